Background: an optimization exercise with open tools, aiming at small area and a short achievable clock period. Do not read the settings as production practice. Function was checked by simulation only, so behaviour that the tests miss may differ from the original. Runs are listed by start time; runs that overlapped did not see each other's results, and the first one shown may already differ from the original design. The series may have gaps, and a smaller design here may also do less where the tests do not look.

$ cat design/flow/design.v
package arrmul_pkg;
  typedef enum logic [1:0] {w8 = 2'd0, w16 = 2'd1, w32 = 2'd2, w64 = 2'd3} ww_e;
  localparam logic [4:0] aluadd    = 5'h00;
  localparam logic [4:0] aluwmuleu = 5'h10;
  localparam logic [4:0] aluwmulou = 5'h11;
  localparam logic [4:0] aluwmules = 5'h12;
  localparam logic [4:0] aluwmulos = 5'h13;
  function automatic logic is_wmul(input logic [4:0] op);
    is_wmul = op == aluwmuleu || op == aluwmulou || op == aluwmules || op == aluwmulos;
  endfunction
endpackage
module mul16_lane (
  input  logic [15:0] a,
  input  logic [15:0] b,
  input  logic        sgn,
  input  logic        w16,
  output logic [31:0] p
);
  logic [31:0] a32, row, s, c, maj, kill, corr;
  logic [15:0] alo, ahi;
  logic        neg;
  always_comb begin
    alo = {{8{sgn & a[7]}}, a[7:0]};
    ahi = {{8{sgn & a[15]}}, a[15:8]};
    a32 = {{16{sgn & a[15]}}, a};
    kill = w16 ? 32'h0 : 32'h0001_0000;
    s = '0;
    c = '0;
    corr = '0;
    row = '0;
    maj = '0;
    neg = 1'b0;
    for (int j = 0; j < 16; j++) begin
      row = w16 ? (b[j] ? a32 << j : 32'h0) : j < 8 ? {16'h0, b[j] ? alo << j : 16'h0} : {b[j] ? ahi << (j - 8) : 16'h0, 16'h0};
      neg = sgn && (j == 15 || (!w16 && j == 7));
      row = neg ? ~row & (w16 ? 32'hffff_ffff : j < 8 ? 32'h0000_ffff : 32'hffff_0000) : row;
      corr = neg ? corr | ((!w16 && j == 15) ? 32'h0001_0000 : 32'h1) : corr;
      maj = (s & c) | (s & row) | (c & row);
      s = s ^ c ^ row;
      c = {maj[30:0], 1'b0} & ~kill;
    end
    maj = (s & c) | (s & corr) | (c & corr);
    s = s ^ c ^ corr;
    c = {maj[30:0], 1'b0} & ~kill;
    p = w16 ? s + c : {s[31:16] + c[31:16], s[15:0] + c[15:0]};
  end
endmodule
module arrmul (
  input  logic         clk,
  input  logic         reset,
  input  logic [0:127] reg_A,
  input  logic [0:127] reg_B,
  input  logic [0:1]   ctrl_ww,
  input  logic [0:4]   alu_op,
  output logic [0:127] result
);
  logic        odd, sgn, is16, valid;
  logic [31:0] prod [4];
  logic [0:127] nxt;
  assign odd = alu_op == arrmul_pkg::aluwmulou || alu_op == arrmul_pkg::aluwmulos;
  assign sgn = alu_op == arrmul_pkg::aluwmules || alu_op == arrmul_pkg::aluwmulos;
  assign is16 = ctrl_ww == arrmul_pkg::w16;
  assign valid = arrmul_pkg::is_wmul(alu_op) && (ctrl_ww == arrmul_pkg::w8 || ctrl_ww == arrmul_pkg::w16);
  for (genvar k = 0; k < 4; k++) begin : g_lane
    logic [31:0] xa, xb;
    logic [15:0] a, b;
    assign xa = reg_A[32*k +: 32];
    assign xb = reg_B[32*k +: 32];
    assign a = is16 ? (odd ? xa[15:0] : xa[31:16]) : (odd ? {xa[23:16], xa[7:0]} : {xa[31:24], xa[15:8]});
    assign b = is16 ? (odd ? xb[15:0] : xb[31:16]) : (odd ? {xb[23:16], xb[7:0]} : {xb[31:24], xb[15:8]});
    mul16_lane u_mul (.a(a), .b(b), .sgn(sgn), .w16(is16), .p(prod[k]));
  end
  assign nxt = valid ? {prod[0], prod[1], prod[2], prod[3]} : '0;
  always_ff @(posedge clk or negedge reset) begin
    if (!reset) result <= '0;
    else result <= nxt;
  end
endmodule
$ cat design/flow/run.sh
#!/bin/bash
# synth_recipe.tcl (not shown) runs the flow's synth.tcl, then flattens the netlist and writes it again
# the make line also repeats each setting of config.mk as NAME=value (left out here)
make -C /OpenROAD-flow-scripts/flow DESIGN_CONFIG=/design/flow/config.mk WORK_HOME=/design/flow/orfs CLKGATE_MAP_FILE= SYNTH_SCRIPT=/design/flow/synth_recipe.tcl finish
$ cat design/flow/config.mk
export PLATFORM = sky130hd
export DESIGN_NAME = arrmul
export DESIGN_NICKNAME = arrmul
export VERILOG_FILES = /design/flow/design.v
export SDC_FILE = /design/flow/constraint.sdc
export NUM_CORES = 4
export LEC_CHECK = 0
export CAP_MARGIN = 20
export CORE_MARGIN = 2
export CORE_UTILIZATION = 40
export SLEW_MARGIN = 20
$ cat design/flow/constraint.sdc
create_clock -name core_clock -period 15.0 [get_ports {clk}]
set_input_delay 3.0000 -clock core_clock [delete_from_list [all_inputs] [get_ports {clk}]]
set_output_delay 3.0000 -clock core_clock [all_outputs]
set_load 0.01 [all_outputs]
==> impl_results.md, run 1 <==
* Worst-path clk slew at 0.07 ns
* Crit end category: flip-flop
* Mapped cell area at 47700 µm²
* Num CTS Buffers at 17
* Worst rel slew slack at 33.4%
* Synth Warn # at 3
* Hold slack at 2.57 ns
* Number of gates resized after CTS at 0
* Tcrit/Tclk final at 96.3%
* Maximum fanout along the worst path at 25
* Overflow after GRT at 0
* Max-cap violations at 0
* Max Slew Vio Count at 0
* Hold Crit Class: in2async
* Async set-or-reset flop fraction in the synthesized netlist at 100%
* Slew @ Worst Pin at 0.988 ns
* Met3 GRT Util at 3.36%
* Slowest cell on the critical path: clkdlybuf4s50_1
* Biggest registers after layout: result x128
* Syn nets at 7128
* Arrival @ worst endpoint at 14.83 ns
* Row count at 126
* # hold bufs at CTS at 0
* CTS tree: built
* Fmax at 0.0692 GHz
* Mapped Avg Cell Area at 8.97 µm²
* Die width at 349 µm
* Distinct cells, synth at 77
* Minimum clock period at 14.45 ns
* Final setup margin at 0.549 ns
* Clock root cell: clkbuf_16
* Top_reg_cell synth: dfrtp_1
* Hold Violations, Final at 0
* Initial DRC count at 1991
* Final routed DRC violation total at 0
* Overall Global Routing Usage at 22.7%
* Worst setup endpoint: result[67]$_DFF_PN0_
* CTS Sinks at 128
* Gp weighted congestion at 0.925
* Vias/cell at 5.22
* Count of port buffers added during placement at 392
* Vias in the first global route at 39600
* Share of layout cells above drive strength 1 at 7.39%
* Pre-antenna DRT Iters at 7
* CTS Buffer Depth at 2
* Largest area contributor in the netlist: fa_1
* Most common cell after layout, fill and taps aside: nand2_1
* First-pass GRT wire length at 217000 µm
* Crit-path most repeated cell: fa_1
* Max reg flops at 128
* Most frequent cells in the layout: nand2_1, fa_1, ha_1
* CP startpoint: alu_op[0]
* Final net count at 7571
* EDFF count, synth at 0
* Placeable Area at 118000 µm²
* Global-route layer with the greatest usage: met2
* H-tree levels at 4
* Setup violations, final at 0
* Status: timing/DRC/antenna clean
* Flops & latches, synth at 128
* Gate Count Post-Synth at 5311
* Largest cells by area after synthesis: fa_1, ha_1, nand2_1
* Wirelength per Cell at 18.3 µm
* GR Util met2 at 37.0%
* Setup crit start kind: primary input
* Die Height at 349 µm
* GR Util met1 at 32.2%
* Register with the most flip-flops: result
* Post-route ant nets at 0
* Critical Path Max Stage Delay at 0.52 ns
* Largest net degree at the start of global routing at 89
* Vias post-DR at 38200
* Detail Placement HPWL at 115000 µm
* Antenna violations before repair at 5
* P&R area growth vs syn at 16.4%
* Sequential cell area fraction in the yosys report at 6.72%
* Post-CTS Setup Bufs at 0
* Yosys top cell area share at 41.3%
* Placement Setup Slack at -0.277 ns
* Crit Path Class: in2reg
* Worst path required time at 15.38 ns
* Starting Density at 40.4%
* DRT Wirelength at 133000 µm
* # IOs at 393
* Die area at 122000 µm²
[metrics by stage]
stage	setup TNS, ns	instances	utilization, %	cell area [µm²]
2_1_floorplan	0	5311	-	47700
3_3_place_gp	-1.09	7270	46.4	54800
3_5_place_dp	-0.805	7271	46.4	54800
4_1_cts	0	7303	46.9	55400
5_1_grt	-0.0132	7303	47.0	55500
6_report	0	7306	47.0	55500
[cell type report]
class / instances / area (µm²)
Antenna cell: 3 / 7.51
Clock buffer: 17 / 425
Clock inverter: 15 / 164
Fill cell: 11500 / 62600
Inverter: 562 / 2110
Multi-Input combinational cell: 4336 / 41100
Sequential cell: 128 / 3200
Tap cell: 1536 / 1920
Timing Repair Buffer: 709 / 6500
[Yosys cell counts, drive strengths merged, types with 3 or more instances]
cell type     n
nand2      1131
fa          984
ha          568
inv         562
nor2        417
a21oi       193
xnor2       157
buf         150
clkbuf      135
dfrtp       128
o21ai       105
a31oi       104
a21o         78
and2         77
nor2b        61
nand3        57
nor3         56
and3         49
o21a         38
xor2         34
mux2i        27
nand2b       23
a211oi       22
o21bai       17
nand4        15
or2          13
or3          12
nor3b        11
o31ai        11
o211ai       10
and4          7
a2111oi       6
nor4          6
a211o         4
a221oi        4
a31o          4
o22ai         4
o41ai         4
a21boi        3
o2111ai       3
o31a          3
[metal layers]
layer  routed length, µm  part of all wire (%)
met5                  27                 0.020
met4                1920                   1.4
met2               62200                    47
met3                7570                   5.7
met1               61800                    46
[worst max-delay path: cells and delay by family]
kind | cells | cell delay [ns]
compound gates | 5 | 1.25
fa+ha+maj | 18 | 7.87
simple gates | 6 | 1.05
buf+inv | 8 | 1.51
xor+xnor | 1 | 0.10
[logic make-up after synthesis]
logic type      synth area share (%)
flops                           6.72
simple gates                    17.2
compound gates                  8.60
fa+ha+maj                       56.2
xor+xnor                        3.53
buf+inv                         7.19
mux                            0.567
[worst min-delay path by stage]
stage	startpoint	endpoint	slack [ns]	cells past startpoint
floorplan	reset	result[0]$_DFF_PN0_	2.70	0
global placement	reset	result[116]$_DFF_PN0_	3.18	1
detailed placement	reset	result[115]$_DFF_PN0_	3.19	1
CTS	reset	result[115]$_DFF_PN0_	2.59	1
global route	reset	result[115]$_DFF_PN0_	2.64	1
finish	reset	result[116]$_DFF_PN0_	2.57	1
Power of run 1 is not shown: the default activity estimate is doubtful for this run.
==> inputs of run 2 (changes only) <==
==> design/flow/design.v (replaced) <==
package arrmul_pkg;
  typedef enum logic [1:0] {w8 = 2'd0, w16 = 2'd1, w32 = 2'd2, w64 = 2'd3} ww_e;
  localparam logic [4:0] aluadd    = 5'h00;
  localparam logic [4:0] aluwmuleu = 5'h10;
  localparam logic [4:0] aluwmulou = 5'h11;
  localparam logic [4:0] aluwmules = 5'h12;
  localparam logic [4:0] aluwmulos = 5'h13;
  function automatic logic is_wmul(input logic [4:0] op);
    is_wmul = op == aluwmuleu || op == aluwmulou || op == aluwmules || op == aluwmulos;
  endfunction
endpackage
module mul16_lane (
  input  logic [15:0] a,     
  input  logic [15:0] b,
  input  logic        sv,    
  input  logic        w16,   
  output logic [31:0] p
);
  logic s8, s16;
  logic [7:0] ag_lo, bg_lo;
  logic [15:0] ag, bg;
  logic [31:0] x, y, sum;
  assign s8 = sv & ~w16;
  assign s16 = sv & w16;
  assign ag_lo = a[7:0] & {8{w16}};
  assign bg_lo = b[7:0] & {8{w16}};
  assign ag = {8'h00, ag_lo};
  assign bg = {8'h00, bg_lo};
  logic pp1, pp2, pp3, pp4, pp5, pp6, pp7, pp8, pp9, pp10, pp11, pp12, pp13, pp14, pp15, pp16;
  logic pp17, pp18, pp19, pp20, pp21, pp22, pp23, pp24, pp25, pp26, pp27, pp28, pp29, pp30, pp31, pp32;
  logic pp33, pp34, pp35, pp36, pp37, pp38, pp39, pp40, pp41, pp42, pp43, pp44, pp45, pp46, pp47, pp48;
  logic pp49, pp50, pp51, pp52, pp53, pp54, pp55, pp56, pp57, pp58, pp59, pp60, pp61, pp62, pp63, pp64;
  logic pp65, pp66, pp67, pp68, pp69, pp70, pp71, pp72, pp73, pp74, pp75, pp76, pp77, pp78, pp79, pp80;
  logic pp81, pp82, pp83, pp84, pp85, pp86, pp87, pp88, pp89, pp90, pp91, pp92, pp93, pp94, pp95, pp96;
  logic pp97, pp98, pp99, pp100, pp101, pp102, pp103, pp104, pp105, pp106, pp107, pp108, pp109, pp110, pp111, pp112;
  logic pp113, pp114, pp115, pp116, pp117, pp118, pp119, pp120, pp121, pp122, pp123, pp124, pp125, pp126, pp127, pp128;
  logic pp129, pp130, pp131, pp132, pp133, pp134, pp135, pp136, pp137, pp138, pp139, pp140, pp141, pp142, pp143, pp144;
  logic pp145, pp146, pp147, pp148, pp149, pp150, pp151, pp152, pp153, pp154, pp155, pp156, pp157, pp158, pp159, pp160;
  logic pp161, pp162, pp163, pp164, pp165, pp166, pp167, pp168, pp169, pp170, pp171, pp172, pp173, pp174, pp175, pp176;
  logic pp177, pp178, pp179, pp180, pp181, pp182, pp183, pp184, pp185, pp186, pp187, pp188, pp189, pp190, pp191, pp192;
  logic pp193, pp194, pp195, pp196, pp197, pp198, pp199, pp200, pp201, pp202, pp203, pp204, pp205, pp206, pp207, pp208;
  logic pp209, pp210, pp211, pp212, pp213, pp214, pp215, pp216, pp217, pp218, pp219, pp220, pp221, pp222, pp223, pp224;
  logic pp225, pp226, pp227, pp228, pp229, pp230, pp231, pp232, pp233, pp234, pp235, pp236, pp237, pp238, pp239, pp240;
  logic pp241, pp242, pp243, pp244, pp245, pp246, pp247, pp248, pp249, pp250, pp251, pp252, pp253, pp254, pp255, pp256;
  logic s257, c258, s259, c260, s261, c262, s263, c264, s265, c266, s267, c268, s269, c270, s271, c272;
  logic s273, c274, s275, c276, s277, c278, s279, c280, s281, c282, s283, c284, s285, c286, s287, c288;
  logic s289, c290, s291, c292, s293, c294, s295, c296, s297, c298, s299, c300, s301, c302, s303, c304;
  logic s305, c306, s307, c308, s309, c310, s311, c312, s313, c314, s315, c316, s317, c318, s319, c320;
  logic s321, c322, s323, c324, s325, c326, s327, c328, s329, c330, s331, c332, s333, c334, s335, c336;
  logic s337, c338, s339, c340, s341, c342, s343, c344, s345, c346, s347, c348, s349, c350, s351, c352;
  logic s353, c354, s355, c356, s357, c358, s359, c360, s361, c362, s363, c364, s365, c366, s367, c368;
  logic s369, c370, s371, c372, s373, c374, s375, c376, s377, c378, s379, c380, s381, c382, s383, c384;
  logic s385, c386, s387, c388, s389, c390, s391, c392, s393, c394, s395, c396, s397, c398, s399, c400;
  logic s401, c402, s403, c404, s405, c406, s407, c408, s409, c410, s411, c412, s413, c414, s415, c416;
  logic s417, c418, s419, c420, s421, c422, s423, c424, s425, c426, s427, c428, s429, c430, s431, c432;
  logic s433, c434, s435, c436, s437, c438, s439, c440, s441, c442, s443, c444, s445, c446, s447, c448;
  logic s449, c450, s451, c452, s453, c454, s455, c456, s457, c458, s459, c460, s461, c462, s463, c464;
  logic s465, c466, s467, c468, s469, c470, s471, c472, s473, c474, s475, c476, s477, c478, s479, c480;
  logic s481, c482, s483, c484, s485, c486, s487, c488, s489, c490, s491, c492, s493, c494, s495, c496;
  logic s497, c498, s499, c500, s501, c502, s503, c504, s505, c506, s507, c508, s509, c510, s511, c512;
  logic s513, c514, s515, c516, s517, c518, s519, c520, s521, c522, s523, c524, s525, c526, s527, c528;
  logic s529, c530, s531, c532, s533, c534, s535, c536, s537, c538, s539, c540, s541, c542, s543, c544;
  logic s545, c546, s547, c548, s549, c550, s551, c552, s553, c554, s555, c556, s557, c558, s559, c560;
  logic s561, c562, s563, c564, s565, c566, s567, c568, s569, c570, s571, c572, s573, c574, s575, c576;
  logic s577, c578, s579, c580, s581, c582, s583, c584, s585, c586, s587, c588, s589, c590, s591, c592;
  logic s593, c594, s595, c596, s597, c598, s599, c600, s601, c602, s603, c604, s605, c606, s607, c608;
  logic s609, c610, s611, c612, s613, c614, s615, c616, s617, c618, s619, c620, s621, c622, s623, c624;
  logic s625, c626, s627, c628, s629, c630, s631, c632, s633, c634, s635, c636, s637, c638, s639, c640;
  logic s641, c642, s643, c644, s645, c646, s647, c648, s649, c650, s651, c652, s653, c654, s655, c656;
  logic s657, c658, s659, c660, s661, c662, s663, c664, s665, c666, s667, c668, s669, c670, s671, c672;
  logic s673, c674, s675, c676, s677, c678, s679, c680, s681, c682, s683, c684, s685, c686, s687, c688;
  logic s689, c690, s691, c692;
  assign pp1 = (a[0] & b[0]);
  assign pp2 = (a[0] & b[1]);
  assign pp3 = (a[0] & b[2]);
  assign pp4 = (a[0] & b[3]);
  assign pp5 = (a[0] & b[4]);
  assign pp6 = (a[0] & b[5]);
  assign pp7 = (a[0] & b[6]);
  assign pp8 = ((a[0] & b[7]) ^ s8);
  assign pp9 = (ag[0] & b[8]);
  assign pp10 = (ag[0] & b[9]);
  assign pp11 = (ag[0] & b[10]);
  assign pp12 = (ag[0] & b[11]);
  assign pp13 = (ag[0] & b[12]);
  assign pp14 = (ag[0] & b[13]);
  assign pp15 = (ag[0] & b[14]);
  assign pp16 = ((ag[0] & b[15]) ^ s16);
  assign pp17 = (a[1] & b[0]);
  assign pp18 = (a[1] & b[1]);
  assign pp19 = (a[1] & b[2]);
  assign pp20 = (a[1] & b[3]);
  assign pp21 = (a[1] & b[4]);
  assign pp22 = (a[1] & b[5]);
  assign pp23 = (a[1] & b[6]);
  assign pp24 = ((a[1] & b[7]) ^ s8);
  assign pp25 = (ag[1] & b[8]);
  assign pp26 = (ag[1] & b[9]);
  assign pp27 = (ag[1] & b[10]);
  assign pp28 = (ag[1] & b[11]);
  assign pp29 = (ag[1] & b[12]);
  assign pp30 = (ag[1] & b[13]);
  assign pp31 = (ag[1] & b[14]);
  assign pp32 = ((ag[1] & b[15]) ^ s16);
  assign pp33 = (a[2] & b[0]);
  assign pp34 = (a[2] & b[1]);
  assign pp35 = (a[2] & b[2]);
  assign pp36 = (a[2] & b[3]);
  assign pp37 = (a[2] & b[4]);
  assign pp38 = (a[2] & b[5]);
  assign pp39 = (a[2] & b[6]);
  assign pp40 = ((a[2] & b[7]) ^ s8);
  assign pp41 = (ag[2] & b[8]);
  assign pp42 = (ag[2] & b[9]);
  assign pp43 = (ag[2] & b[10]);
  assign pp44 = (ag[2] & b[11]);
  assign pp45 = (ag[2] & b[12]);
  assign pp46 = (ag[2] & b[13]);
  assign pp47 = (ag[2] & b[14]);
  assign pp48 = ((ag[2] & b[15]) ^ s16);
  assign pp49 = (a[3] & b[0]);
  assign pp50 = (a[3] & b[1]);
  assign pp51 = (a[3] & b[2]);
  assign pp52 = (a[3] & b[3]);
  assign pp53 = (a[3] & b[4]);
  assign pp54 = (a[3] & b[5]);
  assign pp55 = (a[3] & b[6]);
  assign pp56 = ((a[3] & b[7]) ^ s8);
  assign pp57 = (ag[3] & b[8]);
  assign pp58 = (ag[3] & b[9]);
  assign pp59 = (ag[3] & b[10]);
  assign pp60 = (ag[3] & b[11]);
  assign pp61 = (ag[3] & b[12]);
  assign pp62 = (ag[3] & b[13]);
  assign pp63 = (ag[3] & b[14]);
  assign pp64 = ((ag[3] & b[15]) ^ s16);
  assign pp65 = (a[4] & b[0]);
  assign pp66 = (a[4] & b[1]);
  assign pp67 = (a[4] & b[2]);
  assign pp68 = (a[4] & b[3]);
  assign pp69 = (a[4] & b[4]);
  assign pp70 = (a[4] & b[5]);
  assign pp71 = (a[4] & b[6]);
  assign pp72 = ((a[4] & b[7]) ^ s8);
  assign pp73 = (ag[4] & b[8]);
  assign pp74 = (ag[4] & b[9]);
  assign pp75 = (ag[4] & b[10]);
  assign pp76 = (ag[4] & b[11]);
  assign pp77 = (ag[4] & b[12]);
  assign pp78 = (ag[4] & b[13]);
  assign pp79 = (ag[4] & b[14]);
  assign pp80 = ((ag[4] & b[15]) ^ s16);
  assign pp81 = (a[5] & b[0]);
  assign pp82 = (a[5] & b[1]);
  assign pp83 = (a[5] & b[2]);
  assign pp84 = (a[5] & b[3]);
  assign pp85 = (a[5] & b[4]);
  assign pp86 = (a[5] & b[5]);
  assign pp87 = (a[5] & b[6]);
  assign pp88 = ((a[5] & b[7]) ^ s8);
  assign pp89 = (ag[5] & b[8]);
  assign pp90 = (ag[5] & b[9]);
  assign pp91 = (ag[5] & b[10]);
  assign pp92 = (ag[5] & b[11]);
  assign pp93 = (ag[5] & b[12]);
  assign pp94 = (ag[5] & b[13]);
  assign pp95 = (ag[5] & b[14]);
  assign pp96 = ((ag[5] & b[15]) ^ s16);
  assign pp97 = (a[6] & b[0]);
  assign pp98 = (a[6] & b[1]);
  assign pp99 = (a[6] & b[2]);
  assign pp100 = (a[6] & b[3]);
  assign pp101 = (a[6] & b[4]);
  assign pp102 = (a[6] & b[5]);
  assign pp103 = (a[6] & b[6]);
  assign pp104 = ((a[6] & b[7]) ^ s8);
  assign pp105 = (ag[6] & b[8]);
  assign pp106 = (ag[6] & b[9]);
  assign pp107 = (ag[6] & b[10]);
  assign pp108 = (ag[6] & b[11]);
  assign pp109 = (ag[6] & b[12]);
  assign pp110 = (ag[6] & b[13]);
  assign pp111 = (ag[6] & b[14]);
  assign pp112 = ((ag[6] & b[15]) ^ s16);
  assign pp113 = ((a[7] & b[0]) ^ s8);
  assign pp114 = ((a[7] & b[1]) ^ s8);
  assign pp115 = ((a[7] & b[2]) ^ s8);
  assign pp116 = ((a[7] & b[3]) ^ s8);
  assign pp117 = ((a[7] & b[4]) ^ s8);
  assign pp118 = ((a[7] & b[5]) ^ s8);
  assign pp119 = ((a[7] & b[6]) ^ s8);
  assign pp120 = (a[7] & b[7]);
  assign pp121 = (ag[7] & b[8]);
  assign pp122 = (ag[7] & b[9]);
  assign pp123 = (ag[7] & b[10]);
  assign pp124 = (ag[7] & b[11]);
  assign pp125 = (ag[7] & b[12]);
  assign pp126 = (ag[7] & b[13]);
  assign pp127 = (ag[7] & b[14]);
  assign pp128 = ((ag[7] & b[15]) ^ s16);
  assign pp129 = (a[8] & bg[0]);
  assign pp130 = (a[8] & bg[1]);
  assign pp131 = (a[8] & bg[2]);
  assign pp132 = (a[8] & bg[3]);
  assign pp133 = (a[8] & bg[4]);
  assign pp134 = (a[8] & bg[5]);
  assign pp135 = (a[8] & bg[6]);
  assign pp136 = (a[8] & bg[7]);
  assign pp137 = (a[8] & b[8]);
  assign pp138 = (a[8] & b[9]);
  assign pp139 = (a[8] & b[10]);
  assign pp140 = (a[8] & b[11]);
  assign pp141 = (a[8] & b[12]);
  assign pp142 = (a[8] & b[13]);
  assign pp143 = (a[8] & b[14]);
  assign pp144 = ((a[8] & b[15]) ^ sv);
  assign pp145 = (a[9] & bg[0]);
  assign pp146 = (a[9] & bg[1]);
  assign pp147 = (a[9] & bg[2]);
  assign pp148 = (a[9] & bg[3]);
  assign pp149 = (a[9] & bg[4]);
  assign pp150 = (a[9] & bg[5]);
  assign pp151 = (a[9] & bg[6]);
  assign pp152 = (a[9] & bg[7]);
  assign pp153 = (a[9] & b[8]);
  assign pp154 = (a[9] & b[9]);
  assign pp155 = (a[9] & b[10]);
  assign pp156 = (a[9] & b[11]);
  assign pp157 = (a[9] & b[12]);
  assign pp158 = (a[9] & b[13]);
  assign pp159 = (a[9] & b[14]);
  assign pp160 = ((a[9] & b[15]) ^ sv);
  assign pp161 = (a[10] & bg[0]);
  assign pp162 = (a[10] & bg[1]);
  assign pp163 = (a[10] & bg[2]);
  assign pp164 = (a[10] & bg[3]);
  assign pp165 = (a[10] & bg[4]);
  assign pp166 = (a[10] & bg[5]);
  assign pp167 = (a[10] & bg[6]);
  assign pp168 = (a[10] & bg[7]);
  assign pp169 = (a[10] & b[8]);
  assign pp170 = (a[10] & b[9]);
  assign pp171 = (a[10] & b[10]);
  assign pp172 = (a[10] & b[11]);
  assign pp173 = (a[10] & b[12]);
  assign pp174 = (a[10] & b[13]);
  assign pp175 = (a[10] & b[14]);
  assign pp176 = ((a[10] & b[15]) ^ sv);
  assign pp177 = (a[11] & bg[0]);
  assign pp178 = (a[11] & bg[1]);
  assign pp179 = (a[11] & bg[2]);
  assign pp180 = (a[11] & bg[3]);
  assign pp181 = (a[11] & bg[4]);
  assign pp182 = (a[11] & bg[5]);
  assign pp183 = (a[11] & bg[6]);
  assign pp184 = (a[11] & bg[7]);
  assign pp185 = (a[11] & b[8]);
  assign pp186 = (a[11] & b[9]);
  assign pp187 = (a[11] & b[10]);
  assign pp188 = (a[11] & b[11]);
  assign pp189 = (a[11] & b[12]);
  assign pp190 = (a[11] & b[13]);
  assign pp191 = (a[11] & b[14]);
  assign pp192 = ((a[11] & b[15]) ^ sv);
  assign pp193 = (a[12] & bg[0]);
  assign pp194 = (a[12] & bg[1]);
  assign pp195 = (a[12] & bg[2]);
  assign pp196 = (a[12] & bg[3]);
  assign pp197 = (a[12] & bg[4]);
  assign pp198 = (a[12] & bg[5]);
  assign pp199 = (a[12] & bg[6]);
  assign pp200 = (a[12] & bg[7]);
  assign pp201 = (a[12] & b[8]);
  assign pp202 = (a[12] & b[9]);
  assign pp203 = (a[12] & b[10]);
  assign pp204 = (a[12] & b[11]);
  assign pp205 = (a[12] & b[12]);
  assign pp206 = (a[12] & b[13]);
  assign pp207 = (a[12] & b[14]);
  assign pp208 = ((a[12] & b[15]) ^ sv);
  assign pp209 = (a[13] & bg[0]);
  assign pp210 = (a[13] & bg[1]);
  assign pp211 = (a[13] & bg[2]);
  assign pp212 = (a[13] & bg[3]);
  assign pp213 = (a[13] & bg[4]);
  assign pp214 = (a[13] & bg[5]);
  assign pp215 = (a[13] & bg[6]);
  assign pp216 = (a[13] & bg[7]);
  assign pp217 = (a[13] & b[8]);
  assign pp218 = (a[13] & b[9]);
  assign pp219 = (a[13] & b[10]);
  assign pp220 = (a[13] & b[11]);
  assign pp221 = (a[13] & b[12]);
  assign pp222 = (a[13] & b[13]);
  assign pp223 = (a[13] & b[14]);
  assign pp224 = ((a[13] & b[15]) ^ sv);
  assign pp225 = (a[14] & bg[0]);
  assign pp226 = (a[14] & bg[1]);
  assign pp227 = (a[14] & bg[2]);
  assign pp228 = (a[14] & bg[3]);
  assign pp229 = (a[14] & bg[4]);
  assign pp230 = (a[14] & bg[5]);
  assign pp231 = (a[14] & bg[6]);
  assign pp232 = (a[14] & bg[7]);
  assign pp233 = (a[14] & b[8]);
  assign pp234 = (a[14] & b[9]);
  assign pp235 = (a[14] & b[10]);
  assign pp236 = (a[14] & b[11]);
  assign pp237 = (a[14] & b[12]);
  assign pp238 = (a[14] & b[13]);
  assign pp239 = (a[14] & b[14]);
  assign pp240 = ((a[14] & b[15]) ^ sv);
  assign pp241 = ((a[15] & bg[0]) ^ s16);
  assign pp242 = ((a[15] & bg[1]) ^ s16);
  assign pp243 = ((a[15] & bg[2]) ^ s16);
  assign pp244 = ((a[15] & bg[3]) ^ s16);
  assign pp245 = ((a[15] & bg[4]) ^ s16);
  assign pp246 = ((a[15] & bg[5]) ^ s16);
  assign pp247 = ((a[15] & bg[6]) ^ s16);
  assign pp248 = ((a[15] & bg[7]) ^ s16);
  assign pp249 = ((a[15] & b[8]) ^ sv);
  assign pp250 = ((a[15] & b[9]) ^ sv);
  assign pp251 = ((a[15] & b[10]) ^ sv);
  assign pp252 = ((a[15] & b[11]) ^ sv);
  assign pp253 = ((a[15] & b[12]) ^ sv);
  assign pp254 = ((a[15] & b[13]) ^ sv);
  assign pp255 = ((a[15] & b[14]) ^ sv);
  assign pp256 = (a[15] & b[15]);
  assign s257 = pp134 ^ pp14;
  assign c258 = pp134 & pp14;
  assign s259 = pp105 ^ pp120 ^ pp135;
  assign c260 = (pp105 & pp120) | (pp105 & pp135) | (pp120 & pp135);
  assign s261 = pp15 ^ pp150;
  assign c262 = pp15 & pp150;
  assign s263 = pp106 ^ pp121 ^ pp136;
  assign c264 = (pp106 & pp121) | (pp106 & pp136) | (pp121 & pp136);
  assign s265 = pp151 ^ pp166 ^ pp181;
  assign c266 = (pp151 & pp166) | (pp151 & pp181) | (pp166 & pp181);
  assign s267 = pp196 ^ pp211;
  assign c268 = pp196 & pp211;
  assign s269 = pp107 ^ pp122 ^ pp137;
  assign c270 = (pp107 & pp122) | (pp107 & pp137) | (pp122 & pp137);
  assign s271 = pp152 ^ pp167 ^ pp182;
  assign c272 = (pp152 & pp167) | (pp152 & pp182) | (pp167 & pp182);
  assign s273 = pp197 ^ pp212 ^ pp227;
  assign c274 = (pp197 & pp212) | (pp197 & pp227) | (pp212 & pp227);
  assign s275 = pp108 ^ pp123 ^ pp138;
  assign c276 = (pp108 & pp123) | (pp108 & pp138) | (pp123 & pp138);
  assign s277 = pp153 ^ pp168 ^ pp183;
  assign c278 = (pp153 & pp168) | (pp153 & pp183) | (pp168 & pp183);
  assign s279 = pp109 ^ pp124 ^ pp139;
  assign c280 = (pp109 & pp124) | (pp109 & pp139) | (pp124 & pp139);
  assign s281 = pp129 ^ pp39;
  assign c282 = pp129 & pp39;
  assign s283 = pp10 ^ pp100 ^ pp130;
  assign c284 = (pp10 & pp100) | (pp10 & pp130) | (pp100 & pp130);
  assign s285 = pp101 ^ pp11 ^ pp131;
  assign c286 = (pp101 & pp11) | (pp101 & pp131) | (pp11 & pp131);
  assign s287 = pp146 ^ pp161;
  assign c288 = pp146 & pp161;
  assign s289 = pp102 ^ pp12 ^ pp132;
  assign c290 = (pp102 & pp12) | (pp102 & pp132) | (pp12 & pp132);
  assign s291 = pp147 ^ pp162 ^ pp177;
  assign c292 = (pp147 & pp162) | (pp147 & pp177) | (pp162 & pp177);
  assign s293 = pp27 ^ pp42;
  assign c294 = pp27 & pp42;
  assign s295 = pp103 ^ pp13 ^ pp133;
  assign c296 = (pp103 & pp13) | (pp103 & pp133) | (pp13 & pp133);
  assign s297 = pp148 ^ pp163 ^ pp178;
  assign c298 = (pp148 & pp163) | (pp148 & pp178) | (pp163 & pp178);
  assign s299 = pp193 ^ pp28 ^ pp43;
  assign c300 = (pp193 & pp28) | (pp193 & pp43) | (pp28 & pp43);
  assign s301 = pp58 ^ pp73;
  assign c302 = pp58 & pp73;
  assign s303 = pp149 ^ pp164 ^ pp179;
  assign c304 = (pp149 & pp164) | (pp149 & pp179) | (pp164 & pp179);
  assign s305 = pp194 ^ pp209 ^ pp29;
  assign c306 = (pp194 & pp209) | (pp194 & pp29) | (pp209 & pp29);
  assign s307 = pp44 ^ pp59 ^ pp74;
  assign c308 = (pp44 & pp59) | (pp44 & pp74) | (pp59 & pp74);
  assign s309 = pp89 ^ pp104 ^ pp119;
  assign c310 = (pp89 & pp104) | (pp89 & pp119) | (pp104 & pp119);
  assign s311 = pp165 ^ pp180 ^ pp195;
  assign c312 = (pp165 & pp180) | (pp165 & pp195) | (pp180 & pp195);
  assign s313 = pp210 ^ pp225 ^ pp30;
  assign c314 = (pp210 & pp225) | (pp210 & pp30) | (pp225 & pp30);
  assign s315 = pp45 ^ pp60 ^ pp75;
  assign c316 = (pp45 & pp60) | (pp45 & pp75) | (pp60 & pp75);
  assign s317 = pp90 ^ c258 ^ s261;
  assign c318 = (pp90 & c258) | (pp90 & s261) | (c258 & s261);
  assign s319 = pp226 ^ pp31 ^ pp46;
  assign c320 = (pp226 & pp31) | (pp226 & pp46) | (pp31 & pp46);
  assign s321 = pp61 ^ pp76 ^ pp91;
  assign c322 = (pp61 & pp76) | (pp61 & pp91) | (pp76 & pp91);
  assign s323 = pp16 ^ pp241 ^ c262;
  assign c324 = (pp16 & pp241) | (pp16 & c262) | (pp241 & c262);
  assign s325 = s267 ^ c260 ^ s263;
  assign c326 = (s267 & c260) | (s267 & s263) | (c260 & s263);
  assign s327 = pp47 ^ pp62 ^ pp77;
  assign c328 = (pp47 & pp62) | (pp47 & pp77) | (pp62 & pp77);
  assign s329 = pp92 ^ s16 ^ pp242;
  assign c330 = (pp92 & s16) | (pp92 & pp242) | (s16 & pp242);
  assign s331 = pp32 ^ c268 ^ c264;
  assign c332 = (pp32 & c268) | (pp32 & c264) | (c268 & c264);
  assign s333 = c266 ^ s269 ^ s271;
  assign c334 = (c266 & s269) | (c266 & s271) | (s269 & s271);
  assign s335 = pp198 ^ pp213 ^ pp228;
  assign c336 = (pp198 & pp213) | (pp198 & pp228) | (pp213 & pp228);
  assign s337 = pp63 ^ pp78 ^ pp93;
  assign c338 = (pp63 & pp78) | (pp63 & pp93) | (pp78 & pp93);
  assign s339 = pp243 ^ pp48 ^ c270;
  assign c340 = (pp243 & pp48) | (pp243 & c270) | (pp48 & c270);
  assign s341 = c272 ^ c274 ^ s275;
  assign c342 = (c272 & c274) | (c272 & s275) | (c274 & s275);
  assign s343 = pp154 ^ pp169 ^ pp184;
  assign c344 = (pp154 & pp169) | (pp154 & pp184) | (pp169 & pp184);
  assign s345 = pp199 ^ pp214 ^ pp229;
  assign c346 = (pp199 & pp214) | (pp199 & pp229) | (pp214 & pp229);
  assign s347 = pp79 ^ pp94 ^ pp244;
  assign c348 = (pp79 & pp94) | (pp79 & pp244) | (pp94 & pp244);
  assign s349 = pp64 ^ c276 ^ c278;
  assign c350 = (pp64 & c276) | (pp64 & c278) | (c276 & c278);
  assign s351 = pp110 ^ pp125 ^ pp140;
  assign c352 = (pp110 & pp125) | (pp110 & pp140) | (pp125 & pp140);
  assign s353 = pp155 ^ pp170 ^ pp185;
  assign c354 = (pp155 & pp170) | (pp155 & pp185) | (pp170 & pp185);
  assign s355 = pp200 ^ pp215 ^ pp230;
  assign c356 = (pp200 & pp215) | (pp200 & pp230) | (pp215 & pp230);
  assign s357 = pp95 ^ pp245 ^ pp80;
  assign c358 = (pp95 & pp245) | (pp95 & pp80) | (pp245 & pp80);
  assign s359 = pp111 ^ pp126 ^ pp141;
  assign c360 = (pp111 & pp126) | (pp111 & pp141) | (pp126 & pp141);
  assign s361 = pp156 ^ pp171 ^ pp186;
  assign c362 = (pp156 & pp171) | (pp156 & pp186) | (pp171 & pp186);
  assign s363 = pp201 ^ pp216 ^ pp231;
  assign c364 = (pp201 & pp216) | (pp201 & pp231) | (pp216 & pp231);
  assign s365 = pp127 ^ pp142 ^ pp157;
  assign c366 = (pp127 & pp142) | (pp127 & pp157) | (pp142 & pp157);
  assign s367 = pp172 ^ pp187 ^ pp202;
  assign c368 = (pp172 & pp187) | (pp172 & pp202) | (pp187 & pp202);
  assign s369 = pp143 ^ pp158 ^ pp173;
  assign c370 = (pp143 & pp158) | (pp143 & pp173) | (pp158 & pp173);
  assign s371 = pp22 ^ pp37;
  assign c372 = pp22 & pp37;
  assign s373 = pp23 ^ pp38 ^ pp53;
  assign c374 = (pp23 & pp38) | (pp23 & pp53) | (pp38 & pp53);
  assign s375 = pp68 ^ pp83;
  assign c376 = pp68 & pp83;
  assign s377 = pp54 ^ pp69 ^ pp84;
  assign c378 = (pp54 & pp69) | (pp54 & pp84) | (pp69 & pp84);
  assign s379 = pp9 ^ pp99 ^ s8;
  assign c380 = (pp9 & pp99) | (pp9 & s8) | (pp99 & s8);
  assign s381 = pp114 ^ pp24;
  assign c382 = pp114 & pp24;
  assign s383 = pp145 ^ pp25 ^ pp55;
  assign c384 = (pp145 & pp25) | (pp145 & pp55) | (pp25 & pp55);
  assign s385 = pp70 ^ pp85 ^ pp115;
  assign c386 = (pp70 & pp85) | (pp70 & pp115) | (pp85 & pp115);
  assign s387 = pp40 ^ c282 ^ s283;
  assign c388 = (pp40 & c282) | (pp40 & s283) | (c282 & s283);
  assign s389 = pp26 ^ pp41 ^ pp71;
  assign c390 = (pp26 & pp41) | (pp26 & pp71) | (pp41 & pp71);
  assign s391 = pp86 ^ pp116 ^ pp56;
  assign c392 = (pp86 & pp116) | (pp86 & pp56) | (pp116 & pp56);
  assign s393 = s287 ^ c284 ^ s285;
  assign c394 = (s287 & c284) | (s287 & s285) | (c284 & s285);
  assign s395 = pp57 ^ pp87 ^ pp117;
  assign c396 = (pp57 & pp87) | (pp57 & pp117) | (pp87 & pp117);
  assign s397 = pp72 ^ c288 ^ s293;
  assign c398 = (pp72 & c288) | (pp72 & s293) | (c288 & s293);
  assign s399 = c286 ^ s289 ^ s291;
  assign c400 = (c286 & s289) | (c286 & s291) | (s289 & s291);
  assign s401 = pp118 ^ pp88 ^ c294;
  assign c402 = (pp118 & pp88) | (pp118 & c294) | (pp88 & c294);
  assign s403 = s301 ^ c290 ^ c292;
  assign c404 = (s301 & c290) | (s301 & c292) | (c290 & c292);
  assign s405 = s295 ^ s297 ^ s299;
  assign c406 = (s295 & s297) | (s295 & s299) | (s297 & s299);
  assign s407 = c302 ^ s257 ^ c296;
  assign c408 = (c302 & s257) | (c302 & c296) | (s257 & c296);
  assign s409 = c298 ^ c300 ^ s303;
  assign c410 = (c298 & c300) | (c298 & s303) | (c300 & s303);
  assign s411 = s305 ^ s307 ^ s309;
  assign c412 = (s305 & s307) | (s305 & s309) | (s307 & s309);
  assign s413 = c304 ^ c306 ^ c308;
  assign c414 = (c304 & c306) | (c304 & c308) | (c306 & c308);
  assign s415 = c310 ^ s259 ^ s311;
  assign c416 = (c310 & s259) | (c310 & s311) | (s259 & s311);
  assign s417 = s313 ^ s315 ^ s317;
  assign c418 = (s313 & s315) | (s313 & s317) | (s315 & s317);
  assign s419 = c312 ^ c314 ^ c316;
  assign c420 = (c312 & c314) | (c312 & c316) | (c314 & c316);
  assign s421 = s265 ^ s319 ^ s321;
  assign c422 = (s265 & s319) | (s265 & s321) | (s319 & s321);
  assign s423 = c318 ^ s323 ^ s325;
  assign c424 = (c318 & s323) | (c318 & s325) | (s323 & s325);
  assign s425 = c320 ^ c322 ^ s273;
  assign c426 = (c320 & c322) | (c320 & s273) | (c322 & s273);
  assign s427 = s327 ^ s329 ^ c324;
  assign c428 = (s327 & s329) | (s327 & c324) | (s329 & c324);
  assign s429 = c326 ^ s331 ^ s333;
  assign c430 = (c326 & s331) | (c326 & s333) | (s331 & s333);
  assign s431 = c328 ^ c330 ^ s277;
  assign c432 = (c328 & c330) | (c328 & s277) | (c330 & s277);
  assign s433 = s335 ^ s337 ^ c332;
  assign c434 = (s335 & s337) | (s335 & c332) | (s337 & c332);
  assign s435 = c334 ^ s339 ^ s341;
  assign c436 = (c334 & s339) | (c334 & s341) | (s339 & s341);
  assign s437 = c336 ^ c338 ^ s279;
  assign c438 = (c336 & c338) | (c336 & s279) | (c338 & s279);
  assign s439 = s343 ^ s345 ^ s347;
  assign c440 = (s343 & s345) | (s343 & s347) | (s345 & s347);
  assign s441 = c340 ^ c342 ^ s349;
  assign c442 = (c340 & c342) | (c340 & s349) | (c342 & s349);
  assign s443 = c280 ^ c344 ^ c346;
  assign c444 = (c280 & c344) | (c280 & c346) | (c344 & c346);
  assign s445 = c348 ^ s351 ^ s353;
  assign c446 = (c348 & s351) | (c348 & s353) | (s351 & s353);
  assign s447 = s355 ^ s357 ^ c350;
  assign c448 = (s355 & s357) | (s355 & c350) | (s357 & c350);
  assign s449 = pp246 ^ pp96 ^ c352;
  assign c450 = (pp246 & pp96) | (pp246 & c352) | (pp96 & c352);
  assign s451 = c354 ^ c356 ^ c358;
  assign c452 = (c354 & c356) | (c354 & c358) | (c356 & c358);
  assign s453 = s359 ^ s361 ^ s363;
  assign c454 = (s359 & s361) | (s359 & s363) | (s361 & s363);
  assign s455 = pp217 ^ pp232 ^ pp112;
  assign c456 = (pp217 & pp232) | (pp217 & pp112) | (pp232 & pp112);
  assign s457 = pp247 ^ c360 ^ c362;
  assign c458 = (pp247 & c360) | (pp247 & c362) | (c360 & c362);
  assign s459 = c364 ^ s365 ^ s367;
  assign c460 = (c364 & s365) | (c364 & s367) | (s365 & s367);
  assign s461 = pp188 ^ pp203 ^ pp218;
  assign c462 = (pp188 & pp203) | (pp188 & pp218) | (pp203 & pp218);
  assign s463 = pp233 ^ pp128 ^ pp248;
  assign c464 = (pp233 & pp128) | (pp233 & pp248) | (pp128 & pp248);
  assign s465 = c366 ^ c368 ^ s369;
  assign c466 = (c366 & c368) | (c366 & s369) | (c368 & s369);
  assign s467 = pp159 ^ pp174 ^ pp189;
  assign c468 = (pp159 & pp174) | (pp159 & pp189) | (pp174 & pp189);
  assign s469 = pp204 ^ pp219 ^ pp234;
  assign c470 = (pp204 & pp219) | (pp204 & pp234) | (pp219 & pp234);
  assign s471 = pp144 ^ pp249 ^ c370;
  assign c472 = (pp144 & pp249) | (pp144 & c370) | (pp249 & c370);
  assign s473 = pp175 ^ pp190 ^ pp205;
  assign c474 = (pp175 & pp190) | (pp175 & pp205) | (pp190 & pp205);
  assign s475 = pp220 ^ pp235 ^ s8;
  assign c476 = (pp220 & pp235) | (pp220 & s8) | (pp235 & s8);
  assign s477 = pp160 ^ pp250;
  assign c478 = pp160 & pp250;
  assign s479 = pp191 ^ pp206 ^ pp221;
  assign c480 = (pp191 & pp206) | (pp191 & pp221) | (pp206 & pp221);
  assign s481 = pp236 ^ pp176;
  assign c482 = pp236 & pp176;
  assign s483 = pp207 ^ pp222;
  assign c484 = pp207 & pp222;
  assign s485 = pp20 ^ pp35;
  assign c486 = pp20 & pp35;
  assign s487 = pp21 ^ pp36 ^ pp51;
  assign c488 = (pp21 & pp36) | (pp21 & pp51) | (pp36 & pp51);
  assign s489 = pp6 ^ pp66;
  assign c490 = pp6 & pp66;
  assign s491 = pp52 ^ pp67 ^ pp7;
  assign c492 = (pp52 & pp67) | (pp52 & pp7) | (pp67 & pp7);
  assign s493 = pp82 ^ pp97 ^ s371;
  assign c494 = (pp82 & pp97) | (pp82 & s371) | (pp97 & s371);
  assign s495 = pp98 ^ pp113 ^ pp8;
  assign c496 = (pp98 & pp113) | (pp98 & pp8) | (pp113 & pp8);
  assign s497 = c372 ^ s375 ^ s373;
  assign c498 = (c372 & s375) | (c372 & s373) | (s375 & s373);
  assign s499 = c376 ^ s281 ^ c374;
  assign c500 = (c376 & s281) | (c376 & c374) | (s281 & c374);
  assign s501 = s381 ^ s377 ^ s379;
  assign c502 = (s381 & s377) | (s381 & s379) | (s377 & s379);
  assign s503 = c382 ^ c378 ^ c380;
  assign c504 = (c382 & c378) | (c382 & c380) | (c378 & c380);
  assign s505 = s383 ^ s385 ^ s387;
  assign c506 = (s383 & s385) | (s383 & s387) | (s385 & s387);
  assign s507 = c384 ^ c386 ^ s389;
  assign c508 = (c384 & c386) | (c384 & s389) | (c386 & s389);
  assign s509 = s391 ^ c388 ^ s393;
  assign c510 = (s391 & c388) | (s391 & s393) | (c388 & s393);
  assign s511 = c390 ^ c392 ^ s395;
  assign c512 = (c390 & c392) | (c390 & s395) | (c392 & s395);
  assign s513 = s397 ^ c394 ^ s399;
  assign c514 = (s397 & c394) | (s397 & s399) | (c394 & s399);
  assign s515 = c396 ^ c398 ^ s401;
  assign c516 = (c396 & c398) | (c396 & s401) | (c398 & s401);
  assign s517 = c400 ^ s403 ^ s405;
  assign c518 = (c400 & s403) | (c400 & s405) | (s403 & s405);
  assign s519 = c402 ^ c404 ^ c406;
  assign c520 = (c402 & c404) | (c402 & c406) | (c404 & c406);
  assign s521 = s407 ^ s409 ^ s411;
  assign c522 = (s407 & s409) | (s407 & s411) | (s409 & s411);
  assign s523 = c408 ^ c410 ^ s413;
  assign c524 = (c408 & c410) | (c408 & s413) | (c410 & s413);
  assign s525 = c412 ^ s415 ^ s417;
  assign c526 = (c412 & s415) | (c412 & s417) | (s415 & s417);
  assign s527 = c414 ^ c416 ^ s419;
  assign c528 = (c414 & c416) | (c414 & s419) | (c416 & s419);
  assign s529 = s421 ^ c418 ^ s423;
  assign c530 = (s421 & c418) | (s421 & s423) | (c418 & s423);
  assign s531 = c420 ^ c422 ^ s425;
  assign c532 = (c420 & c422) | (c420 & s425) | (c422 & s425);
  assign s533 = s427 ^ c424 ^ s429;
  assign c534 = (s427 & c424) | (s427 & s429) | (c424 & s429);
  assign s535 = c426 ^ s431 ^ c428;
  assign c536 = (c426 & s431) | (c426 & c428) | (s431 & c428);
  assign s537 = s433 ^ c430 ^ s435;
  assign c538 = (s433 & c430) | (s433 & s435) | (c430 & s435);
  assign s539 = c432 ^ s437 ^ s439;
  assign c540 = (c432 & s437) | (c432 & s439) | (s437 & s439);
  assign s541 = c434 ^ c436 ^ s441;
  assign c542 = (c434 & c436) | (c434 & s441) | (c436 & s441);
  assign s543 = c438 ^ s443 ^ c440;
  assign c544 = (c438 & s443) | (c438 & c440) | (s443 & c440);
  assign s545 = s445 ^ c442 ^ s447;
  assign c546 = (s445 & c442) | (s445 & s447) | (c442 & s447);
  assign s547 = c444 ^ c446 ^ s449;
  assign c548 = (c444 & c446) | (c444 & s449) | (c446 & s449);
  assign s549 = s451 ^ s453 ^ c448;
  assign c550 = (s451 & s453) | (s451 & c448) | (s453 & c448);
  assign s551 = s455 ^ c450 ^ c452;
  assign c552 = (s455 & c450) | (s455 & c452) | (c450 & c452);
  assign s553 = c454 ^ s457 ^ s459;
  assign c554 = (c454 & s457) | (c454 & s459) | (s457 & s459);
  assign s555 = c456 ^ s461 ^ s463;
  assign c556 = (c456 & s461) | (c456 & s463) | (s461 & s463);
  assign s557 = c458 ^ c460 ^ s465;
  assign c558 = (c458 & c460) | (c458 & s465) | (c460 & s465);
  assign s559 = c462 ^ c464 ^ s467;
  assign c560 = (c462 & c464) | (c462 & s467) | (c464 & s467);
  assign s561 = s469 ^ c466 ^ s471;
  assign c562 = (s469 & c466) | (s469 & s471) | (c466 & s471);
  assign s563 = c468 ^ c470 ^ s477;
  assign c564 = (c468 & c470) | (c468 & s477) | (c470 & s477);
  assign s565 = s473 ^ s475 ^ c472;
  assign c566 = (s473 & s475) | (s473 & c472) | (s475 & c472);
  assign s567 = pp251 ^ c478 ^ c474;
  assign c568 = (pp251 & c478) | (pp251 & c474) | (c478 & c474);
  assign s569 = s481 ^ c476 ^ s479;
  assign c570 = (s481 & c476) | (s481 & s479) | (c476 & s479);
  assign s571 = pp237 ^ pp192 ^ pp252;
  assign c572 = (pp237 & pp192) | (pp237 & pp252) | (pp192 & pp252);
  assign s573 = s483 ^ c482 ^ c480;
  assign c574 = (s483 & c482) | (s483 & c480) | (c482 & c480);
  assign s575 = pp223 ^ pp238 ^ pp208;
  assign c576 = (pp223 & pp238) | (pp223 & pp208) | (pp238 & pp208);
  assign s577 = pp253 ^ c484;
  assign c578 = pp253 & c484;
  assign s579 = pp239 ^ pp224;
  assign c580 = pp239 & pp224;
  assign s581 = pp19 ^ pp34;
  assign c582 = pp19 & pp34;
  assign s583 = pp5 ^ pp50 ^ pp65;
  assign c584 = (pp5 & pp50) | (pp5 & pp65) | (pp50 & pp65);
  assign s585 = pp81 ^ c486 ^ s489;
  assign c586 = (pp81 & c486) | (pp81 & s489) | (c486 & s489);
  assign s587 = c490 ^ c488 ^ s491;
  assign c588 = (c490 & c488) | (c490 & s491) | (c488 & s491);
  assign s589 = c492 ^ s495 ^ c494;
  assign c590 = (c492 & s495) | (c492 & c494) | (s495 & c494);
  assign s591 = c496 ^ c498 ^ s499;
  assign c592 = (c496 & c498) | (c496 & s499) | (c498 & s499);
  assign s593 = c500 ^ s503 ^ c502;
  assign c594 = (c500 & s503) | (c500 & c502) | (s503 & c502);
  assign s595 = c504 ^ s507 ^ c506;
  assign c596 = (c504 & s507) | (c504 & c506) | (s507 & c506);
  assign s597 = c508 ^ s511 ^ c510;
  assign c598 = (c508 & s511) | (c508 & c510) | (s511 & c510);
  assign s599 = c512 ^ s515 ^ c514;
  assign c600 = (c512 & s515) | (c512 & c514) | (s515 & c514);
  assign s601 = c516 ^ c518 ^ s519;
  assign c602 = (c516 & c518) | (c516 & s519) | (c518 & s519);
  assign s603 = c520 ^ s523 ^ c522;
  assign c604 = (c520 & s523) | (c520 & c522) | (s523 & c522);
  assign s605 = c524 ^ s527 ^ c526;
  assign c606 = (c524 & s527) | (c524 & c526) | (s527 & c526);
  assign s607 = c528 ^ s531 ^ c530;
  assign c608 = (c528 & s531) | (c528 & c530) | (s531 & c530);
  assign s609 = c532 ^ s535 ^ c534;
  assign c610 = (c532 & s535) | (c532 & c534) | (s535 & c534);
  assign s611 = c536 ^ s539 ^ c538;
  assign c612 = (c536 & s539) | (c536 & c538) | (s539 & c538);
  assign s613 = c540 ^ s543 ^ c542;
  assign c614 = (c540 & s543) | (c540 & c542) | (s543 & c542);
  assign s615 = c544 ^ s547 ^ c546;
  assign c616 = (c544 & s547) | (c544 & c546) | (s547 & c546);
  assign s617 = c548 ^ s551 ^ s553;
  assign c618 = (c548 & s551) | (c548 & s553) | (s551 & s553);
  assign s619 = s555 ^ c552 ^ c554;
  assign c620 = (s555 & c552) | (s555 & c554) | (c552 & c554);
  assign s621 = c556 ^ s559 ^ c558;
  assign c622 = (c556 & s559) | (c556 & c558) | (s559 & c558);
  assign s623 = c560 ^ s563 ^ c562;
  assign c624 = (c560 & s563) | (c560 & c562) | (s563 & c562);
  assign s625 = c564 ^ s567 ^ s569;
  assign c626 = (c564 & s567) | (c564 & s569) | (s567 & s569);
  assign s627 = s571 ^ c568 ^ c570;
  assign c628 = (s571 & c568) | (s571 & c570) | (c568 & c570);
  assign s629 = c572 ^ s577 ^ s575;
  assign c630 = (c572 & s577) | (c572 & s575) | (s577 & s575);
  assign s631 = pp254 ^ s579 ^ c578;
  assign c632 = (pp254 & s579) | (pp254 & c578) | (s579 & c578);
  assign s633 = pp240 ^ pp255;
  assign c634 = pp240 & pp255;
  assign s635 = pp18 ^ pp3;
  assign c636 = pp18 & pp3;
  assign s637 = pp4 ^ pp49 ^ s581;
  assign c638 = (pp4 & pp49) | (pp4 & s581) | (pp49 & s581);
  assign s639 = c582 ^ s485 ^ s583;
  assign c640 = (c582 & s485) | (c582 & s583) | (s485 & s583);
  assign s641 = c584 ^ s487 ^ s585;
  assign c642 = (c584 & s487) | (c584 & s585) | (s487 & s585);
  assign s643 = c586 ^ s493 ^ s587;
  assign c644 = (c586 & s493) | (c586 & s587) | (s493 & s587);
  assign s645 = c588 ^ s497 ^ s589;
  assign c646 = (c588 & s497) | (c588 & s589) | (s497 & s589);
  assign s647 = s501 ^ c590 ^ s591;
  assign c648 = (s501 & c590) | (s501 & s591) | (c590 & s591);
  assign s649 = c592 ^ s593 ^ s505;
  assign c650 = (c592 & s593) | (c592 & s505) | (s593 & s505);
  assign s651 = c594 ^ s509 ^ s595;
  assign c652 = (c594 & s509) | (c594 & s595) | (s509 & s595);
  assign s653 = s513 ^ c596 ^ s597;
  assign c654 = (s513 & c596) | (s513 & s597) | (c596 & s597);
  assign s655 = s517 ^ c598 ^ s599;
  assign c656 = (s517 & c598) | (s517 & s599) | (c598 & s599);
  assign s657 = s521 ^ c600 ^ s601;
  assign c658 = (s521 & c600) | (s521 & s601) | (c600 & s601);
  assign s659 = c602 ^ s525 ^ s603;
  assign c660 = (c602 & s525) | (c602 & s603) | (s525 & s603);
  assign s661 = c604 ^ s529 ^ s605;
  assign c662 = (c604 & s529) | (c604 & s605) | (s529 & s605);
  assign s663 = s533 ^ c606 ^ s607;
  assign c664 = (s533 & c606) | (s533 & s607) | (c606 & s607);
  assign s665 = s537 ^ c608 ^ s609;
  assign c666 = (s537 & c608) | (s537 & s609) | (c608 & s609);
  assign s667 = s541 ^ c610 ^ s611;
  assign c668 = (s541 & c610) | (s541 & s611) | (c610 & s611);
  assign s669 = s545 ^ c612 ^ s613;
  assign c670 = (s545 & c612) | (s545 & s613) | (c612 & s613);
  assign s671 = s549 ^ c614 ^ s615;
  assign c672 = (s549 & c614) | (s549 & s615) | (c614 & s615);
  assign s673 = c550 ^ s617 ^ c616;
  assign c674 = (c550 & s617) | (c550 & c616) | (s617 & c616);
  assign s675 = s557 ^ c618 ^ s619;
  assign c676 = (s557 & c618) | (s557 & s619) | (c618 & s619);
  assign s677 = s561 ^ c620 ^ s621;
  assign c678 = (s561 & c620) | (s561 & s621) | (c620 & s621);
  assign s679 = s565 ^ c622 ^ s623;
  assign c680 = (s565 & c622) | (s565 & s623) | (c622 & s623);
  assign s681 = c566 ^ s625 ^ c624;
  assign c682 = (c566 & s625) | (c566 & c624) | (s625 & c624);
  assign s683 = s573 ^ c626 ^ s627;
  assign c684 = (s573 & c626) | (s573 & s627) | (c626 & s627);
  assign s685 = c574 ^ s629 ^ c628;
  assign c686 = (c574 & s629) | (c574 & c628) | (s629 & c628);
  assign s687 = c576 ^ s631 ^ c630;
  assign c688 = (c576 & s631) | (c576 & c630) | (s631 & c630);
  assign s689 = c580 ^ s633 ^ c632;
  assign c690 = (c580 & s633) | (c580 & c632) | (s633 & c632);
  assign s691 = pp256 ^ c634;
  assign c692 = pp256 & c634;
  assign x = {c692, c690, c688, c686, c684, c682, c680, c678, c676, c674, c672, c670, c668, c666, c664, c662, c660, c658, c656, c654, c652, c650, c648, c646, c644, c642, c640, c638, c636, s635, pp17, pp1};
  assign y = {1'b0, s691, s689, s687, s685, s683, s681, s679, s677, s675, s673, s671, s669, s667, s665, s663, s661, s659, s657, s655, s653, s651, s649, s647, s645, s643, s641, s639, s637, pp33, pp2, 1'b0};
  logic [31:0] g0, p0;
  assign g0 = x & y;
  assign p0 = x ^ y;
  logic gs1_1, ps1_1;
  assign gs1_1 = g0[1] | (p0[1] & g0[0]);
  assign ps1_1 = p0[1] & p0[0];
  logic gs1_3, ps1_3;
  assign gs1_3 = g0[3] | (p0[3] & g0[2]);
  assign ps1_3 = p0[3] & p0[2];
  logic gs1_5, ps1_5;
  assign gs1_5 = g0[5] | (p0[5] & g0[4]);
  assign ps1_5 = p0[5] & p0[4];
  logic gs1_7, ps1_7;
  assign gs1_7 = g0[7] | (p0[7] & g0[6]);
  assign ps1_7 = p0[7] & p0[6];
  logic gs1_9, ps1_9;
  assign gs1_9 = g0[9] | (p0[9] & g0[8]);
  assign ps1_9 = p0[9] & p0[8];
  logic gs1_11, ps1_11;
  assign gs1_11 = g0[11] | (p0[11] & g0[10]);
  assign ps1_11 = p0[11] & p0[10];
  logic gs1_13, ps1_13;
  assign gs1_13 = g0[13] | (p0[13] & g0[12]);
  assign ps1_13 = p0[13] & p0[12];
  logic gs1_15, ps1_15;
  assign gs1_15 = g0[15] | (p0[15] & g0[14]);
  assign ps1_15 = p0[15] & p0[14];
  logic gs1_17, ps1_17;
  assign gs1_17 = g0[17] | (p0[17] & g0[16]);
  assign ps1_17 = p0[17] & p0[16];
  logic gs1_19, ps1_19;
  assign gs1_19 = g0[19] | (p0[19] & g0[18]);
  assign ps1_19 = p0[19] & p0[18];
  logic gs1_21, ps1_21;
  assign gs1_21 = g0[21] | (p0[21] & g0[20]);
  assign ps1_21 = p0[21] & p0[20];
  logic gs1_23, ps1_23;
  assign gs1_23 = g0[23] | (p0[23] & g0[22]);
  assign ps1_23 = p0[23] & p0[22];
  logic gs1_25, ps1_25;
  assign gs1_25 = g0[25] | (p0[25] & g0[24]);
  assign ps1_25 = p0[25] & p0[24];
  logic gs1_27, ps1_27;
  assign gs1_27 = g0[27] | (p0[27] & g0[26]);
  assign ps1_27 = p0[27] & p0[26];
  logic gs1_29, ps1_29;
  assign gs1_29 = g0[29] | (p0[29] & g0[28]);
  assign ps1_29 = p0[29] & p0[28];
  logic gs1_31, ps1_31;
  assign gs1_31 = g0[31] | (p0[31] & g0[30]);
  assign ps1_31 = p0[31] & p0[30];
  logic gs2_2, ps2_2;
  assign gs2_2 = g0[2] | (p0[2] & gs1_1);
  assign ps2_2 = p0[2] & ps1_1;
  logic gs2_3, ps2_3;
  assign gs2_3 = gs1_3 | (ps1_3 & gs1_1);
  assign ps2_3 = ps1_3 & ps1_1;
  logic gs2_6, ps2_6;
  assign gs2_6 = g0[6] | (p0[6] & gs1_5);
  assign ps2_6 = p0[6] & ps1_5;
  logic gs2_7, ps2_7;
  assign gs2_7 = gs1_7 | (ps1_7 & gs1_5);
  assign ps2_7 = ps1_7 & ps1_5;
  logic gs2_10, ps2_10;
  assign gs2_10 = g0[10] | (p0[10] & gs1_9);
  assign ps2_10 = p0[10] & ps1_9;
  logic gs2_11, ps2_11;
  assign gs2_11 = gs1_11 | (ps1_11 & gs1_9);
  assign ps2_11 = ps1_11 & ps1_9;
  logic gs2_14, ps2_14;
  assign gs2_14 = g0[14] | (p0[14] & gs1_13);
  assign ps2_14 = p0[14] & ps1_13;
  logic gs2_15, ps2_15;
  assign gs2_15 = gs1_15 | (ps1_15 & gs1_13);
  assign ps2_15 = ps1_15 & ps1_13;
  logic gs2_18, ps2_18;
  assign gs2_18 = g0[18] | (p0[18] & gs1_17);
  assign ps2_18 = p0[18] & ps1_17;
  logic gs2_19, ps2_19;
  assign gs2_19 = gs1_19 | (ps1_19 & gs1_17);
  assign ps2_19 = ps1_19 & ps1_17;
  logic gs2_22, ps2_22;
  assign gs2_22 = g0[22] | (p0[22] & gs1_21);
  assign ps2_22 = p0[22] & ps1_21;
  logic gs2_23, ps2_23;
  assign gs2_23 = gs1_23 | (ps1_23 & gs1_21);
  assign ps2_23 = ps1_23 & ps1_21;
  logic gs2_26, ps2_26;
  assign gs2_26 = g0[26] | (p0[26] & gs1_25);
  assign ps2_26 = p0[26] & ps1_25;
  logic gs2_27, ps2_27;
  assign gs2_27 = gs1_27 | (ps1_27 & gs1_25);
  assign ps2_27 = ps1_27 & ps1_25;
  logic gs2_30, ps2_30;
  assign gs2_30 = g0[30] | (p0[30] & gs1_29);
  assign ps2_30 = p0[30] & ps1_29;
  logic gs2_31, ps2_31;
  assign gs2_31 = gs1_31 | (ps1_31 & gs1_29);
  assign ps2_31 = ps1_31 & ps1_29;
  logic gs4_4, ps4_4;
  assign gs4_4 = g0[4] | (p0[4] & gs2_3);
  assign ps4_4 = p0[4] & ps2_3;
  logic gs4_5, ps4_5;
  assign gs4_5 = gs1_5 | (ps1_5 & gs2_3);
  assign ps4_5 = ps1_5 & ps2_3;
  logic gs4_6, ps4_6;
  assign gs4_6 = gs2_6 | (ps2_6 & gs2_3);
  assign ps4_6 = ps2_6 & ps2_3;
  logic gs4_7, ps4_7;
  assign gs4_7 = gs2_7 | (ps2_7 & gs2_3);
  assign ps4_7 = ps2_7 & ps2_3;
  logic gs4_12, ps4_12;
  assign gs4_12 = g0[12] | (p0[12] & gs2_11);
  assign ps4_12 = p0[12] & ps2_11;
  logic gs4_13, ps4_13;
  assign gs4_13 = gs1_13 | (ps1_13 & gs2_11);
  assign ps4_13 = ps1_13 & ps2_11;
  logic gs4_14, ps4_14;
  assign gs4_14 = gs2_14 | (ps2_14 & gs2_11);
  assign ps4_14 = ps2_14 & ps2_11;
  logic gs4_15, ps4_15;
  assign gs4_15 = gs2_15 | (ps2_15 & gs2_11);
  assign ps4_15 = ps2_15 & ps2_11;
  logic gs4_20, ps4_20;
  assign gs4_20 = g0[20] | (p0[20] & gs2_19);
  assign ps4_20 = p0[20] & ps2_19;
  logic gs4_21, ps4_21;
  assign gs4_21 = gs1_21 | (ps1_21 & gs2_19);
  assign ps4_21 = ps1_21 & ps2_19;
  logic gs4_22, ps4_22;
  assign gs4_22 = gs2_22 | (ps2_22 & gs2_19);
  assign ps4_22 = ps2_22 & ps2_19;
  logic gs4_23, ps4_23;
  assign gs4_23 = gs2_23 | (ps2_23 & gs2_19);
  assign ps4_23 = ps2_23 & ps2_19;
  logic gs4_28, ps4_28;
  assign gs4_28 = g0[28] | (p0[28] & gs2_27);
  assign ps4_28 = p0[28] & ps2_27;
  logic gs4_29, ps4_29;
  assign gs4_29 = gs1_29 | (ps1_29 & gs2_27);
  assign ps4_29 = ps1_29 & ps2_27;
  logic gs4_30, ps4_30;
  assign gs4_30 = gs2_30 | (ps2_30 & gs2_27);
  assign ps4_30 = ps2_30 & ps2_27;
  logic gs4_31, ps4_31;
  assign gs4_31 = gs2_31 | (ps2_31 & gs2_27);
  assign ps4_31 = ps2_31 & ps2_27;
  logic gs8_8, ps8_8;
  assign gs8_8 = g0[8] | (p0[8] & gs4_7);
  assign ps8_8 = p0[8] & ps4_7;
  logic gs8_9, ps8_9;
  assign gs8_9 = gs1_9 | (ps1_9 & gs4_7);
  assign ps8_9 = ps1_9 & ps4_7;
  logic gs8_10, ps8_10;
  assign gs8_10 = gs2_10 | (ps2_10 & gs4_7);
  assign ps8_10 = ps2_10 & ps4_7;
  logic gs8_11, ps8_11;
  assign gs8_11 = gs2_11 | (ps2_11 & gs4_7);
  assign ps8_11 = ps2_11 & ps4_7;
  logic gs8_12, ps8_12;
  assign gs8_12 = gs4_12 | (ps4_12 & gs4_7);
  assign ps8_12 = ps4_12 & ps4_7;
  logic gs8_13, ps8_13;
  assign gs8_13 = gs4_13 | (ps4_13 & gs4_7);
  assign ps8_13 = ps4_13 & ps4_7;
  logic gs8_14, ps8_14;
  assign gs8_14 = gs4_14 | (ps4_14 & gs4_7);
  assign ps8_14 = ps4_14 & ps4_7;
  logic gs8_15, ps8_15;
  assign gs8_15 = gs4_15 | (ps4_15 & gs4_7);
  assign ps8_15 = ps4_15 & ps4_7;
  logic gs8_24, ps8_24;
  assign gs8_24 = g0[24] | (p0[24] & gs4_23);
  assign ps8_24 = p0[24] & ps4_23;
  logic gs8_25, ps8_25;
  assign gs8_25 = gs1_25 | (ps1_25 & gs4_23);
  assign ps8_25 = ps1_25 & ps4_23;
  logic gs8_26, ps8_26;
  assign gs8_26 = gs2_26 | (ps2_26 & gs4_23);
  assign ps8_26 = ps2_26 & ps4_23;
  logic gs8_27, ps8_27;
  assign gs8_27 = gs2_27 | (ps2_27 & gs4_23);
  assign ps8_27 = ps2_27 & ps4_23;
  logic gs8_28, ps8_28;
  assign gs8_28 = gs4_28 | (ps4_28 & gs4_23);
  assign ps8_28 = ps4_28 & ps4_23;
  logic gs8_29, ps8_29;
  assign gs8_29 = gs4_29 | (ps4_29 & gs4_23);
  assign ps8_29 = ps4_29 & ps4_23;
  logic gs8_30, ps8_30;
  assign gs8_30 = gs4_30 | (ps4_30 & gs4_23);
  assign ps8_30 = ps4_30 & ps4_23;
  logic gs8_31, ps8_31;
  assign gs8_31 = gs4_31 | (ps4_31 & gs4_23);
  assign ps8_31 = ps4_31 & ps4_23;
  logic gs16_16, ps16_16;
  assign gs16_16 = g0[16] | (p0[16] & gs8_15);
  assign ps16_16 = p0[16] & ps8_15;
  logic gs16_17, ps16_17;
  assign gs16_17 = gs1_17 | (ps1_17 & gs8_15);
  assign ps16_17 = ps1_17 & ps8_15;
  logic gs16_18, ps16_18;
  assign gs16_18 = gs2_18 | (ps2_18 & gs8_15);
  assign ps16_18 = ps2_18 & ps8_15;
  logic gs16_19, ps16_19;
  assign gs16_19 = gs2_19 | (ps2_19 & gs8_15);
  assign ps16_19 = ps2_19 & ps8_15;
  logic gs16_20, ps16_20;
  assign gs16_20 = gs4_20 | (ps4_20 & gs8_15);
  assign ps16_20 = ps4_20 & ps8_15;
  logic gs16_21, ps16_21;
  assign gs16_21 = gs4_21 | (ps4_21 & gs8_15);
  assign ps16_21 = ps4_21 & ps8_15;
  logic gs16_22, ps16_22;
  assign gs16_22 = gs4_22 | (ps4_22 & gs8_15);
  assign ps16_22 = ps4_22 & ps8_15;
  logic gs16_23, ps16_23;
  assign gs16_23 = gs4_23 | (ps4_23 & gs8_15);
  assign ps16_23 = ps4_23 & ps8_15;
  logic gs16_24, ps16_24;
  assign gs16_24 = gs8_24 | (ps8_24 & gs8_15);
  assign ps16_24 = ps8_24 & ps8_15;
  logic gs16_25, ps16_25;
  assign gs16_25 = gs8_25 | (ps8_25 & gs8_15);
  assign ps16_25 = ps8_25 & ps8_15;
  logic gs16_26, ps16_26;
  assign gs16_26 = gs8_26 | (ps8_26 & gs8_15);
  assign ps16_26 = ps8_26 & ps8_15;
  logic gs16_27, ps16_27;
  assign gs16_27 = gs8_27 | (ps8_27 & gs8_15);
  assign ps16_27 = ps8_27 & ps8_15;
  logic gs16_28, ps16_28;
  assign gs16_28 = gs8_28 | (ps8_28 & gs8_15);
  assign ps16_28 = ps8_28 & ps8_15;
  logic gs16_29, ps16_29;
  assign gs16_29 = gs8_29 | (ps8_29 & gs8_15);
  assign ps16_29 = ps8_29 & ps8_15;
  logic gs16_30, ps16_30;
  assign gs16_30 = gs8_30 | (ps8_30 & gs8_15);
  assign ps16_30 = ps8_30 & ps8_15;
  logic gs16_31, ps16_31;
  assign gs16_31 = gs8_31 | (ps8_31 & gs8_15);
  assign ps16_31 = ps8_31 & ps8_15;
  assign sum = {p0[31] ^ gs16_30, p0[30] ^ gs16_29, p0[29] ^ gs16_28, p0[28] ^ gs16_27, p0[27] ^ gs16_26, p0[26] ^ gs16_25, p0[25] ^ gs16_24, p0[24] ^ gs16_23, p0[23] ^ gs16_22, p0[22] ^ gs16_21, p0[21] ^ gs16_20, p0[20] ^ gs16_19, p0[19] ^ gs16_18, p0[18] ^ gs16_17, p0[17] ^ gs16_16, p0[16] ^ gs8_15, p0[15] ^ gs8_14, p0[14] ^ gs8_13, p0[13] ^ gs8_12, p0[12] ^ gs8_11, p0[11] ^ gs8_10, p0[10] ^ gs8_9, p0[9] ^ gs8_8, p0[8] ^ gs4_7, p0[7] ^ gs4_6, p0[6] ^ gs4_5, p0[5] ^ gs4_4, p0[4] ^ gs2_3, p0[3] ^ gs2_2, p0[2] ^ gs1_1, p0[1] ^ g0[0], p0[0]};
  assign p = {sum[31] ^ sv, sum[30:16], sum[15] ^ s8, sum[14:0]};
endmodule
module arrmul (
  input  logic         clk,
  input  logic         reset,
  input  logic [0:127] reg_A,
  input  logic [0:127] reg_B,
  input  logic [0:1]   ctrl_ww,
  input  logic [0:4]   alu_op,
  output logic [0:127] result
);
  logic        odd, sv, is16, valid;
  logic        sel_e, sel_o, sel_e16, sel_e8, sel_o16, sel_o8;
  logic [31:0] prod [4];
  logic [0:127] nxt;
  assign valid = arrmul_pkg::is_wmul(alu_op) && (ctrl_ww == arrmul_pkg::w8 || ctrl_ww == arrmul_pkg::w16);
  assign odd = alu_op == arrmul_pkg::aluwmulou || alu_op == arrmul_pkg::aluwmulos;
  assign sv = valid && (alu_op == arrmul_pkg::aluwmules || alu_op == arrmul_pkg::aluwmulos);
  assign is16 = ctrl_ww == arrmul_pkg::w16;
  assign sel_e = valid & ~odd;
  assign sel_o = valid & odd;
  assign sel_e16 = sel_e & is16;
  assign sel_e8 = sel_e & ~is16;
  assign sel_o16 = sel_o & is16;
  assign sel_o8 = sel_o & ~is16;
  for (genvar k = 0; k < 4; k++) begin : g_lane
    logic [31:0] xa, xb;
    logic [15:0] a, b;
    assign xa = reg_A[32*k +: 32];
    assign xb = reg_B[32*k +: 32];
    assign a[15:8] = ({8{sel_e}} & xa[31:24]) | ({8{sel_o16}} & xa[15:8]) | ({8{sel_o8}} & xa[23:16]);
    assign a[7:0] = ({8{sel_o}} & xa[7:0]) | ({8{sel_e16}} & xa[23:16]) | ({8{sel_e8}} & xa[15:8]);
    assign b[15:8] = ({8{sel_e}} & xb[31:24]) | ({8{sel_o16}} & xb[15:8]) | ({8{sel_o8}} & xb[23:16]);
    assign b[7:0] = ({8{sel_o}} & xb[7:0]) | ({8{sel_e16}} & xb[23:16]) | ({8{sel_e8}} & xb[15:8]);
    mul16_lane u_mul (.a(a), .b(b), .sv(sv), .w16(is16), .p(prod[k]));
  end
  assign nxt = {prod[0], prod[1], prod[2], prod[3]};
  always_ff @(posedge clk or negedge reset) begin
    if (!reset) result <= '0;
    else result <= nxt;
  end
endmodule
==> impl_results.md, run 2 <==
* Worst rel slew slack at 21.2%
* Final routed DRC violation total at 0
* EDFF count, synth at 0
* DRT Wirelength at 126000 µm
* Flops & latches, synth at 128
* Arrival @ worst endpoint at 11.44 ns
* Count leader, synth: inv_1
* Biggest registers after layout: result x128
* Largest net degree at the start of global routing at 144
* Slowest cell on the critical path: o21ai_0
* Crit-path most repeated cell: fa_1
* Fmax at 0.0905 GHz
* Setup crit start kind: primary input
* Worst path required time at 15.39 ns
* CTS Sinks at 128
* Multi-input logic area at 30700 µm²
* Maximum fanout along the worst path at 83
* Gp weighted congestion at 0.992
* Distinct cells, synth at 60
* H-tree levels at 4
* Overflow after GRT at 0
* Max Slew Vio Count at 0
* Num CTS Buffers at 17
* Most frequent cells after synthesis: inv_1, fa_1, nor2_1, nand2_1, ha_1
* Register with the most flip-flops: result
* Yosys top cell area share at 42.6%
* Setup TNS at 0 ns
* Mapped Avg Cell Area at 8.50 µm²
* Count of port buffers added during placement at 392
* Most frequent cells in the layout: inv_1, fa_1, nor2_1
* Vias/cell at 5.19
* RSZ-0062 raised after global routing: no
* Largest area contributor in the netlist: fa_1
* Critical Path Max Stage Delay at 0.91 ns
* Starting Density at 40.3%
* Die Height at 311 µm
* Mapped cell area at 37600 µm²
* Async set-or-reset flop fraction in the synthesized netlist at 100%
* Max reg flops at 128
* Main combinational cell family by area after synthesis: adder cells
* Sequential cell area fraction in the yosys report at 8.52%
* Worst-path clk slew at 0.07 ns
* Syn nets at 5693
* FF/Latch Area at 3200 µm²
* Largest cells by area after synthesis: fa_1, dfrtp_1, inv_1
* Fill cell count at 9212
* Post-route ant nets at 0
* Hold Crit Class: in2async
* Xor/xnor share of the synthesized area at 6.38%
* CP cell instances: clkbuf_8 -> buf_12 -> mux2i_1 -> o21ai_0 -> nand2_1 -> nor2_1 -> nand2_1 -> fa_1 -> fa_1 -> fa_1 -> fa_1 -> fa_1 -> inv_1 -> fa_1 -> ha_1 -> nand2_1 -> o21ai_0 -> a221o_1 -> a31o_2 -> o2111ai_1 -> a31oi_1 -> a21oi_1 -> o21bai_1 -> xnor2_1
* Max-cap violations at 0
* Post-synthesis simple-gate area fraction at 17.2%
* Final net count at 6011
* Status: timing/DRC/antenna clean
* Crit Path Class: in2reg
* CTS tree: built
* Share of layout cells above drive strength 1 at 2.65%
* Vias in the first global route at 33000
* Number of gates resized after CTS at 0
* Final std cells w/o fill at 6010
* Setup violations, final at 0
* Top_reg_cell synth: dfrtp_1
* # IOs at 393
* Wirelength per Cell at 21.0 µm
* Antenna violations before repair at 2
* Detail Placement HPWL at 105000 µm
* Hold slack at 2.35 ns
* Clock root cell: clkbuf_16
* First-pass GRT wire length at 194000 µm
* Gate Count Post-Synth at 4424
* Mux share of post-synthesis cell area at 3.51%
* Hold Violations, Final at 0
* Post-CTS Setup Bufs at 0
* Placeable Area at 93200 µm²
* CTS Buffer Depth at 2
* Tcrit/Tclk final at 73.7%
* Slew @ Worst Pin at 1.17 ns
* Minimum clock period at 11.05 ns
* Die area at 96500 µm²
* Synth Warn # at 2
* # hold bufs at CTS at 0
* Die width at 311 µm
* Pre-antenna DRT Iters at 6
* Row count at 112
* DP Cell Count at 5977
* Crit end category: flip-flop
* Adder-cell area share of the yosys netlist at 49.4%
* Overall Global Routing Usage at 26.7%
* Vias post-DR at 31200
* Initial DRC count at 2402
* P&R area growth vs syn at 16.1%
* Post-synthesis compound-gate area fraction at 4.96%
* Most common cell after layout, fill and taps aside: inv_1
-- run 2: cell count changes in the layout (fill, tap and decap cells not counted), moves of 82 or more --
cell     change
nand2_1    -494
ha_1       -364
nor2_1     +285
inv_1      +275
buf_4      -244
fa_1       -184
a21oi_1    -125
mux2i_1    +105
xor2_1      +82
-- run 2: how the worst max path moves through the flow --
stage,start,cells past startpoint,endpoint,slack [ns]
finish,ctrl_ww[1],24,result[64]$_DFF_PN0_,3.95
global route,ctrl_ww[1],24,result[64]$_DFF_PN0_,3.58
CTS,ctrl_ww[1],22,result[33]$_DFF_PN0_,3.93
detailed placement,ctrl_ww[1],22,result[33]$_DFF_PN0_,3.36
global placement,ctrl_ww[1],22,result[33]$_DFF_PN0_,3.43
floorplan,ctrl_ww[0],23,result[64]$_DFF_PN0_,5.33
-- run 2: cell families (layout without fill, tap and decap cells) --
family          after synthesis  in the layout
mux                         132            132
xor+xnor                    274            274
buf+inv                     986           1317
flops                       128            128
simple gates               1593           1593
other cells                   0              1
fa+ha+maj                  1004           1004
compound gates              307            307
-- run 2: metal layers --
layer  up-vias  GRT usage, %  share of wire, %
li1      13900             -                 -
met1     15600          34.6                40
met2      1440          43.3                47
met3       251          6.07               8.8
met4         4          10.3               4.0
met5         -             0             0.021
-- run 2: through the flow --
step	utilization (%)	instance area, µm²	worst slack [ns]
2_1_floorplan	-	37600	5.33
3_3_place_gp	46.2	43000	3.43
3_5_place_dp	46.2	43000	3.36
4_1_cts	46.8	43700	3.93
5_1_grt	46.8	43700	3.58
6_report	46.8	43700	3.95
-- run 2: cell type report --
class	count	area share, %
multi-input combinational	3310	70.4
timing repair buffer	451	10.1
sequential	128	7.34
inverter	834	7.17
tap	1254	3.59
clock buffer	21	1.10
clock inverter	11	0.295
antenna	1	0.00573
-- run 2: worst max-delay path: cells and delay by family --
kind,cells,cell delay (ns)
AOI/OAI and AO/OA,8,2.43
xor gates and xnor gates,1,0.13
buffers and inverters,3,0.93
muxes,1,0.16
and+or+nand+nor,4,1.22
adders and majority gates,7,3.31
Power of run 2 is not shown: the default activity estimate is doubtful for this run.
## Run 3: large edit since run 2, in outline
design/flow/design.v: 1052 -> 853 lines; modules unchanged: 1
  mul_fa: new, 10 lines
  mul_ha: new, 9 lines
  mul16_lane: edited, 1001 -> 783 lines, shown in part
==> module mul_fa as of run 3 <==
module mul_fa (
  input  logic a,
  input  logic b,
  input  logic c,
  output logic s,
  output logic co
);
  assign s = a ^ b ^ c;
  assign co = (a & b) | (a & c) | (b & c);
endmodule
==> module mul_ha as of run 3 <==
module mul_ha (
  input  logic a,
  input  logic b,
  output logic s,
  output logic co
);
  assign s = a ^ b;
  assign co = a & b;
endmodule
==> module mul16_lane as of run 3, first 29 of 783 lines <==
module mul16_lane (
  input  logic [15:0] a,     
  input  logic [15:0] b,
  input  logic        sv,    
  input  logic        w16,   
  output logic [31:0] p
);
  logic s8, s16;
  logic [7:0] ag_lo, bg_lo;
  logic [15:0] ag, bg;
  logic [31:0] x, y, sum;
  assign s8 = sv & ~w16;
  assign s16 = sv & w16;
  assign ag_lo = a[7:0] & {8{w16}};
  assign bg_lo = b[7:0] & {8{w16}};
  assign ag = {8'h00, ag_lo};
  assign bg = {8'h00, bg_lo};
  logic pp1, pp2, pp3, pp4, pp5, pp6, pp7, pp8, pp9, pp10, pp11, pp12, pp13, pp14, pp15, pp16;
  logic pp17, pp18, pp19, pp20, pp21, pp22, pp23, pp24, pp25, pp26, pp27, pp28, pp29, pp30, pp31, pp32;
  logic pp33, pp34, pp35, pp36, pp37, pp38, pp39, pp40, pp41, pp42, pp43, pp44, pp45, pp46, pp47, pp48;
  logic pp49, pp50, pp51, pp52, pp53, pp54, pp55, pp56, pp57, pp58, pp59, pp60, pp61, pp62, pp63, pp64;
  logic pp65, pp66, pp67, pp68, pp69, pp70, pp71, pp72, pp73, pp74, pp75, pp76, pp77, pp78, pp79, pp80;
  logic pp81, pp82, pp83, pp84, pp85, pp86, pp87, pp88, pp89, pp90, pp91, pp92, pp93, pp94, pp95, pp96;
  logic pp97, pp98, pp99, pp100, pp101, pp102, pp103, pp104, pp105, pp106, pp107, pp108, pp109, pp110, pp111, pp112;
  logic pp113, pp114, pp115, pp116, pp117, pp118, pp119, pp120, pp121, pp122, pp123, pp124, pp125, pp126, pp127, pp128;
  logic pp129, pp130, pp131, pp132, pp133, pp134, pp135, pp136, pp137, pp138, pp139, pp140, pp141, pp142, pp143, pp144;
  logic pp145, pp146, pp147, pp148, pp149, pp150, pp151, pp152, pp153, pp154, pp155, pp156, pp157, pp158, pp159, pp160;
  logic pp161, pp162, pp163, pp164, pp165, pp166, pp167, pp168, pp169, pp170, pp171, pp172, pp173, pp174, pp175, pp176;
  logic pp177, pp178, pp179, pp180, pp181, pp182, pp183, pp184, pp185, pp186, pp187, pp188, pp189, pp190, pp191, pp192;
--- a/design/flow/config.mk
+++ b/design/flow/config.mk
@@ -10,2 +10,3 @@
 export CORE_UTILIZATION = 40
 export SLEW_MARGIN = 20
+export SYNTH_HIERARCHICAL = 1
==> impl_results.md, run 3 <==
* Maximum fanout along the worst path at 77
* Post-synthesis simple-gate area fraction at 20.7%
* Max reg flops at 128
* Top_reg_cell synth: dfrtp_1
* Hold Crit Class: in2async
* H-tree levels at 4
* Final routed DRC violation total at 0
* Sequential cell area fraction in the yosys report at 8.46%
* Largest cells by area after synthesis: fa_1, dfrtp_1, and2_1
* Crit path max-delay family: adder cells
* Share of layout cells above drive strength 1 at 8.74%
* Pre-antenna DRT Iters at 7
* Fmax at 0.0978 GHz
* Critical Path Max Stage Delay at 0.88 ns
* Crit Path Class: in2reg
* Vias/cell at 5.54
* Wirelength per Cell at 23.6 µm
* Die area at 97200 µm²
* Slowest cell on the critical path: a211oi_4
* Largest area contributor in the netlist: fa_1
* First-pass GRT wire length at 191000 µm
* Overflow after GRT at 0
* Status: timing/DRC/antenna clean
* CTS Buffer Depth at 2
* Clock root cell: clkbuf_16
* Multi-input logic area at 33600 µm²
* Initial DRC count at 1936
* # hold bufs at CTS at 0
* Crit-path most repeated cell: fa_1
* CP cell instances: clkdlybuf4s50_1 -> or4b_4 -> buf_12 -> a211oi_4 -> and3_1 -> fa_1 -> fa_1 -> fa_1 -> fa_1 -> fa_1 -> fa_1 -> ha_1 -> a21o_1 -> a221o_1 -> a221oi_2 -> a2bb2oi_2 -> o211ai_1 -> a31oi_1 -> xnor2_1
* Most common cell after layout, fill and taps aside: fa_1
* Number of gates resized after CTS at 0
* Placeable Area at 93600 µm²
* Count leader, synth: fa_1
* Die width at 312 µm
* Gate Count Post-Synth at 3589
* Overall Global Routing Usage at 25.7%
* Async set-or-reset flop fraction in the synthesized netlist at 100%
* Post-route ant nets at 0
* CTS Sinks at 128
* Minimum clock period at 10.23 ns
* Hold Violations, Final at 0
* Num CTS Buffers at 17
* Detail Placement HPWL at 88200 µm
* Setup violations, final at 0
* Register with the most flip-flops: result
* DRT Wirelength at 121000 µm
* P&R area growth vs syn at 16.8%
* Setup crit start kind: primary input
* Mapped cell area at 37900 µm²
* Post-synthesis compound-gate area fraction at 8.07%
* Tcrit/Tclk final at 68.2%
* # IOs at 393
* Syn nets at 4862
* Most frequent cells in the layout: fa_1, and2_1, and3_1
* Setup TNS at 0 ns
* Die Height at 312 µm
* Worst path required time at 15.45 ns
* Xor/xnor share of the synthesized area at 6.38%
* Arrival @ worst endpoint at 10.68 ns
* Slew @ Worst Pin at 1.13 ns
* Antenna violations before repair at 5
* Count of port buffers added during placement at 392
* Yosys top cell area share at 42.5%
* Vias in the first global route at 31100
* Crit path buf inv count at 2
* Worst-path clk slew at 0.08 ns
* Vias post-DR at 28400
* Max Slew Vio Count at 0
* RSZ-0062 raised after global routing: no
* Final net count at 5126
* Starting Density at 40.5%
* Mapped Avg Cell Area at 10.6 µm²
* Mux share of post-synthesis cell area at 3.38%
* Crit end category: flip-flop
* Distinct cells, synth at 48
* Row count at 112
* FF/Latch Area at 3200 µm²
* Synth Warn # at 8
* Worst rel slew slack at 24.2%
* Post-CTS Setup Bufs at 0
* Fill cell count at 8828
* Main combinational cell family by area after synthesis: adder cells
* Adder-cell area share of the yosys netlist at 49.2%
* Gp weighted congestion at 0.853
* Most frequent cells after synthesis: fa_1, and2_1, and3_1, xnor2_1, clkbuf_1
* Largest net degree at the start of global routing at 205
* Biggest registers after layout: result x128
* EDFF count, synth at 0
* Flops & latches, synth at 128
* CTS tree: built
* Max-cap violations at 0
-- run 3: metal layers --
metal  vias to the layer above  GRT usage, %  part of all wire [%]
li1                      12400             -                     -
met2                      1035          41.4                    48
met3                       163          4.84                   7.0
met4                         4          6.86                   2.1
met1                     14800          35.5                    43
met5                         -             0                 0.022
-- run 3: cell type report --
class	count	area share, %
multi-input cells	3119	76.0
flip-flops and latches	128	7.24
repair buffers	521	11.2
clock inverters	15	0.523
clock buffers	17	0.961
diodes	1	0.00565
well taps	1254	3.55
inverters	66	0.565
-- run 3: through the flow --
step | worst slack [ns] | hold WS, ns | cell area, µm² | cells | utilization [%]
global route | 4.52 | 2.30 | 44300 | 5121 | 47.3
floorplan | 5.70 | 2.70 | 37900 | 3589 | -
detailed placement | 4.17 | 2.87 | 43600 | 5088 | 46.6
CTS | 4.74 | 2.27 | 44200 | 5120 | 47.3
global placement | 4.25 | 2.87 | 43600 | 5088 | 46.6
finish | 4.77 | 2.30 | 44300 | 5121 | 47.3
-- run 3: modules after synthesis (local to each module, per instance) --
module / times used / cell area, µm²
arrmul: 1 / 7010
mul_fa: 788 / 20.0
mul16_lane: 4 / 3510
mul_ha: 84 / 12.5
-- run 3: path summary, 6_finish.rpt --
path / from / end / slack, ns / cells after the start
min in group core_clock: reg_B[63] / result[63]$_DFF_PN0_ / 3.47 / 5
worst min-delay path: reset / result[47]$_DFF_PN0_ / 2.30 / 1
worst max-delay path: ctrl_ww[0] / result[64]$_DFF_PN0_ / 4.77 / 19
max in group asynchronous: reset / result[103]$_DFF_PN0_ / 11.51 / 2
-- run 3: logic make-up after synthesis --
| kind of cell | Yosys count |
|---|---|
| adders and majority gates | 1008 |
| xor gates and xnor gates | 276 |
| AOI/OAI and AO/OA | 328 |
| muxes | 128 |
| DFF | 128 |
| and+or+nand+nor | 1379 |
| buffers and inverters | 342 |
Power of run 3 is not shown: the default activity estimate is doubtful for this run.
==> inputs of run 4 (changes only) <==
==> design/flow/design.v: back to that of run 2 <==
--- a/design/flow/config.mk
+++ b/design/flow/config.mk
@@ -9,4 +9,4 @@
 export CORE_MARGIN = 2
 export CORE_UTILIZATION = 40
+export SETUP_SLACK_MARGIN = 4
 export SLEW_MARGIN = 20
-export SYNTH_HIERARCHICAL = 1
==> impl_results.md, run 4 <==
* Async set-or-reset flop fraction in the synthesized netlist at 100%
* Area after DPL at 43000 µm²
* Slew @ Worst Pin at 1.16 ns
* RSZ-0062 raised after global routing: yes
* Worst-path clk slew at 0.07 ns
* Hold Crit Class: in2async
* Largest net degree at the start of global routing at 144
* EDFF count, synth at 0
* Placement Setup Slack at 3.36 ns
* Max reg flops at 128
* Max Slew Vio Count at 0
* Slowest cell on the critical path: o21ai_0
* Biggest registers after layout: result x128
* Yosys top cell area share at 42.6%
* Worst rel slew slack at 21.6%
* Share of layout cells above drive strength 1 at 2.80%
* Post-route ant nets at 0
* Detail Placement HPWL at 105000 µm
* Num CTS Buffers at 17
* Maximum fanout along the worst path at 84
* Overall Global Routing Usage at 26.7%
* Vias in the first global route at 33000
* Crit end category: flip-flop
* Register with the most flip-flops: result
* Fin area at 43700 µm²
* Status: timing/DRC/antenna clean
* Setup TNS at 0 ns
* Fmax at 0.0933 GHz
* # IOs at 393
* Crit Path Class: in2reg
* Row count at 112
* Arrival @ worst endpoint at 11.11 ns
* Largest area contributor in the netlist: fa_1
* P&R area growth vs syn at 16.3%
* Antenna violations before repair at 3
* First-pass GRT wire length at 194000 µm
* DRT Wirelength at 127000 µm
* Final core occ at 46.9%
* Most common cell after layout, fill and taps aside: inv_1
* Crit-path most repeated cell: fa_1
* Vias/cell at 5.20
* CP startpoint: ctrl_ww[1]
* Worst setup endpoint: result[64]$_DFF_PN0_
* Count of port buffers added during placement at 392
* Distinct cells, synth at 60
* Syn nets at 5693
* Hold Violations, Final at 0
* Setup violations, final at 0
* CTS Sinks at 128
* Die width at 311 µm
* H-tree levels at 4
* Count leader, synth: inv_1
* Die area at 96500 µm²
* Most frequent cells in the layout: inv_1, fa_1, nor2_1
* Mapped Avg Cell Area at 8.50 µm²
* Final net count at 6012
* Pre-antenna DRT Iters at 6
* Wirelength per Cell at 21.0 µm
* Top_reg_cell synth: dfrtp_1
* Sequential cell area fraction in the yosys report at 8.52%
* Critical Path Max Stage Delay at 0.68 ns
* Gp weighted congestion at 0.992
* CTS tree: built
* Minimum clock period at 10.71 ns
* Final setup margin at 4.29 ns
* Most frequent cells after synthesis: inv_1, fa_1, nor2_1, nand2_1, ha_1
* Placeable Area at 93200 µm²
* Vias post-DR at 31300
* Largest cells by area after synthesis: fa_1, dfrtp_1, inv_1
* Starting Density at 40.3%
* Tcrit/Tclk final at 71.4%
* Overflow after GRT at 0
* Setup crit start kind: primary input
* Flops & latches, synth at 128
* CTS Buffer Depth at 2
* Post-CTS Setup Bufs at 0
* Mapped cell area at 37600 µm²
* Initial DRC count at 2394
* Synth Warn # at 2
* Gate Count Post-Synth at 4424
* Max-cap violations at 0
* Die Height at 311 µm
* Final routed DRC violation total at 0
* Clock root cell: clkbuf_16
* Worst path required time at 15.39 ns
==> run 4: stage by stage <==
step | hold WS [ns] | instances
after floorplan | 2.70 | 4424
after global placement | 2.90 | 5977
after detailed placement | 2.90 | 5977
after CTS | 2.32 | 6009
after global routing | 2.36 | 6010
final | 2.35 | 6012
==> run 4: critical path, delay by kind of cell <==
kind                       cells  cell delay, ns
muxes                          1            0.20
xor gates and xnor gates       1            0.13
buffers and inverters          5            1.06
AOI/OAI and AO/OA              9            2.45
and+or+nand+nor                3            1.13
adders and majority gates      6            2.85
==> run 4: what timing repair did <==
| item | 4_1_cts | 5_1_grt |
|---|---|---|
| hold buffers | 0 | 0 |
| setup endpoints to repair | 2 | 27 |
| gates cloned | 0 | 1 |
| resized for setup | 2 | 18 |
==> run 4: layer usage <==
| metal | GRT usage, % | share of wire (%) | vias to the layer above |
|---|---|---|---|
| li1 | - | - | 13900 |
| met1 | 34.6 | 40 | 15600 |
| met2 | 43.3 | 47 | 1476 |
| met3 | 6.07 | 9.4 | 243 |
| met4 | 10.3 | 3.9 | 4 |
| met5 | 0 | 0.021 | - |
==> run 4: cell families (layout without fill, tap and decap cells) <==
family	after synthesis	in the layout	synth area share [%]
AND/OR/NAND/NOR	1593	1594	17.2
adder cells (fa/ha/maj)	1004	1004	49.4
buffers and inverters	986	1317	9.99
AO/OA/AOI/OAI	307	307	4.96
XOR/XNOR	274	274	6.38
multiplexers	132	132	3.51
flip-flops	128	128	8.52
other	0	2	0
==> run 4: worst min path at each step <==
stage | end | slack (ns) | start
detailed placement | result[76]$_DFF_PN0_ | 2.90 | reset
CTS | result[75]$_DFF_PN0_ | 2.32 | reset
floorplan | result[0]$_DFF_PN0_ | 2.70 | reset
global placement | result[75]$_DFF_PN0_ | 2.90 | reset
global route | result[72]$_DFF_PN0_ | 2.36 | reset
finish | result[75]$_DFF_PN0_ | 2.35 | reset
==> run 4: area by class of cell <==
cell class | instances | area, µm²
fill | 9216 | 49500
multi-input combinational | 3311 | 30800
timing repair buffer | 451 | 4440
sequential | 128 | 3200
inverter | 834 | 3130
tap | 1254 | 1570
clock buffer | 21 | 480
clock inverter | 11 | 129
antenna | 2 | 5.00
Power of run 4 is not shown: the default activity estimate is doubtful for this run.
==> inputs of run 5 (changes only) <==
==> design/flow/design.v: back to that of run 3 <==
==> design/flow/flow/run.sh (new file) <==
#!/bin/bash
# Standard ORFS layout with extra make settings from flow/make_args.txt (one VAR=value per
# line): the port buffers' cell and timing-repair margins. make's full output goes to make.log.
set -euo pipefail
args=()
while IFS= read -r line; do
  [[ -z "$line" || "$line" == \#* ]] && continue
  args+=("$line")
done < flow/make_args.txt
bash standard.sh "${args[@]}" finish > make.log 2>&1
==> design/flow/flow/make_args.txt (new file) <==
BUFFER_PORTS_ARGS=-buffer_cell sky130_fd_sc_hd__buf_1
SETUP_SLACK_MARGIN=5
==> design/flow/standard.sh (new file) <==
#!/bin/bash
# synth_recipe.tcl (not shown) runs the flow's synth.tcl, then flattens the netlist and writes it again
# the make line also repeats each setting of config.mk as NAME=value (left out here)
make -C /OpenROAD-flow-scripts/flow DESIGN_CONFIG=/design/flow/config.mk WORK_HOME=/design/flow/orfs CLKGATE_MAP_FILE= SYNTH_SCRIPT=/design/flow/synth_recipe.tcl "${@:-finish}"
--- a/design/flow/config.mk
+++ b/design/flow/config.mk
@@ -9,4 +9,4 @@
 export CORE_MARGIN = 2
 export CORE_UTILIZATION = 40
-export SETUP_SLACK_MARGIN = 4
 export SLEW_MARGIN = 20
+export SYNTH_HIERARCHICAL = 1
removed: design/flow/run.sh
==> impl_results.md, run 5 <==
* Status: timing/DRC/antenna clean
* Count of port buffers added during placement at 392
* Post-route ant nets at 0
* Yosys top cell area share at 42.5%
* Crit end category: flip-flop
* Vias post-DR at 28300
* Maximum fanout along the worst path at 32
* CTS Sinks at 128
* Main combinational cell family by area after synthesis: adder cells
* Distinct cells, synth at 48
* RSZ-0062 raised after global routing: yes
* Async set-or-reset flop fraction in the synthesized netlist at 100%
* Hold Crit Class: in2async
* EDFF count, synth at 0
* # IOs at 393
* Row count at 112
* Most frequent cells in the layout: fa_1, and2_1, and3_1
* Largest cells by area after synthesis: fa_1, dfrtp_1, and2_1
* Largest area contributor in the netlist: fa_1
* Biggest registers after layout: result x128
* Crit Path Class: in2reg
* Overflow after GRT at 0
* Die area at 97200 µm²
* Setup violations, final at 0
* Num CTS Buffers at 17
* Multi-input logic area at 33500 µm²
* Detail Placement HPWL at 86400 µm
* Post-synthesis compound-gate area fraction at 8.07%
* Met3 routed WL at 9110 µm
* Synth Warn # at 8
* Final net count at 5142
* Largest net degree at the start of global routing at 259
* Gp weighted congestion at 0.872
* Sequential cell area fraction in the yosys report at 8.46%
* Adder-cell area share of the yosys netlist at 49.2%
* Register with the most flip-flops: result
* Max-cap violations at 0
* Vias/cell at 5.50
* Share of layout cells above drive strength 1 at 9.07%
* CTS tree: built
* Worst path required time at 15.39 ns
* Wirelength per Cell at 22.8 µm
* Fill cell count at 8970
* Hold slack at 2.40 ns
* Vias in the first global route at 31200
* Placeable Area at 93600 µm²
* Overall Global Routing Usage at 24.9%
* CTS Buffer Depth at 2
* Gate Count Post-Synth at 3589
* First-pass GRT wire length at 185000 µm
* Syn nets at 4862
* Initial DRC count at 1922
* Die Height at 312 µm
* Mux share of post-synthesis cell area at 3.38%
* Tcrit/Tclk final at 64.9%
* # hold bufs at CTS at 0
* Top_reg_cell synth: dfrtp_1
* Slew @ Worst Pin at 1.11 ns
* Max reg flops at 128
* Die width at 312 µm
* Flops & latches, synth at 128
* Worst-path clk slew at 0.07 ns
* FF/Latch Area at 3200 µm²
* M1 wire length at 48800 µm
* P&R area growth vs syn at 10.4%
* Hold Violations, Final at 0
* Met2 wire length at 56200 µm
* Most common cell after layout, fill and taps aside: fa_1
* Max Slew Vio Count at 0
* Post-synthesis simple-gate area fraction at 20.7%
* Mapped Avg Cell Area at 10.6 µm²
* Minimum clock period at 9.74 ns
* H-tree levels at 4
* Setup TNS at 0 ns
* Most frequent cells after synthesis: fa_1, and2_1, and3_1, xnor2_1, clkbuf_1
* Fmax at 0.103 GHz
* Setup crit start kind: primary input
* Clock root cell: clkbuf_16
* Arrival @ worst endpoint at 10.13 ns
* Count leader, synth: fa_1
* DRT Wirelength at 117000 µm
* Xor/xnor share of the synthesized area at 6.38%
* Worst rel slew slack at 25.9%
* Mapped cell area at 37900 µm²
* Antenna violations before repair at 5
* Final core occ at 44.7%
* Final routed DRC violation total at 0
* Pre-antenna DRT Iters at 5
* Starting Density at 40.5%
* Top Layer Used: met5
run 5: cell count changes after synthesis, sizes merged, moves of 86 or more:
cell	previous run	this run
a211oi	14	132
nor2	699	121
nand2	634	196
o21ai	151	28
and3	1	448
inv	834	66
and2	9	480
nand3	114	12
clkbuf	83	214
xnor2	158	244
run 5: per-module statistics from Yosys (local to each module, per instance):
module	flip-flops and latches	cells	copies in the design	area (µm²)
mul_fa	0	1	788	20.0
mul16_lane	0	536	4	3510
arrmul	128	573	1	7010
mul_ha	0	1	84	12.5
run 5: per-stage QoR:
step	setup slack [ns]	cell area, µm²	instances
final	5.26	41800	5137
after global routing	5.00	41800	5134
after CTS	5.17	41700	5125
after detailed placement	4.40	41100	5095
after global placement	4.57	41100	5095
after floorplan	5.70	37900	3589
run 5: worst paths after layout:
check	start	end	slack (ns)	cells past startpoint
max	ctrl_ww[0]	result[108]$_DFF_PN0_	5.26	18
min	reset	result[51]$_DFF_PN0_	2.40	1
max in group asynchronous	reset	result[110]$_DFF_PN0_	11.39	2
min in group core_clock	reg_B[63]	result[63]$_DFF_PN0_	3.14	5
run 5: timing repair:
| action | CTS | global route |
|---|---|---|
| gates resized for setup | 1 | 7 |
| setup buffers | 0 | 9 |
| setup endpoints to repair | 1 | 28 |
| pin swaps | 0 | 4 |
| gates cloned | 0 | 0 |
run 5: cells by family after synthesis:
| group | Yosys count |
|---|---|
| AOI/OAI and AO/OA | 328 |
| xor gates and xnor gates | 276 |
| adders and majority gates | 1008 |
| buffers and inverters | 342 |
| DFF | 128 |
| muxes | 128 |
| and+or+nand+nor | 1379 |
run 5: final cells by class:
type	instances	share of cell area (%)
inverters	66	0.605
multi-input cells	3119	80.2
flip-flops and latches	128	7.66
clock inverters	10	0.272
repair buffers	537	6.39
well taps	1254	3.75
clock buffers	20	1.09
diodes	3	0.0180
run 5: per-layer routing:
layer  global-route usage [%]  vias to the layer above
li1                         -                    12400
met1                     32.6                    14600
met2                     40.6                     1075
met5                        0                        -
met3                     5.82                      186
met4                     8.07                        8
run 5: critical path, cell delays in order:
cell and delay [ns]:
buf_1 0.13, or4b_4 0.89, nor2_4 0.23, buf_4 0.49
nor2b_4 0.67, xnor2_1 0.19, fa_1 0.55, fa_1 0.45
fa_1 0.39, fa_1 0.51, fa_1 0.44, ha_1 0.39
a21oi_1 0.20, nand2_1 0.09, a221oi_2 0.51, a21oi_2 0.17
o31ai_4 0.33, a21boi_0 0.44
Power of run 5 is not shown: the default activity estimate is doubtful for this run.
==> inputs of run 6 (changes only) <==
==> design/flow/flow/make_args.txt (replaced) <==
BUFFER_PORTS_ARGS=-buffer_cell sky130_fd_sc_hd__buf_1
SETUP_SLACK_MARGIN=8
==> impl_results.md, run 6 <==
* Hold Violations, Final at 0
* Vias/cell at 5.56
* # IOs at 393
* Crit path buf inv count at 7
* Register with the most flip-flops: result
* Worst path required time at 15.44 ns
* Placeable Area at 93600 µm²
* Largest cells by area after synthesis: fa_1, dfrtp_1, and2_1
* Max Slew Vio Count at 0
* Initial DRC count at 2256
* Crit path max-delay family: adder cells
* Vias post-DR at 30100
* Hold Crit Class: in2async
* Worst rel slew slack at 48.5%
* Critical Path Max Stage Delay at 0.66 ns
* Antenna violations before repair at 6
* Detail Placement HPWL at 90700 µm
* Worst-path clk slew at 0.08 ns
* Share of layout cells above drive strength 1 at 21.6%
* Fmax at 0.112 GHz
* Fill cell count at 8526
* Wirelength per Cell at 24.8 µm
* Num CTS Buffers at 17
* Final routed DRC violation total at 0
* Starting Density at 40.5%
* Synth Warn # at 8
* Setup crit start kind: primary input
* Distinct cells, synth at 48
* Yosys top cell area share at 42.5%
* Largest net degree at the start of global routing at 287
* Max reg flops at 128
* Die Height at 312 µm
* Count leader, synth: fa_1
* Row count at 112
* Async set-or-reset flop fraction in the synthesized netlist at 100%
* Die area at 97200 µm²
* Minimum clock period at 8.96 ns
* RSZ-0062 raised after global routing: yes
* First-pass GRT wire length at 203000 µm
* Tcrit/Tclk final at 59.7%
* Mapped Avg Cell Area at 10.6 µm²
* Most frequent cells after synthesis: fa_1, and2_1, and3_1, xnor2_1, clkbuf_1
* CTS tree: built
* Crit Path Class: in2reg
* Gate Count Post-Synth at 3589
* FF/Latch Area at 3200 µm²
* Arrival @ worst endpoint at 9.40 ns
* Clock root cell: clkbuf_16
* Status: timing/DRC/antenna clean
* Top_reg_cell synth: dfrtp_1
* Overflow after GRT at 0
* CP cell instances: buf_8 -> or4b_4 -> buf_4 -> buf_8 -> buf_16 -> a211oi_4 -> buf_4 -> buf_6 -> and3_4 -> fa_1 -> fa_2 -> fa_2 -> fa_1 -> fa_1 -> ha_4 -> and2_1 -> a221o_1 -> a221oi_4 -> buf_4 -> a211o_4 -> o211ai_1 -> a31oi_1 -> xnor2_1
* Setup violations, final at 0
* Final net count at 5418
* DRT Wirelength at 134000 µm
* # hold bufs at CTS at 0
* Mapped cell area at 37900 µm²
* Die width at 312 µm
* Count of port buffers added during placement at 392
* CTS Buffer Depth at 2
* Syn nets at 4862
* Post-route ant nets at 0
* Maximum fanout along the worst path at 5
* Setup TNS at 0 ns
* Biggest registers after layout: result x128
* EDFF count, synth at 0
* CTS Sinks at 128
* Overall Global Routing Usage at 27.7%
* Flops & latches, synth at 128
* Crit end category: flip-flop
* Max-cap violations at 0
* Slowest cell on the critical path: or4b_4
* H-tree levels at 4
* Vias in the first global route at 32600
* Largest area contributor in the netlist: fa_1
* Multi-input logic area at 35500 µm²
* P&R area growth vs syn at 24.4%
* Sequential cell area fraction in the yosys report at 8.46%
* Pre-antenna DRT Iters at 8
* Gp weighted congestion at 0.854
* Most frequent cells in the layout: fa_1, and2_1, and3_1
* Most common cell after layout, fill and taps aside: fa_1
* Slew @ Worst Pin at 0.758 ns
[run 6: cell counts after synthesis]
Identical to the previous run, type by type.
[run 6: cell families after synthesis]
logic type      share of synthesized area, %
simple gates                            20.7
compound gates                          8.07
xor+xnor                                6.38
mux                                     3.38
buf+inv                                 3.80
flops                                   8.46
fa+ha+maj                               49.2
[run 6: repair_timing]
| action | CTS | global route |
|---|---|---|
| setup buffers | 206 | 68 |
| endpoints found under the hold margin | 0 | 0 |
| resized for setup | 312 | 146 |
| cloned | 19 | 7 |
| pin swaps | 113 | 109 |
| endpoints found under the setup margin | 112 | 97 |
[run 6: modules after synthesis, one instance, submodules excluded]
module	cell area, µm²	times used	flip-flops and latches
mul16_lane	3510	4	0
arrmul	7010	1	128
mul_ha	12.5	84	0
mul_fa	20.0	788	0
[run 6: worst max-delay path by stage]
stage               start              endpoint  slack (ns)  cells after the start
2_1_floorplan  ctrl_ww[0]   result[0]$_DFF_PN0_        6.17                     20
3_3_place_gp   ctrl_ww[1]  result[64]$_DFF_PN0_        4.23                     19
3_5_place_dp   ctrl_ww[0]  result[32]$_DFF_PN0_        4.24                     20
4_1_cts         alu_op[2]  result[32]$_DFF_PN0_        6.08                     22
5_1_grt         alu_op[1]  result[32]$_DFF_PN0_        5.90                     23
6_report        alu_op[1]  result[32]$_DFF_PN0_        6.04                     23
[run 6: final cells by class]
class / instances / area share, %
repair buffers: 810 / 12.6
clock inverters: 14 / 0.406
flip-flops and latches: 128 / 6.80
well taps: 1254 / 3.33
multi-input cells: 3122 / 75.4
inverters: 66 / 0.560
clock buffers: 18 / 0.911
diodes: 2 / 0.0106
[run 6: per-layer routing]
metal | share of wire, % | up-vias | wire, µm | global-route usage [%]
met2 | 46 | 1246 | 61400 | 43.8
met3 | 7.9 | 222 | 10600 | 5.44
li1 | - | 13000 | - | -
met4 | 3.0 | 4 | 3990 | 7.86
met1 | 43 | 15600 | 57900 | 38.7
met5 | 0.020 | - | 27 | 0
[run 6: metrics by stage]
stage / area, µm² / setup slack, ns / util (%) / hold slack, ns / std cells
finish: 47100 / 6.04 / 50.3 / 2.45 / 5414
global route: 47100 / 5.90 / 50.3 / 2.47 / 5413
CTS: 45800 / 6.08 / 48.9 / 2.46 / 5337
detailed placement: 41500 / 4.24 / 44.3 / 3.04 / 5080
global placement: 41500 / 4.23 / 44.3 / 3.03 / 5080
floorplan: 38800 / 6.17 / - / 2.70 / 3589
Power of run 6 is not shown: the default activity estimate is doubtful for this run.
==> inputs of run 7 (changes only) <==
--- a/design/flow/design.v
+++ b/design/flow/design.v
@@ -30,20 +30,27 @@
 endmodule
 module mul16_lane (
-  input  logic [15:0] a,     
-  input  logic [15:0] b,
-  input  logic        sv,    
-  input  logic        w16,   
+  input  logic [31:0] xa,
+  input  logic [31:0] xb,
+  input  logic        sel_e,     
+  input  logic        sel_o,     
+  input  logic        sel_e16,   
+  input  logic        sel_e8,    
+  input  logic        sel_o16,   
+  input  logic        sel_o8,    
+  input  logic        sv,        
+  input  logic        w16,       
   output logic [31:0] p
 );
   logic s8, s16;
-  logic [7:0] ag_lo, bg_lo;
-  logic [15:0] ag, bg;
+  logic [15:0] a, b, ag, bg;
   logic [31:0] x, y, sum;
   assign s8 = sv & ~w16;
   assign s16 = sv & w16;
-  assign ag_lo = a[7:0] & {8{w16}};
-  assign bg_lo = b[7:0] & {8{w16}};
-  assign ag = {8'h00, ag_lo};
-  assign bg = {8'h00, bg_lo};
+  assign a[15:8] = ({8{sel_e}} & xa[31:24]) | ({8{sel_o16}} & xa[15:8]) | ({8{sel_o8}} & xa[23:16]);
+  assign a[7:0] = ({8{sel_o}} & xa[7:0]) | ({8{sel_e16}} & xa[23:16]) | ({8{sel_e8}} & xa[15:8]);
+  assign b[15:8] = ({8{sel_e}} & xb[31:24]) | ({8{sel_o16}} & xb[15:8]) | ({8{sel_o8}} & xb[23:16]);
+  assign b[7:0] = ({8{sel_o}} & xb[7:0]) | ({8{sel_e16}} & xb[23:16]) | ({8{sel_e8}} & xb[15:8]);
+  assign ag = {8'h00, ({8{sel_o16}} & xa[7:0]) | ({8{sel_e16}} & xa[23:16])};
+  assign bg = {8'h00, ({8{sel_o16}} & xb[7:0]) | ({8{sel_e16}} & xb[23:16])};
   logic pp1, pp2, pp3, pp4, pp5, pp6, pp7, pp8, pp9, pp10, pp11, pp12, pp13, pp14, pp15, pp16;
   logic pp17, pp18, pp19, pp20, pp21, pp22, pp23, pp24, pp25, pp26, pp27, pp28, pp29, pp30, pp31, pp32;
@@ -425,14 +432,14 @@
   mul_fa u_s411 (.a(s305), .b(s307), .c(s309), .s(s411), .co(c412));
   mul_fa u_s413 (.a(c304), .b(c306), .c(c308), .s(s413), .co(c414));
-  mul_fa u_s415 (.a(c310), .b(s259), .c(s311), .s(s415), .co(c416));
-  mul_fa u_s417 (.a(s313), .b(s315), .c(s317), .s(s417), .co(c418));
+  mul_fa u_s415 (.a(s259), .b(s311), .c(s313), .s(s415), .co(c416));
+  mul_fa u_s417 (.a(s315), .b(c310), .c(s317), .s(s417), .co(c418));
   mul_fa u_s419 (.a(c312), .b(c314), .c(c316), .s(s419), .co(c420));
   mul_fa u_s421 (.a(s265), .b(s319), .c(s321), .s(s421), .co(c422));
   mul_fa u_s423 (.a(c318), .b(s323), .c(s325), .s(s423), .co(c424));
   mul_fa u_s425 (.a(c320), .b(c322), .c(s273), .s(s425), .co(c426));
-  mul_fa u_s427 (.a(s327), .b(s329), .c(c324), .s(s427), .co(c428));
+  mul_fa u_s427 (.a(s327), .b(c324), .c(s329), .s(s427), .co(c428));
   mul_fa u_s429 (.a(c326), .b(s331), .c(s333), .s(s429), .co(c430));
-  mul_fa u_s431 (.a(c328), .b(c330), .c(s277), .s(s431), .co(c432));
-  mul_fa u_s433 (.a(s335), .b(s337), .c(c332), .s(s433), .co(c434));
+  mul_fa u_s431 (.a(c328), .b(s277), .c(s335), .s(s431), .co(c432));
+  mul_fa u_s433 (.a(s337), .b(c330), .c(c332), .s(s433), .co(c434));
   mul_fa u_s435 (.a(c334), .b(s339), .c(s341), .s(s435), .co(c436));
   mul_fa u_s437 (.a(c336), .b(c338), .c(s279), .s(s437), .co(c438));
@@ -440,9 +447,9 @@
   mul_fa u_s441 (.a(c340), .b(c342), .c(s349), .s(s441), .co(c442));
   mul_fa u_s443 (.a(c280), .b(c344), .c(c346), .s(s443), .co(c444));
-  mul_fa u_s445 (.a(c348), .b(s351), .c(s353), .s(s445), .co(c446));
-  mul_fa u_s447 (.a(s355), .b(s357), .c(c350), .s(s447), .co(c448));
+  mul_fa u_s445 (.a(s351), .b(s353), .c(s355), .s(s445), .co(c446));
+  mul_fa u_s447 (.a(c348), .b(s357), .c(c350), .s(s447), .co(c448));
   mul_fa u_s449 (.a(pp246), .b(pp96), .c(c352), .s(s449), .co(c450));
-  mul_fa u_s451 (.a(c354), .b(c356), .c(c358), .s(s451), .co(c452));
-  mul_fa u_s453 (.a(s359), .b(s361), .c(s363), .s(s453), .co(c454));
+  mul_fa u_s451 (.a(c354), .b(c356), .c(s359), .s(s451), .co(c452));
+  mul_fa u_s453 (.a(s361), .b(s363), .c(c358), .s(s453), .co(c454));
   mul_fa u_s455 (.a(pp217), .b(pp232), .c(pp112), .s(s455), .co(c456));
   mul_fa u_s457 (.a(pp247), .b(c360), .c(c362), .s(s457), .co(c458));
@@ -469,7 +476,7 @@
   mul_fa u_s499 (.a(c376), .b(s281), .c(c374), .s(s499), .co(c500));
   mul_fa u_s501 (.a(s381), .b(s377), .c(s379), .s(s501), .co(c502));
-  mul_fa u_s503 (.a(c382), .b(c378), .c(c380), .s(s503), .co(c504));
-  mul_fa u_s505 (.a(s383), .b(s385), .c(s387), .s(s505), .co(c506));
-  mul_fa u_s507 (.a(c384), .b(c386), .c(s389), .s(s507), .co(c508));
+  mul_fa u_s503 (.a(c382), .b(c378), .c(s383), .s(s503), .co(c504));
+  mul_fa u_s505 (.a(c380), .b(s385), .c(s387), .s(s505), .co(c506));
+  mul_fa u_s507 (.a(c384), .b(s389), .c(c386), .s(s507), .co(c508));
   mul_fa u_s509 (.a(s391), .b(c388), .c(s393), .s(s509), .co(c510));
   mul_fa u_s511 (.a(c390), .b(c392), .c(s395), .s(s511), .co(c512));
@@ -480,5 +487,5 @@
   mul_fa u_s521 (.a(s407), .b(s409), .c(s411), .s(s521), .co(c522));
   mul_fa u_s523 (.a(c408), .b(c410), .c(s413), .s(s523), .co(c524));
-  mul_fa u_s525 (.a(c412), .b(s415), .c(s417), .s(s525), .co(c526));
+  mul_fa u_s525 (.a(s415), .b(c412), .c(s417), .s(s525), .co(c526));
   mul_fa u_s527 (.a(c414), .b(c416), .c(s419), .s(s527), .co(c528));
   mul_fa u_s529 (.a(s421), .b(c418), .c(s423), .s(s529), .co(c530));
@@ -489,18 +496,18 @@
   mul_fa u_s539 (.a(c432), .b(s437), .c(s439), .s(s539), .co(c540));
   mul_fa u_s541 (.a(c434), .b(c436), .c(s441), .s(s541), .co(c542));
-  mul_fa u_s543 (.a(c438), .b(s443), .c(c440), .s(s543), .co(c544));
-  mul_fa u_s545 (.a(s445), .b(c442), .c(s447), .s(s545), .co(c546));
+  mul_fa u_s543 (.a(c438), .b(s443), .c(s445), .s(s543), .co(c544));
+  mul_fa u_s545 (.a(c440), .b(c442), .c(s447), .s(s545), .co(c546));
   mul_fa u_s547 (.a(c444), .b(c446), .c(s449), .s(s547), .co(c548));
   mul_fa u_s549 (.a(s451), .b(s453), .c(c448), .s(s549), .co(c550));
   mul_fa u_s551 (.a(s455), .b(c450), .c(c452), .s(s551), .co(c552));
-  mul_fa u_s553 (.a(c454), .b(s457), .c(s459), .s(s553), .co(c554));
-  mul_fa u_s555 (.a(c456), .b(s461), .c(s463), .s(s555), .co(c556));
+  mul_fa u_s553 (.a(s457), .b(c454), .c(s459), .s(s553), .co(c554));
+  mul_fa u_s555 (.a(s461), .b(c456), .c(s463), .s(s555), .co(c556));
   mul_fa u_s557 (.a(c458), .b(c460), .c(s465), .s(s557), .co(c558));
-  mul_fa u_s559 (.a(c462), .b(c464), .c(s467), .s(s559), .co(c560));
-  mul_fa u_s561 (.a(s469), .b(c466), .c(s471), .s(s561), .co(c562));
+  mul_fa u_s559 (.a(c462), .b(s467), .c(s469), .s(s559), .co(c560));
+  mul_fa u_s561 (.a(c464), .b(c466), .c(s471), .s(s561), .co(c562));
   mul_fa u_s563 (.a(c468), .b(c470), .c(s477), .s(s563), .co(c564));
   mul_fa u_s565 (.a(s473), .b(s475), .c(c472), .s(s565), .co(c566));
   mul_fa u_s567 (.a(pp251), .b(c478), .c(c474), .s(s567), .co(c568));
-  mul_fa u_s569 (.a(s481), .b(c476), .c(s479), .s(s569), .co(c570));
+  mul_fa u_s569 (.a(s481), .b(s479), .c(c476), .s(s569), .co(c570));
   mul_fa u_s571 (.a(pp237), .b(pp192), .c(pp252), .s(s571), .co(c572));
   mul_fa u_s573 (.a(s483), .b(c482), .c(c480), .s(s573), .co(c574));
@@ -524,13 +531,13 @@
   mul_fa u_s609 (.a(c532), .b(s535), .c(c534), .s(s609), .co(c610));
   mul_fa u_s611 (.a(c536), .b(s539), .c(c538), .s(s611), .co(c612));
-  mul_fa u_s613 (.a(c540), .b(s543), .c(c542), .s(s613), .co(c614));
-  mul_fa u_s615 (.a(c544), .b(s547), .c(c546), .s(s615), .co(c616));
+  mul_fa u_s613 (.a(s543), .b(c540), .c(c542), .s(s613), .co(c614));
+  mul_fa u_s615 (.a(c544), .b(s547), .c(s549), .s(s615), .co(c616));
   mul_fa u_s617 (.a(c548), .b(s551), .c(s553), .s(s617), .co(c618));
   mul_fa u_s619 (.a(s555), .b(c552), .c(c554), .s(s619), .co(c620));
-  mul_fa u_s621 (.a(c556), .b(s559), .c(c558), .s(s621), .co(c622));
+  mul_fa u_s621 (.a(s559), .b(c556), .c(c558), .s(s621), .co(c622));
   mul_fa u_s623 (.a(c560), .b(s563), .c(c562), .s(s623), .co(c624));
   mul_fa u_s625 (.a(c564), .b(s567), .c(s569), .s(s625), .co(c626));
-  mul_fa u_s627 (.a(s571), .b(c568), .c(c570), .s(s627), .co(c628));
-  mul_fa u_s629 (.a(c572), .b(s577), .c(s575), .s(s629), .co(c630));
+  mul_fa u_s627 (.a(s571), .b(c568), .c(s573), .s(s627), .co(c628));
+  mul_fa u_s629 (.a(s577), .b(c572), .c(s575), .s(s629), .co(c630));
   mul_fa u_s631 (.a(pp254), .b(s579), .c(c578), .s(s631), .co(c632));
   mul_ha u_s633 (.a(pp240), .b(pp255), .s(s633), .co(c634));
@@ -542,10 +549,10 @@
   mul_fa u_s645 (.a(c588), .b(s497), .c(s589), .s(s645), .co(c646));
   mul_fa u_s647 (.a(s501), .b(c590), .c(s591), .s(s647), .co(c648));
-  mul_fa u_s649 (.a(c592), .b(s593), .c(s505), .s(s649), .co(c650));
+  mul_fa u_s649 (.a(c592), .b(s505), .c(s593), .s(s649), .co(c650));
   mul_fa u_s651 (.a(c594), .b(s509), .c(s595), .s(s651), .co(c652));
   mul_fa u_s653 (.a(s513), .b(c596), .c(s597), .s(s653), .co(c654));
   mul_fa u_s655 (.a(s517), .b(c598), .c(s599), .s(s655), .co(c656));
   mul_fa u_s657 (.a(s521), .b(c600), .c(s601), .s(s657), .co(c658));
-  mul_fa u_s659 (.a(c602), .b(s525), .c(s603), .s(s659), .co(c660));
+  mul_fa u_s659 (.a(s525), .b(c602), .c(s603), .s(s659), .co(c660));
   mul_fa u_s661 (.a(c604), .b(s529), .c(s605), .s(s661), .co(c662));
   mul_fa u_s663 (.a(s533), .b(c606), .c(s607), .s(s663), .co(c664));
@@ -553,5 +560,5 @@
   mul_fa u_s667 (.a(s541), .b(c610), .c(s611), .s(s667), .co(c668));
   mul_fa u_s669 (.a(s545), .b(c612), .c(s613), .s(s669), .co(c670));
-  mul_fa u_s671 (.a(s549), .b(c614), .c(s615), .s(s671), .co(c672));
+  mul_fa u_s671 (.a(c546), .b(c614), .c(s615), .s(s671), .co(c672));
   mul_fa u_s673 (.a(c550), .b(s617), .c(c616), .s(s673), .co(c674));
   mul_fa u_s675 (.a(s557), .b(c618), .c(s619), .s(s675), .co(c676));
@@ -559,5 +566,5 @@
   mul_fa u_s679 (.a(s565), .b(c622), .c(s623), .s(s679), .co(c680));
   mul_fa u_s681 (.a(c566), .b(s625), .c(c624), .s(s681), .co(c682));
-  mul_fa u_s683 (.a(s573), .b(c626), .c(s627), .s(s683), .co(c684));
+  mul_fa u_s683 (.a(c570), .b(s627), .c(c626), .s(s683), .co(c684));
   mul_fa u_s685 (.a(c574), .b(s629), .c(c628), .s(s685), .co(c686));
   mul_fa u_s687 (.a(c576), .b(s631), .c(c630), .s(s687), .co(c688));
@@ -836,13 +843,9 @@
   assign sel_o8 = sel_o & ~is16;
   for (genvar k = 0; k < 4; k++) begin : g_lane
-    logic [31:0] xa, xb;
-    logic [15:0] a, b;
-    assign xa = reg_A[32*k +: 32];
-    assign xb = reg_B[32*k +: 32];
-    assign a[15:8] = ({8{sel_e}} & xa[31:24]) | ({8{sel_o16}} & xa[15:8]) | ({8{sel_o8}} & xa[23:16]);
-    assign a[7:0] = ({8{sel_o}} & xa[7:0]) | ({8{sel_e16}} & xa[23:16]) | ({8{sel_e8}} & xa[15:8]);
-    assign b[15:8] = ({8{sel_e}} & xb[31:24]) | ({8{sel_o16}} & xb[15:8]) | ({8{sel_o8}} & xb[23:16]);
-    assign b[7:0] = ({8{sel_o}} & xb[7:0]) | ({8{sel_e16}} & xb[23:16]) | ({8{sel_e8}} & xb[15:8]);
-    mul16_lane u_mul (.a(a), .b(b), .sv(sv), .w16(is16), .p(prod[k]));
+    mul16_lane u_mul (
+      .xa(reg_A[32*k +: 32]), .xb(reg_B[32*k +: 32]),
+      .sel_e(sel_e), .sel_o(sel_o), .sel_e16(sel_e16), .sel_e8(sel_e8), .sel_o16(sel_o16), .sel_o8(sel_o8),
+      .sv(sv), .w16(is16), .p(prod[k])
+    );
   end
   assign nxt = {prod[0], prod[1], prod[2], prod[3]};
==> design/flow/flow/make_args.txt (replaced) <==
BUFFER_PORTS_ARGS=-buffer_cell sky130_fd_sc_hd__buf_1
SETUP_SLACK_MARGIN=5
==> impl_results.md, run 7 <==
* Mux share of post-synthesis cell area at 0%
* Clock root cell: clkbuf_16
* Hold Crit Class: in2async
* Die width at 293 µm
* Most frequent cells after synthesis: nor2_1, fa_1, ha_1, xnor2_1, clkbuf_1
* Gate Count Post-Synth at 3270
* Wirelength per Cell at 22.5 µm
* Placeable Area at 82200 µm²
* Largest area contributor in the netlist: fa_1
* Final routed DRC violation total at 0
* Worst-path clk slew at 0.07 ns
* P&R area growth vs syn at 12.5%
* Distinct cells, synth at 47
* Top Layer Used: met4
* Overall Global Routing Usage at 25.7%
* Crit Path Class: in2reg
* Main combinational cell family by area after synthesis: adder cells
* Hold Violations, Final at 0
* Arrival @ worst endpoint at 10.19 ns
* Die Height at 293 µm
* Vias in the first global route at 30000
* Setup TNS at 0 ns
* Detail Placement HPWL at 82800 µm
* # IOs at 393
* M1 wire length at 42700 µm
* Register with the most flip-flops: result
* Die area at 85700 µm²
* Top_reg_cell synth: dfrtp_1
* Post-synthesis simple-gate area fraction at 14.5%
* Largest cells by area after synthesis: fa_1, nor2_1, dfrtp_1
* Worst rel slew slack at 20.4%
* Count leader, synth: nor2_1
* Post-route ant nets at 0
* Starting Density at 40.5%
* Met3 routed WL at 8940 µm
* Status: timing/DRC/antenna clean
* Fmax at 0.102 GHz
* Slew @ Worst Pin at 1.19 ns
* Most common cell after layout, fill and taps aside: nor2_1
* Mapped Avg Cell Area at 10.2 µm²
* Tcrit/Tclk final at 65.4%
* Biggest registers after layout: result x128
* Max-cap violations at 0
* Share of layout cells above drive strength 1 at 7.19%
* Mapped cell area at 33300 µm²
* Async set-or-reset flop fraction in the synthesized netlist at 100%
* Pre-antenna DRT Iters at 9
* Yosys top cell area share at 48.3%
* H-tree levels at 4
* Maximum fanout along the worst path at 45
* Sequential cell area fraction in the yosys report at 9.61%
* Minimum clock period at 9.80 ns
* Count of port buffers added during placement at 392
* Gp weighted congestion at 0.932
* Max reg flops at 128
* Overflow after GRT at 0
* First-pass GRT wire length at 170000 µm
* CTS Buffer Depth at 2
* EDFF count, synth at 0
* Multi-input logic area at 29400 µm²
* Most frequent cells in the layout: nor2_1, fa_1, buf_1
* Final std cells w/o fill at 4771
* Adder-cell area share of the yosys netlist at 55.9%
* Synth Warn # at 8
* DP Cell Count at 4730
* Max Slew Vio Count at 0
* CTS tree: built
* FF/Latch Area at 3200 µm²
* Antenna violations before repair at 0
* Num CTS Buffers at 17
* Vias post-DR at 27500
* Post-synthesis compound-gate area fraction at 10.3%
* CTS Sinks at 128
* # hold bufs at CTS at 0
* Setup crit start kind: primary input
* Met2 wire length at 51900 µm
* Vias/cell at 5.77
* Xor/xnor share of the synthesized area at 7.04%
* RSZ-0062 raised after global routing: yes
* Fill cell count at 7905
* Setup violations, final at 0
* Crit end category: flip-flop
* DRT Wirelength at 107000 µm
* Flops & latches, synth at 128
* Syn nets at 4543
* Final net count at 4960
* Row count at 105
* Worst path required time at 15.38 ns
* Initial DRC count at 2585
* Largest net degree at the start of global routing at 65
## run 7: cell count changes after synthesis, sizes merged, moves of 36 or more
cell    delta
a211oi   -108
a21oi     +36
a222oi   +128
a22oi     +64
and2     -476
and3     -440
buf       -41
clkbuf    -70
mux2i    -128
nand2    -146
nor2     +943
nor2b     -65
xnor2     -68
xor2      +60
## run 7: final timing paths
kind	startpoint	end	slack, ns	depth (start not counted)
min in group core_clock	reg_A[55]	result[63]$_DFF_PN0_	2.89	3
max in group asynchronous	reset	result[39]$_DFF_PN0_	10.71	3
max	ctrl_ww[0]	result[37]$_DFF_PN0_	5.20	21
min	reset	result[113]$_DFF_PN0_	2.49	1
## run 7: metrics by stage
step | area (µm²) | worst slack, ns | utilization [%] | hold slack (ns)
after floorplan | 33400 | 5.13 | - | 2.70
after global placement | 36800 | 4.39 | 44.7 | 3.04
after detailed placement | 36800 | 4.24 | 44.7 | 3.04
after CTS | 37400 | 4.88 | 45.4 | 2.48
after global routing | 37500 | 5.00 | 45.6 | 2.52
final | 37500 | 5.20 | 45.6 | 2.49
## run 7: per-layer routing
layer | vias to the layer above | global-route usage, %
met5 | - | 0
met4 | 0 | 8.72
met3 | 222 | 4.63
met2 | 1387 | 43.2
met1 | 14100 | 33.6
li1 | 11800 | -
## run 7: cells by family (layout without fill, tap and decap cells)
logic type               Yosys count  count (layout)
buffers and inverters            226             654
XOR/XNOR                         268             268
AO/OA/AOI/OAI                    416             416
flip-flops                       128             128
other                              0               1
adder cells (fa/ha/maj)         1008            1008
AND/OR/NAND/NOR                 1224            1226
## run 7: critical path, stage by stage
cell      delay [ns]
buf_1           0.08
or3_2           0.73
nor3_4          0.38
buf_4           0.29
buf_6           0.35
a22oi_1         0.37
nor2_1          0.22
ha_1            0.26
fa_1            0.51
fa_1            0.43
fa_1            0.39
fa_1            0.54
fa_1            0.46
ha_1            0.37
nand4_1         0.19
inv_1           0.10
a221oi_4        0.48
a211o_2         0.30
nand2_1         0.14
a2111o_1        0.45
o311ai_1        0.08
## run 7: modules after synthesis (local to each module, per instance)
module / flops+latches / times used / cell area, µm²
mul_fa: 0 / 788 / 20.0
mul16_lane: 0 / 4 / 3310
mul_ha: 0 / 84 / 12.5
arrmul: 128 / 1 / 3270
## run 7: layout make-up
class / instances / area share [%]
Tap cell: 1070 / 3.57
Multi-Input combinational cell: 2918 / 78.4
Timing Repair Buffer: 561 / 7.38
Sequential cell: 128 / 8.54
Antenna cell: 1 / 0.00667
Clock inverter: 15 / 0.390
Inverter: 61 / 0.611
Clock buffer: 17 / 1.13
## run 7: timing repair
action                     in CTS  in global routing
cloned                          1                  1
setup buffers                   0                  4
resized for setup               2                 16
pin swaps                       1                  3
setup endpoints to repair      20                 58
Power of run 7 is not shown: the default activity estimate is doubtful for this run.
==> inputs of run 8 (changes only) <==
--- a/design/flow/design.v
+++ b/design/flow/design.v
@@ -39,12 +39,10 @@
   input  logic        sel_o8,    
   input  logic        sv,        
-  input  logic        w16,       
+  input  logic        s8,        
+  input  logic        s16,       
   output logic [31:0] p
 );
-  logic s8, s16;
   logic [15:0] a, b, ag, bg;
   logic [31:0] x, y, sum;
-  assign s8 = sv & ~w16;
-  assign s16 = sv & w16;
   assign a[15:8] = ({8{sel_e}} & xa[31:24]) | ({8{sel_o16}} & xa[15:8]) | ({8{sel_o8}} & xa[23:16]);
   assign a[7:0] = ({8{sel_o}} & xa[7:0]) | ({8{sel_e16}} & xa[23:16]) | ({8{sel_e8}} & xa[15:8]);
@@ -828,23 +826,27 @@
   output logic [0:127] result
 );
-  logic        odd, sv, is16, valid;
-  logic        sel_e, sel_o, sel_e16, sel_e8, sel_o16, sel_o8;
+  logic        mul, w8, w16, sgn, odd;
+  logic        sel_e, sel_o, sel_e16, sel_e8, sel_o16, sel_o8, sv, s8, s16;
   logic [31:0] prod [4];
   logic [0:127] nxt;
-  assign valid = arrmul_pkg::is_wmul(alu_op) && (ctrl_ww == arrmul_pkg::w8 || ctrl_ww == arrmul_pkg::w16);
-  assign odd = alu_op == arrmul_pkg::aluwmulou || alu_op == arrmul_pkg::aluwmulos;
-  assign sv = valid && (alu_op == arrmul_pkg::aluwmules || alu_op == arrmul_pkg::aluwmulos);
-  assign is16 = ctrl_ww == arrmul_pkg::w16;
-  assign sel_e = valid & ~odd;
-  assign sel_o = valid & odd;
-  assign sel_e16 = sel_e & is16;
-  assign sel_e8 = sel_e & ~is16;
-  assign sel_o16 = sel_o & is16;
-  assign sel_o8 = sel_o & ~is16;
+  assign mul = alu_op[0:2] == 3'b100;   
+  assign w8 = ctrl_ww == arrmul_pkg::w8;
+  assign w16 = ctrl_ww == arrmul_pkg::w16;
+  assign sgn = alu_op[3];
+  assign odd = alu_op[4];
+  assign sel_e = mul & ~odd & (w8 | w16);
+  assign sel_o = mul & odd & (w8 | w16);
+  assign sel_e16 = mul & ~odd & w16;
+  assign sel_e8 = mul & ~odd & w8;
+  assign sel_o16 = mul & odd & w16;
+  assign sel_o8 = mul & odd & w8;
+  assign sv = mul & sgn & (w8 | w16);
+  assign s8 = mul & sgn & w8;
+  assign s16 = mul & sgn & w16;
   for (genvar k = 0; k < 4; k++) begin : g_lane
     mul16_lane u_mul (
       .xa(reg_A[32*k +: 32]), .xb(reg_B[32*k +: 32]),
       .sel_e(sel_e), .sel_o(sel_o), .sel_e16(sel_e16), .sel_e8(sel_e8), .sel_o16(sel_o16), .sel_o8(sel_o8),
-      .sv(sv), .w16(is16), .p(prod[k])
+      .sv(sv), .s8(s8), .s16(s16), .p(prod[k])
     );
   end
==> impl_results.md, run 8 <==
* Most common cell after layout, fill and taps aside: nor2_1
* Minimum clock period at 9.73 ns
* Wirelength per Cell at 23.5 µm
* Antenna violations before repair at 5
* Num CTS Buffers at 17
* Gate Count Post-Synth at 3260
* Final std cells w/o fill at 4748
* Worst rel slew slack at 18.9%
* CTS Buffer Depth at 2
* Setup crit start kind: primary input
* Met3 GRT Util at 5.89%
* Slew @ Worst Pin at 1.22 ns
* CTS Sinks at 128
* Distinct cells, synth at 54
* Post-route ant nets at 0
* Vias post-DR at 27800
* Final routed DRC violation total at 0
* Slowest cell on the critical path: fa_1
* Row count at 105
* First-pass GRT wire length at 175000 µm
* Sequential cell area fraction in the yosys report at 9.61%
* Global-route layer with the greatest usage: met2
* Max-cap violations at 0
* Initial DRC count at 2839
* Mapped cell area at 33300 µm²
* Arrival @ worst endpoint at 10.12 ns
* Max Slew Vio Count at 0
* Placeable Area at 82200 µm²
* Die Height at 293 µm
* CP cell instances: clkdlybuf4s15_2 -> nor2b_1 -> and3_2 -> buf_6 -> a222oi_1 -> buf_4 -> nor2_1 -> fa_1 -> fa_1 -> fa_1 -> fa_1 -> fa_1 -> fa_1 -> ha_1 -> a21oi_1 -> o21ai_0 -> a221oi_2 -> nand2_2 -> a2111o_1 -> o311ai_1
* Crit path max-delay family: adder cells
* Tcrit/Tclk final at 64.9%
* Most frequent cells in the layout: nor2_1, fa_1, buf_1
* Hold Crit Class: in2async
* Starting Density at 40.5%
* Largest net degree at the start of global routing at 65
* Async set-or-reset flop fraction in the synthesized netlist at 100%
* Final net count at 4936
* Largest area contributor in the netlist: fa_1
* Critical Path Max Stage Delay at 0.54 ns
* Overflow after GRT at 0
* Hold Violations, Final at 0
* Mapped Avg Cell Area at 10.2 µm²
* Vias/cell at 5.85
* DRT Wirelength at 112000 µm
* Worst-path clk slew at 0.08 ns
* Clock root cell: clkbuf_16
* Synth Warn # at 8
* Syn nets at 4533
* Gp weighted congestion at 0.925
* P&R area growth vs syn at 12.2%
* Pre-antenna DRT Iters at 11
* GR Util met1 at 35.9%
* Top_reg_cell synth: dfrtp_1
* Crit path buf inv count at 3
* Hold slack at 2.46 ns
* Crit Path Class: in2reg
* Die width at 293 µm
* Count of port buffers added during placement at 392
* Detail Placement HPWL at 83500 µm
* Max reg flops at 128
* Die area at 85700 µm²
* H-tree levels at 4
* Vias in the first global route at 30100
* Fmax at 0.103 GHz
* Register with the most flip-flops: result
* Worst path required time at 15.38 ns
* Largest cells by area after synthesis: fa_1, nor2_1, dfrtp_1
* Most frequent cells after synthesis: nor2_1, fa_1, xor2_1, ha_1, clkbuf_1
* Count leader, synth: nor2_1
* CTS tree: built
* Biggest registers after layout: result x128
* Yosys top cell area share at 48.3%
* DP Cell Count at 4697
* EDFF count, synth at 0
* Flops & latches, synth at 128
* Crit-path most repeated cell: fa_1
* Maximum fanout along the worst path at 48
* # IOs at 393
* Share of layout cells above drive strength 1 at 7.18%
* Overall Global Routing Usage at 26.9%
* RSZ-0062 raised after global routing: no
* Status: timing/DRC/antenna clean
* GR Util met2 at 43.1%
* Setup violations, final at 0
* Setup TNS at 0 ns
* Crit end category: flip-flop
* Fill cell count at 7952
## run 8: cell count changes after synthesis, moves of 5 or more
cell / previous run / this run
buf_2: 5 / 0
buf_1: 12 / 4
xnor2_1: 176 / 52
clkbuf_1: 144 / 164
xor2_1: 92 / 216
inv_1: 61 / 52
nand2_1: 50 / 36
a211oi_1: 20 / 12
## run 8: layout make-up
cell class                      instances  area [µm²]  area share, %
Inverter                               52         195          0.522
Timing Repair Buffer                  552        2680           7.17
Tap cell                             1070        1340           3.58
Multi-Input combinational cell       2912       29400           78.5
Antenna cell                            2        5.00         0.0134
Clock inverter                         15         200          0.535
Sequential cell                       128        3200           8.56
Clock buffer                           17         425           1.14
## run 8: metrics by stage
stage	worst slack [ns]	util, %	instance area [µm²]
after global placement	4.42	44.4	36500
after global routing	4.97	45.5	37400
after floorplan	5.81	-	33300
after CTS	4.99	45.4	37300
after detailed placement	4.25	44.5	36600
final	5.27	45.5	37400
## run 8: kinds of logic after synthesis
| kind of cell | count (synthesis) | share of synthesized area, % |
|---|---|---|
| AND/OR/NAND/NOR | 1224 | 14.7 |
| AO/OA/AOI/OAI | 408 | 10.1 |
| buffers and inverters | 224 | 2.57 |
| adder cells (fa/ha/maj) | 1008 | 55.9 |
| XOR/XNOR | 268 | 7.04 |
| flip-flops | 128 | 9.61 |
## run 8: per-layer routing
layer | up-vias | part of all wire (%) | wire, µm
li1 | 11700 | - | -
met1 | 14200 | 40 | 44500
met2 | 1585 | 47 | 52300
met3 | 261 | 9.8 | 11000
met4 | 4 | 3.6 | 4030
met5 | - | 0.024 | 27
## run 8: worst paths after layout
path / start / endpoint / slack [ns] / cells past startpoint
worst max-delay path: alu_op[0] / result[101]$_DFF_PN0_ / 5.27 / 20
worst min-delay path: reset / result[109]$_DFF_PN0_ / 2.46 / 1
max in group asynchronous: reset / result[84]$_DFF_PN0_ / 11.35 / 2
min in group core_clock: reg_B[119] / result[127]$_DFF_PN0_ / 3.00 / 4
## run 8: per-module statistics from Yosys (local to each module, per instance)
module,flops+latches,times used
arrmul,128,1
mul_ha,0,84
mul16_lane,0,4
mul_fa,0,788
## run 8: what timing repair did
| item | in CTS | in global routing |
|---|---|---|
| gates resized for setup | 10 | 5 |
| hold endpoints to repair | 0 | 0 |
| gates cloned | 4 | 0 |
| hold buffers | 0 | 0 |
| pin swaps | 4 | 1 |
| setup buffers | 4 | 4 |
| endpoints found under the setup margin | 8 | 39 |
Power of run 8 is not shown: the default activity estimate is doubtful for this run.
==> inputs of run 9 (changes only) <==
--- a/design/flow/design.v
+++ b/design/flow/design.v
@@ -38,4 +38,5 @@
   input  logic        sel_o16,   
   input  logic        sel_o8,    
+  input  logic        valid,     
   input  logic        sv,        
   input  logic        s8,        
@@ -47,8 +48,8 @@
   assign a[15:8] = ({8{sel_e}} & xa[31:24]) | ({8{sel_o16}} & xa[15:8]) | ({8{sel_o8}} & xa[23:16]);
   assign a[7:0] = ({8{sel_o}} & xa[7:0]) | ({8{sel_e16}} & xa[23:16]) | ({8{sel_e8}} & xa[15:8]);
-  assign b[15:8] = ({8{sel_e}} & xb[31:24]) | ({8{sel_o16}} & xb[15:8]) | ({8{sel_o8}} & xb[23:16]);
-  assign b[7:0] = ({8{sel_o}} & xb[7:0]) | ({8{sel_e16}} & xb[23:16]) | ({8{sel_e8}} & xb[15:8]);
+  assign b[15:8] = {8{valid}} & (({8{sel_e}} & xb[31:24]) | ({8{sel_o16}} & xb[15:8]) | ({8{sel_o8}} & xb[23:16]));
+  assign b[7:0] = {8{valid}} & (({8{sel_o}} & xb[7:0]) | ({8{sel_e16}} & xb[23:16]) | ({8{sel_e8}} & xb[15:8]));
   assign ag = {8'h00, ({8{sel_o16}} & xa[7:0]) | ({8{sel_e16}} & xa[23:16])};
-  assign bg = {8'h00, ({8{sel_o16}} & xb[7:0]) | ({8{sel_e16}} & xb[23:16])};
+  assign bg = {8'h00, {8{valid}} & (({8{sel_o16}} & xb[7:0]) | ({8{sel_e16}} & xb[23:16]))};
   logic pp1, pp2, pp3, pp4, pp5, pp6, pp7, pp8, pp9, pp10, pp11, pp12, pp13, pp14, pp15, pp16;
   logic pp17, pp18, pp19, pp20, pp21, pp22, pp23, pp24, pp25, pp26, pp27, pp28, pp29, pp30, pp31, pp32;
@@ -826,5 +827,5 @@
   output logic [0:127] result
 );
-  logic        mul, w8, w16, sgn, odd;
+  logic        mul, w8, w16, sgn, odd, valid;
   logic        sel_e, sel_o, sel_e16, sel_e8, sel_o16, sel_o8, sv, s8, s16;
   logic [31:0] prod [4];
@@ -835,10 +836,11 @@
   assign sgn = alu_op[3];
   assign odd = alu_op[4];
-  assign sel_e = mul & ~odd & (w8 | w16);
-  assign sel_o = mul & odd & (w8 | w16);
-  assign sel_e16 = mul & ~odd & w16;
-  assign sel_e8 = mul & ~odd & w8;
-  assign sel_o16 = mul & odd & w16;
-  assign sel_o8 = mul & odd & w8;
+  assign sel_e = ~odd;
+  assign sel_o = odd;
+  assign sel_e16 = ~odd & ctrl_ww[1];
+  assign sel_e8 = ~odd & ~ctrl_ww[1];
+  assign sel_o16 = odd & ctrl_ww[1];
+  assign sel_o8 = odd & ~ctrl_ww[1];
+  assign valid = mul & (w8 | w16);
   assign sv = mul & sgn & (w8 | w16);
   assign s8 = mul & sgn & w8;
@@ -848,5 +850,5 @@
       .xa(reg_A[32*k +: 32]), .xb(reg_B[32*k +: 32]),
       .sel_e(sel_e), .sel_o(sel_o), .sel_e16(sel_e16), .sel_e8(sel_e8), .sel_o16(sel_o16), .sel_o8(sel_o8),
-      .sv(sv), .s8(s8), .s16(s16), .p(prod[k])
+      .valid(valid), .sv(sv), .s8(s8), .s16(s16), .p(prod[k])
     );
   end
==> impl_results.md, run 9 <==
* Status: timing/DRC/antenna clean
* Crit-path most repeated cell: fa_1
* Post-route ant nets at 0
* Worst path required time at 15.42 ns
* Hold Crit Class: in2async
* Most common cell after layout, fill and taps aside: nor2_1
* Die area at 86800 µm²
* Final net count at 4971
* Initial DRC count at 2602
* EDFF count, synth at 0
* # hold bufs at CTS at 0
* Yosys top cell area share at 47.6%
* Share of layout cells above drive strength 1 at 4.69%
* Setup crit start kind: primary input
* Antenna violations before repair at 2
* First-pass GRT wire length at 170000 µm
* Fmax at 0.103 GHz
* Vias in the first global route at 29300
* Biggest registers after layout: result x128
* Largest cells by area after synthesis: fa_1, nor2_1, dfrtp_1
* Gate Count Post-Synth at 3393
* CTS tree: built
* Register with the most flip-flops: result
* Distinct cells, synth at 46
* RSZ-0062 raised after global routing: no
* H-tree levels at 4
* Sequential cell area fraction in the yosys report at 9.48%
* Wirelength per Cell at 22.7 µm
* Overall Global Routing Usage at 25.9%
* Row count at 106
* Placeable Area at 83700 µm²
* Slew @ Worst Pin at 1.39 ns
* Max Slew Vio Count at 0
* Worst rel slew slack at 7.59%
* Hold slack at 2.49 ns
* Setup violations, final at 0
* Vias post-DR at 27400
* Max-cap violations at 0
* Top_reg_cell synth: dfrtp_1
* Async set-or-reset flop fraction in the synthesized netlist at 100%
* CP cell instances: clkbuf_4 -> nor2_4 -> buf_4 -> buf_4 -> a222oi_1 -> nand2b_1 -> nor2_1 -> xor2_1 -> fa_1 -> fa_1 -> fa_1 -> fa_1 -> fa_1 -> ha_1 -> a21oi_1 -> nand2_1 -> a221oi_1 -> a211o_1 -> o211ai_1 -> a31oi_1 -> xnor2_1
* Num CTS Buffers at 17
* Critical Path Max Stage Delay at 0.59 ns
* Gp weighted congestion at 0.910
* Slowest cell on the critical path: a221oi_1
* Arrival @ worst endpoint at 10.15 ns
* Area after DPL at 36600 µm²
* # IOs at 393
* Crit end category: flip-flop
* Minimum clock period at 9.73 ns
* Setup TNS at 0 ns
* Mapped Avg Cell Area at 9.96 µm²
* Die width at 295 µm
* Most frequent cells in the layout: nor2_1, fa_1, buf_1
* Largest area contributor in the netlist: fa_1
* Fill cell count at 8147
* Max reg flops at 128
* Hold Violations, Final at 0
* Syn nets at 4666
* Final routed DRC violation total at 0
* Ant. Diodes at 0
* Clock root cell: clkbuf_16
* Flops & latches, synth at 128
* Final core occ at 44.6%
* Count of port buffers added during placement at 392
* Top Layer Used: met5
* DRT Wirelength at 110000 µm
* Count leader, synth: nor2_1
* Maximum fanout along the worst path at 25
* P&R area growth vs syn at 10.4%
* Fin area at 37300 µm²
* Starting Density at 40.4%
* Crit Path Class: in2reg
* Most frequent cells after synthesis: nor2_1, fa_1, xor2_1, ha_1, clkbuf_1
* Largest net degree at the start of global routing at 76
* Die Height at 295 µm
* Met3 routed WL at 9360 µm
* Worst-path clk slew at 0.09 ns
* Detail Placement HPWL at 83900 µm
* M1 wire length at 44900 µm
* Mapped cell area at 33800 µm²
* Tcrit/Tclk final at 64.9%
* Synth Warn # at 8
* Met2 wire length at 51500 µm
* CTS Sinks at 128
* Pre-antenna DRT Iters at 9
* CTS Buffer Depth at 2
* Vias/cell at 5.65
* Overflow after GRT at 0
-- run 9: worst paths after layout --
check	start	endpoint	slack, ns	depth (start not counted)
worst max-delay path	alu_op[4]	result[96]$_DFF_PN0_	5.27	21
min in group core_clock	reg_A[23]	result[31]$_DFF_PN0_	3.05	4
max in group asynchronous	reset	result[14]$_DFF_PN0_	11.31	2
worst min-delay path	reset	result[115]$_DFF_PN0_	2.49	1
-- run 9: critical path, delay by kind of cell --
family | cells | cell delay, ns
xor gates and xnor gates | 2 | 0.34
adders and majority gates | 6 | 2.62
and+or+nand+nor | 4 | 1.16
buffers and inverters | 3 | 1.16
AOI/OAI and AO/OA | 6 | 1.75
-- run 9: routing by layer --
layer | vias up | track usage (%)
met5 | - | 0
met3 | 197 | 5.11
met4 | 4 | 9.74
li1 | 11700 | -
met2 | 1369 | 41.4
met1 | 14100 | 35.0
-- run 9: repair_timing --
item | CTS | global route
setup buffers | 2 | 0
resized for setup | 8 | 14
endpoints found under the setup margin | 50 | 61
cloned | 1 | 2
pin swaps | 2 | 2
-- run 9: kinds of logic (layout without fill, tap and decap cells) --
logic type	count (synthesis)	count (layout)	synth area share, %
AOI/OAI and AO/OA	396	396	9.24
xor gates and xnor gates	276	276	7.15
adders and majority gates	1008	1008	55.2
buffers and inverters	285	600	3.36
DFF	128	128	9.48
and+or+nand+nor	1300	1303	15.6
-- run 9: area by class of cell --
| cell class | instances | area (µm²) | share of cell area (%) |
|---|---|---|---|
| Sequential cell | 128 | 3200 | 8.59 |
| Multi-Input combinational cell | 2983 | 29500 | 79.2 |
| Inverter | 73 | 277 | 0.741 |
| Clock inverter | 13 | 150 | 0.403 |
| Tap cell | 1134 | 1420 | 3.80 |
| Timing Repair Buffer | 495 | 2270 | 6.08 |
| Clock buffer | 19 | 443 | 1.19 |
-- run 9: Yosys stat by module, one instance, submodules excluded --
module / cells inside / flops+latches / times used
arrmul: 137 / 128 / 1
mul_fa: 1 / 0 / 788
mul16_lane: 596 / 0 / 4
mul_ha: 1 / 0 / 84
-- run 9: through the flow --
step                      cells  setup slack, ns
after global routing       4845             5.01
after global placement     4805             3.95
after detailed placement   4807             3.84
after floorplan            3393             5.38
final                      4845             5.27
after CTS                  4842             5.00
Power of run 9 is not shown: the default activity estimate is doubtful for this run.
==> inputs of run 10 (changes only) <==
==> design/flow/flow/make_args.txt (replaced) <==
BUFFER_PORTS_ARGS=-buffer_cell sky130_fd_sc_hd__buf_1
SETUP_SLACK_MARGIN=5
MATCH_CELL_FOOTPRINT=0
==> impl_results.md, run 10 <==
* Syn nets at 4666
* Max-cap violations at 0
* Max reg flops at 128
* Yosys top cell area share at 47.6%
* Max Slew Vio Count at 0
* Synth Warn # at 8
* Pre-antenna DRT Iters at 11
* Initial DRC count at 2650
* # hold bufs at CTS at 0
* CTS Buffer Depth at 2
* Placeable Area at 83700 µm²
* Setup crit start kind: primary input
* Fill cell count at 8150
* Async set-or-reset flop fraction in the synthesized netlist at 100%
* Biggest registers after layout: result x128
* First-pass GRT wire length at 170000 µm
* P&R area growth vs syn at 10.6%
* Register with the most flip-flops: result
* Distinct cells, synth at 46
* Die Height at 295 µm
* # IOs at 393
* H-tree levels at 4
* Row count at 106
* Maximum fanout along the worst path at 75
* Count of port buffers added during placement at 392
* Slowest cell on the critical path: a221oi_1
* Largest area contributor in the netlist: fa_1
* Critical Path Max Stage Delay at 0.63 ns
* Flops & latches, synth at 128
* Slew @ Worst Pin at 1.42 ns
* Tcrit/Tclk final at 65.3%
* Worst rel slew slack at 5.34%
* Setup violations, final at 0
* Vias post-DR at 27400
* Mapped cell area at 33800 µm²
* Largest cells by area after synthesis: fa_1, nor2_1, dfrtp_1
* Ant. Diodes at 0
* Num CTS Buffers at 17
* CP cell instances: clkbuf_2 -> nor2b_4 -> buf_4 -> buf_8 -> a222oi_1 -> nand2b_1 -> nor2_1 -> xor2_1 -> fa_1 -> fa_1 -> fa_1 -> fa_1 -> fa_1 -> ha_1 -> a21oi_1 -> nand2_1 -> a221oi_1 -> a21oi_1 -> o221ai_1 -> a21oi_1 -> xor2_1
* Antenna violations before repair at 3
* Wirelength per Cell at 22.6 µm
* Worst-path clk slew at 0.09 ns
* Final routed DRC violation total at 0
* Gp weighted congestion at 0.910
* Die width at 295 µm
* Share of layout cells above drive strength 1 at 4.91%
* Crit Path Class: in2reg
* Top_reg_cell synth: dfrtp_1
* Gate Count Post-Synth at 3393
* Most frequent cells after synthesis: nor2_1, fa_1, xor2_1, ha_1, clkbuf_1
* Vias in the first global route at 29300
* Setup TNS at 0 ns
* Mapped Avg Cell Area at 9.96 µm²
* Count leader, synth: nor2_1
* Post-route ant nets at 0
* Most common cell after layout, fill and taps aside: nor2_1
* Hold Violations, Final at 0
* Overflow after GRT at 0
* Crit end category: flip-flop
* DRT Wirelength at 110000 µm
* Most frequent cells in the layout: nor2_1, fa_1, buf_1
* Sequential cell area fraction in the yosys report at 9.48%
* RSZ-0062 raised after global routing: no
* Detail Placement HPWL at 84000 µm
* Overall Global Routing Usage at 26.0%
* Final net count at 4971
* CTS tree: built
* Minimum clock period at 9.79 ns
* CTS Sinks at 128
* Status: timing/DRC/antenna clean
* Fmax at 0.102 GHz
* Largest net degree at the start of global routing at 76
* Clock root cell: clkbuf_16
* Crit-path most repeated cell: fa_1
* Arrival @ worst endpoint at 10.18 ns
* Worst path required time at 15.38 ns
* Vias/cell at 5.66
* Die area at 86800 µm²
* Starting Density at 40.4%
* Hold Crit Class: in2async
* EDFF count, synth at 0
run 10: per-module statistics from Yosys (local to each module, per instance):
module,flip-flops and latches,copies in the design
arrmul,128,1
mul16_lane,0,4
mul_ha,0,84
mul_fa,0,788
run 10: layout make-up:
type / count / area, µm² / area share (%)
Sequential cell: 128 / 3200 / 8.57
Inverter: 73 / 277 / 0.740
Multi-Input combinational cell: 2982 / 29600 / 79.1
Timing Repair Buffer: 496 / 2280 / 6.11
Clock buffer: 19 / 443 / 1.19
Tap cell: 1134 / 1420 / 3.80
Clock inverter: 12 / 184 / 0.492
run 10: critical path: cells and delay by family:
family          cells  cell delay, ns
buf+inv             3            1.29
simple gates        4            0.91
compound gates      6            1.87
fa+ha+maj           6            2.65
xor+xnor            2            0.38
run 10: logic make-up after synthesis:
kind of cell	synth area share [%]
compound gates	9.24
fa+ha+maj	55.2
xor+xnor	7.15
simple gates	15.6
flops	9.48
buf+inv	3.36
run 10: repair_timing:
action	CTS	global route
cloned	1	1
resized for setup	6	25
setup buffers	2	0
pin swaps	2	1
setup endpoints to repair	50	59
run 10: how the worst max path moves through the flow:
| stage | start | endpoint | slack (ns) | cells after the start |
|---|---|---|---|---|
| 3_3_place_gp | alu_op[4] | result[32]$_DFF_PN0_ | 3.95 | 21 |
| 5_1_grt | alu_op[4] | result[43]$_DFF_PN0_ | 5.00 | 21 |
| 4_1_cts | alu_op[4] | result[32]$_DFF_PN0_ | 4.98 | 21 |
| 2_1_floorplan | alu_op[4] | result[0]$_DFF_PN0_ | 5.38 | 22 |
| 6_report | ctrl_ww[1] | result[73]$_DFF_PN0_ | 5.21 | 21 |
| 3_5_place_dp | alu_op[4] | result[32]$_DFF_PN0_ | 3.84 | 21 |
run 10: metrics by stage:
stage | std cells | hold WS [ns] | setup WS (ns) | util, % | area [µm²]
2_1_floorplan | 3393 | 2.70 | 5.38 | - | 33800
3_3_place_gp | 4805 | 3.03 | 3.95 | 43.7 | 36600
3_5_place_dp | 4807 | 3.04 | 3.84 | 43.7 | 36600
4_1_cts | 4841 | 2.45 | 4.98 | 44.5 | 37300
5_1_grt | 4844 | 2.49 | 5.00 | 44.6 | 37400
6_report | 4844 | 2.48 | 5.21 | 44.6 | 37400
run 10: layer usage:
metal	track usage, %	vias up	share of wire, %
met1	35.0	14100	41
met5	0	-	0.036
met2	41.5	1380	47
li1	-	11700	-
met3	5.22	215	8.9
met4	9.68	6	3.5
Power of run 10 is not shown: the default activity estimate is doubtful for this run.
==> inputs of run 11 (changes only) <==
==> design/flow/flow/make_args.txt (replaced) <==
BUFFER_PORTS_ARGS=-buffer_cell sky130_fd_sc_hd__buf_1
SETUP_SLACK_MARGIN=7
==> impl_results.md, run 11 <==
* Most frequent cells in the layout: nor2_1, fa_1, buf_1
* Placement Setup Slack at 4.12 ns
* EDFF count, synth at 0
* Row count at 106
* CTS Buffer Depth at 2
* Initial DRC count at 2900
* Distinct cells, synth at 46
* Die Height at 295 µm
* FF/Latch Area at 3200 µm²
* Vias/cell at 5.72
* Vias in the first global route at 31200
* Largest net degree at the start of global routing at 49
* Mapped cell area at 33800 µm²
* Top_reg_cell synth: dfrtp_1
* Crit end category: flip-flop
* First-pass GRT wire length at 187000 µm
* Post-route ant nets at 0
* Sequential cell area fraction in the yosys report at 9.48%
* Max reg flops at 128
* Register with the most flip-flops: result
* H-tree levels at 4
* Final core occ at 50.1%
* Placeable Area at 83700 µm²
* Yosys top cell area share at 47.6%
* Biggest registers after layout: result x128
* P&R area growth vs syn at 24.0%
* Hold Violations, Final at 0
* CTS Sinks at 128
* Minimum clock period at 8.51 ns
* Count of port buffers added during placement at 392
* Final routed DRC violation total at 0
* Setup violations, final at 0
* Pre-antenna DRT Iters at 11
* Starting Density at 40.4%
* Multi-input logic area at 31300 µm²
* Share of layout cells above drive strength 1 at 18.5%
* CTS tree: built
* Antenna violations before repair at 4
* Most common cell after layout, fill and taps aside: nor2_1
* Setup crit start kind: primary input
* Final setup margin at 6.49 ns
* Setup TNS at 0 ns
* RSZ-0062 raised after global routing: yes
* Count leader, synth: nor2_1
* Overflow after GRT at 0
* CP cell instances: clkbuf_16 -> buf_12 -> buf_6 -> a222oi_1 -> nand2b_2 -> nor2_2 -> fa_2 -> fa_2 -> fa_1 -> fa_2 -> fa_2 -> fa_1 -> ha_1 -> a21oi_4 -> o21ai_2 -> a221o_1 -> a31oi_2 -> buf_4 -> o21a_1 -> nor2b_4 -> xnor2_2
* Overall Global Routing Usage at 29.0%
* Die width at 295 µm
* Hold Crit Class: in2async
* Vias post-DR at 29100
* Fill cell count at 7709
* Maximum fanout along the worst path at 41
* Wirelength per Cell at 24.8 µm
* Crit path buf inv count at 4
* # IOs at 393
* Syn nets at 4666
* Gp weighted congestion at 0.892
* Largest cells by area after synthesis: fa_1, nor2_1, dfrtp_1
* Die area at 86800 µm²
* Most frequent cells after synthesis: nor2_1, fa_1, xor2_1, ha_1, clkbuf_1
* Worst-path clk slew at 0.07 ns
* Fmax at 0.117 GHz
* Crit-path most repeated cell: fa_2
* Largest area contributor in the netlist: fa_1
* Max Slew Vio Count at 0
* Status: timing/DRC/antenna clean
* Arrival @ worst endpoint at 8.94 ns
* Detail Placement HPWL at 84700 µm
* Critical path depth in cells at 21
* Crit path max-delay family: adder cells
* Num CTS Buffers at 17
* Mapped Avg Cell Area at 9.96 µm²
* Max-cap violations at 0
* Critical Path Max Stage Delay at 0.57 ns
* Worst path required time at 15.42 ns
* Worst rel slew slack at 32.6%
* Gate Count Post-Synth at 3393
* Synth Warn # at 8
* Flops & latches, synth at 128
* # hold bufs at CTS at 0
* Tcrit/Tclk final at 56.8%
* Async set-or-reset flop fraction in the synthesized netlist at 100%
* Clock root cell: clkbuf_16
* DRT Wirelength at 126000 µm
* Final net count at 5208
* Crit Path Class: in2reg
* Slowest cell on the critical path: a222oi_1
* Slew @ Worst Pin at 1.01 ns
run 11: cell counts after synthesis:
No cell type changed its count.
run 11: cell families (layout without fill, tap and decap cells):
| logic type | Yosys count | in the layout | synth area share (%) |
|---|---|---|---|
| AND/OR/NAND/NOR | 1300 | 1305 | 15.6 |
| adder cells (fa/ha/maj) | 1008 | 1008 | 55.2 |
| AO/OA/AOI/OAI | 396 | 396 | 9.24 |
| buffers and inverters | 285 | 835 | 3.36 |
| XOR/XNOR | 276 | 276 | 7.15 |
| flip-flops | 128 | 128 | 9.48 |
| other | 0 | 2 | 0 |
run 11: repair_timing:
| action | in CTS | in global routing |
|---|---|---|
| gates cloned | 19 | 7 |
| endpoints found under the setup margin | 96 | 75 |
| setup buffers | 173 | 51 |
| resized for setup | 228 | 139 |
| pin swaps | 42 | 84 |
run 11: worst max path at each step:
stage / startpoint / to / slack, ns
2_1_floorplan: ctrl_ww[0] / result[0]$_DFF_PN0_ / 6.27
3_3_place_gp: alu_op[4] / result[2]$_DFF_PN0_ / 4.11
3_5_place_dp: alu_op[4] / result[32]$_DFF_PN0_ / 4.12
4_1_cts: ctrl_ww[1] / result[32]$_DFF_PN0_ / 6.57
5_1_grt: alu_op[4] / result[35]$_DFF_PN0_ / 6.31
6_report: alu_op[4] / result[35]$_DFF_PN0_ / 6.49
run 11: metal layers:
| layer | share of wire [%] | global-route usage [%] | wire length [µm] | up-vias |
|---|---|---|---|---|
| met5 | 0.022 | 0 | 28 | - |
| met4 | 4.4 | 13.5 | 5580 | 4 |
| met3 | 9.5 | 6.93 | 11900 | 303 |
| met2 | 47 | 46.1 | 58700 | 1634 |
| met1 | 40 | 37.4 | 49900 | 14900 |
| li1 | - | - | - | 12200 |
run 11: area by class of cell:
cell class	instances	share of cell area, %
diodes	2	0.0119
clock buffers	19	1.03
clock inverters	13	0.561
inverters	73	0.663
multi-input cells	2985	74.8
flip-flops and latches	128	7.64
well taps	1134	3.39
repair buffers	729	11.9
repair inverters	1	0.0179
run 11: per-stage QoR:
step	instances	area, µm²	hold slack [ns]
floorplan	3393	34900	2.70
global placement	4797	37200	3.13
detailed placement	4800	37200	3.14
CTS	5024	40800	2.58
global route	5083	41900	2.61
finish	5084	41900	2.57
run 11: per-module statistics from Yosys (local to each module, per instance):
module | area, µm² | flops+latches | times used
arrmul | 3270 | 128 | 1
mul16_lane | 3420 | 0 | 4
mul_fa | 20.0 | 0 | 788
mul_ha | 12.5 | 0 | 84
Power of run 11 is not shown: the default activity estimate is doubtful for this run.
==> inputs of run 12 (changes only) <==
--- a/design/flow/design.v
+++ b/design/flow/design.v
@@ -29,4 +29,23 @@
   assign co = a & b;
 endmodule
+module mul_gp (
+  input  logic gh,
+  input  logic ph,
+  input  logic gl,
+  input  logic pl,
+  output logic g,
+  output logic p
+);
+  assign g = gh | (ph & gl);
+  assign p = ph & pl;
+endmodule
+module mul_gp0 (
+  input  logic gh,
+  input  logic ph,
+  input  logic gl,
+  output logic g
+);
+  assign g = gh | (ph & gl);
+endmodule
 module mul16_lane (
   input  logic [31:0] xa,
@@ -45,5 +64,4 @@
 );
   logic [15:0] a, b, ag, bg;
-  logic [31:0] x, y, sum;
   assign a[15:8] = ({8{sel_e}} & xa[31:24]) | ({8{sel_o16}} & xa[15:8]) | ({8{sel_o8}} & xa[23:16]);
   assign a[7:0] = ({8{sel_o}} & xa[7:0]) | ({8{sel_e16}} & xa[23:16]) | ({8{sel_e8}} & xa[15:8]);
@@ -95,5 +113,16 @@
   logic s657, c658, s659, c660, s661, c662, s663, c664, s665, c666, s667, c668, s669, c670, s671, c672;
   logic s673, c674, s675, c676, s677, c678, s679, c680, s681, c682, s683, c684, s685, c686, s687, c688;
-  logic s689, c690, s691, c692;
+  logic s689, c690, s691, c692, g693, p694, g695, p696, g697, p698, g699, p700, g701, p702, g703, p704;
+  logic g705, p706, g707, p708, g709, p710, g711, p712, g713, p714, g715, p716, g717, p718, g719, p720;
+  logic g721, p722, g723, p724, g725, p726, g727, p728, g729, p730, g731, p732, g733, p734, g735, p736;
+  logic g737, p738, g739, p740, g741, p742, g743, p744, g745, p746, g747, p748, g749, p750, g751, p752;
+  logic G753, P754, G755, P756, G757, P758, G759, P760, G761, P762, G763, P764, G765, P766, G767, P768;
+  logic G769, P770, G771, P772, G773, P774, G775, P776, G777, P778, G779, P780, G781, P782, G783, P784;
+  logic G785, P786, G787, P788, G789, P790, G791, P792, G793, P794, G795, P796, G797, P798, G799, P800;
+  logic G801, P802, G803, P804, G805, P806, G807, P808, G809, P810, G811, P812, G813, P814, G815, P816;
+  logic G817, P818, G819, P820, G821, P822, G823, P824, G825, P826, G827, P828, G829, P830, G831, P832;
+  logic G833, P834, G835, P836, G837, P838, G839, P840, G841, P842, G843, P844, G845, P846, G847, P848;
+  logic G849, P850, G851, P852, G853, P854, G855, P856, G857, P858, G859, P860, G861, P862, G863, P864;
+  logic G865, P866, G867, P868, G869, P870, G871, P872, G873, P874, G875, P876;
   assign pp1 = (a[0] & b[0]);
   assign pp2 = (a[0] & b[1]);
@@ -570,251 +599,97 @@
   mul_fa u_s689 (.a(c580), .b(s633), .c(c632), .s(s689), .co(c690));
   mul_ha u_s691 (.a(pp256), .b(c634), .s(s691), .co(c692));
-  assign x = {c692, c690, c688, c686, c684, c682, c680, c678, c676, c674, c672, c670, c668, c666, c664, c662, c660, c658, c656, c654, c652, c650, c648, c646, c644, c642, c640, c638, c636, s635, pp17, pp1};
-  assign y = {1'b0, s691, s689, s687, s685, s683, s681, s679, s677, s675, s673, s671, s669, s667, s665, s663, s661, s659, s657, s655, s653, s651, s649, s647, s645, s643, s641, s639, s637, pp33, pp2, 1'b0};
-  logic [31:0] g0, p0;
-  assign g0 = x & y;
-  assign p0 = x ^ y;
-  logic gs1_1, ps1_1;
-  assign gs1_1 = g0[1] | (p0[1] & g0[0]);
-  assign ps1_1 = p0[1] & p0[0];
-  logic gs1_3, ps1_3;
-  assign gs1_3 = g0[3] | (p0[3] & g0[2]);
-  assign ps1_3 = p0[3] & p0[2];
-  logic gs1_5, ps1_5;
-  assign gs1_5 = g0[5] | (p0[5] & g0[4]);
-  assign ps1_5 = p0[5] & p0[4];
-  logic gs1_7, ps1_7;
-  assign gs1_7 = g0[7] | (p0[7] & g0[6]);
-  assign ps1_7 = p0[7] & p0[6];
-  logic gs1_9, ps1_9;
-  assign gs1_9 = g0[9] | (p0[9] & g0[8]);
-  assign ps1_9 = p0[9] & p0[8];
-  logic gs1_11, ps1_11;
-  assign gs1_11 = g0[11] | (p0[11] & g0[10]);
-  assign ps1_11 = p0[11] & p0[10];
-  logic gs1_13, ps1_13;
-  assign gs1_13 = g0[13] | (p0[13] & g0[12]);
-  assign ps1_13 = p0[13] & p0[12];
-  logic gs1_15, ps1_15;
-  assign gs1_15 = g0[15] | (p0[15] & g0[14]);
-  assign ps1_15 = p0[15] & p0[14];
-  logic gs1_17, ps1_17;
-  assign gs1_17 = g0[17] | (p0[17] & g0[16]);
-  assign ps1_17 = p0[17] & p0[16];
-  logic gs1_19, ps1_19;
-  assign gs1_19 = g0[19] | (p0[19] & g0[18]);
-  assign ps1_19 = p0[19] & p0[18];
-  logic gs1_21, ps1_21;
-  assign gs1_21 = g0[21] | (p0[21] & g0[20]);
-  assign ps1_21 = p0[21] & p0[20];
-  logic gs1_23, ps1_23;
-  assign gs1_23 = g0[23] | (p0[23] & g0[22]);
-  assign ps1_23 = p0[23] & p0[22];
-  logic gs1_25, ps1_25;
-  assign gs1_25 = g0[25] | (p0[25] & g0[24]);
-  assign ps1_25 = p0[25] & p0[24];
-  logic gs1_27, ps1_27;
-  assign gs1_27 = g0[27] | (p0[27] & g0[26]);
-  assign ps1_27 = p0[27] & p0[26];
-  logic gs1_29, ps1_29;
-  assign gs1_29 = g0[29] | (p0[29] & g0[28]);
-  assign ps1_29 = p0[29] & p0[28];
-  logic gs1_31, ps1_31;
-  assign gs1_31 = g0[31] | (p0[31] & g0[30]);
-  assign ps1_31 = p0[31] & p0[30];
-  logic gs2_2, ps2_2;
-  assign gs2_2 = g0[2] | (p0[2] & gs1_1);
-  assign ps2_2 = p0[2] & ps1_1;
-  logic gs2_3, ps2_3;
-  assign gs2_3 = gs1_3 | (ps1_3 & gs1_1);
-  assign ps2_3 = ps1_3 & ps1_1;
-  logic gs2_6, ps2_6;
-  assign gs2_6 = g0[6] | (p0[6] & gs1_5);
-  assign ps2_6 = p0[6] & ps1_5;
-  logic gs2_7, ps2_7;
-  assign gs2_7 = gs1_7 | (ps1_7 & gs1_5);
-  assign ps2_7 = ps1_7 & ps1_5;
-  logic gs2_10, ps2_10;
-  assign gs2_10 = g0[10] | (p0[10] & gs1_9);
-  assign ps2_10 = p0[10] & ps1_9;
-  logic gs2_11, ps2_11;
-  assign gs2_11 = gs1_11 | (ps1_11 & gs1_9);
-  assign ps2_11 = ps1_11 & ps1_9;
-  logic gs2_14, ps2_14;
-  assign gs2_14 = g0[14] | (p0[14] & gs1_13);
-  assign ps2_14 = p0[14] & ps1_13;
-  logic gs2_15, ps2_15;
-  assign gs2_15 = gs1_15 | (ps1_15 & gs1_13);
-  assign ps2_15 = ps1_15 & ps1_13;
-  logic gs2_18, ps2_18;
-  assign gs2_18 = g0[18] | (p0[18] & gs1_17);
-  assign ps2_18 = p0[18] & ps1_17;
-  logic gs2_19, ps2_19;
-  assign gs2_19 = gs1_19 | (ps1_19 & gs1_17);
-  assign ps2_19 = ps1_19 & ps1_17;
-  logic gs2_22, ps2_22;
-  assign gs2_22 = g0[22] | (p0[22] & gs1_21);
-  assign ps2_22 = p0[22] & ps1_21;
-  logic gs2_23, ps2_23;
-  assign gs2_23 = gs1_23 | (ps1_23 & gs1_21);
-  assign ps2_23 = ps1_23 & ps1_21;
-  logic gs2_26, ps2_26;
-  assign gs2_26 = g0[26] | (p0[26] & gs1_25);
-  assign ps2_26 = p0[26] & ps1_25;
-  logic gs2_27, ps2_27;
-  assign gs2_27 = gs1_27 | (ps1_27 & gs1_25);
-  assign ps2_27 = ps1_27 & ps1_25;
-  logic gs2_30, ps2_30;
-  assign gs2_30 = g0[30] | (p0[30] & gs1_29);
-  assign ps2_30 = p0[30] & ps1_29;
-  logic gs2_31, ps2_31;
-  assign gs2_31 = gs1_31 | (ps1_31 & gs1_29);
-  assign ps2_31 = ps1_31 & ps1_29;
-  logic gs4_4, ps4_4;
-  assign gs4_4 = g0[4] | (p0[4] & gs2_3);
-  assign ps4_4 = p0[4] & ps2_3;
-  logic gs4_5, ps4_5;
-  assign gs4_5 = gs1_5 | (ps1_5 & gs2_3);
-  assign ps4_5 = ps1_5 & ps2_3;
-  logic gs4_6, ps4_6;
-  assign gs4_6 = gs2_6 | (ps2_6 & gs2_3);
-  assign ps4_6 = ps2_6 & ps2_3;
-  logic gs4_7, ps4_7;
-  assign gs4_7 = gs2_7 | (ps2_7 & gs2_3);
-  assign ps4_7 = ps2_7 & ps2_3;
-  logic gs4_12, ps4_12;
-  assign gs4_12 = g0[12] | (p0[12] & gs2_11);
-  assign ps4_12 = p0[12] & ps2_11;
-  logic gs4_13, ps4_13;
-  assign gs4_13 = gs1_13 | (ps1_13 & gs2_11);
-  assign ps4_13 = ps1_13 & ps2_11;
-  logic gs4_14, ps4_14;
-  assign gs4_14 = gs2_14 | (ps2_14 & gs2_11);
-  assign ps4_14 = ps2_14 & ps2_11;
-  logic gs4_15, ps4_15;
-  assign gs4_15 = gs2_15 | (ps2_15 & gs2_11);
-  assign ps4_15 = ps2_15 & ps2_11;
-  logic gs4_20, ps4_20;
-  assign gs4_20 = g0[20] | (p0[20] & gs2_19);
-  assign ps4_20 = p0[20] & ps2_19;
-  logic gs4_21, ps4_21;
-  assign gs4_21 = gs1_21 | (ps1_21 & gs2_19);
-  assign ps4_21 = ps1_21 & ps2_19;
-  logic gs4_22, ps4_22;
-  assign gs4_22 = gs2_22 | (ps2_22 & gs2_19);
-  assign ps4_22 = ps2_22 & ps2_19;
-  logic gs4_23, ps4_23;
-  assign gs4_23 = gs2_23 | (ps2_23 & gs2_19);
-  assign ps4_23 = ps2_23 & ps2_19;
-  logic gs4_28, ps4_28;
-  assign gs4_28 = g0[28] | (p0[28] & gs2_27);
-  assign ps4_28 = p0[28] & ps2_27;
-  logic gs4_29, ps4_29;
-  assign gs4_29 = gs1_29 | (ps1_29 & gs2_27);
-  assign ps4_29 = ps1_29 & ps2_27;
-  logic gs4_30, ps4_30;
-  assign gs4_30 = gs2_30 | (ps2_30 & gs2_27);
-  assign ps4_30 = ps2_30 & ps2_27;
-  logic gs4_31, ps4_31;
-  assign gs4_31 = gs2_31 | (ps2_31 & gs2_27);
-  assign ps4_31 = ps2_31 & ps2_27;
-  logic gs8_8, ps8_8;
-  assign gs8_8 = g0[8] | (p0[8] & gs4_7);
-  assign ps8_8 = p0[8] & ps4_7;
-  logic gs8_9, ps8_9;
-  assign gs8_9 = gs1_9 | (ps1_9 & gs4_7);
-  assign ps8_9 = ps1_9 & ps4_7;
-  logic gs8_10, ps8_10;
-  assign gs8_10 = gs2_10 | (ps2_10 & gs4_7);
-  assign ps8_10 = ps2_10 & ps4_7;
-  logic gs8_11, ps8_11;
-  assign gs8_11 = gs2_11 | (ps2_11 & gs4_7);
-  assign ps8_11 = ps2_11 & ps4_7;
-  logic gs8_12, ps8_12;
-  assign gs8_12 = gs4_12 | (ps4_12 & gs4_7);
-  assign ps8_12 = ps4_12 & ps4_7;
-  logic gs8_13, ps8_13;
-  assign gs8_13 = gs4_13 | (ps4_13 & gs4_7);
-  assign ps8_13 = ps4_13 & ps4_7;
-  logic gs8_14, ps8_14;
-  assign gs8_14 = gs4_14 | (ps4_14 & gs4_7);
-  assign ps8_14 = ps4_14 & ps4_7;
-  logic gs8_15, ps8_15;
-  assign gs8_15 = gs4_15 | (ps4_15 & gs4_7);
-  assign ps8_15 = ps4_15 & ps4_7;
-  logic gs8_24, ps8_24;
-  assign gs8_24 = g0[24] | (p0[24] & gs4_23);
-  assign ps8_24 = p0[24] & ps4_23;
-  logic gs8_25, ps8_25;
-  assign gs8_25 = gs1_25 | (ps1_25 & gs4_23);
-  assign ps8_25 = ps1_25 & ps4_23;
-  logic gs8_26, ps8_26;
-  assign gs8_26 = gs2_26 | (ps2_26 & gs4_23);
-  assign ps8_26 = ps2_26 & ps4_23;
-  logic gs8_27, ps8_27;
-  assign gs8_27 = gs2_27 | (ps2_27 & gs4_23);
-  assign ps8_27 = ps2_27 & ps4_23;
-  logic gs8_28, ps8_28;
-  assign gs8_28 = gs4_28 | (ps4_28 & gs4_23);
-  assign ps8_28 = ps4_28 & ps4_23;
-  logic gs8_29, ps8_29;
-  assign gs8_29 = gs4_29 | (ps4_29 & gs4_23);
-  assign ps8_29 = ps4_29 & ps4_23;
-  logic gs8_30, ps8_30;
-  assign gs8_30 = gs4_30 | (ps4_30 & gs4_23);
-  assign ps8_30 = ps4_30 & ps4_23;
-  logic gs8_31, ps8_31;
-  assign gs8_31 = gs4_31 | (ps4_31 & gs4_23);
-  assign ps8_31 = ps4_31 & ps4_23;
-  logic gs16_16, ps16_16;
-  assign gs16_16 = g0[16] | (p0[16] & gs8_15);
-  assign ps16_16 = p0[16] & ps8_15;
-  logic gs16_17, ps16_17;
-  assign gs16_17 = gs1_17 | (ps1_17 & gs8_15);
-  assign ps16_17 = ps1_17 & ps8_15;
-  logic gs16_18, ps16_18;
-  assign gs16_18 = gs2_18 | (ps2_18 & gs8_15);
-  assign ps16_18 = ps2_18 & ps8_15;
-  logic gs16_19, ps16_19;
-  assign gs16_19 = gs2_19 | (ps2_19 & gs8_15);
-  assign ps16_19 = ps2_19 & ps8_15;
-  logic gs16_20, ps16_20;
-  assign gs16_20 = gs4_20 | (ps4_20 & gs8_15);
-  assign ps16_20 = ps4_20 & ps8_15;
-  logic gs16_21, ps16_21;
-  assign gs16_21 = gs4_21 | (ps4_21 & gs8_15);
-  assign ps16_21 = ps4_21 & ps8_15;
-  logic gs16_22, ps16_22;
-  assign gs16_22 = gs4_22 | (ps4_22 & gs8_15);
-  assign ps16_22 = ps4_22 & ps8_15;
-  logic gs16_23, ps16_23;
-  assign gs16_23 = gs4_23 | (ps4_23 & gs8_15);
-  assign ps16_23 = ps4_23 & ps8_15;
-  logic gs16_24, ps16_24;
-  assign gs16_24 = gs8_24 | (ps8_24 & gs8_15);
-  assign ps16_24 = ps8_24 & ps8_15;
-  logic gs16_25, ps16_25;
-  assign gs16_25 = gs8_25 | (ps8_25 & gs8_15);
-  assign ps16_25 = ps8_25 & ps8_15;
-  logic gs16_26, ps16_26;
-  assign gs16_26 = gs8_26 | (ps8_26 & gs8_15);
-  assign ps16_26 = ps8_26 & ps8_15;
-  logic gs16_27, ps16_27;
-  assign gs16_27 = gs8_27 | (ps8_27 & gs8_15);
-  assign ps16_27 = ps8_27 & ps8_15;
-  logic gs16_28, ps16_28;
-  assign gs16_28 = gs8_28 | (ps8_28 & gs8_15);
-  assign ps16_28 = ps8_28 & ps8_15;
-  logic gs16_29, ps16_29;
-  assign gs16_29 = gs8_29 | (ps8_29 & gs8_15);
-  assign ps16_29 = ps8_29 & ps8_15;
-  logic gs16_30, ps16_30;
-  assign gs16_30 = gs8_30 | (ps8_30 & gs8_15);
-  assign ps16_30 = ps8_30 & ps8_15;
-  logic gs16_31, ps16_31;
-  assign gs16_31 = gs8_31 | (ps8_31 & gs8_15);
-  assign ps16_31 = ps8_31 & ps8_15;
-  assign sum = {p0[31] ^ gs16_30, p0[30] ^ gs16_29, p0[29] ^ gs16_28, p0[28] ^ gs16_27, p0[27] ^ gs16_26, p0[26] ^ gs16_25, p0[25] ^ gs16_24, p0[24] ^ gs16_23, p0[23] ^ gs16_22, p0[22] ^ gs16_21, p0[21] ^ gs16_20, p0[20] ^ gs16_19, p0[19] ^ gs16_18, p0[18] ^ gs16_17, p0[17] ^ gs16_16, p0[16] ^ gs8_15, p0[15] ^ gs8_14, p0[14] ^ gs8_13, p0[13] ^ gs8_12, p0[12] ^ gs8_11, p0[11] ^ gs8_10, p0[10] ^ gs8_9, p0[9] ^ gs8_8, p0[8] ^ gs4_7, p0[7] ^ gs4_6, p0[6] ^ gs4_5, p0[5] ^ gs4_4, p0[4] ^ gs2_3, p0[3] ^ gs2_2, p0[2] ^ gs1_1, p0[1] ^ g0[0], p0[0]};
-  assign p = {sum[31] ^ sv, sum[30:16], sum[15] ^ s8, sum[14:0]};
+  mul_ha u_p694 (.a(pp17), .b(pp2), .s(p694), .co(g693));
+  mul_ha u_p696 (.a(s635), .b(pp33), .s(p696), .co(g695));
+  mul_ha u_p698 (.a(c636), .b(s637), .s(p698), .co(g697));
+  mul_ha u_p700 (.a(c638), .b(s639), .s(p700), .co(g699));
+  mul_ha u_p702 (.a(c640), .b(s641), .s(p702), .co(g701));
+  mul_ha u_p704 (.a(c642), .b(s643), .s(p704), .co(g703));
+  mul_ha u_p706 (.a(c644), .b(s645), .s(p706), .co(g705));
+  mul_ha u_p708 (.a(c646), .b(s647), .s(p708), .co(g707));
+  mul_ha u_p710 (.a(c648), .b(s649), .s(p710), .co(g709));
+  mul_ha u_p712 (.a(c650), .b(s651), .s(p712), .co(g711));
+  mul_ha u_p714 (.a(c652), .b(s653), .s(p714), .co(g713));
+  mul_ha u_p716 (.a(c654), .b(s655), .s(p716), .co(g715));
+  mul_ha u_p718 (.a(c656), .b(s657), .s(p718), .co(g717));
+  mul_ha u_p720 (.a(c658), .b(s659), .s(p720), .co(g719));
+  mul_ha u_p722 (.a(c660), .b(s661), .s(p722), .co(g721));
+  mul_ha u_p724 (.a(c662), .b(s663), .s(p724), .co(g723));
+  mul_ha u_p726 (.a(c664), .b(s665), .s(p726), .co(g725));
+  mul_ha u_p728 (.a(c666), .b(s667), .s(p728), .co(g727));
+  mul_ha u_p730 (.a(c668), .b(s669), .s(p730), .co(g729));
+  mul_ha u_p732 (.a(c670), .b(s671), .s(p732), .co(g731));
+  mul_ha u_p734 (.a(c672), .b(s673), .s(p734), .co(g733));
+  mul_ha u_p736 (.a(c674), .b(s675), .s(p736), .co(g735));
+  mul_ha u_p738 (.a(c676), .b(s677), .s(p738), .co(g737));
+  mul_ha u_p740 (.a(c678), .b(s679), .s(p740), .co(g739));
+  mul_ha u_p742 (.a(c680), .b(s681), .s(p742), .co(g741));
+  mul_ha u_p744 (.a(c682), .b(s683), .s(p744), .co(g743));
+  mul_ha u_p746 (.a(c684), .b(s685), .s(p746), .co(g745));
+  mul_ha u_p748 (.a(c686), .b(s687), .s(p748), .co(g747));
+  mul_ha u_p750 (.a(c688), .b(s689), .s(p750), .co(g749));
+  mul_ha u_p752 (.a(c690), .b(s691), .s(p752), .co(g751));
+  mul_gp0 u_G753 (.gh(g693), .ph(p694), .gl(1'b0), .g(G753));
+  mul_gp0 u_G755 (.gh(g695), .ph(p696), .gl(G753), .g(G755));
+  mul_gp0 u_G757 (.gh(g697), .ph(p698), .gl(G755), .g(G757));
+  mul_gp0 u_G759 (.gh(g699), .ph(p700), .gl(G757), .g(G759));
+  mul_gp0 u_G761 (.gh(g701), .ph(p702), .gl(G759), .g(G761));
+  mul_gp0 u_G763 (.gh(g703), .ph(p704), .gl(G761), .g(G763));
+  mul_gp0 u_G765 (.gh(g705), .ph(p706), .gl(G763), .g(G765));
+  mul_gp0 u_G767 (.gh(g707), .ph(p708), .gl(G765), .g(G767));
+  mul_gp0 u_G769 (.gh(g709), .ph(p710), .gl(G767), .g(G769));
+  mul_gp0 u_G771 (.gh(g711), .ph(p712), .gl(G769), .g(G771));
+  mul_gp0 u_G773 (.gh(g713), .ph(p714), .gl(G771), .g(G773));
+  mul_gp0 u_G775 (.gh(g715), .ph(p716), .gl(G773), .g(G775));
+  mul_gp0 u_G777 (.gh(g717), .ph(p718), .gl(G775), .g(G777));
+  mul_gp0 u_G779 (.gh(g719), .ph(p720), .gl(G777), .g(G779));
+  mul_gp0 u_G781 (.gh(g721), .ph(p722), .gl(G779), .g(G781));
+  mul_gp0 u_G783 (.gh(g723), .ph(p724), .gl(G781), .g(G783));
+  mul_gp0 u_G785 (.gh(g725), .ph(p726), .gl(G783), .g(G785));
+  mul_gp0 u_G787 (.gh(g727), .ph(p728), .gl(G785), .g(G787));
+  mul_gp u_G789 (.gh(g729), .ph(p730), .gl(g727), .pl(p728), .g(G789), .p(P790));
+  mul_gp0 u_G791 (.gh(G789), .ph(P790), .gl(G785), .g(G791));
+  mul_gp u_G793 (.gh(g731), .ph(p732), .gl(G789), .pl(P790), .g(G793), .p(P794));
+  mul_gp0 u_G795 (.gh(G793), .ph(P794), .gl(G785), .g(G795));
+  mul_gp u_G797 (.gh(g733), .ph(p734), .gl(G793), .pl(P794), .g(G797), .p(P798));
+  mul_gp0 u_G799 (.gh(G797), .ph(P798), .gl(G785), .g(G799));
+  mul_gp u_G801 (.gh(g735), .ph(p736), .gl(g733), .pl(p734), .g(G801), .p(P802));
+  mul_gp u_G803 (.gh(G801), .ph(P802), .gl(G793), .pl(P794), .g(G803), .p(P804));
+  mul_gp0 u_G805 (.gh(G803), .ph(P804), .gl(G785), .g(G805));
+  mul_gp u_G807 (.gh(g737), .ph(p738), .gl(G801), .pl(P802), .g(G807), .p(P808));
+  mul_gp u_G809 (.gh(G807), .ph(P808), .gl(G793), .pl(P794), .g(G809), .p(P810));
+  mul_gp0 u_G811 (.gh(G809), .ph(P810), .gl(G785), .g(G811));
+  mul_gp u_G813 (.gh(g739), .ph(p740), .gl(g737), .pl(p738), .g(G813), .p(P814));
+  mul_gp u_G815 (.gh(G813), .ph(P814), .gl(G801), .pl(P802), .g(G815), .p(P816));
+  mul_gp u_G817 (.gh(G815), .ph(P816), .gl(G793), .pl(P794), .g(G817), .p(P818));
+  mul_gp0 u_G819 (.gh(G817), .ph(P818), .gl(G785), .g(G819));
+  mul_gp u_G821 (.gh(g741), .ph(p742), .gl(G813), .pl(P814), .g(G821), .p(P822));
+  mul_gp u_G823 (.gh(G821), .ph(P822), .gl(G801), .pl(P802), .g(G823), .p(P824));
+  mul_gp u_G825 (.gh(G823), .ph(P824), .gl(G793), .pl(P794), .g(G825), .p(P826));
+  mul_gp0 u_G827 (.gh(G825), .ph(P826), .gl(G785), .g(G827));
+  mul_gp u_G829 (.gh(g743), .ph(p744), .gl(G821), .pl(P822), .g(G829), .p(P830));
+  mul_gp u_G831 (.gh(G829), .ph(P830), .gl(G801), .pl(P802), .g(G831), .p(P832));
+  mul_gp u_G833 (.gh(G831), .ph(P832), .gl(G793), .pl(P794), .g(G833), .p(P834));
+  mul_gp0 u_G835 (.gh(G833), .ph(P834), .gl(G785), .g(G835));
+  mul_gp u_G837 (.gh(g745), .ph(p746), .gl(g743), .pl(p744), .g(G837), .p(P838));
+  mul_gp u_G839 (.gh(G837), .ph(P838), .gl(G821), .pl(P822), .g(G839), .p(P840));
+  mul_gp u_G841 (.gh(G839), .ph(P840), .gl(G801), .pl(P802), .g(G841), .p(P842));
+  mul_gp u_G843 (.gh(G841), .ph(P842), .gl(G793), .pl(P794), .g(G843), .p(P844));
+  mul_gp0 u_G845 (.gh(G843), .ph(P844), .gl(G785), .g(G845));
+  mul_gp u_G847 (.gh(g747), .ph(p748), .gl(G837), .pl(P838), .g(G847), .p(P848));
+  mul_gp u_G849 (.gh(G847), .ph(P848), .gl(G821), .pl(P822), .g(G849), .p(P850));
+  mul_gp u_G851 (.gh(G849), .ph(P850), .gl(G801), .pl(P802), .g(G851), .p(P852));
+  mul_gp u_G853 (.gh(G851), .ph(P852), .gl(G793), .pl(P794), .g(G853), .p(P854));
+  mul_gp0 u_G855 (.gh(G853), .ph(P854), .gl(G785), .g(G855));
+  mul_gp u_G857 (.gh(g749), .ph(p750), .gl(G847), .pl(P848), .g(G857), .p(P858));
+  mul_gp u_G859 (.gh(G857), .ph(P858), .gl(G821), .pl(P822), .g(G859), .p(P860));
+  mul_gp u_G861 (.gh(G859), .ph(P860), .gl(G801), .pl(P802), .g(G861), .p(P862));
+  mul_gp u_G863 (.gh(G861), .ph(P862), .gl(G793), .pl(P794), .g(G863), .p(P864));
+  mul_gp0 u_G865 (.gh(G863), .ph(P864), .gl(G785), .g(G865));
+  mul_gp u_G867 (.gh(g751), .ph(p752), .gl(G857), .pl(P858), .g(G867), .p(P868));
+  mul_gp u_G869 (.gh(G867), .ph(P868), .gl(G821), .pl(P822), .g(G869), .p(P870));
+  mul_gp u_G871 (.gh(G869), .ph(P870), .gl(G801), .pl(P802), .g(G871), .p(P872));
+  mul_gp u_G873 (.gh(G871), .ph(P872), .gl(G793), .pl(P794), .g(G873), .p(P874));
+  mul_gp0 u_G875 (.gh(G873), .ph(P874), .gl(G785), .g(G875));
+  assign p = {(c692 ^ sv) ^ G875, p752 ^ G865, p750 ^ G855, p748 ^ G845, p746 ^ G835, p744 ^ G827, p742 ^ G819, p740 ^ G811, p738 ^ G805, p736 ^ G799, p734 ^ G795, p732 ^ G791, p730 ^ G787, p728 ^ G785, p726 ^ G783, p724 ^ G781, (p722 ^ s8) ^ G779, p720 ^ G777, p718 ^ G775, p716 ^ G773, p714 ^ G771, p712 ^ G769, p710 ^ G767, p708 ^ G765, p706 ^ G763, p704 ^ G761, p702 ^ G759, p700 ^ G757, p698 ^ G755, p696 ^ G753, p694 ^ 1'b0, pp1};
 endmodule
 module arrmul (
==> design/flow/flow/make_args.txt (replaced) <==
BUFFER_PORTS_ARGS=-buffer_cell sky130_fd_sc_hd__buf_1
SETUP_SLACK_MARGIN=5
==> impl_results.md, run 12 <==
* Status: failed layout checks
* Layout Check Fails: max-capacitance violations, max-slew violations
* Placement Setup Slack at 3.92 ns
* # hold bufs at CTS at 0
* Sequential cell area fraction in the yosys report at 9.25%
* Syn nets at 4594
* Gate Count Post-Synth at 3337
* Worst-path clk slew at 0.07 ns
* Mapped Avg Cell Area at 10.4 µm²
* EDFF count, synth at 0
* Slew @ Worst Pin at 1.56 ns
* Top Layer Used: met5
* Flops & latches, synth at 128
* Count of port buffers added during placement at 392
* Final routed DRC violation total at 0
* Clock root cell: clkbuf_16
* Worst rel slew slack at -3.71%
* Setup violations, final at 0
* Fmax at 0.101 GHz
* Largest cells by area after synthesis: fa_1, dfrtp_1, nor2_1
* Pre-antenna DRT Iters at 11
* Die width at 298 µm
* Async set-or-reset flop fraction in the synthesized netlist at 100%
* DRT Wirelength at 115000 µm
* Post-synthesis compound-gate area fraction at 10.7%
* Main combinational cell family by area after synthesis: adder cells
* Fill cell count at 8306
* Register with the most flip-flops: result
* Initial DRC count at 3479
* Hold Violations, Final at 0
* Distinct cells, synth at 26
* Die area at 89000 µm²
* Most frequent cells after synthesis: nor2_1, fa_1, a21o_1, xor2_1, ha_1
* Tcrit/Tclk final at 65.7%
* Ant. Diodes at 0
* CTS Sinks at 128
* Count leader, synth: nor2_1
* Die Height at 298 µm
* Vias post-DR at 27900
* Adder-cell area share of the yosys netlist at 52.9%
* Arrival @ worst endpoint at 10.22 ns
* Gp weighted congestion at 0.966
* Most frequent cells in the layout: nor2_1, fa_1, buf_1
* Crit end category: flip-flop
* Num CTS Buffers at 17
* Max Slew Vio Count at 18
* Xor/xnor share of the synthesized area at 7.69%
* Crit Path Class: in2reg
* Detail Placement HPWL at 88600 µm
* M1 wire length at 45800 µm
* Hold Crit Class: in2async
* Worst path required time at 15.36 ns
* Mapped cell area at 34600 µm²
* FF/Latch Area at 3200 µm²
* First-pass GRT wire length at 178000 µm
* Top_reg_cell synth: dfrtp_1
* Met2 wire length at 53500 µm
* Post-route ant nets at 0
* Mux share of post-synthesis cell area at 0%
* Largest area contributor in the netlist: fa_1
* Biggest registers after layout: result x128
* H-tree levels at 4
* Max reg flops at 128
* Wirelength per Cell at 23.6 µm
* Final setup margin at 5.15 ns
* CTS tree: built
* Setup crit start kind: primary input
* Antenna violations before repair at 2
* Row count at 107
* # IOs at 393
* Vias in the first global route at 30200
* Vias/cell at 5.75
* Minimum clock period at 9.85 ns
* Maximum fanout along the worst path at 55
* Met3 routed WL at 10300 µm
* Largest net degree at the start of global routing at 145
* Share of layout cells above drive strength 1 at 4.69%
* Placeable Area at 85500 µm²
* Overflow after GRT at 0
* Max-cap violations at 1
* Overall Global Routing Usage at 26.2%
* Synth Warn # at 8
* P&R area growth vs syn at 10.3%
* Post-synthesis simple-gate area fraction at 16.5%
* Yosys top cell area share at 45.5%
* Setup TNS at 0 ns
* Final net count at 4957
* Starting Density at 40.5%
* Most common cell after layout, fill and taps aside: nor2_1
* RSZ-0062 raised after global routing: yes
* Multi-input logic area at 30500 µm²
* CTS Buffer Depth at 2
-- run 12: cell count changes in the layout (fill, tap and decap cells not counted), moves of 41 or more --
cell	before	now
a21o_1	16	248
nor2_1	1034	840
buf_4	248	113
and2_1	4	128
nor3_1	8	120
inv_1	68	4
nand3b_1	0	64
fa_2	56	0
nor2_2	42	1
-- run 12: stage by stage --
| step | util [%] | hold WS (ns) | cells | cell area (µm²) |
|---|---|---|---|---|
| floorplan | - | 2.70 | 3337 | 34600 |
| global placement | 43.8 | 2.96 | 4801 | 37400 |
| detailed placement | 43.8 | 2.96 | 4806 | 37500 |
| CTS | 44.5 | 2.39 | 4844 | 38100 |
| global route | 44.7 | 2.42 | 4857 | 38200 |
| finish | 44.7 | 2.42 | 4857 | 38200 |
-- run 12: path summary, 6_finish.rpt --
kind | start | to | slack (ns) | depth (start not counted)
max in group asynchronous | reset | result[75]$_DFF_PN0_ | 11.37 | 2
min in group core_clock | reg_A[119] | result[127]$_DFF_PN0_ | 2.94 | 3
hold / removal | reset | result[17]$_DFF_PN0_ | 2.42 | 1
setup / recovery | alu_op[4] | result[0]$_DFF_PN0_ | 5.15 | 24
-- run 12: repair_timing --
action	CTS	global route
gates cloned	3	2
resized for setup	3	7
setup buffers	3	8
pin swaps	3	7
setup endpoints to repair	42	55
-- run 12: kinds of logic (layout without fill, tap and decap cells) --
kind of cell	Yosys count	in the layout
AND/OR/NAND/NOR	1284	1289
buffers and inverters	185	556
AO/OA/AOI/OAI	440	440
XOR/XNOR	304	304
other	4	4
flip-flops	128	128
adder cells (fa/ha/maj)	992	992
-- run 12: modules after synthesis, one instance, submodules excluded --
module	area [µm²]	flip-flops and latches
mul16_lane	2590	0
mul_gp0	7.51	0
arrmul	3270	128
mul_fa	20.0	0
mul_gp	13.8	0
mul_ha	12.5	0
-- run 12: per-layer routing --
| layer | GRT usage, % | up-vias |
|---|---|---|
| met5 | 0 | - |
| met4 | 11.2 | 2 |
| met3 | 5.31 | 291 |
| met2 | 41.9 | 1580 |
| met1 | 34.7 | 14200 |
| li1 | - | 11900 |
-- run 12: worst max-delay path, cell delays in order --
cell and delay (ns):
clkbuf_4 0.25, buf_12 0.26, nor2_4 0.46, buf_6 0.49
a222oi_1 0.26, nand2b_1 0.32, nor2_1 0.28, fa_1 0.49
fa_1 0.46, fa_1 0.39, fa_1 0.51, fa_1 0.41
ha_1 0.31, a21o_1 0.21, a21o_1 0.18, a21o_1 0.21
a21o_1 0.20, a21o_1 0.18, a21o_1 0.18, a21o_1 0.18
a21o_1 0.36, a21o_1 0.25, xnor2_1 0.13, xnor2_1 0.12
-- run 12: layout make-up --
class                           instances  area share, %
Clock inverter                         14          0.409
Inverter                                5         0.0491
Tap cell                             1144           3.75
Timing Repair Buffer                  519           6.48
Clock buffer                           18           1.12
Sequential cell                       128           8.38
Multi-Input combinational cell       3029           79.8
Power of run 12 is not shown: the default activity estimate is doubtful for this run.
==> inputs of run 13 (changes only) <==
==> design/flow/flow/make_args.txt (replaced) <==
BUFFER_PORTS_ARGS=-buffer_cell sky130_fd_sc_hd__buf_1
SETUP_SLACK_MARGIN=5
SKIP_GATE_CLONING=1
==> impl_results.md, run 13 <==
* Largest net degree at the start of global routing at 145
* Final routed DRC violation total at 0
* Mapped Avg Cell Area at 10.4 µm²
* Final net count at 4958
* Post-route ant nets at 0
* Count leader, synth: nor2_1
* Placeable Area at 85500 µm²
* Yosys top cell area share at 45.5%
* CTS tree: built
* Wirelength per Cell at 23.5 µm
* Gp weighted congestion at 0.966
* Status: timing/DRC/antenna clean
* Setup crit start kind: primary input
* Die width at 298 µm
* Most common cell after layout, fill and taps aside: nor2_1
* Max reg flops at 128
* Most frequent cells after synthesis: nor2_1, fa_1, a21o_1, xor2_1, ha_1
* Starting Density at 40.5%
* Vias post-DR at 27800
* Slew @ Worst Pin at 0.933 ns
* P&R area growth vs syn at 10.5%
* RSZ-0062 raised after global routing: no
* Setup violations, final at 0
* Ant. Diodes at 0
* Hold Violations, Final at 0
* Slowest cell on the critical path: a222oi_1
* Share of layout cells above drive strength 1 at 4.71%
* Crit Path Class: in2reg
* H-tree levels at 4
* Die Height at 298 µm
* Row count at 107
* Mapped cell area at 34600 µm²
* Top_reg_cell synth: dfrtp_1
* Distinct cells, synth at 26
* Count of port buffers added during placement at 392
* Worst rel slew slack at 37.8%
* EDFF count, synth at 0
* Synth Warn # at 8
* Setup TNS at 0 ns
* Sequential cell area fraction in the yosys report at 9.25%
* Max Slew Vio Count at 0
* Crit-path most repeated cell: a21o_1
* DRT Wirelength at 114000 µm
* Largest area contributor in the netlist: fa_1
* Detail Placement HPWL at 88600 µm
* Async set-or-reset flop fraction in the synthesized netlist at 100%
* Final core occ at 44.7%
* Register with the most flip-flops: result
* Vias in the first global route at 30200
* # hold bufs at CTS at 0
* Max-cap violations at 0
* Fmax at 0.102 GHz
* Worst-path clk slew at 0.07 ns
* Most frequent cells in the layout: nor2_1, fa_1, buf_1
* Die area at 89000 µm²
* CTS Sinks at 128
* Arrival @ worst endpoint at 10.20 ns
* Initial DRC count at 3427
* Critical Path Max Stage Delay at 0.74 ns
* Syn nets at 4594
* Pre-antenna DRT Iters at 12
* Crit path buf inv count at 3
* Gate Count Post-Synth at 3337
* Minimum clock period at 9.84 ns
* Crit end category: flip-flop
* Maximum fanout along the worst path at 96
* Worst path required time at 15.36 ns
* Biggest registers after layout: result x128
* # IOs at 393
* Overflow after GRT at 0
* Overall Global Routing Usage at 26.2%
* Crit path max-delay family: compound AO/OA/AOI/OAI gates
* CTS Buffer Depth at 2
* Largest cells by area after synthesis: fa_1, dfrtp_1, nor2_1
* Antenna violations before repair at 2
* Clock root cell: clkbuf_16
* Flops & latches, synth at 128
* First-pass GRT wire length at 178000 µm
* Tcrit/Tclk final at 65.6%
* Hold Crit Class: in2async
* Num CTS Buffers at 17
* Vias/cell at 5.73
-- run 13: logic make-up (layout without fill, tap and decap cells) --
group	Yosys count	count (layout)	synth area share, %
AO/OA/AOI/OAI	440	440	10.7
flip-flops	128	128	9.25
XOR/XNOR	304	304	7.69
other	4	4	0.0433
AND/OR/NAND/NOR	1284	1284	16.5
adder cells (fa/ha/maj)	992	992	52.9
buffers and inverters	185	562	2.92
-- run 13: timing repair --
item | CTS | global route
resized for setup | 3 | 6
setup buffers | 6 | 11
setup endpoints to repair | 42 | 54
cloned | 0 | 0
pin swaps | 2 | 5
-- run 13: stage by stage --
step	worst slack (ns)	std cells	hold WS, ns	area [µm²]
after floorplan	5.71	3337	2.70	34600
after global placement	3.88	4801	2.96	37400
after detailed placement	3.92	4806	2.96	37500
after CTS	5.04	4844	2.39	38100
after global routing	5.01	4858	2.42	38300
final	5.16	4858	2.42	38300
-- run 13: worst max path at each step --
stage | startpoint | to | slack [ns] | cells past startpoint
5_1_grt | alu_op[4] | result[32]$_DFF_PN0_ | 5.01 | 22
2_1_floorplan | alu_op[1] | result[0]$_DFF_PN0_ | 5.71 | 23
4_1_cts | alu_op[4] | result[0]$_DFF_PN0_ | 5.04 | 24
3_3_place_gp | alu_op[4] | result[0]$_DFF_PN0_ | 3.88 | 24
3_5_place_dp | alu_op[4] | result[0]$_DFF_PN0_ | 3.92 | 24
6_report | alu_op[4] | result[32]$_DFF_PN0_ | 5.16 | 25
-- run 13: area by class of cell --
cell class / count / area, µm²
inverters: 5 / 18.8
well taps: 1144 / 1430
fillers: 8292 / 47300
flip-flops and latches: 128 / 3200
multi-input cells: 3024 / 30500
repair buffers: 525 / 2580
clock buffers: 18 / 429
clock inverters: 14 / 156
-- run 13: per-module statistics from Yosys, one instance, submodules excluded --
module      flops+latches  copies in the design  area [µm²]
mul_gp                  0                   128        13.8
mul_gp0                 0                   120        7.51
arrmul                128                     1        3270
mul_ha                  0                   204        12.5
mul_fa                  0                   788        20.0
mul16_lane              0                     4        2590
-- run 13: layer usage --
| layer | vias up | wire (µm) | track usage (%) |
|---|---|---|---|
| met5 | - | 10 | 0 |
| met4 | 2 | 4870 | 11.0 |
| met3 | 258 | 10600 | 5.48 |
| met2 | 1555 | 53500 | 41.8 |
| met1 | 14100 | 45100 | 34.6 |
| li1 | 11900 | - | - |
Power of run 13 is not shown: the default activity estimate is doubtful for this run.
==> inputs of run 14 (changes only) <==
==> design/flow/flow/make_args.txt (replaced) <==
BUFFER_PORTS_ARGS=-buffer_cell sky130_fd_sc_hd__buf_1
SETUP_SLACK_MARGIN=7
SKIP_GATE_CLONING=1
==> impl_results.md, run 14 <==
* Worst-path clk slew at 0.07 ns
* Slowest cell on the critical path: fa_1
* Max Slew Vio Count at 0
* Crit-path most repeated cell: a21o_1
* Biggest registers after layout: result x128
* Arrival @ worst endpoint at 9.07 ns
* Hold Violations, Final at 0
* Setup TNS at 0 ns
* Worst rel slew slack at 44.1%
* Vias post-DR at 29500
* CTS Buffer Depth at 2
* Max-cap violations at 0
* Count leader, synth: nor2_1
* Largest cells by area after synthesis: fa_1, dfrtp_1, nor2_1
* Status: timing/DRC/antenna clean
* Largest area contributor in the netlist: fa_1
* Crit path buf inv count at 5
* Vias in the first global route at 31800
* First-pass GRT wire length at 192000 µm
* Setup violations, final at 0
* Most common cell after layout, fill and taps aside: nor2_1
* DRT Wirelength at 125000 µm
* CTS Sinks at 128
* Critical Path Max Stage Delay at 0.56 ns
* Mapped Avg Cell Area at 10.4 µm²
* Crit Path Class: in2reg
* Syn nets at 4594
* Vias/cell at 5.78
* Placeable Area at 85500 µm²
* Final net count at 5207
* Crit end category: flip-flop
* Slew @ Worst Pin at 0.839 ns
* Post-synthesis simple-gate area fraction at 16.5%
* Yosys top cell area share at 45.5%
* # IOs at 393
* Wirelength per Cell at 24.4 µm
* Initial DRC count at 3628
* Max reg flops at 128
* Worst path required time at 15.39 ns
* Setup crit start kind: primary input
* Post-route ant nets at 0
* # hold bufs at CTS at 0
* Distinct cells, synth at 26
* Starting Density at 40.5%
* Mapped cell area at 34600 µm²
* Synth Warn # at 8
* Hold Crit Class: in2async
* Most frequent cells after synthesis: nor2_1, fa_1, a21o_1, xor2_1, ha_1
* Gp weighted congestion at 0.979
* Sequential cell area fraction in the yosys report at 9.25%
* Maximum fanout along the worst path at 8
* Die width at 298 µm
* P&R area growth vs syn at 20.3%
* Gate Count Post-Synth at 3337
* Fmax at 0.115 GHz
* Xor/xnor share of the synthesized area at 7.69%
* Flops & latches, synth at 128
* Detail Placement HPWL at 88000 µm
* Overflow after GRT at 0
* Row count at 107
* Count of port buffers added during placement at 392
* Num CTS Buffers at 17
* Most frequent cells in the layout: nor2_1, fa_1, buf_1
* Post-synthesis compound-gate area fraction at 10.7%
* Main combinational cell family by area after synthesis: adder cells
* Tcrit/Tclk final at 57.9%
* Register with the most flip-flops: result
* Crit path max-delay family: compound AO/OA/AOI/OAI gates
* Top_reg_cell synth: dfrtp_1
* Overall Global Routing Usage at 28.6%
* Share of layout cells above drive strength 1 at 14.6%
* Final routed DRC violation total at 0
* Minimum clock period at 8.69 ns
* Antenna violations before repair at 2
* Clock root cell: clkbuf_16
* Async set-or-reset flop fraction in the synthesized netlist at 100%
* Pre-antenna DRT Iters at 15
* Adder-cell area share of the yosys netlist at 52.9%
* Die area at 89000 µm²
* Die Height at 298 µm
* EDFF count, synth at 0
* Largest net degree at the start of global routing at 65
* H-tree levels at 4
* CTS tree: built
* RSZ-0062 raised after global routing: yes
* Mux share of post-synthesis cell area at 0%
run 14: cell counts after synthesis:
Identical to the previous run, type by type.
run 14: cell type report:
class,count,area [µm²]
Antenna cell,2,5.00
Clock buffer,18,439
Clock inverter,13,126
Fill cell,7913,43900
Inverter,5,26.3
Multi-Input combinational cell,3024,31300
Sequential cell,128,3200
Tap cell,1144,1430
Timing Repair Buffer,774,5160
run 14: kinds of logic (layout without fill, tap and decap cells):
family	count (synthesis)	in the layout
buf+inv	185	810
xor+xnor	304	304
fa+ha+maj	992	992
flops	128	128
compound gates	440	440
simple gates	1284	1284
other cells	4	6
run 14: worst max path at each step:
stage                          start  cells after the start  slack (ns)                   end
after floorplan            alu_op[4]                     23        6.15   result[0]$_DFF_PN0_
after global placement    ctrl_ww[1]                     24        3.92   result[0]$_DFF_PN0_
after detailed placement  ctrl_ww[1]                     25        3.90   result[0]$_DFF_PN0_
after CTS                  alu_op[4]                     25        6.39  result[64]$_DFF_PN0_
after global routing       alu_op[4]                     27        6.18   result[0]$_DFF_PN0_
final                      alu_op[4]                     25        6.31  result[64]$_DFF_PN0_
run 14: metrics by stage:
stage | cell area (µm²) | cells | util (%) | setup WS [ns] | hold WS [ns]
6_report | 41700 | 5108 | 48.7 | 6.31 | 2.42
5_1_grt | 41700 | 5106 | 48.7 | 6.18 | 2.41
4_1_cts | 41100 | 5073 | 48.0 | 6.39 | 2.38
3_5_place_dp | 37500 | 4808 | 43.8 | 3.90 | 2.97
3_3_place_gp | 37400 | 4796 | 43.7 | 3.92 | 2.97
2_1_floorplan | 34700 | 3337 | - | 6.15 | 2.70
run 14: per-layer routing:
layer / wire length [µm] / track usage (%)
met5: 0 / 0
met4: 6860 / 13.7
met3: 12200 / 6.10
met2: 57800 / 45.5
met1: 47900 / 37.2
run 14: repair_timing:
item	CTS	global route
pin swaps	101	64
setup endpoints to repair	91	67
gates cloned	0	0
gates resized for setup	184	82
endpoints found under the hold margin	0	0
setup buffers	234	33
run 14: modules after synthesis (local to each module, per instance):
module | flops+latches | cells
mul_gp0 | 0 | 1
arrmul | 128 | 137
mul16_lane | 0 | 458
mul_gp | 0 | 2
mul_fa | 0 | 1
mul_ha | 0 | 1
Power of run 14 is not shown: the default activity estimate is doubtful for this run.
==> inputs of run 15 (changes only) <==
--- a/design/flow/design.v
+++ b/design/flow/design.v
@@ -29,39 +29,30 @@
   assign co = a & b;
 endmodule
-module mul_gp (
-  input  logic gh,
-  input  logic ph,
-  input  logic gl,
-  input  logic pl,
-  output logic g,
-  output logic p
-);
-  assign g = gh | (ph & gl);
-  assign p = ph & pl;
-endmodule
-module mul_gp0 (
-  input  logic gh,
-  input  logic ph,
-  input  logic gl,
-  output logic g
-);
-  assign g = gh | (ph & gl);
-endmodule
 module mul16_lane (
   input  logic [31:0] xa,
   input  logic [31:0] xb,
-  input  logic        sel_e,     
-  input  logic        sel_o,     
-  input  logic        sel_e16,   
-  input  logic        sel_e8,    
-  input  logic        sel_o16,   
-  input  logic        sel_o8,    
-  input  logic        valid,     
-  input  logic        sv,        
-  input  logic        s8,        
-  input  logic        s16,       
+  input  logic [0:1]  ctrl_ww,
+  input  logic [0:4]  alu_op,
   output logic [31:0] p
 );
+  logic mul, w8, w16, odd, sgn, valid, sv, s8, s16;
+  logic sel_e, sel_o, sel_e16, sel_e8, sel_o16, sel_o8;
+  assign mul = alu_op[0:2] == 3'b100;   
+  assign w8 = ctrl_ww == 2'd0;
+  assign w16 = ctrl_ww == 2'd1;
+  assign sgn = alu_op[3];
+  assign odd = alu_op[4];
+  assign sel_e = ~odd;
+  assign sel_o = odd;
+  assign sel_e16 = ~odd & ctrl_ww[1];
+  assign sel_e8 = ~odd & ~ctrl_ww[1];
+  assign sel_o16 = odd & ctrl_ww[1];
+  assign sel_o8 = odd & ~ctrl_ww[1];
+  assign valid = mul & (w8 | w16);
+  assign sv = mul & sgn & (w8 | w16);
+  assign s8 = mul & sgn & w8;
+  assign s16 = mul & sgn & w16;
   logic [15:0] a, b, ag, bg;
+  logic [31:0] x, y, sum;
   assign a[15:8] = ({8{sel_e}} & xa[31:24]) | ({8{sel_o16}} & xa[15:8]) | ({8{sel_o8}} & xa[23:16]);
   assign a[7:0] = ({8{sel_o}} & xa[7:0]) | ({8{sel_e16}} & xa[23:16]) | ({8{sel_e8}} & xa[15:8]);
@@ -113,16 +104,5 @@
   logic s657, c658, s659, c660, s661, c662, s663, c664, s665, c666, s667, c668, s669, c670, s671, c672;
   logic s673, c674, s675, c676, s677, c678, s679, c680, s681, c682, s683, c684, s685, c686, s687, c688;
-  logic s689, c690, s691, c692, g693, p694, g695, p696, g697, p698, g699, p700, g701, p702, g703, p704;
-  logic g705, p706, g707, p708, g709, p710, g711, p712, g713, p714, g715, p716, g717, p718, g719, p720;
-  logic g721, p722, g723, p724, g725, p726, g727, p728, g729, p730, g731, p732, g733, p734, g735, p736;
-  logic g737, p738, g739, p740, g741, p742, g743, p744, g745, p746, g747, p748, g749, p750, g751, p752;
-  logic G753, P754, G755, P756, G757, P758, G759, P760, G761, P762, G763, P764, G765, P766, G767, P768;
-  logic G769, P770, G771, P772, G773, P774, G775, P776, G777, P778, G779, P780, G781, P782, G783, P784;
-  logic G785, P786, G787, P788, G789, P790, G791, P792, G793, P794, G795, P796, G797, P798, G799, P800;
-  logic G801, P802, G803, P804, G805, P806, G807, P808, G809, P810, G811, P812, G813, P814, G815, P816;
-  logic G817, P818, G819, P820, G821, P822, G823, P824, G825, P826, G827, P828, G829, P830, G831, P832;
-  logic G833, P834, G835, P836, G837, P838, G839, P840, G841, P842, G843, P844, G845, P846, G847, P848;
-  logic G849, P850, G851, P852, G853, P854, G855, P856, G857, P858, G859, P860, G861, P862, G863, P864;
-  logic G865, P866, G867, P868, G869, P870, G871, P872, G873, P874, G875, P876;
+  logic s689, c690, s691, c692;
   assign pp1 = (a[0] & b[0]);
   assign pp2 = (a[0] & b[1]);
@@ -599,97 +579,251 @@
   mul_fa u_s689 (.a(c580), .b(s633), .c(c632), .s(s689), .co(c690));
   mul_ha u_s691 (.a(pp256), .b(c634), .s(s691), .co(c692));
-  mul_ha u_p694 (.a(pp17), .b(pp2), .s(p694), .co(g693));
-  mul_ha u_p696 (.a(s635), .b(pp33), .s(p696), .co(g695));
-  mul_ha u_p698 (.a(c636), .b(s637), .s(p698), .co(g697));
-  mul_ha u_p700 (.a(c638), .b(s639), .s(p700), .co(g699));
-  mul_ha u_p702 (.a(c640), .b(s641), .s(p702), .co(g701));
-  mul_ha u_p704 (.a(c642), .b(s643), .s(p704), .co(g703));
-  mul_ha u_p706 (.a(c644), .b(s645), .s(p706), .co(g705));
-  mul_ha u_p708 (.a(c646), .b(s647), .s(p708), .co(g707));
-  mul_ha u_p710 (.a(c648), .b(s649), .s(p710), .co(g709));
-  mul_ha u_p712 (.a(c650), .b(s651), .s(p712), .co(g711));
-  mul_ha u_p714 (.a(c652), .b(s653), .s(p714), .co(g713));
-  mul_ha u_p716 (.a(c654), .b(s655), .s(p716), .co(g715));
-  mul_ha u_p718 (.a(c656), .b(s657), .s(p718), .co(g717));
-  mul_ha u_p720 (.a(c658), .b(s659), .s(p720), .co(g719));
-  mul_ha u_p722 (.a(c660), .b(s661), .s(p722), .co(g721));
-  mul_ha u_p724 (.a(c662), .b(s663), .s(p724), .co(g723));
-  mul_ha u_p726 (.a(c664), .b(s665), .s(p726), .co(g725));
-  mul_ha u_p728 (.a(c666), .b(s667), .s(p728), .co(g727));
-  mul_ha u_p730 (.a(c668), .b(s669), .s(p730), .co(g729));
-  mul_ha u_p732 (.a(c670), .b(s671), .s(p732), .co(g731));
-  mul_ha u_p734 (.a(c672), .b(s673), .s(p734), .co(g733));
-  mul_ha u_p736 (.a(c674), .b(s675), .s(p736), .co(g735));
-  mul_ha u_p738 (.a(c676), .b(s677), .s(p738), .co(g737));
-  mul_ha u_p740 (.a(c678), .b(s679), .s(p740), .co(g739));
-  mul_ha u_p742 (.a(c680), .b(s681), .s(p742), .co(g741));
-  mul_ha u_p744 (.a(c682), .b(s683), .s(p744), .co(g743));
-  mul_ha u_p746 (.a(c684), .b(s685), .s(p746), .co(g745));
-  mul_ha u_p748 (.a(c686), .b(s687), .s(p748), .co(g747));
-  mul_ha u_p750 (.a(c688), .b(s689), .s(p750), .co(g749));
-  mul_ha u_p752 (.a(c690), .b(s691), .s(p752), .co(g751));
-  mul_gp0 u_G753 (.gh(g693), .ph(p694), .gl(1'b0), .g(G753));
-  mul_gp0 u_G755 (.gh(g695), .ph(p696), .gl(G753), .g(G755));
-  mul_gp0 u_G757 (.gh(g697), .ph(p698), .gl(G755), .g(G757));
-  mul_gp0 u_G759 (.gh(g699), .ph(p700), .gl(G757), .g(G759));
-  mul_gp0 u_G761 (.gh(g701), .ph(p702), .gl(G759), .g(G761));
-  mul_gp0 u_G763 (.gh(g703), .ph(p704), .gl(G761), .g(G763));
-  mul_gp0 u_G765 (.gh(g705), .ph(p706), .gl(G763), .g(G765));
-  mul_gp0 u_G767 (.gh(g707), .ph(p708), .gl(G765), .g(G767));
-  mul_gp0 u_G769 (.gh(g709), .ph(p710), .gl(G767), .g(G769));
-  mul_gp0 u_G771 (.gh(g711), .ph(p712), .gl(G769), .g(G771));
-  mul_gp0 u_G773 (.gh(g713), .ph(p714), .gl(G771), .g(G773));
-  mul_gp0 u_G775 (.gh(g715), .ph(p716), .gl(G773), .g(G775));
-  mul_gp0 u_G777 (.gh(g717), .ph(p718), .gl(G775), .g(G777));
-  mul_gp0 u_G779 (.gh(g719), .ph(p720), .gl(G777), .g(G779));
-  mul_gp0 u_G781 (.gh(g721), .ph(p722), .gl(G779), .g(G781));
-  mul_gp0 u_G783 (.gh(g723), .ph(p724), .gl(G781), .g(G783));
-  mul_gp0 u_G785 (.gh(g725), .ph(p726), .gl(G783), .g(G785));
-  mul_gp0 u_G787 (.gh(g727), .ph(p728), .gl(G785), .g(G787));
-  mul_gp u_G789 (.gh(g729), .ph(p730), .gl(g727), .pl(p728), .g(G789), .p(P790));
-  mul_gp0 u_G791 (.gh(G789), .ph(P790), .gl(G785), .g(G791));
-  mul_gp u_G793 (.gh(g731), .ph(p732), .gl(G789), .pl(P790), .g(G793), .p(P794));
-  mul_gp0 u_G795 (.gh(G793), .ph(P794), .gl(G785), .g(G795));
-  mul_gp u_G797 (.gh(g733), .ph(p734), .gl(G793), .pl(P794), .g(G797), .p(P798));
-  mul_gp0 u_G799 (.gh(G797), .ph(P798), .gl(G785), .g(G799));
-  mul_gp u_G801 (.gh(g735), .ph(p736), .gl(g733), .pl(p734), .g(G801), .p(P802));
-  mul_gp u_G803 (.gh(G801), .ph(P802), .gl(G793), .pl(P794), .g(G803), .p(P804));
-  mul_gp0 u_G805 (.gh(G803), .ph(P804), .gl(G785), .g(G805));
-  mul_gp u_G807 (.gh(g737), .ph(p738), .gl(G801), .pl(P802), .g(G807), .p(P808));
-  mul_gp u_G809 (.gh(G807), .ph(P808), .gl(G793), .pl(P794), .g(G809), .p(P810));
-  mul_gp0 u_G811 (.gh(G809), .ph(P810), .gl(G785), .g(G811));
-  mul_gp u_G813 (.gh(g739), .ph(p740), .gl(g737), .pl(p738), .g(G813), .p(P814));
-  mul_gp u_G815 (.gh(G813), .ph(P814), .gl(G801), .pl(P802), .g(G815), .p(P816));
-  mul_gp u_G817 (.gh(G815), .ph(P816), .gl(G793), .pl(P794), .g(G817), .p(P818));
-  mul_gp0 u_G819 (.gh(G817), .ph(P818), .gl(G785), .g(G819));
-  mul_gp u_G821 (.gh(g741), .ph(p742), .gl(G813), .pl(P814), .g(G821), .p(P822));
-  mul_gp u_G823 (.gh(G821), .ph(P822), .gl(G801), .pl(P802), .g(G823), .p(P824));
-  mul_gp u_G825 (.gh(G823), .ph(P824), .gl(G793), .pl(P794), .g(G825), .p(P826));
-  mul_gp0 u_G827 (.gh(G825), .ph(P826), .gl(G785), .g(G827));
-  mul_gp u_G829 (.gh(g743), .ph(p744), .gl(G821), .pl(P822), .g(G829), .p(P830));
-  mul_gp u_G831 (.gh(G829), .ph(P830), .gl(G801), .pl(P802), .g(G831), .p(P832));
-  mul_gp u_G833 (.gh(G831), .ph(P832), .gl(G793), .pl(P794), .g(G833), .p(P834));
-  mul_gp0 u_G835 (.gh(G833), .ph(P834), .gl(G785), .g(G835));
-  mul_gp u_G837 (.gh(g745), .ph(p746), .gl(g743), .pl(p744), .g(G837), .p(P838));
-  mul_gp u_G839 (.gh(G837), .ph(P838), .gl(G821), .pl(P822), .g(G839), .p(P840));
-  mul_gp u_G841 (.gh(G839), .ph(P840), .gl(G801), .pl(P802), .g(G841), .p(P842));
-  mul_gp u_G843 (.gh(G841), .ph(P842), .gl(G793), .pl(P794), .g(G843), .p(P844));
-  mul_gp0 u_G845 (.gh(G843), .ph(P844), .gl(G785), .g(G845));
-  mul_gp u_G847 (.gh(g747), .ph(p748), .gl(G837), .pl(P838), .g(G847), .p(P848));
-  mul_gp u_G849 (.gh(G847), .ph(P848), .gl(G821), .pl(P822), .g(G849), .p(P850));
-  mul_gp u_G851 (.gh(G849), .ph(P850), .gl(G801), .pl(P802), .g(G851), .p(P852));
-  mul_gp u_G853 (.gh(G851), .ph(P852), .gl(G793), .pl(P794), .g(G853), .p(P854));
-  mul_gp0 u_G855 (.gh(G853), .ph(P854), .gl(G785), .g(G855));
-  mul_gp u_G857 (.gh(g749), .ph(p750), .gl(G847), .pl(P848), .g(G857), .p(P858));
-  mul_gp u_G859 (.gh(G857), .ph(P858), .gl(G821), .pl(P822), .g(G859), .p(P860));
-  mul_gp u_G861 (.gh(G859), .ph(P860), .gl(G801), .pl(P802), .g(G861), .p(P862));
-  mul_gp u_G863 (.gh(G861), .ph(P862), .gl(G793), .pl(P794), .g(G863), .p(P864));
-  mul_gp0 u_G865 (.gh(G863), .ph(P864), .gl(G785), .g(G865));
-  mul_gp u_G867 (.gh(g751), .ph(p752), .gl(G857), .pl(P858), .g(G867), .p(P868));
-  mul_gp u_G869 (.gh(G867), .ph(P868), .gl(G821), .pl(P822), .g(G869), .p(P870));
-  mul_gp u_G871 (.gh(G869), .ph(P870), .gl(G801), .pl(P802), .g(G871), .p(P872));
-  mul_gp u_G873 (.gh(G871), .ph(P872), .gl(G793), .pl(P794), .g(G873), .p(P874));
-  mul_gp0 u_G875 (.gh(G873), .ph(P874), .gl(G785), .g(G875));
-  assign p = {(c692 ^ sv) ^ G875, p752 ^ G865, p750 ^ G855, p748 ^ G845, p746 ^ G835, p744 ^ G827, p742 ^ G819, p740 ^ G811, p738 ^ G805, p736 ^ G799, p734 ^ G795, p732 ^ G791, p730 ^ G787, p728 ^ G785, p726 ^ G783, p724 ^ G781, (p722 ^ s8) ^ G779, p720 ^ G777, p718 ^ G775, p716 ^ G773, p714 ^ G771, p712 ^ G769, p710 ^ G767, p708 ^ G765, p706 ^ G763, p704 ^ G761, p702 ^ G759, p700 ^ G757, p698 ^ G755, p696 ^ G753, p694 ^ 1'b0, pp1};
+  assign x = {c692, c690, c688, c686, c684, c682, c680, c678, c676, c674, c672, c670, c668, c666, c664, c662, c660, c658, c656, c654, c652, c650, c648, c646, c644, c642, c640, c638, c636, s635, pp17, pp1};
+  assign y = {1'b0, s691, s689, s687, s685, s683, s681, s679, s677, s675, s673, s671, s669, s667, s665, s663, s661, s659, s657, s655, s653, s651, s649, s647, s645, s643, s641, s639, s637, pp33, pp2, 1'b0};
+  logic [31:0] g0, p0;
+  assign g0 = x & y;
+  assign p0 = x ^ y;
+  logic gs1_1, ps1_1;
+  assign gs1_1 = g0[1] | (p0[1] & g0[0]);
+  assign ps1_1 = p0[1] & p0[0];
+  logic gs1_3, ps1_3;
+  assign gs1_3 = g0[3] | (p0[3] & g0[2]);
+  assign ps1_3 = p0[3] & p0[2];
+  logic gs1_5, ps1_5;
+  assign gs1_5 = g0[5] | (p0[5] & g0[4]);
+  assign ps1_5 = p0[5] & p0[4];
+  logic gs1_7, ps1_7;
+  assign gs1_7 = g0[7] | (p0[7] & g0[6]);
+  assign ps1_7 = p0[7] & p0[6];
+  logic gs1_9, ps1_9;
+  assign gs1_9 = g0[9] | (p0[9] & g0[8]);
+  assign ps1_9 = p0[9] & p0[8];
+  logic gs1_11, ps1_11;
+  assign gs1_11 = g0[11] | (p0[11] & g0[10]);
+  assign ps1_11 = p0[11] & p0[10];
+  logic gs1_13, ps1_13;
+  assign gs1_13 = g0[13] | (p0[13] & g0[12]);
+  assign ps1_13 = p0[13] & p0[12];
+  logic gs1_15, ps1_15;
+  assign gs1_15 = g0[15] | (p0[15] & g0[14]);
+  assign ps1_15 = p0[15] & p0[14];
+  logic gs1_17, ps1_17;
+  assign gs1_17 = g0[17] | (p0[17] & g0[16]);
+  assign ps1_17 = p0[17] & p0[16];
+  logic gs1_19, ps1_19;
+  assign gs1_19 = g0[19] | (p0[19] & g0[18]);
+  assign ps1_19 = p0[19] & p0[18];
+  logic gs1_21, ps1_21;
+  assign gs1_21 = g0[21] | (p0[21] & g0[20]);
+  assign ps1_21 = p0[21] & p0[20];
+  logic gs1_23, ps1_23;
+  assign gs1_23 = g0[23] | (p0[23] & g0[22]);
+  assign ps1_23 = p0[23] & p0[22];
+  logic gs1_25, ps1_25;
+  assign gs1_25 = g0[25] | (p0[25] & g0[24]);
+  assign ps1_25 = p0[25] & p0[24];
+  logic gs1_27, ps1_27;
+  assign gs1_27 = g0[27] | (p0[27] & g0[26]);
+  assign ps1_27 = p0[27] & p0[26];
+  logic gs1_29, ps1_29;
+  assign gs1_29 = g0[29] | (p0[29] & g0[28]);
+  assign ps1_29 = p0[29] & p0[28];
+  logic gs1_31, ps1_31;
+  assign gs1_31 = g0[31] | (p0[31] & g0[30]);
+  assign ps1_31 = p0[31] & p0[30];
+  logic gs2_2, ps2_2;
+  assign gs2_2 = g0[2] | (p0[2] & gs1_1);
+  assign ps2_2 = p0[2] & ps1_1;
+  logic gs2_3, ps2_3;
+  assign gs2_3 = gs1_3 | (ps1_3 & gs1_1);
+  assign ps2_3 = ps1_3 & ps1_1;
+  logic gs2_6, ps2_6;
+  assign gs2_6 = g0[6] | (p0[6] & gs1_5);
+  assign ps2_6 = p0[6] & ps1_5;
+  logic gs2_7, ps2_7;
+  assign gs2_7 = gs1_7 | (ps1_7 & gs1_5);
+  assign ps2_7 = ps1_7 & ps1_5;
+  logic gs2_10, ps2_10;
+  assign gs2_10 = g0[10] | (p0[10] & gs1_9);
+  assign ps2_10 = p0[10] & ps1_9;
+  logic gs2_11, ps2_11;
+  assign gs2_11 = gs1_11 | (ps1_11 & gs1_9);
+  assign ps2_11 = ps1_11 & ps1_9;
+  logic gs2_14, ps2_14;
+  assign gs2_14 = g0[14] | (p0[14] & gs1_13);
+  assign ps2_14 = p0[14] & ps1_13;
+  logic gs2_15, ps2_15;
+  assign gs2_15 = gs1_15 | (ps1_15 & gs1_13);
+  assign ps2_15 = ps1_15 & ps1_13;
+  logic gs2_18, ps2_18;
+  assign gs2_18 = g0[18] | (p0[18] & gs1_17);
+  assign ps2_18 = p0[18] & ps1_17;
+  logic gs2_19, ps2_19;
+  assign gs2_19 = gs1_19 | (ps1_19 & gs1_17);
+  assign ps2_19 = ps1_19 & ps1_17;
+  logic gs2_22, ps2_22;
+  assign gs2_22 = g0[22] | (p0[22] & gs1_21);
+  assign ps2_22 = p0[22] & ps1_21;
+  logic gs2_23, ps2_23;
+  assign gs2_23 = gs1_23 | (ps1_23 & gs1_21);
+  assign ps2_23 = ps1_23 & ps1_21;
+  logic gs2_26, ps2_26;
+  assign gs2_26 = g0[26] | (p0[26] & gs1_25);
+  assign ps2_26 = p0[26] & ps1_25;
+  logic gs2_27, ps2_27;
+  assign gs2_27 = gs1_27 | (ps1_27 & gs1_25);
+  assign ps2_27 = ps1_27 & ps1_25;
+  logic gs2_30, ps2_30;
+  assign gs2_30 = g0[30] | (p0[30] & gs1_29);
+  assign ps2_30 = p0[30] & ps1_29;
+  logic gs2_31, ps2_31;
+  assign gs2_31 = gs1_31 | (ps1_31 & gs1_29);
+  assign ps2_31 = ps1_31 & ps1_29;
+  logic gs4_4, ps4_4;
+  assign gs4_4 = g0[4] | (p0[4] & gs2_3);
+  assign ps4_4 = p0[4] & ps2_3;
+  logic gs4_5, ps4_5;
+  assign gs4_5 = gs1_5 | (ps1_5 & gs2_3);
+  assign ps4_5 = ps1_5 & ps2_3;
+  logic gs4_6, ps4_6;
+  assign gs4_6 = gs2_6 | (ps2_6 & gs2_3);
+  assign ps4_6 = ps2_6 & ps2_3;
+  logic gs4_7, ps4_7;
+  assign gs4_7 = gs2_7 | (ps2_7 & gs2_3);
+  assign ps4_7 = ps2_7 & ps2_3;
+  logic gs4_12, ps4_12;
+  assign gs4_12 = g0[12] | (p0[12] & gs2_11);
+  assign ps4_12 = p0[12] & ps2_11;
+  logic gs4_13, ps4_13;
+  assign gs4_13 = gs1_13 | (ps1_13 & gs2_11);
+  assign ps4_13 = ps1_13 & ps2_11;
+  logic gs4_14, ps4_14;
+  assign gs4_14 = gs2_14 | (ps2_14 & gs2_11);
+  assign ps4_14 = ps2_14 & ps2_11;
+  logic gs4_15, ps4_15;
+  assign gs4_15 = gs2_15 | (ps2_15 & gs2_11);
+  assign ps4_15 = ps2_15 & ps2_11;
+  logic gs4_20, ps4_20;
+  assign gs4_20 = g0[20] | (p0[20] & gs2_19);
+  assign ps4_20 = p0[20] & ps2_19;
+  logic gs4_21, ps4_21;
+  assign gs4_21 = gs1_21 | (ps1_21 & gs2_19);
+  assign ps4_21 = ps1_21 & ps2_19;
+  logic gs4_22, ps4_22;
+  assign gs4_22 = gs2_22 | (ps2_22 & gs2_19);
+  assign ps4_22 = ps2_22 & ps2_19;
+  logic gs4_23, ps4_23;
+  assign gs4_23 = gs2_23 | (ps2_23 & gs2_19);
+  assign ps4_23 = ps2_23 & ps2_19;
+  logic gs4_28, ps4_28;
+  assign gs4_28 = g0[28] | (p0[28] & gs2_27);
+  assign ps4_28 = p0[28] & ps2_27;
+  logic gs4_29, ps4_29;
+  assign gs4_29 = gs1_29 | (ps1_29 & gs2_27);
+  assign ps4_29 = ps1_29 & ps2_27;
+  logic gs4_30, ps4_30;
+  assign gs4_30 = gs2_30 | (ps2_30 & gs2_27);
+  assign ps4_30 = ps2_30 & ps2_27;
+  logic gs4_31, ps4_31;
+  assign gs4_31 = gs2_31 | (ps2_31 & gs2_27);
+  assign ps4_31 = ps2_31 & ps2_27;
+  logic gs8_8, ps8_8;
+  assign gs8_8 = g0[8] | (p0[8] & gs4_7);
+  assign ps8_8 = p0[8] & ps4_7;
+  logic gs8_9, ps8_9;
+  assign gs8_9 = gs1_9 | (ps1_9 & gs4_7);
+  assign ps8_9 = ps1_9 & ps4_7;
+  logic gs8_10, ps8_10;
+  assign gs8_10 = gs2_10 | (ps2_10 & gs4_7);
+  assign ps8_10 = ps2_10 & ps4_7;
+  logic gs8_11, ps8_11;
+  assign gs8_11 = gs2_11 | (ps2_11 & gs4_7);
+  assign ps8_11 = ps2_11 & ps4_7;
+  logic gs8_12, ps8_12;
+  assign gs8_12 = gs4_12 | (ps4_12 & gs4_7);
+  assign ps8_12 = ps4_12 & ps4_7;
+  logic gs8_13, ps8_13;
+  assign gs8_13 = gs4_13 | (ps4_13 & gs4_7);
+  assign ps8_13 = ps4_13 & ps4_7;
+  logic gs8_14, ps8_14;
+  assign gs8_14 = gs4_14 | (ps4_14 & gs4_7);
+  assign ps8_14 = ps4_14 & ps4_7;
+  logic gs8_15, ps8_15;
+  assign gs8_15 = gs4_15 | (ps4_15 & gs4_7);
+  assign ps8_15 = ps4_15 & ps4_7;
+  logic gs8_24, ps8_24;
+  assign gs8_24 = g0[24] | (p0[24] & gs4_23);
+  assign ps8_24 = p0[24] & ps4_23;
+  logic gs8_25, ps8_25;
+  assign gs8_25 = gs1_25 | (ps1_25 & gs4_23);
+  assign ps8_25 = ps1_25 & ps4_23;
+  logic gs8_26, ps8_26;
+  assign gs8_26 = gs2_26 | (ps2_26 & gs4_23);
+  assign ps8_26 = ps2_26 & ps4_23;
+  logic gs8_27, ps8_27;
+  assign gs8_27 = gs2_27 | (ps2_27 & gs4_23);
+  assign ps8_27 = ps2_27 & ps4_23;
+  logic gs8_28, ps8_28;
+  assign gs8_28 = gs4_28 | (ps4_28 & gs4_23);
+  assign ps8_28 = ps4_28 & ps4_23;
+  logic gs8_29, ps8_29;
+  assign gs8_29 = gs4_29 | (ps4_29 & gs4_23);
+  assign ps8_29 = ps4_29 & ps4_23;
+  logic gs8_30, ps8_30;
+  assign gs8_30 = gs4_30 | (ps4_30 & gs4_23);
+  assign ps8_30 = ps4_30 & ps4_23;
+  logic gs8_31, ps8_31;
+  assign gs8_31 = gs4_31 | (ps4_31 & gs4_23);
+  assign ps8_31 = ps4_31 & ps4_23;
+  logic gs16_16, ps16_16;
+  assign gs16_16 = g0[16] | (p0[16] & gs8_15);
+  assign ps16_16 = p0[16] & ps8_15;
+  logic gs16_17, ps16_17;
+  assign gs16_17 = gs1_17 | (ps1_17 & gs8_15);
+  assign ps16_17 = ps1_17 & ps8_15;
+  logic gs16_18, ps16_18;
+  assign gs16_18 = gs2_18 | (ps2_18 & gs8_15);
+  assign ps16_18 = ps2_18 & ps8_15;
+  logic gs16_19, ps16_19;
+  assign gs16_19 = gs2_19 | (ps2_19 & gs8_15);
+  assign ps16_19 = ps2_19 & ps8_15;
+  logic gs16_20, ps16_20;
+  assign gs16_20 = gs4_20 | (ps4_20 & gs8_15);
+  assign ps16_20 = ps4_20 & ps8_15;
+  logic gs16_21, ps16_21;
+  assign gs16_21 = gs4_21 | (ps4_21 & gs8_15);
+  assign ps16_21 = ps4_21 & ps8_15;
+  logic gs16_22, ps16_22;
+  assign gs16_22 = gs4_22 | (ps4_22 & gs8_15);
+  assign ps16_22 = ps4_22 & ps8_15;
+  logic gs16_23, ps16_23;
+  assign gs16_23 = gs4_23 | (ps4_23 & gs8_15);
+  assign ps16_23 = ps4_23 & ps8_15;
+  logic gs16_24, ps16_24;
+  assign gs16_24 = gs8_24 | (ps8_24 & gs8_15);
+  assign ps16_24 = ps8_24 & ps8_15;
+  logic gs16_25, ps16_25;
+  assign gs16_25 = gs8_25 | (ps8_25 & gs8_15);
+  assign ps16_25 = ps8_25 & ps8_15;
+  logic gs16_26, ps16_26;
+  assign gs16_26 = gs8_26 | (ps8_26 & gs8_15);
+  assign ps16_26 = ps8_26 & ps8_15;
+  logic gs16_27, ps16_27;
+  assign gs16_27 = gs8_27 | (ps8_27 & gs8_15);
+  assign ps16_27 = ps8_27 & ps8_15;
+  logic gs16_28, ps16_28;
+  assign gs16_28 = gs8_28 | (ps8_28 & gs8_15);
+  assign ps16_28 = ps8_28 & ps8_15;
+  logic gs16_29, ps16_29;
+  assign gs16_29 = gs8_29 | (ps8_29 & gs8_15);
+  assign ps16_29 = ps8_29 & ps8_15;
+  logic gs16_30, ps16_30;
+  assign gs16_30 = gs8_30 | (ps8_30 & gs8_15);
+  assign ps16_30 = ps8_30 & ps8_15;
+  logic gs16_31, ps16_31;
+  assign gs16_31 = gs8_31 | (ps8_31 & gs8_15);
+  assign ps16_31 = ps8_31 & ps8_15;
+  assign sum = {p0[31] ^ gs16_30, p0[30] ^ gs16_29, p0[29] ^ gs16_28, p0[28] ^ gs16_27, p0[27] ^ gs16_26, p0[26] ^ gs16_25, p0[25] ^ gs16_24, p0[24] ^ gs16_23, p0[23] ^ gs16_22, p0[22] ^ gs16_21, p0[21] ^ gs16_20, p0[20] ^ gs16_19, p0[19] ^ gs16_18, p0[18] ^ gs16_17, p0[17] ^ gs16_16, p0[16] ^ gs8_15, p0[15] ^ gs8_14, p0[14] ^ gs8_13, p0[13] ^ gs8_12, p0[12] ^ gs8_11, p0[11] ^ gs8_10, p0[10] ^ gs8_9, p0[9] ^ gs8_8, p0[8] ^ gs4_7, p0[7] ^ gs4_6, p0[6] ^ gs4_5, p0[5] ^ gs4_4, p0[4] ^ gs2_3, p0[3] ^ gs2_2, p0[2] ^ gs1_1, p0[1] ^ g0[0], p0[0]};
+  assign p = {sum[31] ^ sv, sum[30:16], sum[15] ^ s8, sum[14:0]};
 endmodule
 module arrmul (
@@ -702,28 +836,9 @@
   output logic [0:127] result
 );
-  logic        mul, w8, w16, sgn, odd, valid;
-  logic        sel_e, sel_o, sel_e16, sel_e8, sel_o16, sel_o8, sv, s8, s16;
   logic [31:0] prod [4];
   logic [0:127] nxt;
-  assign mul = alu_op[0:2] == 3'b100;   
-  assign w8 = ctrl_ww == arrmul_pkg::w8;
-  assign w16 = ctrl_ww == arrmul_pkg::w16;
-  assign sgn = alu_op[3];
-  assign odd = alu_op[4];
-  assign sel_e = ~odd;
-  assign sel_o = odd;
-  assign sel_e16 = ~odd & ctrl_ww[1];
-  assign sel_e8 = ~odd & ~ctrl_ww[1];
-  assign sel_o16 = odd & ctrl_ww[1];
-  assign sel_o8 = odd & ~ctrl_ww[1];
-  assign valid = mul & (w8 | w16);
-  assign sv = mul & sgn & (w8 | w16);
-  assign s8 = mul & sgn & w8;
-  assign s16 = mul & sgn & w16;
   for (genvar k = 0; k < 4; k++) begin : g_lane
     mul16_lane u_mul (
-      .xa(reg_A[32*k +: 32]), .xb(reg_B[32*k +: 32]),
-      .sel_e(sel_e), .sel_o(sel_o), .sel_e16(sel_e16), .sel_e8(sel_e8), .sel_o16(sel_o16), .sel_o8(sel_o8),
-      .valid(valid), .sv(sv), .s8(s8), .s16(s16), .p(prod[k])
+      .xa(reg_A[32*k +: 32]), .xb(reg_B[32*k +: 32]), .ctrl_ww(ctrl_ww), .alu_op(alu_op), .p(prod[k])
     );
   end
==> design/flow/flow/make_args.txt (replaced) <==
BUFFER_PORTS_ARGS=-buffer_cell sky130_fd_sc_hd__buf_1
SETUP_SLACK_MARGIN=5
==> impl_results.md, run 15 <==
* Largest area contributor in the netlist: fa_1
* Setup violations, final at 0
* Yosys top cell area share at 46.3%
* Most frequent cells in the layout: nor2_1, fa_1, buf_1
* P&R area growth vs syn at 10.3%
* Distinct cells, synth at 40
* Most common cell after layout, fill and taps aside: nor2_1
* Crit end category: flip-flop
* Async set-or-reset flop fraction in the synthesized netlist at 100%
* Vias in the first global route at 29800
* Multi-input logic area at 30500 µm²
* Max reg flops at 128
* Detail Placement HPWL at 84300 µm
* Initial DRC count at 1923
* Hold Violations, Final at 0
* Crit Path Class: in2reg
* Gate Count Post-Synth at 3604
* Ant. Diodes at 0
* Main combinational cell family by area after synthesis: adder cells
* H-tree levels at 4
* Overall Global Routing Usage at 25.0%
* Wirelength per Cell at 21.2 µm
* Count leader, synth: nor2_1
* Status: timing/DRC/antenna clean
* Max-cap violations at 0
* Count of port buffers added during placement at 392
* DRT Wirelength at 108000 µm
* Fmax at 0.103 GHz
* Tcrit/Tclk final at 65.0%
* Antenna violations before repair at 4
* Syn nets at 4877
* Row count at 108
* EDFF count, synth at 0
* Register with the most flip-flops: result
* Final routed DRC violation total at 0
* First-pass GRT wire length at 171000 µm
* Slowest cell on the critical path: a21oi_1
* Post-route ant nets at 0
* Vias post-DR at 27500
* Slew @ Worst Pin at 1.08 ns
* Die Height at 299 µm
* Crit-path most repeated cell: fa_1
* Fill cell count at 8422
* Vias/cell at 5.41
* CTS tree: built
* Sequential cell area fraction in the yosys report at 9.22%
* Num CTS Buffers at 17
* Die width at 299 µm
* Mapped Avg Cell Area at 9.64 µm²
* Critical Path Max Stage Delay at 0.69 ns
* Most frequent cells after synthesis: nor2_1, fa_1, nand2_1, ha_1, xnor2_1
* Max Slew Vio Count at 0
* RSZ-0062 raised after global routing: no
* FF/Latch Area at 3200 µm²
* Mux share of post-synthesis cell area at 5.53%
* Clock root cell: clkbuf_16
* Placeable Area at 86300 µm²
* CP cell instances: clkbuf_4 -> buf_12 -> mux2i_1 -> nor2_1 -> a21oi_1 -> nor2_1 -> xnor2_1 -> fa_1 -> fa_1 -> fa_1 -> fa_1 -> fa_1 -> ha_1 -> and3_1 -> and3_1 -> a22oi_1 -> a21oi_1 -> o21a_1 -> a31o_2 -> xor2_1
* Top_reg_cell synth: dfrtp_1
* Post-synthesis simple-gate area fraction at 15.6%
* Xor/xnor share of the synthesized area at 5.75%
* Maximum fanout along the worst path at 111
* Arrival @ worst endpoint at 10.13 ns
* Die area at 89200 µm²
* Post-synthesis compound-gate area fraction at 6.83%
* Setup crit start kind: primary input
* CTS Sinks at 128
* Synth Warn # at 8
* Final net count at 5192
* Mapped cell area at 34700 µm²
* Flops & latches, synth at 128
* # IOs at 393
* CTS Buffer Depth at 2
* Final core occ at 44.4%
* Gp weighted congestion at 0.937
* Pre-antenna DRT Iters at 6
* Setup TNS at 0 ns
* Share of layout cells above drive strength 1 at 4.81%
* Largest net degree at the start of global routing at 155
* Biggest registers after layout: result x128
* Adder-cell area share of the yosys netlist at 53.7%
* Largest cells by area after synthesis: fa_1, nor2_1, dfrtp_1
* Hold Crit Class: in2async
* Starting Density at 40.2%
* Worst rel slew slack at 28.2%
* Overflow after GRT at 0
* Worst path required time at 15.38 ns
* Minimum clock period at 9.74 ns
* Worst-path clk slew at 0.07 ns
run 15: final timing paths:
path / slack [ns] / startpoint / endpoint / depth (start not counted)
setup / recovery: 5.26 / ctrl_ww[1] / result[36]$_DFF_PN0_ / 20
hold / removal: 2.50 / reset / result[111]$_DFF_PN0_ / 1
max in group asynchronous: 11.30 / reset / result[56]$_DFF_PN0_ / 2
min in group core_clock: 3.03 / reg_A[95] / result[95]$_DFF_PN0_ / 4
run 15: logic make-up after synthesis:
group | count (synthesis)
AND/OR/NAND/NOR | 1376
flip-flops | 128
AO/OA/AOI/OAI | 384
buffers and inverters | 292
multiplexers | 188
adder cells (fa/ha/maj) | 1008
XOR/XNOR | 228
run 15: what timing repair did:
item | CTS | global route
setup buffers | 0 | 0
hold endpoints to repair | 0 | 0
hold buffers | 0 | 0
setup endpoints to repair | 0 | 5
gates resized for setup | 0 | 3
run 15: metal layers:
layer | track usage, % | wire, µm
met1 | 33.5 | 44500
met2 | 41.0 | 51700
met3 | 4.87 | 8260
met4 | 8.26 | 3300
met5 | 0 | 34
run 15: through the flow:
stage,hold WS (ns),setup slack (ns),cell area [µm²],instances
after floorplan,2.70,6.01,34700,3604
after global placement,3.05,4.69,37600,5055
after detailed placement,3.05,4.79,37600,5055
after CTS,2.47,5.33,38300,5087
after global routing,2.52,5.04,38300,5087
final,2.50,5.26,38300,5087
run 15: worst max-delay path: cells and delay by family:
family          cells  cell delay, ns
mux                 1            0.26
simple gates        4            0.58
compound gates      5            2.04
xor+xnor            2            0.39
buf+inv             2            1.01
fa+ha+maj           6            2.59
run 15: area by class of cell:
cell class	count	share of cell area [%]
repair buffers	460	5.27
flip-flops and latches	128	8.36
multi-input cells	3184	79.5
clock inverters	9	0.526
inverters	128	1.25
well taps	1155	3.77
clock buffers	23	1.27
run 15: per-module statistics from Yosys, one instance, submodules excluded:
module / cells inside / area [µm²] / times used / flip-flops and latches
mul_ha: 1 / 12.5 / 84 / 0
arrmul: 128 / 3200 / 1 / 128
mul16_lane: 651 / 3680 / 4 / 0
mul_fa: 1 / 20.0 / 788 / 0
Power of run 15 is not shown: the default activity estimate is doubtful for this run.
==> inputs of run 16 (changes only) <==
--- a/design/flow/design.v
+++ b/design/flow/design.v
@@ -32,25 +32,16 @@
   input  logic [31:0] xa,
   input  logic [31:0] xb,
-  input  logic [0:1]  ctrl_ww,
-  input  logic [0:4]  alu_op,
+  input  logic        sel_e,     
+  input  logic        sel_o,     
+  input  logic        sel_e16,   
+  input  logic        sel_e8,    
+  input  logic        sel_o16,   
+  input  logic        sel_o8,    
+  input  logic        valid,     
+  input  logic        sv,        
+  input  logic        s8,        
+  input  logic        s16,       
   output logic [31:0] p
 );
-  logic mul, w8, w16, odd, sgn, valid, sv, s8, s16;
-  logic sel_e, sel_o, sel_e16, sel_e8, sel_o16, sel_o8;
-  assign mul = alu_op[0:2] == 3'b100;   
-  assign w8 = ctrl_ww == 2'd0;
-  assign w16 = ctrl_ww == 2'd1;
-  assign sgn = alu_op[3];
-  assign odd = alu_op[4];
-  assign sel_e = ~odd;
-  assign sel_o = odd;
-  assign sel_e16 = ~odd & ctrl_ww[1];
-  assign sel_e8 = ~odd & ~ctrl_ww[1];
-  assign sel_o16 = odd & ctrl_ww[1];
-  assign sel_o8 = odd & ~ctrl_ww[1];
-  assign valid = mul & (w8 | w16);
-  assign sv = mul & sgn & (w8 | w16);
-  assign s8 = mul & sgn & w8;
-  assign s16 = mul & sgn & w16;
   logic [15:0] a, b, ag, bg;
   logic [31:0] x, y, sum;
@@ -836,9 +827,28 @@
   output logic [0:127] result
 );
+  logic        mul, w8, w16, sgn, odd, valid;
+  logic        sel_e, sel_o, sel_e16, sel_e8, sel_o16, sel_o8, sv, s8, s16;
   logic [31:0] prod [4];
   logic [0:127] nxt;
+  assign mul = alu_op[0:2] == 3'b100;   
+  assign w8 = ctrl_ww == arrmul_pkg::w8;
+  assign w16 = ctrl_ww == arrmul_pkg::w16;
+  assign sgn = alu_op[3];
+  assign odd = alu_op[4];
+  assign sel_e = ~odd;
+  assign sel_o = odd;
+  assign sel_e16 = ~odd & ctrl_ww[1];
+  assign sel_e8 = ~odd & ~ctrl_ww[1];
+  assign sel_o16 = odd & ctrl_ww[1];
+  assign sel_o8 = odd & ~ctrl_ww[1];
+  assign valid = mul & (w8 | w16);
+  assign sv = mul & sgn & (w8 | w16);
+  assign s8 = mul & sgn & w8;
+  assign s16 = mul & sgn & w16;
   for (genvar k = 0; k < 4; k++) begin : g_lane
     mul16_lane u_mul (
-      .xa(reg_A[32*k +: 32]), .xb(reg_B[32*k +: 32]), .ctrl_ww(ctrl_ww), .alu_op(alu_op), .p(prod[k])
+      .xa(reg_A[32*k +: 32]), .xb(reg_B[32*k +: 32]),
+      .sel_e(sel_e), .sel_o(sel_o), .sel_e16(sel_e16), .sel_e8(sel_e8), .sel_o16(sel_o16), .sel_o8(sel_o8),
+      .valid(valid), .sv(sv), .s8(s8), .s16(s16), .p(prod[k])
     );
   end
==> design/flow/flow/make_args.txt (replaced) <==
BUFFER_PORTS_ARGS=-buffer_cell sky130_fd_sc_hd__buf_1
SETUP_SLACK_MARGIN=7
--- a/design/flow/config.mk
+++ b/design/flow/config.mk
@@ -8,5 +8,6 @@
 export CAP_MARGIN = 20
 export CORE_MARGIN = 2
-export CORE_UTILIZATION = 40
+export CORE_UTILIZATION = 60
+export PLACE_DENSITY = 0.72
 export SLEW_MARGIN = 20
 export SYNTH_HIERARCHICAL = 1
==> impl_results.md, run 16 <==
* Sequential cell area fraction in the yosys report at 9.48%
* Count leader, synth: nor2_1
* Async set-or-reset flop fraction in the synthesized netlist at 100%
* Worst path required time at 15.40 ns
* Final core occ at 74.7%
* Largest area contributor in the netlist: fa_1
* Worst rel slew slack at 26.3%
* Arrival @ worst endpoint at 9.30 ns
* Crit path buf inv count at 4
* Crit-path most repeated cell: fa_2
* Mapped Avg Cell Area at 9.96 µm²
* Die width at 241 µm
* Starting Density at 61.0%
* Wirelength per Cell at 27.7 µm
* Flops & latches, synth at 128
* Clock root cell: clkbuf_16
* Setup crit start kind: primary input
* Slowest cell on the critical path: a222oi_1
* Most common cell after layout, fill and taps aside: nor2_1
* Crit Path Class: in2reg
* Minimum clock period at 8.89 ns
* Register with the most flip-flops: result
* Crit end category: flip-flop
* Die Height at 241 µm
* Hold Crit Class: in2async
* Overflow after GRT at 0
* Overall Global Routing Usage at 44.4%
* RSZ-0062 raised after global routing: yes
* EDFF count, synth at 0
* Final routed DRC violation total at 0
* # IOs at 393
* Syn nets at 4666
* Vias/cell at 6.56
* Post-route ant nets at 0
* Detail Placement HPWL at 85000 µm
* Worst-path clk slew at 0.07 ns
* Biggest registers after layout: result x128
* DRT Wirelength at 130000 µm
* CP cell instances: clkbuf_16 -> buf_16 -> and2_4 -> buf_6 -> a222oi_1 -> nand2b_4 -> buf_6 -> nor2_4 -> fa_2 -> fa_2 -> fa_2 -> fa_2 -> fa_2 -> fa_1 -> ha_2 -> a21oi_4 -> o21ai_2 -> a221o_1 -> a31oi_2 -> o211ai_1 -> a31oi_1 -> xnor2_1
* Yosys top cell area share at 47.6%
* Placeable Area at 55400 µm²
* Slew @ Worst Pin at 1.10 ns
* Count of port buffers added during placement at 392
* Crit path max-delay family: adder cells
* First-pass GRT wire length at 189000 µm
* Die area at 58200 µm²
* Gp weighted congestion at 0.978
* Row count at 86
* Synth Warn # at 8
* P&R area growth vs syn at 22.5%
* Share of layout cells above drive strength 1 at 20.2%
* Gate Count Post-Synth at 3393
* Antenna violations before repair at 3
* Max Slew Vio Count at 0
* Largest cells by area after synthesis: fa_1, nor2_1, dfrtp_1
* Fmax at 0.112 GHz
* Vias in the first global route at 32900
* Final net count at 5205
* Fill cell count at 3903
* Maximum fanout along the worst path at 7
* H-tree levels at 4
* Max reg flops at 128
* Status: timing/DRC/antenna clean
* Num CTS Buffers at 17
* Top_reg_cell synth: dfrtp_1
* CTS Sinks at 128
* Vias post-DR at 30800
* Distinct cells, synth at 46
* Tcrit/Tclk final at 59.3%
* Max-cap violations at 0
* Setup violations, final at 0
* Most frequent cells after synthesis: nor2_1, fa_1, xor2_1, ha_1, clkbuf_1
* Critical path depth in cells at 22
* Setup TNS at 0 ns
* CTS Buffer Depth at 2
* Mapped cell area at 33800 µm²
* CTS tree: built
* Pre-antenna DRT Iters at 13
* Largest net degree at the start of global routing at 72
* Hold Violations, Final at 0
* Initial DRC count at 4040
* Critical Path Max Stage Delay at 0.83 ns
* Most frequent cells in the layout: nor2_1, fa_1, buf_1
[run 16: layout make-up]
class	count	area [µm²]	share of cell area, %
well taps	748	936	2.26
inverters	73	280	0.677
diodes	4	10.0	0.0242
multi-input cells	2985	31600	76.3
clock buffers	17	425	1.03
flip-flops and latches	128	3200	7.74
clock inverters	14	201	0.487
repair buffers	727	4750	11.5
[run 16: modules after synthesis, one instance, submodules excluded]
module	flip-flops and latches	copies in the design
arrmul	128	1
mul16_lane	0	4
mul_fa	0	788
mul_ha	0	84
[run 16: cells by family after synthesis]
logic type	Yosys count	share of synthesized area, %
AO/OA/AOI/OAI	396	9.24
buffers and inverters	285	3.36
XOR/XNOR	276	7.15
AND/OR/NAND/NOR	1300	15.6
flip-flops	128	9.48
adder cells (fa/ha/maj)	1008	55.2
[run 16: timing repair]
action                     CTS  global route
setup endpoints to repair   94            80
hold buffers                 0             0
resized for setup          300           112
pin swaps                  123           107
gates cloned                20             6
setup buffers              181            48
[run 16: metal layers]
metal | vias up | track usage, % | part of all wire [%]
met5 | - | 0 | 0.046
li1 | 12200 | - | -
met2 | 2567 | 66.1 | 44
met4 | 4 | 27.1 | 7.4
met1 | 15400 | 55.9 | 34
met3 | 605 | 15.6 | 15
[run 16: metrics by stage]
| step | std cells | setup WS [ns] | cell area (µm²) | hold WS [ns] |
|---|---|---|---|---|
| 2_1_floorplan | 3393 | 6.27 | 34900 | 2.70 |
| 3_3_place_gp | 4403 | 4.06 | 36600 | 3.20 |
| 3_5_place_dp | 4406 | 3.87 | 36700 | 3.22 |
| 4_1_cts | 4638 | 6.30 | 40300 | 2.68 |
| 5_1_grt | 4693 | 6.08 | 41400 | 2.73 |
| 6_report | 4696 | 6.11 | 41400 | 2.66 |
[run 16: path summary, 6_finish.rpt]
check	startpoint	end	slack [ns]
setup / recovery	alu_op[4]	result[0]$_DFF_PN0_	6.11
hold / removal	reset	result[15]$_DFF_PN0_	2.66
max in group asynchronous	reset	result[110]$_DFF_PN0_	10.73
min in group core_clock	reg_A[23]	result[31]$_DFF_PN0_	3.06
Power of run 16 is not shown: the default activity estimate is doubtful for this run.
==> inputs of run 17 (changes only) <==
--- a/design/flow/design.v
+++ b/design/flow/design.v
@@ -32,16 +32,25 @@
   input  logic [31:0] xa,
   input  logic [31:0] xb,
-  input  logic        sel_e,     
-  input  logic        sel_o,     
-  input  logic        sel_e16,   
-  input  logic        sel_e8,    
-  input  logic        sel_o16,   
-  input  logic        sel_o8,    
-  input  logic        valid,     
-  input  logic        sv,        
-  input  logic        s8,        
-  input  logic        s16,       
+  input  logic [0:1]  ctrl_ww,
+  input  logic [0:4]  alu_op,
   output logic [31:0] p
 );
+  logic mul, w8, w16, odd, sgn, valid, sv, s8, s16;
+  logic sel_e, sel_o, sel_e16, sel_e8, sel_o16, sel_o8;
+  assign mul = alu_op[0:2] == 3'b100;   
+  assign w8 = ctrl_ww == 2'd0;
+  assign w16 = ctrl_ww == 2'd1;
+  assign sgn = alu_op[3];
+  assign odd = alu_op[4];
+  assign sel_e = ~odd;
+  assign sel_o = odd;
+  assign sel_e16 = ~odd & ctrl_ww[1];
+  assign sel_e8 = ~odd & ~ctrl_ww[1];
+  assign sel_o16 = odd & ctrl_ww[1];
+  assign sel_o8 = odd & ~ctrl_ww[1];
+  assign valid = mul & (w8 | w16);
+  assign sv = mul & sgn & (w8 | w16);
+  assign s8 = mul & sgn & w8;
+  assign s16 = mul & sgn & w16;
   logic [15:0] a, b, ag, bg;
   logic [31:0] x, y, sum;
@@ -827,28 +836,9 @@
   output logic [0:127] result
 );
-  logic        mul, w8, w16, sgn, odd, valid;
-  logic        sel_e, sel_o, sel_e16, sel_e8, sel_o16, sel_o8, sv, s8, s16;
   logic [31:0] prod [4];
   logic [0:127] nxt;
-  assign mul = alu_op[0:2] == 3'b100;   
-  assign w8 = ctrl_ww == arrmul_pkg::w8;
-  assign w16 = ctrl_ww == arrmul_pkg::w16;
-  assign sgn = alu_op[3];
-  assign odd = alu_op[4];
-  assign sel_e = ~odd;
-  assign sel_o = odd;
-  assign sel_e16 = ~odd & ctrl_ww[1];
-  assign sel_e8 = ~odd & ~ctrl_ww[1];
-  assign sel_o16 = odd & ctrl_ww[1];
-  assign sel_o8 = odd & ~ctrl_ww[1];
-  assign valid = mul & (w8 | w16);
-  assign sv = mul & sgn & (w8 | w16);
-  assign s8 = mul & sgn & w8;
-  assign s16 = mul & sgn & w16;
   for (genvar k = 0; k < 4; k++) begin : g_lane
     mul16_lane u_mul (
-      .xa(reg_A[32*k +: 32]), .xb(reg_B[32*k +: 32]),
-      .sel_e(sel_e), .sel_o(sel_o), .sel_e16(sel_e16), .sel_e8(sel_e8), .sel_o16(sel_o16), .sel_o8(sel_o8),
-      .valid(valid), .sv(sv), .s8(s8), .s16(s16), .p(prod[k])
+      .xa(reg_A[32*k +: 32]), .xb(reg_B[32*k +: 32]), .ctrl_ww(ctrl_ww), .alu_op(alu_op), .p(prod[k])
     );
   end
--- a/design/flow/config.mk
+++ b/design/flow/config.mk
@@ -8,6 +8,5 @@
 export CAP_MARGIN = 20
 export CORE_MARGIN = 2
-export CORE_UTILIZATION = 60
-export PLACE_DENSITY = 0.72
+export CORE_UTILIZATION = 40
 export SLEW_MARGIN = 20
 export SYNTH_HIERARCHICAL = 1
==> impl_results.md, run 17 <==
* GR Util met1 at 37.0%
* DRT Wirelength at 125000 µm
* Max-cap violations at 0
* Hold slack at 2.50 ns
* Minimum clock period at 8.42 ns
* Most common cell after layout, fill and taps aside: nor2_1
* Final net count at 5519
* Most frequent cells after synthesis: nor2_1, fa_1, nand2_1, ha_1, xnor2_1
* Slew @ Worst Pin at 1.08 ns
* Largest net degree at the start of global routing at 56
* Pre-antenna DRT Iters at 5
* Clock root cell: clkbuf_16
* Initial DRC count at 2286
* Final setup margin at 6.58 ns
* Setup TNS at 0 ns
* Arrival @ worst endpoint at 8.84 ns
* Biggest registers after layout: result x128
* Antenna violations before repair at 3
* Placement Setup Slack at 4.29 ns
* Async set-or-reset flop fraction in the synthesized netlist at 100%
* Vias in the first global route at 32500
* Fmax at 0.119 GHz
* Final routed DRC violation total at 0
* GR Util met2 at 46.1%
* Hold Violations, Final at 0
* Count leader, synth: nor2_1
* Global-route layer with the greatest usage: met2
* FF/Latch Area at 3200 µm²
* Die width at 299 µm
* Most frequent cells in the layout: nor2_1, fa_1, buf_1
* Max reg flops at 128
* Crit end category: flip-flop
* Largest area contributor in the netlist: fa_1
* Detail Placement HPWL at 85900 µm
* Die Height at 299 µm
* Largest cells by area after synthesis: fa_1, nor2_1, dfrtp_1
* Num CTS Buffers at 17
* EDFF count, synth at 0
* Hold Crit Class: in2async
* Worst path required time at 15.42 ns
* Sequential cell area fraction in the yosys report at 9.22%
* Synth Warn # at 8
* Status: timing/DRC/antenna clean
* Row count at 108
* Overall Global Routing Usage at 28.4%
* Vias post-DR at 30100
* Overflow after GRT at 0
* Die area at 89200 µm²
* Gp weighted congestion at 0.892
* H-tree levels at 4
* Setup violations, final at 0
* Max Slew Vio Count at 0
* Mapped cell area at 34700 µm²
* Register with the most flip-flops: result
* Ant. Diodes at 0
* Count of port buffers added during placement at 392
* Gate Count Post-Synth at 3604
* RSZ-0062 raised after global routing: yes
* P&R area growth vs syn at 28.1%
* Wirelength per Cell at 23.1 µm
* # IOs at 393
* Worst-path clk slew at 0.07 ns
* Crit Path Class: in2reg
* CTS Sinks at 128
* Flops & latches, synth at 128
* Starting Density at 40.2%
* Fill cell count at 7737
* Setup crit start kind: primary input
* Mapped Avg Cell Area at 9.64 µm²
* Tcrit/Tclk final at 56.1%
* Yosys top cell area share at 46.3%
* Placeable Area at 86300 µm²
* Top_reg_cell synth: dfrtp_1
* Multi-input logic area at 33100 µm²
* CTS tree: built
* Share of layout cells above drive strength 1 at 22.1%
* Worst rel slew slack at 28.2%
* Post-route ant nets at 0
* Maximum fanout along the worst path at 6
* Vias/cell at 5.56
* Distinct cells, synth at 40
* Met3 GRT Util at 5.77%
* CTS Buffer Depth at 2
* Syn nets at 4877
* First-pass GRT wire length at 192000 µm
run 17: changes by cell type in the layout (fill, tap and decap cells not counted), moves of 30 or more:
| cell | previous run | this run |
|---|---|---|
| nand2_1 | 35 | 148 |
| o211ai_1 | 12 | 72 |
| mux2i_1 | 0 | 152 |
| mux2_2 | 0 | 32 |
| inv_1 | 69 | 128 |
| buf_6 | 27 | 70 |
| a222oi_1 | 128 | 0 |
| nor2_4 | 9 | 40 |
| xnor2_1 | 64 | 173 |
| nor2_1 | 1038 | 957 |
| nor2_2 | 39 | 79 |
| o21ai_0 | 16 | 53 |
| nand2b_1 | 30 | 0 |
| xor2_1 | 200 | 38 |
run 17: kinds of logic after synthesis:
group	count (synthesis)	share of synthesized area [%]
xor gates and xnor gates	228	5.75
DFF	128	9.22
buffers and inverters	292	3.34
muxes	188	5.53
and+or+nand+nor	1376	15.6
AOI/OAI and AO/OA	384	6.83
adders and majority gates	1008	53.7
run 17: worst max path at each step:
stage / from / depth (start not counted) / to
2_1_floorplan: ctrl_ww[0] / 19 / result[1]$_DFF_PN0_
6_report: alu_op[1] / 22 / result[96]$_DFF_PN0_
5_1_grt: alu_op[1] / 21 / result[96]$_DFF_PN0_
4_1_cts: alu_op[1] / 21 / result[96]$_DFF_PN0_
3_5_place_dp: ctrl_ww[1] / 20 / result[69]$_DFF_PN0_
3_3_place_gp: ctrl_ww[1] / 20 / result[68]$_DFF_PN0_
run 17: layer usage:
metal  part of all wire (%)  wire length [µm]  vias up
met4                    4.9              6120        2
met3                    8.3             10400      361
met1                     40             49700    15400
met2                     47             59000     1516
met5                 0.0056                 7        -
li1                       -                 -    12800
run 17: through the flow:
step	utilization [%]	instances	instance area [µm²]
finish	51.5	5414	44500
global route	51.5	5414	44500
CTS	50.1	5374	43200
detailed placement	43.8	5043	37800
global placement	43.8	5043	37800
floorplan	-	3604	35300
run 17: Yosys stat by module, one instance, submodules excluded:
module	cells	copies in the design	area (µm²)
mul16_lane	651	4	3680
arrmul	128	1	3200
mul_fa	1	788	20.0
mul_ha	1	84	12.5
run 17: area by class of cell:
cell class	instances	share of cell area, %
multi-input combinational	3184	74.3
timing repair buffer	787	12.9
sequential	128	7.20
tap	1155	3.25
inverter	128	1.08
clock buffer	17	0.956
clock inverter	15	0.312
run 17: repair_timing:
item | 4_1_cts | 5_1_grt
pin swaps | 98 | 93
endpoints found under the setup margin | 91 | 70
resized for setup | 447 | 227
setup buffers | 270 | 39
hold buffers | 0 | 0
gates cloned | 29 | 1
run 17: worst max-delay path: stages:
cell      delay (ns)
buf_12          0.11
nor4b_4         0.32
buf_12          0.17
buf_12          0.14
buf_4           0.14
o211ai_1        0.13
buf_6           0.18
nor2_2          0.11
fa_1            0.45
fa_1            0.53
fa_1            0.45
fa_2            0.38
fa_1            0.48
fa_1            0.57
ha_4            0.22
a21oi_2         0.13
o21ai_2         0.10
a221o_1         0.37
a22o_1          0.24
a211o_1         0.29
a31oi_4         0.19
xnor2_2         0.14
Power of run 17 is not shown: the default activity estimate is doubtful for this run.
==> inputs of run 18 (changes only) <==
--- a/design/flow/design.v
+++ b/design/flow/design.v
@@ -32,25 +32,16 @@
   input  logic [31:0] xa,
   input  logic [31:0] xb,
-  input  logic [0:1]  ctrl_ww,
-  input  logic [0:4]  alu_op,
+  input  logic        sel_e,     
+  input  logic        sel_o,     
+  input  logic        sel_e16,   
+  input  logic        sel_e8,    
+  input  logic        sel_o16,   
+  input  logic        sel_o8,    
+  input  logic        valid,     
+  input  logic        sv,        
+  input  logic        s8,        
+  input  logic        s16,       
   output logic [31:0] p
 );
-  logic mul, w8, w16, odd, sgn, valid, sv, s8, s16;
-  logic sel_e, sel_o, sel_e16, sel_e8, sel_o16, sel_o8;
-  assign mul = alu_op[0:2] == 3'b100;   
-  assign w8 = ctrl_ww == 2'd0;
-  assign w16 = ctrl_ww == 2'd1;
-  assign sgn = alu_op[3];
-  assign odd = alu_op[4];
-  assign sel_e = ~odd;
-  assign sel_o = odd;
-  assign sel_e16 = ~odd & ctrl_ww[1];
-  assign sel_e8 = ~odd & ~ctrl_ww[1];
-  assign sel_o16 = odd & ctrl_ww[1];
-  assign sel_o8 = odd & ~ctrl_ww[1];
-  assign valid = mul & (w8 | w16);
-  assign sv = mul & sgn & (w8 | w16);
-  assign s8 = mul & sgn & w8;
-  assign s16 = mul & sgn & w16;
   logic [15:0] a, b, ag, bg;
   logic [31:0] x, y, sum;
@@ -836,9 +827,28 @@
   output logic [0:127] result
 );
+  logic        mul, w8, w16, sgn, odd, valid;
+  logic        sel_e, sel_o, sel_e16, sel_e8, sel_o16, sel_o8, sv, s8, s16;
   logic [31:0] prod [4];
   logic [0:127] nxt;
+  assign mul = alu_op[0:2] == 3'b100;   
+  assign w8 = ctrl_ww == arrmul_pkg::w8;
+  assign w16 = ctrl_ww == arrmul_pkg::w16;
+  assign sgn = alu_op[3];
+  assign odd = alu_op[4];
+  assign sel_e = ~odd;
+  assign sel_o = odd;
+  assign sel_e16 = ~odd & ctrl_ww[1];
+  assign sel_e8 = ~odd & ~ctrl_ww[1];
+  assign sel_o16 = odd & ctrl_ww[1];
+  assign sel_o8 = odd & ~ctrl_ww[1];
+  assign valid = mul & (w8 | w16);
+  assign sv = mul & sgn & (w8 | w16);
+  assign s8 = mul & sgn & w8;
+  assign s16 = mul & sgn & w16;
   for (genvar k = 0; k < 4; k++) begin : g_lane
     mul16_lane u_mul (
-      .xa(reg_A[32*k +: 32]), .xb(reg_B[32*k +: 32]), .ctrl_ww(ctrl_ww), .alu_op(alu_op), .p(prod[k])
+      .xa(reg_A[32*k +: 32]), .xb(reg_B[32*k +: 32]),
+      .sel_e(sel_e), .sel_o(sel_o), .sel_e16(sel_e16), .sel_e8(sel_e8), .sel_o16(sel_o16), .sel_o8(sel_o8),
+      .valid(valid), .sv(sv), .s8(s8), .s16(s16), .p(prod[k])
     );
   end
==> design/flow/flow/make_args.txt (replaced) <==
BUFFER_PORTS_ARGS=-buffer_cell sky130_fd_sc_hd__buf_1
SETUP_SLACK_MARGIN=6
==> impl_results.md, run 18 <==
* Overflow after GRT at 0
* Die area at 86800 µm²
* Yosys top cell area share at 47.6%
* Hold Violations, Final at 0
* Biggest registers after layout: result x128
* Mapped cell area at 33800 µm²
* Overall Global Routing Usage at 26.3%
* CTS Buffer Depth at 2
* Final net count at 5019
* Distinct cells, synth at 46
* Async set-or-reset flop fraction in the synthesized netlist at 100%
* Final setup margin at 6.14 ns
* Crit end category: flip-flop
* Top_reg_cell synth: dfrtp_1
* Arrival @ worst endpoint at 9.28 ns
* Starting Density at 40.4%
* CTS tree: built
* Fmax at 0.113 GHz
* CTS Sinks at 128
* Die Height at 295 µm
* Max Slew Vio Count at 0
* Pre-antenna DRT Iters at 10
* Fill cell count at 8062
* Slew @ Worst Pin at 1.19 ns
* Worst-path clk slew at 0.07 ns
* Most common cell after layout, fill and taps aside: nor2_1
* Die width at 295 µm
* Flops & latches, synth at 128
* First-pass GRT wire length at 171000 µm
* Vias/cell at 5.69
* Maximum fanout along the worst path at 65
* Gp weighted congestion at 0.892
* Largest net degree at the start of global routing at 102
* Mapped Avg Cell Area at 9.96 µm²
* EDFF count, synth at 0
* Most frequent cells in the layout: nor2_1, fa_1, buf_1
* Setup violations, final at 0
* Share of layout cells above drive strength 1 at 7.16%
* Worst rel slew slack at 20.7%
* Largest area contributor in the netlist: fa_1
* Final core occ at 45.6%
* Hold Crit Class: in2async
* Status: timing/DRC/antenna clean
* Count of port buffers added during placement at 392
* Post-route ant nets at 0
* RSZ-0062 raised after global routing: yes
* Final routed DRC violation total at 0
* Row count at 106
* Setup TNS at 0 ns
* CP startpoint: ctrl_ww[1]
* Multi-input logic area at 29800 µm²
* Crit Path Class: in2reg
* FF/Latch Area at 3200 µm²
* Synth Warn # at 8
* Num CTS Buffers at 17
* Antenna violations before repair at 6
* Gate Count Post-Synth at 3393
* Wirelength per Cell at 23.6 µm
* Tcrit/Tclk final at 59.1%
* # IOs at 393
* Count leader, synth: nor2_1
* Placement Setup Slack at 4.23 ns
* Vias in the first global route at 29200
* Worst path required time at 15.42 ns
* Hold slack at 2.48 ns
* Initial DRC count at 2985
* H-tree levels at 4
* P&R area growth vs syn at 13.0%
* Minimum clock period at 8.86 ns
* Detail Placement HPWL at 85100 µm
* Max reg flops at 128
* DRT Wirelength at 115000 µm
* Clock root cell: clkbuf_16
* Register with the most flip-flops: result
* Placeable Area at 83700 µm²
* Max-cap violations at 0
* Setup crit start kind: primary input
* Syn nets at 4666
* Vias post-DR at 27800
* # hold bufs at CTS at 0
* Sequential cell area fraction in the yosys report at 9.48%
* Most frequent cells after synthesis: nor2_1, fa_1, xor2_1, ha_1, clkbuf_1
* Largest cells by area after synthesis: fa_1, nor2_1, dfrtp_1
## run 18: cells by family after synthesis
logic type,count (synthesis),synth area share [%]
compound gates,396,9.24
xor+xnor,276,7.15
fa+ha+maj,1008,55.2
buf+inv,285,3.36
flops,128,9.48
simple gates,1300,15.6
## run 18: repair_timing
item,CTS,global route
endpoints found under the setup margin,70,61
gates resized for setup,56,60
setup buffers,10,44
pin swaps,5,9
cloned,3,6
## run 18: critical path, stage by stage
cell and delay, ns:
clkbuf_4 0.23, nor2b_4 0.19, buf_12 0.18, a222oi_1 0.55
nand2b_1 0.43, nor2_1 0.12, fa_1 0.44, fa_1 0.58
fa_1 0.45, fa_1 0.40, fa_1 0.40, fa_1 0.47
ha_1 0.34, a21oi_2 0.20, o21ai_0 0.11, a221o_1 0.43
a31oi_2 0.22, o211ai_1 0.14, a31oi_1 0.21, xnor2_1 0.15
## run 18: final cells by class
type / count / area share, %
clock buffer: 19 / 1.16
tap: 1134 / 3.72
timing repair inverter: 1 / 0.0197
timing repair buffer: 542 / 7.53
antenna: 1 / 0.00655
clock inverter: 12 / 0.360
sequential: 128 / 8.39
inverter: 73 / 0.727
multi-input combinational: 2983 / 78.1
## run 18: stage by stage
| step | cells | cell area, µm² |
|---|---|---|
| 6_report | 4893 | 38200 |
| 5_1_grt | 4892 | 38200 |
| 4_1_cts | 4841 | 37400 |
| 3_5_place_dp | 4797 | 36600 |
| 3_3_place_gp | 4792 | 36500 |
| 2_1_floorplan | 3393 | 33800 |
## run 18: modules after synthesis, one instance, submodules excluded
module,times used,cells,cell area [µm²]
mul_ha,84,1,12.5
mul_fa,788,1,20.0
arrmul,1,137,3270
mul16_lane,4,596,3420
## run 18: final timing paths
kind / endpoint / depth (start not counted)
max: result[96]$_DFF_PN0_ / 20
min: result[103]$_DFF_PN0_ / 1
max in group asynchronous: result[17]$_DFF_PN0_ / 2
min in group core_clock: result[31]$_DFF_PN0_ / 4
## run 18: routing by layer
metal | vias to the layer above | wire length [µm] | GRT usage, %
li1 | 11800 | - | -
met1 | 14200 | 46600 | 35.4
met2 | 1568 | 54300 | 42.6
met3 | 215 | 10800 | 4.68
met4 | 4 | 3790 | 9.18
met5 | - | 27 | 0
Power of run 18 is not shown: the default activity estimate is doubtful for this run.
==> inputs of run 19 (changes only) <==
--- a/design/flow/design.v
+++ b/design/flow/design.v
@@ -29,21 +29,48 @@
   assign co = a & b;
 endmodule
+module mul_gp (
+  input  logic gh,
+  input  logic ph,
+  input  logic gl,
+  input  logic pl,
+  output logic g,
+  output logic p
+);
+  assign g = gh | (ph & gl);
+  assign p = ph & pl;
+endmodule
+module mul_gp0 (
+  input  logic gh,
+  input  logic ph,
+  input  logic gl,
+  output logic g
+);
+  assign g = gh | (ph & gl);
+endmodule
 module mul16_lane (
   input  logic [31:0] xa,
   input  logic [31:0] xb,
-  input  logic        sel_e,     
-  input  logic        sel_o,     
-  input  logic        sel_e16,   
-  input  logic        sel_e8,    
-  input  logic        sel_o16,   
-  input  logic        sel_o8,    
-  input  logic        valid,     
-  input  logic        sv,        
-  input  logic        s8,        
-  input  logic        s16,       
+  input  logic [0:1]  ctrl_ww,
+  input  logic [0:4]  alu_op,
   output logic [31:0] p
 );
+  logic mul, w8, w16, odd, sgn, valid, sv, s8, s16;
+  logic sel_e, sel_o, sel_e16, sel_e8, sel_o16, sel_o8;
+  assign mul = alu_op[0:2] == 3'b100;   
+  assign w8 = ctrl_ww == 2'd0;
+  assign w16 = ctrl_ww == 2'd1;
+  assign sgn = alu_op[3];
+  assign odd = alu_op[4];
+  assign sel_e = ~odd;
+  assign sel_o = odd;
+  assign sel_e16 = ~odd & ctrl_ww[1];
+  assign sel_e8 = ~odd & ~ctrl_ww[1];
+  assign sel_o16 = odd & ctrl_ww[1];
+  assign sel_o8 = odd & ~ctrl_ww[1];
+  assign valid = mul & (w8 | w16);
+  assign sv = mul & sgn & (w8 | w16);
+  assign s8 = mul & sgn & w8;
+  assign s16 = mul & sgn & w16;
   logic [15:0] a, b, ag, bg;
-  logic [31:0] x, y, sum;
   assign a[15:8] = ({8{sel_e}} & xa[31:24]) | ({8{sel_o16}} & xa[15:8]) | ({8{sel_o8}} & xa[23:16]);
   assign a[7:0] = ({8{sel_o}} & xa[7:0]) | ({8{sel_e16}} & xa[23:16]) | ({8{sel_e8}} & xa[15:8]);
@@ -95,5 +122,17 @@
   logic s657, c658, s659, c660, s661, c662, s663, c664, s665, c666, s667, c668, s669, c670, s671, c672;
   logic s673, c674, s675, c676, s677, c678, s679, c680, s681, c682, s683, c684, s685, c686, s687, c688;
-  logic s689, c690, s691, c692;
+  logic s689, c690, s691, c692, g693, p694, g695, p696, g697, p698, g699, p700, g701, p702, g703, p704;
+  logic g705, p706, g707, p708, g709, p710, g711, p712, g713, p714, g715, p716, g717, p718, g719, p720;
+  logic g721, p722, g723, p724, g725, p726, g727, p728, g729, p730, g731, p732, g733, p734, g735, p736;
+  logic g737, p738, g739, p740, g741, p742, g743, p744, g745, p746, g747, p748, g749, p750, g751, p752;
+  logic G753, P754, G755, P756, G757, P758, G759, P760, G761, P762, G763, P764, G765, P766, G767, P768;
+  logic G769, P770, G771, P772, G773, P774, G775, P776, G777, P778, G779, P780, G781, P782, G783, P784;
+  logic G785, P786, G787, P788, G789, P790, G791, P792, G793, P794, G795, P796, G797, P798, G799, P800;
+  logic G801, P802, G803, P804, G805, P806, G807, P808, G809, P810, G811, P812, G813, P814, G815, P816;
+  logic G817, P818, G819, P820, G821, P822, G823, P824, G825, P826, G827, P828, G829, P830, G831, P832;
+  logic G833, P834, G835, P836, G837, P838, G839, P840, G841, P842, G843, P844, G845, P846, G847, P848;
+  logic G849, P850, G851, P852, G853, P854, G855, P856, G857, P858, G859, P860, G861, P862, G863, P864;
+  logic G865, P866, G867, P868, G869, P870, G871, P872, G873, P874, G875, P876, G877, P878, G879, P880;
+  logic G881, P882, G883, P884, G885, P886, G887, P888, G889, P890, G891, P892, G893, P894;
   assign pp1 = (a[0] & b[0]);
   assign pp2 = (a[0] & b[1]);
@@ -570,251 +609,106 @@
   mul_fa u_s689 (.a(c580), .b(s633), .c(c632), .s(s689), .co(c690));
   mul_ha u_s691 (.a(pp256), .b(c634), .s(s691), .co(c692));
-  assign x = {c692, c690, c688, c686, c684, c682, c680, c678, c676, c674, c672, c670, c668, c666, c664, c662, c660, c658, c656, c654, c652, c650, c648, c646, c644, c642, c640, c638, c636, s635, pp17, pp1};
-  assign y = {1'b0, s691, s689, s687, s685, s683, s681, s679, s677, s675, s673, s671, s669, s667, s665, s663, s661, s659, s657, s655, s653, s651, s649, s647, s645, s643, s641, s639, s637, pp33, pp2, 1'b0};
-  logic [31:0] g0, p0;
-  assign g0 = x & y;
-  assign p0 = x ^ y;
-  logic gs1_1, ps1_1;
-  assign gs1_1 = g0[1] | (p0[1] & g0[0]);
-  assign ps1_1 = p0[1] & p0[0];
-  logic gs1_3, ps1_3;
-  assign gs1_3 = g0[3] | (p0[3] & g0[2]);
-  assign ps1_3 = p0[3] & p0[2];
-  logic gs1_5, ps1_5;
-  assign gs1_5 = g0[5] | (p0[5] & g0[4]);
-  assign ps1_5 = p0[5] & p0[4];
-  logic gs1_7, ps1_7;
-  assign gs1_7 = g0[7] | (p0[7] & g0[6]);
-  assign ps1_7 = p0[7] & p0[6];
-  logic gs1_9, ps1_9;
-  assign gs1_9 = g0[9] | (p0[9] & g0[8]);
-  assign ps1_9 = p0[9] & p0[8];
-  logic gs1_11, ps1_11;
-  assign gs1_11 = g0[11] | (p0[11] & g0[10]);
-  assign ps1_11 = p0[11] & p0[10];
-  logic gs1_13, ps1_13;
-  assign gs1_13 = g0[13] | (p0[13] & g0[12]);
-  assign ps1_13 = p0[13] & p0[12];
-  logic gs1_15, ps1_15;
-  assign gs1_15 = g0[15] | (p0[15] & g0[14]);
-  assign ps1_15 = p0[15] & p0[14];
-  logic gs1_17, ps1_17;
-  assign gs1_17 = g0[17] | (p0[17] & g0[16]);
-  assign ps1_17 = p0[17] & p0[16];
-  logic gs1_19, ps1_19;
-  assign gs1_19 = g0[19] | (p0[19] & g0[18]);
-  assign ps1_19 = p0[19] & p0[18];
-  logic gs1_21, ps1_21;
-  assign gs1_21 = g0[21] | (p0[21] & g0[20]);
-  assign ps1_21 = p0[21] & p0[20];
-  logic gs1_23, ps1_23;
-  assign gs1_23 = g0[23] | (p0[23] & g0[22]);
-  assign ps1_23 = p0[23] & p0[22];
-  logic gs1_25, ps1_25;
-  assign gs1_25 = g0[25] | (p0[25] & g0[24]);
-  assign ps1_25 = p0[25] & p0[24];
-  logic gs1_27, ps1_27;
-  assign gs1_27 = g0[27] | (p0[27] & g0[26]);
-  assign ps1_27 = p0[27] & p0[26];
-  logic gs1_29, ps1_29;
-  assign gs1_29 = g0[29] | (p0[29] & g0[28]);
-  assign ps1_29 = p0[29] & p0[28];
-  logic gs1_31, ps1_31;
-  assign gs1_31 = g0[31] | (p0[31] & g0[30]);
-  assign ps1_31 = p0[31] & p0[30];
-  logic gs2_2, ps2_2;
-  assign gs2_2 = g0[2] | (p0[2] & gs1_1);
-  assign ps2_2 = p0[2] & ps1_1;
-  logic gs2_3, ps2_3;
-  assign gs2_3 = gs1_3 | (ps1_3 & gs1_1);
-  assign ps2_3 = ps1_3 & ps1_1;
-  logic gs2_6, ps2_6;
-  assign gs2_6 = g0[6] | (p0[6] & gs1_5);
-  assign ps2_6 = p0[6] & ps1_5;
-  logic gs2_7, ps2_7;
-  assign gs2_7 = gs1_7 | (ps1_7 & gs1_5);
-  assign ps2_7 = ps1_7 & ps1_5;
-  logic gs2_10, ps2_10;
-  assign gs2_10 = g0[10] | (p0[10] & gs1_9);
-  assign ps2_10 = p0[10] & ps1_9;
-  logic gs2_11, ps2_11;
-  assign gs2_11 = gs1_11 | (ps1_11 & gs1_9);
-  assign ps2_11 = ps1_11 & ps1_9;
-  logic gs2_14, ps2_14;
-  assign gs2_14 = g0[14] | (p0[14] & gs1_13);
-  assign ps2_14 = p0[14] & ps1_13;
-  logic gs2_15, ps2_15;
-  assign gs2_15 = gs1_15 | (ps1_15 & gs1_13);
-  assign ps2_15 = ps1_15 & ps1_13;
-  logic gs2_18, ps2_18;
-  assign gs2_18 = g0[18] | (p0[18] & gs1_17);
-  assign ps2_18 = p0[18] & ps1_17;
-  logic gs2_19, ps2_19;
-  assign gs2_19 = gs1_19 | (ps1_19 & gs1_17);
-  assign ps2_19 = ps1_19 & ps1_17;
-  logic gs2_22, ps2_22;
-  assign gs2_22 = g0[22] | (p0[22] & gs1_21);
-  assign ps2_22 = p0[22] & ps1_21;
-  logic gs2_23, ps2_23;
-  assign gs2_23 = gs1_23 | (ps1_23 & gs1_21);
-  assign ps2_23 = ps1_23 & ps1_21;
-  logic gs2_26, ps2_26;
-  assign gs2_26 = g0[26] | (p0[26] & gs1_25);
-  assign ps2_26 = p0[26] & ps1_25;
-  logic gs2_27, ps2_27;
-  assign gs2_27 = gs1_27 | (ps1_27 & gs1_25);
-  assign ps2_27 = ps1_27 & ps1_25;
-  logic gs2_30, ps2_30;
-  assign gs2_30 = g0[30] | (p0[30] & gs1_29);
-  assign ps2_30 = p0[30] & ps1_29;
-  logic gs2_31, ps2_31;
-  assign gs2_31 = gs1_31 | (ps1_31 & gs1_29);
-  assign ps2_31 = ps1_31 & ps1_29;
-  logic gs4_4, ps4_4;
-  assign gs4_4 = g0[4] | (p0[4] & gs2_3);
-  assign ps4_4 = p0[4] & ps2_3;
-  logic gs4_5, ps4_5;
-  assign gs4_5 = gs1_5 | (ps1_5 & gs2_3);
-  assign ps4_5 = ps1_5 & ps2_3;
-  logic gs4_6, ps4_6;
-  assign gs4_6 = gs2_6 | (ps2_6 & gs2_3);
-  assign ps4_6 = ps2_6 & ps2_3;
-  logic gs4_7, ps4_7;
-  assign gs4_7 = gs2_7 | (ps2_7 & gs2_3);
-  assign ps4_7 = ps2_7 & ps2_3;
-  logic gs4_12, ps4_12;
-  assign gs4_12 = g0[12] | (p0[12] & gs2_11);
-  assign ps4_12 = p0[12] & ps2_11;
-  logic gs4_13, ps4_13;
-  assign gs4_13 = gs1_13 | (ps1_13 & gs2_11);
-  assign ps4_13 = ps1_13 & ps2_11;
-  logic gs4_14, ps4_14;
-  assign gs4_14 = gs2_14 | (ps2_14 & gs2_11);
-  assign ps4_14 = ps2_14 & ps2_11;
-  logic gs4_15, ps4_15;
-  assign gs4_15 = gs2_15 | (ps2_15 & gs2_11);
-  assign ps4_15 = ps2_15 & ps2_11;
-  logic gs4_20, ps4_20;
-  assign gs4_20 = g0[20] | (p0[20] & gs2_19);
-  assign ps4_20 = p0[20] & ps2_19;
-  logic gs4_21, ps4_21;
-  assign gs4_21 = gs1_21 | (ps1_21 & gs2_19);
-  assign ps4_21 = ps1_21 & ps2_19;
-  logic gs4_22, ps4_22;
-  assign gs4_22 = gs2_22 | (ps2_22 & gs2_19);
-  assign ps4_22 = ps2_22 & ps2_19;
-  logic gs4_23, ps4_23;
-  assign gs4_23 = gs2_23 | (ps2_23 & gs2_19);
-  assign ps4_23 = ps2_23 & ps2_19;
-  logic gs4_28, ps4_28;
-  assign gs4_28 = g0[28] | (p0[28] & gs2_27);
-  assign ps4_28 = p0[28] & ps2_27;
-  logic gs4_29, ps4_29;
-  assign gs4_29 = gs1_29 | (ps1_29 & gs2_27);
-  assign ps4_29 = ps1_29 & ps2_27;
-  logic gs4_30, ps4_30;
-  assign gs4_30 = gs2_30 | (ps2_30 & gs2_27);
-  assign ps4_30 = ps2_30 & ps2_27;
-  logic gs4_31, ps4_31;
-  assign gs4_31 = gs2_31 | (ps2_31 & gs2_27);
-  assign ps4_31 = ps2_31 & ps2_27;
-  logic gs8_8, ps8_8;
-  assign gs8_8 = g0[8] | (p0[8] & gs4_7);
-  assign ps8_8 = p0[8] & ps4_7;
-  logic gs8_9, ps8_9;
-  assign gs8_9 = gs1_9 | (ps1_9 & gs4_7);
-  assign ps8_9 = ps1_9 & ps4_7;
-  logic gs8_10, ps8_10;
-  assign gs8_10 = gs2_10 | (ps2_10 & gs4_7);
-  assign ps8_10 = ps2_10 & ps4_7;
-  logic gs8_11, ps8_11;
-  assign gs8_11 = gs2_11 | (ps2_11 & gs4_7);
-  assign ps8_11 = ps2_11 & ps4_7;
-  logic gs8_12, ps8_12;
-  assign gs8_12 = gs4_12 | (ps4_12 & gs4_7);
-  assign ps8_12 = ps4_12 & ps4_7;
-  logic gs8_13, ps8_13;
-  assign gs8_13 = gs4_13 | (ps4_13 & gs4_7);
-  assign ps8_13 = ps4_13 & ps4_7;
-  logic gs8_14, ps8_14;
-  assign gs8_14 = gs4_14 | (ps4_14 & gs4_7);
-  assign ps8_14 = ps4_14 & ps4_7;
-  logic gs8_15, ps8_15;
-  assign gs8_15 = gs4_15 | (ps4_15 & gs4_7);
-  assign ps8_15 = ps4_15 & ps4_7;
-  logic gs8_24, ps8_24;
-  assign gs8_24 = g0[24] | (p0[24] & gs4_23);
-  assign ps8_24 = p0[24] & ps4_23;
-  logic gs8_25, ps8_25;
-  assign gs8_25 = gs1_25 | (ps1_25 & gs4_23);
-  assign ps8_25 = ps1_25 & ps4_23;
-  logic gs8_26, ps8_26;
-  assign gs8_26 = gs2_26 | (ps2_26 & gs4_23);
-  assign ps8_26 = ps2_26 & ps4_23;
-  logic gs8_27, ps8_27;
-  assign gs8_27 = gs2_27 | (ps2_27 & gs4_23);
-  assign ps8_27 = ps2_27 & ps4_23;
-  logic gs8_28, ps8_28;
-  assign gs8_28 = gs4_28 | (ps4_28 & gs4_23);
-  assign ps8_28 = ps4_28 & ps4_23;
-  logic gs8_29, ps8_29;
-  assign gs8_29 = gs4_29 | (ps4_29 & gs4_23);
-  assign ps8_29 = ps4_29 & ps4_23;
-  logic gs8_30, ps8_30;
-  assign gs8_30 = gs4_30 | (ps4_30 & gs4_23);
-  assign ps8_30 = ps4_30 & ps4_23;
-  logic gs8_31, ps8_31;
-  assign gs8_31 = gs4_31 | (ps4_31 & gs4_23);
-  assign ps8_31 = ps4_31 & ps4_23;
-  logic gs16_16, ps16_16;
-  assign gs16_16 = g0[16] | (p0[16] & gs8_15);
-  assign ps16_16 = p0[16] & ps8_15;
-  logic gs16_17, ps16_17;
-  assign gs16_17 = gs1_17 | (ps1_17 & gs8_15);
-  assign ps16_17 = ps1_17 & ps8_15;
-  logic gs16_18, ps16_18;
-  assign gs16_18 = gs2_18 | (ps2_18 & gs8_15);
-  assign ps16_18 = ps2_18 & ps8_15;
-  logic gs16_19, ps16_19;
-  assign gs16_19 = gs2_19 | (ps2_19 & gs8_15);
-  assign ps16_19 = ps2_19 & ps8_15;
-  logic gs16_20, ps16_20;
-  assign gs16_20 = gs4_20 | (ps4_20 & gs8_15);
-  assign ps16_20 = ps4_20 & ps8_15;
-  logic gs16_21, ps16_21;
-  assign gs16_21 = gs4_21 | (ps4_21 & gs8_15);
-  assign ps16_21 = ps4_21 & ps8_15;
-  logic gs16_22, ps16_22;
-  assign gs16_22 = gs4_22 | (ps4_22 & gs8_15);
-  assign ps16_22 = ps4_22 & ps8_15;
-  logic gs16_23, ps16_23;
-  assign gs16_23 = gs4_23 | (ps4_23 & gs8_15);
-  assign ps16_23 = ps4_23 & ps8_15;
-  logic gs16_24, ps16_24;
-  assign gs16_24 = gs8_24 | (ps8_24 & gs8_15);
-  assign ps16_24 = ps8_24 & ps8_15;
-  logic gs16_25, ps16_25;
-  assign gs16_25 = gs8_25 | (ps8_25 & gs8_15);
-  assign ps16_25 = ps8_25 & ps8_15;
-  logic gs16_26, ps16_26;
-  assign gs16_26 = gs8_26 | (ps8_26 & gs8_15);
-  assign ps16_26 = ps8_26 & ps8_15;
-  logic gs16_27, ps16_27;
-  assign gs16_27 = gs8_27 | (ps8_27 & gs8_15);
-  assign ps16_27 = ps8_27 & ps8_15;
-  logic gs16_28, ps16_28;
-  assign gs16_28 = gs8_28 | (ps8_28 & gs8_15);
-  assign ps16_28 = ps8_28 & ps8_15;
-  logic gs16_29, ps16_29;
-  assign gs16_29 = gs8_29 | (ps8_29 & gs8_15);
-  assign ps16_29 = ps8_29 & ps8_15;
-  logic gs16_30, ps16_30;
-  assign gs16_30 = gs8_30 | (ps8_30 & gs8_15);
-  assign ps16_30 = ps8_30 & ps8_15;
-  logic gs16_31, ps16_31;
-  assign gs16_31 = gs8_31 | (ps8_31 & gs8_15);
-  assign ps16_31 = ps8_31 & ps8_15;
-  assign sum = {p0[31] ^ gs16_30, p0[30] ^ gs16_29, p0[29] ^ gs16_28, p0[28] ^ gs16_27, p0[27] ^ gs16_26, p0[26] ^ gs16_25, p0[25] ^ gs16_24, p0[24] ^ gs16_23, p0[23] ^ gs16_22, p0[22] ^ gs16_21, p0[21] ^ gs16_20, p0[20] ^ gs16_19, p0[19] ^ gs16_18, p0[18] ^ gs16_17, p0[17] ^ gs16_16, p0[16] ^ gs8_15, p0[15] ^ gs8_14, p0[14] ^ gs8_13, p0[13] ^ gs8_12, p0[12] ^ gs8_11, p0[11] ^ gs8_10, p0[10] ^ gs8_9, p0[9] ^ gs8_8, p0[8] ^ gs4_7, p0[7] ^ gs4_6, p0[6] ^ gs4_5, p0[5] ^ gs4_4, p0[4] ^ gs2_3, p0[3] ^ gs2_2, p0[2] ^ gs1_1, p0[1] ^ g0[0], p0[0]};
-  assign p = {sum[31] ^ sv, sum[30:16], sum[15] ^ s8, sum[14:0]};
+  mul_ha u_p694 (.a(pp17), .b(pp2), .s(p694), .co(g693));
+  mul_ha u_p696 (.a(s635), .b(pp33), .s(p696), .co(g695));
+  mul_ha u_p698 (.a(c636), .b(s637), .s(p698), .co(g697));
+  mul_ha u_p700 (.a(c638), .b(s639), .s(p700), .co(g699));
+  mul_ha u_p702 (.a(c640), .b(s641), .s(p702), .co(g701));
+  mul_ha u_p704 (.a(c642), .b(s643), .s(p704), .co(g703));
+  mul_ha u_p706 (.a(c644), .b(s645), .s(p706), .co(g705));
+  mul_ha u_p708 (.a(c646), .b(s647), .s(p708), .co(g707));
+  mul_ha u_p710 (.a(c648), .b(s649), .s(p710), .co(g709));
+  mul_ha u_p712 (.a(c650), .b(s651), .s(p712), .co(g711));
+  mul_ha u_p714 (.a(c652), .b(s653), .s(p714), .co(g713));
+  mul_ha u_p716 (.a(c654), .b(s655), .s(p716), .co(g715));
+  mul_ha u_p718 (.a(c656), .b(s657), .s(p718), .co(g717));
+  mul_ha u_p720 (.a(c658), .b(s659), .s(p720), .co(g719));
+  mul_ha u_p722 (.a(c660), .b(s661), .s(p722), .co(g721));
+  mul_ha u_p724 (.a(c662), .b(s663), .s(p724), .co(g723));
+  mul_ha u_p726 (.a(c664), .b(s665), .s(p726), .co(g725));
+  mul_ha u_p728 (.a(c666), .b(s667), .s(p728), .co(g727));
+  mul_ha u_p730 (.a(c668), .b(s669), .s(p730), .co(g729));
+  mul_ha u_p732 (.a(c670), .b(s671), .s(p732), .co(g731));
+  mul_ha u_p734 (.a(c672), .b(s673), .s(p734), .co(g733));
+  mul_ha u_p736 (.a(c674), .b(s675), .s(p736), .co(g735));
+  mul_ha u_p738 (.a(c676), .b(s677), .s(p738), .co(g737));
+  mul_ha u_p740 (.a(c678), .b(s679), .s(p740), .co(g739));
+  mul_ha u_p742 (.a(c680), .b(s681), .s(p742), .co(g741));
+  mul_ha u_p744 (.a(c682), .b(s683), .s(p744), .co(g743));
+  mul_ha u_p746 (.a(c684), .b(s685), .s(p746), .co(g745));
+  mul_ha u_p748 (.a(c686), .b(s687), .s(p748), .co(g747));
+  mul_ha u_p750 (.a(c688), .b(s689), .s(p750), .co(g749));
+  mul_ha u_p752 (.a(c690), .b(s691), .s(p752), .co(g751));
+  mul_gp0 u_G753 (.gh(g693), .ph(p694), .gl(1'b0), .g(G753));
+  mul_gp0 u_G755 (.gh(g695), .ph(p696), .gl(G753), .g(G755));
+  mul_gp0 u_G757 (.gh(g697), .ph(p698), .gl(G755), .g(G757));
+  mul_gp0 u_G759 (.gh(g699), .ph(p700), .gl(G757), .g(G759));
+  mul_gp0 u_G761 (.gh(g701), .ph(p702), .gl(G759), .g(G761));
+  mul_gp0 u_G763 (.gh(g703), .ph(p704), .gl(G761), .g(G763));
+  mul_gp0 u_G765 (.gh(g705), .ph(p706), .gl(G763), .g(G765));
+  mul_gp0 u_G767 (.gh(g707), .ph(p708), .gl(G765), .g(G767));
+  mul_gp0 u_G769 (.gh(g709), .ph(p710), .gl(G767), .g(G769));
+  mul_gp0 u_G771 (.gh(g711), .ph(p712), .gl(G769), .g(G771));
+  mul_gp0 u_G773 (.gh(g713), .ph(p714), .gl(G771), .g(G773));
+  mul_gp0 u_G775 (.gh(g715), .ph(p716), .gl(G773), .g(G775));
+  mul_gp0 u_G777 (.gh(g717), .ph(p718), .gl(G775), .g(G777));
+  mul_gp0 u_G779 (.gh(g719), .ph(p720), .gl(G777), .g(G779));
+  mul_gp0 u_G781 (.gh(g721), .ph(p722), .gl(G779), .g(G781));
+  mul_gp0 u_G783 (.gh(g723), .ph(p724), .gl(G781), .g(G783));
+  mul_gp0 u_G785 (.gh(g725), .ph(p726), .gl(G783), .g(G785));
+  mul_gp u_G787 (.gh(g727), .ph(p728), .gl(g725), .pl(p726), .g(G787), .p(P788));
+  mul_gp0 u_G789 (.gh(G787), .ph(P788), .gl(G783), .g(G789));
+  mul_gp u_G791 (.gh(g729), .ph(p730), .gl(g727), .pl(p728), .g(G791), .p(P792));
+  mul_gp u_G793 (.gh(G791), .ph(P792), .gl(g725), .pl(p726), .g(G793), .p(P794));
+  mul_gp0 u_G795 (.gh(G793), .ph(P794), .gl(G783), .g(G795));
+  mul_gp u_G797 (.gh(g731), .ph(p732), .gl(G791), .pl(P792), .g(G797), .p(P798));
+  mul_gp0 u_G799 (.gh(G797), .ph(P798), .gl(G785), .g(G799));
+  mul_gp u_G801 (.gh(g733), .ph(p734), .gl(g731), .pl(p732), .g(G801), .p(P802));
+  mul_gp u_G803 (.gh(G801), .ph(P802), .gl(G791), .pl(P792), .g(G803), .p(P804));
+  mul_gp0 u_G805 (.gh(G803), .ph(P804), .gl(G785), .g(G805));
+  mul_gp u_G807 (.gh(g735), .ph(p736), .gl(g733), .pl(p734), .g(G807), .p(P808));
+  mul_gp u_G809 (.gh(G807), .ph(P808), .gl(g731), .pl(p732), .g(G809), .p(P810));
+  mul_gp u_G811 (.gh(G809), .ph(P810), .gl(G791), .pl(P792), .g(G811), .p(P812));
+  mul_gp0 u_G813 (.gh(G811), .ph(P812), .gl(G785), .g(G813));
+  mul_gp u_G815 (.gh(g731), .ph(p732), .gl(g729), .pl(p730), .g(G815), .p(P816));
+  mul_gp u_G817 (.gh(g737), .ph(p738), .gl(G807), .pl(P808), .g(G817), .p(P818));
+  mul_gp u_G819 (.gh(G817), .ph(P818), .gl(G815), .pl(P816), .g(G819), .p(P820));
+  mul_gp0 u_G821 (.gh(G819), .ph(P820), .gl(G789), .g(G821));
+  mul_gp u_G823 (.gh(g739), .ph(p740), .gl(g737), .pl(p738), .g(G823), .p(P824));
+  mul_gp u_G825 (.gh(G823), .ph(P824), .gl(G807), .pl(P808), .g(G825), .p(P826));
+  mul_gp u_G827 (.gh(G825), .ph(P826), .gl(G815), .pl(P816), .g(G827), .p(P828));
+  mul_gp0 u_G829 (.gh(G827), .ph(P828), .gl(G789), .g(G829));
+  mul_gp u_G831 (.gh(g741), .ph(p742), .gl(G823), .pl(P824), .g(G831), .p(P832));
+  mul_gp u_G833 (.gh(G831), .ph(P832), .gl(G807), .pl(P808), .g(G833), .p(P834));
+  mul_gp u_G835 (.gh(G833), .ph(P834), .gl(G815), .pl(P816), .g(G835), .p(P836));
+  mul_gp0 u_G837 (.gh(G835), .ph(P836), .gl(G789), .g(G837));
+  mul_gp u_G839 (.gh(g743), .ph(p744), .gl(g741), .pl(p742), .g(G839), .p(P840));
+  mul_gp u_G841 (.gh(G839), .ph(P840), .gl(G823), .pl(P824), .g(G841), .p(P842));
+  mul_gp u_G843 (.gh(G841), .ph(P842), .gl(G807), .pl(P808), .g(G843), .p(P844));
+  mul_gp u_G845 (.gh(G843), .ph(P844), .gl(G815), .pl(P816), .g(G845), .p(P846));
+  mul_gp0 u_G847 (.gh(G845), .ph(P846), .gl(G789), .g(G847));
+  mul_gp u_G849 (.gh(g745), .ph(p746), .gl(G839), .pl(P840), .g(G849), .p(P850));
+  mul_gp u_G851 (.gh(G849), .ph(P850), .gl(G823), .pl(P824), .g(G851), .p(P852));
+  mul_gp u_G853 (.gh(G851), .ph(P852), .gl(G807), .pl(P808), .g(G853), .p(P854));
+  mul_gp u_G855 (.gh(G853), .ph(P854), .gl(G815), .pl(P816), .g(G855), .p(P856));
+  mul_gp0 u_G857 (.gh(G855), .ph(P856), .gl(G789), .g(G857));
+  mul_gp u_G859 (.gh(g747), .ph(p748), .gl(g745), .pl(p746), .g(G859), .p(P860));
+  mul_gp u_G861 (.gh(G859), .ph(P860), .gl(G839), .pl(P840), .g(G861), .p(P862));
+  mul_gp u_G863 (.gh(G861), .ph(P862), .gl(G823), .pl(P824), .g(G863), .p(P864));
+  mul_gp u_G865 (.gh(G863), .ph(P864), .gl(G807), .pl(P808), .g(G865), .p(P866));
+  mul_gp u_G867 (.gh(G865), .ph(P866), .gl(G815), .pl(P816), .g(G867), .p(P868));
+  mul_gp0 u_G869 (.gh(G867), .ph(P868), .gl(G789), .g(G869));
+  mul_gp u_G871 (.gh(g749), .ph(p750), .gl(G859), .pl(P860), .g(G871), .p(P872));
+  mul_gp u_G873 (.gh(G871), .ph(P872), .gl(G839), .pl(P840), .g(G873), .p(P874));
+  mul_gp u_G875 (.gh(G873), .ph(P874), .gl(G823), .pl(P824), .g(G875), .p(P876));
+  mul_gp u_G877 (.gh(G875), .ph(P876), .gl(G807), .pl(P808), .g(G877), .p(P878));
+  mul_gp u_G879 (.gh(G877), .ph(P878), .gl(G815), .pl(P816), .g(G879), .p(P880));
+  mul_gp0 u_G881 (.gh(G879), .ph(P880), .gl(G789), .g(G881));
+  mul_gp u_G883 (.gh(g751), .ph(p752), .gl(G871), .pl(P872), .g(G883), .p(P884));
+  mul_gp u_G885 (.gh(G883), .ph(P884), .gl(G839), .pl(P840), .g(G885), .p(P886));
+  mul_gp u_G887 (.gh(G885), .ph(P886), .gl(G823), .pl(P824), .g(G887), .p(P888));
+  mul_gp u_G889 (.gh(G887), .ph(P888), .gl(G807), .pl(P808), .g(G889), .p(P890));
+  mul_gp u_G891 (.gh(G889), .ph(P890), .gl(G815), .pl(P816), .g(G891), .p(P892));
+  mul_gp0 u_G893 (.gh(G891), .ph(P892), .gl(G789), .g(G893));
+  assign p = {(c692 ^ sv) ^ G893, p752 ^ G881, p750 ^ G869, p748 ^ G857, p746 ^ G847, p744 ^ G837, p742 ^ G829, p740 ^ G821, p738 ^ G813, p736 ^ G805, p734 ^ G799, p732 ^ G795, p730 ^ G789, p728 ^ G785, p726 ^ G783, p724 ^ G781, (p722 ^ s8) ^ G779, p720 ^ G777, p718 ^ G775, p716 ^ G773, p714 ^ G771, p712 ^ G769, p710 ^ G767, p708 ^ G765, p706 ^ G763, p704 ^ G761, p702 ^ G759, p700 ^ G757, p698 ^ G755, p696 ^ G753, p694 ^ 1'b0, pp1};
 endmodule
 module arrmul (
@@ -827,28 +721,9 @@
   output logic [0:127] result
 );
-  logic        mul, w8, w16, sgn, odd, valid;
-  logic        sel_e, sel_o, sel_e16, sel_e8, sel_o16, sel_o8, sv, s8, s16;
   logic [31:0] prod [4];
   logic [0:127] nxt;
-  assign mul = alu_op[0:2] == 3'b100;   
-  assign w8 = ctrl_ww == arrmul_pkg::w8;
-  assign w16 = ctrl_ww == arrmul_pkg::w16;
-  assign sgn = alu_op[3];
-  assign odd = alu_op[4];
-  assign sel_e = ~odd;
-  assign sel_o = odd;
-  assign sel_e16 = ~odd & ctrl_ww[1];
-  assign sel_e8 = ~odd & ~ctrl_ww[1];
-  assign sel_o16 = odd & ctrl_ww[1];
-  assign sel_o8 = odd & ~ctrl_ww[1];
-  assign valid = mul & (w8 | w16);
-  assign sv = mul & sgn & (w8 | w16);
-  assign s8 = mul & sgn & w8;
-  assign s16 = mul & sgn & w16;
   for (genvar k = 0; k < 4; k++) begin : g_lane
     mul16_lane u_mul (
-      .xa(reg_A[32*k +: 32]), .xb(reg_B[32*k +: 32]),
-      .sel_e(sel_e), .sel_o(sel_o), .sel_e16(sel_e16), .sel_e8(sel_e8), .sel_o16(sel_o16), .sel_o8(sel_o8),
-      .valid(valid), .sv(sv), .s8(s8), .s16(s16), .p(prod[k])
+      .xa(reg_A[32*k +: 32]), .xb(reg_B[32*k +: 32]), .ctrl_ww(ctrl_ww), .alu_op(alu_op), .p(prod[k])
     );
   end
==> design/flow/flow/make_args.txt (replaced) <==
BUFFER_PORTS_ARGS=-buffer_cell sky130_fd_sc_hd__buf_1
SETUP_SLACK_MARGIN=5
==> impl_results.md, run 19 <==
* First-pass GRT wire length at 177000 µm
* Max Slew Vio Count at 0
* Hold Crit Class: in2async
* Post-route ant nets at 0
* Overflow after GRT at 0
* Antenna violations before repair at 2
* H-tree levels at 4
* Mapped cell area at 37200 µm²
* Num CTS Buffers at 17
* Vias in the first global route at 30400
* Synth Warn # at 8
* Crit end category: flip-flop
* Most common cell after layout, fill and taps aside: nor2_1
* Sequential cell area fraction in the yosys report at 8.62%
* EDFF count, synth at 0
* Max-cap violations at 0
* Slew @ Worst Pin at 1.12 ns
* Vias/cell at 5.41
* Vias post-DR at 28000
* Hold Violations, Final at 0
* Placeable Area at 91900 µm²
* Fill cell count at 9033
* Most frequent cells after synthesis: nor2_1, fa_1, a21o_1, mux2i_1, ha_1
* CP cell instances: buf_6 -> buf_12 -> mux2i_2 -> nor2_1 -> fa_1 -> fa_1 -> fa_1 -> fa_1 -> fa_1 -> ha_1 -> a21o_1 -> a21o_1 -> a21o_1 -> a21o_1 -> a21o_1 -> a21o_1 -> a21o_1 -> a21o_1 -> a21o_1 -> xor2_1 -> xnor2_1
* Distinct cells, synth at 32
* CTS tree: built
* Gate Count Post-Synth at 3588
* CTS Buffer Depth at 2
* Setup violations, final at 0
* DRT Wirelength at 112000 µm
* Yosys top cell area share at 42.4%
* Worst rel slew slack at 23.6%
* RSZ-0062 raised after global routing: no
* Register with the most flip-flops: result
* Die Height at 309 µm
* Largest net degree at the start of global routing at 114
* Mapped Avg Cell Area at 10.4 µm²
* Initial DRC count at 1831
* Clock root cell: clkbuf_16
* Pre-antenna DRT Iters at 6
* # hold bufs at CTS at 0
* Syn nets at 4845
* Top_reg_cell synth: dfrtp_1
* Async set-or-reset flop fraction in the synthesized netlist at 100%
* Arrival @ worst endpoint at 10.18 ns
* Crit Path Class: in2reg
* Overall Global Routing Usage at 24.4%
* Maximum fanout along the worst path at 113
* Gp weighted congestion at 0.923
* Final net count at 5172
* Minimum clock period at 9.79 ns
* Post-CTS Setup Bufs at 0
* Final routed DRC violation total at 0
* Worst-path clk slew at 0.08 ns
* Detail Placement HPWL at 91200 µm
* Critical Path Max Stage Delay at 1.00 ns
* Max reg flops at 128
* Tcrit/Tclk final at 65.2%
* Row count at 111
* Most frequent cells in the layout: nor2_1, fa_1, buf_1
* Worst path required time at 15.39 ns
* CTS Sinks at 128
* # IOs at 393
* Flops & latches, synth at 128
* Largest area contributor in the netlist: fa_1
* Wirelength per Cell at 21.7 µm
* Die width at 309 µm
* Slowest cell on the critical path: mux2i_2
* Share of layout cells above drive strength 1 at 7.38%
* Starting Density at 40.4%
* P&R area growth vs syn at 8.67%
* Fmax at 0.102 GHz
* Fin area at 40400 µm²
* Count leader, synth: nor2_1
* Area after DPL at 39800 µm²
* Die area at 95400 µm²
* Largest cells by area after synthesis: fa_1, nor2_1, dfrtp_1
* Biggest registers after layout: result x128
* CP startpoint: alu_op[4]
* Ant. Diodes at 0
* Setup crit start kind: primary input
* Count of port buffers added during placement at 392
* Setup TNS at 0 ns
* Crit-path most repeated cell: a21o_1
* Status: timing/DRC/antenna clean
-- run 19: cell types whose count changed in the layout (fill, tap and decap cells not counted), moves of 60 or more --
cell      change
mux2_2       +64
mux2i_1     +240
xor2_1       -88
buf_4        -82
nand2b_1     +75
a222oi_1    -128
inv_1        -64
nor2_1      -134
xnor2_1      -60
a21bo_2      +64
a21o_1      +268
and2_1      +160
-- run 19: routing by layer --
metal / vias up / routed length [µm] / GRT usage [%]
met5: - / 25 / 0
met4: 4 / 3370 / 7.83
met3: 191 / 8270 / 5.12
met2: 1091 / 53600 / 39.8
met1: 14200 / 47200 / 32.5
li1: 12400 / - / -
-- run 19: through the flow --
step | setup slack [ns] | utilization, % | hold WS (ns) | std cells
2_1_floorplan | 6.17 | - | 2.70 | 3588
3_3_place_gp | 4.37 | 43.3 | 3.06 | 5139
3_5_place_dp | 4.32 | 43.3 | 3.07 | 5139
4_1_cts | 5.04 | 43.9 | 2.45 | 5171
5_1_grt | 5.02 | 43.9 | 2.50 | 5171
6_report | 5.21 | 43.9 | 2.49 | 5171
-- run 19: worst max-delay path, delay by kind of cell --
| family | cells | cell delay (ns) |
|---|---|---|
| AND/OR/NAND/NOR | 1 | 0.16 |
| XOR/XNOR | 2 | 0.28 |
| adder cells (fa/ha/maj) | 6 | 2.60 |
| multiplexers | 1 | 1.00 |
| buffers and inverters | 2 | 0.89 |
| AO/OA/AOI/OAI | 9 | 1.97 |
-- run 19: path summary, 6_finish.rpt --
kind / end / cells past startpoint
max: result[32]$_DFF_PN0_ / 21
min: result[121]$_DFF_PN0_ / 1
max in group asynchronous: result[46]$_DFF_PN0_ / 2
min in group core_clock: result[31]$_DFF_PN0_ / 4
-- run 19: layout make-up --
| cell class | count | area [µm²] | area share (%) |
|---|---|---|---|
| Clock buffer | 20 | 457 | 1.13 |
| Clock inverter | 12 | 97.6 | 0.242 |
| Inverter | 12 | 45.0 | 0.111 |
| Multi-Input combinational cell | 3320 | 33200 | 82.2 |
| Sequential cell | 128 | 3200 | 7.93 |
| Tap cell | 1243 | 1560 | 3.85 |
| Timing Repair Buffer | 436 | 1840 | 4.57 |
-- run 19: per-module statistics from Yosys (local to each module, per instance) --
module / cells inside / flops+latches / area [µm²]
mul_fa: 1 / 0 / 20.0
mul_gp0: 1 / 0 / 7.51
mul16_lane: 505 / 0 / 3120
mul_gp: 2 / 0 / 13.8
arrmul: 128 / 128 / 3200
mul_ha: 1 / 0 / 12.5
-- run 19: what timing repair did --
action                     CTS  global route
setup endpoints to repair    1            41
gates resized for setup      3             7
pin swaps                    0             0
-- run 19: logic make-up after synthesis --
kind of cell	after synthesis	share of synthesized area (%)
flip-flops	128	8.62
adder cells (fa/ha/maj)	992	49.3
multiplexers	368	11.2
AND/OR/NAND/NOR	1344	15.9
buffers and inverters	140	2.15
other	4	0.0404
XOR/XNOR	128	3.02
AO/OA/AOI/OAI	484	9.69
Power of run 19 is not shown: the default activity estimate is doubtful for this run.
==> inputs of run 20 (changes only) <==
==> design/flow/design.v: back to that of run 15 <==
==> design/flow/flow/make_args.txt (replaced) <==
BUFFER_PORTS_ARGS=-buffer_cell sky130_fd_sc_hd__buf_1
SETUP_SLACK_MARGIN=6
==> impl_results.md, run 20 <==
* Status: timing/DRC/antenna clean
* Most common cell after layout, fill and taps aside: nor2_1
* Clock root cell: clkbuf_16
* Synth Warn # at 8
* Top_reg_cell synth: dfrtp_1
* P&R area growth vs syn at 11.8%
* # hold bufs at CTS at 0
* Placeable Area at 86300 µm²
* Worst-path clk slew at 0.06 ns
* Async set-or-reset flop fraction in the synthesized netlist at 100%
* Row count at 108
* CTS Sinks at 128
* Final routed DRC violation total at 0
* Initial DRC count at 1981
* Mapped Avg Cell Area at 9.64 µm²
* Wirelength per Cell at 22.0 µm
* Num CTS Buffers at 17
* Minimum clock period at 8.85 ns
* CTS tree: built
* Vias in the first global route at 30200
* Antenna violations before repair at 4
* # IOs at 393
* Setup TNS at 0 ns
* Die Height at 299 µm
* Vias/cell at 5.47
* Largest area contributor in the netlist: fa_1
* Maximum fanout along the worst path at 61
* Max-cap violations at 0
* Most frequent cells in the layout: nor2_1, fa_1, buf_1
* Yosys top cell area share at 46.3%
* Worst rel slew slack at 30.2%
* Count leader, synth: nor2_1
* Mapped cell area at 34700 µm²
* Tcrit/Tclk final at 59.0%
* Post-route ant nets at 0
* DRT Wirelength at 112000 µm
* Most frequent cells after synthesis: nor2_1, fa_1, nand2_1, ha_1, xnor2_1
* CTS Buffer Depth at 2
* Worst path required time at 15.38 ns
* Overall Global Routing Usage at 25.7%
* Ant. Diodes at 0
* Overflow after GRT at 0
* Biggest registers after layout: result x128
* Final net count at 5200
* Arrival @ worst endpoint at 9.23 ns
* Flops & latches, synth at 128
* Fmax at 0.113 GHz
* Count of port buffers added during placement at 392
* Max Slew Vio Count at 0
* Largest cells by area after synthesis: fa_1, nor2_1, dfrtp_1
* Distinct cells, synth at 40
* Gp weighted congestion at 0.937
* Die width at 299 µm
* EDFF count, synth at 0
* Crit end category: flip-flop
* Detail Placement HPWL at 84300 µm
* First-pass GRT wire length at 175000 µm
* Hold Violations, Final at 0
* Starting Density at 40.2%
* Setup crit start kind: primary input
* Hold Crit Class: in2async
* Hold slack at 2.51 ns
* Slew @ Worst Pin at 1.05 ns
* RSZ-0062 raised after global routing: yes
* Sequential cell area fraction in the yosys report at 9.22%
* Pre-antenna DRT Iters at 8
* Vias post-DR at 27900
* Largest net degree at the start of global routing at 78
* Share of layout cells above drive strength 1 at 6.24%
* Max reg flops at 128
* Crit Path Class: in2reg
* Register with the most flip-flops: result
* Die area at 89200 µm²
* H-tree levels at 4
* Syn nets at 4877
* Gate Count Post-Synth at 3604
* Setup violations, final at 0
==> run 20: repair_timing <==
action,CTS,global route
setup buffers,0,2
resized for setup,41,60
gates cloned,3,3
pin swaps,0,2
endpoints found under the setup margin,51,43
==> run 20: cells by family after synthesis <==
kind of cell,synth area share (%)
AO/OA/AOI/OAI,6.83
XOR/XNOR,5.75
adder cells (fa/ha/maj),53.7
buffers and inverters,3.34
flip-flops,9.22
multiplexers,5.53
AND/OR/NAND/NOR,15.6
==> run 20: layout make-up <==
class	count	area (µm²)
inverters	128	480
multi-input cells	3184	30700
well taps	1155	1450
clock buffers	23	488
fillers	8369	47500
clock inverters	9	201
flip-flops and latches	128	3200
repair buffers	468	2300
==> run 20: path summary, 6_finish.rpt <==
kind                       cells after the start  startpoint  slack, ns                     to
max                                           19   alu_op[4]       6.15    result[1]$_DFF_PN0_
min in group core_clock                        4   reg_A[95]       3.03   result[95]$_DFF_PN0_
min                                            1       reset       2.51  result[111]$_DFF_PN0_
max in group asynchronous                      2       reset      11.29   result[56]$_DFF_PN0_
==> run 20: worst max-delay path, stage by stage <==
cell       delay, ns
clkbuf_16       0.26
buf_12          0.29
o21ai_0         0.24
nand2_1         0.46
nor2_1          0.13
fa_1            0.46
fa_1            0.62
fa_1            0.44
fa_1            0.39
fa_1            0.50
fa_1            0.42
ha_1            0.34
a21oi_1         0.15
o21ai_0         0.17
a221o_1         0.42
a22o_1          0.24
a211o_1         0.29
and2_2          0.18
xor2_1          0.14
==> run 20: per-module statistics from Yosys, one instance, submodules excluded <==
| module | cells | cell area [µm²] | times used | flops+latches |
|---|---|---|---|---|
| arrmul | 128 | 3200 | 1 | 128 |
| mul16_lane | 651 | 3680 | 4 | 0 |
| mul_fa | 1 | 20.0 | 788 | 0 |
| mul_ha | 1 | 12.5 | 84 | 0 |
==> run 20: routing by layer <==
metal  vias to the layer above  wire length [µm]  track usage [%]  share of wire (%)
li1                      12200                 -                -                  -
met1                     14300             45900             34.4                 41
met2                      1217             53500             42.0                 48
met3                       196              9050             4.84                8.1
met4                         6              3590             8.42                3.2
met5                         -                34                0              0.030
==> run 20: stage by stage <==
stage,setup slack (ns),std cells,cell area (µm²),util (%)
6_report,6.15,5095,38800,45.0
2_1_floorplan,6.01,3604,34700,-
5_1_grt,5.98,5095,38800,45.0
3_3_place_gp,4.69,5055,37600,43.5
4_1_cts,6.00,5090,38500,44.6
3_5_place_dp,4.79,5055,37600,43.5
Power of run 20 is not shown: the default activity estimate is doubtful for this run.
==> inputs of run 21 (changes only) <==
--- a/design/flow/design.v
+++ b/design/flow/design.v
@@ -32,25 +32,16 @@
   input  logic [31:0] xa,
   input  logic [31:0] xb,
-  input  logic [0:1]  ctrl_ww,
-  input  logic [0:4]  alu_op,
+  input  logic        sel_e,     
+  input  logic        sel_o,     
+  input  logic        sel_e16,   
+  input  logic        sel_e8,    
+  input  logic        sel_o16,   
+  input  logic        sel_o8,    
+  input  logic        valid,     
+  input  logic        sv,        
+  input  logic        s8,        
+  input  logic        s16,       
   output logic [31:0] p
 );
-  logic mul, w8, w16, odd, sgn, valid, sv, s8, s16;
-  logic sel_e, sel_o, sel_e16, sel_e8, sel_o16, sel_o8;
-  assign mul = alu_op[0:2] == 3'b100;   
-  assign w8 = ctrl_ww == 2'd0;
-  assign w16 = ctrl_ww == 2'd1;
-  assign sgn = alu_op[3];
-  assign odd = alu_op[4];
-  assign sel_e = ~odd;
-  assign sel_o = odd;
-  assign sel_e16 = ~odd & ctrl_ww[1];
-  assign sel_e8 = ~odd & ~ctrl_ww[1];
-  assign sel_o16 = odd & ctrl_ww[1];
-  assign sel_o8 = odd & ~ctrl_ww[1];
-  assign valid = mul & (w8 | w16);
-  assign sv = mul & sgn & (w8 | w16);
-  assign s8 = mul & sgn & w8;
-  assign s16 = mul & sgn & w16;
   logic [15:0] a, b, ag, bg;
   logic [31:0] x, y, sum;
@@ -836,9 +827,28 @@
   output logic [0:127] result
 );
+  logic        mul, w8, w16, sgn, odd, valid;
+  logic        sel_e, sel_o, sel_e16, sel_e8, sel_o16, sel_o8, sv, s8, s16;
   logic [31:0] prod [4];
   logic [0:127] nxt;
+  assign mul = alu_op[0:2] == 3'b100;   
+  assign w8 = ctrl_ww == arrmul_pkg::w8;
+  assign w16 = ctrl_ww == arrmul_pkg::w16;
+  assign sgn = alu_op[3];
+  assign odd = alu_op[4];
+  assign sel_e = ~odd;
+  assign sel_o = odd;
+  assign sel_e16 = ~odd & ctrl_ww[1];
+  assign sel_e8 = ~odd & ~ctrl_ww[1];
+  assign sel_o16 = odd & ctrl_ww[1];
+  assign sel_o8 = odd & ~ctrl_ww[1];
+  assign valid = mul & (w8 | w16);
+  assign sv = mul & sgn & (w8 | w16);
+  assign s8 = mul & sgn & w8;
+  assign s16 = mul & sgn & w16;
   for (genvar k = 0; k < 4; k++) begin : g_lane
     mul16_lane u_mul (
-      .xa(reg_A[32*k +: 32]), .xb(reg_B[32*k +: 32]), .ctrl_ww(ctrl_ww), .alu_op(alu_op), .p(prod[k])
+      .xa(reg_A[32*k +: 32]), .xb(reg_B[32*k +: 32]),
+      .sel_e(sel_e), .sel_o(sel_o), .sel_e16(sel_e16), .sel_e8(sel_e8), .sel_o16(sel_o16), .sel_o8(sel_o8),
+      .valid(valid), .sv(sv), .s8(s8), .s16(s16), .p(prod[k])
     );
   end
==> design/flow/flow/make_args.txt (replaced) <==
BUFFER_PORTS_ARGS=-buffer_cell sky130_fd_sc_hd__buf_1
SETUP_SLACK_MARGIN=6.5
==> impl_results.md, run 21 <==
* Status: timing/DRC/antenna clean
* Count of port buffers added during placement at 392
* Crit path buf inv count at 5
* Starting Density at 40.4%
* Adder-cell area share of the yosys netlist at 55.2%
* Crit Path Class: in2reg
* H-tree levels at 4
* Register with the most flip-flops: result
* Initial DRC count at 3363
* Largest cells by area after synthesis: fa_1, nor2_1, dfrtp_1
* Num CTS Buffers at 17
* Pre-antenna DRT Iters at 11
* Biggest registers after layout: result x128
* Hold Crit Class: in2async
* CP cell instances: clkbuf_16 -> clkinvlp_4 -> buf_12 -> buf_4 -> clkbuf_16 -> a222oi_1 -> nand2b_4 -> nor2_2 -> fa_1 -> fa_1 -> fa_1 -> fa_1 -> fa_2 -> fa_1 -> ha_2 -> a21oi_4 -> o21ai_2 -> a221o_1 -> a31oi_2 -> o211ai_1 -> a31oi_1 -> xnor2_1
* Placement Setup Slack at 4.31 ns
* Yosys top cell area share at 47.6%
* P&R area growth vs syn at 24.8%
* Die Height at 295 µm
* First-pass GRT wire length at 182000 µm
* Count leader, synth: nor2_1
* Mapped cell area at 33800 µm²
* Top_reg_cell synth: dfrtp_1
* Share of layout cells above drive strength 1 at 18.9%
* Slew @ Worst Pin at 0.892 ns
* Tcrit/Tclk final at 57.4%
* Placeable Area at 83700 µm²
* Final routed DRC violation total at 0
* Arrival @ worst endpoint at 9.01 ns
* Most common cell after layout, fill and taps aside: nor2_1
* Max Slew Vio Count at 0
* Worst rel slew slack at 40.5%
* Setup violations, final at 0
* Fmax at 0.116 GHz
* Mux share of post-synthesis cell area at 0%
* Worst path required time at 15.40 ns
* Xor/xnor share of the synthesized area at 7.15%
* Main combinational cell family by area after synthesis: adder cells
* Worst-path clk slew at 0.07 ns
* Gp weighted congestion at 0.899
* Post-route ant nets at 0
* Synth Warn # at 8
* Antenna violations before repair at 4
* Post-synthesis simple-gate area fraction at 15.6%
* Crit-path most repeated cell: fa_1
* EDFF count, synth at 0
* Vias/cell at 5.76
* Distinct cells, synth at 46
* Clock root cell: clkbuf_16
* Detail Placement HPWL at 85400 µm
* Vias post-DR at 29700
* Final net count at 5280
* Setup crit start kind: primary input
* Max reg flops at 128
* Mapped Avg Cell Area at 9.96 µm²
* Fill cell count at 7660
* Maximum fanout along the worst path at 8
* Post-synthesis compound-gate area fraction at 9.24%
* Die area at 86800 µm²
* Largest net degree at the start of global routing at 65
* Max-cap violations at 0
* CTS Sinks at 128
* # IOs at 393
* Gate Count Post-Synth at 3393
* Setup TNS at 0 ns
* Flops & latches, synth at 128
* Async set-or-reset flop fraction in the synthesized netlist at 100%
* Syn nets at 4666
* Hold Violations, Final at 0
* Minimum clock period at 8.61 ns
* Die width at 295 µm
* RSZ-0062 raised after global routing: yes
* Vias in the first global route at 30800
* Most frequent cells after synthesis: nor2_1, fa_1, xor2_1, ha_1, clkbuf_1
* Row count at 106
* # hold bufs at CTS at 0
* Largest area contributor in the netlist: fa_1
* DRT Wirelength at 128000 µm
* Final setup margin at 6.39 ns
* Wirelength per Cell at 24.9 µm
* Crit path max-delay family: adder cells
* Slowest cell on the critical path: fa_1
* Overflow after GRT at 0
* CTS tree: built
* Sequential cell area fraction in the yosys report at 9.48%
* CTS Buffer Depth at 2
* Crit end category: flip-flop
* Overall Global Routing Usage at 28.1%
* Most frequent cells in the layout: nor2_1, fa_1, buf_1
* Critical Path Max Stage Delay at 0.56 ns
* Hold slack at 2.56 ns
[run 21: cell count changes after synthesis, sizes merged, moves of 28 or more]
cell	previous run	this run
xor2	40	208
mux2i	156	0
nand2	216	64
a222oi	0	128
xnor2	188	68
o21ai	120	32
nand2b	0	76
o211ai	72	12
inv	128	73
a21oi	104	72
mux2	32	0
a22o	4	32
a22oi	4	32
buf	36	64
[run 21: final cells by class]
type                            instances  area [µm²]  share of cell area [%]
Tap cell                             1134        1420                    3.37
Clock buffer                           20         467                    1.11
Timing Repair Buffer                  800        5550                    13.2
Sequential cell                       128        3200                    7.60
Antenna cell                            1        2.50                 0.00594
Multi-Input combinational cell       2987       31100                    73.8
Inverter                               73         278                   0.659
Clock inverter                         12         133                   0.315
[run 21: layer usage]
layer	global-route usage [%]	part of all wire [%]
met1	36.5	38
met4	11.2	4.5
met3	6.51	11
met2	45.4	47
met5	0	0.0070
[run 21: logic make-up (layout without fill, tap and decap cells)]
family          after synthesis  after routing
compound gates              396            396
flops                       128            128
simple gates               1300           1307
other cells                   0              1
buf+inv                     285            905
fa+ha+maj                  1008           1008
xor+xnor                    276            276
[run 21: final timing paths]
| kind | from | end | slack, ns | cells after the start |
|---|---|---|---|---|
| max | alu_op[4] | result[96]$_DFF_PN0_ | 6.39 | 22 |
| max in group asynchronous | reset | result[27]$_DFF_PN0_ | 11.06 | 2 |
| min in group core_clock | reg_A[119] | result[127]$_DFF_PN0_ | 3.01 | 4 |
| min | reset | result[106]$_DFF_PN0_ | 2.56 | 1 |
[run 21: repair_timing]
item,in CTS,in global routing
cloned,16,17
gates resized for setup,146,180
hold endpoints to repair,0,0
setup buffers,131,158
setup endpoints to repair,87,63
pin swaps,20,120
[run 21: per-module statistics from Yosys, one instance, submodules excluded]
module / flip-flops and latches / cells inside / times used
mul_ha: 0 / 1 / 84
mul_fa: 0 / 1 / 788
mul16_lane: 0 / 596 / 4
arrmul: 128 / 137 / 1
[run 21: per-stage QoR]
step / cells / utilization (%) / instance area, µm²
2_1_floorplan: 3393 / - / 34800
3_3_place_gp: 4797 / 44.3 / 37100
3_5_place_dp: 4800 / 44.3 / 37100
4_1_cts: 4979 / 47.5 / 39700
5_1_grt: 5155 / 50.4 / 42200
6_report: 5155 / 50.4 / 42200
Power of run 21 is not shown: the default activity estimate is doubtful for this run.
==> inputs of run 22 (changes only) <==
--- a/design/flow/design.v
+++ b/design/flow/design.v
@@ -38,5 +38,10 @@
   input  logic        sel_o16,   
   input  logic        sel_o8,    
-  input  logic        valid,     
+  input  logic        selb_e,    
+  input  logic        selb_o,
+  input  logic        selb_e16,
+  input  logic        selb_e8,
+  input  logic        selb_o16,
+  input  logic        selb_o8,
   input  logic        sv,        
   input  logic        s8,        
@@ -48,8 +53,8 @@
   assign a[15:8] = ({8{sel_e}} & xa[31:24]) | ({8{sel_o16}} & xa[15:8]) | ({8{sel_o8}} & xa[23:16]);
   assign a[7:0] = ({8{sel_o}} & xa[7:0]) | ({8{sel_e16}} & xa[23:16]) | ({8{sel_e8}} & xa[15:8]);
-  assign b[15:8] = {8{valid}} & (({8{sel_e}} & xb[31:24]) | ({8{sel_o16}} & xb[15:8]) | ({8{sel_o8}} & xb[23:16]));
-  assign b[7:0] = {8{valid}} & (({8{sel_o}} & xb[7:0]) | ({8{sel_e16}} & xb[23:16]) | ({8{sel_e8}} & xb[15:8]));
+  assign b[15:8] = ({8{selb_e}} & xb[31:24]) | ({8{selb_o16}} & xb[15:8]) | ({8{selb_o8}} & xb[23:16]);
+  assign b[7:0] = ({8{selb_o}} & xb[7:0]) | ({8{selb_e16}} & xb[23:16]) | ({8{selb_e8}} & xb[15:8]);
   assign ag = {8'h00, ({8{sel_o16}} & xa[7:0]) | ({8{sel_e16}} & xa[23:16])};
-  assign bg = {8'h00, {8{valid}} & (({8{sel_o16}} & xb[7:0]) | ({8{sel_e16}} & xb[23:16]))};
+  assign bg = {8'h00, ({8{selb_o16}} & xb[7:0]) | ({8{selb_e16}} & xb[23:16])};
   logic pp1, pp2, pp3, pp4, pp5, pp6, pp7, pp8, pp9, pp10, pp11, pp12, pp13, pp14, pp15, pp16;
   logic pp17, pp18, pp19, pp20, pp21, pp22, pp23, pp24, pp25, pp26, pp27, pp28, pp29, pp30, pp31, pp32;
@@ -829,4 +834,5 @@
   logic        mul, w8, w16, sgn, odd, valid;
   logic        sel_e, sel_o, sel_e16, sel_e8, sel_o16, sel_o8, sv, s8, s16;
+  logic        selb_e, selb_o, selb_e16, selb_e8, selb_o16, selb_o8;
   logic [31:0] prod [4];
   logic [0:127] nxt;
@@ -843,4 +849,10 @@
   assign sel_o8 = odd & ~ctrl_ww[1];
   assign valid = mul & (w8 | w16);
+  assign selb_e = valid & ~odd;
+  assign selb_o = valid & odd;
+  assign selb_e16 = mul & ~odd & w16;
+  assign selb_e8 = mul & ~odd & w8;
+  assign selb_o16 = mul & odd & w16;
+  assign selb_o8 = mul & odd & w8;
   assign sv = mul & sgn & (w8 | w16);
   assign s8 = mul & sgn & w8;
@@ -850,5 +862,6 @@
       .xa(reg_A[32*k +: 32]), .xb(reg_B[32*k +: 32]),
       .sel_e(sel_e), .sel_o(sel_o), .sel_e16(sel_e16), .sel_e8(sel_e8), .sel_o16(sel_o16), .sel_o8(sel_o8),
-      .valid(valid), .sv(sv), .s8(s8), .s16(s16), .p(prod[k])
+      .selb_e(selb_e), .selb_o(selb_o), .selb_e16(selb_e16), .selb_e8(selb_e8), .selb_o16(selb_o16),
+      .selb_o8(selb_o8), .sv(sv), .s8(s8), .s16(s16), .p(prod[k])
     );
   end
==> design/flow/flow/make_args.txt (replaced) <==
BUFFER_PORTS_ARGS=-buffer_cell sky130_fd_sc_hd__buf_1
SETUP_SLACK_MARGIN=6
==> impl_results.md, run 22 <==
* Worst-path clk slew at 0.07 ns
* Detail Placement HPWL at 88500 µm
* Fill cell count at 7578
* DP Cell Count at 4662
* First-pass GRT wire length at 192000 µm
* Most frequent cells after synthesis: nor2_1, fa_1, xor2_1, ha_1, clkbuf_1
* Wirelength per Cell at 26.2 µm
* Largest net degree at the start of global routing at 65
* # IOs at 393
* Hold Violations, Final at 0
* Most common cell after layout, fill and taps aside: nor2_1
* Most frequent cells in the layout: nor2_1, fa_1, buf_1
* Status: timing/DRC/antenna clean
* Mapped Avg Cell Area at 10.2 µm²
* Vias post-DR at 29200
* Tcrit/Tclk final at 60.4%
* Post-route ant nets at 0
* H-tree levels at 4
* Initial DRC count at 3660
* Pre-antenna DRT Iters at 11
* Fmax at 0.110 GHz
* Die width at 292 µm
* RSZ-0062 raised after global routing: yes
* Syn nets at 4509
* Overflow after GRT at 0
* P&R area growth vs syn at 23.5%
* DRT Wirelength at 129000 µm
* Count of port buffers added during placement at 392
* Die Height at 292 µm
* Count leader, synth: nor2_1
* Max reg flops at 128
* Num CTS Buffers at 17
* CP cell instances: buf_6 -> or4b_4 -> nor3_4 -> buf_12 -> buf_16 -> buf_16 -> a222oi_1 -> buf_4 -> buf_6 -> nor2_4 -> fa_1 -> fa_2 -> fa_1 -> fa_2 -> fa_1 -> fa_1 -> ha_4 -> a21oi_4 -> o21ai_4 -> a221oi_4 -> nor2_4 -> o31a_1 -> buf_4 -> a311o_1
* Final routed DRC violation total at 0
* Largest cells by area after synthesis: fa_1, nor2_1, dfrtp_1
* Top_reg_cell synth: dfrtp_1
* Mapped cell area at 33100 µm²
* Largest area contributor in the netlist: fa_1
* Worst setup endpoint: result[1]$_DFF_PN0_
* Final std cells w/o fill at 4918
* CTS tree: built
* Synth Warn # at 8
* Minimum clock period at 9.06 ns
* Gate Count Post-Synth at 3236
* Worst rel slew slack at 23.8%
* Crit-path most repeated cell: fa_1
* Overall Global Routing Usage at 30.2%
* Max Slew Vio Count at 0
* Placeable Area at 82000 µm²
* Clock root cell: clkbuf_16
* Register with the most flip-flops: result
* Arrival @ worst endpoint at 9.45 ns
* CTS Buffer Depth at 2
* Distinct cells, synth at 45
* Starting Density at 40.4%
* CTS Sinks at 128
* Maximum fanout along the worst path at 9
* Setup crit start kind: primary input
* Slowest cell on the critical path: or4b_4
* Share of layout cells above drive strength 1 at 18.0%
* Hold Crit Class: in2async
* Die area at 85100 µm²
* Async set-or-reset flop fraction in the synthesized netlist at 100%
* Critical Path Max Stage Delay at 0.59 ns
* Flops & latches, synth at 128
* Setup TNS at 0 ns
* Antenna violations before repair at 7
* Slew @ Worst Pin at 1.14 ns
* Vias in the first global route at 30700
* Final net count at 5104
* Yosys top cell area share at 48.6%
* Setup violations, final at 0
* Sequential cell area fraction in the yosys report at 9.67%
* Worst path required time at 15.39 ns
* Row count at 105
* EDFF count, synth at 0
* CP startpoint: alu_op[2]
* Biggest registers after layout: result x128
* Crit end category: flip-flop
* Max-cap violations at 0
* Vias/cell at 5.93
* Gp weighted congestion at 0.938
* Crit Path Class: in2reg
-- run 22: cell count changes in the layout (fill, tap and decap cells not counted), sizes merged, moves of 12 or more --
cell	change
nor2	-39
nand2b	-70
xor2	+20
nor2b	-12
a21boi	-12
nand2	-24
buf	-38
nand3	+12
a21o	+24
xnor2	-24
a22o	-32
a22oi	+32
inv	-27
-- run 22: what timing repair did --
item,in CTS,in global routing
endpoints found under the setup margin,83,37
pin swaps,69,116
gates cloned,13,8
setup buffers,144,54
gates resized for setup,170,170
hold endpoints to repair,0,0
hold buffers,0,0
-- run 22: logic make-up (layout without fill, tap and decap cells) --
| logic type | after synthesis | count (layout) | synth area share, % |
|---|---|---|---|
| DFF | 128 | 128 | 9.67 |
| xor gates and xnor gates | 272 | 272 | 7.19 |
| other | 0 | 4 | 0 |
| adders and majority gates | 1008 | 1008 | 56.3 |
| buffers and inverters | 225 | 826 | 2.60 |
| and+or+nand+nor | 1187 | 1194 | 14.1 |
| AOI/OAI and AO/OA | 416 | 416 | 10.1 |
-- run 22: final cells by class --
type                            instances  area (µm²)  share of cell area (%)
Multi-Input combinational cell       2890       30700                    75.0
Timing Repair Buffer                  753        4900                    12.0
Sequential cell                       128        3200                    7.83
Tap cell                             1070        1340                    3.27
Clock buffer                           17         425                    1.04
Clock inverter                         15         171                   0.419
Inverter                               41         166                   0.407
Antenna cell                            4        10.0                  0.0245
-- run 22: how the worst min path moves through the flow --
| stage | from | end | slack, ns | depth (start not counted) |
|---|---|---|---|---|
| detailed placement | reset | result[50]$_DFF_PN0_ | 3.08 | 1 |
| global placement | reset | result[49]$_DFF_PN0_ | 3.07 | 1 |
| floorplan | reset | result[0]$_DFF_PN0_ | 2.70 | 0 |
| CTS | reset | result[50]$_DFF_PN0_ | 2.51 | 1 |
| finish | reset | result[50]$_DFF_PN0_ | 2.52 | 1 |
| global route | reset | result[50]$_DFF_PN0_ | 2.55 | 1 |
-- run 22: worst max-delay path: cells and delay by family --
| kind | cells | cell delay (ns) |
|---|---|---|
| adders and majority gates | 7 | 3.00 |
| AOI/OAI and AO/OA | 6 | 1.37 |
| buffers and inverters | 7 | 1.02 |
| and+or+nand+nor | 4 | 1.01 |
-- run 22: per-layer routing --
layer	up-vias	part of all wire (%)	global-route usage [%]
met4	4	4.3	11.8
met2	1918	45	46.8
met1	14900	39	39.5
met5	-	0.021	0
li1	12000	-	-
met3	333	12	9.38
-- run 22: per-module statistics from Yosys, one instance, submodules excluded --
module,copies in the design,cells inside,flops+latches
mul_fa,788,1,0
mul_ha,84,1,0
arrmul,1,144,128
mul16_lane,4,555,0
-- run 22: stage by stage --
stage	setup slack, ns	hold slack [ns]	utilization (%)	area [µm²]
after CTS	6.00	2.51	48.4	39600
after global placement	3.80	3.07	44.8	36700
final	5.94	2.52	49.9	40900
after detailed placement	3.75	3.08	44.8	36800
after floorplan	5.98	2.70	-	33600
after global routing	5.82	2.55	49.9	40900
Power of run 22 is not shown: the default activity estimate is doubtful for this run.
==> inputs of run 23 (changes only) <==
==> design/flow/flow/make_args.txt (replaced) <==
BUFFER_PORTS_ARGS=-buffer_cell sky130_fd_sc_hd__buf_1
SETUP_SLACK_MARGIN=5.5
==> impl_results.md, run 23 <==
* Share of layout cells above drive strength 1 at 9.41%
* Xor/xnor share of the synthesized area at 7.19%
* Mapped cell area at 33100 µm²
* Crit path max-delay family: adder cells
* Synth Warn # at 8
* Overall Global Routing Usage at 28.4%
* CTS tree: built
* Slew @ Worst Pin at 1.13 ns
* Initial DRC count at 3024
* Largest net degree at the start of global routing at 62
* Slowest cell on the critical path: or4b_4
* P&R area growth vs syn at 15.3%
* DRT Wirelength at 120000 µm
* Setup TNS at 0 ns
* Gate Count Post-Synth at 3236
* Most frequent cells in the layout: nor2_1, fa_1, buf_1
* Final routed DRC violation total at 0
* Largest cells by area after synthesis: fa_1, nor2_1, dfrtp_1
* Maximum fanout along the worst path at 35
* Count leader, synth: nor2_1
* H-tree levels at 4
* Max reg flops at 128
* Most frequent cells after synthesis: nor2_1, fa_1, xor2_1, ha_1, clkbuf_1
* Final core occ at 46.6%
* Starting Density at 40.4%
* Biggest registers after layout: result x128
* Die area at 85100 µm²
* Detail Placement HPWL at 87700 µm
* Async set-or-reset flop fraction in the synthesized netlist at 100%
* CTS Sinks at 128
* Worst path required time at 15.38 ns
* Status: timing/DRC/antenna clean
* Register with the most flip-flops: result
* First-pass GRT wire length at 181000 µm
* Minimum clock period at 9.34 ns
* EDFF count, synth at 0
* Clock root cell: clkbuf_16
* Worst-path clk slew at 0.08 ns
* Adder-cell area share of the yosys netlist at 56.3%
* Hold slack at 2.44 ns
* Top_reg_cell synth: dfrtp_1
* Num CTS Buffers at 17
* Post-route ant nets at 0
* Main combinational cell family by area after synthesis: adder cells
* Multi-input logic area at 29500 µm²
* Crit path buf inv count at 3
* Die Height at 292 µm
* Mapped Avg Cell Area at 10.2 µm²
* Critical Path Max Stage Delay at 0.64 ns
* Count of port buffers added during placement at 392
* Final net count at 4969
* Hold Violations, Final at 0
* Crit-path most repeated cell: fa_1
* Tcrit/Tclk final at 62.2%
* Row count at 105
* Fill cell count at 7820
* Most common cell after layout, fill and taps aside: nor2_1
* Syn nets at 4509
* Arrival @ worst endpoint at 9.72 ns
* Max Slew Vio Count at 0
* Overflow after GRT at 0
* Distinct cells, synth at 45
* Die width at 292 µm
* Vias post-DR at 28100
* Yosys top cell area share at 48.6%
* Fmax at 0.107 GHz
* Post-synthesis compound-gate area fraction at 10.1%
* CP cell instances: buf_1 -> or4b_4 -> nor3b_4 -> buf_8 -> buf_8 -> xor2_1 -> fa_1 -> fa_1 -> fa_1 -> fa_1 -> fa_1 -> ha_1 -> and2_1 -> a311o_1 -> a221oi_4 -> a2111oi_4 -> o31a_1 -> a311o_1
* Crit Path Class: in2reg
* Pre-antenna DRT Iters at 10
* RSZ-0062 raised after global routing: no
* # IOs at 393
* Placeable Area at 82000 µm²
* Vias in the first global route at 30000
* Worst rel slew slack at 25.0%
* Setup crit start kind: primary input
* Largest area contributor in the netlist: fa_1
* Mux share of post-synthesis cell area at 0%
* Crit end category: flip-flop
* CTS Buffer Depth at 2
* Max-cap violations at 0
* Hold Crit Class: in2async
* Flops & latches, synth at 128
* Wirelength per Cell at 25.1 µm
* Sequential cell area fraction in the yosys report at 9.67%
* Post-synthesis simple-gate area fraction at 14.1%
* FF/Latch Area at 3200 µm²
* Gp weighted congestion at 0.921
* Antenna violations before repair at 2
* Vias/cell at 5.88
* Setup violations, final at 0
[run 23: cell counts after synthesis]
No cell type changed its count.
[run 23: per-layer routing]
layer | vias to the layer above | share of wire (%) | track usage (%) | wire (µm)
li1 | 11700 | - | - | -
met4 | 0 | 3.7 | 11.9 | 4430
met2 | 1761 | 45 | 43.0 | 53800
met3 | 281 | 12 | 10.0 | 14700
met1 | 14300 | 39 | 37.0 | 46900
met5 | - | 0 | 0 | 0
[run 23: path summary, 6_finish.rpt]
path,startpoint,slack [ns],endpoint,cells after the start
max,alu_op[1],5.66,result[1]$_DFF_PN0_,18
min,reset,2.44,result[51]$_DFF_PN0_,1
max in group asynchronous,reset,11.31,result[85]$_DFF_PN0_,2
min in group core_clock,reg_A[119],3.00,result[127]$_DFF_PN0_,4
[run 23: metrics by stage]
| step | setup slack (ns) | cell area, µm² | cells |
|---|---|---|---|
| floorplan | 5.54 | 33100 | 3236 |
| global placement | 3.26 | 36400 | 4667 |
| finish | 5.66 | 38200 | 4780 |
| CTS | 5.46 | 37400 | 4721 |
| global route | 5.49 | 38200 | 4779 |
| detailed placement | 3.40 | 36400 | 4668 |
[run 23: cell type report]
class / instances / share of cell area (%)
Clock inverter: 14 / 0.344
Multi-Input combinational cell: 2892 / 77.4
Clock buffer: 18 / 1.15
Timing Repair Buffer: 616 / 8.81
Tap cell: 1070 / 3.51
Inverter: 41 / 0.436
Sequential cell: 128 / 8.39
Antenna cell: 1 / 0.00655
[run 23: timing repair]
action / CTS / global route
hold buffers: 0 / 0
pin swaps: 9 / 14
cloned: 8 / 3
setup endpoints to repair: 76 / 32
setup buffers: 13 / 50
gates resized for setup: 52 / 54
[run 23: logic make-up (layout without fill, tap and decap cells)]
group | after synthesis | in the layout
simple gates | 1187 | 1196
fa+ha+maj | 1008 | 1008
compound gates | 416 | 416
xor+xnor | 272 | 272
buf+inv | 225 | 689
flops | 128 | 128
other cells | 0 | 1
[run 23: Yosys stat by module, one instance, submodules excluded]
module      flip-flops and latches  copies in the design  cells inside  cell area [µm²]
arrmul                         128                     1           144             3300
mul_fa                           0                   788             1             20.0
mul_ha                           0                    84             1             12.5
mul16_lane                       0                     4           555             3250
Power of run 23 is not shown: the default activity estimate is doubtful for this run.
==> inputs of run 24 (changes only) <==
==> design/flow/design.v: back to that of run 9 <==
==> design/flow/flow/make_args.txt (replaced) <==
BUFFER_PORTS_ARGS=-buffer_cell sky130_fd_sc_hd__buf_1
SETUP_SLACK_MARGIN=6
SKIP_GATE_CLONING=1
==> impl_results.md, run 24 <==
* CTS Buffer Depth at 2
* EDFF count, synth at 0
* Tcrit/Tclk final at 59.2%
* Most frequent cells in the layout: nor2_1, fa_1, buf_1
* Multi-input logic area at 29800 µm²
* Largest area contributor in the netlist: fa_1
* Hold Crit Class: in2async
* Starting Density at 40.4%
* Crit Path Class: in2reg
* Count of port buffers added during placement at 392
* Share of layout cells above drive strength 1 at 7.57%
* Top_reg_cell synth: dfrtp_1
* RSZ-0062 raised after global routing: yes
* Largest net degree at the start of global routing at 100
* Wirelength per Cell at 23.6 µm
* Minimum clock period at 8.88 ns
* CP cell instances: buf_8 -> clkinvlp_4 -> buf_4 -> buf_12 -> buf_12 -> a222oi_1 -> buf_4 -> buf_4 -> nor2_1 -> fa_1 -> fa_1 -> fa_1 -> fa_1 -> fa_1 -> ha_1 -> a21o_1 -> a21o_1 -> a221o_1 -> a31oi_2 -> o211ai_1 -> a31oi_1 -> xnor2_1
* Top Layer Used: met5
* Most frequent cells after synthesis: nor2_1, fa_1, xor2_1, ha_1, clkbuf_1
* Slew @ Worst Pin at 1.20 ns
* Clock root cell: clkbuf_16
* Largest cells by area after synthesis: fa_1, nor2_1, dfrtp_1
* FF/Latch Area at 3200 µm²
* Mapped Avg Cell Area at 9.96 µm²
* Crit path max-delay family: adder cells
* Vias in the first global route at 29200
* Most common cell after layout, fill and taps aside: nor2_1
* Num CTS Buffers at 17
* Overflow after GRT at 0
* Crit-path most repeated cell: fa_1
* Slowest cell on the critical path: fa_1
* H-tree levels at 4
* Pre-antenna DRT Iters at 11
* P&R area growth vs syn at 13.5%
* Placeable Area at 83700 µm²
* Fmax at 0.113 GHz
* Register with the most flip-flops: result
* M1 wire length at 46200 µm
* Hold Violations, Final at 0
* Synth Warn # at 8
* Crit end category: flip-flop
* Worst path required time at 15.42 ns
* Final net count at 5037
* # IOs at 393
* Max reg flops at 128
* Gate Count Post-Synth at 3393
* Worst rel slew slack at 20.2%
* Gp weighted congestion at 0.892
* Async set-or-reset flop fraction in the synthesized netlist at 100%
* CTS Sinks at 128
* Met2 wire length at 53900 µm
* Arrival @ worst endpoint at 9.30 ns
* Placement Setup Slack at 4.23 ns
* Max-cap violations at 0
* Die width at 295 µm
* Post-route ant nets at 0
* Setup crit start kind: primary input
* Final setup margin at 6.12 ns
* Setup violations, final at 0
* Overall Global Routing Usage at 26.3%
* Mapped cell area at 33800 µm²
* Critical Path Max Stage Delay at 0.59 ns
* Vias post-DR at 27900
* Biggest registers after layout: result x128
* Antenna violations before repair at 6
* Setup TNS at 0 ns
* Distinct cells, synth at 46
* Worst-path clk slew at 0.07 ns
* First-pass GRT wire length at 171000 µm
* Initial DRC count at 3036
* CTS tree: built
* Maximum fanout along the worst path at 29
* Fill cell count at 8048
* Syn nets at 4666
* Count leader, synth: nor2_1
* Crit path buf inv count at 7
* Ant. Diodes at 0
* Flops & latches, synth at 128
* Sequential cell area fraction in the yosys report at 9.48%
* Detail Placement HPWL at 85100 µm
* DRT Wirelength at 116000 µm
* Yosys top cell area share at 47.6%
* Die Height at 295 µm
* Met3 routed WL at 11100 µm
* Max Slew Vio Count at 0
* Row count at 106
* Die area at 86800 µm²
* Status: timing/DRC/antenna clean
* Vias/cell at 5.68
* Final routed DRC violation total at 0
-- run 24: modules after synthesis (local to each module, per instance) --
| module | times used | flops+latches |
|---|---|---|
| mul_fa | 788 | 0 |
| mul16_lane | 4 | 0 |
| mul_ha | 84 | 0 |
| arrmul | 1 | 128 |
-- run 24: worst paths after layout --
check	from	end	cells past startpoint
worst max-delay path	alu_op[4]	result[96]$_DFF_PN0_	22
worst min-delay path	reset	result[105]$_DFF_PN0_	1
max in group asynchronous	reset	result[17]$_DFF_PN0_	2
min in group core_clock	reg_A[23]	result[31]$_DFF_PN0_	4
-- run 24: per-layer routing --
metal,up-vias,track usage [%]
li1,11900,-
met1,14300,35.2
met2,1522,42.6
met3,265,4.94
met4,12,9.33
met5,-,0
-- run 24: cell type report --
class | count | area share (%)
tap | 1134 | 3.70
sequential | 128 | 8.36
timing repair buffer | 564 | 7.92
clock buffer | 19 | 1.16
multi-input combinational | 2980 | 77.8
inverter | 73 | 0.725
clock inverter | 12 | 0.359
-- run 24: cells by family after synthesis --
group                    synth area share (%)
flip-flops                               9.48
adder cells (fa/ha/maj)                  55.2
buffers and inverters                    3.36
XOR/XNOR                                 7.15
AO/OA/AOI/OAI                            9.24
AND/OR/NAND/NOR                          15.6
-- run 24: metrics by stage --
| stage | hold WS, ns | utilization [%] | area, µm² | std cells |
|---|---|---|---|---|
| after floorplan | 2.70 | - | 33800 | 3393 |
| after global placement | 3.02 | 43.6 | 36500 | 4792 |
| after detailed placement | 3.02 | 43.7 | 36600 | 4797 |
| after CTS | 2.45 | 44.8 | 37500 | 4843 |
| after global routing | 2.48 | 45.8 | 38300 | 4910 |
| final | 2.49 | 45.8 | 38300 | 4910 |
-- run 24: what timing repair did --
| item | in CTS | in global routing |
|---|---|---|
| pin swaps | 4 | 7 |
| setup endpoints to repair | 70 | 59 |
| resized for setup | 52 | 58 |
| setup buffers | 15 | 66 |
| hold buffers | 0 | 0 |
Power of run 24 is not shown: the default activity estimate is doubtful for this run.
==> inputs of run 25 (changes only) <==
==> design/flow/flow/make_args.txt (replaced) <==
BUFFER_PORTS_ARGS=-buffer_cell sky130_fd_sc_hd__buf_1
SETUP_SLACK_MARGIN=5.8
==> impl_results.md, run 25 <==
* P&R area growth vs syn at 12.5%
* Gp weighted congestion at 0.931
* Setup TNS at 0 ns
* Clock root cell: clkbuf_16
* GR Util met2 at 42.7%
* Arrival @ worst endpoint at 9.46 ns
* Die width at 295 µm
* Worst path required time at 15.43 ns
* Top_reg_cell synth: dfrtp_1
* Max reg flops at 128
* Fill cell count at 8049
* Final core occ at 45.4%
* Flops & latches, synth at 128
* Synth Warn # at 8
* Minimum clock period at 9.03 ns
* # hold bufs at CTS at 0
* Worst rel slew slack at 22.8%
* Global-route layer with the greatest usage: met2
* Most frequent cells after synthesis: nor2_1, fa_1, xor2_1, ha_1, clkbuf_1
* First-pass GRT wire length at 173000 µm
* Setup crit start kind: primary input
* Crit end category: flip-flop
* Crit Path Class: in2reg
* Starting Density at 40.4%
* Placeable Area at 83700 µm²
* Slew @ Worst Pin at 1.16 ns
* Mapped cell area at 33800 µm²
* Setup violations, final at 0
* Register with the most flip-flops: result
* Vias in the first global route at 29500
* Post-route ant nets at 0
* Hold Violations, Final at 0
* Biggest registers after layout: result x128
* Largest cells by area after synthesis: fa_1, nor2_1, dfrtp_1
* Count of port buffers added during placement at 392
* Met3 GRT Util at 4.82%
* DRT Wirelength at 112000 µm
* Detail Placement HPWL at 84800 µm
* Wirelength per Cell at 23.0 µm
* Most frequent cells in the layout: nor2_1, fa_1, buf_1
* Row count at 106
* Num CTS Buffers at 17
* Maximum fanout along the worst path at 48
* EDFF count, synth at 0
* Max Slew Vio Count at 0
* Max-cap violations at 0
* Yosys top cell area share at 47.6%
* Share of layout cells above drive strength 1 at 6.87%
* Sequential cell area fraction in the yosys report at 9.48%
* CTS Buffer Depth at 2
* Count leader, synth: nor2_1
* Initial DRC count at 3016
* H-tree levels at 4
* Overall Global Routing Usage at 26.5%
* Status: timing/DRC/antenna clean
* Vias/cell at 5.70
* Worst-path clk slew at 0.09 ns
* Final net count at 5016
* Syn nets at 4666
* Vias post-DR at 27900
* Overflow after GRT at 0
* Async set-or-reset flop fraction in the synthesized netlist at 100%
* # IOs at 393
* CTS Sinks at 128
* Distinct cells, synth at 46
* RSZ-0062 raised after global routing: yes
* Die area at 86800 µm²
* Antenna violations before repair at 3
* GR Util met1 at 35.4%
* Largest net degree at the start of global routing at 77
* Hold Crit Class: in2async
* Tcrit/Tclk final at 60.2%
* Mapped Avg Cell Area at 9.96 µm²
* Most common cell after layout, fill and taps aside: nor2_1
* CTS tree: built
* Final routed DRC violation total at 0
* Die Height at 295 µm
* Pre-antenna DRT Iters at 14
* Largest area contributor in the netlist: fa_1
* Fmax at 0.111 GHz
* Gate Count Post-Synth at 3393
-- run 25: cell count changes in the layout (fill, tap and decap cells not counted), sizes merged --
| cell | previous run | this run |
|---|---|---|
| and2 | 10 | 12 |
| and3 | 5 | 6 |
| and3b | 1 | 2 |
| buf | 553 | 533 |
| bufinv | 2 | 5 |
| clkbuf | 27 | 21 |
| clkdlybuf4s18 | 2 | 1 |
| clkinv | 7 | 3 |
| clkinvlp | 3 | 6 |
| diode | 0 | 1 |
-- run 25: area by class of cell --
type	count	area, µm²	area share (%)
Clock buffer	18	439	1.16
Multi-Input combinational cell	2984	29700	78.3
Timing Repair inverter	1	7.51	0.0198
Inverter	73	278	0.731
Antenna cell	1	2.50	0.00658
Timing Repair Buffer	538	2700	7.09
Clock inverter	13	211	0.556
Tap cell	1134	1420	3.73
Sequential cell	128	3200	8.43
-- run 25: path summary, 6_finish.rpt --
check,startpoint,depth (start not counted),to,slack (ns)
worst min-delay path,reset,1,result[112]$_DFF_PN0_,2.56
max in group asynchronous,reset,2,result[23]$_DFF_PN0_,11.13
worst max-delay path,alu_op[4],21,result[96]$_DFF_PN0_,5.97
min in group core_clock,reg_A[23],4,result[31]$_DFF_PN0_,3.01
-- run 25: metrics by stage --
stage	setup slack, ns	area (µm²)	cells	hold slack, ns
4_1_cts	5.70	37500	4839	2.57
5_1_grt	5.76	38000	4889	2.59
2_1_floorplan	5.80	33800	3393	2.70
3_3_place_gp	3.84	36500	4790	3.14
3_5_place_dp	3.79	36500	4793	3.14
6_report	5.97	38000	4890	2.56
-- run 25: what timing repair did --
item                                   CTS  global route
endpoints found under the hold margin    0             0
gates cloned                             5             1
setup buffers                           10            48
setup endpoints to repair               76            56
resized for setup                       56            40
pin swaps                                4             6
-- run 25: logic make-up (layout without fill, tap and decap cells) --
| logic type | count (synthesis) | in the layout | synth area share (%) |
|---|---|---|---|
| AND/OR/NAND/NOR | 1300 | 1304 | 15.6 |
| adder cells (fa/ha/maj) | 1008 | 1008 | 55.2 |
| AO/OA/AOI/OAI | 396 | 396 | 9.24 |
| buffers and inverters | 285 | 643 | 3.36 |
| XOR/XNOR | 276 | 276 | 7.15 |
| flip-flops | 128 | 128 | 9.48 |
| other | 0 | 1 | 0 |
-- run 25: critical path: stages --
cell        delay (ns)
buf_12            0.18
clkinvlp_4        0.21
nor2_4            0.24
buf_12            0.33
a222oi_1          0.14
nand2b_2          0.40
nor2_1            0.24
fa_1              0.45
fa_1              0.54
fa_1              0.43
fa_1              0.41
fa_1              0.51
fa_1              0.41
ha_1              0.33
a21oi_1           0.27
o21ai_0           0.14
a221o_1           0.45
a31oi_2           0.23
o211ai_1          0.14
a31oi_1           0.21
xnor2_1           0.14
-- run 25: modules after synthesis, one instance, submodules excluded --
module      cell area (µm²)  flip-flops and latches  times used  cells
mul16_lane             3420                       0           4    596
arrmul                 3270                     128           1    137
mul_fa                 20.0                       0         788      1
mul_ha                 12.5                       0          84      1
-- run 25: routing by layer --
metal	wire length (µm)	share of wire, %	vias up
met3	9550	8.5	239
met5	0	0	-
li1	-	-	11800
met1	45200	40	14300
met2	53300	47	1474
met4	4360	3.9	0
Power of run 25 is not shown: the default activity estimate is doubtful for this run.
## Run 26: large edit since run 25, in outline
design/flow/design.v: 860 -> 827 lines; modules unchanged: 3
  mul_gpn: new, 11 lines
  mul_gpn0: new, 8 lines
  mul_gpp: new, 11 lines
  mul_gpp0: new, 8 lines
  mul_inv: new, 6 lines
  mul16_lane: edited, 789 -> 712 lines, shown in part
==> module mul_gpn as of run 26 <==
module mul_gpn (
  input  logic gh,
  input  logic ph,
  input  logic gl,
  input  logic pl,
  output logic g,
  output logic p
);
  assign g = ~(gh | (ph & gl));
  assign p = ~(ph & pl);
endmodule
==> module mul_gpn0 as of run 26 <==
module mul_gpn0 (
  input  logic gh,
  input  logic ph,
  input  logic gl,
  output logic g
);
  assign g = ~(gh | (ph & gl));
endmodule
==> module mul_gpp as of run 26 <==
module mul_gpp (
  input  logic gh,
  input  logic ph,
  input  logic gl,
  input  logic pl,
  output logic g,
  output logic p
);
  assign g = ~(gh & (ph | gl));
  assign p = ~(ph | pl);
endmodule
==> module mul_gpp0 as of run 26 <==
module mul_gpp0 (
  input  logic gh,
  input  logic ph,
  input  logic gl,
  output logic g
);
  assign g = ~(gh & (ph | gl));
endmodule
==> module mul_inv as of run 26 <==
module mul_inv (
  input  logic a,
  output logic y
);
  assign y = ~a;
endmodule
==> module mul16_lane, changes in run 26, first 21 of 435 lines <==
@@ -15,5 +15,4 @@
 );
   logic [15:0] a, b, ag, bg;
-  logic [31:0] x, y, sum;
   assign a[15:8] = ({8{sel_e}} & xa[31:24]) | ({8{sel_o16}} & xa[15:8]) | ({8{sel_o8}} & xa[23:16]);
   assign a[7:0] = ({8{sel_o}} & xa[7:0]) | ({8{sel_e16}} & xa[23:16]) | ({8{sel_e8}} & xa[15:8]);
@@ -65,5 +64,21 @@
   logic s657, c658, s659, c660, s661, c662, s663, c664, s665, c666, s667, c668, s669, c670, s671, c672;
   logic s673, c674, s675, c676, s677, c678, s679, c680, s681, c682, s683, c684, s685, c686, s687, c688;
-  logic s689, c690, s691, c692;
+  logic s689, c690, s691, c692, g693, p694, g695, p696, g697, p698, g699, p700, g701, p702, g703, p704;
+  logic g705, p706, g707, p708, g709, p710, g711, p712, g713, p714, g715, p716, g717, p718, g719, p720;
+  logic g721, p722, g723, p724, g725, p726, g727, p728, g729, p730, g731, p732, g733, p734, g735, p736;
+  logic g737, p738, g739, p740, g741, p742, g743, p744, g745, p746, g747, p748, g749, p750, g751, p752;
+  logic G753, P754, G755, P756, G757, P758, G759, P760, G761, P762, G763, P764, G765, P766, G767, P768;
+  logic G769, P770, G771, P772, G773, P774, G775, P776, G777, P778, G779, P780, G781, P782, G783, P784;
+  logic G785, P786, G787, P788, G789, P790, G791, P792, G793, P794, G795, P796, G797, P798, G799, P800;
+  logic G801, P802, G803, P804, G805, P806, G807, P808, G809, P810, G811, P812, G813, P814, G815, P816;
+  logic G817, P818, G819, P820, G821, P822, G823, P824, G825, P826, G827, P828, G829, P830, G831, P832;
+  logic G833, P834, G835, P836, G837, P838, G839, P840, G841, P842, G843, P844, G845, P846, G847, P848;
+  logic G849, P850, G851, P852, G853, P854, G855, P856, G857, P858, G859, P860, G861, P862, G863, P864;
==> design/flow/flow/make_args.txt (replaced) <==
BUFFER_PORTS_ARGS=-buffer_cell sky130_fd_sc_hd__buf_1
SETUP_SLACK_MARGIN=6
==> impl_results.md, run 26 <==
* Most frequent cells in the layout: nor2_1, fa_1, buf_1
* Gate Count Post-Synth at 3641
* EDFF count, synth at 0
* Slowest cell on the critical path: fa_1
* Placement Setup Slack at 3.78 ns
* RSZ-0062 raised after global routing: yes
* Crit-path most repeated cell: fa_1
* Worst rel slew slack at 34.4%
* Worst-path clk slew at 0.08 ns
* Setup violations, final at 0
* Initial DRC count at 3397
* Distinct cells, synth at 28
* Num CTS Buffers at 17
* Max reg flops at 128
* Die area at 91900 µm²
* Minimum clock period at 8.77 ns
* Largest area contributor in the netlist: fa_1
* Vias in the first global route at 31200
* First-pass GRT wire length at 181000 µm
* Final routed DRC violation total at 0
* Final std cells w/o fill at 5226
* Count of port buffers added during placement at 392
* Final setup margin at 6.23 ns
* Antenna violations before repair at 1
* Arrival @ worst endpoint at 9.15 ns
* CP cell instances: buf_12 -> buf_16 -> inv_2 -> buf_12 -> a222oi_1 -> buf_4 -> nand2b_2 -> nor2_1 -> fa_1 -> fa_1 -> fa_1 -> fa_1 -> fa_1 -> fa_1 -> ha_1 -> a21oi_2 -> inv_1 -> a21oi_2 -> o21ai_1 -> xnor2_1 -> xnor2_1
* # IOs at 393
* Pre-antenna DRT Iters at 10
* Max Slew Vio Count at 0
* Synth Warn # at 8
* GR Util met2 at 42.4%
* Overall Global Routing Usage at 26.1%
* Overflow after GRT at 0
* Worst path required time at 15.38 ns
* Crit end category: flip-flop
* Share of layout cells above drive strength 1 at 11.6%
* Met3 GRT Util at 5.06%
* CTS Buffer Depth at 2
* Syn nets at 4898
* Die width at 303 µm
* Async set-or-reset flop fraction in the synthesized netlist at 100%
* GR Util met1 at 34.7%
* Fill cell count at 8522
* Crit Path Class: in2reg
* Setup TNS at 0 ns
* Clock root cell: clkbuf_16
* DP Cell Count at 5132
* H-tree levels at 4
* Global-route layer with the greatest usage: met2
* Tcrit/Tclk final at 58.5%
* Setup crit start kind: primary input
* Hold Violations, Final at 0
* Hold Crit Class: in2async
* Max-cap violations at 0
* Slew @ Worst Pin at 0.983 ns
* Most frequent cells after synthesis: nor2_1, fa_1, ha_1, inv_1, xor2_1
* Sequential cell area fraction in the yosys report at 8.95%
* Status: timing/DRC/antenna clean
* Wirelength per Cell at 22.5 µm
* Starting Density at 40.4%
* Mapped Avg Cell Area at 9.83 µm²
* Top_reg_cell synth: dfrtp_1
* Placeable Area at 88500 µm²
* Vias/cell at 5.66
* CTS tree: built
* Most common cell after layout, fill and taps aside: nor2_1
* Vias post-DR at 29600
* Critical Path Max Stage Delay at 0.56 ns
* Final net count at 5304
* Post-route ant nets at 0
* Row count at 109
* Yosys top cell area share at 44.1%
* Mapped cell area at 35800 µm²
* Largest net degree at the start of global routing at 79
* Fmax at 0.114 GHz
* P&R area growth vs syn at 11.9%
* Maximum fanout along the worst path at 63
* Biggest registers after layout: result x128
* Die Height at 303 µm
* Count leader, synth: nor2_1
* Gp weighted congestion at 0.936
* Flops & latches, synth at 128
* CTS Sinks at 128
* DRT Wirelength at 118000 µm
* Largest cells by area after synthesis: fa_1, nor2_1, dfrtp_1
* Detail Placement HPWL at 90800 µm
* Register with the most flip-flops: result
[run 26: changes by cell type after synthesis, sizes merged, moves of 96 or more]
cell,previous run,this run
nor2,1086,918
inv,73,197
nor3,8,120
o21ai,32,144
nand2,64,172
clkbuf,148,52
[run 26: worst max-delay path by stage]
stage,start,endpoint,slack (ns),cells after the start
floorplan,alu_op[4],result[0]$_DFF_PN0_,6.12,20
global placement,alu_op[4],result[96]$_DFF_PN0_,3.86,24
detailed placement,alu_op[4],result[96]$_DFF_PN0_,3.78,24
CTS,alu_op[4],result[0]$_DFF_PN0_,5.99,23
global route,ctrl_ww[1],result[0]$_DFF_PN0_,5.94,23
finish,alu_op[4],result[32]$_DFF_PN0_,6.23,21
[run 26: layer usage]
layer / share of wire (%) / up-vias / routed length, µm
li1: - / 12800 / -
met1: 40 / 15100 / 47100
met2: 48 / 1510 / 56900
met5: 0 / - / 0
met3: 8.6 / 223 / 10200
met4: 3.2 / 0 / 3770
[run 26: critical path, delay by kind of cell]
kind	cells	cell delay, ns
compound gates	4	0.92
fa+ha+maj	7	3.15
buf+inv	6	1.43
xor+xnor	2	0.28
simple gates	2	0.33
[run 26: timing repair]
item	in CTS	in global routing
hold buffers	0	0
setup buffers	19	31
pin swaps	16	20
endpoints found under the hold margin	0	0
cloned	6	4
gates resized for setup	31	41
setup endpoints to repair	80	56
[run 26: per-stage QoR]
| step | cell area, µm² | util, % | hold WS, ns |
|---|---|---|---|
| 2_1_floorplan | 35800 | - | 2.70 |
| 3_3_place_gp | 38600 | 43.6 | 2.93 |
| 3_5_place_dp | 38600 | 43.6 | 2.93 |
| 4_1_cts | 39600 | 44.7 | 2.34 |
| 5_1_grt | 40100 | 45.3 | 2.35 |
| 6_report | 40100 | 45.3 | 2.37 |
[run 26: layout make-up]
cell class              instances  area (µm²)  area share [%]
flip-flops and latches        128        3200            7.99
inverters                     197         747            1.86
multi-input cells            3142       31100            77.6
well taps                    1165        1460            3.64
clock inverters                15         231           0.578
clock buffers                  17         425            1.06
diodes                          1        2.50         0.00625
repair buffers                559        2910            7.27
repair inverters                2        10.0          0.0250
[run 26: per-module statistics from Yosys, one instance, submodules excluded]
module,cells,flip-flops and latches
mul16_lane,458,0
mul_gpn,2,0
mul_gpn0,1,0
arrmul,137,128
mul_gpp,2,0
mul_gpp0,1,0
mul_inv,1,0
mul_fa,1,0
mul_ha,1,0
[run 26: logic make-up after synthesis]
group / synth area share (%)
xor gates and xnor gates: 7.44
other: 0.0419
DFF: 8.95
adders and majority gates: 51.2
buffers and inverters: 4.83
AOI/OAI and AO/OA: 11.9
and+or+nand+nor: 15.7
Power of run 26 is not shown: the default activity estimate is doubtful for this run.
==> inputs of run 27 (changes only) <==
==> design/flow/design.v: back to that of run 9 <==
--- a/design/flow/config.mk
+++ b/design/flow/config.mk
@@ -9,4 +9,5 @@
 export CORE_MARGIN = 2
 export CORE_UTILIZATION = 40
+export PLACE_DENSITY = 0.75
 export SLEW_MARGIN = 20
 export SYNTH_HIERARCHICAL = 1
==> impl_results.md, run 27 <==
* Initial DRC count at 3629
* Minimum clock period at 8.92 ns
* Largest net degree at the start of global routing at 73
* Setup TNS at 0 ns
* Crit path max-delay family: adder cells
* Distinct cells, synth at 46
* Pre-antenna DRT Iters at 11
* Overflow after GRT at 0
* Die area at 86800 µm²
* Crit path buf inv count at 4
* CTS Buffer Depth at 2
* Syn nets at 4666
* Final net count at 5032
* Slew @ Worst Pin at 1.14 ns
* # hold bufs at CTS at 0
* Final core occ at 45.9%
* Row count at 106
* Setup crit start kind: primary input
* Hold Crit Class: in2async
* EDFF count, synth at 0
* Crit end category: flip-flop
* CP cell instances: buf_12 -> buf_16 -> nor2b_4 -> buf_4 -> clkbuf_16 -> a22oi_1 -> nor2_1 -> fa_1 -> fa_1 -> fa_1 -> fa_1 -> fa_1 -> ha_1 -> nand4_1 -> nor2_1 -> nand3_1 -> a211o_1 -> a21boi_1 -> o22ai_1 -> xnor2_1
* Status: timing/DRC/antenna clean
* Synth Warn # at 8
* # IOs at 393
* Mapped cell area at 33800 µm²
* Register with the most flip-flops: result
* Antenna violations before repair at 8
* P&R area growth vs syn at 13.6%
* Largest area contributor in the netlist: fa_1
* Crit Path Class: in2reg
* Count leader, synth: nor2_1
* Gate Count Post-Synth at 3393
* Biggest registers after layout: result x128
* Mapped Avg Cell Area at 9.96 µm²
* Maximum fanout along the worst path at 31
* Vias/cell at 5.93
* Async set-or-reset flop fraction in the synthesized netlist at 100%
* Max-cap violations at 0
* Flops & latches, synth at 128
* Starting Density at 40.4%
* Crit-path most repeated cell: fa_1
* Num CTS Buffers at 17
* Most frequent cells in the layout: nor2_1, fa_1, buf_1
* Most frequent cells after synthesis: nor2_1, fa_1, xor2_1, ha_1, clkbuf_1
* Overall Global Routing Usage at 25.5%
* Arrival @ worst endpoint at 9.32 ns
* Fmax at 0.112 GHz
* Post-route ant nets at 0
* Count of port buffers added during placement at 392
* CTS Sinks at 128
* Top_reg_cell synth: dfrtp_1
* Most common cell after layout, fill and taps aside: nor2_1
* DRT Wirelength at 114000 µm
* Final routed DRC violation total at 0
* Wirelength per Cell at 23.2 µm
* Gp weighted congestion at 0.963
* Sequential cell area fraction in the yosys report at 9.48%
* Setup violations, final at 0
* Clock root cell: clkbuf_16
* Detail Placement HPWL at 81600 µm
* H-tree levels at 4
* Worst path required time at 15.40 ns
* Worst rel slew slack at 24.2%
* Max Slew Vio Count at 0
* Die width at 295 µm
* Placeable Area at 83700 µm²
* Yosys top cell area share at 47.6%
* Vias in the first global route at 30800
* Slowest cell on the critical path: a22oi_1
* Critical Path Max Stage Delay at 0.79 ns
* Tcrit/Tclk final at 59.5%
* Die Height at 295 µm
* First-pass GRT wire length at 169000 µm
* Vias post-DR at 29100
* Hold Violations, Final at 0
* Fill cell count at 7756
* Largest cells by area after synthesis: fa_1, nor2_1, dfrtp_1
* CTS tree: built
* Max reg flops at 128
* Share of layout cells above drive strength 1 at 7.77%
* RSZ-0062 raised after global routing: yes
* Worst-path clk slew at 0.08 ns
* Hold slack at 2.45 ns
## run 27: stage by stage
| step | instances | setup WS [ns] | cell area, µm² |
|---|---|---|---|
| floorplan | 3393 | 5.90 | 33800 |
| global placement | 4785 | 4.20 | 36400 |
| detailed placement | 4788 | 4.14 | 36500 |
| CTS | 4836 | 6.01 | 37400 |
| global route | 4907 | 5.93 | 38400 |
| finish | 4909 | 6.08 | 38400 |
## run 27: final timing paths
kind                       cells after the start                     to  startpoint
min in group core_clock                        4   result[31]$_DFF_PN0_   reg_A[23]
max in group asynchronous                      2   result[96]$_DFF_PN0_       reset
worst min-delay path                           1   result[76]$_DFF_PN0_       reset
worst max-delay path                          20  result[101]$_DFF_PN0_   alu_op[4]
## run 27: kinds of logic (layout without fill, tap and decap cells)
family | after synthesis | in the layout | synth area share, %
simple gates | 1300 | 1307 | 15.6
buf+inv | 285 | 657 | 3.36
other cells | 0 | 3 | 0
fa+ha+maj | 1008 | 1008 | 55.2
compound gates | 396 | 396 | 9.24
flops | 128 | 128 | 9.48
xor+xnor | 276 | 276 | 7.15
## run 27: per-layer routing
metal	GRT usage (%)	up-vias	part of all wire, %
met3	7.81	516	13
li1	-	11900	-
met1	31.1	14500	35
met5	0	-	0.059
met4	13.5	10	6.1
met2	40.8	2226	46
## run 27: timing repair
action                                  CTS  global route
setup buffers                             9            62
gates resized for setup                  66            68
pin swaps                                 7            12
gates cloned                              7             7
endpoints found under the setup margin   76            59
## run 27: layout make-up
type	instances	area [µm²]	share of cell area (%)
timing repair buffer	552	2990	7.78
clock buffer	17	425	1.11
antenna	3	7.51	0.0196
sequential	128	3200	8.34
clock inverter	15	188	0.489
inverter	73	278	0.723
tap	1134	1420	3.70
multi-input combinational	2987	29900	77.8
## run 27: Yosys stat by module (local to each module, per instance)
module,cells inside,copies in the design,cell area [µm²],flops+latches
mul_fa,1,788,20.0,0
mul_ha,1,84,12.5,0
arrmul,137,1,3270,128
mul16_lane,596,4,3420,0
Power of run 27 is not shown: the default activity estimate is doubtful for this run.
==> inputs of run 28 (changes only) <==
--- a/design/flow/design.v
+++ b/design/flow/design.v
@@ -48,8 +48,8 @@
   assign a[15:8] = ({8{sel_e}} & xa[31:24]) | ({8{sel_o16}} & xa[15:8]) | ({8{sel_o8}} & xa[23:16]);
   assign a[7:0] = ({8{sel_o}} & xa[7:0]) | ({8{sel_e16}} & xa[23:16]) | ({8{sel_e8}} & xa[15:8]);
-  assign b[15:8] = {8{valid}} & (({8{sel_e}} & xb[31:24]) | ({8{sel_o16}} & xb[15:8]) | ({8{sel_o8}} & xb[23:16]));
-  assign b[7:0] = {8{valid}} & (({8{sel_o}} & xb[7:0]) | ({8{sel_e16}} & xb[23:16]) | ({8{sel_e8}} & xb[15:8]));
+  assign b[15:8] = ({8{sel_e}} & xb[31:24]) | ({8{sel_o16}} & xb[15:8]) | ({8{sel_o8}} & xb[23:16]);
+  assign b[7:0] = ({8{sel_o}} & xb[7:0]) | ({8{sel_e16}} & xb[23:16]) | ({8{sel_e8}} & xb[15:8]);
   assign ag = {8'h00, ({8{sel_o16}} & xa[7:0]) | ({8{sel_e16}} & xa[23:16])};
-  assign bg = {8'h00, {8{valid}} & (({8{sel_o16}} & xb[7:0]) | ({8{sel_e16}} & xb[23:16]))};
+  assign bg = {8'h00, ({8{sel_o16}} & xb[7:0]) | ({8{sel_e16}} & xb[23:16])};
   logic pp1, pp2, pp3, pp4, pp5, pp6, pp7, pp8, pp9, pp10, pp11, pp12, pp13, pp14, pp15, pp16;
   logic pp17, pp18, pp19, pp20, pp21, pp22, pp23, pp24, pp25, pp26, pp27, pp28, pp29, pp30, pp31, pp32;
@@ -816,5 +816,5 @@
   assign ps16_31 = ps8_31 & ps8_15;
   assign sum = {p0[31] ^ gs16_30, p0[30] ^ gs16_29, p0[29] ^ gs16_28, p0[28] ^ gs16_27, p0[27] ^ gs16_26, p0[26] ^ gs16_25, p0[25] ^ gs16_24, p0[24] ^ gs16_23, p0[23] ^ gs16_22, p0[22] ^ gs16_21, p0[21] ^ gs16_20, p0[20] ^ gs16_19, p0[19] ^ gs16_18, p0[18] ^ gs16_17, p0[17] ^ gs16_16, p0[16] ^ gs8_15, p0[15] ^ gs8_14, p0[14] ^ gs8_13, p0[13] ^ gs8_12, p0[12] ^ gs8_11, p0[11] ^ gs8_10, p0[10] ^ gs8_9, p0[9] ^ gs8_8, p0[8] ^ gs4_7, p0[7] ^ gs4_6, p0[6] ^ gs4_5, p0[5] ^ gs4_4, p0[4] ^ gs2_3, p0[3] ^ gs2_2, p0[2] ^ gs1_1, p0[1] ^ g0[0], p0[0]};
-  assign p = {sum[31] ^ sv, sum[30:16], sum[15] ^ s8, sum[14:0]};
+  assign p = {32{valid}} & {sum[31] ^ sv, sum[30:16], sum[15] ^ s8, sum[14:0]};
 endmodule
 module arrmul (
@@ -843,7 +843,7 @@
   assign sel_o8 = odd & ~ctrl_ww[1];
   assign valid = mul & (w8 | w16);
-  assign sv = mul & sgn & (w8 | w16);
-  assign s8 = mul & sgn & w8;
-  assign s16 = mul & sgn & w16;
+  assign sv = sgn;
+  assign s8 = sgn & ~ctrl_ww[1];
+  assign s16 = sgn & ctrl_ww[1];
   for (genvar k = 0; k < 4; k++) begin : g_lane
     mul16_lane u_mul (
--- a/design/flow/config.mk
+++ b/design/flow/config.mk
@@ -9,5 +9,4 @@
 export CORE_MARGIN = 2
 export CORE_UTILIZATION = 40
-export PLACE_DENSITY = 0.75
 export SLEW_MARGIN = 20
 export SYNTH_HIERARCHICAL = 1
==> impl_results.md, run 28 <==
* Critical path depth in cells at 16
* Mapped Avg Cell Area at 10.1 µm²
* CTS Buffer Depth at 2
* Mapped cell area at 34000 µm²
* Share of layout cells above drive strength 1 at 10.7%
* Die area at 87400 µm²
* Maximum fanout along the worst path at 43
* EDFF count, synth at 0
* Count leader, synth: nor2_1
* Worst-path clk slew at 0.08 ns
* Largest net degree at the start of global routing at 95
* Placement Setup Slack at 4.31 ns
* Arrival @ worst endpoint at 9.35 ns
* Placeable Area at 84000 µm²
* Most frequent cells after synthesis: nor2_1, fa_1, ha_1, xor2_1, clkbuf_1
* Most common cell after layout, fill and taps aside: nor2_1
* Initial DRC count at 3070
* Final routed DRC violation total at 0
* Max-cap violations at 0
* Largest area contributor in the netlist: fa_1
* CTS tree: built
* RSZ-0062 raised after global routing: yes
* Crit end category: flip-flop
* Syn nets at 4645
* Clock root cell: clkbuf_16
* Tcrit/Tclk final at 59.8%
* Ant. Diodes at 0
* Setup TNS at 0 ns
* Num CTS Buffers at 17
* H-tree levels at 4
* CTS Sinks at 128
* Worst rel slew slack at 21.5%
* DRT Wirelength at 115000 µm
* Minimum clock period at 8.98 ns
* Slew @ Worst Pin at 1.18 ns
* Critical Path Max Stage Delay at 0.99 ns
* Distinct cells, synth at 50
* Vias post-DR at 28400
* Yosys top cell area share at 47.3%
* Detail Placement HPWL at 86400 µm
* Row count at 106
* Final setup margin at 6.02 ns
* Crit path buf inv count at 1
* Starting Density at 40.5%
* Die width at 296 µm
* Vias in the first global route at 30100
* Crit Path Class: in2reg
* Flops & latches, synth at 128
* Wirelength per Cell at 22.9 µm
* Final net count at 5147
* Post-route ant nets at 0
* Gp weighted congestion at 0.944
* Crit path max-delay family: adder cells
* CP cell instances: clkbuf_16 -> and2_4 -> a22oi_1 -> nor2_1 -> xor2_1 -> fa_1 -> fa_1 -> fa_1 -> fa_1 -> fa_1 -> ha_1 -> and4_1 -> a221oi_4 -> nor2_1 -> or4_1 -> and3_1
* Overflow after GRT at 0
* Hold slack at 2.48 ns
* Register with the most flip-flops: result
* Status: timing/DRC/antenna clean
* Count of port buffers added during placement at 392
* Max Slew Vio Count at 0
* P&R area growth vs syn at 15.5%
* Worst path required time at 15.38 ns
* Multi-input logic area at 30300 µm²
* Antenna violations before repair at 3
* Overall Global Routing Usage at 26.7%
* DP Cell Count at 4869
* Sequential cell area fraction in the yosys report at 9.42%
* Crit-path most repeated cell: fa_1
* # IOs at 393
* Gate Count Post-Synth at 3372
* Top_reg_cell synth: dfrtp_1
* Hold Violations, Final at 0
* Die Height at 296 µm
* Max reg flops at 128
* Most frequent cells in the layout: nor2_1, fa_1, buf_1
* Slowest cell on the critical path: a22oi_1
* Vias/cell at 5.65
* Setup crit start kind: primary input
* Hold Crit Class: in2async
* Async set-or-reset flop fraction in the synthesized netlist at 100%
* Setup violations, final at 0
* Fmax at 0.111 GHz
* Synth Warn # at 8
* Fill cell count at 8007
* Largest cells by area after synthesis: fa_1, nor2_1, dfrtp_1
* Final std cells w/o fill at 5020
* Biggest registers after layout: result x128
* Pre-antenna DRT Iters at 12
* First-pass GRT wire length at 176000 µm
* FF/Latch Area at 3200 µm²
## run 28: changes by cell type after synthesis, moves of 20 or more
| cell | before | now |
|---|---|---|
| a22o_1 | 32 | 0 |
| a22oi_1 | 32 | 64 |
| and2_1 | 9 | 77 |
| buf_2 | 40 | 0 |
| nand2b_1 | 76 | 20 |
| nor2_1 | 1086 | 1045 |
| o21ai_0 | 24 | 44 |
| xnor2_1 | 68 | 44 |
## run 28: logic make-up after synthesis
kind of cell	count (synthesis)	synth area share (%)
fa+ha+maj	1008	54.8
xor+xnor	244	6.28
buf+inv	233	2.57
simple gates	1323	16.2
compound gates	420	10.2
flops	128	9.42
mux	16	0.471
## run 28: metrics by stage
stage / util [%] / cell area, µm²
2_1_floorplan: - / 34000
3_3_place_gp: 44.5 / 37300
3_5_place_dp: 44.5 / 37400
4_1_cts: 45.6 / 38300
5_1_grt: 46.8 / 39300
6_report: 46.8 / 39300
## run 28: Yosys stat by module (local to each module, per instance)
module | cells inside | copies in the design
arrmul | 136 | 1
mul16_lane | 591 | 4
mul_ha | 1 | 84
mul_fa | 1 | 788
## run 28: layout make-up
| class | count | area share (%) |
|---|---|---|
| Multi-Input combinational cell | 3017 | 77.1 |
| Timing Repair Buffer | 653 | 9.10 |
| Sequential cell | 128 | 8.15 |
| Tap cell | 1134 | 3.61 |
| Clock buffer | 17 | 1.08 |
| Inverter | 57 | 0.557 |
| Clock inverter | 14 | 0.373 |
## run 28: routing by layer
metal | global-route usage, % | routed length, µm
met2 | 42.4 | 53100
met5 | 0 | 0
met1 | 35.8 | 46800
met4 | 9.41 | 3580
met3 | 6.22 | 11500
## run 28: what timing repair did
action	4_1_cts	5_1_grt
endpoints found under the setup margin	65	45
setup buffers	14	95
hold buffers	0	0
gates cloned	5	3
resized for setup	49	38
pin swaps	4	9
## run 28: final timing paths
check | start | slack [ns] | end
min in group core_clock | reg_B[119] | 3.17 | result[127]$_DFF_PN0_
max in group asynchronous | reset | 11.36 | result[92]$_DFF_PN0_
worst max-delay path | alu_op[4] | 6.02 | result[67]$_DFF_PN0_
worst min-delay path | reset | 2.48 | result[17]$_DFF_PN0_
Power of run 28 is not shown: the default activity estimate is doubtful for this run.
==> inputs of run 29 (changes only) <==
--- a/design/flow/design.v
+++ b/design/flow/design.v
@@ -48,8 +48,8 @@
   assign a[15:8] = ({8{sel_e}} & xa[31:24]) | ({8{sel_o16}} & xa[15:8]) | ({8{sel_o8}} & xa[23:16]);
   assign a[7:0] = ({8{sel_o}} & xa[7:0]) | ({8{sel_e16}} & xa[23:16]) | ({8{sel_e8}} & xa[15:8]);
-  assign b[15:8] = ({8{sel_e}} & xb[31:24]) | ({8{sel_o16}} & xb[15:8]) | ({8{sel_o8}} & xb[23:16]);
-  assign b[7:0] = ({8{sel_o}} & xb[7:0]) | ({8{sel_e16}} & xb[23:16]) | ({8{sel_e8}} & xb[15:8]);
+  assign b[15:8] = {8{valid}} & (({8{sel_e}} & xb[31:24]) | ({8{sel_o16}} & xb[15:8]) | ({8{sel_o8}} & xb[23:16]));
+  assign b[7:0] = {8{valid}} & (({8{sel_o}} & xb[7:0]) | ({8{sel_e16}} & xb[23:16]) | ({8{sel_e8}} & xb[15:8]));
   assign ag = {8'h00, ({8{sel_o16}} & xa[7:0]) | ({8{sel_e16}} & xa[23:16])};
-  assign bg = {8'h00, ({8{sel_o16}} & xb[7:0]) | ({8{sel_e16}} & xb[23:16])};
+  assign bg = {8'h00, {8{valid}} & (({8{sel_o16}} & xb[7:0]) | ({8{sel_e16}} & xb[23:16]))};
   logic pp1, pp2, pp3, pp4, pp5, pp6, pp7, pp8, pp9, pp10, pp11, pp12, pp13, pp14, pp15, pp16;
   logic pp17, pp18, pp19, pp20, pp21, pp22, pp23, pp24, pp25, pp26, pp27, pp28, pp29, pp30, pp31, pp32;
@@ -816,5 +816,5 @@
   assign ps16_31 = ps8_31 & ps8_15;
   assign sum = {p0[31] ^ gs16_30, p0[30] ^ gs16_29, p0[29] ^ gs16_28, p0[28] ^ gs16_27, p0[27] ^ gs16_26, p0[26] ^ gs16_25, p0[25] ^ gs16_24, p0[24] ^ gs16_23, p0[23] ^ gs16_22, p0[22] ^ gs16_21, p0[21] ^ gs16_20, p0[20] ^ gs16_19, p0[19] ^ gs16_18, p0[18] ^ gs16_17, p0[17] ^ gs16_16, p0[16] ^ gs8_15, p0[15] ^ gs8_14, p0[14] ^ gs8_13, p0[13] ^ gs8_12, p0[12] ^ gs8_11, p0[11] ^ gs8_10, p0[10] ^ gs8_9, p0[9] ^ gs8_8, p0[8] ^ gs4_7, p0[7] ^ gs4_6, p0[6] ^ gs4_5, p0[5] ^ gs4_4, p0[4] ^ gs2_3, p0[3] ^ gs2_2, p0[2] ^ gs1_1, p0[1] ^ g0[0], p0[0]};
-  assign p = {32{valid}} & {sum[31] ^ sv, sum[30:16], sum[15] ^ s8, sum[14:0]};
+  assign p = {sum[31] ^ sv, sum[30:16], sum[15] ^ s8, sum[14:0]};
 endmodule
 module arrmul (
@@ -843,7 +843,7 @@
   assign sel_o8 = odd & ~ctrl_ww[1];
   assign valid = mul & (w8 | w16);
-  assign sv = sgn;
-  assign s8 = sgn & ~ctrl_ww[1];
-  assign s16 = sgn & ctrl_ww[1];
+  assign sv = mul & sgn & (w8 | w16);
+  assign s8 = mul & sgn & w8;
+  assign s16 = mul & sgn & w16;
   for (genvar k = 0; k < 4; k++) begin : g_lane
     mul16_lane u_mul (
--- a/design/flow/config.mk
+++ b/design/flow/config.mk
@@ -8,5 +8,5 @@
 export CAP_MARGIN = 20
 export CORE_MARGIN = 2
-export CORE_UTILIZATION = 40
+export CORE_UTILIZATION = 45
 export SLEW_MARGIN = 20
 export SYNTH_HIERARCHICAL = 1
==> impl_results.md, run 29 <==
* Status: timing/DRC/antenna clean
* Largest net degree at the start of global routing at 55
* # hold bufs at CTS at 0
* Distinct cells, synth at 46
* Mapped cell area at 33800 µm²
* Die width at 278 µm
* Fmax at 0.113 GHz
* Slew @ Worst Pin at 0.981 ns
* RSZ-0062 raised after global routing: yes
* Arrival @ worst endpoint at 9.25 ns
* Mux share of post-synthesis cell area at 0%
* Wirelength per Cell at 24.1 µm
* Share of layout cells above drive strength 1 at 9.51%
* Num CTS Buffers at 17
* P&R area growth vs syn at 14.9%
* Worst rel slew slack at 34.6%
* Most frequent cells in the layout: nor2_1, fa_1, buf_1
* Detail Placement HPWL at 83000 µm
* Placeable Area at 74400 µm²
* Tcrit/Tclk final at 59.1%
* DRT Wirelength at 116000 µm
* Die Height at 278 µm
* First-pass GRT wire length at 177000 µm
* Multi-input logic area at 30000 µm²
* Mapped Avg Cell Area at 9.96 µm²
* Worst path required time at 15.39 ns
* Largest cells by area after synthesis: fa_1, nor2_1, dfrtp_1
* Top_reg_cell synth: dfrtp_1
* CTS tree: built
* Sequential cell area fraction in the yosys report at 9.48%
* Biggest registers after layout: result x128
* Max Slew Vio Count at 0
* Count of port buffers added during placement at 392
* Hold Crit Class: in2async
* Vias/cell at 5.93
* Crit end category: flip-flop
* Worst-path clk slew at 0.08 ns
* Max reg flops at 128
* FF/Latch Area at 3200 µm²
* Overall Global Routing Usage at 30.2%
* Setup TNS at 0 ns
* Most common cell after layout, fill and taps aside: nor2_1
* Pre-antenna DRT Iters at 11
* Clock root cell: clkbuf_16
* Xor/xnor share of the synthesized area at 7.15%
* Syn nets at 4666
* Count leader, synth: nor2_1
* Final net count at 5087
* Starting Density at 45.4%
* Register with the most flip-flops: result
* Antenna violations before repair at 2
* Maximum fanout along the worst path at 20
* Minimum clock period at 8.86 ns
* Fill cell count at 6875
* Main combinational cell family by area after synthesis: adder cells
* Flops & latches, synth at 128
* Final routed DRC violation total at 0
* Post-synthesis compound-gate area fraction at 9.24%
* EDFF count, synth at 0
* Post-synthesis simple-gate area fraction at 15.6%
* Row count at 100
* Setup violations, final at 0
* Post-route ant nets at 0
* Crit Path Class: in2reg
* Gate Count Post-Synth at 3393
* Die area at 77300 µm²
* Yosys top cell area share at 47.6%
* H-tree levels at 4
* Largest area contributor in the netlist: fa_1
* Max-cap violations at 0
* Vias in the first global route at 30000
* Synth Warn # at 8
* CTS Sinks at 128
* Vias post-DR at 28500
* Async set-or-reset flop fraction in the synthesized netlist at 100%
* Overflow after GRT at 0
* # IOs at 393
* Initial DRC count at 3304
* CTS Buffer Depth at 2
* Most frequent cells after synthesis: nor2_1, fa_1, xor2_1, ha_1, clkbuf_1
* Gp weighted congestion at 0.883
* Adder-cell area share of the yosys netlist at 55.2%
* Hold Violations, Final at 0
* Setup crit start kind: primary input
run 29: metrics by stage:
step	hold slack [ns]	cells	cell area, µm²	setup WS, ns	util [%]
detailed placement	3.12	4633	36300	2.90	48.8
floorplan	2.70	3393	33800	5.90	-
global route	2.59	4796	38800	5.94	52.1
global placement	3.11	4633	36300	3.10	48.8
finish	2.55	4800	38800	6.14	52.1
CTS	2.55	4739	38000	6.00	51.1
run 29: worst paths after layout:
kind / from / endpoint / slack (ns)
worst max-delay path: alu_op[4] / result[35]$_DFF_PN0_ / 6.14
worst min-delay path: reset / result[37]$_DFF_PN0_ / 2.55
max in group asynchronous: reset / result[74]$_DFF_PN0_ / 11.18
min in group core_clock: reg_A[119] / result[127]$_DFF_PN0_ / 3.02
run 29: critical path, cell delays in order:
cell and delay, ns:
clkbuf_16 0.20, and2_2 0.46, a222oi_1 0.46, buf_4 0.27, buf_12 0.15, nor2_1 0.06
fa_1 0.43, fa_1 0.51, fa_1 0.45, fa_1 0.42, fa_1 0.40, fa_1 0.40
ha_1 0.37, a21o_1 0.20, a21o_1 0.21, a221o_1 0.45, a31oi_2 0.24, o21a_1 0.17
nor2b_1 0.18, xnor2_1 0.19
run 29: cell type report:
type | count | share of cell area (%)
multi-input cells | 2987 | 77.2
repair buffers | 606 | 9.14
flip-flops and latches | 128 | 8.25
well taps | 969 | 3.12
clock buffers | 18 | 1.11
inverters | 73 | 0.716
clock inverters | 14 | 0.413
diodes | 4 | 0.0258
repair inverters | 1 | 0.0193
run 29: logic make-up after synthesis:
family | count (synthesis)
buffers and inverters | 285
and+or+nand+nor | 1300
xor gates and xnor gates | 276
AOI/OAI and AO/OA | 396
DFF | 128
adders and majority gates | 1008
run 29: repair_timing:
item	in CTS	in global routing
gates cloned	13	5
gates resized for setup	102	60
endpoints found under the hold margin	0	0
setup endpoints to repair	90	56
pin swaps	6	15
setup buffers	61	52
run 29: Yosys stat by module (local to each module, per instance):
module | cells | area (µm²) | times used | flops+latches
mul_ha | 1 | 12.5 | 84 | 0
mul_fa | 1 | 20.0 | 788 | 0
mul16_lane | 596 | 3420 | 4 | 0
arrmul | 137 | 3270 | 1 | 128
run 29: per-layer routing:
layer	vias up	global-route usage (%)	routed length [µm]
met4	0	11.2	4370
li1	12000	-	-
met1	14500	41.0	46600
met2	1738	48.1	53700
met5	-	0	0
met3	264	6.06	11200
Power of run 29 is not shown: the default activity estimate is doubtful for this run.
==> inputs of run 30 (changes only) <==
--- a/design/flow/config.mk
+++ b/design/flow/config.mk
@@ -8,5 +8,6 @@
 export CAP_MARGIN = 20
 export CORE_MARGIN = 2
-export CORE_UTILIZATION = 45
+export CORE_UTILIZATION = 40
+export GPL_ROUTABILITY_DRIVEN = 0
 export SLEW_MARGIN = 20
 export SYNTH_HIERARCHICAL = 1
==> impl_results.md, run 30 <==
* Status: timing/DRC/antenna clean
* Row count at 106
* Setup violations, final at 0
* Antenna violations before repair at 6
* Hold slack at 2.48 ns
* Setup crit start kind: primary input
* Max-cap violations at 0
* Crit path buf inv count at 2
* Mapped Avg Cell Area at 9.96 µm²
* Most frequent cells after synthesis: nor2_1, fa_1, xor2_1, ha_1, clkbuf_1
* Final net count at 5019
* Flops & latches, synth at 128
* Vias post-DR at 27800
* DRT Wirelength at 115000 µm
* Detail Placement HPWL at 85100 µm
* Overall Global Routing Usage at 26.3%
* Post-route ant nets at 0
* First-pass GRT wire length at 171000 µm
* Mapped cell area at 33800 µm²
* CTS tree: built
* Tcrit/Tclk final at 59.1%
* Die Height at 295 µm
* CTS Sinks at 128
* # IOs at 393
* Arrival @ worst endpoint at 9.28 ns
* Syn nets at 4666
* Critical Path Max Stage Delay at 0.58 ns
* CP cell instances: clkbuf_4 -> nor2b_4 -> buf_12 -> a222oi_1 -> nand2b_1 -> nor2_1 -> fa_1 -> fa_1 -> fa_1 -> fa_1 -> fa_1 -> fa_1 -> ha_1 -> a21oi_2 -> o21ai_0 -> a221o_1 -> a31oi_2 -> o211ai_1 -> a31oi_1 -> xnor2_1
* EDFF count, synth at 0
* Fill cell count at 8062
* FF/Latch Area at 3200 µm²
* H-tree levels at 4
* Max reg flops at 128
* Maximum fanout along the worst path at 65
* Worst rel slew slack at 20.7%
* Vias in the first global route at 29200
* Count of port buffers added during placement at 392
* Pre-antenna DRT Iters at 10
* Gate Count Post-Synth at 3393
* Slew @ Worst Pin at 1.19 ns
* Hold Crit Class: in2async
* Yosys top cell area share at 47.6%
* Max Slew Vio Count at 0
* RSZ-0062 raised after global routing: yes
* Most common cell after layout, fill and taps aside: nor2_1
* Distinct cells, synth at 46
* Vias/cell at 5.69
* Crit Path Class: in2reg
* Wirelength per Cell at 23.6 µm
* Most frequent cells in the layout: nor2_1, fa_1, buf_1
* Fmax at 0.113 GHz
* Placement Setup Slack at 4.23 ns
* Crit-path most repeated cell: fa_1
* Count leader, synth: nor2_1
* Top_reg_cell synth: dfrtp_1
* Final routed DRC violation total at 0
* Minimum clock period at 8.86 ns
* Initial DRC count at 2985
* Clock root cell: clkbuf_16
* Async set-or-reset flop fraction in the synthesized netlist at 100%
* Die width at 295 µm
* Worst-path clk slew at 0.07 ns
* Crit path max-delay family: adder cells
* Largest area contributor in the netlist: fa_1
* Worst path required time at 15.42 ns
* Die area at 86800 µm²
* Biggest registers after layout: result x128
* Crit end category: flip-flop
* Register with the most flip-flops: result
* Num CTS Buffers at 17
* CTS Buffer Depth at 2
* Final setup margin at 6.14 ns
* Placeable Area at 83700 µm²
* Overflow after GRT at 0
* Largest net degree at the start of global routing at 102
* Setup TNS at 0 ns
* Share of layout cells above drive strength 1 at 7.16%
* P&R area growth vs syn at 13.0%
* Hold Violations, Final at 0
* Sequential cell area fraction in the yosys report at 9.48%
* Synth Warn # at 8
* Starting Density at 40.4%
* Largest cells by area after synthesis: fa_1, nor2_1, dfrtp_1
* Slowest cell on the critical path: fa_1
* Multi-input logic area at 29800 µm²
-- run 30: cell counts after synthesis --
Identical to the previous run, type by type.
-- run 30: through the flow --
stage | utilization [%] | cell area, µm² | std cells
finish | 45.6 | 38200 | 4893
CTS | 44.7 | 37400 | 4841
detailed placement | 43.7 | 36600 | 4797
floorplan | - | 33800 | 3393
global placement | 43.6 | 36500 | 4792
global route | 45.6 | 38200 | 4892
-- run 30: modules after synthesis (local to each module, per instance) --
| module | cell area (µm²) | times used |
|---|---|---|
| arrmul | 3270 | 1 |
| mul16_lane | 3420 | 4 |
| mul_fa | 20.0 | 788 |
| mul_ha | 12.5 | 84 |
-- run 30: kinds of logic after synthesis --
group / count (synthesis) / share of synthesized area, %
simple gates: 1300 / 15.6
fa+ha+maj: 1008 / 55.2
compound gates: 396 / 9.24
buf+inv: 285 / 3.36
xor+xnor: 276 / 7.15
flops: 128 / 9.48
-- run 30: what timing repair did --
item,4_1_cts,5_1_grt
hold buffers,0,0
setup endpoints to repair,70,61
pin swaps,5,9
setup buffers,10,44
hold endpoints to repair,0,0
cloned,3,6
gates resized for setup,56,60
-- run 30: worst max-delay path by stage --
stage	from	endpoint	slack, ns	cells past startpoint
after global routing	ctrl_ww[1]	result[64]$_DFF_PN0_	6.00	20
after global placement	alu_op[4]	result[0]$_DFF_PN0_	4.24	21
after CTS	ctrl_ww[1]	result[64]$_DFF_PN0_	5.96	20
final	ctrl_ww[1]	result[96]$_DFF_PN0_	6.14	20
after detailed placement	alu_op[4]	result[64]$_DFF_PN0_	4.23	21
after floorplan	ctrl_ww[0]	result[0]$_DFF_PN0_	5.90	19
-- run 30: layer usage --
metal | GRT usage, % | wire length (µm)
met1 | 35.4 | 46600
met2 | 42.6 | 54300
met3 | 4.68 | 10800
met4 | 9.18 | 3790
met5 | 0 | 27
-- run 30: cell type report --
cell class                      count  area share [%]
Timing Repair inverter              1          0.0197
Clock inverter                     12           0.360
Sequential cell                   128            8.39
Clock buffer                       19            1.16
Tap cell                         1134            3.72
Antenna cell                        1         0.00655
Multi-Input combinational cell   2983            78.1
Inverter                           73           0.727
Timing Repair Buffer              542            7.53
Power of run 30 is not shown: the default activity estimate is doubtful for this run.
==> inputs of run 31 (changes only) <==
==> design/flow/flow/make_args.txt (replaced) <==
BUFFER_PORTS_ARGS=-buffer_cell sky130_fd_sc_hd__buf_1
SETUP_SLACK_MARGIN=6
RECOVER_POWER=50
--- a/design/flow/config.mk
+++ b/design/flow/config.mk
@@ -9,5 +9,4 @@
 export CORE_MARGIN = 2
 export CORE_UTILIZATION = 40
-export GPL_ROUTABILITY_DRIVEN = 0
 export SLEW_MARGIN = 20
 export SYNTH_HIERARCHICAL = 1
==> impl_results.md, run 31 <==
* Overflow after GRT at 0
* Minimum clock period at 8.86 ns
* Mapped cell area at 33800 µm²
* Arrival @ worst endpoint at 9.29 ns
* Tcrit/Tclk final at 59.1%
* Worst-path clk slew at 0.07 ns
* Slew @ Worst Pin at 3.24 ns
* P&R area growth vs syn at 13.0%
* CTS tree: built
* # IOs at 393
* Largest net degree at the start of global routing at 102
* Max Slew Vio Count at 133
* Crit path max-delay family: adder cells
* Gate Count Post-Synth at 3393
* Most frequent cells in the layout: nor2_1, fa_1, buf_1
* Status: failed layout checks
* Initial DRC count at 3029
* Wirelength per Cell at 23.6 µm
* Die area at 86800 µm²
* CTS Sinks at 128
* Syn nets at 4666
* Gp weighted congestion at 0.892
* Top_reg_cell synth: dfrtp_1
* Clock root cell: clkbuf_16
* Most common cell after layout, fill and taps aside: nor2_1
* Setup violations, final at 0
* Final net count at 5019
* Count of port buffers added during placement at 392
* Biggest registers after layout: result x128
* # hold bufs at CTS at 0
* Fill cell count at 8061
* Maximum fanout along the worst path at 66
* DRT Wirelength at 115000 µm
* Largest area contributor in the netlist: fa_1
* Post-route ant nets at 0
* WHS Path Cells at 4
* Distinct cells, synth at 46
* Die Height at 295 µm
* Row count at 106
* Hold Violations, Final at 0
* Crit path buf inv count at 2
* Yosys top cell area share at 47.6%
* H-tree levels at 4
* Slowest cell on the critical path: fa_1
* Overall Global Routing Usage at 26.3%
* Layout Check Fails: max-capacitance violations, max-slew violations
* Crit Path Class: in2reg
* Synth Warn # at 8
* Async set-or-reset flop fraction in the synthesized netlist at 100%
* Placeable Area at 83700 µm²
* Detail Placement HPWL at 85100 µm
* First-pass GRT wire length at 171000 µm
* Pre-antenna DRT Iters at 9
* Worst rel slew slack at -116%
* Ant. Diodes at 0
* Largest cells by area after synthesis: fa_1, nor2_1, dfrtp_1
* Worst Hold End: result[31]$_DFF_PN0_
* Crit-path most repeated cell: fa_1
* Antenna violations before repair at 6
* CTS Buffer Depth at 2
* Register with the most flip-flops: result
* Share of layout cells above drive strength 1 at 7.08%
* Fmax at 0.113 GHz
* Worst path required time at 15.43 ns
* Setup TNS at 0 ns
* Vias post-DR at 27700
* CP cell instances: clkbuf_4 -> and2_4 -> buf_12 -> a22o_1 -> nand2_1 -> nor2_1 -> fa_1 -> fa_1 -> fa_1 -> fa_1 -> fa_1 -> fa_1 -> ha_1 -> a21oi_2 -> o21ai_0 -> a221o_1 -> a31oi_2 -> o211ai_1 -> a31oi_1 -> xnor2_1
* Flops & latches, synth at 128
* Hold Startpoint: reg_A[23]
* RSZ-0062 raised after global routing: yes
* Starting Density at 40.4%
* Max-cap violations at 3
* EDFF count, synth at 0
* Num CTS Buffers at 17
* Mapped Avg Cell Area at 9.96 µm²
* Most frequent cells after synthesis: nor2_1, fa_1, xor2_1, ha_1, clkbuf_1
* Hold Crit Class: in2reg
* Crit end category: flip-flop
* Final routed DRC violation total at 0
* Vias/cell at 5.66
* Vias in the first global route at 29200
* Die width at 295 µm
* Setup crit start kind: primary input
* Max reg flops at 128
* Critical Path Max Stage Delay at 0.52 ns
* Count leader, synth: nor2_1
* Sequential cell area fraction in the yosys report at 9.48%
==> run 31: worst max-delay path by stage <==
stage | start | end | slack [ns] | cells past startpoint
after floorplan | ctrl_ww[0] | result[0]$_DFF_PN0_ | 5.90 | 19
after global placement | alu_op[4] | result[0]$_DFF_PN0_ | 4.24 | 21
after detailed placement | alu_op[4] | result[64]$_DFF_PN0_ | 4.23 | 21
after CTS | ctrl_ww[1] | result[64]$_DFF_PN0_ | 5.96 | 20
after global routing | ctrl_ww[1] | result[64]$_DFF_PN0_ | 6.00 | 20
final | ctrl_ww[1] | result[64]$_DFF_PN0_ | 6.14 | 20
==> run 31: layout make-up <==
class                   count  area (µm²)  area share (%)
repair inverters            1        7.51          0.0197
flip-flops and latches    128        3200            8.39
clock buffers              19         443            1.16
clock inverters            12         138           0.361
repair buffers            542        2860            7.50
multi-input cells        2983       29800            78.1
inverters                  73         278           0.728
well taps                1134        1420            3.72
==> run 31: per-module statistics from Yosys, one instance, submodules excluded <==
module / cell area, µm² / flops+latches / cells
mul_ha: 12.5 / 0 / 1
arrmul: 3270 / 128 / 137
mul16_lane: 3420 / 0 / 596
mul_fa: 20.0 / 0 / 1
==> run 31: worst min-delay path: cells and delay by family <==
family / cells / cell delay (ns)
simple gates: 1 / 0.11
buf+inv: 2 / 0.28
compound gates: 1 / 0.08
==> run 31: layer usage <==
| layer | vias to the layer above | wire, µm | track usage (%) |
|---|---|---|---|
| met2 | 1520 | 54100 | 42.6 |
| met5 | - | 27 | 0 |
| li1 | 11800 | - | - |
| met3 | 233 | 11000 | 4.68 |
| met1 | 14100 | 46200 | 35.4 |
| met4 | 4 | 3970 | 9.18 |
==> run 31: cells by family (layout without fill, tap and decap cells) <==
| group | Yosys count | count (layout) | share of synthesized area [%] |
|---|---|---|---|
| buffers and inverters | 285 | 647 | 3.36 |
| and+or+nand+nor | 1300 | 1303 | 15.6 |
| AOI/OAI and AO/OA | 396 | 396 | 9.24 |
| adders and majority gates | 1008 | 1008 | 55.2 |
| xor gates and xnor gates | 276 | 276 | 7.15 |
| DFF | 128 | 128 | 9.48 |
==> run 31: stage by stage <==
stage	instance area, µm²	cells	utilization (%)	setup slack, ns	hold slack (ns)
global route	38200	4892	45.6	6.00	3.04
detailed placement	36600	4797	43.7	4.23	3.02
floorplan	33800	3393	-	5.90	2.70
CTS	37400	4841	44.7	5.96	2.45
global placement	36500	4792	43.6	4.24	3.02
finish	38200	4892	45.6	6.14	3.03
==> run 31: what timing repair did <==
item,4_1_cts,5_1_grt
cloned,3,6
gates resized for setup,56,60
pin swaps,5,9
setup buffers,10,44
setup endpoints to repair,70,61
Power of run 31 is not shown: the default activity estimate is doubtful for this run.
==> inputs of run 32 (changes only) <==
==> design/flow/flow/make_args.txt (replaced) <==
BUFFER_PORTS_ARGS=-buffer_cell sky130_fd_sc_hd__buf_1
SETUP_SLACK_MARGIN=6.1
==> impl_results.md, run 32 <==
* Synth Warn # at 8
* Starting Density at 40.4%
* Arrival @ worst endpoint at 9.15 ns
* Final routed DRC violation total at 0
* FF/Latch Area at 3200 µm²
* Die area at 86800 µm²
* Crit path buf inv count at 3
* Clock root cell: clkbuf_16
* H-tree levels at 4
* Setup crit start kind: primary input
* Area after DPL at 36700 µm²
* Minimum clock period at 8.72 ns
* Top_reg_cell synth: dfrtp_1
* M1 wire length at 46700 µm
* Worst-path clk slew at 0.09 ns
* Placement Setup Slack at 3.64 ns
* Fin area at 38900 µm²
* # IOs at 393
* Met3 routed WL at 12400 µm
* Die Height at 295 µm
* CP cell instances: buf_4 -> nor2b_4 -> buf_4 -> buf_12 -> a222oi_1 -> nand2b_4 -> nor2_1 -> xor2_1 -> fa_1 -> fa_1 -> fa_1 -> fa_1 -> fa_1 -> ha_1 -> a21oi_1 -> nand2_1 -> a221oi_2 -> a211o_1 -> o211ai_1 -> a31oi_1 -> xnor2_1
* Largest net degree at the start of global routing at 65
* Pre-antenna DRT Iters at 12
* Initial DRC count at 2948
* Tcrit/Tclk final at 58.1%
* Worst path required time at 15.42 ns
* EDFF count, synth at 0
* Share of layout cells above drive strength 1 at 9.02%
* Critical Path Max Stage Delay at 0.55 ns
* Slew @ Worst Pin at 0.879 ns
* Vias in the first global route at 29200
* Crit-path most repeated cell: fa_1
* Count of port buffers added during placement at 392
* Most common cell after layout, fill and taps aside: nor2_1
* Detail Placement HPWL at 85600 µm
* Setup violations, final at 0
* Sequential cell area fraction in the yosys report at 9.48%
* Largest cells by area after synthesis: fa_1, nor2_1, dfrtp_1
* Top Layer Used: met5
* Maximum fanout along the worst path at 32
* Mapped Avg Cell Area at 9.96 µm²
* Wirelength per Cell at 23.9 µm
* Flops & latches, synth at 128
* Register with the most flip-flops: result
* Num CTS Buffers at 17
* Status: timing/DRC/antenna clean
* Max-cap violations at 0
* Count leader, synth: nor2_1
* Distinct cells, synth at 46
* Overflow after GRT at 0
* Most frequent cells after synthesis: nor2_1, fa_1, xor2_1, ha_1, clkbuf_1
* # hold bufs at CTS at 0
* Hold Violations, Final at 0
* Syn nets at 4666
* CTS Sinks at 128
* Async set-or-reset flop fraction in the synthesized netlist at 100%
* Hold Crit Class: in2async
* Max Slew Vio Count at 0
* Gp weighted congestion at 0.917
* Final net count at 5051
* Worst rel slew slack at 41.4%
* P&R area growth vs syn at 15.0%
* Placeable Area at 83700 µm²
* Multi-input logic area at 30100 µm²
* Die width at 295 µm
* CTS tree: built
* Crit end category: flip-flop
* Setup TNS at 0 ns
* Overall Global Routing Usage at 26.6%
* Met2 wire length at 54200 µm
* Largest area contributor in the netlist: fa_1
* Max reg flops at 128
* DRT Wirelength at 118000 µm
* CTS Buffer Depth at 2
* Gate Count Post-Synth at 3393
* Biggest registers after layout: result x128
* Vias/cell at 5.73
* Mapped cell area at 33800 µm²
* Fmax at 0.115 GHz
* Final setup margin at 6.28 ns
* Yosys top cell area share at 47.6%
* First-pass GRT wire length at 173000 µm
* Slowest cell on the critical path: a222oi_1
* Antenna violations before repair at 3
* Crit Path Class: in2reg
* RSZ-0062 raised after global routing: no
* Row count at 106
* Crit path max-delay family: adder cells
* Vias post-DR at 28200
* Most frequent cells in the layout: nor2_1, fa_1, buf_1
* Fill cell count at 8008
* Post-route ant nets at 0
run 32: cell counts after synthesis:
No cell type changed its count.
run 32: modules after synthesis (local to each module, per instance):
module / cells / flops+latches
mul_ha: 1 / 0
arrmul: 137 / 128
mul_fa: 1 / 0
mul16_lane: 596 / 0
run 32: cell families (layout without fill, tap and decap cells):
group                    count (synthesis)  after routing  share of synthesized area [%]
XOR/XNOR                               276            276                           7.15
AO/OA/AOI/OAI                          396            396                           9.24
adder cells (fa/ha/maj)               1008           1008                           55.2
other                                    0              2                              0
AND/OR/NAND/NOR                       1300           1303                           15.6
flip-flops                             128            128                           9.48
buffers and inverters                  285            680                           3.36
run 32: worst max path at each step:
stage,start,end,slack [ns],cells past startpoint
3_3_place_gp,alu_op[4],result[64]$_DFF_PN0_,3.65,21
4_1_cts,alu_op[4],result[0]$_DFF_PN0_,6.12,20
6_report,ctrl_ww[1],result[64]$_DFF_PN0_,6.28,21
3_5_place_dp,alu_op[4],result[74]$_DFF_PN0_,3.64,20
2_1_floorplan,ctrl_ww[1],result[0]$_DFF_PN0_,6.10,20
5_1_grt,ctrl_ww[1],result[64]$_DFF_PN0_,6.09,21
run 32: final cells by class:
type                    count  share of cell area [%]
diodes                      2                  0.0129
clock buffers              22                    1.19
clock inverters            10                   0.344
inverters                  73                   0.715
multi-input cells        2983                    77.4
flip-flops and latches    128                    8.24
well taps                1134                    3.65
repair buffers            574                    8.47
repair inverters            1                  0.0193
run 32: what timing repair did:
item                                    in CTS  in global routing
setup buffers                               16                 57
endpoints found under the hold margin        0                  0
pin swaps                                    7                 19
cloned                                       5                 10
endpoints found under the setup margin      86                 57
resized for setup                           90                 64
run 32: metal layers:
metal  vias to the layer above  track usage [%]
li1                      11900                -
met1                     14400             35.6
met2                      1637             42.1
met3                       242             5.90
met4                         2             10.2
met5                         -                0
run 32: stage by stage:
| step | util, % | hold slack (ns) | std cells |
|---|---|---|---|
| after floorplan | - | 2.70 | 3393 |
| after global placement | 43.9 | 3.16 | 4803 |
| after detailed placement | 43.9 | 3.17 | 4805 |
| after CTS | 45.2 | 2.59 | 4858 |
| after global routing | 46.4 | 2.64 | 4925 |
| final | 46.4 | 2.61 | 4927 |
Power of run 32 is not shown: the default activity estimate is doubtful for this run.
==> inputs of run 33 (changes only) <==
==> design/flow/design.v: back to that of run 26 <==
==> design/flow/flow/make_args.txt (replaced) <==
BUFFER_PORTS_ARGS=-buffer_cell sky130_fd_sc_hd__buf_1
SETUP_SLACK_MARGIN=6.5
==> impl_results.md, run 33 <==
* EDFF count, synth at 0
* P&R area growth vs syn at 13.8%
* Hold Violations, Final at 0
* Crit end category: flip-flop
* RSZ-0062 raised after global routing: yes
* Die Height at 303 µm
* Antenna violations before repair at 5
* Vias/cell at 5.62
* Yosys top cell area share at 44.1%
* Initial DRC count at 3367
* Worst rel slew slack at 46.7%
* Row count at 109
* DRT Wirelength at 122000 µm
* Count leader, synth: nor2_1
* Synth Warn # at 8
* Num CTS Buffers at 17
* Largest area contributor in the netlist: fa_1
* Setup crit start kind: primary input
* Most common cell after layout, fill and taps aside: nor2_1
* Mapped cell area at 35800 µm²
* Overflow after GRT at 0
* Setup TNS at 0 ns
* CTS Buffer Depth at 2
* Largest net degree at the start of global routing at 67
* Crit Path Class: in2reg
* Gate Count Post-Synth at 3641
* Overall Global Routing Usage at 26.6%
* Biggest registers after layout: result x128
* Minimum clock period at 8.42 ns
* Hold Crit Class: in2async
* Max Slew Vio Count at 0
* Count of port buffers added during placement at 392
* Die area at 91900 µm²
* Clock root cell: clkbuf_16
* Placeable Area at 88500 µm²
* Distinct cells, synth at 28
* Vias post-DR at 29600
* H-tree levels at 4
* Wirelength per Cell at 23.2 µm
* Gp weighted congestion at 0.916
* Arrival @ worst endpoint at 8.81 ns
* Most frequent cells after synthesis: nor2_1, fa_1, ha_1, inv_1, xor2_1
* Async set-or-reset flop fraction in the synthesized netlist at 100%
* Post-route ant nets at 0
* Slew @ Worst Pin at 0.799 ns
* Sequential cell area fraction in the yosys report at 8.95%
* Largest cells by area after synthesis: fa_1, nor2_1, dfrtp_1
* Worst path required time at 15.39 ns
* Max reg flops at 128
* Status: timing/DRC/antenna clean
* Mapped Avg Cell Area at 9.83 µm²
* Max-cap violations at 0
* CTS Sinks at 128
* Final routed DRC violation total at 0
* Final net count at 5350
* Detail Placement HPWL at 92100 µm
* Maximum fanout along the worst path at 27
* # hold bufs at CTS at 0
* Die width at 303 µm
* # IOs at 393
* Tcrit/Tclk final at 56.2%
* Top_reg_cell synth: dfrtp_1
* Worst-path clk slew at 0.08 ns
* CTS tree: built
* Flops & latches, synth at 128
* Vias in the first global route at 31500
* Syn nets at 4898
* Starting Density at 40.4%
* Setup violations, final at 0
* Share of layout cells above drive strength 1 at 13.8%
* Most frequent cells in the layout: nor2_1, fa_1, buf_1
* Pre-antenna DRT Iters at 12
* Register with the most flip-flops: result
* Fmax at 0.119 GHz
* First-pass GRT wire length at 184000 µm
==> run 33: changes by cell type after synthesis, sizes merged, moves of 56 or more <==
cell    previous run  this run
a21oi             72       160
buf               64       128
nor2            1086       918
nor3               8       120
xnor2             68       124
nand3b             0        64
inv               73       197
o21ai             32       144
clkbuf           148        52
nand2             64       172
==> run 33: final timing paths <==
kind | start | end | slack, ns | cells after the start
min | reset | result[119]$_DFF_PN0_ | 2.36 | 1
max | alu_op[1] | result[96]$_DFF_PN0_ | 6.58 | 23
max in group asynchronous | reset | result[39]$_DFF_PN0_ | 11.60 | 2
min in group core_clock | reg_A[31] | result[31]$_DFF_PN0_ | 2.95 | 3
==> run 33: logic make-up (layout without fill, tap and decap cells) <==
group	after synthesis	count (layout)	synth area share, %
flip-flops	128	128	8.95
buffers and inverters	377	838	4.83
AO/OA/AOI/OAI	496	496	11.9
XOR/XNOR	304	304	7.44
adder cells (fa/ha/maj)	992	992	51.2
AND/OR/NAND/NOR	1340	1344	15.7
other	4	6	0.0419
==> run 33: final cells by class <==
class	count	area (µm²)
Timing Repair Buffer	607	3450
Multi-Input combinational cell	3140	31300
Inverter	197	751
Timing Repair inverter	2	12.5
Sequential cell	128	3200
Fill cell	8527	47800
Tap cell	1165	1460
Antenna cell	2	5.00
Clock inverter	14	154
Clock buffer	18	429
==> run 33: Yosys stat by module (local to each module, per instance), excerpt <==
module,cells,times used,flops+latches
arrmul,137,1,128
mul_gpn,2,108,0
mul_gpn0,1,52,0
mul_gpp0,1,68,0
mul16_lane,458,4,0
mul_gpp,2,76,0
mul_fa,1,788,0
==> run 33: stage by stage <==
stage          util, %  instance area [µm²]  instances  setup slack, ns  hold WS, ns
2_1_floorplan        -                35800       3641             6.46         2.70
3_3_place_gp      43.6                38600       5126             4.50         2.89
3_5_place_dp      43.7                38600       5132             4.53         2.90
4_1_cts           45.1                39900       5215             6.45         2.32
5_1_grt           46.0                40700       5273             6.38         2.34
6_report          46.0                40700       5273             6.58         2.36
==> run 33: timing repair <==
item / in CTS / in global routing
pin swaps: 25 / 33
setup endpoints to repair: 72 / 53
setup buffers: 44 / 48
gates cloned: 7 / 8
resized for setup: 56 / 74
endpoints found under the hold margin: 0 / 0
==> run 33: critical path: stages <==
cell        delay [ns]
buf_1             0.10
nor4b_4           0.40
clkbuf_16         0.25
buf_16            0.24
clkinvlp_4        0.11
buf_4             0.19
nor3_1            0.23
xor2_1            0.26
fa_1              0.50
fa_1              0.49
fa_1              0.40
fa_1              0.52
fa_1              0.42
ha_1              0.36
a21oi_2           0.15
inv_1             0.05
a21oi_2           0.27
o21ai_4           0.15
a21oi_4           0.20
buf_12            0.15
o21ai_1           0.10
xnor2_1           0.14
xnor2_1           0.12
==> run 33: metal layers <==
metal  global-route usage, %  up-vias  routed length, µm
li1                        -    12900                  -
met1                    34.6    15000              48600
met2                    43.0     1445              58000
met3                    5.93      269              10200
met4                    11.2        0               5310
met5                       0        -                  0
Power of run 33 is not shown: the default activity estimate is doubtful for this run.
==> inputs of run 34 (changes only) <==
==> design/flow/design.v: back to that of run 9 <==
==> design/flow/flow/make_args.txt (replaced) <==
BUFFER_PORTS_ARGS=-buffer_cell sky130_fd_sc_hd__buf_1
SETUP_SLACK_MARGIN=6
--- a/design/flow/config.mk
+++ b/design/flow/config.mk
@@ -6,7 +6,7 @@
 export NUM_CORES = 4
 export LEC_CHECK = 0
-export CAP_MARGIN = 20
+export CAP_MARGIN = 10
 export CORE_MARGIN = 2
 export CORE_UTILIZATION = 40
-export SLEW_MARGIN = 20
+export SLEW_MARGIN = 10
 export SYNTH_HIERARCHICAL = 1
==> impl_results.md, run 34 <==
* Status: timing/DRC/antenna clean
* Flops & latches, synth at 128
* Detail Placement HPWL at 85100 µm
* Num CTS Buffers at 17
* Die area at 86800 µm²
* Top Layer Used: met5
* Arrival @ worst endpoint at 9.36 ns
* CTS Sinks at 128
* Synth Warn # at 8
* CP startpoint: ctrl_ww[1]
* Largest cells by area after synthesis: fa_1, nor2_1, dfrtp_1
* Yosys top cell area share at 47.6%
* H-tree levels at 4
* Placeable Area at 83700 µm²
* EDFF count, synth at 0
* Largest net degree at the start of global routing at 102
* Initial DRC count at 2906
* Count of port buffers added during placement at 392
* Antenna violations before repair at 5
* Mapped Avg Cell Area at 9.96 µm²
* Area after DPL at 36500 µm²
* DRT Wirelength at 115000 µm
* First-pass GRT wire length at 172000 µm
* P&R area growth vs syn at 12.6%
* Final net count at 5007
* Largest area contributor in the netlist: fa_1
* Post-route ant nets at 0
* Syn nets at 4666
* Worst path required time at 15.43 ns
* Most frequent cells in the layout: nor2_1, fa_1, buf_1
* Vias in the first global route at 29400
* Wirelength per Cell at 23.7 µm
* Crit-path most repeated cell: fa_1
* Ant. Diodes at 0
* Count leader, synth: nor2_1
* Worst-path clk slew at 0.08 ns
* Overflow after GRT at 0
* Biggest registers after layout: result x128
* Async set-or-reset flop fraction in the synthesized netlist at 100%
* Vias post-DR at 27800
* Setup crit start kind: primary input
* Sequential cell area fraction in the yosys report at 9.48%
* Distinct cells, synth at 46
* Minimum clock period at 8.92 ns
* Setup violations, final at 0
* Die width at 295 µm
* CP cell instances: clkbuf_4 -> and2_4 -> buf_12 -> a22oi_1 -> nor2_1 -> fa_1 -> fa_1 -> fa_1 -> fa_1 -> fa_1 -> fa_1 -> ha_1 -> a21oi_2 -> o21ai_0 -> a221o_1 -> a31oi_2 -> o211ai_1 -> a31oi_1 -> xnor2_1
* Top_reg_cell synth: dfrtp_1
* Fmax at 0.112 GHz
* Fin area at 38000 µm²
* Hold Violations, Final at 0
* Share of layout cells above drive strength 1 at 6.65%
* Slew @ Worst Pin at 1.20 ns
* Slowest cell on the critical path: a22oi_1
* Hold Crit Class: in2async
* Max reg flops at 128
* Die Height at 295 µm
* Max-cap violations at 0
* Gate Count Post-Synth at 3393
* Crit Path Class: in2reg
* Critical path depth in cells at 19
* Critical Path Max Stage Delay at 0.85 ns
* Register with the most flip-flops: result
* Max Slew Vio Count at 0
* Final core occ at 45.5%
* Tcrit/Tclk final at 59.5%
* Met2 wire length at 54000 µm
* Met3 routed WL at 10800 µm
* Maximum fanout along the worst path at 66
* Mapped cell area at 33800 µm²
* Crit path max-delay family: adder cells
* Vias/cell at 5.69
* Worst rel slew slack at 19.9%
* RSZ-0062 raised after global routing: no
* Pre-antenna DRT Iters at 13
* Overall Global Routing Usage at 26.3%
* Crit end category: flip-flop
* Setup TNS at 0 ns
* Gp weighted congestion at 0.892
* CTS tree: built
* CTS Buffer Depth at 2
* Final routed DRC violation total at 0
* Crit path buf inv count at 2
* Most common cell after layout, fill and taps aside: nor2_1
* Most frequent cells after synthesis: nor2_1, fa_1, xor2_1, ha_1, clkbuf_1
* # IOs at 393
* Row count at 106
* M1 wire length at 46300 µm
* Clock root cell: clkbuf_16
* Starting Density at 40.4%
==> run 34: final timing paths <==
| check | end | slack (ns) |
|---|---|---|
| setup / recovery | result[96]$_DFF_PN0_ | 6.08 |
| hold / removal | result[103]$_DFF_PN0_ | 2.48 |
| max in group asynchronous | result[90]$_DFF_PN0_ | 11.32 |
| min in group core_clock | result[31]$_DFF_PN0_ | 3.03 |
==> run 34: modules after synthesis (local to each module, per instance) <==
| module | copies in the design | cell area [µm²] |
|---|---|---|
| mul_ha | 84 | 12.5 |
| arrmul | 1 | 3270 |
| mul16_lane | 4 | 3420 |
| mul_fa | 788 | 20.0 |
==> run 34: cell families (layout without fill, tap and decap cells) <==
logic type,after synthesis,count (layout),synth area share [%]
AND/OR/NAND/NOR,1300,1304,15.6
adder cells (fa/ha/maj),1008,1008,55.2
AO/OA/AOI/OAI,396,396,9.24
buffers and inverters,285,634,3.36
XOR/XNOR,276,276,7.15
flip-flops,128,128,9.48
==> run 34: timing repair <==
item,4_1_cts,5_1_grt
setup buffers,12,31
hold buffers,0,0
cloned,3,8
pin swaps,5,10
resized for setup,40,70
setup endpoints to repair,70,62
==> run 34: metal layers <==
layer | vias to the layer above | global-route usage (%)
met2 | 1465 | 42.6
met3 | 245 | 5.46
met4 | 6 | 9.41
li1 | 11800 | -
met5 | - | 0
met1 | 14200 | 34.9
==> run 34: layout make-up <==
type / count / area, µm²
Sequential cell: 128 / 3200
Inverter: 73 / 278
Tap cell: 1134 / 1420
Timing Repair Buffer: 529 / 2750
Clock buffer: 18 / 439
Clock inverter: 13 / 140
Timing Repair inverter: 1 / 5.00
Multi-Input combinational cell: 2984 / 29800
Fill cell: 8071 / 45600
==> run 34: through the flow <==
stage,setup slack (ns),instances,hold WS [ns]
2_1_floorplan,5.90,3393,2.70
3_3_place_gp,4.24,4792,3.02
3_5_place_dp,4.22,4794,3.02
4_1_cts,5.85,4840,2.45
5_1_grt,5.95,4880,2.48
6_report,6.08,4880,2.48
Power of run 34 is not shown: the default activity estimate is doubtful for this run.
==> inputs of run 35 (changes only) <==
--- a/design/flow/config.mk
+++ b/design/flow/config.mk
@@ -6,7 +6,8 @@
 export NUM_CORES = 4
 export LEC_CHECK = 0
-export CAP_MARGIN = 10
+export CAP_MARGIN = 20
 export CORE_MARGIN = 2
 export CORE_UTILIZATION = 40
-export SLEW_MARGIN = 10
+export GPL_TIMING_DRIVEN = 0
+export SLEW_MARGIN = 20
 export SYNTH_HIERARCHICAL = 1
==> impl_results.md, run 35 <==
* Antenna violations before repair at 6
* Crit path max-delay family: adder cells
* CTS Sinks at 128
* Crit path buf inv count at 10
* Most frequent cells in the layout: nor2_1, fa_1, buf_1
* Largest area contributor in the netlist: fa_1
* Yosys top cell area share at 47.6%
* Initial DRC count at 2811
* Row count at 106
* Fmax at 0.109 GHz
* Max Slew Vio Count at 0
* Final std cells w/o fill at 5166
* Critical Path Max Stage Delay at 0.61 ns
* Biggest registers after layout: result x128
* Setup crit start kind: primary input
* Detail Placement HPWL at 92900 µm
* Minimum clock period at 9.14 ns
* Final setup margin at 5.86 ns
* Arrival @ worst endpoint at 9.56 ns
* Top_reg_cell synth: dfrtp_1
* Placement Setup Slack at 3.13 ns
* H-tree levels at 4
* Gate Count Post-Synth at 3393
* Die width at 295 µm
* Area after DPL at 37300 µm²
* Mapped cell area at 33800 µm²
* Wirelength per Cell at 23.0 µm
* Largest net degree at the start of global routing at 33
* Worst-path clk slew at 0.08 ns
* Synth Warn # at 8
* Gp weighted congestion at 0.944
* Hold Crit Class: in2async
* Num CTS Buffers at 17
* Fill cell count at 7775
* Clock root cell: clkbuf_16
* Crit Path Class: in2reg
* Distinct cells, synth at 46
* Worst rel slew slack at 24.9%
* Count of port buffers added during placement at 392
* Final routed DRC violation total at 0
* RSZ-0062 raised after global routing: yes
* Register with the most flip-flops: result
* # IOs at 393
* Die area at 86800 µm²
* Flops & latches, synth at 128
* EDFF count, synth at 0
* CTS Buffer Depth at 2
* Share of layout cells above drive strength 1 at 15.2%
* Slew @ Worst Pin at 1.13 ns
* Vias in the first global route at 30900
* Crit end category: flip-flop
* Worst path required time at 15.42 ns
* Overflow after GRT at 0
* First-pass GRT wire length at 180000 µm
* Syn nets at 4666
* Most common cell after layout, fill and taps aside: nor2_1
* Maximum fanout along the worst path at 8
* Max reg flops at 128
* Slowest cell on the critical path: fa_1
* Final net count at 5289
* Vias/cell at 5.61
* DRT Wirelength at 119000 µm
* Vias post-DR at 29000
* Async set-or-reset flop fraction in the synthesized netlist at 100%
* Fin area at 41200 µm²
* Hold Violations, Final at 0
* DP Cell Count at 4998
* Starting Density at 40.4%
* Max-cap violations at 0
* Placeable Area at 83700 µm²
* Tcrit/Tclk final at 60.9%
* Count leader, synth: nor2_1
* # hold bufs at CTS at 0
* Largest cells by area after synthesis: fa_1, nor2_1, dfrtp_1
* Status: timing/DRC/antenna clean
* Setup violations, final at 0
* Setup TNS at 0 ns
* Most frequent cells after synthesis: nor2_1, fa_1, xor2_1, ha_1, clkbuf_1
* CTS tree: built
* Overall Global Routing Usage at 27.6%
* Post-route ant nets at 0
* Pre-antenna DRT Iters at 11
* Die Height at 295 µm
* Sequential cell area fraction in the yosys report at 9.48%
* Mapped Avg Cell Area at 9.96 µm²
* Crit-path most repeated cell: fa_1
* P&R area growth vs syn at 21.8%
-- run 35: layout make-up --
cell class	count	area, µm²	area share [%]
Timing Repair Buffer	603	3310	8.05
Timing Repair inverter	1	7.51	0.0182
Antenna cell	4	10.0	0.0243
Buffer	212	1780	4.32
Sequential cell	128	3200	7.78
Clock inverter	12	185	0.450
Inverter	73	278	0.675
Multi-Input combinational cell	2980	30500	74.2
Clock buffer	19	443	1.08
Tap cell	1134	1420	3.45
-- run 35: metrics by stage --
stage / util, % / hold slack (ns)
finish: 49.2 / 2.38
floorplan: - / 2.70
detailed placement: 44.6 / 2.93
CTS: 47.9 / 2.34
global route: 49.2 / 2.37
global placement: 43.9 / 3.44
-- run 35: kinds of logic (layout without fill, tap and decap cells) --
family / count (synthesis) / in the layout / synth area share [%]
other: 0 / 4 / 0
adder cells (fa/ha/maj): 1008 / 1008 / 55.2
AND/OR/NAND/NOR: 1300 / 1300 / 15.6
buffers and inverters: 285 / 920 / 3.36
XOR/XNOR: 276 / 276 / 7.15
flip-flops: 128 / 128 / 9.48
AO/OA/AOI/OAI: 396 / 396 / 9.24
-- run 35: per-layer routing --
layer	global-route usage, %	share of wire (%)	wire length (µm)	vias to the layer above
li1	-	-	-	12400
met1	35.3	40	47400	14800
met5	0	0.021	25	-
met2	44.1	47	55600	1549
met3	7.44	9.2	10900	272
met4	11.8	4.1	4890	4
-- run 35: Yosys stat by module, one instance, submodules excluded --
module	copies in the design	cells inside
mul_ha	84	1
mul_fa	788	1
arrmul	1	137
mul16_lane	4	596
-- run 35: final timing paths --
kind                           start                    end  slack (ns)  cells after the start
max                        alu_op[4]   result[64]$_DFF_PN0_        5.86                     27
min in group core_clock    reg_A[23]   result[31]$_DFF_PN0_        3.23                      5
max in group asynchronous      reset   result[24]$_DFF_PN0_       11.67                      4
min                            reset  result[127]$_DFF_PN0_        2.38                      1
-- run 35: timing repair --
action                     in CTS  in global routing
pin swaps                     101                126
cloned                          3                  3
gates resized for setup       342                240
setup buffers                  87                 37
setup endpoints to repair      88                 56
Power of run 35 is not shown: the default activity estimate is doubtful for this run.

[what the ideal ports hide]
The flow's constraints put no driver on any port. The routed layouts listed below were extracted and timed again, unchanged, in two steps.
Step 1: set_driving_cell puts a clkbuf_16 on clk and a buf_2 on each other input, an assumption about the parent block.
Step 2 times the ports against the registers' clock, not the clock port: input delays grow and output delays shrink by t, the midpoint of the rising clock arrivals with the driver on.
a / b / c = no drivers / after step 1 / after step 2; a / b = the first two.
run | t, ns | slack for setup (ns) | worst setup path after step 2 | pins driven straight from the clock port
run 1 | 0.597 | 0.549 / 0.588 / -0.008 | input to register | 1
run 2 | 0.581 | 3.947 / 3.978 / 3.397 | input to register | 1
run 3 | 0.595 | 4.772 / 4.818 / 4.223 | input to register | 1
run 4 | 0.583 | 4.286 / 4.317 / 3.734 | input to register | 1
run 5 | 0.590 | 5.261 / 5.286 / 4.696 | input to register | 1
run 6 | 0.585 | 6.039 / 6.076 / 5.490 | input to register | 1
run 7 | 0.559 | 5.195 / 5.245 / 4.686 | input to register | 1
run 8 | 0.572 | 5.266 / 5.314 / 4.742 | input to register | 1
run 9 | 0.569 | 5.271 / 5.220 / 4.652 | input to register | 1
run 10 | 0.578 | 5.208 / 5.156 / 4.578 | input to register | 1
run 11 | 0.564 | 6.485 / 6.331 / 5.768 | input to register | 1
run 12 | 0.571 | 5.145 / 5.178 / 4.607 | input to register | 1
run 13 | 0.569 | 5.158 / 5.184 / 4.615 | input to register | 1
run 14 | 0.576 | 6.315 / 6.327 / 5.751 | input to register | 1
run 15 | 0.565 | 5.255 / 5.294 / 4.729 | input to register | 1
run 16 | 0.552 | 6.106 / 5.988 / 5.436 | input to register | 1
run 17 | 0.572 | 6.578 / 6.437 / 5.865 | input to register | 1
run 18 | 0.569 | 6.139 / 6.186 / 5.617 | input to register | 1
run 19 | 0.580 | 5.215 / 5.245 / 4.665 | input to register | 1
run 20 | 0.558 | 6.151 / 6.037 / 5.479 | input to register | 1
run 21 | 0.564 | 6.393 / 6.191 / 5.628 | input to register | 1
run 22 | 0.580 | 5.941 / 5.971 / 5.391 | input to register | 1
run 23 | 0.568 | 5.664 / 5.704 / 5.136 | input to register | 1
run 24 | 0.566 | 6.118 / 6.135 / 5.570 | input to register | 1
run 25 | 0.579 | 5.973 / 5.982 / 5.403 | input to register | 1
run 26 | 0.583 | 6.229 / 6.226 / 5.643 | input to register | 1
run 27 | 0.569 | 6.077 / 6.074 / 5.505 | input to register | 1
run 28 | 0.564 | 6.024 / 6.045 / 5.481 | input to register | 1
run 29 | 0.562 | 6.136 / 5.985 / 5.423 | input to register | 1
run 30 | 0.569 | 6.139 / 6.186 / 5.617 | input to register | 1
run 31 | 0.571 | 6.135 / 6.182 / 5.612 | input to register | 1
run 32 | 0.571 | 6.280 / 6.139 / 5.568 | input to register | 1
run 33 | 0.569 | 6.576 / 6.413 / 5.844 | input to register | 1
run 34 | 0.573 | 6.076 / 6.124 / 5.551 | input to register | 1
run 35 | 0.573 | 5.861 / 5.871 / 5.298 | input to register | 1
With both steps, setup timing fails in run 1, where it was met with ideal ports. For run 21, which loses most, drivers alone change the setup slack by -0.202 ns; drivers and shift together by -0.765 ns.
